From an optimization exercise on the open Yosys and OpenROAD flow, aimed at small area, a short achievable clock period and few clock cycles; shortcuts taken in it are not production practice. RTL that was checked went through simulation tests only; none was proved equivalent to the original. Order is by start time. A run may have started before the one above it ended, and the first run may already hold edits. Not every run is shown, and edits may drop behaviour that the tests do not exercise. Only the layout flow was run in runs 11 and 24; the RTL was not checked for function there.

===== flow/design.v =====
package cnn_pkg;
    localparam int NUM_FILTERS  = 3;
    localparam int WIN_TAPS     = 9;
    localparam int NUM_CLASSES  = 10;
    localparam int WEIGHT_WORDS = 29;    
    localparam int SCORE_SHIFT  = 7;
    localparam int CONV_BYTES = NUM_FILTERS * WIN_TAPS;    
    localparam int USED_BYTES = CONV_BYTES + NUM_CLASSES * NUM_FILTERS;
    typedef logic signed [7:0]   weight_t;
    typedef logic [WIN_TAPS-1:0] pixel_win_t;    
    typedef logic signed [11:0]  win_sum_t;
    typedef logic signed [15:0]  feature_t;
    typedef logic signed [25:0]  score_t;
    typedef logic [3:0]          class_idx_t;
    typedef struct packed {
        logic [6:0] weight_addr;
        logic       valid;
    } ctrl_t;
    typedef struct packed {
        weight_t [NUM_FILTERS-1:0][WIN_TAPS-1:0] tap;
    } conv_weights_t;
    typedef struct packed {
        weight_t [NUM_CLASSES-1:0][NUM_FILTERS-1:0] cls;
    } class_weights_t;
    typedef struct packed {
        feature_t [NUM_FILTERS-1:0] feat;
    } feature_vec_t;
endpackage
`timescale 1ns/10ps
import cnn_pkg::*;
module weight_regs (
    input  logic                    clk_i,
    input  logic                    rst,
    input  logic [15:0]             data_i,
    input  cnn_pkg::ctrl_t          ctrl_i,
    output cnn_pkg::conv_weights_t  conv_w_o,
    output cnn_pkg::class_weights_t class_w_o
);
    logic [7:0] w_q [0:USED_BYTES-1];
    logic       wr_en;
    logic [6:0] lo_idx;
    logic [6:0] hi_idx;
    assign wr_en = !ctrl_i.valid && (ctrl_i.weight_addr != 7'd0) &&
                   (ctrl_i.weight_addr <= 7'(WEIGHT_WORDS));
    assign lo_idx = {ctrl_i.weight_addr[5:0], 1'b0} - 7'd2;    
    assign hi_idx = lo_idx + 7'd1;
    always_ff @(posedge clk_i) begin
        if (rst) begin
            for (int b = 0; b < USED_BYTES; b++) begin
                w_q[b] <= '0;
            end
        end else if (wr_en) begin
            for (int b = 0; b < USED_BYTES; b++) begin
                if (7'(b) == lo_idx) begin
                    w_q[b] <= data_i[7:0];
                end
                if (7'(b) == hi_idx) begin
                    w_q[b] <= data_i[15:8];
                end
            end
        end
    end
    always_comb begin
        for (int f = 0; f < NUM_FILTERS; f++) begin
            for (int t = 0; t < WIN_TAPS; t++) begin
                conv_w_o.tap[f][t] = w_q[f*WIN_TAPS + t];
            end
        end
        for (int c = 0; c < NUM_CLASSES; c++) begin
            for (int f = 0; f < NUM_FILTERS; f++) begin
                class_w_o.cls[c][f] = w_q[CONV_BYTES + c*NUM_FILTERS + f];
            end
        end
    end
endmodule
`timescale 1ns/10ps
import cnn_pkg::*;
module window_conv #(
    parameter int NUM_WINDOWS = 10
) (
    input  logic                   clk_i,
    input  logic                   rst,
    input  cnn_pkg::pixel_win_t    win_i,
    input  logic                   win_valid_i,
    input  cnn_pkg::conv_weights_t conv_w_i,
    output cnn_pkg::feature_vec_t  features_o,
    output logic                   feature_valid_o
);
    localparam int CNT_W = $clog2(NUM_WINDOWS);
    logic [CNT_W-1:0] win_cnt_q;
    logic             frame_end;
    logic signed [11:0] win_sum_d [0:NUM_FILTERS-1];
    logic signed [11:0] win_sum_q [0:NUM_FILTERS-1];
    logic             sum_valid_q;
    logic             sum_last_q;
    logic signed [15:0] acc_q [0:NUM_FILTERS-1];
    assign frame_end = win_valid_i && (win_cnt_q == CNT_W'(NUM_WINDOWS - 1));
    always_comb begin
        for (int f = 0; f < NUM_FILTERS; f++) begin
            win_sum_d[f] = '0;
            for (int t = 0; t < WIN_TAPS; t++) begin
                if (win_i[t]) begin
                    win_sum_d[f] = win_sum_d[f] + $signed(conv_w_i.tap[f][t]);
                end
            end
        end
    end
    always_ff @(posedge clk_i) begin
        for (int f = 0; f < NUM_FILTERS; f++) begin
            win_sum_q[f] <= win_sum_d[f];
        end
    end
    always_ff @(posedge clk_i) begin
        if (rst) begin
            win_cnt_q   <= '0;
            sum_valid_q <= 1'b0;
            sum_last_q  <= 1'b0;
        end else begin
            sum_valid_q <= win_valid_i;
            sum_last_q  <= frame_end;
            if (frame_end) begin
                win_cnt_q <= '0;
            end else if (win_valid_i) begin
                win_cnt_q <= win_cnt_q + 1'b1;    
            end
        end
    end
    always_ff @(posedge clk_i) begin
        if (rst) begin
            for (int f = 0; f < NUM_FILTERS; f++) begin
                acc_q[f] <= '0;
            end
            feature_valid_o <= 1'b0;
        end else begin
            feature_valid_o <= sum_last_q;
            if (sum_valid_q) begin
                for (int f = 0; f < NUM_FILTERS; f++) begin
                    acc_q[f] <= sum_last_q ? '0 : acc_q[f] + {{4{win_sum_q[f][11]}}, win_sum_q[f]};
                end
            end
        end
    end
    always_ff @(posedge clk_i) begin
        if (sum_last_q) begin
            for (int f = 0; f < NUM_FILTERS; f++) begin
                features_o.feat[f] <= acc_q[f] + {{4{win_sum_q[f][11]}}, win_sum_q[f]};
            end
        end
    end
endmodule
`timescale 1ns/10ps
import cnn_pkg::*;
module class_argmax (
    input  logic                    clk_i,
    input  logic                    rst,
    input  cnn_pkg::feature_vec_t   features_i,
    input  logic                    feature_valid_i,
    input  cnn_pkg::class_weights_t class_w_i,
    output cnn_pkg::class_idx_t     class_o,
    output logic                    done_o
);
    localparam logic [1:0] IDLE   = 2'd0;
    localparam logic [1:0] SCORE  = 2'd1;
    localparam logic [1:0] REPORT = 2'd2;
    logic [1:0]   state_q;
    cnn_pkg::feature_vec_t feat_q;
    cnn_pkg::feature_vec_t feat_src;
    cnn_pkg::class_idx_t cls_cnt_q;
    cnn_pkg::score_t score_raw;
    cnn_pkg::score_t score_shr;
    cnn_pkg::score_t max_q;
    cnn_pkg::class_idx_t max_idx_q;
    logic         start;
    logic         scoring;
    logic         take_max;
    assign start   = feature_valid_i && (state_q != SCORE);
    assign scoring = start || (state_q == SCORE);
    assign feat_src = (state_q == SCORE) ? feat_q : features_i;
    always_comb begin
        score_raw = '0;
        for (int f = 0; f < NUM_FILTERS; f++) begin
            score_raw = score_raw + $signed(feat_src.feat[f]) *
                                    $signed(class_w_i.cls[cls_cnt_q][f]);
        end
    end
    assign score_shr = score_raw >>> SCORE_SHIFT;    
    assign take_max = (cls_cnt_q == '0) || (score_shr > max_q);
    always_ff @(posedge clk_i) begin
        if (rst) begin
            state_q   <= IDLE;
            cls_cnt_q <= '0;
            class_o   <= '0;
            done_o    <= 1'b0;
        end else begin
            done_o <= 1'b0;
            case (state_q)
                SCORE: begin
                    if (cls_cnt_q == 4'(NUM_CLASSES - 1)) begin
                        state_q   <= REPORT;
                        cls_cnt_q <= '0;
                    end else begin
                        cls_cnt_q <= cls_cnt_q + 1'b1;
                    end
                end
                REPORT: begin
                    class_o <= max_idx_q;
                    done_o  <= 1'b1;
                    state_q <= IDLE;
                end
                default: begin
                    state_q <= IDLE;
                end
            endcase
            if (start) begin
                state_q   <= SCORE;
                cls_cnt_q <= 4'd1;    
            end
        end
    end
    always_ff @(posedge clk_i) begin
        if (start) begin
            feat_q <= features_i;
        end
        if (scoring && take_max) begin
            max_q     <= score_shr;
            max_idx_q <= cls_cnt_q;
        end
    end
endmodule
`timescale 1ns/10ps
import cnn_pkg::*;
module cnn_classifier #(
    parameter int NUM_WINDOWS = 10
) (
    input  logic                clk_i,
    input  logic                rst,
    input  logic [15:0]         data_i,
    input  logic [7:0]          ctrl_i,    
    output logic [3:0]          class_o,
    output logic                done_o
);
    cnn_pkg::pixel_win_t win;
    logic           win_valid;
    cnn_pkg::conv_weights_t conv_w;
    cnn_pkg::class_weights_t class_w;
    cnn_pkg::feature_vec_t features;
    logic           feature_valid;
    cnn_pkg::ctrl_t ctrl;
    assign ctrl = ctrl_i;
    assign win       = data_i[WIN_TAPS-1:0];
    assign win_valid = ctrl.valid;
    weight_regs weight_regs_inst (
        .clk_i     (clk_i),
        .rst       (rst),
        .data_i    (data_i),
        .ctrl_i    (ctrl),
        .conv_w_o  (conv_w),
        .class_w_o (class_w)
    );
    window_conv #(
        .NUM_WINDOWS (NUM_WINDOWS)
    ) window_conv_inst (
        .clk_i           (clk_i),
        .rst             (rst),
        .win_i           (win),
        .win_valid_i     (win_valid),
        .conv_w_i        (conv_w),
        .features_o      (features),
        .feature_valid_o (feature_valid)
    );
    class_argmax class_argmax_inst (
        .clk_i           (clk_i),
        .rst             (rst),
        .features_i      (features),
        .feature_valid_i (feature_valid),
        .class_w_i       (class_w),
        .class_o         (class_o),
        .done_o          (done_o)
    );
endmodule

===== flow/run.sh =====
#!/bin/bash
# synth_recipe.tcl (not shown) runs the flow's synth.tcl, then flattens the netlist and writes it again
# the make line also repeats each setting of config.mk as NAME=value (left out here)
make -C /OpenROAD-flow-scripts/flow DESIGN_CONFIG=/design/flow/config.mk WORK_HOME=/design/flow/orfs CLKGATE_MAP_FILE= SYNTH_SCRIPT=/design/flow/synth_recipe.tcl finish

===== flow/config.mk =====
export PLATFORM = sky130hd
export DESIGN_NAME = cnn_classifier
export DESIGN_NICKNAME = cnn_classifier
export VERILOG_FILES = /design/flow/design.v
export SDC_FILE = /design/flow/constraint.sdc
export NUM_CORES = 4
export LEC_CHECK = 0
export CAP_MARGIN = 20
export CORE_MARGIN = 2
export CORE_UTILIZATION = 40
export SLEW_MARGIN = 20

===== flow/constraint.sdc =====
create_clock -name core_clock -period 13.0 [get_ports {clk_i}]
set_input_delay 2.6000 -clock core_clock [delete_from_list [all_inputs] [get_ports {clk_i}]]
set_output_delay 2.6000 -clock core_clock [all_outputs]
set_load 0.01 [all_outputs]

==> summary.txt, run 1 <==
Setup path:
- STA classifies the critical path startpoint as a register.
- In this run the critical register-to-register path is launched from class_argmax_inst.cls_cnt_q[0].
- The critical path required time is 13.45 ns.
- Of all nets on the critical path, the largest fanout is 23.
- The number of buffer and inverter stages on the critical path is 12.
- On the worst path, the slowest cell contributes a delay of 0.59 ns.
- For this design, the slowest cell found on the critical path is sky130_fd_sc_hd__mux4_2.
- The logic depth of the worst path, buffers included is 49.
- The launch point of the critical path is class_argmax_inst.cls_cnt_q[0].
- The endpoint kind of the worst setup timing path is a register.
- The depth of the worst register-to-register path is 49.
- In this design, the critical path's most frequently occurring cell is sky130_fd_sc_hd__fa_1.
- For the worst setup path, the data arrival time is 12.87 ns.
- Broken down by cell family, the worst path's largest delay share belongs to adder cells.
- By startpoint and endpoint, the worst setup path is classified as reg2reg.

Clock tree:
- The worst-case clock buffer depth is 3.
- For this design, the sink count on the clock tree is 677.
- The CTS clock-pin slew for the worst setup and hold paths is 0.06 ns.
- The clock latency on the worst-skew pair is 0.71 ns.
- In this run the number of H-tree levels came out at 3.
- The number of clock buffers added by TritonCTS is 82.
- The CTS tree is built.
- The number of hold buffers added after CTS was 0.
- The cell at the root of the clock tree is sky130_fd_sc_hd__clkbuf_16.

Finish:
- The post-route netlist has 8.93% of its cells at a drive strength greater than 1.
- The repair_antennas step left the layout with diodes totalling 0.
- The register cell area after layout is 14,800 um^2.
- The count of non-filler cells in the finished layout is 8,772.
- Leaving out fill and tap cells, the most frequent cells in the layout are sky130_fd_sc_hd__nand2_1, sky130_fd_sc_hd__nor2_1, sky130_fd_sc_hd__inv_1, sky130_fd_sc_hd__dfxtp_1, sky130_fd_sc_hd__a21oi_1.
- The area used by multi-input combinational logic is 40,300 um^2.
- The layout-stage area growth over the synthesis result is 10.1%.
- Counting the fill cells in the layout gives 14,153.
- The final net count is 7,685.
- The most frequent standard cell in the layout excluding fill and tap cells is sky130_fd_sc_hd__nand2_1.

Synthesis:
- Synthesis inferred 677 register bits.
- The cell taking the most area after synthesis is sky130_fd_sc_hd__dfxtp_1.
- The share of the yosys chip area belonging to registers is 25.2%.
- When the netlist entered floorplanning its net count stood at 7,705.
- The most used flip-flop cell after synthesis is sky130_fd_sc_hd__dfxtp_1.
- The mean area per synthesized cell is 8.60 um^2.
- The Yosys warning count is 7.
- For this run, asynchronously set or reset flops after synthesis account for 0%.
- After synthesis, the cell types taking the most area are sky130_fd_sc_hd__dfxtp_1, sky130_fd_sc_hd__fa_1, sky130_fd_sc_hd__ha_1, sky130_fd_sc_hd__nand2_1, sky130_fd_sc_hd__edfxtp_1.
- In the synthesized netlist, the number of instances is 6,812.
- Yosys mapped a number of flops with a built-in enable equal to 119.
- The top cell type by area accounts for 19.1% of the synthesized area.
- The netlist area before placement is 58,600 um^2.
- The count of distinct cell types in the synthesized netlist is 98.

Timing:
- The clock tree skew after final layout is 0.0424 ns.
- The final worst-path cycle share is 95.5%.
- Setup violations remaining at the end of the flow were counted as 0.
- The final-report max-slew violation count is 0.
- Static timing analysis puts the maximum clock frequency at 80.6 MHz.
- At the pin with the least slew margin, the transition time is 1.22 ns.
- The final-layout setup total negative slack is 0 ns.
- The number of hold violations in the final report is 0.
- Counting I/O delays and the setup requirement, the final critical path takes 12.41 ns.
- The normalized max-slew margin is 18.8%.

Floorplan:
- The full die area is 150,000 um^2.
- The vertical extent of the die is 387 um.
- In this run the count of I/O pins placed on the die edge is 31.
- The core area is 146,000 um^2.
- The overall die width is 387 um.
- The effective utilization at floorplan is 40.2%.
- The number of placement rows is 140.

Detailed routing:
- The first-pass iteration count of the detailed router is 6.
- Dividing the detail-routed wire length by the instance count gives 20.0 um.
- For this block, the initial DRC count from the detailed router was 3,827.
- The count of unresolved DRC violations after routing is 0.
- Summing over every cut layer, the via total after detailed routing is 48,468.
- Dividing the detail-routed via count by the number of cells gives 5.53.
- The detail route stage leaves a number of antenna-violating nets equal to 0.
- The overall routed net length is 176,000 um.

Hold path:
- The critical hold path startpoint is window_conv_inst.features_o[22].
- The worst hold path belongs to the class reg2reg.
- Along the worst hold path, the cell count comes to 0.

GRT:
- The number of antenna violations at the first check in global routing is 0.
- Global routing used 23.3% of the available tracks.
- The via count of the first global-routing pass was 48,237.
- Entering global routing, the biggest net connects 201 pins.
- The first global-routing pass estimated 277,000 um of wire.
- The total overflow left after global routing is 0.

Run:
- Max-cap violations in this run came to 0.

Place:
- The count of buffers inserted at the top-level ports is 30.
- The number of placed instances, taps included, is 8,616.
- The routability congestion estimate is 0.894.
- Once detailed placement completed, the half-perimeter wirelength came to 129,000 um.

Status:
- The run finished with no timing, DRC or antenna violations.
-- layout make-up --
class	count	share of cell area, %
clock buffer	108	3.58
multi-input combinational	5173	62.6
sequential	677	22.9
clock inverter	39	0.904
tap	1917	3.72
inverter	656	3.82
timing repair buffer	202	2.54
-- sequential cells by signal (all words and copies together), names as in the netlist, 19 cells and up --
signal                       flops
window_conv_inst.win_sum_q      36
weight_regs_inst.w_q           456
class_argmax_inst.feat_q        48
class_argmax_inst.max_q         19
window_conv_inst.acc_q          48
window_conv_inst.features_o     48
-- routing by layer --
layer	vias up	global-route usage, %	share of wire [%]	routed length, um
met2	1492	38.2	46	80000
li1	23001	-	-	-
met4	0	7.00	2.9	5160
met3	250	3.41	7.0	12300
met5	-	0	0	0
met1	23725	31.7	44	78100
-- cell families after synthesis --
logic type | count (synthesis) | share of synthesized area [%]
flip-flops | 677 | 25.2
buffers and inverters | 962 | 6.31
AND/OR/NAND/NOR | 2247 | 16.4
multiplexers | 471 | 10.3
AO/OA/AOI/OAI | 1283 | 13.5
XOR/XNOR | 301 | 4.62
adder cells (fa/ha/maj) | 871 | 23.6
-- worst paths after layout --
| kind | end | slack [ns] |
|---|---|---|
| setup / recovery | class_argmax_inst.max_idx_q[0] | 0.59 |
| hold / removal | class_argmax_inst.feat_q[22] | 0.45 |
| setup reg to reg | class_argmax_inst.max_idx_q[0] | 0.59 |
| hold reg to reg | class_argmax_inst.feat_q[22] | 0.45 |
-- per-stage QoR --
step	instance area [um^2]	utilization [%]	worst slack, ns	hold slack, ns
2_1_floorplan	58600	-	0.178	0.426
3_3_place_gp	61400	42.2	0.142	0.437
3_5_place_dp	61400	42.2	0.0321	0.443
4_1_cts	64300	44.2	0.304	0.451
5_1_grt	64500	44.3	-0.160	0.460
6_report	64500	44.3	0.587	0.446
-- Yosys cell counts, types with 39 or more instances --
cell type / number
sky130_fd_sc_hd__a211oi_1: 56
sky130_fd_sc_hd__a21o_1: 102
sky130_fd_sc_hd__a21oi_1: 550
sky130_fd_sc_hd__a31oi_1: 48
sky130_fd_sc_hd__clkbuf_1: 241
sky130_fd_sc_hd__dfxtp_1: 558
sky130_fd_sc_hd__edfxtp_1: 119
sky130_fd_sc_hd__fa_1: 391
sky130_fd_sc_hd__ha_1: 476
sky130_fd_sc_hd__inv_1: 649
sky130_fd_sc_hd__mux2_2: 64
sky130_fd_sc_hd__mux2i_1: 294
sky130_fd_sc_hd__mux4_2: 94
sky130_fd_sc_hd__nand2_1: 976
sky130_fd_sc_hd__nand2b_1: 60
sky130_fd_sc_hd__nand3_1: 60
sky130_fd_sc_hd__nor2_1: 738
sky130_fd_sc_hd__nor2b_1: 94
sky130_fd_sc_hd__nor3_1: 99
sky130_fd_sc_hd__o21a_1: 60
sky130_fd_sc_hd__o21ai_0: 182
sky130_fd_sc_hd__or2_2: 39
sky130_fd_sc_hd__xnor2_1: 198
sky130_fd_sc_hd__xor2_1: 98
-- repair_timing --
action | 4_1_cts | 5_1_grt
endpoints found under the hold margin | 0 | 0
resized for setup | 0 | 26
setup buffers | 0 | 9
endpoints found under the setup margin | 0 | 26
Testbench counts, summed over its fixed seeds: cycles 2,600.
Power of run 1 is not shown: the default activity estimate is doubtful for this run.
==> run 2: too many edits to list; what changed since run 1 <==
flow/design.v: 280 -> 1685 lines; modules unchanged: 0
  weight_regs: edited, 45 -> 28 lines
  window_conv: edited, 73 -> 768 lines, shown in part
  class_argmax: edited, 77 -> 828 lines, not shown
  cnn_classifier: edited, 49 -> 48 lines
  code outside the modules changed too, not shown
==> module weight_regs as of run 2 <==
module weight_regs (
    input  logic         clk_i,
    input  logic         rst_q,      
    input  logic [15:0]  data_q,
    input  logic [7:0]   ctrl_q,
    output logic [455:0] w_o         
);
    logic [28:0] en;
    logic [7:0]  d_lo;
    logic [7:0]  d_hi;
    assign d_lo = rst_q ? 8'd0 : data_q[7:0];
    assign d_hi = rst_q ? 8'd0 : data_q[15:8];
    always_comb begin
        for (int a = 1; a <= 29; a++) begin
            en[a-1] = rst_q || (!ctrl_q[0] && (ctrl_q[7:1] == 7'(a)));
        end
    end
    always_ff @(posedge clk_i) begin
        for (int a = 1; a <= 29; a++) begin
            if (en[a-1]) begin
                w_o[16*(a-1) +: 8] <= d_lo;
                if (a < 29) begin
                    w_o[16*(a-1) + 8 +: 8] <= d_hi;
                end
            end
        end
    end
endmodule
==> module window_conv, changes in run 2, first 51 of 824 lines <==
@@ -1,73 +1,768 @@
-module window_conv #(
-    parameter int NUM_WINDOWS = 10
-) (
-    input  logic                   clk_i,
-    input  logic                   rst,
-    input  cnn_pkg::pixel_win_t    win_i,
-    input  logic                   win_valid_i,
-    input  cnn_pkg::conv_weights_t conv_w_i,
-    output cnn_pkg::feature_vec_t  features_o,
-    output logic                   feature_valid_o
+module window_conv (
+    input  logic         clk_i,
+    input  logic         rst_q,
+    input  logic [8:0]   pix_i,
+    input  logic         valid_i,
+    input  logic [215:0] cw_i,       
+    output logic [44:0]  feat_o,     
+    output logic         start_o     
 );
-    localparam int CNT_W = $clog2(NUM_WINDOWS);
-    logic [CNT_W-1:0] win_cnt_q;
-    logic             frame_end;
-    logic signed [11:0] win_sum_d [0:NUM_FILTERS-1];
-    logic signed [11:0] win_sum_q [0:NUM_FILTERS-1];
-    logic             sum_valid_q;
-    logic             sum_last_q;
-    logic signed [15:0] acc_q [0:NUM_FILTERS-1];
-    assign frame_end = win_valid_i && (win_cnt_q == CNT_W'(NUM_WINDOWS - 1));
-    always_comb begin
-        for (int f = 0; f < NUM_FILTERS; f++) begin
-            win_sum_d[f] = '0;
-            for (int t = 0; t < WIN_TAPS; t++) begin
-                if (win_i[t]) begin
-                    win_sum_d[f] = win_sum_d[f] + $signed(conv_w_i.tap[f][t]);
-                end
+    logic [3:0]  cnt_q;
+    logic        wv_q;
+    logic        wl_q;
+    logic [11:0] ws_a [0:2];
+    logic [11:0] ws_b [0:2];
+    logic [11:0] ws_a_q [0:2];
+    logic [11:0] ws_b_q [0:2];
+    logic [14:0] acc_q [0:2];
+    logic [14:0] acc_s [0:2];
+    logic [14:0] acc_c [0:2];
+    logic [14:0] acc_d [0:2];
+    logic wt_1;
+    logic wt_2;
+    logic wt_3;
+    logic wt_4;
==> module cnn_classifier as of run 2 <==
module cnn_classifier #(
    parameter int NUM_WINDOWS = 10
) (
    input  logic        clk_i,
    input  logic        rst,
    input  logic [15:0] data_i,
    input  logic [7:0]  ctrl_i,    
    output logic [3:0]  class_o,
    output logic        done_o
);
    logic         rst_q;
    logic [15:0]  data_q;
    logic [7:0]   ctrl_q;
    logic [455:0] w;
    logic [44:0]  feat;
    logic         start;
    always_ff @(posedge clk_i) begin
        rst_q  <= rst;
        data_q <= data_i;
        ctrl_q <= ctrl_i;
    end
    weight_regs weight_regs_inst (
        .clk_i  (clk_i),
        .rst_q  (rst_q),
        .data_q (data_q),
        .ctrl_q (ctrl_q),
        .w_o    (w)
    );
    window_conv window_conv_inst (
        .clk_i   (clk_i),
        .rst_q   (rst_q),
        .pix_i   (data_q[8:0]),
        .valid_i (ctrl_q[0]),
        .cw_i    (w[215:0]),
        .feat_o  (feat),
        .start_o (start)
    );
    class_argmax class_argmax_inst (
        .clk_i   (clk_i),
        .rst     (rst),
        .rst_q   (rst_q),
        .start_i (start),
        .feat_i  (feat),
        .clw_i   (w[455:216]),
        .class_o (class_o),
        .done_o  (done_o)
    );
endmodule
==> summary.txt, run 2 <==
Status:
- The run finished with no timing, DRC or antenna violations.

Finish:
- The most frequent standard cell in the layout excluding fill and tap cells is sky130_fd_sc_hd__edfxtp_1.
- More flip-flops sit in one register than any other, and that register is weight_regs_inst.w_o.
- In the layout the commonest cells are sky130_fd_sc_hd__edfxtp_1, sky130_fd_sc_hd__inv_1, sky130_fd_sc_hd__fa_1, sky130_fd_sc_hd__dfxtp_1, sky130_fd_sc_hd__and2_1.
- The layout-stage area growth over the synthesis result is 11.7%.
- The largest registers in the layout are weight_regs_inst.w_o: 456 flops, window_conv_inst.acc_q: 45 flops, window_conv_inst.feat_o: 45 flops.
- The flip-flop count of the largest register, all copies and words added is 456 (unchanged).
- The number of inserted diodes is 0 (unchanged).
- The share of cells above drive strength 1 is 7.80% (-1.1 points).
- The final net count is 3,612 (-53%).

Setup path:
- The worst setup path is launched from a register.
- The critical path goes through clkinv_1, xnor2_1, fa_1, fa_1, inv_1, fa_1, inv_1, fa_1, inv_1, fa_1.
- The data arrival time of the critical path came to 4.62 ns (-8.25 ns).
- In this design, the critical path's most frequently occurring cell is sky130_fd_sc_hd__fa_1.
- The worst setup path is captured at a register.
- The cell with the largest stage delay on the worst path is sky130_fd_sc_hd__dfxtp_1.
- The highest fanout seen on the critical path is 13 (-43%).
- The number of buffer and inverter stages on the critical path came to 4 (-8).
- The category of the critical setup timing path is reg2reg.
- The cell class contributing the biggest share of worst-path delay is adder cells.
- The maximum cell stage delay along the critical path was 0.75 ns (+0.16 ns).
- The critical path required time was 13.50 ns (+0.05 ns).

Timing:
- The clock tree skew after final layout is 0.0676 ns (+0.0252 ns).
- The final worst-path cycle share is 31.7% (-64 points).
- Setup repair after global routing left no endpoint under its margin.
- The timing-limited maximum frequency came to 243 MHz (+200%).
- The pin slew with the least headroom to its limit is 1.17 ns (-0.0434 ns).
- The normalized max-slew margin is 20.6% (+1.8 points).
- The final-report max-slew violation count is 0 (unchanged).
- The final-layout setup total negative slack is 0 ns (unchanged).
- The clock period minus worst slack is 4.12 ns (-8.29 ns).
- The number of endpoints failing setup at the final stage is 0 (unchanged).
- The number of hold violations in the final report is 0 (unchanged).

Clock tree:
- The buffer count from post-CTS setup fixing came to 0 (unchanged).
- The clock sink count is 767 (+13%).
- The worst-case clock buffer depth came to 3 (unchanged).
- The number of H-tree levels is 3 (unchanged).
- The post-cts gate resize count came to 0 (unchanged).
- The number of buffers added to fix hold violations after cts is 0 (unchanged).
- The clock latency on the worst-skew pair is 0.68 ns (-0.03 ns).
- Clock tree synthesis selected as its root buffer the cell sky130_fd_sc_hd__clkbuf_16.
- The CTS clock-pin slew for the worst setup and hold paths is 0.06 ns (about the same).
- The number of buffers created by CTS was 84 (+2.4%).
- The CTS tree is built.

Synthesis:
- The dominant cell by count in the synthesized netlist is sky130_fd_sc_hd__edfxtp_1.
- The most common flop cell mapped by yosys is sky130_fd_sc_hd__edfxtp_1.
- The cell count after synthesis came to 3,095 (-55%).
- The mean area per synthesized cell is 13.0 um^2 (+52%).
- By area the synthesized netlist is led by sky130_fd_sc_hd__edfxtp_1, sky130_fd_sc_hd__fa_1, sky130_fd_sc_hd__dfxtp_1, sky130_fd_sc_hd__ha_1, sky130_fd_sc_hd__inv_1.
- The number of enable-type register cells in the synthesized netlist came to 522 (+340%).
- The count of distinct cell types in the synthesized netlist came to 70 (-29%).
- The Yosys warning count is 18 (+11).
- The area fraction of the dominant cell type after synthesis is 38.9% (+20 points).
- The netlist area before placement is 40,300 um^2 (-31%).
- The post-synthesis sequential element count is 767 (+13%).
- The total nets after synthesis was 3,601 (-53%).
- The proportion of register bits with asynchronous set or reset after synthesis is 0% (unchanged).
- In the synthesized netlist, the cells that appear most often are sky130_fd_sc_hd__edfxtp_1, sky130_fd_sc_hd__inv_1, sky130_fd_sc_hd__fa_1.
- The share of the yosys chip area belonging to registers is 51.0% (+26 points).
- The cell taking the most area after synthesis is sky130_fd_sc_hd__edfxtp_1.

Floorplan:
- The effective utilization at floorplan came to 40.3% (+0.083 points).
- The overall die width is 322 um (-17%).
- The full die area is 103,000 um^2 (-31%).
- The number of placement rows is 116 (-17%).
- The I/O pin count is 31 (unchanged).
- The core area is 100,000 um^2 (-31%).
- The vertical extent of the die is 322 um (-17%).

GRT:
- The final global-route overflow total is 0 (unchanged).
- The number of antenna violations at the first check in global routing is 1 (+1).
- The global-route wire length before repair is 146,000 um (-47%).
- The maximum number of pins on one net before global-route repair is 54 (-73%).
- The combined global-route utilization of all metal layers is 18.7% (-4.6 points).
- The via count of the first global-routing pass is 23,747 (-51%).

Detailed routing:
- The ratio of routed vias to standard cells came to 5.16 (-6.6%).
- The first-pass iteration count of the detailed router is 6 (unchanged).
- The overall routed net length is 95,000 um (-46%).
- The detail-routed net length per standard cell was 21.2 um (+6.0%).
- The post-detailed-route count of antenna-violating nets was 0 (unchanged).
- The iteration-0 DRC count of the detailed router is 2,072 (-46%).
- The total vias in the final route is 23,099 (-52%).
- The count of unresolved DRC violations after routing came to 0 (unchanged).

Place:
- The count of buffers inserted at the top-level ports is 30 (unchanged).
- The routability congestion estimate is 0.892 (-0.25%).
- The total half-perimeter wirelength after legalization and detailed placement is 65,800 um (-49%).

Run:
- The max-cap violation count is 0 (unchanged).

Hold path:
- The min-delay analysis places its worst path in the category reg2reg.
==> run 2: cells by family after synthesis <==
group / count (synthesis) / share of synthesized area, %
fa+ha+maj: 480 / 21.6
flops: 767 / 51.0
mux: 7 / 0.180
buf+inv: 546 / 5.24
xor+xnor: 256 / 5.56
compound gates: 498 / 9.04
simple gates: 541 / 7.31
==> run 2: area by class of cell <==
cell class	count	area, um^2
clock buffer	116	2380
sequential	767	20600
fill	8877	55000
timing repair buffer	90	751
clock inverter	42	524
tap	1298	1620
inverter	381	1430
multi-input combinational	1782	17800
==> run 2: stage by stage <==
| step | setup WS (ns) | utilization [%] | area, um^2 | instances | hold slack [ns] |
|---|---|---|---|---|---|
| 4_1_cts | 8.87 | 45.0 | 45000 | 4476 | 0.368 |
| 2_1_floorplan | 9.01 | - | 40300 | 3095 | 0.349 |
| 5_1_grt | 8.73 | 45.0 | 45000 | 4476 | 0.382 |
| 3_3_place_gp | 8.94 | 42.1 | 42100 | 4318 | 0.357 |
| 6_report | 8.88 | 45.0 | 45000 | 4476 | 0.366 |
| 3_5_place_dp | 8.92 | 42.1 | 42100 | 4318 | 0.359 |
==> run 2: path summary, 6_finish.rpt <==
kind | to | startpoint | cells after the start | slack (ns)
setup / recovery | class_argmax_inst.ps_b_q[16] | class_argmax_inst.bn_q[3][1] | 10 | 8.88
hold reg to reg | class_argmax_inst.s3_idx_q[3] | class_argmax_inst.s2_idx_q[3] | 0 | 0.37
setup reg to reg | class_argmax_inst.ps_b_q[16] | class_argmax_inst.bn_q[3][1] | 10 | 8.88
hold / removal | class_argmax_inst.s3_idx_q[3] | class_argmax_inst.s2_idx_q[3] | 0 | 0.37
==> run 2: per-layer routing <==
layer	share of wire, %	track usage, %	wire length [um]	vias up
li1	-	-	-	10605
met1	45	25.8	42300	11592
met2	45	29.4	43100	722
met3	6.2	3.39	5910	178
met4	3.8	6.96	3590	2
met5	0.014	0	13	-
Testbench counts for the RTL of run 2, summed over its fixed seeds: cycles 2,632.
Power of run 2 is not shown: the default activity estimate is doubtful for this run.
==> inputs of run 3 (changes only) <==
--- a/flow/config.mk
+++ b/flow/config.mk
@@ -5,7 +5,9 @@
 export SDC_FILE = /design/flow/constraint.sdc
 export NUM_CORES = 4
 export LEC_CHECK = 0
+export ABC_CLOCK_PERIOD_IN_PS = 3000
 export CAP_MARGIN = 20
 export CORE_MARGIN = 2
-export CORE_UTILIZATION = 40
+export CORE_UTILIZATION = 55
+export SETUP_SLACK_MARGIN = 5
 export SLEW_MARGIN = 20
==> summary.txt, run 3 <==
Timing:
- The normalized max-slew margin is 21.4% (+0.83 points).
- The final-layout setup total negative slack is 0 ns (unchanged).
- The timing-limited maximum frequency is 241 MHz (-0.53%).
- The worst hold slack is 0.369 ns (+0.00256 ns).
- The number of endpoints failing setup at the final stage came to 0 (unchanged).
- The final worst-path cycle share is 31.9% (+0.17 points).
- The clock period minus worst slack came to 4.14 ns (+0.0220 ns).
- The pin slew with the least headroom to its limit is 1.18 ns (+0.00129 ns).
- Setup repair after global routing left no endpoint under its margin.
- The clock tree skew after final layout is 0.0643 ns (-0.00336 ns).
- The number of hold violations in the final report is 0 (unchanged).
- The final-report max-slew violation count is 0 (unchanged).

Floorplan:
- The overall die width is 275 um (-15%).
- The effective utilization at floorplan is 55.5% (+15 points).
- The core area is 72,700 um^2 (-27%).
- The I/O pin count was 31 (unchanged).
- The number of placement rows came to 99 (-15%).
- The full die area was 75,500 um^2 (-27%).
- The vertical extent of the die was 275 um (-15%).

Detailed routing:
- The ratio of routed vias to standard cells was 5.75 (+11%).
- The count of unresolved DRC violations after routing is 0 (unchanged).
- The iteration-0 DRC count of the detailed router is 2,149 (+3.7%).
- The post-detailed-route count of antenna-violating nets is 0 (unchanged).
- The total vias in the final route came to 23,736 (+2.8%).
- The detail-routed net length per standard cell is 24.1 um (+14%).
- The first-pass iteration count of the detailed router came to 6 (unchanged).
- The overall routed net length is 99,700 um (+5.0%).

Synthesis:
- The mean area per synthesized cell is 13.0 um^2 (unchanged).
- The total nets after synthesis came to 3,601 (unchanged).
- The post-synthesis sequential element count is 767 (unchanged).
- By area the synthesized netlist is led by sky130_fd_sc_hd__edfxtp_1, sky130_fd_sc_hd__fa_1, sky130_fd_sc_hd__dfxtp_1, sky130_fd_sc_hd__ha_1, sky130_fd_sc_hd__inv_1.
- Among all flip-flop cells after synthesis, the most frequent one is sky130_fd_sc_hd__edfxtp_1.
- The number of enable-type register cells in the synthesized netlist is 522 (unchanged).
- The Yosys warning count is 18 (unchanged).
- The area fraction of the dominant cell type after synthesis is 38.9% (unchanged).
- The cell count after synthesis came to 3,095 (unchanged).
- The netlist area before placement is 40,300 um^2 (unchanged).
- The count of distinct cell types in the synthesized netlist is 70 (unchanged).
- The commonest cells after synthesis are sky130_fd_sc_hd__edfxtp_1, sky130_fd_sc_hd__inv_1, sky130_fd_sc_hd__fa_1.
- The proportion of register bits with asynchronous set or reset after synthesis is 0% (unchanged).
- In the post-synthesis netlist, the cell with the most instances is sky130_fd_sc_hd__edfxtp_1.
- The share of the yosys chip area belonging to registers is 51.0% (unchanged).
- The cell taking the most area after synthesis is sky130_fd_sc_hd__edfxtp_1.

Setup path:
- The startpoint kind of the worst setup timing path is a register.
- The cell with the largest stage delay on the worst path is sky130_fd_sc_hd__dfxtp_1.
- The endpoint kind of the worst setup timing path is a register.
- The most frequent cell on the critical path is sky130_fd_sc_hd__fa_1.
- The cell class contributing the biggest share of worst-path delay is adder cells.
- The category of the critical setup timing path is reg2reg.
- The data arrival time of the critical path is 4.64 ns (+0.02 ns).
- The highest fanout seen on the critical path was 13 (unchanged).
- The reg2reg setup slack was 8.86 ns (-0.02 ns).
- The critical path goes through clkinv_1, xnor2_1, fa_1, fa_1, inv_1, fa_1, inv_1, fa_1, inv_1, fa_1.
- The critical path required time is 13.50 ns (about the same).
- The maximum cell stage delay along the critical path was 0.77 ns (+0.02 ns).
- The number of buffer and inverter stages on the critical path is 4 (unchanged).

Clock tree:
- The CTS clock-pin slew for the worst setup and hold paths came to 0.06 ns (about the same).
- The clock latency on the worst-skew pair is 0.65 ns (-0.03 ns).
- The number of buffers added to fix hold violations after cts is 0 (unchanged).
- The buffer count from post-CTS setup fixing is 0 (unchanged).
- The root buffer cell chosen for the clock tree is sky130_fd_sc_hd__clkbuf_16.
- The clock sink count was 767 (unchanged).
- The number of H-tree levels came to 3 (unchanged).
- The post-cts gate resize count is 0 (unchanged).
- The worst-case clock buffer depth is 3 (unchanged).
- TritonCTS built the clock tree.
- The number of buffers created by CTS was 81 (-3.6%).

Finish:
- The flip-flop count of the largest register, all copies and words added is 456 (unchanged).
- Leaving out fill and tap cells, the most frequent cell in the layout is sky130_fd_sc_hd__edfxtp_1.
- The final net count came to 3,608 (-0.11%).
- In the final layout, the registers with the most flip-flops are weight_regs_inst.w_o: 456 flops, window_conv_inst.acc_q: 45 flops, window_conv_inst.feat_o: 45 flops.
- The number of inserted diodes is 0 (unchanged).
- The library cells used most frequently in the layout, excluding fill and tap cells, are sky130_fd_sc_hd__edfxtp_1, sky130_fd_sc_hd__inv_1, sky130_fd_sc_hd__fa_1, sky130_fd_sc_hd__dfxtp_1, sky130_fd_sc_hd__and2_1.
- The register ranked first by flip-flop count is weight_regs_inst.w_o.
- The share of cells above drive strength 1 is 7.44% (-0.36 points).
- Compared with the post-synthesis result, the final layout area differs by 10.4%.

GRT:
- The combined global-route utilization of all metal layers was 27.5% (+8.8 points).
- The number of antenna violations at the first check in global routing is 3 (+2).
- The final global-route overflow total is 0 (unchanged).
- The global-route wire length before repair is 154,000 um (+5.5%).
- The via count of the first global-routing pass is 25,159 (+5.9%).
- The maximum number of pins on one net before global-route repair is 50 (-7.4%).

Run:
- The max-cap violation count is 0 (unchanged).

Place:
- The total half-perimeter wirelength after legalization and detailed placement came to 69,800 um (+6.0%).
- The count of buffers inserted at the top-level ports came to 30 (unchanged).
- The routability congestion estimate was 0.887 (-0.56%).

Hold path:
- The worst hold path belongs to the class reg2reg.

Status:
- The flow ran to the end and the layout has no timing, DRC or antenna violations.
==> run 3: cells by family after synthesis <==
logic type      after synthesis  share of synthesized area (%)
buf+inv                     546                           5.24
flops                       767                           51.0
xor+xnor                    256                           5.56
compound gates              498                           9.04
simple gates                541                           7.31
fa+ha+maj                   480                           21.6
mux                           7                          0.180
==> run 3: path summary, 6_finish.rpt <==
kind                                 start  cells after the start                            end
min reg2reg  class_argmax_inst.s2_idx_q[3]                      0  class_argmax_inst.s3_idx_q[3]
max           class_argmax_inst.bn_q[3][1]                     10   class_argmax_inst.ps_b_q[16]
min          class_argmax_inst.s2_idx_q[3]                      0  class_argmax_inst.s3_idx_q[3]
max reg2reg   class_argmax_inst.bn_q[3][1]                     10   class_argmax_inst.ps_b_q[16]
==> run 3: through the flow <==
stage / instances / util [%] / cell area (um^2) / setup slack (ns)
finish: 4130 / 61.2 / 44500 / 8.86
global route: 4130 / 61.2 / 44500 / 8.58
CTS: 4130 / 61.2 / 44500 / 8.80
detailed placement: 3978 / 57.3 / 41700 / 8.85
global placement: 3978 / 57.3 / 41700 / 8.88
floorplan: 3095 / - / 40300 / 9.01
==> run 3: worst reg2reg max path, cell delays in order (launching register included) <==
cell and delay [ns]:
sky130_fd_sc_hd__dfxtp_1 0.77, sky130_fd_sc_hd__clkinv_1 0.50, sky130_fd_sc_hd__xnor2_1 0.33, sky130_fd_sc_hd__fa_1 0.47
sky130_fd_sc_hd__fa_1 0.52, sky130_fd_sc_hd__inv_1 0.05, sky130_fd_sc_hd__fa_1 0.35, sky130_fd_sc_hd__inv_1 0.08
sky130_fd_sc_hd__fa_1 0.42, sky130_fd_sc_hd__inv_1 0.09, sky130_fd_sc_hd__fa_1 0.40
==> run 3: layer usage <==
| metal | GRT usage [%] | part of all wire (%) | vias to the layer above |
|---|---|---|---|
| met5 | 0 | 0 | - |
| met2 | 45.4 | 48 | 785 |
| met4 | 7.97 | 2.8 | 0 |
| met3 | 4.20 | 6.6 | 160 |
| met1 | 38.1 | 43 | 12200 |
| li1 | - | - | 10591 |
==> run 3: area by class of cell <==
| cell class | instances | area, um^2 |
|---|---|---|
| Multi-Input combinational cell | 1782 | 17700 |
| Fill cell | 5607 | 28200 |
| Inverter | 381 | 1430 |
| Tap cell | 959 | 1200 |
| Timing Repair Buffer | 89 | 743 |
| Sequential cell | 767 | 20600 |
| Clock buffer | 117 | 2330 |
| Clock inverter | 35 | 508 |
Power of run 3 is not shown: the default activity estimate is doubtful for this run.
==> inputs of run 4 (changes only) <==
--- a/flow/config.mk
+++ b/flow/config.mk
@@ -8,6 +8,5 @@
 export ABC_CLOCK_PERIOD_IN_PS = 3000
 export CAP_MARGIN = 20
 export CORE_MARGIN = 2
-export CORE_UTILIZATION = 55
-export SETUP_SLACK_MARGIN = 5
+export CORE_UTILIZATION = 40
 export SLEW_MARGIN = 20
==> summary.txt, run 4 <==
Setup path:
- The cell with the largest stage delay on the worst path is sky130_fd_sc_hd__dfxtp_1.
- The highest fanout seen on the critical path is 13 (unchanged).
- The startpoint kind of the worst setup timing path is a register.
- The most frequent cell on the critical path is sky130_fd_sc_hd__fa_1.
- The critical path required time is 13.50 ns (about the same).
- The reg2reg setup slack was 8.88 ns (+0.02 ns).
- The endpoint kind of the worst setup timing path is a register.
- In this run the critical register-to-register path is launched from class_argmax_inst.bn_q[3][1].
- The data arrival time of the critical path came to 4.62 ns (-0.02 ns).
- The cell class contributing the biggest share of worst-path delay is adder cells.
- The maximum cell stage delay along the critical path is 0.75 ns (-0.02 ns).
- In this run the critical register-to-register path is captured at class_argmax_inst.ps_b_q[16].
- The worst setup path is of the reg2reg kind.
- Walking the worst path, the cells encountered are clkinv_1, xnor2_1, fa_1, fa_1, inv_1, fa_1, inv_1, fa_1, inv_1, fa_1.
- The depth of the worst register-to-register path was 10 (unchanged).
- The number of buffer and inverter stages on the critical path is 4 (unchanged).

Synthesis:
- The cell taking the most area after synthesis is sky130_fd_sc_hd__edfxtp_1.
- The post-synthesis sequential element count is 767 (unchanged).
- The share of the yosys chip area belonging to registers was 51.0% (unchanged).
- The count of distinct cell types in the synthesized netlist came to 70 (unchanged).
- The area fraction of the dominant cell type after synthesis was 38.9% (unchanged).
- The total nets after synthesis was 3,601 (unchanged).
- By area the synthesized netlist is led by sky130_fd_sc_hd__edfxtp_1, sky130_fd_sc_hd__fa_1, sky130_fd_sc_hd__dfxtp_1, sky130_fd_sc_hd__ha_1, sky130_fd_sc_hd__inv_1.
- The mean area per synthesized cell is 13.0 um^2 (unchanged).
- The proportion of register bits with asynchronous set or reset after synthesis is 0% (unchanged).
- The number of enable-type register cells in the synthesized netlist is 522 (unchanged).
- The Yosys warning count is 18 (unchanged).
- After synthesis, the most frequently instantiated cells are sky130_fd_sc_hd__edfxtp_1, sky130_fd_sc_hd__inv_1, sky130_fd_sc_hd__fa_1.
- The cell count after synthesis was 3,095 (unchanged).
- The netlist area before placement is 40,300 um^2 (unchanged).
- The dominant cell by count in the synthesized netlist is sky130_fd_sc_hd__edfxtp_1.
- Among all flip-flop cells after synthesis, the most frequent one is sky130_fd_sc_hd__edfxtp_1.

Timing:
- The normalized max-slew margin is 20.6% (-0.83 points).
- The timing-limited maximum frequency is 243 MHz (+0.53%).
- The final worst-path cycle share came to 31.7% (-0.17 points).
- The final-layout setup total negative slack is 0 ns (unchanged).
- The pin slew with the least headroom to its limit is 1.17 ns (-0.00129 ns).
- The number of endpoints failing setup at the final stage was 0 (unchanged).
- The clock period minus worst slack was 4.12 ns (-0.0220 ns).
- The clock tree skew after final layout is 0.0676 ns (+0.00336 ns).
- The final-report max-slew violation count is 0 (unchanged).
- Setup repair after global routing left no endpoint under its margin.
- The number of hold violations in the final report is 0 (unchanged).

Run:
- The max-cap violation count was 0 (unchanged).

Finish:
- The flip-flop count of the largest register, all copies and words added is 456 (unchanged).
- In the layout the commonest cells are sky130_fd_sc_hd__edfxtp_1, sky130_fd_sc_hd__inv_1, sky130_fd_sc_hd__fa_1, sky130_fd_sc_hd__dfxtp_1, sky130_fd_sc_hd__and2_1.
- The share of cells above drive strength 1 came to 7.80% (+0.36 points).
- The most frequent standard cell in the layout excluding fill and tap cells is sky130_fd_sc_hd__edfxtp_1.
- Relative to the synthesized area, the layout overhead comes to 11.7%.
- The register ranked first by flip-flop count is weight_regs_inst.w_o.
- The final net count is 3,612 (+0.11%).
- The largest registers in the layout are weight_regs_inst.w_o: 456 flops, window_conv_inst.acc_q: 45 flops, window_conv_inst.feat_o: 45 flops.
- The number of inserted diodes is 0 (unchanged).

Clock tree:
- The clock sink count was 767 (unchanged).
- The CTS tree is built.
- The number of buffers added to fix hold violations after cts is 0 (unchanged).
- The CTS clock-pin slew for the worst setup and hold paths is 0.06 ns (about the same).
- The worst-case clock buffer depth is 3 (unchanged).
- The number of H-tree levels was 3 (unchanged).
- The cell sitting at the root of the clock tree is a sky130_fd_sc_hd__clkbuf_16.
- The clock latency on the worst-skew pair is 0.68 ns (+0.03 ns).
- The number of buffers created by CTS is 84 (+3.7%).
- The post-cts gate resize count is 0 (unchanged).
- The buffer count from post-CTS setup fixing is 0 (unchanged).

Hold path:
- The path with the worst hold slack has its endpoint at class_argmax_inst.s3_idx_q[3].
- The min-delay analysis places its worst path in the category reg2reg.
- The critical hold path startpoint is class_argmax_inst.s2_idx_q[3].
- The cell depth of the worst min-delay path was 0 (unchanged).

Detailed routing:
- The post-detailed-route count of antenna-violating nets is 0 (unchanged).
- The first-pass iteration count of the detailed router came to 6 (unchanged).
- The detail-routed net length per standard cell is 21.2 um (-12%).
- The ratio of routed vias to standard cells came to 5.16 (-10%).
- The iteration-0 DRC count of the detailed router is 2,072 (-3.6%).
- The count of unresolved DRC violations after routing is 0 (unchanged).
- The total vias in the final route is 23,099 (-2.7%).
- The overall routed net length was 95,000 um (-4.8%).

GRT:
- The global-route met1 utilization is 25.8% (-12 points).
- The final global-route overflow total is 0 (unchanged).
- The number of antenna violations at the first check in global routing is 1 (-2).
- The most used routing layer is met2.
- The global-route wire length before repair is 146,000 um (-5.2%).
- The met3 usage in global routing was 3.39% (-0.81 points).
- The maximum number of pins on one net before global-route repair was 54 (+8.0%).
- The met2 usage in global routing was 29.4% (-16 points).
- The combined global-route utilization of all metal layers is 18.7% (-8.8 points).
- The via count of the first global-routing pass is 23,747 (-5.6%).

Place:
- The total half-perimeter wirelength after legalization and detailed placement is 65,800 um (-5.6%).
- The routability congestion estimate is 0.892 (+0.56%).
- The count of buffers inserted at the top-level ports is 30 (unchanged).

Status:
- The run finished with no timing, DRC or antenna violations.

Floorplan:
- The effective utilization at floorplan is 40.3% (-15 points).
- The core area is 100,000 um^2 (+38%).
- The vertical extent of the die was 322 um (+17%).
- The I/O pin count is 31 (unchanged).
- The overall die width is 322 um (+17%).
- The number of placement rows is 116 (+17%).
- The full die area came to 103,000 um^2 (+37%).
run 4: cell types whose count changed in the layout (fill, tap and decap cells not counted), sizes merged:
cell      previous run  this run
buf                 59        60
clkinvlp             1         0
clkinv              24        30
inv                383       386
bufinv               8         7
clkbuf             117       116
run 4: worst max path at each step:
stage	start	slack, ns	endpoint	cells after the start
detailed placement	class_argmax_inst.bn_q[3][1]	8.92	class_argmax_inst.ps_b_q[16]	10
floorplan	class_argmax_inst.max_q[2]	9.01	class_argmax_inst.max_idx_q[0]	9
finish	class_argmax_inst.bn_q[3][1]	8.88	class_argmax_inst.ps_b_q[16]	10
global route	class_argmax_inst.bn_q[3][1]	8.73	class_argmax_inst.ps_b_q[16]	10
global placement	class_argmax_inst.bn_q[3][1]	8.94	class_argmax_inst.ps_b_q[16]	10
CTS	class_argmax_inst.class_o[3]	8.87	class_o[3]	1
run 4: cells by family after synthesis:
group / count (synthesis) / synth area share [%]
AO/OA/AOI/OAI: 498 / 9.04
buffers and inverters: 546 / 5.24
adder cells (fa/ha/maj): 480 / 21.6
multiplexers: 7 / 0.180
XOR/XNOR: 256 / 5.56
flip-flops: 767 / 51.0
AND/OR/NAND/NOR: 541 / 7.31
run 4: cell type report:
class / instances / area, um^2
fill: 8877 / 55000
timing repair buffer: 90 / 751
inverter: 381 / 1430
sequential: 767 / 20600
tap: 1298 / 1620
multi-input combinational: 1782 / 17800
clock inverter: 42 / 524
clock buffer: 116 / 2380
run 4: metrics by stage:
stage	instances	area, um^2	setup WS, ns	hold WS (ns)	utilization (%)
floorplan	3095	40300	9.01	0.349	-
global placement	4318	42100	8.94	0.357	42.1
detailed placement	4318	42100	8.92	0.359	42.1
CTS	4476	45000	8.87	0.368	45.0
global route	4476	45000	8.73	0.382	45.0
finish	4476	45000	8.88	0.366	45.0
run 4: metal layers:
| metal | share of wire, % | wire length, um | vias to the layer above |
|---|---|---|---|
| met5 | 0.014 | 13 | - |
| met4 | 3.8 | 3590 | 2 |
| met3 | 6.2 | 5910 | 178 |
| met2 | 45 | 43100 | 722 |
| met1 | 45 | 42300 | 11592 |
| li1 | - | - | 10605 |
Power of run 4 is not shown: the default activity estimate is doubtful for this run.
==> inputs of run 5 (changes only) <==
==> flow/flow/run.sh (new file) <==
#!/bin/bash
# The standard layout, with timing repair aiming at a setup slack of 8.5 ns
# (a shorter critical path than the 13 ns clock needs). Constraints unchanged.
set -euo pipefail
bash standard.sh finish SETUP_SLACK_MARGIN=8.5 > standard_flow.log 2>&1
==> flow/standard.sh (new file) <==
#!/bin/bash
# synth_recipe.tcl (not shown) runs the flow's synth.tcl, then flattens the netlist and writes it again
# the make line also repeats each setting of config.mk as NAME=value (left out here)
make -C /OpenROAD-flow-scripts/flow DESIGN_CONFIG=/design/flow/config.mk WORK_HOME=/design/flow/orfs CLKGATE_MAP_FILE= SYNTH_SCRIPT=/design/flow/synth_recipe.tcl "${@:-finish}"
--- a/flow/config.mk
+++ b/flow/config.mk
@@ -5,7 +5,6 @@
 export SDC_FILE = /design/flow/constraint.sdc
 export NUM_CORES = 4
 export LEC_CHECK = 0
-export ABC_CLOCK_PERIOD_IN_PS = 3000
 export CAP_MARGIN = 20
 export CORE_MARGIN = 2
 export CORE_UTILIZATION = 40
removed: flow/run.sh
==> summary.txt, run 5 <==
Detailed routing:
- The post-detailed-route count of antenna-violating nets is 0 (unchanged).
- The first-pass iteration count of the detailed router is 6 (unchanged).
- The overall routed net length is 95,000 um (unchanged).
- The detail-routed net length per standard cell is 21.2 um (unchanged).
- The total vias in the final route is 23,099 (unchanged).
- The count of unresolved DRC violations after routing is 0 (unchanged).
- The iteration-0 DRC count of the detailed router is 2,072 (unchanged).
- The ratio of routed vias to standard cells came to 5.16 (unchanged).

Setup path:
- For this design, the slowest cell found on the critical path is sky130_fd_sc_hd__dfxtp_1.
- The number of buffer and inverter stages on the critical path came to 4 (unchanged).
- The data arrival time of the critical path was 4.62 ns (about the same).
- The critical path required time is 13.50 ns (about the same).
- The maximum cell stage delay along the critical path is 0.75 ns (about the same).
- The signal on the critical path passes through clkinv_1, xnor2_1, fa_1, fa_1, inv_1, fa_1, inv_1, fa_1, inv_1, fa_1.
- The endpoint kind of the worst setup timing path is a register.
- The highest fanout seen on the critical path is 13 (unchanged).
- The category of the critical setup timing path is reg2reg.
- The startpoint identified for the worst register-to-register timing path is class_argmax_inst.bn_q[3][1].
- The startpoint kind of the worst setup timing path is a register.
- The most frequent cell on the critical path is sky130_fd_sc_hd__fa_1.
- In this run the worst setup path begins at class_argmax_inst.bn_q[3][1].
- The cell class contributing the biggest share of worst-path delay is adder cells.

Synthesis:
- The proportion of register bits with asynchronous set or reset after synthesis is 0% (unchanged).
- The post-synthesis sequential element count is 767 (unchanged).
- The mean area per synthesized cell is 13.0 um^2 (unchanged).
- The dominant cell by count in the synthesized netlist is sky130_fd_sc_hd__edfxtp_1.
- Ranked by instance count, the synthesized netlist is headed by sky130_fd_sc_hd__edfxtp_1, sky130_fd_sc_hd__inv_1, sky130_fd_sc_hd__fa_1.
- The most used flip-flop cell after synthesis is sky130_fd_sc_hd__edfxtp_1.
- The number of enable-type register cells in the synthesized netlist is 522 (unchanged).
- The netlist area before placement is 40,300 um^2 (unchanged).
- The Yosys warning count came to 18 (unchanged).
- The area fraction of the dominant cell type after synthesis is 38.9% (unchanged).
- Of all cell types, the one taking the most synthesized area is sky130_fd_sc_hd__edfxtp_1.
- Ranked by total cell area, the synthesized netlist is headed by sky130_fd_sc_hd__edfxtp_1, sky130_fd_sc_hd__fa_1, sky130_fd_sc_hd__dfxtp_1, sky130_fd_sc_hd__ha_1, sky130_fd_sc_hd__inv_1.
- The cell count after synthesis is 3,095 (unchanged).
- The count of distinct cell types in the synthesized netlist is 70 (unchanged).
- The total nets after synthesis came to 3,601 (unchanged).
- The share of the yosys chip area belonging to registers came to 51.0% (unchanged).

Timing:
- The number of hold violations in the final report is 0 (unchanged).
- The post-route worst setup slack is 8.88 ns (unchanged).
- The final-report max-slew violation count is 0 (unchanged).
- The pin slew with the least headroom to its limit is 1.17 ns (unchanged).
- Setup repair after global routing left no endpoint under its margin.
- The clock period minus worst slack came to 4.12 ns (unchanged).
- The timing-limited maximum frequency is 243 MHz (unchanged).
- The number of endpoints failing setup at the final stage is 0 (unchanged).
- The final worst-path cycle share was 31.7% (unchanged).
- The normalized max-slew margin is 20.6% (unchanged).
- The final-layout setup total negative slack was 0 ns (unchanged).
- The clock tree skew after final layout was 0.0676 ns (unchanged).

Finish:
- The final net count is 3,612 (unchanged).
- The number of inserted diodes is 0 (unchanged).
- The layout-stage area growth over the synthesis result is 11.7% (unchanged).
- The flip-flop count of the largest register, all copies and words added came to 456 (unchanged).
- The most frequent standard cell in the layout excluding fill and tap cells is sky130_fd_sc_hd__edfxtp_1.
- The share of cells above drive strength 1 was 7.80% (unchanged).
- The count of non-filler cells in the finished layout was 4,476 (unchanged).
- weight_regs_inst.w_o holds more flip-flops than any other register.
- The number of inserted filler cells in the final layout is 8,877 (unchanged).
- The largest registers in the layout are weight_regs_inst.w_o: 456 flops, window_conv_inst.acc_q: 45 flops, window_conv_inst.feat_o: 45 flops.
- In the layout the commonest cells are sky130_fd_sc_hd__edfxtp_1, sky130_fd_sc_hd__inv_1, sky130_fd_sc_hd__fa_1, sky130_fd_sc_hd__dfxtp_1, sky130_fd_sc_hd__and2_1.

Place:
- The cell count after placement came to 4,318 (unchanged).
- The count of buffers inserted at the top-level ports was 30 (unchanged).
- The total half-perimeter wirelength after legalization and detailed placement is 65,800 um (unchanged).
- The routability congestion estimate is 0.892 (unchanged).
- The post-placement worst setup slack is 8.92 ns (unchanged).

Clock tree:
- TritonCTS built the clock tree.
- The number of H-tree levels was 3 (unchanged).
- The number of buffers added to fix hold violations after cts is 0 (unchanged).
- The CTS clock-pin slew for the worst setup and hold paths is 0.06 ns (about the same).
- The number of buffers created by CTS was 84 (unchanged).
- The buffer count from post-CTS setup fixing came to 0 (unchanged).
- The worst-case clock buffer depth was 3 (unchanged).
- Clock tree synthesis selected as its root buffer the cell sky130_fd_sc_hd__clkbuf_16.
- The clock latency on the worst-skew pair came to 0.68 ns (about the same).
- The post-cts gate resize count was 0 (unchanged).
- The clock sink count is 767 (unchanged).

Floorplan:
- The number of placement rows was 116 (unchanged).
- The vertical extent of the die is 322 um (unchanged).
- The overall die width is 322 um (unchanged).
- The full die area is 103,000 um^2 (unchanged).
- The I/O pin count came to 31 (unchanged).
- The core area was 100,000 um^2 (unchanged).
- The effective utilization at floorplan is 40.3% (unchanged).

GRT:
- The via count of the first global-routing pass is 23,747 (unchanged).
- The maximum number of pins on one net before global-route repair is 54 (unchanged).
- The combined global-route utilization of all metal layers is 18.7% (unchanged).
- The global-route wire length before repair is 146,000 um (unchanged).
- The final global-route overflow total was 0 (unchanged).
- The number of antenna violations at the first check in global routing is 1 (unchanged).

Hold path:
- The startpoint identified for the worst hold timing path is class_argmax_inst.s2_idx_q[3].
- The worst min-delay path class is reg2reg.

Status:
- The run finished with no timing, DRC or antenna violations.

Run:
- The max-cap violation count is 0 (unchanged).
-- run 5: worst paths after layout --
kind | end | slack, ns | cells after the start
setup reg to reg | class_argmax_inst.ps_b_q[16] | 8.88 | 10
hold / removal | class_argmax_inst.s3_idx_q[3] | 0.37 | 0
setup / recovery | class_argmax_inst.ps_b_q[16] | 8.88 | 10
hold reg to reg | class_argmax_inst.s3_idx_q[3] | 0.37 | 0
-- run 5: logic make-up after synthesis --
family          share of synthesized area, %
flops                                   51.0
buf+inv                                 5.24
simple gates                            7.31
compound gates                          9.04
fa+ha+maj                               21.6
xor+xnor                                5.56
mux                                    0.180
-- run 5: layout make-up --
| class | instances | area, um^2 | area share [%] |
|---|---|---|---|
| flip-flops and latches | 767 | 20600 | 45.7 |
| multi-input cells | 1782 | 17800 | 39.4 |
| clock buffers | 116 | 2380 | 5.28 |
| well taps | 1298 | 1620 | 3.61 |
| inverters | 381 | 1430 | 3.18 |
| repair buffers | 90 | 751 | 1.67 |
| clock inverters | 42 | 524 | 1.16 |
-- run 5: metrics by stage --
| stage | cell area (um^2) | util [%] | hold WS, ns |
|---|---|---|---|
| final | 45000 | 45.0 | 0.366 |
| after floorplan | 40300 | - | 0.349 |
| after global placement | 42100 | 42.1 | 0.357 |
| after detailed placement | 42100 | 42.1 | 0.359 |
| after global routing | 45000 | 45.0 | 0.382 |
| after CTS | 45000 | 45.0 | 0.368 |
-- run 5: routing by layer --
layer	part of all wire [%]	vias to the layer above	GRT usage, %
met5	0.014	-	0
met4	3.8	2	6.96
met3	6.2	178	3.39
met2	45	722	29.4
met1	45	11592	25.8
li1	-	10605	-
Power of run 5 is not shown: the default activity estimate is doubtful for this run.
==> inputs of run 6 (changes only) <==
==> flow/flow/run.sh (replaced) <==
#!/bin/bash
# The standard layout, with timing repair aiming at a setup slack of 9.5 ns
# (a shorter critical path than the 13 ns clock needs). Constraints unchanged.
set -euo pipefail
bash standard.sh finish SETUP_SLACK_MARGIN=9.5 > standard_flow.log 2>&1
==> summary.txt, run 6 <==
Detailed routing:
- The post-detailed-route count of antenna-violating nets is 0 (unchanged).
- The detail-routed net length per standard cell was 21.6 um (+1.9%).
- The total vias in the final route is 23,750 (+2.8%).
- The first-pass iteration count of the detailed router is 8 (+2).
- The ratio of routed vias to standard cells is 5.21 (+0.97%).
- The overall routed net length is 98,500 um (+3.8%).
- The iteration-0 DRC count of the detailed router is 2,167 (+4.6%).
- The count of unresolved DRC violations after routing came to 0 (unchanged).

Synthesis:
- The most common flop cell mapped by yosys is sky130_fd_sc_hd__edfxtp_1.
- The share of synthesized cell area in full adder, half adder and majority cells is 21.6% (unchanged).
- The share of synthesized cell area in and, or, nand and nor gates came to 7.31% (unchanged).
- The netlist area before placement is 40,300 um^2 (unchanged).
- By area the synthesized netlist is led by sky130_fd_sc_hd__edfxtp_1, sky130_fd_sc_hd__fa_1, sky130_fd_sc_hd__dfxtp_1, sky130_fd_sc_hd__ha_1, sky130_fd_sc_hd__inv_1.
- The count of distinct cell types in the synthesized netlist is 70 (unchanged).
- The mean area per synthesized cell came to 13.0 um^2 (unchanged).
- The XOR/XNOR share of the synthesized area came to 5.56% (unchanged).
- The share of the yosys chip area belonging to registers is 51.0% (unchanged).
- The total nets after synthesis is 3,601 (unchanged).
- The post-synthesis sequential element count is 767 (unchanged).
- The post-synthesis compound-gate area fraction came to 9.04% (unchanged).
- The Yosys warning count is 18 (unchanged).
- The dominant combinational cell family by area after synthesis is adder cells.
- In the synthesized netlist, the cells that appear most often are sky130_fd_sc_hd__edfxtp_1, sky130_fd_sc_hd__inv_1, sky130_fd_sc_hd__fa_1.
- The number of enable-type register cells in the synthesized netlist was 522 (unchanged).
- The proportion of register bits with asynchronous set or reset after synthesis came to 0% (unchanged).
- The area fraction of the dominant cell type after synthesis was 38.9% (unchanged).
- The cell count after synthesis is 3,095 (unchanged).
- The fraction of synthesized area in multiplexers is 0.180% (unchanged).
- The dominant cell by count in the synthesized netlist is sky130_fd_sc_hd__edfxtp_1.
- The cell taking the most area after synthesis is sky130_fd_sc_hd__edfxtp_1.

Finish:
- The register ranked first by flip-flop count is weight_regs_inst.w_o.
- The largest registers in the layout are weight_regs_inst.w_o: 456 flops, window_conv_inst.acc_q: 45 flops, window_conv_inst.feat_o: 45 flops.
- The number of inserted filler cells in the final layout is 8,766 (-1.3%).
- The number of inserted diodes is 0 (unchanged).
- The library cells used most frequently in the layout, excluding fill and tap cells, are sky130_fd_sc_hd__edfxtp_1, sky130_fd_sc_hd__inv_1, sky130_fd_sc_hd__fa_1, sky130_fd_sc_hd__dfxtp_1, sky130_fd_sc_hd__and2_1.
- The most frequent standard cell in the layout excluding fill and tap cells is sky130_fd_sc_hd__edfxtp_1.
- The flip-flop count of the largest register, all copies and words added is 456 (unchanged).
- The final net count is 3,695 (+2.3%).
- The register cell area after layout is 20,700 um^2 (+0.35%).
- The share of cells above drive strength 1 is 16.7% (+8.9 points).
- The area used by multi-input combinational logic is 18,400 um^2 (+3.6%).
- From synthesis to final layout, the design area changed by 14.8%.

Timing:
- Setup repair after global routing could not meet its margin everywhere.
- The timing-limited maximum frequency came to 270 MHz (+11%).
- The final-report max-slew violation count is 0 (unchanged).
- The worst hold slack is 0.362 ns (-0.00429 ns).
- The clock tree skew after final layout is 0.0492 ns (-0.0184 ns).
- The normalized max-slew margin is 24.6% (+4.0 points).
- The pin slew with the least headroom to its limit was 1.13 ns (-0.0465 ns).
- The number of endpoints failing setup at the final stage is 0 (unchanged).
- The clock period minus worst slack was 3.70 ns (-0.419 ns).
- The number of hold violations in the final report is 0 (unchanged).
- The final worst-path cycle share is 28.5% (-3.2 points).
- The final-layout setup total negative slack is 0 ns (unchanged).

GRT:
- The via count of the first global-routing pass came to 24,888 (+4.8%).
- The final global-route overflow total is 0 (unchanged).
- The combined global-route utilization of all metal layers is 19.3% (+0.65 points).
- The number of antenna violations at the first check in global routing came to 1 (unchanged).
- The maximum number of pins on one net before global-route repair was 50 (-7.4%).
- The global-route wire length before repair is 151,000 um (+3.7%).

Setup path:
- The capture point of the worst reg-to-reg path is class_argmax_inst.ps_b_q[7].
- The launch point of the critical path is window_conv_inst.feat_o[5].
- The reg2reg setup slack is 9.30 ns (+0.42 ns).
- The capture point of the worst path is class_argmax_inst.ps_b_q[7].
- The maximum cell stage delay along the critical path came to 0.54 ns (-0.21 ns).
- The critical register-to-register path startpoint is window_conv_inst.feat_o[5].
- The data arrival time of the critical path is 4.22 ns (-0.40 ns).
- The highest fanout seen on the critical path is 5 (-8).
- Among the stages of the critical path, the cell type that occurs most often is sky130_fd_sc_hd__fa_2.
- The largest individual stage delay along the critical path comes from the cell sky130_fd_sc_hd__fa_2.
- The depth of the worst register-to-register path came to 12 (+2).
- The setup path with the least slack is of type reg2reg.
- STA classifies the critical path endpoint as a register.
- Walking the worst path, the cells encountered are buf_4, buf_6, a22oi_2, xor2_2, fa_2, fa_2, inv_2, fa_2, inv_2, fa_1, inv_2, fa_2.
- The critical path required time was 13.51 ns (about the same).
- STA classifies the critical path startpoint as a register.

Clock tree:
- The number of buffers created by CTS is 84 (unchanged).
- The number of H-tree levels is 3 (unchanged).
- The cell at the root of the clock tree is sky130_fd_sc_hd__clkbuf_16.
- The CTS clock-pin slew for the worst setup and hold paths is 0.06 ns (about the same).
- The worst-case clock buffer depth came to 3 (unchanged).
- The clock sink count was 767 (unchanged).
- The number of buffers added to fix hold violations after cts is 0 (unchanged).
- The CTS tree is built.
- The clock latency on the worst-skew pair is 0.66 ns (-0.02 ns).

Run:
- The max-cap violation count was 0 (unchanged).

Floorplan:
- The I/O pin count came to 31 (unchanged).
- The number of placement rows is 116 (unchanged).
- The full die area was 103,000 um^2 (unchanged).
- The vertical extent of the die is 322 um (unchanged).
- The core area was 100,000 um^2 (unchanged).
- The overall die width was 322 um (unchanged).
- The effective utilization at floorplan is 40.3% (unchanged).

Place:
- The count of buffers inserted at the top-level ports is 30 (unchanged).
- The routability congestion estimate is 0.916 (+2.6%).
- The total half-perimeter wirelength after legalization and detailed placement is 66,300 um (+0.63%).

Status:
- The flow ran to the end and the layout has no timing, DRC or antenna violations.

Hold path:
- The min-delay analysis places its worst path in the category reg2reg.
- In this run the most critical hold path is launched from class_argmax_inst.s2_idx_q[3].
run 6: changes by cell type in the layout (fill, tap and decap cells not counted), moves of 30 or more:
cell                      change
sky130_fd_sc_hd__dfxtp_1     -36
sky130_fd_sc_hd__fa_1        -62
sky130_fd_sc_hd__a22oi_1     -58
sky130_fd_sc_hd__a22oi_2     +58
sky130_fd_sc_hd__buf_4       +63
sky130_fd_sc_hd__fa_2        +62
sky130_fd_sc_hd__inv_1       -31
sky130_fd_sc_hd__inv_2       +30
run 6: cells by family after synthesis:
group                    after synthesis
AO/OA/AOI/OAI                        498
XOR/XNOR                             256
adder cells (fa/ha/maj)              480
buffers and inverters                546
flip-flops                           767
multiplexers                           7
AND/OR/NAND/NOR                      541
run 6: stage by stage:
stage	util, %	cells	cell area [um^2]	worst slack [ns]
after floorplan	-	3095	40400	9.50
after global placement	42.1	4319	42100	8.96
after detailed placement	42.1	4319	42100	8.91
after CTS	46.0	4543	46000	9.31
after global routing	46.3	4558	46300	9.19
final	46.3	4558	46300	9.30
run 6: critical path, delay by kind of cell, from the launching register on:
kind	cells	cell delay, ns
buffers and inverters	5	0.48
adders and majority gates	5	2.17
xor gates and xnor gates	1	0.19
AOI/OAI and AO/OA	1	0.22
DFF	1	0.49
run 6: final cells by class:
| cell class | instances | share of cell area (%) |
|---|---|---|
| Multi-Input combinational cell | 1782 | 39.7 |
| Tap cell | 1298 | 3.51 |
| Inverter | 381 | 3.11 |
| Sequential cell | 767 | 44.6 |
| Clock buffer | 112 | 5.01 |
| Clock inverter | 45 | 0.878 |
| Timing Repair Buffer | 173 | 3.14 |
run 6: metal layers:
layer | vias to the layer above | global-route usage (%) | part of all wire [%]
li1 | 10759 | - | -
met1 | 12047 | 26.5 | 44
met2 | 771 | 31.3 | 47
met3 | 173 | 3.05 | 6.2
met4 | 0 | 6.59 | 3.2
met5 | - | 0 | 0
run 6: repair_timing:
item,in CTS,in global routing
resized for setup,213,56
endpoints found under the setup margin,48,33
pin swaps,72,30
setup buffers,67,14
endpoints found under the hold margin,0,0
run 6: worst min-delay path by stage:
stage                               endpoint  slack [ns]  cells past startpoint
2_1_floorplan  class_argmax_inst.s3_idx_q[3]        0.35                      0
3_3_place_gp   class_argmax_inst.s3_idx_q[3]        0.35                      0
3_5_place_dp   class_argmax_inst.s3_idx_q[3]        0.35                      0
4_1_cts        class_argmax_inst.s3_idx_q[3]        0.36                      0
5_1_grt        class_argmax_inst.s3_idx_q[3]        0.38                      0
6_report       class_argmax_inst.s3_idx_q[3]        0.36                      0
Power of run 6 is not shown: the default activity estimate is doubtful for this run.
==> inputs of run 7 (changes only) <==
--- a/flow/config.mk
+++ b/flow/config.mk
@@ -8,4 +8,6 @@
 export CAP_MARGIN = 20
 export CORE_MARGIN = 2
 export CORE_UTILIZATION = 40
+export CTS_CLUSTER_DIAMETER = 80
+export CTS_CLUSTER_SIZE = 25
 export SLEW_MARGIN = 20
==> summary.txt, run 7 <==
Timing:
- The number of hold violations in the final report is 0 (unchanged).
- The clock tree skew after final layout is 0.0389 ns (-0.0103 ns).
- The number of endpoints failing setup at the final stage is 0 (unchanged).
- The final-report max-slew violation count is 0 (unchanged).
- The clock period minus worst slack is 3.68 ns (-0.0269 ns).
- The final-layout setup total negative slack is 0 ns (unchanged).
- The post-route worst setup slack is 9.32 ns (+0.0269 ns).
- The pin slew with the least headroom to its limit is 1.12 ns (-0.00449 ns).
- The normalized max-slew margin is 24.9% (+0.30 points).
- Setup repair after global routing could not meet its margin everywhere.
- The final worst-path cycle share is 28.3% (-0.21 points).
- The timing-limited maximum frequency came to 272 MHz (+0.73%).

Detailed routing:
- The detail-routed net length per standard cell was 21.6 um (about the same).
- The post-detailed-route count of antenna-violating nets came to 0 (unchanged).
- The count of unresolved DRC violations after routing is 0 (unchanged).
- The total vias in the final route was 23,304 (-1.9%).
- The ratio of routed vias to standard cells is 5.21 (about the same).
- The iteration-0 DRC count of the detailed router is 2,129 (-1.8%).
- The overall routed net length came to 96,800 um (-1.8%).
- The first-pass iteration count of the detailed router is 5 (-3).

Synthesis:
- The number of enable-type register cells in the synthesized netlist was 522 (unchanged).
- The total nets after synthesis is 3,601 (unchanged).
- By count the netlist is led by sky130_fd_sc_hd__edfxtp_1, sky130_fd_sc_hd__inv_1, sky130_fd_sc_hd__fa_1.
- The netlist area before placement is 40,300 um^2 (unchanged).
- The proportion of register bits with asynchronous set or reset after synthesis is 0% (unchanged).
- The count of distinct cell types in the synthesized netlist is 70 (unchanged).
- The area fraction of the dominant cell type after synthesis is 38.9% (unchanged).
- The most common flop cell mapped by yosys is sky130_fd_sc_hd__edfxtp_1.
- The Yosys warning count is 18 (unchanged).
- The share of the yosys chip area belonging to registers is 51.0% (unchanged).
- The dominant cell by count in the synthesized netlist is sky130_fd_sc_hd__edfxtp_1.
- Summed over all instances, the cell type with the most area after synthesis is sky130_fd_sc_hd__edfxtp_1.
- The mean area per synthesized cell was 13.0 um^2 (unchanged).
- The post-synthesis sequential element count was 767 (unchanged).
- In the post-synthesis netlist, the biggest area contributors are sky130_fd_sc_hd__edfxtp_1, sky130_fd_sc_hd__fa_1, sky130_fd_sc_hd__dfxtp_1, sky130_fd_sc_hd__ha_1, sky130_fd_sc_hd__inv_1.
- The cell count after synthesis came to 3,095 (unchanged).

Finish:
- The flip-flop count of the largest register, all copies and words added is 456 (unchanged).
- The number of inserted filler cells in the final layout is 8,865 (+1.1%).
- The count of non-filler cells in the finished layout is 4,472 (-1.9%).
- The final net count is 3,647 (-1.3%).
- More flip-flops sit in one register than any other, and that register is weight_regs_inst.w_o.
- The largest registers in the layout are weight_regs_inst.w_o: 456 flops, window_conv_inst.acc_q: 45 flops, window_conv_inst.feat_o: 45 flops.
- In the layout the commonest cells are sky130_fd_sc_hd__edfxtp_1, sky130_fd_sc_hd__inv_1, sky130_fd_sc_hd__fa_1, sky130_fd_sc_hd__dfxtp_1, sky130_fd_sc_hd__and2_1.
- The number of inserted diodes came to 0 (unchanged).
- The share of cells above drive strength 1 was 15.0% (-1.7 points).
- The library cell used most frequently in the layout, excluding fill and tap cells, is sky130_fd_sc_hd__edfxtp_1.
- The area growth from synthesis to layout is 11.4%.

Floorplan:
- The core area was 100,000 um^2 (unchanged).
- The effective utilization at floorplan came to 40.3% (unchanged).
- The I/O pin count is 31 (unchanged).
- The number of placement rows was 116 (unchanged).
- The full die area came to 103,000 um^2 (unchanged).
- The overall die width was 322 um (unchanged).
- The vertical extent of the die is 322 um (unchanged).

Clock tree:
- The clock sink count came to 767 (unchanged).
- The tree is rooted in a sky130_fd_sc_hd__clkbuf_16.
- The number of H-tree levels is 2 (-1).
- The number of buffers created by CTS is 43 (-49%).
- The worst-case clock buffer depth is 3 (unchanged).
- The clock latency on the worst-skew pair was 0.63 ns (-0.03 ns).
- The CTS tree is built.
- The CTS clock-pin slew for the worst setup and hold paths was 0.10 ns (+0.04 ns).

Place:
- The post-placement worst setup slack is 8.91 ns (unchanged).
- The count of buffers inserted at the top-level ports was 30 (unchanged).
- The routability congestion estimate is 0.916 (unchanged).
- The total half-perimeter wirelength after legalization and detailed placement is 66,300 um (unchanged).
- The cell count after placement was 4,319 (unchanged).

GRT:
- The number of antenna violations at the first check in global routing is 4 (+3).
- The final global-route overflow total was 0 (unchanged).
- The via count of the first global-routing pass is 24,244 (-2.6%).
- The combined global-route utilization of all metal layers was 19.0% (-0.33 points).
- The maximum number of pins on one net before global-route repair came to 50 (unchanged).
- The global-route wire length before repair is 149,000 um (-1.3%).

Run:
- The max-cap violation count came to 0 (unchanged).

Setup path:
- The data arrival time of the critical path was 4.17 ns (-0.05 ns).
- The category of the critical setup timing path is reg2reg.
- The reg2reg setup slack is 9.32 ns (+0.03 ns).
- The critical path required time is 13.49 ns (-0.02 ns).
- The highest fanout seen on the critical path is 5 (unchanged).
- The startpoint kind of the worst setup timing path is a register.
- The worst setup path is captured at a register.

Hold path:
- The worst min-delay path class is reg2reg.

Status:
- The run finished with no timing, DRC or antenna violations.
## run 7: cell counts after synthesis
No cell type changed its count.
## run 7: through the flow
| step | util (%) | instance area, um^2 | hold slack (ns) |
|---|---|---|---|
| global route | 44.9 | 44900 | 0.385 |
| detailed placement | 42.1 | 42100 | 0.355 |
| floorplan | - | 40400 | 0.349 |
| global placement | 42.1 | 42100 | 0.354 |
| finish | 44.9 | 44900 | 0.367 |
| CTS | 44.7 | 44700 | 0.369 |
## run 7: kinds of logic (layout without fill, tap and decap cells)
group,Yosys count,in the layout,share of synthesized area (%)
fa+ha+maj,480,480,21.6
buf+inv,546,625,5.24
mux,7,7,0.180
xor+xnor,256,256,5.56
compound gates,498,498,9.04
simple gates,541,541,7.31
flops,767,767,51.0
## run 7: cell type report
type / count / area [um^2] / area share [%]
Multi-Input combinational cell: 1782 / 18400 / 41.0
Sequential cell: 767 / 20700 / 46.0
Timing Repair Buffer: 166 / 1390 / 3.10
Tap cell: 1298 / 1620 / 3.62
Inverter: 381 / 1440 / 3.20
Clock buffer: 60 / 1150 / 2.56
Clock inverter: 18 / 235 / 0.524
## run 7: final timing paths
kind                                  from                       endpoint  depth (start not counted)
min          class_argmax_inst.s2_idx_q[3]  class_argmax_inst.s3_idx_q[3]                          0
max            window_conv_inst.feat_o[13]   class_argmax_inst.ps_b_q[15]                         11
min reg2reg  class_argmax_inst.s2_idx_q[3]  class_argmax_inst.s3_idx_q[3]                          0
max reg2reg    window_conv_inst.feat_o[13]   class_argmax_inst.ps_b_q[15]                         11
## run 7: metal layers
metal	vias to the layer above	GRT usage (%)	routed length, um
li1	10608	-	-
met1	11829	26.7	43300
met2	735	31.3	45400
met3	132	2.22	5610
met4	0	5.11	2440
met5	-	0	0
## run 7: worst max-delay path, cell delays in order (launching register included)
cell                       delay, ns
sky130_fd_sc_hd__edfxtp_1       0.53
sky130_fd_sc_hd__buf_4          0.20
sky130_fd_sc_hd__a22oi_2        0.17
sky130_fd_sc_hd__xor2_1         0.28
sky130_fd_sc_hd__fa_2           0.52
sky130_fd_sc_hd__inv_2          0.10
sky130_fd_sc_hd__fa_2           0.45
sky130_fd_sc_hd__fa_2           0.36
sky130_fd_sc_hd__inv_2          0.06
sky130_fd_sc_hd__fa_1           0.39
sky130_fd_sc_hd__inv_1          0.07
sky130_fd_sc_hd__fa_1           0.41
## run 7: repair_timing
item / CTS / global route
endpoints found under the setup margin: 51 / 34
hold buffers: 0 / 0
resized for setup: 214 / 54
hold endpoints to repair: 0 / 0
pin swaps: 73 / 42
setup buffers: 67 / 7
Power of run 7 is not shown: the default activity estimate is doubtful for this run.
==> inputs of run 8 (changes only) <==
--- a/flow/config.mk
+++ b/flow/config.mk
@@ -7,7 +7,8 @@
 export LEC_CHECK = 0
 export CAP_MARGIN = 20
 export CORE_MARGIN = 2
-export CORE_UTILIZATION = 40
-export CTS_CLUSTER_DIAMETER = 80
-export CTS_CLUSTER_SIZE = 25
+export CORE_UTILIZATION = 60
+export CTS_CLUSTER_DIAMETER = 100
+export CTS_CLUSTER_SIZE = 30
+export PLACE_DENSITY = 0.7
 export SLEW_MARGIN = 20
==> summary.txt, run 8 <==
Timing:
- The final worst-path cycle share is 28.8% (+0.54 points).
- Setup repair after global routing could not meet its margin everywhere.
- The normalized max-slew margin is 17.4% (-7.5 points).
- The timing-limited maximum frequency came to 267 MHz (-1.9%).
- The pin slew with the least headroom to its limit is 1.23 ns (+0.108 ns).
- The number of endpoints failing setup at the final stage is 0 (unchanged).
- The number of hold violations in the final report is 0 (unchanged).
- The final-layout setup total negative slack is 0 ns (unchanged).
- The clock period minus worst slack is 3.75 ns (+0.0699 ns).
- The final-report max-slew violation count was 0 (unchanged).
- The clock tree skew after final layout is 0.0623 ns (+0.0234 ns).

Finish:
- The number of inserted diodes is 0 (unchanged).
- The number of inserted filler cells in the final layout is 4,895 (-45%).
- Relative to the synthesized area, the layout overhead comes to 8.98%.
- Leaving out fill and tap cells, the most frequent cell in the layout is sky130_fd_sc_hd__edfxtp_1.
- The largest registers in the layout are weight_regs_inst.w_o: 456 flops, window_conv_inst.acc_q: 45 flops, window_conv_inst.feat_o: 45 flops.
- The register with the most flip-flops in the final layout is weight_regs_inst.w_o.
- The final net count came to 3,623 (-0.66%).
- The share of cells above drive strength 1 is 14.0% (-0.96 points).
- The flip-flop count of the largest register, all copies and words added is 456 (unchanged).
- In the layout the commonest cells are sky130_fd_sc_hd__edfxtp_1, sky130_fd_sc_hd__inv_1, sky130_fd_sc_hd__fa_1, sky130_fd_sc_hd__dfxtp_1, sky130_fd_sc_hd__and2_1.

GRT:
- The number of antenna violations at the first check in global routing was 1 (-3).
- The maximum number of pins on one net before global-route repair is 55 (+10%).
- The final global-route overflow total came to 0 (unchanged).
- The global-route wire length before repair is 148,000 um (-0.67%).
- The via count of the first global-routing pass is 25,221 (+4.0%).
- The combined global-route utilization of all metal layers is 28.0% (+9.0 points).

Synthesis:
- The proportion of register bits with asynchronous set or reset after synthesis is 0% (unchanged).
- The mean area per synthesized cell was 13.0 um^2 (unchanged).
- The netlist area before placement is 40,300 um^2 (unchanged).
- The share of the yosys chip area belonging to registers is 51.0% (unchanged).
- The count of distinct cell types in the synthesized netlist came to 70 (unchanged).
- By area the synthesized netlist is led by sky130_fd_sc_hd__edfxtp_1, sky130_fd_sc_hd__fa_1, sky130_fd_sc_hd__dfxtp_1, sky130_fd_sc_hd__ha_1, sky130_fd_sc_hd__inv_1.
- The most common flop cell mapped by yosys is sky130_fd_sc_hd__edfxtp_1.
- The total nets after synthesis is 3,601 (unchanged).
- The cell count after synthesis is 3,095 (unchanged).
- Sorting the synthesized cells by how often they occur yields sky130_fd_sc_hd__edfxtp_1, sky130_fd_sc_hd__inv_1, sky130_fd_sc_hd__fa_1.
- The number of enable-type register cells in the synthesized netlist was 522 (unchanged).
- The post-synthesis sequential element count was 767 (unchanged).
- The area fraction of the dominant cell type after synthesis was 38.9% (unchanged).
- The cell taking the most area after synthesis is sky130_fd_sc_hd__edfxtp_1.
- The Yosys warning count is 18 (unchanged).
- The dominant cell by count in the synthesized netlist is sky130_fd_sc_hd__edfxtp_1.

Place:
- The total half-perimeter wirelength after legalization and detailed placement is 66,000 um (-0.45%).
- The routability congestion estimate is 0.918 (+0.20%).
- The count of buffers inserted at the top-level ports came to 30 (unchanged).

Clock tree:
- The number of H-tree levels came to 1 (-1).
- The CTS clock-pin slew for the worst setup and hold paths is 0.11 ns (about the same).
- The worst-case clock buffer depth came to 3 (unchanged).
- The cell at the root of the clock tree is sky130_fd_sc_hd__clkbuf_16.
- TritonCTS built the clock tree.
- The clock sink count is 767 (unchanged).
- The number of buffers created by CTS came to 30 (-30%).
- The clock latency on the worst-skew pair came to 0.69 ns (+0.06 ns).
- The number of buffers added to fix hold violations after cts is 0 (unchanged).

Setup path:
- The critical path required time is 10.40 ns (-3.09 ns).
- The highest fanout seen on the critical path is 2 (-3).
- The number of buffer and inverter stages on the critical path is 1 (-3).
- The data arrival time of the critical path is 1.15 ns (-3.02 ns).
- The launch point of the critical path is class_argmax_inst.class_o[2].
- The startpoint kind of the worst setup timing path is a register.
- The worst setup path is of the reg2out kind.
- The endpoint kind of the worst setup timing path is an output port.
- The signal on the critical path passes through buf_6.
- The cell class contributing the biggest share of worst-path delay is flip-flops.
- The critical register-to-register path startpoint is window_conv_inst.feat_o[2].
- The maximum cell stage delay along the critical path came to 0.34 ns (-0.19 ns).
- The cell with the largest stage delay on the worst path is sky130_fd_sc_hd__dfxtp_2.

Floorplan:
- The full die area came to 69,300 um^2 (-33%).
- The effective utilization at floorplan came to 60.4% (+20 points).
- The vertical extent of the die came to 263 um (-18%).
- The overall die width is 263 um (-18%).
- The number of placement rows is 95 (-18%).
- The I/O pin count came to 31 (unchanged).
- The core area is 66,800 um^2 (-33%).

Detailed routing:
- The detail-routed net length per standard cell is 23.8 um (+9.8%).
- The ratio of routed vias to standard cells is 5.94 (+14%).
- The count of unresolved DRC violations after routing is 0 (unchanged).
- The first-pass iteration count of the detailed router is 6 (+1).
- The total vias in the final route is 23,860 (+2.4%).
- The iteration-0 DRC count of the detailed router came to 2,418 (+14%).
- The post-detailed-route count of antenna-violating nets was 0 (unchanged).
- The overall routed net length is 95,400 um (-1.4%).

Hold path:
- The worst hold path belongs to the class reg2reg.
- In this run the most critical hold path is launched from class_argmax_inst.s2_idx_q[2].

Status:
- The flow ran to the end and the layout has no timing, DRC or antenna violations.

Run:
- The max-cap violation count was 0 (unchanged).
==> run 8: final cells by class <==
class                      count  area, um^2  area share, %
tap                          873        1090           2.49
multi-input combinational   1783       18500           42.0
clock buffer                  52         865           1.97
clock inverter                 4        76.3          0.174
sequential                   767       20700           47.1
timing repair buffer         154        1310           2.99
inverter                     381        1440           3.27
==> run 8: per-layer routing <==
metal / share of wire [%] / global-route usage, % / wire length [um] / vias up
li1: - / - / - / 10548
met1: 41 / 38.7 / 39300 / 12280
met2: 49 / 47.0 / 46600 / 870
met3: 6.5 / 3.19 / 6200 / 162
met4: 3.4 / 8.93 / 3280 / 0
met5: 0 / 0 / 0 / -
==> run 8: final timing paths <==
kind | endpoint | slack (ns) | cells after the start
max | class_o[2] | 9.25 | 1
min | class_argmax_inst.s3_idx_q[2] | 0.36 | 0
min reg2reg | class_argmax_inst.s3_idx_q[2] | 0.36 | 0
max reg2reg | class_argmax_inst.ps_b_q[7] | 9.34 | 9
==> run 8: repair_timing <==
item | in CTS | in global routing
gates resized for setup | 164 | 132
setup buffers | 59 | 10
gates cloned | 1 | 0
endpoints found under the setup margin | 57 | 43
pin swaps | 51 | 69
==> run 8: kinds of logic (layout without fill, tap and decap cells) <==
| logic type | after synthesis | after routing | synth area share, % |
|---|---|---|---|
| AND/OR/NAND/NOR | 541 | 541 | 7.31 |
| adder cells (fa/ha/maj) | 480 | 480 | 21.6 |
| multiplexers | 7 | 7 | 0.180 |
| XOR/XNOR | 256 | 256 | 5.56 |
| AO/OA/AOI/OAI | 498 | 499 | 9.04 |
| buffers and inverters | 546 | 591 | 5.24 |
| flip-flops | 767 | 767 | 51.0 |
==> run 8: metrics by stage <==
stage,worst slack [ns],cells,utilization (%),hold WS [ns],cell area [um^2]
after floorplan,9.50,3095,-,0.349,40400
after global placement,8.81,3888,62.2,0.357,41500
after detailed placement,8.79,3888,62.2,0.362,41600
after CTS,9.22,4004,64.9,0.372,43400
after global routing,9.22,4014,65.8,0.383,43900
final,9.25,4014,65.8,0.361,43900
Power of run 8 is not shown: the default activity estimate is doubtful for this run.
==> inputs of run 9 (changes only) <==
--- a/flow/config.mk
+++ b/flow/config.mk
@@ -7,8 +7,7 @@
 export LEC_CHECK = 0
 export CAP_MARGIN = 20
 export CORE_MARGIN = 2
-export CORE_UTILIZATION = 60
+export CORE_UTILIZATION = 40
 export CTS_CLUSTER_DIAMETER = 100
 export CTS_CLUSTER_SIZE = 30
-export PLACE_DENSITY = 0.7
 export SLEW_MARGIN = 20
==> summary.txt, run 9 <==
Status:
- The flow ran to the end and the layout has no timing, DRC or antenna violations.

Synthesis:
- The netlist area before placement came to 40,300 um^2 (unchanged).
- The proportion of register bits with asynchronous set or reset after synthesis is 0% (unchanged).
- After synthesis, the largest family of logic cells by area is adder cells.
- The share of synthesized cell area in full adder, half adder and majority cells is 21.6% (unchanged).
- The share of the yosys chip area belonging to registers is 51.0% (unchanged).
- The post-synthesis compound-gate area fraction came to 9.04% (unchanged).
- The number of enable-type register cells in the synthesized netlist came to 522 (unchanged).
- The most common flop cell mapped by yosys is sky130_fd_sc_hd__edfxtp_1.
- The cell count after synthesis is 3,095 (unchanged).
- The XOR/XNOR share of the synthesized area is 5.56% (unchanged).
- The mean area per synthesized cell came to 13.0 um^2 (unchanged).
- The fraction of synthesized area in multiplexers is 0.180% (unchanged).
- The share of synthesized cell area in and, or, nand and nor gates came to 7.31% (unchanged).
- The post-synthesis sequential element count came to 767 (unchanged).
- The cell taking the most area after synthesis is sky130_fd_sc_hd__edfxtp_1.
- The count of distinct cell types in the synthesized netlist is 70 (unchanged).
- The total nets after synthesis is 3,601 (unchanged).
- The Yosys warning count is 18 (unchanged).
- By area the synthesized netlist is led by sky130_fd_sc_hd__edfxtp_1, sky130_fd_sc_hd__fa_1, sky130_fd_sc_hd__dfxtp_1, sky130_fd_sc_hd__ha_1, sky130_fd_sc_hd__inv_1.
- sky130_fd_sc_hd__edfxtp_1 is the most common cell in the netlist.
- After synthesis, the most frequently instantiated cells are sky130_fd_sc_hd__edfxtp_1, sky130_fd_sc_hd__inv_1, sky130_fd_sc_hd__fa_1.
- The area fraction of the dominant cell type after synthesis is 38.9% (unchanged).

Floorplan:
- The overall die width is 322 um (+22%).
- The core area is 100,000 um^2 (+50%).
- The full die area is 103,000 um^2 (+49%).
- The effective utilization at floorplan came to 40.3% (-20 points).
- The vertical extent of the die was 322 um (+22%).
- The I/O pin count was 31 (unchanged).
- The number of placement rows came to 116 (+22%).

Detailed routing:
- The total vias in the final route came to 23,263 (-2.5%).
- The top metal layer carrying routed signals is met4.
- The routed length on met1 was 43,600 um (+11%).
- The met2 wirelength from detailed routing came to 45,200 um (-3.2%).
- The ratio of routed vias to standard cells is 5.23 (-12%).
- The first-pass iteration count of the detailed router was 10 (+4).
- The routed length on met3 is 5240 um (-15%).
- The detail-routed net length per standard cell is 21.8 um (-8.4%).
- The count of unresolved DRC violations after routing is 0 (unchanged).
- The iteration-0 DRC count of the detailed router is 2,037 (-16%).
- The overall routed net length is 96,800 um (+1.5%).
- The post-detailed-route count of antenna-violating nets is 0 (unchanged).

Finish:
- In the final layout, the registers with the most flip-flops are weight_regs_inst.w_o: 456 flops, window_conv_inst.acc_q: 45 flops, window_conv_inst.feat_o: 45 flops.
- The share of cells above drive strength 1 came to 14.5% (+0.49 points).
- The final net count is 3,627 (+0.11%).
- The post-layout utilization of the core is 44.5% (-21 points).
- The library cell used most frequently in the layout, excluding fill and tap cells, is sky130_fd_sc_hd__edfxtp_1.
- The library cells used most frequently in the layout, excluding fill and tap cells, are sky130_fd_sc_hd__edfxtp_1, sky130_fd_sc_hd__inv_1, sky130_fd_sc_hd__fa_1, sky130_fd_sc_hd__dfxtp_1, sky130_fd_sc_hd__and2_1.
- The flip-flop count of the largest register, all copies and words added came to 456 (unchanged).
- Relative to the synthesized area, the layout overhead comes to 10.5%.
- The number of inserted diodes is 0 (unchanged).
- The register ranked first by flip-flop count is weight_regs_inst.w_o.
- The number of inserted filler cells in the final layout came to 8,914 (+82%).

Clock tree:
- The number of buffers added to fix hold violations after cts is 0 (unchanged).
- TritonCTS built the clock tree.
- The clock latency on the worst-skew pair came to 0.63 ns (-0.06 ns).
- The number of H-tree levels is 2 (+1).
- The worst-case clock buffer depth is 3 (unchanged).
- The CTS clock-pin slew for the worst setup and hold paths is 0.11 ns (about the same).
- The clock sink count was 767 (unchanged).
- The number of buffers created by CTS was 34 (+13%).
- The root buffer cell chosen for the clock tree is sky130_fd_sc_hd__clkbuf_16.

Timing:
- The normalized max-slew margin is 25.4% (+8.0 points).
- The timing-limited maximum frequency is 273 MHz (+2.3%).
- Setup repair after global routing could not meet its margin everywhere.
- The final-layout setup total negative slack is 0 ns (unchanged).
- The number of endpoints failing setup at the final stage is 0 (unchanged).
- The pin slew with the least headroom to its limit was 1.12 ns (-0.116 ns).
- The clock tree skew after final layout is 0.0391 ns (-0.0232 ns).
- The final worst-path cycle share was 28.2% (-0.65 points).
- The number of hold violations in the final report came to 0 (unchanged).
- The post-route worst setup slack is 9.34 ns (+0.0848 ns).
- The final-report max-slew violation count is 0 (unchanged).
- The clock period minus worst slack is 3.66 ns (-0.0848 ns).

Setup path:
- Tracing the worst setup path back leads to its startpoint at class_argmax_inst.class_o[3].
- The startpoint kind of the worst setup timing path is a register.
- The critical path required time came to 10.40 ns (about the same).
- The data arrival time of the critical path is 1.06 ns (-0.09 ns).
- The worst setup path is captured at an output port.
- The cell class contributing the biggest share of worst-path delay is flip-flops.
- The number of buffer and inverter stages on the critical path came to 1 (unchanged).
- The slowest stage of the critical path is the sky130_fd_sc_hd__dfxtp_2 cell.
- The highest fanout seen on the critical path is 2 (unchanged).
- The critical path is of the reg2out type.
- The signal on the critical path passes through buf_6.
- The critical register-to-register path startpoint is window_conv_inst.feat_o[3].
- The maximum cell stage delay along the critical path is 0.34 ns (about the same).

Hold path:
- The critical hold path startpoint is class_argmax_inst.s2_idx_q[3].
- The worst min-delay path class is reg2reg.

Place:
- The total half-perimeter wirelength after legalization and detailed placement was 66,300 um (+0.45%).
- The count of buffers inserted at the top-level ports is 30 (unchanged).
- The routability congestion estimate was 0.916 (-0.20%).
- The post-placement worst setup slack is 8.91 ns (+0.119 ns).

Run:
- The max-cap violation count was 0 (unchanged).

GRT:
- The number of antenna violations at the first check in global routing is 3 (+2).
- The final global-route overflow total is 0 (unchanged).
- The via count of the first global-routing pass was 24,165 (-4.2%).
- The combined global-route utilization of all metal layers is 19.0% (-9.0 points).
- The global-route wire length before repair is 149,000 um (+0.50%).
- The maximum number of pins on one net before global-route repair is 50 (-9.1%).
[run 9: per-layer routing]
metal / up-vias / global-route usage, %
li1: 10568 / -
met1: 11848 / 26.8
met2: 712 / 31.0
met3: 135 / 2.11
met4: 0 / 5.45
met5: - / 0
[run 9: layout make-up]
class / count / area [um^2] / share of cell area, %
sequential: 767 / 20700 / 46.4
tap: 1298 / 1620 / 3.65
clock inverter: 12 / 158 / 0.354
clock buffer: 49 / 917 / 2.06
multi-input combinational: 1782 / 18400 / 41.4
timing repair buffer: 155 / 1310 / 2.94
inverter: 381 / 1440 / 3.23
[run 9: through the flow]
stage          hold slack (ns)  cell area (um^2)  cells
2_1_floorplan            0.349             40400   3095
3_3_place_gp             0.354             42100   4319
3_5_place_dp             0.355             42100   4319
4_1_cts                  0.371             44300   4438
5_1_grt                  0.386             44500   4444
6_report                 0.371             44500   4444
[run 9: repair_timing]
item	CTS	global route
pin swaps	72	48
gates resized for setup	218	59
endpoints found under the setup margin	52	34
setup buffers	58	5
hold endpoints to repair	0	0
[run 9: kinds of logic after synthesis]
family / count (synthesis)
muxes: 7
adders and majority gates: 480
and+or+nand+nor: 541
DFF: 767
AOI/OAI and AO/OA: 498
xor gates and xnor gates: 256
buffers and inverters: 546
[run 9: path summary, 6_finish.rpt]
path	endpoint	cells past startpoint	slack [ns]
worst max-delay path	class_o[3]	1	9.34
worst min-delay path	class_argmax_inst.s3_idx_q[3]	0	0.37
worst max register to register	class_argmax_inst.ps_b_q[10]	12	9.34
worst min register to register	class_argmax_inst.s3_idx_q[3]	0	0.37
Power of run 9 is not shown: the default activity estimate is doubtful for this run.
==> inputs of run 10 (changes only) <==
==> flow/flow/run.sh (replaced) <==
#!/bin/bash
# The standard layout, with timing repair aiming at a setup slack of 9.5 ns
# (a shorter critical path than the 13 ns clock needs). Constraints unchanged.
set -euo pipefail
bash standard.sh finish SETUP_SLACK_MARGIN=9.5 ADDER_MAP_FILE= > standard_flow.log 2>&1
==> summary.txt, run 10 <==
Synthesis:
- The area fraction of the dominant cell type after synthesis is 37.2% (-1.7 points).
- The proportion of register bits with asynchronous set or reset after synthesis was 0% (unchanged).
- The netlist area before placement is 42,200 um^2 (+4.6%).
- The Yosys warning count is 18 (unchanged).
- The cell count after synthesis is 3,862 (+25%).
- The share of the yosys chip area belonging to registers is 48.8% (-2.2 points).
- After synthesis, the most frequently instantiated cells are sky130_fd_sc_hd__xnor2_1, sky130_fd_sc_hd__edfxtp_1, sky130_fd_sc_hd__nand2_1.
- The count of distinct cell types in the synthesized netlist came to 85 (+21%).
- The mean area per synthesized cell came to 10.9 um^2 (-16%).
- The dominant cell by count in the synthesized netlist is sky130_fd_sc_hd__xnor2_1.
- The number of enable-type register cells in the synthesized netlist came to 522 (unchanged).
- After synthesis, the cell types taking the most area are sky130_fd_sc_hd__edfxtp_1, sky130_fd_sc_hd__xnor2_1, sky130_fd_sc_hd__dfxtp_1, sky130_fd_sc_hd__maj3_1, sky130_fd_sc_hd__xor2_1.
- The post-synthesis sequential element count is 767 (unchanged).
- The cell taking the most area after synthesis is sky130_fd_sc_hd__edfxtp_1.
- The total nets after synthesis was 3,888 (+8.0%).
- The most common flop cell mapped by yosys is sky130_fd_sc_hd__edfxtp_1.

Detailed routing:
- The ratio of routed vias to standard cells is 5.30 (+1.3%).
- The iteration-0 DRC count of the detailed router came to 2,518 (+24%).
- The post-detailed-route count of antenna-violating nets is 0 (unchanged).
- The count of unresolved DRC violations after routing is 0 (unchanged).
- The total vias in the final route was 27,632 (+19%).
- The overall routed net length is 101,000 um (+4.0%).
- The first-pass iteration count of the detailed router came to 6 (-4).
- The detail-routed net length per standard cell is 19.3 um (-11%).

GRT:
- The final global-route overflow total was 0 (unchanged).
- The via count of the first global-routing pass is 26,116 (+8.1%).
- The global-route wire length before repair is 155,000 um (+4.0%).
- The number of antenna violations at the first check in global routing is 2 (-1).
- The combined global-route utilization of all metal layers is 18.4% (-0.56 points).
- The maximum number of pins on one net before global-route repair is 52 (+4.0%).

Setup path:
- Walking the worst path, the cells encountered are buf_6.
- The startpoint identified for the worst register-to-register timing path is window_conv_inst.acc_q[1][0].
- The critical path is of the reg2out type.
- The cell class contributing the biggest share of worst-path delay is flip-flops.
- The cell with the largest stage delay on the worst path is sky130_fd_sc_hd__dfxtp_2.
- The highest fanout seen on the critical path is 2 (unchanged).
- The launch point of the critical path is class_argmax_inst.class_o[0].
- The number of buffer and inverter stages on the critical path is 1 (unchanged).
- The startpoint kind of the worst setup timing path is a register.
- The critical path required time came to 10.40 ns (about the same).
- The endpoint kind of the worst setup timing path is an output port.
- The data arrival time of the critical path is 1.03 ns (-0.03 ns).
- The maximum cell stage delay along the critical path is 0.34 ns (about the same).

Status:
- The run finished with no timing, DRC or antenna violations.

Clock tree:
- The clock latency on the worst-skew pair is 0.61 ns (-0.02 ns).
- The number of buffers added to fix hold violations after cts is 0 (unchanged).
- The CTS clock-pin slew for the worst setup and hold paths is 0.11 ns (about the same).
- The number of H-tree levels is 2 (unchanged).
- The number of buffers created by CTS is 36 (+5.9%).
- The CTS tree is built.
- The root buffer cell chosen for the clock tree is sky130_fd_sc_hd__clkbuf_16.
- The worst-case clock buffer depth came to 3 (unchanged).
- The clock sink count is 767 (unchanged).

Floorplan:
- The vertical extent of the die is 329 um (+2.2%).
- The effective utilization at floorplan is 40.2% (-0.15 points).
- The I/O pin count is 31 (unchanged).
- The full die area is 108,000 um^2 (+4.5%).
- The overall die width is 329 um (+2.2%).
- The core area is 105,000 um^2 (+5.0%).
- The number of placement rows is 119 (+2.6%).

Hold path:
- The critical hold path startpoint is class_argmax_inst.s2_idx_q[3].
- The worst hold path belongs to the class reg2reg.

Timing:
- The final-layout setup total negative slack is 0 ns (unchanged).
- The normalized max-slew margin is 26.6% (+1.2 points).
- The number of endpoints failing setup at the final stage was 0 (unchanged).
- The pin slew with the least headroom to its limit is 1.10 ns (-0.0176 ns).
- The timing-limited maximum frequency is 275 MHz (+0.83%).
- The clock period minus worst slack came to 3.63 ns (-0.0300 ns).
- The number of hold violations in the final report was 0 (unchanged).
- The final worst-path cycle share is 27.9% (-0.23 points).
- The clock tree skew after final layout was 0.0508 ns (+0.0116 ns).
- Setup repair after global routing could not meet its margin everywhere.
- The final-report max-slew violation count is 0 (unchanged).

Place:
- The total half-perimeter wirelength after legalization and detailed placement is 69,600 um (+5.0%).
- The routability congestion estimate is 0.872 (-4.7%).
- The count of buffers inserted at the top-level ports is 30 (unchanged).

Finish:
- The number of inserted diodes came to 0 (unchanged).
- In the final layout, the registers with the most flip-flops are weight_regs_inst.w_o: 456 flops, window_conv_inst.acc_q: 45 flops, window_conv_inst.feat_o: 45 flops.
- The register ranked first by flip-flop count is weight_regs_inst.w_o.
- The final net count is 3,818 (+5.3%).
- The library cells used most frequently in the layout, excluding fill and tap cells, are sky130_fd_sc_hd__xnor2_1, sky130_fd_sc_hd__edfxtp_1, sky130_fd_sc_hd__nand2_1, sky130_fd_sc_hd__maj3_1, sky130_fd_sc_hd__xor2_1.
- The share of cells above drive strength 1 is 5.87% (-8.7 points).
- The number of inserted filler cells in the final layout is 9,850 (+11%).
- The area growth from synthesis to layout is 7.39%.
- Leaving out fill and tap cells, the most frequent cell in the layout is sky130_fd_sc_hd__xnor2_1.
- The flip-flop count of the largest register, all copies and words added was 456 (unchanged).

Run:
- The max-cap violation count is 0 (unchanged).
run 10: changes by cell type after synthesis, sizes merged, moves of 118 or more:
cell,before,now
maj3,0,292
xor2,106,266
inv,380,68
ha,118,0
fa,362,0
nand2,95,406
and2,204,29
xnor2,150,732
nor2,70,203
run 10: worst reg2reg max path: stages (launching register included):
cell and delay (ns):
sky130_fd_sc_hd__dfxtp_1 0.36, sky130_fd_sc_hd__maj3_1 0.46, sky130_fd_sc_hd__o21ai_2 0.30, sky130_fd_sc_hd__o22ai_1 0.17
sky130_fd_sc_hd__a31oi_2 0.32, sky130_fd_sc_hd__a22o_1 0.28, sky130_fd_sc_hd__o41a_1 0.28, sky130_fd_sc_hd__o21ai_4 0.10
sky130_fd_sc_hd__maj3_1 0.40, sky130_fd_sc_hd__nand2_2 0.15, sky130_fd_sc_hd__nor4_1 0.07, sky130_fd_sc_hd__a311o_1 0.33
run 10: final cells by class:
type                       instances  area [um^2]  share of cell area (%)
inverter                          68          255                   0.564
tap                             1391         1740                    3.84
timing repair buffer              92          766                    1.69
sequential                       767        20600                    45.5
multi-input combinational       2827        20700                    45.7
clock inverter                    15          221                   0.489
clock buffer                      50          975                    2.15
run 10: final timing paths:
path                              endpoint  slack [ns]  cells past startpoint
max                             class_o[0]        9.37                      1
min          class_argmax_inst.s3_idx_q[3]        0.37                      0
max reg2reg  window_conv_inst.acc_q[1][13]        9.67                     11
min reg2reg  class_argmax_inst.s3_idx_q[3]        0.37                      0
run 10: layer usage:
metal / global-route usage [%] / wire [um] / vias up
met4: 4.73 / 2430 / 0
met1: 26.1 / 47300 / 13305
met3: 1.97 / 5020 / 122
met5: 0 / 0 / -
met2: 30.1 / 46000 / 632
li1: - / - / 13573
run 10: what timing repair did:
action / 4_1_cts / 5_1_grt
pin swaps: 3 / 5
setup buffers: 5 / 1
cloned: 1 / 2
setup endpoints to repair: 34 / 54
gates resized for setup: 35 / 33
run 10: logic make-up (layout without fill, tap and decap cells):
group,after synthesis,count (layout),share of synthesized area [%]
flip-flops,767,767,48.8
adder cells (fa/ha/maj),292,292,6.94
multiplexers,15,15,0.368
AO/OA/AOI/OAI,668,668,11.4
buffers and inverters,271,225,2.55
AND/OR/NAND/NOR,844,847,8.83
XOR/XNOR,1005,1005,21.1
run 10: metrics by stage:
step                      util, %  instances  setup slack [ns]  hold slack (ns)  area (um^2)
after CTS                    43.0       5207              9.33            0.370        45200
after floorplan                 -       3862              9.67            0.349        42200
after detailed placement     41.8       5136              8.75            0.355        43900
after global placement       41.8       5136              8.76            0.354        43900
after global routing         43.1       5210              9.31            0.381        45300
final                        43.1       5210              9.37            0.367        45300
Power of run 10 is not shown: the default activity estimate is doubtful for this run.
==> inputs of run 11 (changes only) <==
--- a/flow/design.v
+++ b/flow/design.v
@@ -51,11 +51,8 @@
     logic        wl_q;
     logic [11:0] ws_a [0:2];
     logic [11:0] ws_b [0:2];
-    logic [11:0] ws_a_q [0:2];
-    logic [11:0] ws_b_q [0:2];
+    logic [11:0] ws_q [0:2];
     logic [14:0] acc_q [0:2];
-    logic [14:0] acc_s [0:2];
-    logic [14:0] acc_c [0:2];
     logic [14:0] acc_d [0:2];
     logic wt_1;
     logic wt_2;
@@ -774,17 +771,12 @@
     end
     always_ff @(posedge clk_i) begin
         for (int f = 0; f < 3; f++) begin
-            ws_a_q[f] <= ws_a[f];
-            ws_b_q[f] <= ws_b[f];
+            ws_q[f] <= ws_a[f] + ws_b[f];
         end
     end
     always_comb begin
         for (int f = 0; f < 3; f++) begin
-            acc_s[f] = acc_q[f] ^ {3'b0, ws_a_q[f]} ^ {3'b0, ws_b_q[f]};
-            acc_c[f] = {(acc_q[f][13:0] & {2'b0, ws_a_q[f]}) |
-                        (acc_q[f][13:0] & {2'b0, ws_b_q[f]}) |
-                        ({2'b0, ws_a_q[f]} & {2'b0, ws_b_q[f]}), 1'b0};
-            acc_d[f] = acc_s[f] + acc_c[f];
+            acc_d[f] = acc_q[f] + {3'b0, ws_q[f]};
         end
     end
     always_ff @(posedge clk_i) begin
==> summary.txt, run 11 <==
Timing:
- The worst hold slack is 0.377 ns (+0.0105 ns).
- The final-report max-slew violation count is 0 (unchanged).
- The clock period minus worst slack is 3.85 ns (+0.221 ns).
- The number of endpoints failing setup at the final stage is 0 (unchanged).
- The number of hold violations in the final report came to 0 (unchanged).
- The normalized max-slew margin is 20.5% (-6.0 points).
- The clock tree skew after final layout is 0.0477 ns (-0.00303 ns).
- Setup repair after global routing could not meet its margin everywhere.
- The timing-limited maximum frequency is 260 MHz (-5.7%).
- The final-layout setup total negative slack is 0 ns (unchanged).
- The pin slew with the least headroom to its limit is 1.16 ns (+0.0633 ns).
- The final worst-path cycle share came to 29.6% (+1.7 points).

Detailed routing:
- The post-detailed-route count of antenna-violating nets came to 0 (unchanged).
- The count of unresolved DRC violations after routing was 0 (unchanged).
- The overall routed net length is 110,000 um (+9.5%).
- The total vias in the final route is 28,362 (+2.6%).
- The detail-routed net length per standard cell came to 21.0 um (+8.8%).
- The iteration-0 DRC count of the detailed router came to 2,596 (+3.1%).
- The first-pass iteration count of the detailed router came to 6 (unchanged).
- The ratio of routed vias to standard cells is 5.41 (+2.0%).

Synthesis:
- The netlist area before placement is 41,500 um^2 (-1.7%).
- The total nets after synthesis is 3,770 (-3.0%).
- The Yosys warning count is 15 (-3).
- The area fraction of the dominant cell type after synthesis is 37.8% (+0.63 points).
- The cell taking the most area after synthesis is sky130_fd_sc_hd__edfxtp_1.
- The proportion of register bits with asynchronous set or reset after synthesis is 0% (unchanged).
- The share of the yosys chip area belonging to registers is 48.3% (-0.48 points).
- The mean area per synthesized cell is 11.1 um^2 (+1.4%).
- Counting instances in the post-synthesis netlist gives the leading cell types as sky130_fd_sc_hd__xnor2_1, sky130_fd_sc_hd__edfxtp_1, sky130_fd_sc_hd__nand2_1.
- The dominant cell by count in the synthesized netlist is sky130_fd_sc_hd__xnor2_1.
- The count of distinct cell types in the synthesized netlist is 75 (-12%).
- The cell count after synthesis is 3,744 (-3.1%).
- The post-synthesis sequential element count is 740 (-3.5%).
- In the post-synthesis netlist, the biggest area contributors are sky130_fd_sc_hd__edfxtp_1, sky130_fd_sc_hd__xnor2_1, sky130_fd_sc_hd__dfxtp_1, sky130_fd_sc_hd__maj3_1, sky130_fd_sc_hd__xor2_1.
- The number of enable-type register cells in the synthesized netlist is 522 (unchanged).
- The most common flop cell mapped by yosys is sky130_fd_sc_hd__edfxtp_1.

Finish:
- The number of inserted diodes is 0 (unchanged).
- The count of non-filler cells in the finished layout is 5,244 (+0.65%).
- The largest registers in the layout are weight_regs_inst.w_o: 456 flops, window_conv_inst.acc_q: 45 flops, window_conv_inst.feat_o: 45 flops.
- The share of cells above drive strength 1 is 15.8% (+9.9 points).
- Leaving out fill and tap cells, the most frequent cells in the layout are sky130_fd_sc_hd__xnor2_1, sky130_fd_sc_hd__edfxtp_1, sky130_fd_sc_hd__nand2_1, sky130_fd_sc_hd__xor2_1, sky130_fd_sc_hd__maj3_1.
- Leaving out fill and tap cells, the most frequent cell in the layout is sky130_fd_sc_hd__xnor2_1.
- The flip-flop count of the largest register, all copies and words added was 456 (unchanged).
- The final net count is 3,865 (+1.2%).
- The total non-filler cell area in the finished layout is 47,400 um^2 (+4.7%).
- The area growth from synthesis to layout is 14.4%.
- weight_regs_inst.w_o holds more flip-flops than any other register.
- The number of inserted filler cells in the final layout came to 9,412 (-4.4%).

Run:
- The max-cap violation count came to 0 (unchanged).

Setup path:
- The endpoint kind of the worst setup timing path is a register.
- The critical path required time is 13.42 ns (+3.02 ns).
- The depth of the worst register-to-register path was 13 (+2).
- The worst setup path is launched from a register.
- The endpoint identified for the worst register-to-register timing path is class_argmax_inst.max_q[16].
- The critical path goes through or2_4, a311oi_2, o31ai_2, a31o_2, a211o_4, a21oi_4, o311ai_4, a221oi_2, a221oi_2, maj3_2, maj3_2, maj3_2, maj3_2.
- The data arrival time of the critical path is 4.27 ns (+3.24 ns).
- Among all stages on the critical path, the largest delay is contributed by sky130_fd_sc_hd__a211o_4.
- The startpoint identified for the worst register-to-register timing path is class_argmax_inst.ps_a_q[2].
- Among the stages of the critical path, the cell type that occurs most often is sky130_fd_sc_hd__maj3_2.
- The highest fanout seen on the critical path is 4 (+2).
- The maximum cell stage delay along the critical path is 0.37 ns (+0.03 ns).
- In this run the worst setup path begins at class_argmax_inst.ps_a_q[2].
- The critical path in this run is classified as reg2reg.
- The capture point of the worst path is class_argmax_inst.max_q[16].
- The reg2reg setup slack was 9.15 ns (-0.52 ns).

Floorplan:
- The overall die width is 326 um (-0.83%).
- The effective utilization at floorplan was 40.2% (about the same).
- The full die area is 106,000 um^2 (-1.6%).
- The core area is 103,000 um^2 (-1.7%).
- The I/O pin count is 31 (unchanged).
- The vertical extent of the die is 326 um (-0.83%).
- The number of placement rows is 118 (-0.84%).

GRT:
- The combined global-route utilization of all metal layers is 20.0% (+1.5 points).
- The via count of the first global-routing pass came to 27,028 (+3.5%).
- The number of antenna violations at the first check in global routing is 3 (+1).
- The maximum number of pins on one net before global-route repair was 58 (+12%).
- The final global-route overflow total is 0 (unchanged).
- The global-route wire length before repair came to 164,000 um (+6.1%).

Place:
- The count of buffers inserted at the top-level ports was 30 (unchanged).
- The total half-perimeter wirelength after legalization and detailed placement is 70,000 um (+0.70%).
- The routability congestion estimate is 0.919 (+5.4%).
- The cell count after placement is 5,029 (-2.1%).
- The cell area after placement is 43,500 um^2 (-1.0%).

Clock tree:
- The number of buffers created by CTS is 31 (-14%).
- The clock latency on the worst-skew pair is 0.71 ns (+0.10 ns).
- The CTS clock-pin slew for the worst setup and hold paths came to 0.11 ns (about the same).
- The number of H-tree levels came to 1 (-1).
- The CTS tree is built.
- The worst-case clock buffer depth came to 3 (unchanged).
- The cell at the root of the clock tree is sky130_fd_sc_hd__clkbuf_16.
- The clock sink count is 740 (-3.5%).
- The number of buffers added to fix hold violations after cts is 0 (unchanged).

Status:
- The run finished with no timing, DRC or antenna violations.

Hold path:
- The worst min-delay path class is reg2reg.
run 11: logic make-up after synthesis:
family / after synthesis / share of synthesized area [%]
flip-flops: 740 / 48.3
AO/OA/AOI/OAI: 663 / 11.2
XOR/XNOR: 955 / 22.3
adder cells (fa/ha/maj): 263 / 6.40
buffers and inverters: 259 / 2.50
multiplexers: 10 / 0.241
AND/OR/NAND/NOR: 854 / 9.02
run 11: worst max-delay path: cells and delay by family, from the launching register on:
family	cells	cell delay, ns
fa+ha+maj	4	1.25
flops	1	0.33
compound gates	8	1.79
simple gates	1	0.23
run 11: final cells by class:
class                   instances  area, um^2  share of cell area [%]
clock buffers                  45         838                    1.77
clock inverters                13         169                   0.356
repair buffers                252        2560                    5.39
flip-flops and latches        740       20100                    42.5
multi-input cells            2745       21700                    45.8
well taps                    1380        1730                    3.64
inverters                      69         259                   0.546
run 11: worst min path at each step:
| stage | start | slack [ns] | to | depth (start not counted) |
|---|---|---|---|---|
| finish | class_argmax_inst.s2_idx_q[3] | 0.38 | class_argmax_inst.s3_idx_q[3] | 0 |
| global route | class_argmax_inst.s2_idx_q[3] | 0.38 | class_argmax_inst.s3_idx_q[3] | 0 |
| CTS | class_argmax_inst.s2_idx_q[3] | 0.38 | class_argmax_inst.s3_idx_q[3] | 0 |
| detailed placement | class_argmax_inst.s2_idx_q[3] | 0.36 | class_argmax_inst.s3_idx_q[3] | 0 |
| global placement | class_argmax_inst.s2_idx_q[3] | 0.35 | class_argmax_inst.s3_idx_q[3] | 0 |
| floorplan | class_argmax_inst.s2_idx_q[3] | 0.35 | class_argmax_inst.s3_idx_q[3] | 0 |
run 11: what timing repair did:
action,4_1_cts,5_1_grt
gates resized for setup,222,186
gates cloned,9,2
pin swaps,113,132
setup endpoints to repair,79,102
setup buffers,92,54
run 11: metal layers:
| metal | part of all wire [%] | vias to the layer above | global-route usage, % |
|---|---|---|---|
| met2 | 47 | 870 | 33.4 |
| met1 | 44 | 13788 | 27.3 |
| met5 | 0 | - | 0 |
| met4 | 3.1 | 0 | 5.86 |
| met3 | 6.0 | 196 | 2.30 |
| li1 | - | 13508 | - |
run 11: metrics by stage:
| stage | util, % | setup WS [ns] |
|---|---|---|
| after floorplan | - | 9.33 |
| after global placement | 42.1 | 8.75 |
| after detailed placement | 42.1 | 8.65 |
| after CTS | 44.8 | 9.06 |
| after global routing | 45.9 | 9.02 |
| final | 45.9 | 9.15 |
Power of run 11 is not shown: the default activity estimate is doubtful for this run.
==> inputs of run 12 (changes only) <==
--- a/flow/design.v
+++ b/flow/design.v
@@ -51,8 +51,11 @@
     logic        wl_q;
     logic [11:0] ws_a [0:2];
     logic [11:0] ws_b [0:2];
-    logic [11:0] ws_q [0:2];
+    logic [11:0] ws_a_q [0:2];
+    logic [11:0] ws_b_q [0:2];
     logic [14:0] acc_q [0:2];
+    logic [14:0] acc_s [0:2];
+    logic [14:0] acc_c [0:2];
     logic [14:0] acc_d [0:2];
     logic wt_1;
     logic wt_2;
@@ -771,12 +774,17 @@
     end
     always_ff @(posedge clk_i) begin
         for (int f = 0; f < 3; f++) begin
-            ws_q[f] <= ws_a[f] + ws_b[f];
+            ws_a_q[f] <= ws_a[f];
+            ws_b_q[f] <= ws_b[f];
         end
     end
     always_comb begin
         for (int f = 0; f < 3; f++) begin
-            acc_d[f] = acc_q[f] + {3'b0, ws_q[f]};
+            acc_s[f] = acc_q[f] ^ {3'b0, ws_a_q[f]} ^ {3'b0, ws_b_q[f]};
+            acc_c[f] = {(acc_q[f][13:0] & {2'b0, ws_a_q[f]}) |
+                        (acc_q[f][13:0] & {2'b0, ws_b_q[f]}) |
+                        ({2'b0, ws_a_q[f]} & {2'b0, ws_b_q[f]}), 1'b0};
+            acc_d[f] = acc_s[f] + acc_c[f];
         end
     end
     always_ff @(posedge clk_i) begin
==> flow/flow/run.sh (replaced) <==
#!/bin/bash
# The standard layout, with two changes to how it is made (constraints unchanged):
#  - after the standard synthesis, polarity.py flips full-adder cells whose
#    inputs and outputs sit behind inverters (a full adder is self-dual), which
#    removes those inverters; registers and their names are untouched;
#  - timing repair aims at a setup slack of MARGIN ns.
set -euo pipefail
cd "$(dirname "$0")/.."
MARGIN=9.5
R=orfs/results/sky130hd/cnn_classifier/base
bash standard.sh synth SETUP_SLACK_MARGIN=$MARGIN > synth_flow.log 2>&1
cp $R/1_2_yosys.v 1_2_yosys.standard.v
python3 flow/polarity.py 1_2_yosys.standard.v $R/1_2_yosys.v > polarity.log 2>&1
rm -f $R/1_synth.odb $R/1_synth.sdc
bash standard.sh finish SETUP_SLACK_MARGIN=$MARGIN > standard_flow.log 2>&1
==> flow/flow/polarity.py (new file) <==
#!/usr/bin/env python3
"""Remove inverters around full-adder cells of a Yosys-written gate netlist.

A full adder is self-dual: FA(~a,~b,~c) = (~sum, ~carry). For each
sky130 fa cell this tries flipping it (complementing its three inputs and
its two outputs) and keeps the flip when it leaves fewer inverter cells.
Usage: polarity.py IN.v OUT.v
"""
import re, sys
from collections import defaultdict

src = open(sys.argv[1]).read()
m = re.search(r'^(module .*?;\n)(.*?)(^endmodule)', src, re.S | re.M)
head, body, tail_kw = m.group(1), m.group(2), m.group(3)
pre, post = src[:m.start()], src[m.end():]

cell_re = re.compile(r'^  (sky130_fd_sc_hd__\w+) (\\\S+ |\S+) \((.*?)\n  \);\n', re.S | re.M)
pin_re = re.compile(r'\.(\w+)\((.*?)\)(?:,|\s*$)', re.S)

decl_lines = []
cells = {}          # name -> [type, {pin: net}]
order = []
pos = 0
for cm in cell_re.finditer(body):
    decl_lines.append(body[pos:cm.start()])
    pos = cm.end()
    typ, name, pins_txt = cm.group(1), cm.group(2), cm.group(3)
    pins = {}
    for pm in re.finditer(r'\.(\w+)\(([^\n]*?)\)\s*(?:,\s*)?\n', pins_txt + "\n"):
        pins[pm.group(1)] = pm.group(2).strip()
    cells[name] = [typ, pins]
    order.append(name)
rest = body[pos:]
decl = "".join(decl_lines)
if re.search(r'\bassign\b|sky130_fd_sc_hd__', decl + rest):
    sys.exit("assign statements not supported")

OUTS = {'X', 'Y', 'Q', 'Q_N', 'SUM', 'COUT', 'HI', 'LO'}
def is_inv(t): return re.match(r'sky130_fd_sc_hd__(clk)?inv_\d+$', t) is not None
def is_fa(t): return re.match(r'sky130_fd_sc_hd__fa_\d+$', t) is not None

ports = set()
for pm in re.finditer(r'^\s*(input|output)\s*(\[\d+:\d+\])?\s*(\S+);', decl, re.M):
    ports.add(pm.group(3))
def is_port(n): return n.split('[')[0] in ports

def build():
    drv, loads = {}, defaultdict(list)
    for name in order:
        if name not in cells: continue
        typ, pins = cells[name]
        for p, n in pins.items():
            if n == '' : continue
            if p in OUTS: drv[n] = (name, p)
            else: loads[n].append((name, p))
    return drv, loads

newn = [0]
def fresh():
    newn[0] += 1
    return f"polfix_{newn[0]}"
new_wires = []

def inv_count(): return sum(1 for n in cells if is_inv(cells[n][0]))

def try_flip(f, drv, loads, apply):
    typ, pins = cells[f]
    delta = 0
    ops = []
    for p in ('A', 'B', 'CIN'):
        n = pins[p]
        d = drv.get(n)
        if d and is_inv(cells[d[0]][0]):
            src_n = cells[d[0]][1]['A']
            # the inverter dies if this pin is its only load and its net is no port
            if len(loads[n]) == 1 and not is_port(n):
                delta -= 1
            ops.append(('in_src', p, src_n))
        else:
            # reuse an existing inverter of n
            k = [l for l in loads[n] if is_inv(cells[l[0]][0])]
            if k:
                ops.append(('in_src', p, cells[k[0][0]][1]['Y']))
            else:
                delta += 1
                ops.append(('in_new', p, n))
    for p in ('SUM', 'COUT'):
        n = pins[p]
        if is_port(n):
            return None
        ls = loads[n]
        invs = [l for l in ls if is_inv(cells[l[0]][0]) and not is_port(cells[l[0]][1]['Y'])]
        others = [l for l in ls if l not in invs]
        delta -= len(invs)
        if others: delta += 1
        ops.append(('out', p, n, invs, others))
    if not apply:
        return delta
    for op in ops:
        if op[0] == 'in_src':
            pins[op[1]] = op[2]
        elif op[0] == 'in_new':
            w = fresh(); new_wires.append(w)
            iname = f"polfix_inv_{newn[0]}"
            cells[iname] = ['sky130_fd_sc_hd__inv_1', {'A': op[2], 'Y': w}]
            order.append(iname)
            pins[op[1]] = w
        else:
            _, p, n, invs, others = op
            w = fresh(); new_wires.append(w)
            pins[p] = w
            for (jn, _) in invs:
                jy = cells[jn][1]['Y']
                # loads of the inverter's output now take the flipped output
                for name in order:
                    if name in cells:
                        for q, m_ in cells[name][1].items():
                            if m_ == jy and q not in OUTS:
                                cells[name][1][q] = w
                del cells[jn]
            if others:
                iname = f"polfix_inv_{newn[0]}"
                cells[iname] = ['sky130_fd_sc_hd__inv_1', {'A': w, 'Y': n}]
                order.append(iname)
    return delta

before = inv_count()
for it in range(6):
    changed = 0
    for f in list(order):
        if f not in cells or not is_fa(cells[f][0]): continue
        drv, loads = build()
        d = try_flip(f, drv, loads, False)
        if d is not None and d < 0:
            try_flip(f, drv, loads, True)
            changed += 1
    # drop inverters left without loads
    drv, loads = build()
    for name in list(order):
        if name in cells and is_inv(cells[name][0]):
            y = cells[name][1]['Y']
            if not loads[y] and not is_port(y):
                del cells[name]
    if not changed: break
after = inv_count()
sys.stderr.write(f"polarity: inverters {before} -> {after}\n")

out = [pre, head, decl]
for w in new_wires:
    out.append(f"  wire {w};\n")
for name in order:
    if name not in cells: continue
    typ, pins = cells[name]
    pl = ",\n".join(f"    .{p}({n}{' ' if n.startswith(chr(92)) else ''})" for p, n in pins.items())
    out.append(f"  {typ} {name} (\n{pl}\n  );\n")
out.append(rest)
out.append(tail_kw)
out.append(post)
open(sys.argv[2], 'w').write("".join(out))
==> summary.txt, run 12 <==
Status:
- The flow ran to the end and the layout has no timing, DRC or antenna violations.

Finish:
- The share of cells above drive strength 1 was 15.7% (-0.022 points).
- The library cell used most frequently in the layout, excluding fill and tap cells, is sky130_fd_sc_hd__edfxtp_1.
- The flip-flop count of the largest register, all copies and words added is 456 (unchanged).
- The count of non-filler cells in the finished layout was 4,197 (-20%).
- The register ranked first by flip-flop count is weight_regs_inst.w_o.
- The final net count is 3,390 (-12%).
- The largest registers in the layout are weight_regs_inst.w_o: 456 flops, window_conv_inst.acc_q: 45 flops, window_conv_inst.feat_o: 45 flops.
- The number of inserted filler cells in the final layout is 8,621 (-8.4%).
- The area growth from synthesis to layout is 11.3%.
- The number of inserted diodes was 0 (unchanged).
- The library cells used most frequently in the layout, excluding fill and tap cells, are sky130_fd_sc_hd__edfxtp_1, sky130_fd_sc_hd__fa_1, sky130_fd_sc_hd__dfxtp_1, sky130_fd_sc_hd__and2_1, sky130_fd_sc_hd__xnor2_1.

Setup path:
- The signal on the critical path passes through buf_6.
- The depth of the worst register-to-register path is 9 (-4).
- The data arrival time of the critical path is 1.06 ns (-3.21 ns).
- The number of buffer and inverter stages on the critical path is 1 (+1).
- The capture point of the worst reg-to-reg path is class_argmax_inst.ps_b_q[13].
- The critical path required time was 10.40 ns (-3.02 ns).
- The critical path in this run is classified as reg2out.
- The reg2reg setup slack was 9.37 ns (+0.22 ns).
- The cell class contributing the biggest share of worst-path delay is flip-flops.
- The critical register-to-register path startpoint is window_conv_inst.feat_o[5].
- The highest fanout seen on the critical path is 2 (-2).
- The cell with the largest stage delay on the worst path is sky130_fd_sc_hd__dfxtp_2.
- The worst setup path is captured at an output port.
- The maximum cell stage delay along the critical path is 0.34 ns (-0.03 ns).
- The worst setup path is launched from a register.

Clock tree:
- The worst-case clock buffer depth is 3 (unchanged).
- TritonCTS built the clock tree.
- The clock sink count came to 767 (+3.6%).
- The clock latency on the worst-skew pair is 0.62 ns (-0.09 ns).
- The CTS clock-pin slew for the worst setup and hold paths is 0.11 ns (about the same).
- The number of H-tree levels is 2 (+1).
- The number of buffers created by CTS is 35 (+13%).
- The cell at the root of the clock tree is sky130_fd_sc_hd__clkbuf_16.

Place:
- The count of buffers inserted at the top-level ports is 30 (unchanged).
- The post-placement worst setup slack is 9.17 ns (+0.520 ns).
- The routability congestion estimate is 0.897 (-2.4%).
- The total half-perimeter wirelength after legalization and detailed placement is 67,500 um (-3.6%).
- The cell count after placement was 4,057 (-19%).

Floorplan:
- The vertical extent of the die is 318 um (-2.5%).
- The I/O pin count is 31 (unchanged).
- The effective utilization at floorplan is 40.2% (about the same).
- The full die area was 101,000 um^2 (-5.0%).
- The number of placement rows is 115 (-2.5%).
- The overall die width is 318 um (-2.5%).
- The core area came to 98,000 um^2 (-5.1%).

Timing:
- The clock tree skew after final layout is 0.0322 ns (-0.0156 ns).
- The number of hold violations in the final report is 0 (unchanged).
- The normalized max-slew margin is 24.6% (+4.1 points).
- The timing-limited maximum frequency was 273 MHz (+5.3%).
- The number of endpoints failing setup at the final stage came to 0 (unchanged).
- The post-route worst setup slack came to 9.34 ns (+0.194 ns).
- The clock period minus worst slack was 3.66 ns (-0.194 ns).
- The final-layout setup total negative slack came to 0 ns (unchanged).
- The pin slew with the least headroom to its limit is 1.13 ns (-0.0346 ns).
- The final worst-path cycle share is 28.2% (-1.5 points).
- Setup repair after global routing could not meet its margin everywhere.
- The final-report max-slew violation count was 0 (unchanged).

Detailed routing:
- The post-detailed-route count of antenna-violating nets is 0 (unchanged).
- The count of unresolved DRC violations after routing was 0 (unchanged).
- The detail-routed net length per standard cell came to 23.1 um (+9.7%).
- The ratio of routed vias to standard cells is 5.39 (-0.26%).
- The overall routed net length was 96,800 um (-12%).
- The total vias in the final route is 22,641 (-20%).
- The first-pass iteration count of the detailed router is 6 (unchanged).
- The iteration-0 DRC count of the detailed router is 2,288 (-12%).

GRT:
- The combined global-route utilization of all metal layers is 19.0% (-0.94 points).
- The final global-route overflow total is 0 (unchanged).
- The global-route wire length before repair is 147,000 um (-10%).
- The number of antenna violations at the first check in global routing came to 1 (-2).
- The maximum number of pins on one net before global-route repair is 58 (unchanged).
- The via count of the first global-routing pass is 23,764 (-12%).

Synthesis:
- The mean area per synthesized cell is 13.8 um^2 (+25%).
- The cell count after synthesis is 2,845 (-24%).
- The Yosys warning count came to 18 (+3).
- The netlist area before placement is 39,400 um^2 (-5.0%).
- The total nets after synthesis is 3,351 (-11%).

Hold path:
- The hold-critical path endpoint is class_argmax_inst.s3_idx_q[3].
- In this run the most critical hold path is launched from class_argmax_inst.s2_idx_q[3].
- The worst min-delay path class is reg2reg.
- The cell depth of the worst min-delay path is 0 (unchanged).

Run:
- The max-cap violation count is 0 (unchanged).
-- run 12: how the worst max path moves through the flow --
stage / startpoint / endpoint / slack (ns) / cells after the start
2_1_floorplan: class_argmax_inst.bn_q[0][0] / class_argmax_inst.ps_b_q[7] / 9.50 / 9
3_3_place_gp: class_argmax_inst.bn_q[0][1] / class_argmax_inst.ps_b_q[16] / 9.14 / 7
3_5_place_dp: class_argmax_inst.bn_q[3][0] / class_argmax_inst.ps_b_q[9] / 9.17 / 7
4_1_cts: class_argmax_inst.class_o[1] / class_o[1] / 9.31 / 1
5_1_grt: class_argmax_inst.class_o[2] / class_o[2] / 9.29 / 1
6_report: class_argmax_inst.class_o[1] / class_o[1] / 9.34 / 1
-- run 12: layout make-up --
class	instances	area [um^2]	share of cell area, %
Sequential cell	767	20700	47.2
Clock buffer	51	946	2.16
Tap cell	1287	1610	3.67
Inverter	131	502	1.14
Multi-Input combinational cell	1782	18500	42.1
Timing Repair Buffer	167	1470	3.35
Clock inverter	12	183	0.417
-- run 12: metal layers --
metal / routed length [um] / vias to the layer above / GRT usage [%]
li1: - / 10093 / -
met1: 43700 / 11791 / 27.2
met2: 46400 / 662 / 31.5
met3: 5150 / 95 / 2.36
met4: 1570 / 0 / 3.41
met5: 0 / - / 0
-- run 12: metrics by stage --
step | util, % | cell area (um^2) | hold WS (ns)
floorplan | - | 39400 | 0.349
global placement | 42.0 | 41200 | 0.354
detailed placement | 42.0 | 41200 | 0.360
CTS | 44.0 | 43100 | 0.377
global route | 44.7 | 43800 | 0.385
finish | 44.7 | 43800 | 0.373
-- run 12: what timing repair did --
action                                  in CTS  in global routing
resized for setup                          140                142
setup buffers                               54                 23
pin swaps                                   26                 82
cloned                                       0                  0
hold buffers                                 0                  0
endpoints found under the setup margin      51                 35
Testbench counts for the RTL of run 12, summed over its fixed seeds: cycles 2,632.
Power of run 12 is not shown: the default activity estimate is doubtful for this run.
==> inputs of run 13 (changes only) <==
--- a/flow/flow/run.sh
+++ b/flow/flow/run.sh
@@ -6,7 +6,7 @@
 #  - timing repair aims at a setup slack of MARGIN ns.
 set -euo pipefail
 cd "$(dirname "$0")/.."
-MARGIN=9.5
+MARGIN=9.3
 R=orfs/results/sky130hd/cnn_classifier/base
 bash standard.sh synth SETUP_SLACK_MARGIN=$MARGIN > synth_flow.log 2>&1
 cp $R/1_2_yosys.v 1_2_yosys.standard.v
==> summary.txt, run 13 <==
Timing:
- The number of endpoints failing setup at the final stage is 0 (unchanged).
- The timing-limited maximum frequency is 274 MHz (+0.37%).
- The clock period minus worst slack is 3.65 ns (-0.0133 ns).
- Setup repair after global routing could not meet its margin everywhere.
- The pin slew with the least headroom to its limit is 1.13 ns (+0.00563 ns).
- The normalized max-slew margin is 24.4% (-0.30 points).
- The number of hold violations in the final report is 0 (unchanged).
- The clock tree skew after final layout was 0.0452 ns (+0.0130 ns).
- The final-report max-slew violation count came to 0 (unchanged).
- The final worst-path cycle share is 28.0% (-0.10 points).
- The final-layout setup total negative slack is 0 ns (unchanged).

GRT:
- The via count of the first global-routing pass was 23,718 (-0.19%).
- The maximum number of pins on one net before global-route repair came to 58 (unchanged).
- The combined global-route utilization of all metal layers is 18.9% (-0.16 points).
- The number of antenna violations at the first check in global routing is 1 (unchanged).
- The final global-route overflow total is 0 (unchanged).
- The global-route wire length before repair is 146,000 um (-0.76%).

Finish:
- The flip-flop count of the largest register, all copies and words added was 456 (unchanged).
- The register ranked first by flip-flop count is weight_regs_inst.w_o.
- Relative to the synthesized area, the layout overhead comes to 8.60%.
- The final net count is 3,345 (-1.3%).
- The largest registers in the layout are weight_regs_inst.w_o: 456 flops, window_conv_inst.acc_q: 45 flops, window_conv_inst.feat_o: 45 flops.
- The number of inserted filler cells in the final layout was 8,681 (+0.70%).
- The share of cells above drive strength 1 is 8.55% (-7.2 points).
- The number of inserted diodes was 0 (unchanged).
- Leaving out fill and tap cells, the most frequent cell in the layout is sky130_fd_sc_hd__edfxtp_1.
- Leaving out fill and tap cells, the most frequent cells in the layout are sky130_fd_sc_hd__edfxtp_1, sky130_fd_sc_hd__fa_1, sky130_fd_sc_hd__dfxtp_1, sky130_fd_sc_hd__and2_1, sky130_fd_sc_hd__a22oi_1.

Hold path:
- The worst hold path begins at class_argmax_inst.s2_idx_q[3].
- The tightest min-delay check is of the reg2reg type.
- For hold timing, the worst endpoint is class_argmax_inst.s3_idx_q[3].
- The cell depth of the worst min-delay path was 0 (unchanged).

Synthesis:
- The Yosys warning count is 18 (unchanged).
- The cell count after synthesis came to 2,845 (unchanged).
- The total nets after synthesis is 3,351 (unchanged).
- The mean area per synthesized cell came to 13.8 um^2 (unchanged).
- The netlist area before placement is 39,400 um^2 (unchanged).

Detailed routing:
- The count of unresolved DRC violations after routing is 0 (unchanged).
- The total vias in the final route was 22,487 (-0.68%).
- The iteration-0 DRC count of the detailed router is 2,082 (-9.0%).
- The first-pass iteration count of the detailed router was 6 (unchanged).
- The detail-routed net length per standard cell is 23.0 um (-0.39%).
- The overall routed net length came to 95,400 um (-1.5%).
- The ratio of routed vias to standard cells is 5.42 (+0.40%).
- The post-detailed-route count of antenna-violating nets is 0 (unchanged).

Clock tree:
- The number of buffers created by CTS is 35 (unchanged).
- The worst-case clock buffer depth came to 3 (unchanged).
- The clock latency on the worst-skew pair came to 0.62 ns (about the same).
- The number of buffers added to fix hold violations after cts is 0 (unchanged).
- The clock sink count was 767 (unchanged).
- The number of H-tree levels is 2 (unchanged).
- The CTS clock-pin slew for the worst setup and hold paths was 0.11 ns (about the same).
- The cell at the root of the clock tree is sky130_fd_sc_hd__clkbuf_16.
- TritonCTS built the clock tree.

Setup path:
- The depth of the worst register-to-register path is 6 (-3).
- In this run the critical register-to-register path is launched from class_argmax_inst.bn_q[1][2].
- The worst register-to-register path ends at class_argmax_inst.ps_b_q[17].
- The category of the critical setup timing path is reg2out.
- STA classifies the critical path endpoint as an output port.
- The maximum cell stage delay along the critical path is 0.34 ns (about the same).
- The startpoint kind of the worst setup timing path is a register.
- The number of buffer and inverter stages on the critical path is 1 (unchanged).
- The critical path goes through buf_6.
- The highest fanout seen on the critical path is 2 (unchanged).
- The critical path required time is 10.40 ns (about the same).
- The cell with the largest stage delay on the worst path is sky130_fd_sc_hd__dfxtp_2.
- The reg2reg setup slack came to 9.41 ns (+0.04 ns).
- The logic depth of the worst path, buffers included came to 1 (unchanged).
- The cell class contributing the biggest share of worst-path delay is flip-flops.
- The data arrival time of the critical path is 1.05 ns (about the same).

Status:
- The flow ran to the end and the layout has no timing, DRC or antenna violations.

Floorplan:
- The vertical extent of the die is 318 um (unchanged).
- The full die area is 101,000 um^2 (unchanged).
- The effective utilization at floorplan was 40.2% (unchanged).
- The overall die width is 318 um (unchanged).
- The I/O pin count was 31 (unchanged).
- The number of placement rows came to 115 (unchanged).
- The core area is 98,000 um^2 (unchanged).

Run:
- The max-cap violation count is 0 (unchanged).

Place:
- The total half-perimeter wirelength after legalization and detailed placement is 67,400 um (-0.18%).
- The routability congestion estimate is 0.925 (+3.2%).
- The count of buffers inserted at the top-level ports is 30 (unchanged).
==> run 13: through the flow <==
step                      hold slack (ns)  worst slack (ns)  cells  utilization, %  cell area, um^2
after CTS                           0.380              9.29   4126            43.3            42400
after global placement              0.355              9.24   4057            42.0            41200
after global routing                0.393              9.29   4152            43.7            42800
after floorplan                     0.349              9.30   2845               -            39400
after detailed placement            0.363              9.21   4057            42.0            41200
final                               0.380              9.35   4152            43.7            42800
==> run 13: layout make-up <==
class	count	area, um^2	area share (%)
Multi-Input combinational cell	1782	17800	41.7
Clock inverter	10	183	0.427
Sequential cell	767	20600	48.2
Inverter	131	503	1.18
Clock buffer	53	965	2.26
Timing Repair Buffer	122	1060	2.48
Tap cell	1287	1610	3.76
==> run 13: repair_timing <==
action / in CTS / in global routing
gates resized for setup: 42 / 36
hold endpoints to repair: 0 / 0
endpoints found under the setup margin: 21 / 29
pin swaps: 0 / 4
cloned: 0 / 0
setup buffers: 6 / 24
==> run 13: worst max path at each step <==
stage / startpoint / endpoint
after floorplan: class_argmax_inst.bn_q[0][0] / class_argmax_inst.ps_b_q[7]
after global placement: class_argmax_inst.bn_q[3][0] / class_argmax_inst.ps_b_q[16]
after detailed placement: class_argmax_inst.bn_q[0][0] / class_argmax_inst.ps_b_q[12]
after CTS: class_argmax_inst.class_o[0] / class_o[0]
after global routing: class_argmax_inst.done_o / done_o
final: class_argmax_inst.class_o[2] / class_o[2]
==> run 13: routing by layer <==
layer	GRT usage (%)	vias to the layer above	part of all wire, %
met2	30.9	715	47
li1	-	10011	-
met1	26.7	11621	44
met4	5.66	0	2.7
met3	1.96	140	5.5
met5	0	-	0
Power of run 13 is not shown: the default activity estimate is doubtful for this run.
==> inputs of run 14 (changes only) <==
--- a/flow/flow/run.sh
+++ b/flow/flow/run.sh
@@ -6,7 +6,7 @@
 #  - timing repair aims at a setup slack of MARGIN ns.
 set -euo pipefail
 cd "$(dirname "$0")/.."
-MARGIN=9.3
+MARGIN=9.1
 R=orfs/results/sky130hd/cnn_classifier/base
 bash standard.sh synth SETUP_SLACK_MARGIN=$MARGIN > synth_flow.log 2>&1
 cp $R/1_2_yosys.v 1_2_yosys.standard.v
==> summary.txt, run 14 <==
Status:
- The run finished with no timing, DRC or antenna violations.

GRT:
- The global-route wire length before repair is 147,000 um (+0.51%).
- The final global-route overflow total is 0 (unchanged).
- The combined global-route utilization of all metal layers is 19.0% (+0.12 points).
- The number of antenna violations at the first check in global routing is 0 (-1).
- The via count of the first global-routing pass is 23,479 (-1.0%).
- The maximum number of pins on one net before global-route repair was 58 (unchanged).

Finish:
- In the final layout, the registers with the most flip-flops are weight_regs_inst.w_o: 456 flops, window_conv_inst.acc_q: 45 flops, window_conv_inst.feat_o: 45 flops.
- The register cell area after layout came to 20,600 um^2 (-0.11%).
- The number of inserted diodes is 0 (unchanged).
- Ranked by flip-flop count, first place goes to weight_regs_inst.w_o.
- The number of inserted filler cells in the final layout is 8,733 (+0.60%).
- The flip-flop count of the largest register, all copies and words added came to 456 (unchanged).
- The share of cells above drive strength 1 is 6.06% (-2.5 points).
- In the layout the commonest cells are sky130_fd_sc_hd__edfxtp_1, sky130_fd_sc_hd__fa_1, sky130_fd_sc_hd__dfxtp_1, sky130_fd_sc_hd__and2_1, sky130_fd_sc_hd__a22oi_1.
- The final net count is 3,315 (-0.90%).
- Leaving out fill and tap cells, the most frequent cell in the layout is sky130_fd_sc_hd__edfxtp_1.
- The layout-stage area growth over the synthesis result is 7.61%.
- The area used by multi-input combinational logic was 17,700 um^2 (-0.58%).

Detailed routing:
- The iteration-0 DRC count of the detailed router was 2,227 (+7.0%).
- The ratio of routed vias to standard cells is 5.43 (+0.27%).
- The detail-routed net length per standard cell is 23.3 um (+1.5%).
- The post-detailed-route count of antenna-violating nets was 0 (unchanged).
- The total vias in the final route is 22,390 (-0.43%).
- The first-pass iteration count of the detailed router is 6 (unchanged).
- The count of unresolved DRC violations after routing is 0 (unchanged).
- The overall routed net length is 96,200 um (+0.83%).

Setup path:
- The worst register-to-register path ends at class_argmax_inst.ps_b_q[9].
- The worst setup path is captured at an output port.
- The maximum cell stage delay along the critical path was 0.34 ns (about the same).
- The data arrival time of the critical path was 1.22 ns (+0.17 ns).
- The highest fanout seen on the critical path was 2 (unchanged).
- The slowest stage of the critical path belongs to the cell sky130_fd_sc_hd__dfxtp_1.
- The category of the critical setup timing path is reg2out.
- The startpoint kind of the worst setup timing path is a register.
- Traced cell by cell, the critical path runs through dlygate4sd2_1.
- On the critical path the largest part of the delay comes from flip-flops.
- The reg2reg setup slack is 9.23 ns (-0.18 ns).
- The critical register-to-register path startpoint is class_argmax_inst.bo_q[3][0].
- The depth of the worst register-to-register path was 8 (+2).
- The critical path required time is 10.40 ns (about the same).
- The number of buffer and inverter stages on the critical path is 1 (unchanged).

Floorplan:
- The overall die width is 318 um (unchanged).
- The I/O pin count is 31 (unchanged).
- The effective utilization at floorplan is 40.2% (unchanged).
- The vertical extent of the die is 318 um (unchanged).
- The core area is 98,000 um^2 (unchanged).
- The number of placement rows came to 115 (unchanged).
- The full die area is 101,000 um^2 (unchanged).

Place:
- The count of buffers inserted at the top-level ports was 30 (unchanged).
- The routability congestion estimate is 0.898 (-2.9%).
- The total half-perimeter wirelength after legalization and detailed placement was 68,000 um (+0.89%).

Hold path:
- For hold timing, the worst endpoint is class_argmax_inst.s3_idx_q[3].
- The cell depth of the worst min-delay path is 0 (unchanged).
- The critical hold path startpoint is class_argmax_inst.s2_idx_q[3].
- The worst min-delay path class is reg2reg.

Timing:
- The pin slew with the least headroom to its limit is 1.16 ns (+0.0253 ns).
- The number of hold violations in the final report is 0 (unchanged).
- The number of endpoints failing setup at the final stage is 0 (unchanged).
- Setup repair after global routing left no endpoint under its margin.
- The final worst-path cycle share is 29.4% (+1.3 points).
- The final-layout setup total negative slack is 0 ns (unchanged).
- The final-report max-slew violation count is 0 (unchanged).
- The clock period minus worst slack came to 3.82 ns (+0.171 ns).
- The normalized max-slew margin was 22.7% (-1.7 points).
- The clock tree skew after final layout is 0.0380 ns (-0.00721 ns).
- The timing-limited maximum frequency is 262 MHz (-4.5%).

Clock tree:
- The cell at the root of the clock tree is sky130_fd_sc_hd__clkbuf_16.
- The CTS tree is built.
- The clock latency on the worst-skew pair was 0.61 ns (about the same).
- The number of H-tree levels came to 2 (unchanged).
- The number of buffers created by CTS is 36 (+2.9%).
- The number of buffers added to fix hold violations after cts is 0 (unchanged).
- The CTS clock-pin slew for the worst setup and hold paths was 0.11 ns (about the same).
- The worst-case clock buffer depth is 3 (unchanged).
- The clock sink count is 767 (unchanged).

Synthesis:
- The total nets after synthesis is 3,351 (unchanged).
- The cell count after synthesis is 2,845 (unchanged).
- The mean area per synthesized cell came to 13.8 um^2 (unchanged).
- The netlist area before placement is 39,400 um^2 (unchanged).
- The Yosys warning count is 18 (unchanged).

Run:
- The max-cap violation count is 0 (unchanged).
[run 14: stage by stage]
step                      instances  hold WS, ns  setup slack (ns)  util [%]  cell area (um^2)
final                          4123        0.372              9.18      43.3             42400
after global routing           4123        0.390              9.11      43.3             42400
after CTS                      4121        0.373              9.13      43.2             42300
after detailed placement       4056        0.356              9.20      42.0             41200
after global placement         4056        0.355              9.16      42.0             41100
after floorplan                2845        0.349              9.12         -             39400
[run 14: how the worst max path moves through the flow]
stage,startpoint,end,slack (ns),cells past startpoint
floorplan,class_argmax_inst.max_q[2],class_argmax_inst.max_idx_q[0],9.12,9
global placement,class_argmax_inst.bo_q[3][1],class_argmax_inst.ps_b_q[16],9.16,8
detailed placement,class_argmax_inst.bn_q[3][0],class_argmax_inst.ps_b_q[12],9.20,7
CTS,class_argmax_inst.class_o[3],class_o[3],9.13,1
global route,class_argmax_inst.bo_q[0][0],class_argmax_inst.ps_b_q[13],9.11,8
finish,class_argmax_inst.class_o[2],class_o[2],9.18,1
[run 14: final cells by class]
class / instances / area share [%]
clock buffers: 51 / 2.31
clock inverters: 14 / 0.528
inverters: 131 / 1.17
multi-input cells: 1782 / 41.8
flip-flops and latches: 767 / 48.6
well taps: 1287 / 3.80
repair buffers: 91 / 1.77
[run 14: routing by layer]
metal,vias up,wire [um],track usage (%)
met1,11539,42800,27.0
met2,793,45900,31.4
li1,9955,-,-
met5,-,0,0
met3,103,5760,2.07
met4,0,1760,4.48
[run 14: what timing repair did]
item                       in CTS  in global routing
gates cloned                    0                  0
setup buffers                   0                  2
gates resized for setup         5                 11
pin swaps                       0                  0
setup endpoints to repair       5                 15
Power of run 14 is not shown: the default activity estimate is doubtful for this run.
==> inputs of run 15 (changes only) <==
--- a/flow/flow/run.sh
+++ b/flow/flow/run.sh
@@ -6,7 +6,7 @@
 #  - timing repair aims at a setup slack of MARGIN ns.
 set -euo pipefail
 cd "$(dirname "$0")/.."
-MARGIN=9.1
+MARGIN=9.3
 R=orfs/results/sky130hd/cnn_classifier/base
 bash standard.sh synth SETUP_SLACK_MARGIN=$MARGIN > synth_flow.log 2>&1
 cp $R/1_2_yosys.v 1_2_yosys.standard.v
--- a/flow/config.mk
+++ b/flow/config.mk
@@ -10,4 +10,4 @@
 export CORE_UTILIZATION = 40
 export CTS_CLUSTER_DIAMETER = 100
 export CTS_CLUSTER_SIZE = 30
-export SLEW_MARGIN = 20
+export SLEW_MARGIN = 60
==> summary.txt, run 15 <==
Setup path:
- The category of the critical setup timing path is reg2out.
- The reg2reg setup slack came to 9.35 ns (+0.12 ns).
- The worst register-to-register path ends at class_argmax_inst.ps_b_q[8].
- The launch point of the critical path is class_argmax_inst.class_o[2].
- The endpoint kind of the worst setup timing path is an output port.
- The largest individual stage delay along the critical path comes from the cell sky130_fd_sc_hd__dfxtp_2.
- The highest fanout seen on the critical path was 2 (unchanged).
- The cell class contributing the biggest share of worst-path delay is flip-flops.
- The data arrival time of the critical path is 1.06 ns (-0.16 ns).
- The critical path required time is 10.40 ns (about the same).
- The number of buffer and inverter stages on the critical path is 1 (unchanged).
- The logic depth of the worst path, buffers included is 1 (unchanged).
- The startpoint kind of the worst setup timing path is a register.
- The maximum cell stage delay along the critical path is 0.34 ns (about the same).
- Traced cell by cell, the critical path runs through buf_6.
- The startpoint identified for the worst register-to-register timing path is window_conv_inst.feat_o[4].
- The capture point of the worst path is class_o[2].
- The depth of the worst register-to-register path is 9 (+1).

Synthesis:
- The total nets after synthesis is 3,351 (unchanged).
- The cell count after synthesis is 2,845 (unchanged).
- The netlist area before placement is 39,400 um^2 (unchanged).
- The mean area per synthesized cell is 13.8 um^2 (unchanged).
- The Yosys warning count is 18 (unchanged).

Timing:
- The number of hold violations in the final report is 0 (unchanged).
- Setup repair after global routing could not meet its margin everywhere.
- The pin slew with the least headroom to its limit was 0.635 ns (-0.523 ns).
- The timing-limited maximum frequency is 273 MHz (+4.2%).
- The final worst-path cycle share came to 28.2% (-1.2 points).
- The number of endpoints failing setup at the final stage was 0 (unchanged).
- The final-layout setup total negative slack is 0 ns (unchanged).
- The clock tree skew after final layout is 0.0490 ns (+0.0110 ns).
- The normalized max-slew margin was 57.4% (+35 points).
- The clock period minus worst slack is 3.66 ns (-0.155 ns).
- The final-report max-slew violation count came to 0 (unchanged).

Clock tree:
- The CTS clock-pin slew for the worst setup and hold paths is 0.11 ns (about the same).
- The number of buffers created by CTS came to 35 (-2.8%).
- The number of H-tree levels came to 2 (unchanged).
- The worst-case clock buffer depth is 3 (unchanged).
- The CTS tree is built.
- The clock latency on the worst-skew pair came to 0.63 ns (+0.02 ns).
- The number of buffers added to fix hold violations after cts is 0 (unchanged).
- The cell at the root of the clock tree is sky130_fd_sc_hd__clkbuf_16.
- The clock sink count came to 767 (unchanged).

Detailed routing:
- The routed length on met3 was 5780 um (+0.43%).
- The iteration-0 DRC count of the detailed router is 2,027 (-9.0%).
- The total vias in the final route is 22,539 (+0.67%).
- In this run the top signal layer used is met4.
- The routed length on met1 is 42,100 um (-1.6%).
- The met2 wirelength from detailed routing is 45,300 um (-1.3%).
- The ratio of routed vias to standard cells came to 5.43 (about the same).
- The first-pass iteration count of the detailed router is 6 (unchanged).
- The overall routed net length was 95,600 um (-0.64%).
- The post-detailed-route count of antenna-violating nets is 0 (unchanged).
- The count of unresolved DRC violations after routing is 0 (unchanged).
- The detail-routed net length per standard cell is 23.0 um (-1.4%).

GRT:
- The maximum number of pins on one net before global-route repair is 58 (unchanged).
- The global-route wire length before repair is 146,000 um (-0.50%).
- The number of antenna violations at the first check in global routing is 2 (+2).
- The combined global-route utilization of all metal layers came to 18.9% (-0.13 points).
- The via count of the first global-routing pass is 23,703 (+0.95%).
- The final global-route overflow total is 0 (unchanged).

Run:
- The max-cap violation count came to 0 (unchanged).

Floorplan:
- The core area is 98,000 um^2 (unchanged).
- The overall die width is 318 um (unchanged).
- The number of placement rows is 115 (unchanged).
- The full die area came to 101,000 um^2 (unchanged).
- The vertical extent of the die was 318 um (unchanged).
- The I/O pin count was 31 (unchanged).
- The effective utilization at floorplan is 40.2% (unchanged).

Hold path:
- The worst min-delay path class is reg2reg.

Finish:
- The final net count is 3,347 (+0.97%).
- The most frequent standard cell in the layout excluding fill and tap cells is sky130_fd_sc_hd__edfxtp_1.
- In the layout the commonest cells are sky130_fd_sc_hd__edfxtp_1, sky130_fd_sc_hd__fa_1, sky130_fd_sc_hd__dfxtp_1, sky130_fd_sc_hd__and2_1, sky130_fd_sc_hd__a22oi_1.
- The share of cells above drive strength 1 is 9.35% (+3.3 points).
- The number of inserted filler cells in the final layout was 8,720 (-0.15%).
- The number of inserted diodes came to 0 (unchanged).
- The largest registers in the layout are weight_regs_inst.w_o: 456 flops, window_conv_inst.acc_q: 45 flops, window_conv_inst.feat_o: 45 flops.
- The register ranked first by flip-flop count is weight_regs_inst.w_o.
- The area growth from synthesis to layout is 8.97%.
- The flip-flop count of the largest register, all copies and words added is 456 (unchanged).

Place:
- The total half-perimeter wirelength after legalization and detailed placement is 67,500 um (-0.69%).
- The count of buffers inserted at the top-level ports is 30 (unchanged).
- The routability congestion estimate is 0.925 (+3.0%).

Status:
- The flow ran to the end and the layout has no timing, DRC or antenna violations.
## run 15: worst reg2reg max path, stage by stage, from the launching register on
cell and delay, ns:
sky130_fd_sc_hd__edfxtp_1 0.53, sky130_fd_sc_hd__buf_4 0.20, sky130_fd_sc_hd__a22oi_1 0.17, sky130_fd_sc_hd__xor2_1 0.12
sky130_fd_sc_hd__fa_1 0.46, sky130_fd_sc_hd__fa_1 0.58, sky130_fd_sc_hd__inv_1 0.08, sky130_fd_sc_hd__fa_1 0.44
sky130_fd_sc_hd__fa_1 0.53, sky130_fd_sc_hd__fa_1 0.41
## run 15: layer usage
metal  track usage [%]  up-vias
met5                 0        -
met4              5.31        0
li1                  -    10035
met1              26.6    11598
met2              31.0      756
met3              2.06      150
## run 15: metrics by stage
step | area [um^2] | worst slack [ns] | cells | hold slack (ns) | util, %
6_report | 42900 | 9.34 | 4154 | 0.379 | 43.8
5_1_grt | 42900 | 9.26 | 4154 | 0.389 | 43.8
4_1_cts | 42500 | 9.29 | 4130 | 0.380 | 43.4
3_5_place_dp | 41400 | 9.29 | 4063 | 0.363 | 42.2
3_3_place_gp | 41200 | 9.24 | 4057 | 0.355 | 42.0
2_1_floorplan | 39400 | 9.30 | 2845 | 0.349 | -
## run 15: worst min-delay path by stage
stage / depth (start not counted) / slack, ns / from / to
after CTS: 0 / 0.38 / class_argmax_inst.s2_idx_q[3] / class_argmax_inst.s3_idx_q[3]
after detailed placement: 0 / 0.36 / class_argmax_inst.s2_idx_q[3] / class_argmax_inst.s3_idx_q[3]
final: 0 / 0.38 / class_argmax_inst.s2_idx_q[3] / class_argmax_inst.s3_idx_q[3]
after global placement: 0 / 0.36 / class_argmax_inst.s2_idx_q[3] / class_argmax_inst.s3_idx_q[3]
after floorplan: 0 / 0.35 / class_argmax_inst.s2_idx_q[3] / class_argmax_inst.s3_idx_q[3]
after global routing: 0 / 0.39 / class_argmax_inst.s2_idx_q[3] / class_argmax_inst.s3_idx_q[3]
## run 15: cell type report
| type | count | area [um^2] | share of cell area [%] |
|---|---|---|---|
| sequential | 767 | 20600 | 48.1 |
| multi-input combinational | 1782 | 17900 | 41.8 |
| clock inverter | 12 | 193 | 0.449 |
| clock buffer | 51 | 936 | 2.18 |
| tap | 1287 | 1610 | 3.75 |
| timing repair buffer | 124 | 1110 | 2.58 |
| inverter | 131 | 495 | 1.15 |
## run 15: what timing repair did
action,4_1_cts,5_1_grt
gates resized for setup,32,24
endpoints found under the hold margin,0,0
pin swaps,0,2
setup buffers,4,24
setup endpoints to repair,12,28
Power of run 15 is not shown: the default activity estimate is doubtful for this run.
==> inputs of run 16 (changes only) <==
--- a/flow/config.mk
+++ b/flow/config.mk
@@ -8,6 +8,6 @@
 export CAP_MARGIN = 20
 export CORE_MARGIN = 2
 export CORE_UTILIZATION = 40
-export CTS_CLUSTER_DIAMETER = 100
-export CTS_CLUSTER_SIZE = 30
-export SLEW_MARGIN = 60
+export CTS_CLUSTER_DIAMETER = 60
+export CTS_CLUSTER_SIZE = 20
+export SLEW_MARGIN = 20
==> summary.txt, run 16 <==
Status:
- The run finished with no timing, DRC or antenna violations.

Timing:
- The final-report max-slew violation count is 0 (unchanged).
- The normalized max-slew margin is 23.5% (-34 points).
- The final worst-path cycle share is 28.5% (+0.28 points).
- The clock tree skew after final layout was 0.0493 ns (+0.000255 ns).
- Setup repair after global routing could not meet its margin everywhere.
- The number of endpoints failing setup at the final stage was 0 (unchanged).
- The final-layout setup total negative slack is 0 ns (unchanged).
- The number of hold violations in the final report is 0 (unchanged).
- The clock period minus worst slack is 3.70 ns (+0.0370 ns).
- The pin slew with the least headroom to its limit is 1.15 ns (+0.511 ns).
- The timing-limited maximum frequency is 270 MHz (-1.0%).

Floorplan:
- The number of placement rows came to 115 (unchanged).
- The core area is 98,000 um^2 (unchanged).
- The overall die width is 318 um (unchanged).
- The full die area was 101,000 um^2 (unchanged).
- The I/O pin count is 31 (unchanged).
- The vertical extent of the die is 318 um (unchanged).
- The effective utilization at floorplan was 40.2% (unchanged).

Clock tree:
- The number of H-tree levels is 2 (unchanged).
- The worst-case clock buffer depth is 3 (unchanged).
- The clock latency on the worst-skew pair is 0.66 ns (+0.03 ns).
- The number of buffers added to fix hold violations after cts was 0 (unchanged).
- The cell at the root of the clock tree is sky130_fd_sc_hd__clkbuf_16.
- The number of buffers created by CTS is 60 (+71%).
- TritonCTS built the clock tree.
- The CTS clock-pin slew for the worst setup and hold paths was 0.08 ns (-0.03 ns).
- The clock sink count is 767 (unchanged).

Finish:
- Relative to the synthesized area, the layout overhead comes to 11.0%.
- In the layout the commonest cells are sky130_fd_sc_hd__edfxtp_1, sky130_fd_sc_hd__fa_1, sky130_fd_sc_hd__dfxtp_1, sky130_fd_sc_hd__and2_1, sky130_fd_sc_hd__a22oi_1.
- The library cell used most frequently in the layout, excluding fill and tap cells, is sky130_fd_sc_hd__edfxtp_1.
- In the final layout, the registers with the most flip-flops are weight_regs_inst.w_o: 456 flops, window_conv_inst.acc_q: 45 flops, window_conv_inst.feat_o: 45 flops.
- The share of cells above drive strength 1 was 10.2% (+0.90 points).
- The flip-flop count of the largest register, all copies and words added was 456 (unchanged).
- The number of inserted diodes is 0 (unchanged).
- The final net count is 3,372 (+0.75%).
- The register ranked first by flip-flop count is weight_regs_inst.w_o.

Place:
- The routability congestion estimate is 0.925 (unchanged).
- The total half-perimeter wirelength after legalization and detailed placement is 67,400 um (-0.20%).
- The count of buffers inserted at the top-level ports is 30 (unchanged).

Setup path:
- The number of buffer and inverter stages on the critical path was 1 (unchanged).
- The highest fanout seen on the critical path is 2 (unchanged).
- Broken down by cell family, the worst path's largest delay share belongs to flip-flops.
- The critical path required time is 10.40 ns (about the same).
- The worst setup path is captured at an output port.
- The data arrival time of the critical path is 1.10 ns (+0.04 ns).
- The worst setup path is launched from a register.
- The reg2reg setup slack is 9.37 ns (+0.02 ns).
- The worst setup path is of the reg2out kind.
- The signal on the critical path passes through buf_6.
- For this design, the slowest cell found on the critical path is sky130_fd_sc_hd__dfxtp_2.
- The maximum cell stage delay along the critical path was 0.33 ns (about the same).

Detailed routing:
- The iteration-0 DRC count of the detailed router was 2,121 (+4.6%).
- The routed length on met1 is 42,500 um (+0.85%).
- The first-pass iteration count of the detailed router is 9 (+3).
- The detail-routed net length per standard cell is 22.9 um (-0.53%).
- In this run the top signal layer used is met4.
- The routed length on met3 was 5710 um (-1.2%).
- The met2 wirelength from detailed routing is 45,400 um (+0.32%).
- The ratio of routed vias to standard cells came to 5.39 (-0.63%).
- The count of unresolved DRC violations after routing is 0 (unchanged).
- The post-detailed-route count of antenna-violating nets was 0 (unchanged).
- The overall routed net length is 96,200 um (+0.70%).
- The total vias in the final route is 22,673 (+0.59%).

Synthesis:
- The netlist area before placement is 39,400 um^2 (unchanged).
- The Yosys warning count came to 18 (unchanged).
- The cell count after synthesis came to 2,845 (unchanged).
- The mean area per synthesized cell is 13.8 um^2 (unchanged).
- The total nets after synthesis came to 3,351 (unchanged).

GRT:
- The final global-route overflow total is 0 (unchanged).
- The global-route wire length before repair is 147,000 um (+0.66%).
- The combined global-route utilization of all metal layers was 19.0% (+0.14 points).
- The via count of the first global-routing pass is 24,030 (+1.4%).
- The number of antenna violations at the first check in global routing is 1 (-1).
- The maximum number of pins on one net before global-route repair is 58 (unchanged).

Run:
- The max-cap violation count was 0 (unchanged).

Hold path:
- The worst min-delay path class is reg2reg.
-- run 16: worst paths after layout --
kind	start	end	cells after the start
setup / recovery	class_argmax_inst.class_o[1]	class_o[1]	1
hold / removal	class_argmax_inst.s2_idx_q[3]	class_argmax_inst.s3_idx_q[3]	0
setup reg to reg	window_conv_inst.feat_o[3]	class_argmax_inst.ps_b_q[12]	8
hold reg to reg	class_argmax_inst.s2_idx_q[3]	class_argmax_inst.s3_idx_q[3]	0
-- run 16: cell type report --
cell class / instances / area [um^2]
clock inverters: 39 / 484
inverters: 131 / 503
multi-input cells: 1782 / 17800
clock buffers: 75 / 1610
repair buffers: 124 / 1080
fillers: 8619 / 54300
flip-flops and latches: 767 / 20600
well taps: 1287 / 1610
-- run 16: per-layer routing --
| metal | global-route usage (%) | vias up |
|---|---|---|
| li1 | - | 10113 |
| met1 | 26.7 | 11638 |
| met2 | 30.9 | 763 |
| met3 | 2.34 | 159 |
| met4 | 6.06 | 0 |
| met5 | 0 | - |
-- run 16: worst reg2reg max path, delay by kind of cell, from the launching register on --
kind	cells	cell delay, ns
xor+xnor	1	0.13
fa+ha+maj	5	2.45
buf+inv	1	0.09
compound gates	1	0.32
flops	1	0.55
-- run 16: what timing repair did --
action / 4_1_cts / 5_1_grt
hold endpoints to repair: 0 / 0
endpoints found under the setup margin: 18 / 28
setup buffers: 6 / 25
pin swaps: 0 / 4
resized for setup: 39 / 35
-- run 16: per-stage QoR --
step	cells	hold slack (ns)	area [um^2]	utilization, %	setup WS (ns)
after floorplan	2845	0.349	39400	-	9.30
after global placement	4057	0.355	41200	42.0	9.24
after detailed placement	4057	0.363	41200	42.0	9.21
after CTS	4177	0.375	43300	44.2	9.25
after global routing	4205	0.390	43700	44.6	9.23
final	4205	0.374	43700	44.6	9.30
Power of run 16 is not shown: the default activity estimate is doubtful for this run.
==> inputs of run 17 (changes only) <==
--- a/flow/flow/polarity.py
+++ b/flow/flow/polarity.py
@@ -62,6 +62,49 @@
 new_wires = []
 
 def inv_count(): return sum(1 for n in cells if is_inv(cells[n][0]))
+
+PAIRS = [('and2','nand2'),('and3','nand3'),('and4','nand4'),('or2','nor2'),('or3','nor3'),('or4','nor4'),
+         ('xor2','xnor2'),('a21o','a21oi'),('a22o','a22oi'),('a211o','a211oi'),('a31o','a31oi'),
+         ('a32o','a32oi'),('a221o','a221oi'),('a41o','a41oi'),('a311o','a311oi'),('a2111o','a2111oi'),
+         ('o21a','o21ai'),('o22a','o22ai'),('o211a','o211ai'),('o31a','o31ai'),('o32a','o32ai'),
+         ('o221a','o221ai'),('o41a','o41ai'),('o311a','o311ai'),('o2111a','o2111ai'),('mux2','mux2i'),
+         ('and2b','nand2b'),('or2b','nor2b'),('a21bo','a21boi'),('o21ba','o21bai'),('a2bb2o','a2bb2oi'),
+         ('o2bb2a','o2bb2ai'),('and3b','nand3b'),('or3b','nor3b'),('and4b','nand4b'),('or4b','nor4b')]
+COMP = {}
+for a, b in PAIRS:
+    COMP['sky130_fd_sc_hd__%s_1' % a] = ('sky130_fd_sc_hd__%s_1' % b, 'X', 'Y')
+    COMP['sky130_fd_sc_hd__%s_1' % b] = ('sky130_fd_sc_hd__%s_1' % a, 'Y', 'X')
+AREA = {}
+_cur = None
+for _l in open('/OpenROAD-flow-scripts/flow/platforms/sky130hd/lib/sky130_fd_sc_hd__tt_025C_1v80.lib'):
+    _m = re.match(r'\s*cell\s*\(\s*"?(\w+)"?\s*\)', _l)
+    if _m: _cur = _m.group(1)
+    _m = re.match(r'\s*area\s*:\s*([\d.]+)', _l)
+    if _m and _cur: AREA[_cur] = float(_m.group(1)); _cur = None
+COMP = {k: v for k, v in COMP.items() if k in AREA and v[0] in AREA}
+
+def complement(name):
+    """cell name -> complement cell driving a new net, plus an inverter to the old net"""
+    typ, pins = cells[name]
+    ctyp, op, np_ = COMP[typ]
+    n = pins[op]
+    w = fresh(); new_wires.append(w)
+    newpins = {p: v for p, v in pins.items() if p != op}
+    newpins[np_] = w
+    cells[name] = [ctyp, newpins]
+    iname = f"polfix_inv_{newn[0]}"
+    cells[iname] = ['sky130_fd_sc_hd__inv_1', {'A': w, 'Y': n}]
+    order.append(iname)
+
+# pre-pass: complementable cells feeding full adders get an inverter behind them
+_drv, _loads = build()
+for name in list(order):
+    if name not in cells or cells[name][0] not in COMP: continue
+    typ, pins = cells[name]
+    n = pins[COMP[typ][1]]
+    if is_port(n): continue
+    if any(is_fa(cells[l[0]][0]) for l in _loads[n]):
+        complement(name)
 
 def try_flip(f, drv, loads, apply):
     typ, pins = cells[f]
@@ -142,7 +185,25 @@
             if not loads[y] and not is_port(y):
                 del cells[name]
     if not changed: break
+# post-pass: an inverter that is the only load of a complementable cell merges into it
+drv, loads = build()
+for name in list(order):
+    if name not in cells or not is_inv(cells[name][0]): continue
+    a = cells[name][1]['A']; y = cells[name][1]['Y']
+    d = drv.get(a)
+    if not d or d[0] not in cells or cells[d[0]][0] not in COMP: continue
+    if len(loads[a]) != 1 or is_port(a): continue
+    dtyp, dpins = cells[d[0]]
+    ctyp, op, np_ = COMP[dtyp]
+    if AREA[ctyp] > AREA[dtyp] + AREA[cells[name][0]]: continue
+    newpins = {p: v for p, v in dpins.items() if p != op}
+    newpins[np_] = y
+    cells[d[0]] = [ctyp, newpins]
+    del cells[name]
+    drv, loads = build()
 after = inv_count()
+tot = sum(AREA.get(cells[n][0], 0) for n in cells)
+sys.stderr.write(f"polarity: area {tot:.1f}\n")
 sys.stderr.write(f"polarity: inverters {before} -> {after}\n")
 
 out = [pre, head, decl]
--- a/flow/config.mk
+++ b/flow/config.mk
@@ -8,6 +8,6 @@
 export CAP_MARGIN = 20
 export CORE_MARGIN = 2
 export CORE_UTILIZATION = 40
-export CTS_CLUSTER_DIAMETER = 60
-export CTS_CLUSTER_SIZE = 20
+export CTS_CLUSTER_DIAMETER = 100
+export CTS_CLUSTER_SIZE = 30
 export SLEW_MARGIN = 20
==> summary.txt, run 17 <==
Status:
- The flow ran to the end and the layout has no timing, DRC or antenna violations.

Clock tree:
- The number of H-tree levels is 2 (unchanged).
- The CTS tree is built.
- The CTS clock-pin slew for the worst setup and hold paths came to 0.12 ns (+0.04 ns).
- The clock latency on the worst-skew pair came to 0.61 ns (-0.05 ns).
- The number of buffers created by CTS is 34 (-43%).
- The worst-case clock buffer depth is 3 (unchanged).
- The clock sink count was 767 (unchanged).
- The cell at the root of the clock tree is sky130_fd_sc_hd__clkbuf_16.

Detailed routing:
- The post-detailed-route count of antenna-violating nets is 0 (unchanged).
- The overall routed net length is 94,300 um (-2.0%).
- The total vias in the final route is 22,433 (-1.1%).
- The detail-routed net length per standard cell came to 22.8 um (-0.55%).
- The count of unresolved DRC violations after routing came to 0 (unchanged).
- The ratio of routed vias to standard cells came to 5.42 (+0.45%).
- The first-pass iteration count of the detailed router is 6 (-3).
- The iteration-0 DRC count of the detailed router came to 2,391 (+13%).

Finish:
- The flip-flop count of the largest register, all copies and words added is 456 (unchanged).
- The share of cells above drive strength 1 was 7.68% (-2.6 points).
- The number of inserted filler cells in the final layout is 8,699 (+0.93%).
- The area used by multi-input combinational logic was 17,300 um^2 (-2.6%).
- The most frequent standard cell in the layout excluding fill and tap cells is sky130_fd_sc_hd__edfxtp_1.
- Compared with the post-synthesis result, the final layout area differs by 7.98%.
- The register cell area after layout is 20,600 um^2 (about the same).
- The number of inserted diodes came to 0 (unchanged).
- The library cells used most frequently in the layout, excluding fill and tap cells, are sky130_fd_sc_hd__edfxtp_1, sky130_fd_sc_hd__fa_1, sky130_fd_sc_hd__nand2_1, sky130_fd_sc_hd__dfxtp_1, sky130_fd_sc_hd__a22oi_1.
- The largest registers in the layout are weight_regs_inst.w_o: 456 flops, window_conv_inst.acc_q: 45 flops, window_conv_inst.feat_o: 45 flops.
- The final net count is 3,348 (-0.71%).
- The register ranked first by flip-flop count is weight_regs_inst.w_o.

Setup path:
- The critical path goes through buf_6.
- The highest fanout seen on the critical path is 2 (unchanged).
- The number of buffer and inverter stages on the critical path came to 1 (unchanged).
- Broken down by cell family, the worst path's largest delay share belongs to flip-flops.
- The critical path is of the reg2out type.
- The endpoint kind of the worst setup timing path is an output port.
- On the critical path, the stage with the largest delay is an instance of sky130_fd_sc_hd__dfxtp_2.
- The critical path required time is 10.40 ns (about the same).
- The maximum cell stage delay along the critical path is 0.35 ns (+0.02 ns).
- The startpoint kind of the worst setup timing path is a register.
- The data arrival time of the critical path is 1.06 ns (-0.04 ns).

Timing:
- The final-layout setup total negative slack is 0 ns (unchanged).
- The post-route worst setup slack is 9.34 ns (+0.0421 ns).
- The number of hold violations in the final report is 0 (unchanged).
- The clock period minus worst slack came to 3.66 ns (-0.0421 ns).
- The pin slew with the least headroom to its limit is 1.15 ns (-0.00114 ns).
- The final worst-path cycle share came to 28.1% (-0.32 points).
- The normalized max-slew margin is 23.5% (about the same).
- The clock tree skew after final layout was 0.0419 ns (-0.00739 ns).
- The number of endpoints failing setup at the final stage came to 0 (unchanged).
- The final-report max-slew violation count is 0 (unchanged).
- The worst hold slack was 0.375 ns (+0.000142 ns).
- The timing-limited maximum frequency is 273 MHz (+1.2%).
- Setup repair after global routing could not meet its margin everywhere.

Synthesis:
- The total nets after synthesis was 3,366 (+0.45%).
- The mean area per synthesized cell is 13.6 um^2 (-1.4%).
- The Yosys warning count is 18 (unchanged).
- The netlist area before placement is 39,000 um^2 (-0.88%).
- The cell count after synthesis is 2,860 (+0.53%).

Floorplan:
- The core area is 96,700 um^2 (-1.3%).
- The I/O pin count is 31 (unchanged).
- The number of placement rows came to 114 (-0.87%).
- The effective utilization at floorplan is 40.4% (+0.17 points).
- The overall die width is 316 um (-0.44%).
- The vertical extent of the die came to 316 um (-0.44%).
- The full die area is 100,000 um^2 (-0.87%).

GRT:
- The combined global-route utilization of all metal layers came to 18.9% (-0.15 points).
- The maximum number of pins on one net before global-route repair is 57 (-1.7%).
- The final global-route overflow total was 0 (unchanged).
- The number of antenna violations at the first check in global routing is 0 (-1).
- The via count of the first global-routing pass was 23,467 (-2.3%).
- The global-route wire length before repair is 144,000 um (-2.4%).

Place:
- The total half-perimeter wirelength after legalization and detailed placement is 66,100 um (-2.0%).
- The routability congestion estimate is 0.900 (-2.7%).
- The post-placement worst setup slack is 8.97 ns (-0.235 ns).
- The count of buffers inserted at the top-level ports is 30 (unchanged).

Hold path:
- The worst min-delay path class is reg2reg.

Run:
- The max-cap violation count is 0 (unchanged).
## run 17: cell types whose count changed in the layout (fill, tap and decap cells not counted), sizes merged
cell / previous run / this run
clkbuf: 75 / 50
xnor2: 150 / 132
bufinv: 0 / 1
inv: 143 / 148
clkinvlp: 6 / 1
clkinv: 21 / 6
nand2: 95 / 257
xor2: 106 / 124
mux2i: 5 / 4
and2: 204 / 42
mux2: 2 / 3
buf: 99 / 86
## run 17: what timing repair did
action                                  in CTS  in global routing
pin swaps                                    0                  0
setup buffers                                3                 21
hold buffers                                 0                  0
gates resized for setup                     46                 21
endpoints found under the setup margin      33                 30
## run 17: through the flow
step           cells  cell area (um^2)  utilization, %
6_report        4142             42200            43.6
5_1_grt         4142             42200            43.6
4_1_cts         4121             41900            43.3
3_5_place_dp    4058             40800            42.1
3_3_place_gp    4058             40800            42.1
2_1_floorplan   2860             39000               -
## run 17: path summary, 6_finish.rpt
check,from,endpoint,slack [ns],depth (start not counted)
setup reg to reg,window_conv_inst.feat_o[8],class_argmax_inst.ps_b_q[16],9.37,7
setup / recovery,class_argmax_inst.class_o[0],class_o[0],9.34,1
hold / removal,class_argmax_inst.s2_idx_q[3],class_argmax_inst.s3_idx_q[3],0.37,0
hold reg to reg,class_argmax_inst.s2_idx_q[3],class_argmax_inst.s3_idx_q[3],0.37,0
## run 17: layer usage
metal  share of wire, %  wire [um]  global-route usage, %  up-vias
met4                1.8       1740                   4.06        0
met3                6.2       5870                   2.33      104
li1                   -          -                      -    10009
met5                  0          0                      0        -
met1                 45      42400                   26.7    11520
met2                 47      44300                   31.2      800
## run 17: layout make-up
| class | count | share of cell area, % |
|---|---|---|
| Sequential cell | 767 | 48.9 |
| Multi-Input combinational cell | 1782 | 41.2 |
| Tap cell | 1276 | 3.79 |
| Clock buffer | 50 | 2.21 |
| Timing Repair Buffer | 111 | 2.17 |
| Inverter | 146 | 1.31 |
| Clock inverter | 10 | 0.430 |
Power of run 17 is not shown: the default activity estimate is doubtful for this run.
==> inputs of run 18 (changes only) <==
--- a/flow/flow/run.sh
+++ b/flow/flow/run.sh
@@ -1,6 +1,7 @@
 #!/bin/bash
 # The standard layout, with two changes to how it is made (constraints unchanged):
-#  - after the standard synthesis, polarity.py flips full-adder cells whose
+#  - after the standard synthesis, polarity.py flips full-adder cells (and swaps simple gates for
+#    their inverting twins) whose
 #    inputs and outputs sit behind inverters (a full adder is self-dual), which
 #    removes those inverters; registers and their names are untouched;
 #  - timing repair aims at a setup slack of MARGIN ns.
==> summary.txt, run 18 <==
Clock tree:
- The number of buffers added to fix hold violations after cts is 0 (unchanged).
- The tree is rooted in a sky130_fd_sc_hd__clkbuf_16.
- The clock sink count was 767 (unchanged).
- The CTS tree is built.
- The worst-case clock buffer depth was 3 (unchanged).
- The number of H-tree levels is 2 (unchanged).
- The clock latency on the worst-skew pair came to 0.61 ns (about the same).
- The number of buffers created by CTS is 34 (unchanged).
- The CTS clock-pin slew for the worst setup and hold paths is 0.12 ns (about the same).

Floorplan:
- The effective utilization at floorplan is 40.4% (unchanged).
- The overall die width is 316 um (unchanged).
- The number of placement rows is 114 (unchanged).
- The core area was 96,700 um^2 (unchanged).
- The full die area was 100,000 um^2 (unchanged).
- The I/O pin count is 31 (unchanged).
- The vertical extent of the die is 316 um (unchanged).

Finish:
- The final net count came to 3,348 (unchanged).
- The flip-flop count of the largest register, all copies and words added is 456 (unchanged).
- The layout-stage area growth over the synthesis result is 7.98% (unchanged).
- The number of inserted diodes is 0 (unchanged).
- The register ranked first by flip-flop count is weight_regs_inst.w_o.
- The top cell types in the final layout, fill and taps aside, are sky130_fd_sc_hd__edfxtp_1, sky130_fd_sc_hd__fa_1, sky130_fd_sc_hd__nand2_1, sky130_fd_sc_hd__dfxtp_1, sky130_fd_sc_hd__a22oi_1.
- The number of inserted filler cells in the final layout is 8,699 (unchanged).
- The largest registers in the layout are weight_regs_inst.w_o: 456 flops, window_conv_inst.acc_q: 45 flops, window_conv_inst.feat_o: 45 flops.
- The share of cells above drive strength 1 is 7.68% (unchanged).
- The count of non-filler cells in the finished layout is 4,142 (unchanged).
- Leaving out fill and tap cells, the most frequent cell in the layout is sky130_fd_sc_hd__edfxtp_1.

Setup path:
- The critical path required time came to 10.40 ns (about the same).
- The number of buffer and inverter stages on the critical path is 1 (unchanged).
- The slowest stage of the critical path is the sky130_fd_sc_hd__dfxtp_2 cell.
- The highest fanout seen on the critical path is 2 (unchanged).
- The worst setup path is captured at an output port.
- The critical path is of the reg2out type.
- The maximum cell stage delay along the critical path is 0.35 ns (about the same).
- The critical path goes through buf_6.
- The data arrival time of the critical path is 1.06 ns (about the same).
- The kind of cell with the highest combined delay along the critical path is flip-flops.
- The startpoint kind of the worst setup timing path is a register.

Timing:
- The worst hold slack came to 0.375 ns (unchanged).
- The clock period minus worst slack is 3.66 ns (unchanged).
- The number of hold violations in the final report is 0 (unchanged).
- The final-layout setup total negative slack came to 0 ns (unchanged).
- The clock tree skew after final layout is 0.0419 ns (unchanged).
- The final worst-path cycle share is 28.1% (unchanged).
- The final-report max-slew violation count is 0 (unchanged).
- The timing-limited maximum frequency is 273 MHz (unchanged).
- The pin slew with the least headroom to its limit is 1.15 ns (unchanged).
- The number of endpoints failing setup at the final stage came to 0 (unchanged).
- Setup repair after global routing could not meet its margin everywhere.
- The normalized max-slew margin was 23.5% (unchanged).

Synthesis:
- The total nets after synthesis is 3,366 (unchanged).
- The Yosys warning count is 18 (unchanged).
- The netlist area before placement came to 39,000 um^2 (unchanged).
- The mean area per synthesized cell is 13.6 um^2 (unchanged).
- The cell count after synthesis is 2,860 (unchanged).

GRT:
- The number of antenna violations at the first check in global routing is 0 (unchanged).
- The global-route wire length before repair was 144,000 um (unchanged).
- The maximum number of pins on one net before global-route repair was 57 (unchanged).
- The combined global-route utilization of all metal layers came to 18.9% (unchanged).
- The final global-route overflow total is 0 (unchanged).
- The via count of the first global-routing pass came to 23,467 (unchanged).

Hold path:
- The path class of the tightest hold or removal check is reg2reg.

Place:
- The count of buffers inserted at the top-level ports is 30 (unchanged).
- The routability congestion estimate came to 0.900 (unchanged).
- The cell count after placement is 4,058 (unchanged).
- The total half-perimeter wirelength after legalization and detailed placement is 66,100 um (unchanged).

Detailed routing:
- The post-detailed-route count of antenna-violating nets is 0 (unchanged).
- The first-pass iteration count of the detailed router is 6 (unchanged).
- The overall routed net length is 94,300 um (unchanged).
- The total vias in the final route is 22,433 (unchanged).
- The ratio of routed vias to standard cells is 5.42 (unchanged).
- The iteration-0 DRC count of the detailed router was 2,391 (unchanged).
- The detail-routed net length per standard cell was 22.8 um (unchanged).
- The count of unresolved DRC violations after routing is 0 (unchanged).

Run:
- The max-cap violation count is 0 (unchanged).

Status:
- The run finished with no timing, DRC or antenna violations.
-- run 18: cell counts in the layout (fill, tap and decap cells not counted) --
No cell type changed its count.
-- run 18: final cells by class --
type                    count  area, um^2  area share (%)
clock buffers              50         932            2.21
flip-flops and latches    767       20600            48.9
multi-input cells        1782       17300            41.2
well taps                1276        1600            3.79
repair buffers            111         915            2.17
clock inverters            10         181           0.430
inverters                 146         553            1.31
-- run 18: through the flow --
stage / instance area, um^2 / setup WS, ns / utilization, %
2_1_floorplan: 39000 / 9.31 / -
3_3_place_gp: 40800 / 8.96 / 42.1
3_5_place_dp: 40800 / 8.97 / 42.1
4_1_cts: 41900 / 9.28 / 43.3
5_1_grt: 42200 / 9.28 / 43.6
6_report: 42200 / 9.34 / 43.6
-- run 18: worst paths after layout --
path / startpoint / end / slack (ns) / cells past startpoint
hold reg to reg: class_argmax_inst.s2_idx_q[3] / class_argmax_inst.s3_idx_q[3] / 0.37 / 0
setup reg to reg: window_conv_inst.feat_o[8] / class_argmax_inst.ps_b_q[16] / 9.37 / 7
hold / removal: class_argmax_inst.s2_idx_q[3] / class_argmax_inst.s3_idx_q[3] / 0.37 / 0
setup / recovery: class_argmax_inst.class_o[0] / class_o[0] / 9.34 / 1
-- run 18: per-layer routing --
metal	up-vias	wire length, um	global-route usage [%]	part of all wire, %
met5	-	0	0	0
met3	104	5870	2.33	6.2
met4	0	1740	4.06	1.8
li1	10009	-	-	-
met1	11520	42400	26.7	45
met2	800	44300	31.2	47
-- run 18: timing repair --
item,4_1_cts,5_1_grt
setup endpoints to repair,33,30
gates cloned,0,0
gates resized for setup,46,21
setup buffers,3,21
Power of run 18 is not shown: the default activity estimate is doubtful for this run.
==> inputs of run 19 (changes only) <==
==> flow/flow/run.sh (replaced) <==
#!/bin/bash
# The standard layout, with two changes to how it is made (constraints unchanged):
#  - after the standard synthesis, polarity.py flips full-adder cells whose
#    inputs and outputs sit behind inverters (a full adder is self-dual), which
#    removes those inverters; registers and their names are untouched;
#  - timing repair aims at a setup slack of MARGIN ns.
set -euo pipefail
cd "$(dirname "$0")/.."
MARGIN=9.3
R=orfs/results/sky130hd/cnn_classifier/base
bash standard.sh synth SETUP_SLACK_MARGIN=$MARGIN > synth_flow.log 2>&1
cp $R/1_2_yosys.v 1_2_yosys.standard.v
python3 flow/polarity.py 1_2_yosys.standard.v $R/1_2_yosys.v > polarity.log 2>&1
rm -f $R/1_synth.odb $R/1_synth.sdc
bash standard.sh finish SETUP_SLACK_MARGIN=$MARGIN "BUFFER_PORTS_ARGS=-buffer_cell sky130_fd_sc_hd__buf_2" > standard_flow.log 2>&1
==> summary.txt, run 19 <==
Status:
- The run finished with no timing, DRC or antenna violations.

Clock tree:
- The clock sink count is 767 (unchanged).
- The worst-case clock buffer depth is 3 (unchanged).
- The CTS tree is built.
- The clock latency on the worst-skew pair is 0.61 ns (about the same).
- The CTS clock-pin slew for the worst setup and hold paths is 0.11 ns (about the same).
- The number of H-tree levels is 2 (unchanged).
- The cell at the root of the clock tree is sky130_fd_sc_hd__clkbuf_16.
- The number of buffers added to fix hold violations after cts came to 0 (unchanged).
- The number of buffers created by CTS is 34 (unchanged).

Place:
- The total half-perimeter wirelength after legalization and detailed placement is 66,000 um (-0.15%).
- The count of buffers inserted at the top-level ports is 30 (unchanged).
- The routability congestion estimate is 0.914 (+1.6%).

Floorplan:
- The vertical extent of the die was 316 um (unchanged).
- The number of placement rows is 114 (unchanged).
- The effective utilization at floorplan is 40.4% (unchanged).
- The overall die width is 316 um (unchanged).
- The core area was 96,700 um^2 (unchanged).
- The I/O pin count came to 31 (unchanged).
- The full die area is 100,000 um^2 (unchanged).

GRT:
- The global-route wire length before repair was 144,000 um (+0.41%).
- The number of antenna violations at the first check in global routing was 1 (+1).
- The final global-route overflow total is 0 (unchanged).
- The maximum number of pins on one net before global-route repair was 57 (unchanged).
- The via count of the first global-routing pass is 23,671 (+0.87%).
- The combined global-route utilization of all metal layers is 19.0% (+0.12 points).

Setup path:
- The highest fanout seen on the critical path came to 2 (unchanged).
- Traced cell by cell, the critical path runs through buf_6.
- The capture point of the worst reg-to-reg path is class_argmax_inst.ps_b_q[7].
- The startpoint identified for the worst register-to-register timing path is window_conv_inst.feat_o[5].
- The data arrival time of the critical path is 1.06 ns (about the same).
- The maximum cell stage delay along the critical path came to 0.34 ns (about the same).
- The worst setup path is launched from a register.
- On the critical path the largest part of the delay comes from flip-flops.
- The launch point of the critical path is class_argmax_inst.class_o[1].
- The reg2reg setup slack came to 9.37 ns (about the same).
- The depth of the worst register-to-register path is 9 (+2).
- The critical path required time is 10.40 ns (about the same).
- The category of the critical setup timing path is reg2out.
- The logic depth of the worst path, buffers included is 1 (unchanged).
- The worst setup path is captured at an output port.
- The number of buffer and inverter stages on the critical path is 1 (unchanged).
- The capture point of the worst path is class_o[1].
- The cell with the largest stage delay on the worst path is sky130_fd_sc_hd__dfxtp_2.

Timing:
- The number of hold violations in the final report is 0 (unchanged).
- Setup repair after global routing could not meet its margin everywhere.
- The final-report max-slew violation count is 0 (unchanged).
- The clock tree skew after final layout is 0.0388 ns (-0.00309 ns).
- The normalized max-slew margin is 23.9% (+0.47 points).
- The clock period minus worst slack came to 3.66 ns (-0.00120 ns).
- The final worst-path cycle share is 28.1% (about the same).
- The pin slew with the least headroom to its limit is 1.14 ns (-0.00707 ns).
- The timing-limited maximum frequency is 274 MHz (about the same).
- The final-layout setup total negative slack is 0 ns (unchanged).
- The number of endpoints failing setup at the final stage is 0 (unchanged).

Finish:
- The layout-stage area growth over the synthesis result is 7.59%.
- The most frequent standard cell in the layout excluding fill and tap cells is sky130_fd_sc_hd__edfxtp_1.
- The share of cells above drive strength 1 is 8.41% (+0.74 points).
- weight_regs_inst.w_o holds more flip-flops than any other register.
- The number of inserted filler cells in the final layout was 8,736 (+0.43%).
- The final net count was 3,346 (-0.060%).
- The library cells used most frequently in the layout, excluding fill and tap cells, are sky130_fd_sc_hd__edfxtp_1, sky130_fd_sc_hd__fa_1, sky130_fd_sc_hd__nand2_1, sky130_fd_sc_hd__dfxtp_1, sky130_fd_sc_hd__a22oi_1.
- The flip-flop count of the largest register, all copies and words added is 456 (unchanged).
- The largest registers in the layout are weight_regs_inst.w_o: 456 flops, window_conv_inst.acc_q: 45 flops, window_conv_inst.feat_o: 45 flops.
- The number of inserted diodes came to 0 (unchanged).

Synthesis:
- The netlist area before placement is 39,000 um^2 (unchanged).
- The total nets after synthesis is 3,366 (unchanged).
- The Yosys warning count came to 18 (unchanged).
- The cell count after synthesis came to 2,860 (unchanged).
- The mean area per synthesized cell is 13.6 um^2 (unchanged).

Detailed routing:
- The count of unresolved DRC violations after routing is 0 (unchanged).
- The iteration-0 DRC count of the detailed router is 2,017 (-16%).
- The ratio of routed vias to standard cells is 5.44 (+0.37%).
- The post-detailed-route count of antenna-violating nets is 0 (unchanged).
- The first-pass iteration count of the detailed router came to 6 (unchanged).
- The detail-routed net length per standard cell is 22.7 um (-0.15%).
- The total vias in the final route is 22,506 (+0.33%).
- The overall routed net length is 94,100 um (-0.20%).

Run:
- The max-cap violation count was 0 (unchanged).

Hold path:
- The worst min-delay path class is reg2reg.
-- run 19: changes by cell type in the layout (fill, tap and decap cells not counted), sizes merged --
cell / change
clkdlybuf4s50: -25
buf: +23
bufinv: -1
clkinvlp: +1
-- run 19: what timing repair did --
action | CTS | global route
endpoints found under the setup margin | 31 | 30
setup buffers | 4 | 17
resized for setup | 23 | 24
-- run 19: how the worst min path moves through the flow --
stage                                             start                       endpoint  slack [ns]  depth (start not counted)
after floorplan           class_argmax_inst.s2_idx_q[3]  class_argmax_inst.s3_idx_q[3]        0.35                          0
after global placement    class_argmax_inst.s2_idx_q[3]  class_argmax_inst.s3_idx_q[3]        0.35                          0
after detailed placement  class_argmax_inst.s2_idx_q[3]  class_argmax_inst.s3_idx_q[3]        0.36                          0
after CTS                 class_argmax_inst.s2_idx_q[3]  class_argmax_inst.s3_idx_q[3]        0.38                          0
after global routing      class_argmax_inst.s2_idx_q[3]  class_argmax_inst.s3_idx_q[3]        0.38                          0
final                     class_argmax_inst.s2_idx_q[3]  class_argmax_inst.s3_idx_q[3]        0.37                          0
-- run 19: layer usage --
| metal | GRT usage, % | vias up | routed length (um) |
|---|---|---|---|
| met5 | 0 | - | 0 |
| met4 | 4.07 | 0 | 1860 |
| met1 | 26.6 | 11596 | 41500 |
| li1 | - | 10008 | - |
| met2 | 31.9 | 787 | 45000 |
| met3 | 2.30 | 115 | 5720 |
-- run 19: final cells by class --
type | instances | area, um^2 | area share [%]
clock buffer | 50 | 911 | 2.17
clock inverter | 10 | 170 | 0.405
inverter | 146 | 556 | 1.32
multi-input combinational | 1782 | 17400 | 41.4
sequential | 767 | 20600 | 49.1
tap | 1276 | 1600 | 3.80
timing repair buffer | 109 | 768 | 1.83
-- run 19: metrics by stage --
stage	instances	area (um^2)	hold WS, ns	utilization [%]	setup WS (ns)
3_5_place_dp	4059	40600	0.362	42.0	8.96
5_1_grt	4140	42000	0.381	43.4	9.28
4_1_cts	4123	41800	0.379	43.2	9.30
3_3_place_gp	4059	40600	0.355	42.0	8.98
2_1_floorplan	2860	39000	0.349	-	9.31
6_report	4140	42000	0.373	43.4	9.34
Power of run 19 is not shown: the default activity estimate is doubtful for this run.
==> inputs of run 20 (changes only) <==
--- a/flow/config.mk
+++ b/flow/config.mk
@@ -7,7 +7,8 @@
 export LEC_CHECK = 0
 export CAP_MARGIN = 20
 export CORE_MARGIN = 2
-export CORE_UTILIZATION = 40
+export CORE_UTILIZATION = 65
 export CTS_CLUSTER_DIAMETER = 100
 export CTS_CLUSTER_SIZE = 30
+export PLACE_DENSITY = 0.75
 export SLEW_MARGIN = 20
==> summary.txt, run 20 <==
Timing:
- The final worst-path cycle share is 28.4% (+0.32 points).
- The final-layout setup total negative slack is 0 ns (unchanged).
- The normalized max-slew margin is 24.1% (+0.21 points).
- The clock tree skew after final layout is 0.0598 ns (+0.0211 ns).
- The pin slew with the least headroom to its limit came to 1.14 ns (-0.00315 ns).
- The timing-limited maximum frequency is 270 MHz (-1.1%).
- The number of endpoints failing setup at the final stage came to 0 (unchanged).
- The clock period minus worst slack is 3.70 ns (+0.0421 ns).
- The number of hold violations in the final report came to 0 (unchanged).
- The final-report max-slew violation count is 0 (unchanged).
- Setup repair after global routing could not meet its margin everywhere.

Synthesis:
- The Yosys warning count is 18 (unchanged).
- The mean area per synthesized cell is 13.6 um^2 (unchanged).
- The total nets after synthesis is 3,366 (unchanged).
- The cell count after synthesis is 2,860 (unchanged).
- The netlist area before placement is 39,000 um^2 (unchanged).

Setup path:
- The maximum cell stage delay along the critical path came to 0.35 ns (about the same).
- The highest fanout seen on the critical path is 2 (unchanged).
- STA classifies the critical path endpoint as an output port.
- The cell with the largest stage delay on the worst path is sky130_fd_sc_hd__dfxtp_2.
- The logic depth of the worst path, buffers included is 1 (unchanged).
- The critical path required time is 10.40 ns (about the same).
- By startpoint and endpoint, the worst setup path is classified as reg2out.
- The number of buffer and inverter stages on the critical path came to 1 (unchanged).
- The depth of the worst register-to-register path was 8 (-1).
- The data arrival time of the critical path was 1.10 ns (+0.04 ns).
- Walking the worst path, the cells encountered are buf_6.
- The cell class contributing the biggest share of worst-path delay is flip-flops.
- The startpoint kind of the worst setup timing path is a register.

GRT:
- The combined global-route utilization of all metal layers is 29.4% (+10 points).
- The via count of the first global-routing pass was 24,023 (+1.5%).
- The final global-route overflow total was 0 (unchanged).
- The maximum number of pins on one net before global-route repair is 55 (-3.5%).
- The global-route wire length before repair is 139,000 um (-3.4%).
- The number of antenna violations at the first check in global routing is 0 (-1).

Detailed routing:
- The overall routed net length is 90,000 um (-4.4%).
- The post-detailed-route count of antenna-violating nets is 0 (unchanged).
- The count of unresolved DRC violations after routing is 0 (unchanged).
- The ratio of routed vias to standard cells is 6.27 (+15%).
- The first-pass iteration count of the detailed router was 8 (+2).
- The detail-routed net length per standard cell is 24.8 um (+9.2%).
- The total vias in the final route came to 22,708 (+0.90%).
- The iteration-0 DRC count of the detailed router came to 2,262 (+12%).

Finish:
- The flip-flop count of the largest register, all copies and words added is 456 (unchanged).
- Relative to the synthesized area, the layout overhead comes to 5.48%.
- The number of inserted filler cells in the final layout is 4,032 (-54%).
- Ranked by flip-flop count, first place goes to weight_regs_inst.w_o.
- The share of cells above drive strength 1 came to 7.75% (-0.66 points).
- The final net count is 3,334 (-0.36%).
- The most frequent standard cell in the layout excluding fill and tap cells is sky130_fd_sc_hd__edfxtp_1.
- The largest registers in the layout are weight_regs_inst.w_o: 456 flops, window_conv_inst.acc_q: 45 flops, window_conv_inst.feat_o: 45 flops.
- In the layout the commonest cells are sky130_fd_sc_hd__edfxtp_1, sky130_fd_sc_hd__fa_1, sky130_fd_sc_hd__nand2_1, sky130_fd_sc_hd__dfxtp_1, sky130_fd_sc_hd__a22oi_1.
- The number of inserted diodes is 0 (unchanged).

Place:
- The total half-perimeter wirelength after legalization and detailed placement was 64,000 um (-3.0%).
- The count of buffers inserted at the top-level ports is 30 (unchanged).
- The routability congestion estimate was 0.966 (+5.6%).

Floorplan:
- The effective utilization at floorplan is 65.9% (+26 points).
- The overall die width is 249 um (-21%).
- The core area is 59,200 um^2 (-39%).
- The vertical extent of the die came to 249 um (-21%).
- The full die area is 62,000 um^2 (-38%).
- The number of placement rows is 89 (-22%).
- The I/O pin count is 31 (unchanged).

Clock tree:
- The number of buffers added to fix hold violations after cts is 0 (unchanged).
- The worst-case clock buffer depth was 3 (unchanged).
- The CTS clock-pin slew for the worst setup and hold paths is 0.11 ns (about the same).
- The number of H-tree levels is 1 (-1).
- The clock sink count is 767 (unchanged).
- The number of buffers created by CTS is 30 (-12%).
- The clock latency on the worst-skew pair is 0.69 ns (+0.08 ns).
- The root buffer cell chosen for the clock tree is sky130_fd_sc_hd__clkbuf_16.
- The CTS tree is built.

Hold path:
- The cell depth of the worst min-delay path is 0 (unchanged).
- The worst min-delay path class is reg2reg.

Run:
- The max-cap violation count is 0 (unchanged).

Status:
- The flow ran to the end and the layout has no timing, DRC or antenna violations.
-- run 20: cell type report --
| cell class | count | area [um^2] | area share [%] |
|---|---|---|---|
| timing repair buffer | 101 | 727 | 1.77 |
| sequential | 767 | 20600 | 50.1 |
| inverter | 146 | 553 | 1.34 |
| tap | 773 | 967 | 2.35 |
| clock buffer | 50 | 826 | 2.01 |
| multi-input combinational | 1782 | 17400 | 42.2 |
| clock inverter | 5 | 87.6 | 0.213 |
-- run 20: per-stage QoR --
step	hold slack (ns)	instances	area, um^2	setup WS [ns]	utilization, %
after floorplan	0.349	2860	39000	9.31	-
after global placement	0.355	3547	39900	8.96	67.4
after detailed placement	0.363	3547	39900	8.93	67.4
after CTS	0.374	3605	40900	9.27	69.1
after global routing	0.389	3624	41200	9.27	69.5
final	0.380	3624	41200	9.30	69.5
-- run 20: path summary, 6_finish.rpt --
| path | startpoint | to | slack (ns) |
|---|---|---|---|
| setup / recovery | class_argmax_inst.class_o[1] | class_o[1] | 9.30 |
| hold / removal | class_argmax_inst.s2_idx_q[3] | class_argmax_inst.s3_idx_q[3] | 0.38 |
| setup reg to reg | window_conv_inst.feat_o[16] | class_argmax_inst.ps_b_q[8] | 9.39 |
| hold reg to reg | class_argmax_inst.s2_idx_q[3] | class_argmax_inst.s3_idx_q[3] | 0.38 |
-- run 20: repair_timing --
action / CTS / global route
endpoints found under the setup margin: 34 / 30
setup buffers: 3 / 19
pin swaps: 0 / 0
gates resized for setup: 26 / 15
-- run 20: metal layers --
layer | vias to the layer above | share of wire, % | global-route usage [%]
met5 | - | 0 | 0
met4 | 0 | 2.6 | 8.47
met3 | 147 | 7.4 | 3.09
met2 | 1020 | 50 | 50.7
met1 | 11548 | 40 | 40.1
li1 | 9993 | - | -
Power of run 20 is not shown: the default activity estimate is doubtful for this run.
==> inputs of run 21 (changes only) <==
--- a/flow/config.mk
+++ b/flow/config.mk
@@ -7,8 +7,8 @@
 export LEC_CHECK = 0
 export CAP_MARGIN = 20
 export CORE_MARGIN = 2
-export CORE_UTILIZATION = 65
+export CORE_UTILIZATION = 40
 export CTS_CLUSTER_DIAMETER = 100
 export CTS_CLUSTER_SIZE = 30
-export PLACE_DENSITY = 0.75
+export PLACE_DENSITY = 0.8
 export SLEW_MARGIN = 20
==> summary.txt, run 21 <==
Place:
- The cell count after placement came to 4,055 (+14%).
- The total half-perimeter wirelength after legalization and detailed placement was 60,400 um (-5.6%).
- The count of buffers inserted at the top-level ports is 30 (unchanged).
- The post-placement worst setup slack is 8.95 ns (+0.0155 ns).
- The routability congestion estimate is 0.886 (-8.2%).

Timing:
- The number of hold violations in the final report was 0 (unchanged).
- The timing-limited maximum frequency was 270 MHz (about the same).
- The final worst-path cycle share is 28.5% (about the same).
- The number of endpoints failing setup at the final stage was 0 (unchanged).
- The pin slew with the least headroom to its limit is 1.11 ns (-0.0220 ns).
- The clock tree skew after final layout was 0.0328 ns (-0.0271 ns).
- The normalized max-slew margin is 25.6% (+1.5 points).
- Setup repair after global routing could not meet its margin everywhere.
- The final-report max-slew violation count was 0 (unchanged).
- The post-route worst setup slack is 9.30 ns (-0.00288 ns).
- The final-layout setup total negative slack is 0 ns (unchanged).
- The clock period minus worst slack came to 3.70 ns (+0.00288 ns).

Floorplan:
- The effective utilization at floorplan came to 40.4% (-26 points).
- The number of placement rows was 114 (+28%).
- The vertical extent of the die is 316 um (+27%).
- The full die area is 100,000 um^2 (+61%).
- The overall die width is 316 um (+27%).
- The I/O pin count is 31 (unchanged).
- The core area is 96,700 um^2 (+63%).

Synthesis:
- The Yosys warning count is 18 (unchanged).
- The total nets after synthesis is 3,366 (unchanged).
- The cell count after synthesis is 2,860 (unchanged).
- The mean area per synthesized cell was 13.6 um^2 (unchanged).
- The netlist area before placement is 39,000 um^2 (unchanged).

Setup path:
- The category of the critical setup timing path is reg2out.
- The critical path required time is 10.40 ns (about the same).
- The highest fanout seen on the critical path came to 2 (unchanged).
- Broken down by cell family, the worst path's largest delay share belongs to flip-flops.
- The data arrival time of the critical path came to 1.10 ns (about the same).
- The cell with the largest stage delay on the worst path is sky130_fd_sc_hd__dfxtp_2.
- STA classifies the critical path endpoint as an output port.
- The number of buffer and inverter stages on the critical path is 1 (unchanged).
- The startpoint kind of the worst setup timing path is a register.
- The maximum cell stage delay along the critical path is 0.34 ns (about the same).
- The critical path goes through buf_6.

Finish:
- The post-layout utilization of the core is 43.3% (-26 points).
- The register cell area after layout came to 20,600 um^2 (about the same).
- The share of cells above drive strength 1 is 8.05% (+0.30 points).
- The number of inserted filler cells in the final layout is 8,519 (+110%).
- In the layout the commonest cells are sky130_fd_sc_hd__edfxtp_1, sky130_fd_sc_hd__fa_1, sky130_fd_sc_hd__nand2_1, sky130_fd_sc_hd__dfxtp_1, sky130_fd_sc_hd__a22oi_1.
- The area used by multi-input combinational logic is 17,400 um^2 (-0.11%).
- The flip-flop count of the largest register, all copies and words added is 456 (unchanged).
- The register ranked first by flip-flop count is weight_regs_inst.w_o.
- The final net count came to 3,338 (+0.12%).
- The largest registers in the layout are weight_regs_inst.w_o: 456 flops, window_conv_inst.acc_q: 45 flops, window_conv_inst.feat_o: 45 flops.
- The number of inserted diodes is 0 (unchanged).
- The layout-stage area growth over the synthesis result is 7.18%.
- The count of non-filler cells in the finished layout is 4,133 (+14%).
- The library cell used most frequently in the layout, excluding fill and tap cells, is sky130_fd_sc_hd__edfxtp_1.

Clock tree:
- The number of buffers added to fix hold violations after cts is 0 (unchanged).
- The cell at the root of the clock tree is sky130_fd_sc_hd__clkbuf_16.
- The worst-case clock buffer depth was 3 (unchanged).
- The clock sink count is 767 (unchanged).
- The number of H-tree levels came to 1 (unchanged).
- The number of buffers created by CTS is 31 (+3.3%).
- The clock latency on the worst-skew pair is 0.65 ns (-0.04 ns).
- The CTS clock-pin slew for the worst setup and hold paths came to 0.11 ns (about the same).
- TritonCTS built the clock tree.

Detailed routing:
- The count of unresolved DRC violations after routing is 0 (unchanged).
- The ratio of routed vias to standard cells is 5.46 (-13%).
- The total vias in the final route is 22,560 (-0.65%).
- The first-pass iteration count of the detailed router is 8 (unchanged).
- The overall routed net length is 85,800 um (-4.6%).
- The detail-routed net length per standard cell is 20.8 um (-16%).
- The post-detailed-route count of antenna-violating nets came to 0 (unchanged).
- The iteration-0 DRC count of the detailed router is 2,343 (+3.6%).

Status:
- The run finished with no timing, DRC or antenna violations.

GRT:
- The number of antenna violations at the first check in global routing is 0 (unchanged).
- The global-route wire length before repair is 133,000 um (-4.7%).
- The combined global-route utilization of all metal layers is 17.0% (-12 points).
- The maximum number of pins on one net before global-route repair is 54 (-1.8%).
- The via count of the first global-routing pass is 23,149 (-3.6%).
- The final global-route overflow total is 0 (unchanged).

Run:
- The max-cap violation count came to 0 (unchanged).

Hold path:
- In this run the worst hold path is classified as reg2reg.
[run 21: final timing paths]
check / from / end / slack, ns / depth (start not counted)
min reg2reg: class_argmax_inst.s2_idx_q[3] / class_argmax_inst.s3_idx_q[3] / 0.37 / 0
max reg2reg: window_conv_inst.feat_o[19] / class_argmax_inst.ps_b_q[12] / 9.37 / 9
max: class_argmax_inst.class_o[0] / class_o[0] / 9.30 / 1
min: class_argmax_inst.s2_idx_q[3] / class_argmax_inst.s3_idx_q[3] / 0.37 / 0
[run 21: final cells by class]
| cell class | instances | share of cell area, % |
|---|---|---|
| Tap cell | 1276 | 3.82 |
| Clock inverter | 7 | 0.239 |
| Sequential cell | 767 | 49.3 |
| Inverter | 146 | 1.33 |
| Clock buffer | 51 | 2.06 |
| Timing Repair Buffer | 104 | 1.75 |
| Multi-Input combinational cell | 1782 | 41.5 |
[run 21: metal layers]
metal  global-route usage (%)  up-vias  routed length (um)
met5                        0        -                   0
met4                     4.37        0                1940
met3                     2.26      128                6930
met2                     28.6     1004               41600
met1                     23.4    11420               35300
li1                         -    10008                   -
[run 21: worst reg2reg max path: cells and delay by family (launching register included)]
family | cells | cell delay (ns)
buffers and inverters | 2 | 0.27
XOR/XNOR | 1 | 0.34
adder cells (fa/ha/maj) | 5 | 2.28
flip-flops | 1 | 0.39
AO/OA/AOI/OAI | 1 | 0.22
[run 21: timing repair]
action	in CTS	in global routing
resized for setup	19	24
endpoints found under the setup margin	29	34
setup buffers	6	14
pin swaps	0	1
[run 21: metrics by stage]
stage          area (um^2)  hold WS (ns)
2_1_floorplan        39000         0.349
3_3_place_gp         40600         0.355
3_5_place_dp         40600         0.354
4_1_cts              41600         0.371
5_1_grt              41800         0.381
6_report             41800         0.371
Power of run 21 is not shown: the default activity estimate is doubtful for this run.
==> inputs of run 22 (changes only) <==
--- a/flow/flow/run.sh
+++ b/flow/flow/run.sh
@@ -6,7 +6,7 @@
 #  - timing repair aims at a setup slack of MARGIN ns.
 set -euo pipefail
 cd "$(dirname "$0")/.."
-MARGIN=9.3
+MARGIN=9.4
 R=orfs/results/sky130hd/cnn_classifier/base
 bash standard.sh synth SETUP_SLACK_MARGIN=$MARGIN > synth_flow.log 2>&1
 cp $R/1_2_yosys.v 1_2_yosys.standard.v
--- a/flow/config.mk
+++ b/flow/config.mk
@@ -7,8 +7,8 @@
 export LEC_CHECK = 0
 export CAP_MARGIN = 20
 export CORE_MARGIN = 2
-export CORE_UTILIZATION = 40
+export CORE_UTILIZATION = 65
 export CTS_CLUSTER_DIAMETER = 100
 export CTS_CLUSTER_SIZE = 30
-export PLACE_DENSITY = 0.8
+export PLACE_DENSITY = 0.75
 export SLEW_MARGIN = 20
==> summary.txt, run 22 <==
Finish:
- In the layout the commonest cells are sky130_fd_sc_hd__edfxtp_1, sky130_fd_sc_hd__fa_1, sky130_fd_sc_hd__nand2_1, sky130_fd_sc_hd__dfxtp_1.
- The final net count is 3,354 (+0.48%).
- The register cell area after layout is 20,700 um^2 (+0.15%).
- The flip-flop count of the largest register, all copies and words added is 456 (unchanged).
- The largest registers in the layout are weight_regs_inst.w_o: 456 flops, window_conv_inst.acc_q: 45 flops, window_conv_inst.feat_o: 45 flops.
- The number of inserted filler cells in the final layout is 3,967 (-53%).
- Compared with the post-synthesis result, the final layout area differs by 6.48%.
- The number of inserted diodes is 0 (unchanged).
- The most frequent standard cell in the layout excluding fill and tap cells is sky130_fd_sc_hd__edfxtp_1.
- The register ranked first by flip-flop count is weight_regs_inst.w_o.
- The area used by multi-input combinational logic is 17,600 um^2 (+1.3%).
- The share of cells above drive strength 1 is 10.2% (+2.1 points).

Setup path:
- The logic depth of the worst path, buffers included is 1 (unchanged).
- The category of the critical setup timing path is reg2out.
- The signal on the critical path passes through buf_6.
- The critical register-to-register path startpoint is window_conv_inst.feat_o[10].
- The critical path required time is 10.40 ns (about the same).
- The maximum cell stage delay along the critical path is 0.34 ns (about the same).
- The reg2reg setup slack is 9.37 ns (about the same).
- The depth of the worst register-to-register path is 8 (-1).
- The endpoint identified for the worst register-to-register timing path is class_argmax_inst.ps_b_q[11].
- For this design, the slowest cell found on the critical path is sky130_fd_sc_hd__dfxtp_2.
- STA classifies the critical path startpoint as a register.
- The cell class contributing the biggest share of worst-path delay is flip-flops.
- The data arrival time of the critical path came to 1.10 ns (about the same).
- The number of buffer and inverter stages on the critical path is 1 (unchanged).
- The highest fanout seen on the critical path came to 2 (unchanged).
- The endpoint kind of the worst setup timing path is an output port.

Detailed routing:
- The ratio of routed vias to standard cells is 6.33 (+16%).
- The overall routed net length is 91,400 um (+6.5%).
- The post-detailed-route count of antenna-violating nets is 0 (unchanged).
- The iteration-0 DRC count of the detailed router is 2,471 (+5.5%).
- The count of unresolved DRC violations after routing is 0 (unchanged).
- The total vias in the final route was 23,085 (+2.3%).
- The detail-routed net length per standard cell is 25.1 um (+21%).
- The first-pass iteration count of the detailed router is 10 (+2).

Floorplan:
- The vertical extent of the die is 249 um (-21%).
- The overall die width is 249 um (-21%).
- The effective utilization at floorplan came to 65.9% (+26 points).
- The core area came to 59,200 um^2 (-39%).
- The number of placement rows is 89 (-22%).
- The full die area is 62,000 um^2 (-38%).
- The I/O pin count was 31 (unchanged).

Timing:
- The number of hold violations in the final report is 0 (unchanged).
- The clock period minus worst slack is 3.70 ns (-0.000460 ns).
- Setup repair after global routing could not meet its margin everywhere.
- The normalized max-slew margin was 18.4% (-7.2 points).
- The pin slew with the least headroom to its limit was 1.21 ns (+0.0953 ns).
- The final-report max-slew violation count is 0 (unchanged).
- The number of endpoints failing setup at the final stage came to 0 (unchanged).
- The clock tree skew after final layout is 0.0344 ns (+0.00164 ns).
- The timing-limited maximum frequency is 270 MHz (about the same).
- The final-layout setup total negative slack is 0 ns (unchanged).
- The final worst-path cycle share is 28.5% (about the same).

Hold path:
- The hold-critical path endpoint is class_argmax_inst.s3_idx_q[3].
- The worst min-delay path class is reg2reg.
- The critical hold path startpoint is class_argmax_inst.s2_idx_q[3].
- The cell depth of the worst min-delay path is 0 (unchanged).

Clock tree:
- The clock sink count is 767 (unchanged).
- The CTS clock-pin slew for the worst setup and hold paths came to 0.11 ns (about the same).
- The clock latency on the worst-skew pair was 0.67 ns (+0.02 ns).
- The cell at the root of the clock tree is sky130_fd_sc_hd__clkbuf_16.
- The worst-case clock buffer depth came to 3 (unchanged).
- The CTS tree is built.
- The number of buffers created by CTS was 31 (unchanged).
- The number of H-tree levels came to 1 (unchanged).

Synthesis:
- The mean area per synthesized cell came to 13.6 um^2 (unchanged).
- The netlist area before placement is 39,000 um^2 (unchanged).
- The cell count after synthesis is 2,860 (unchanged).
- The Yosys warning count is 18 (unchanged).
- The total nets after synthesis was 3,366 (unchanged).

GRT:
- The via count of the first global-routing pass is 23,998 (+3.7%).
- The maximum number of pins on one net before global-route repair is 54 (unchanged).
- The final global-route overflow total is 0 (unchanged).
- The number of antenna violations at the first check in global routing came to 0 (unchanged).
- The combined global-route utilization of all metal layers is 29.5% (+12 points).
- The global-route wire length before repair is 140,000 um (+5.1%).

Place:
- The count of buffers inserted at the top-level ports came to 30 (unchanged).
- The total half-perimeter wirelength after legalization and detailed placement is 63,600 um (+5.3%).
- The routability congestion estimate is 0.974 (+9.9%).

Run:
- The max-cap violation count is 0 (unchanged).

Status:
- The flow ran to the end and the layout has no timing, DRC or antenna violations.
run 22: worst max-delay path by stage:
stage | from | endpoint | slack, ns
final | class_argmax_inst.class_o[3] | class_o[3] | 9.30
after global routing | class_argmax_inst.class_o[3] | class_o[3] | 9.26
after CTS | class_argmax_inst.class_o[1] | class_o[1] | 9.26
after detailed placement | class_argmax_inst.bn_q[3][1] | class_argmax_inst.ps_b_q[16] | 8.93
after global placement | class_argmax_inst.bn_q[3][1] | class_argmax_inst.ps_b_q[16] | 9.00
after floorplan | class_argmax_inst.bn_q[1][1] | class_argmax_inst.ps_b_q[16] | 9.41
run 22: per-stage QoR:
step / hold slack, ns / area, um^2 / instances / setup WS (ns) / util (%)
4_1_cts: 0.371 / 41000 / 3612 / 9.26 / 69.2
3_3_place_gp: 0.358 / 39900 / 3546 / 9.00 / 67.4
5_1_grt: 0.384 / 41600 / 3646 / 9.26 / 70.2
3_5_place_dp: 0.357 / 39900 / 3546 / 8.93 / 67.4
2_1_floorplan: 0.349 / 39000 / 2860 / 9.41 / -
6_report: 0.372 / 41600 / 3646 / 9.30 / 70.2
run 22: final cells by class:
class                      instances  area share [%]
sequential                       767            49.7
multi-input combinational       1782            42.3
tap                              773            2.33
clock buffer                      51            2.05
timing repair buffer             120            2.05
inverter                         146            1.33
clock inverter                     7           0.247
run 22: per-layer routing:
metal,vias up,routed length (um),part of all wire (%),GRT usage [%]
li1,10025,-,-,-
met1,11825,36700,40,40.3
met2,1072,44900,49,50.0
met3,163,7120,7.8,3.87
met4,0,2770,3.0,8.81
met5,-,0,0,0
run 22: timing repair:
action | in CTS | in global routing
resized for setup | 37 | 63
pin swaps | 0 | 21
gates cloned | 0 | 0
setup endpoints to repair | 35 | 29
setup buffers | 8 | 34
hold buffers | 0 | 0
Power of run 22 is not shown: the default activity estimate is doubtful for this run.
==> inputs of run 23 (changes only) <==
--- a/flow/flow/run.sh
+++ b/flow/flow/run.sh
@@ -6,7 +6,7 @@
 #  - timing repair aims at a setup slack of MARGIN ns.
 set -euo pipefail
 cd "$(dirname "$0")/.."
-MARGIN=9.4
+MARGIN=9.25
 R=orfs/results/sky130hd/cnn_classifier/base
 bash standard.sh synth SETUP_SLACK_MARGIN=$MARGIN > synth_flow.log 2>&1
 cp $R/1_2_yosys.v 1_2_yosys.standard.v
==> summary.txt, run 23 <==
Detailed routing:
- The ratio of routed vias to standard cells was 6.33 (about the same).
- The first-pass iteration count of the detailed router was 6 (-4).
- The post-detailed-route count of antenna-violating nets is 0 (unchanged).
- The total vias in the final route is 22,877 (-0.90%).
- The detail-routed net length per standard cell is 24.7 um (-1.3%).
- The count of unresolved DRC violations after routing is 0 (unchanged).
- The iteration-0 DRC count of the detailed router is 2,379 (-3.7%).
- The overall routed net length was 89,400 um (-2.2%).

Floorplan:
- The vertical extent of the die was 249 um (unchanged).
- The effective utilization at floorplan is 65.9% (unchanged).
- The number of placement rows was 89 (unchanged).
- The core area came to 59,200 um^2 (unchanged).
- The overall die width is 249 um (unchanged).
- The full die area is 62,000 um^2 (unchanged).
- The I/O pin count is 31 (unchanged).

Place:
- The post-placement worst setup slack is 8.91 ns (-0.0239 ns).
- The routability congestion estimate is 0.918 (-5.8%).
- The count of buffers inserted at the top-level ports came to 30 (unchanged).
- The total half-perimeter wirelength after legalization and detailed placement is 63,000 um (-0.96%).
- The cell count after placement was 3,546 (unchanged).

Timing:
- The normalized max-slew margin is 22.8% (+4.4 points).
- The number of endpoints failing setup at the final stage came to 0 (unchanged).
- The post-route worst setup slack came to 9.32 ns (+0.0187 ns).
- The number of hold violations in the final report is 0 (unchanged).
- The clock period minus worst slack is 3.68 ns (-0.0187 ns).
- The clock tree skew after final layout is 0.0346 ns (+0.000148 ns).
- Setup repair after global routing could not meet its margin everywhere.
- The final-report max-slew violation count is 0 (unchanged).
- The pin slew with the least headroom to its limit was 1.15 ns (-0.0576 ns).
- The timing-limited maximum frequency came to 272 MHz (+0.51%).
- The final worst-path cycle share came to 28.3% (-0.14 points).
- The final-layout setup total negative slack is 0 ns (unchanged).

Setup path:
- The category of the critical setup timing path is reg2out.
- The number of buffer and inverter stages on the critical path is 1 (unchanged).
- The critical path goes through buf_2.
- STA classifies the critical path endpoint as an output port.
- The data arrival time of the critical path is 1.08 ns (-0.02 ns).
- The critical path required time is 10.40 ns (about the same).
- The maximum cell stage delay along the critical path is 0.35 ns (about the same).
- The highest fanout seen on the critical path was 2 (unchanged).
- The critical register-to-register path startpoint is class_argmax_inst.bo_q[0][1].
- Grouping stages by cell kind, the critical path spends the most delay in flip-flops.
- The capture point of the worst reg-to-reg path is class_argmax_inst.ps_b_q[16].
- The worst setup path is launched from a register.
- The reg2reg setup slack is 9.35 ns (-0.02 ns).
- The depth of the worst register-to-register path is 7 (-1).
- The cell with the largest stage delay on the worst path is sky130_fd_sc_hd__dfxtp_1.
- The logic depth of the worst path, buffers included was 1 (unchanged).

Synthesis:
- The total nets after synthesis is 3,366 (unchanged).
- The mean area per synthesized cell is 13.6 um^2 (unchanged).
- The netlist area before placement is 39,000 um^2 (unchanged).
- The cell count after synthesis is 2,860 (unchanged).
- The Yosys warning count is 18 (unchanged).

Clock tree:
- Clock tree synthesis selected as its root buffer the cell sky130_fd_sc_hd__clkbuf_16.
- The clock latency on the worst-skew pair was 0.61 ns (-0.06 ns).
- The clock sink count was 767 (unchanged).
- The CTS clock-pin slew for the worst setup and hold paths is 0.11 ns (about the same).
- The number of buffers created by CTS is 35 (+13%).
- TritonCTS built the clock tree.
- The number of H-tree levels is 2 (+1).
- The worst-case clock buffer depth is 3 (unchanged).

GRT:
- The maximum number of pins on one net before global-route repair was 55 (+1.9%).
- The final global-route overflow total was 0 (unchanged).
- The number of antenna violations at the first check in global routing is 1 (+1).
- The via count of the first global-routing pass came to 24,271 (+1.1%).
- The combined global-route utilization of all metal layers came to 29.5% (about the same).
- The global-route wire length before repair was 139,000 um (-0.37%).

Hold path:
- The cell depth of the worst min-delay path was 0 (unchanged).
- In this run the worst hold path is classified as reg2reg.
- The worst hold path begins at class_argmax_inst.s2_idx_q[3].
- The worst hold path terminates at class_argmax_inst.s3_idx_q[3].

Finish:
- The count of non-filler cells in the finished layout came to 3,615 (-0.85%).
- The register ranked first by flip-flop count is weight_regs_inst.w_o.
- The final net count was 3,322 (-0.95%).
- The most frequent standard cell in the layout excluding fill and tap cells is sky130_fd_sc_hd__edfxtp_1.
- The share of cells above drive strength 1 is 7.18% (-3.0 points).
- The flip-flop count of the largest register, all copies and words added was 456 (unchanged).
- The layout-stage area growth over the synthesis result is 5.55%.
- In the layout the commonest cells are sky130_fd_sc_hd__edfxtp_1, sky130_fd_sc_hd__fa_1, sky130_fd_sc_hd__nand2_1, sky130_fd_sc_hd__dfxtp_1, sky130_fd_sc_hd__a22oi_1.
- In the final layout, the registers with the most flip-flops are weight_regs_inst.w_o: 456 flops, window_conv_inst.acc_q: 45 flops, window_conv_inst.feat_o: 45 flops.
- The number of inserted diodes was 0 (unchanged).

Run:
- The max-cap violation count came to 0 (unchanged).

Status:
- The flow ran to the end and the layout has no timing, DRC or antenna violations.
## run 23: area by class of cell
cell class              instances  area [um^2]
clock buffers                  51          936
multi-input cells            1782        17400
well taps                     773          967
inverters                     146          557
flip-flops and latches        767        20600
repair buffers                 84          556
clock inverters                12          215
fillers                      4073        18000
## run 23: how the worst max path moves through the flow
stage / from / endpoint / slack, ns
global route: window_conv_inst.feat_o[21] / class_argmax_inst.ps_b_q[11] / 9.24
CTS: class_argmax_inst.bo_q[2][1] / class_argmax_inst.ps_b_q[10] / 9.26
global placement: class_argmax_inst.bn_q[3][1] / class_argmax_inst.ps_b_q[16] / 8.99
floorplan: class_argmax_inst.bn_q[0][0] / class_argmax_inst.ps_b_q[7] / 9.27
finish: class_argmax_inst.class_o[1] / class_o[1] / 9.32
detailed placement: class_argmax_inst.bn_q[3][1] / class_argmax_inst.ps_b_q[17] / 8.91
## run 23: layer usage
layer	routed length [um]	vias to the layer above	track usage, %	part of all wire [%]
li1	-	9975	-	-
met1	35000	11566	39.7	39
met2	43300	1143	48.9	48
met3	8050	191	4.89	9.0
met4	3090	2	11.0	3.5
met5	15	-	0	0.017
## run 23: per-stage QoR
| stage | util, % | hold WS [ns] | area, um^2 |
|---|---|---|---|
| 3_3_place_gp | 67.4 | 0.356 | 39900 |
| 2_1_floorplan | - | 0.349 | 39000 |
| 3_5_place_dp | 67.4 | 0.368 | 39900 |
| 6_report | 69.6 | 0.381 | 41200 |
| 4_1_cts | 69.4 | 0.383 | 41100 |
| 5_1_grt | 69.6 | 0.392 | 41200 |
## run 23: timing repair
item | in CTS | in global routing
endpoints found under the setup margin | 18 | 24
hold buffers | 0 | 0
setup buffers | 1 | 5
gates resized for setup | 10 | 17
Power of run 23 is not shown: the default activity estimate is doubtful for this run.
==> inputs of run 24 (changes only) <==
--- a/flow/design.v
+++ b/flow/design.v
@@ -819,12 +819,10 @@
     logic [9:1]  oh_q;
     logic [9:0]  sel;
     logic [23:0] wsel;
-    logic        bo [0:2][0:3];
-    logic        bt [0:2][0:3];
-    logic        bn [0:2][0:3];
-    logic [2:0]  bo_q [0:3];
-    logic [2:0]  bt_q [0:3];
-    logic [2:0]  bn_q [0:3];
+    logic [23:0] wsel_q;
+    logic [2:0]  bo_s [0:3];
+    logic [2:0]  bt_s [0:3];
+    logic [2:0]  bn_s [0:3];
     logic        s2_v_q;
     logic [3:0]  s2_idx_q;
     logic        s3_v_q;
@@ -1210,21 +1208,17 @@
         for (int c = 0; c < 10; c++) begin
             wsel = wsel | ({24{sel[c]}} & clw_i[24*c +: 24]);
         end
-        for (int f = 0; f < 3; f++) begin
-            for (int i = 0; i < 4; i++) begin
-                bo[f][i] = wsel[8*f + 2*i] ^ ((i == 0) ? 1'b0 : wsel[8*f + 2*i - 1]);
-                bt[f][i] = (wsel[8*f + 2*i + 1] & ~wsel[8*f + 2*i] & ~((i == 0) ? 1'b0 : wsel[8*f + 2*i - 1])) |
-                           (~wsel[8*f + 2*i + 1] & wsel[8*f + 2*i] & ((i == 0) ? 1'b0 : wsel[8*f + 2*i - 1]));
-                bn[f][i] = wsel[8*f + 2*i + 1];
-            end
-        end
     end
     always_ff @(posedge clk_i) begin
+        wsel_q <= wsel;
+    end
+    always_comb begin
         for (int f = 0; f < 3; f++) begin
             for (int i = 0; i < 4; i++) begin
-                bo_q[i][f] <= bo[f][i];
-                bt_q[i][f] <= bt[f][i];
-                bn_q[i][f] <= bn[f][i];
+                bo_s[i][f] = wsel_q[8*f + 2*i] ^ ((i == 0) ? 1'b0 : wsel_q[8*f + 2*i - 1]);
+                bt_s[i][f] = (wsel_q[8*f + 2*i + 1] & ~wsel_q[8*f + 2*i] & ~((i == 0) ? 1'b0 : wsel_q[8*f + 2*i - 1])) |
+                             (~wsel_q[8*f + 2*i + 1] & wsel_q[8*f + 2*i] & ((i == 0) ? 1'b0 : wsel_q[8*f + 2*i - 1]));
+                bn_s[i][f] = wsel_q[8*f + 2*i + 1];
             end
         end
     end
@@ -1241,32 +1235,32 @@
         s2_idx_q <= start_i ? 4'd0 : s2_idx_q + 4'd1;
         s3_idx_q <= s2_idx_q;
     end
-    assign pp0_0 = (({16{bo_q[0][0]}} & {feat_i[14], feat_i[0 +: 15]}) | ({16{bt_q[0][0]}} & {feat_i[0 +: 15], 1'b0})) ^ {16{bn_q[0][0]}};
-    assign pp0_1 = (({16{bo_q[1][0]}} & {feat_i[14], feat_i[0 +: 15]}) | ({16{bt_q[1][0]}} & {feat_i[0 +: 15], 1'b0})) ^ {16{bn_q[1][0]}};
-    assign pp0_2 = (({16{bo_q[2][0]}} & {feat_i[14], feat_i[0 +: 15]}) | ({16{bt_q[2][0]}} & {feat_i[0 +: 15], 1'b0})) ^ {16{bn_q[2][0]}};
-    assign pp0_3 = (({16{bo_q[3][0]}} & {feat_i[14], feat_i[0 +: 15]}) | ({16{bt_q[3][0]}} & {feat_i[0 +: 15], 1'b0})) ^ {16{bn_q[3][0]}};
-    assign pp1_0 = (({16{bo_q[0][1]}} & {feat_i[29], feat_i[15 +: 15]}) | ({16{bt_q[0][1]}} & {feat_i[15 +: 15], 1'b0})) ^ {16{bn_q[0][1]}};
-    assign pp1_1 = (({16{bo_q[1][1]}} & {feat_i[29], feat_i[15 +: 15]}) | ({16{bt_q[1][1]}} & {feat_i[15 +: 15], 1'b0})) ^ {16{bn_q[1][1]}};
-    assign pp1_2 = (({16{bo_q[2][1]}} & {feat_i[29], feat_i[15 +: 15]}) | ({16{bt_q[2][1]}} & {feat_i[15 +: 15], 1'b0})) ^ {16{bn_q[2][1]}};
-    assign pp1_3 = (({16{bo_q[3][1]}} & {feat_i[29], feat_i[15 +: 15]}) | ({16{bt_q[3][1]}} & {feat_i[15 +: 15], 1'b0})) ^ {16{bn_q[3][1]}};
-    assign pp2_0 = (({16{bo_q[0][2]}} & {feat_i[44], feat_i[30 +: 15]}) | ({16{bt_q[0][2]}} & {feat_i[30 +: 15], 1'b0})) ^ {16{bn_q[0][2]}};
-    assign pp2_1 = (({16{bo_q[1][2]}} & {feat_i[44], feat_i[30 +: 15]}) | ({16{bt_q[1][2]}} & {feat_i[30 +: 15], 1'b0})) ^ {16{bn_q[1][2]}};
-    assign pp2_2 = (({16{bo_q[2][2]}} & {feat_i[44], feat_i[30 +: 15]}) | ({16{bt_q[2][2]}} & {feat_i[30 +: 15], 1'b0})) ^ {16{bn_q[2][2]}};
-    assign pp2_3 = (({16{bo_q[3][2]}} & {feat_i[44], feat_i[30 +: 15]}) | ({16{bt_q[3][2]}} & {feat_i[30 +: 15], 1'b0})) ^ {16{bn_q[3][2]}};
+    assign pp0_0 = (({16{bo_s[0][0]}} & {feat_i[14], feat_i[0 +: 15]}) | ({16{bt_s[0][0]}} & {feat_i[0 +: 15], 1'b0})) ^ {16{bn_s[0][0]}};
+    assign pp0_1 = (({16{bo_s[1][0]}} & {feat_i[14], feat_i[0 +: 15]}) | ({16{bt_s[1][0]}} & {feat_i[0 +: 15], 1'b0})) ^ {16{bn_s[1][0]}};
+    assign pp0_2 = (({16{bo_s[2][0]}} & {feat_i[14], feat_i[0 +: 15]}) | ({16{bt_s[2][0]}} & {feat_i[0 +: 15], 1'b0})) ^ {16{bn_s[2][0]}};
+    assign pp0_3 = (({16{bo_s[3][0]}} & {feat_i[14], feat_i[0 +: 15]}) | ({16{bt_s[3][0]}} & {feat_i[0 +: 15], 1'b0})) ^ {16{bn_s[3][0]}};
+    assign pp1_0 = (({16{bo_s[0][1]}} & {feat_i[29], feat_i[15 +: 15]}) | ({16{bt_s[0][1]}} & {feat_i[15 +: 15], 1'b0})) ^ {16{bn_s[0][1]}};
+    assign pp1_1 = (({16{bo_s[1][1]}} & {feat_i[29], feat_i[15 +: 15]}) | ({16{bt_s[1][1]}} & {feat_i[15 +: 15], 1'b0})) ^ {16{bn_s[1][1]}};
+    assign pp1_2 = (({16{bo_s[2][1]}} & {feat_i[29], feat_i[15 +: 15]}) | ({16{bt_s[2][1]}} & {feat_i[15 +: 15], 1'b0})) ^ {16{bn_s[2][1]}};
+    assign pp1_3 = (({16{bo_s[3][1]}} & {feat_i[29], feat_i[15 +: 15]}) | ({16{bt_s[3][1]}} & {feat_i[15 +: 15], 1'b0})) ^ {16{bn_s[3][1]}};
+    assign pp2_0 = (({16{bo_s[0][2]}} & {feat_i[44], feat_i[30 +: 15]}) | ({16{bt_s[0][2]}} & {feat_i[30 +: 15], 1'b0})) ^ {16{bn_s[0][2]}};
+    assign pp2_1 = (({16{bo_s[1][2]}} & {feat_i[44], feat_i[30 +: 15]}) | ({16{bt_s[1][2]}} & {feat_i[30 +: 15], 1'b0})) ^ {16{bn_s[1][2]}};
+    assign pp2_2 = (({16{bo_s[2][2]}} & {feat_i[44], feat_i[30 +: 15]}) | ({16{bt_s[2][2]}} & {feat_i[30 +: 15], 1'b0})) ^ {16{bn_s[2][2]}};
+    assign pp2_3 = (({16{bo_s[3][2]}} & {feat_i[44], feat_i[30 +: 15]}) | ({16{bt_s[3][2]}} & {feat_i[30 +: 15], 1'b0})) ^ {16{bn_s[3][2]}};
     assign pt_1 = pp0_0[4] ^ pp0_1[2] ^ pp0_2[0];
     assign pt_2 = (pp0_0[4] & pp0_1[2]) | (pp0_0[4] & pp0_2[0]) | (pp0_1[2] & pp0_2[0]);
-    assign pt_3 = bn_q[2][0] ^ pp1_0[4];
-    assign pt_4 = bn_q[2][0] & pp1_0[4];
+    assign pt_3 = bn_s[2][0] ^ pp1_0[4];
+    assign pt_4 = bn_s[2][0] & pp1_0[4];
     assign pt_5 = pp0_0[5] ^ pp0_1[3] ^ pp0_2[1];
     assign pt_6 = (pp0_0[5] & pp0_1[3]) | (pp0_0[5] & pp0_2[1]) | (pp0_1[3] & pp0_2[1]);
     assign pt_7 = pp1_0[5] ^ pp1_1[3] ^ pp1_2[1];
     assign pt_8 = (pp1_0[5] & pp1_1[3]) | (pp1_0[5] & pp1_2[1]) | (pp1_1[3] & pp1_2[1]);
-    assign pt_9 = bn_q[3][1] ^ bn_q[3][1] ^ pp2_0[5];
-    assign pt_10 = (bn_q[3][1] & bn_q[3][1]) | (bn_q[3][1] & pp2_0[5]) | (bn_q[3][1] & pp2_0[5]);
+    assign pt_9 = bn_s[3][1] ^ bn_s[3][1] ^ pp2_0[5];
+    assign pt_10 = (bn_s[3][1] & bn_s[3][1]) | (bn_s[3][1] & pp2_0[5]) | (bn_s[3][1] & pp2_0[5]);
     assign pt_11 = pp0_0[6] ^ pp0_1[4] ^ pp0_2[2];
     assign pt_12 = (pp0_0[6] & pp0_1[4]) | (pp0_0[6] & pp0_2[2]) | (pp0_1[4] & pp0_2[2]);
-    assign pt_13 = pp0_3[0] ^ bn_q[3][0] ^ pp1_0[6];
-    assign pt_14 = (pp0_3[0] & bn_q[3][0]) | (pp0_3[0] & pp1_0[6]) | (bn_q[3][0] & pp1_0[6]);
+    assign pt_13 = pp0_3[0] ^ bn_s[3][0] ^ pp1_0[6];
+    assign pt_14 = (pp0_3[0] & bn_s[3][0]) | (pp0_3[0] & pp1_0[6]) | (bn_s[3][0] & pp1_0[6]);
     assign pt_15 = pp1_1[4] ^ pp1_2[2] ^ pp1_3[0];
     assign pt_16 = (pp1_1[4] & pp1_2[2]) | (pp1_1[4] & pp1_3[0]) | (pp1_2[2] & pp1_3[0]);
     assign pt_17 = pp2_0[6] ^ pp2_1[4];
@@ -1349,20 +1343,20 @@
     assign pt_94 = (pp1_1[14] & pp1_2[12]) | (pp1_1[14] & pp1_3[10]) | (pp1_2[12] & pp1_3[10]);
     assign pt_95 = ~pp0_1[15] ^ pp0_2[13] ^ pp0_3[11];
     assign pt_96 = (~pp0_1[15] & pp0_2[13]) | (~pp0_1[15] & pp0_3[11]) | (pp0_2[13] & pp0_3[11]);
-    assign pt_97 = pp0_0[2] ^ pp0_1[0] ^ bn_q[1][0];
-    assign pt_98 = (pp0_0[2] & pp0_1[0]) | (pp0_0[2] & bn_q[1][0]) | (pp0_1[0] & bn_q[1][0]);
+    assign pt_97 = pp0_0[2] ^ pp0_1[0] ^ bn_s[1][0];
+    assign pt_98 = (pp0_0[2] & pp0_1[0]) | (pp0_0[2] & bn_s[1][0]) | (pp0_1[0] & bn_s[1][0]);
     assign pt_99 = pp1_0[2] ^ pp1_1[0];
     assign pt_100 = pp1_0[2] & pp1_1[0];
     assign pt_101 = pp0_0[3] ^ pp0_1[1] ^ pp1_0[3];
     assign pt_102 = (pp0_0[3] & pp0_1[1]) | (pp0_0[3] & pp1_0[3]) | (pp0_1[1] & pp1_0[3]);
-    assign pt_103 = pp1_1[2] ^ pp1_2[0] ^ bn_q[2][1];
-    assign pt_104 = (pp1_1[2] & pp1_2[0]) | (pp1_1[2] & bn_q[2][1]) | (pp1_2[0] & bn_q[2][1]);
+    assign pt_103 = pp1_1[2] ^ pp1_2[0] ^ bn_s[2][1];
+    assign pt_104 = (pp1_1[2] & pp1_2[0]) | (pp1_1[2] & bn_s[2][1]) | (pp1_2[0] & bn_s[2][1]);
     assign pt_105 = pp2_0[4] ^ pp2_1[2] ^ pp2_2[0];
     assign pt_106 = (pp2_0[4] & pp2_1[2]) | (pp2_0[4] & pp2_2[0]) | (pp2_1[2] & pp2_2[0]);
-    assign pt_107 = pp2_1[3] ^ pp2_2[1] ^ bn_q[3][2];
-    assign pt_108 = (pp2_1[3] & pp2_2[1]) | (pp2_1[3] & bn_q[3][2]) | (pp2_2[1] & bn_q[3][2]);
-    assign pt_109 = bn_q[3][2] ^ pt_2 ^ pt_4;
-    assign pt_110 = (bn_q[3][2] & pt_2) | (bn_q[3][2] & pt_4) | (pt_2 & pt_4);
+    assign pt_107 = pp2_1[3] ^ pp2_2[1] ^ bn_s[3][2];
+    assign pt_108 = (pp2_1[3] & pp2_2[1]) | (pp2_1[3] & bn_s[3][2]) | (pp2_2[1] & bn_s[3][2]);
+    assign pt_109 = bn_s[3][2] ^ pt_2 ^ pt_4;
+    assign pt_110 = (bn_s[3][2] & pt_2) | (bn_s[3][2] & pt_4) | (pt_2 & pt_4);
     assign pt_111 = pt_5 ^ pt_7;
     assign pt_112 = pt_5 & pt_7;
     assign pt_113 = pp2_2[2] ^ pp2_3[0] ^ pt_6;
@@ -1443,16 +1437,16 @@
     assign pt_188 = (pp1_3[12] & pp2_2[14]) | (pp1_3[12] & pp2_3[12]) | (pp2_2[14] & pp2_3[12]);
     assign pt_189 = ~pp0_2[15] ^ pp0_3[13] ^ ~pp1_2[15];
     assign pt_190 = (~pp0_2[15] & pp0_3[13]) | (~pp0_2[15] & ~pp1_2[15]) | (pp0_3[13] & ~pp1_2[15]);
-    assign pt_191 = pp0_0[0] ^ bn_q[0][0] ^ pp1_0[0];
-    assign pt_192 = (pp0_0[0] & bn_q[0][0]) | (pp0_0[0] & pp1_0[0]) | (bn_q[0][0] & pp1_0[0]);
-    assign pt_193 = bn_q[1][1] ^ pp2_0[2] ^ pp2_1[0];
-    assign pt_194 = (bn_q[1][1] & pp2_0[2]) | (bn_q[1][1] & pp2_1[0]) | (pp2_0[2] & pp2_1[0]);
+    assign pt_191 = pp0_0[0] ^ bn_s[0][0] ^ pp1_0[0];
+    assign pt_192 = (pp0_0[0] & bn_s[0][0]) | (pp0_0[0] & pp1_0[0]) | (bn_s[0][0] & pp1_0[0]);
+    assign pt_193 = bn_s[1][1] ^ pp2_0[2] ^ pp2_1[0];
+    assign pt_194 = (bn_s[1][1] & pp2_0[2]) | (bn_s[1][1] & pp2_1[0]) | (pp2_0[2] & pp2_1[0]);
     assign pt_195 = pp1_1[1] ^ pp2_0[3] ^ pp2_1[1];
     assign pt_196 = (pp1_1[1] & pp2_0[3]) | (pp1_1[1] & pp2_1[1]) | (pp2_0[3] & pp2_1[1]);
     assign pt_197 = pt_98 ^ pt_100;
     assign pt_198 = pt_98 & pt_100;
-    assign pt_199 = bn_q[2][2] ^ pt_1 ^ pt_3;
-    assign pt_200 = (bn_q[2][2] & pt_1) | (bn_q[2][2] & pt_3) | (pt_1 & pt_3);
+    assign pt_199 = bn_s[2][2] ^ pt_1 ^ pt_3;
+    assign pt_200 = (bn_s[2][2] & pt_1) | (bn_s[2][2] & pt_3) | (pt_1 & pt_3);
     assign pt_201 = pt_102 ^ pt_103 ^ pt_105;
     assign pt_202 = (pt_102 & pt_103) | (pt_102 & pt_105) | (pt_103 & pt_105);
     assign pt_203 = pt_9 ^ pt_104 ^ pt_106;
@@ -1517,12 +1511,12 @@
     assign pt_262 = (pt_186 & pt_188) | (pt_186 & pt_189) | (pt_188 & pt_189);
     assign pt_263 = pp0_3[14] ^ pp1_3[14] ^ pp2_3[14];
     assign pt_264 = (pp0_3[14] & pp1_3[14]) | (pp0_3[14] & pp2_3[14]) | (pp1_3[14] & pp2_3[14]);
-    assign pt_265 = bn_q[0][1] ^ pp2_0[0];
-    assign pt_266 = bn_q[0][1] & pp2_0[0];
+    assign pt_265 = bn_s[0][1] ^ pp2_0[0];
+    assign pt_266 = bn_s[0][1] & pp2_0[0];
     assign pt_267 = pp0_0[1] ^ pp1_0[1] ^ pp2_0[1];
     assign pt_268 = (pp0_0[1] & pp1_0[1]) | (pp0_0[1] & pp2_0[1]) | (pp1_0[1] & pp2_0[1]);
-    assign pt_269 = bn_q[1][2] ^ pt_97 ^ pt_99;
-    assign pt_270 = (bn_q[1][2] & pt_97) | (bn_q[1][2] & pt_99) | (pt_97 & pt_99);
+    assign pt_269 = bn_s[1][2] ^ pt_97 ^ pt_99;
+    assign pt_270 = (bn_s[1][2] & pt_97) | (bn_s[1][2] & pt_99) | (pt_97 & pt_99);
     assign pt_271 = pt_101 ^ pt_194 ^ pt_195;
     assign pt_272 = (pt_101 & pt_194) | (pt_101 & pt_195) | (pt_194 & pt_195);
     assign pt_273 = pt_196 ^ pt_198 ^ pt_199;
@@ -1561,8 +1555,8 @@
     assign pt_306 = (pt_190 & pt_260) | (pt_190 & pt_262) | (pt_260 & pt_262);
     assign pt_307 = ~pp0_3[15] ^ ~pp1_3[15] ^ ~pp2_3[15];
     assign pt_308 = (~pp0_3[15] & ~pp1_3[15]) | (~pp0_3[15] & ~pp2_3[15]) | (~pp1_3[15] & ~pp2_3[15]);
-    assign pt_309 = bn_q[0][2] ^ pt_191;
-    assign pt_310 = bn_q[0][2] & pt_191;
+    assign pt_309 = bn_s[0][2] ^ pt_191;
+    assign pt_310 = bn_s[0][2] & pt_191;
     assign pt_311 = pt_192 ^ pt_266 ^ pt_267;
     assign pt_312 = (pt_192 & pt_266) | (pt_192 & pt_267) | (pt_266 & pt_267);
     assign pt_313 = pt_193 ^ pt_268 ^ pt_269;
--- a/flow/flow/run.sh
+++ b/flow/flow/run.sh
@@ -6,7 +6,7 @@
 #  - timing repair aims at a setup slack of MARGIN ns.
 set -euo pipefail
 cd "$(dirname "$0")/.."
-MARGIN=9.25
+MARGIN=9.3
 R=orfs/results/sky130hd/cnn_classifier/base
 bash standard.sh synth SETUP_SLACK_MARGIN=$MARGIN > synth_flow.log 2>&1
 cp $R/1_2_yosys.v 1_2_yosys.standard.v
==> summary.txt, run 24 <==
Setup path:
- The critical path required time came to 13.52 ns (+3.12 ns).
- The endpoint kind of the worst setup timing path is a register.
- The data arrival time of the critical path is 4.39 ns (+3.31 ns).
- The worst setup path is launched from a register.
- The highest fanout seen on the critical path is 44 (+42).
- The depth of the worst register-to-register path is 10 (+3).
- The category of the critical setup timing path is reg2reg.

Clock tree:
- The number of buffers added to fix hold violations after cts came to 0 (unchanged).
- The cell at the root of the clock tree is sky130_fd_sc_hd__clkbuf_16.
- The CTS clock-pin slew for the worst setup and hold paths came to 0.11 ns (about the same).
- The CTS tree is built.
- The number of H-tree levels came to 2 (unchanged).
- The clock sink count is 755 (-1.6%).
- The number of buffers created by CTS is 34 (-2.9%).
- The worst-case clock buffer depth came to 3 (unchanged).
- The clock latency on the worst-skew pair is 0.61 ns (about the same).

Timing:
- The number of hold violations in the final report is 0 (unchanged).
- The final worst-path cycle share came to 29.8% (+1.5 points).
- The normalized max-slew margin came to 25.9% (+3.1 points).
- The clock period minus worst slack is 3.87 ns (+0.191 ns).
- Setup repair after global routing could not meet its margin everywhere.
- The clock tree skew after final layout is 0.0394 ns (+0.00488 ns).
- The pin slew with the least headroom to its limit is 1.11 ns (-0.0417 ns).
- The number of endpoints failing setup at the final stage was 0 (unchanged).
- The final-layout setup total negative slack came to 0 ns (unchanged).
- The final-report max-slew violation count is 0 (unchanged).
- The timing-limited maximum frequency is 258 MHz (-4.9%).

GRT:
- The maximum number of pins on one net before global-route repair is 90 (+64%).
- The combined global-route utilization of all metal layers was 34.5% (+5.1 points).
- The number of antenna violations at the first check in global routing is 5 (+4).
- The final global-route overflow total is 0 (unchanged).
- The global-route wire length before repair is 174,000 um (+25%).
- The via count of the first global-routing pass came to 29,102 (+20%).

Synthesis:
- The total nets after synthesis was 4,185 (+24%).
- The mean area per synthesized cell is 11.5 um^2 (-16%).
- The Yosys warning count is 15 (-3).
- The netlist area before placement is 42,300 um^2 (+8.3%).
- The cell count after synthesis was 3,679 (+29%).

Detailed routing:
- The count of unresolved DRC violations after routing is 0 (unchanged).
- The total vias in the final route was 29,953 (+31%).
- The overall routed net length is 117,000 um (+31%).
- The detail-routed net length per standard cell is 25.4 um (+2.7%).
- The iteration-0 DRC count of the detailed router is 3,613 (+52%).
- The ratio of routed vias to standard cells came to 6.50 (+2.7%).
- The post-detailed-route count of antenna-violating nets is 0 (unchanged).
- The first-pass iteration count of the detailed router is 8 (+2).

Place:
- The total half-perimeter wirelength after legalization and detailed placement is 76,600 um (+22%).
- The count of buffers inserted at the top-level ports is 30 (unchanged).
- The routability congestion estimate is 0.944 (+2.9%).

Floorplan:
- The effective utilization at floorplan is 65.7% (-0.19 points).
- The number of placement rows is 93 (+4.5%).
- The core area was 64,300 um^2 (+8.6%).
- The vertical extent of the die came to 259 um (+4.0%).
- The overall die width was 259 um (+4.0%).
- The full die area is 67,100 um^2 (+8.2%).
- The I/O pin count was 31 (unchanged).

Finish:
- Compared with the post-synthesis result, the final layout area differs by 10.7%.
- The share of cells above drive strength 1 is 13.3% (+6.1 points).
- The number of inserted filler cells in the final layout came to 4,384 (+7.6%).
- The library cells used most frequently in the layout, excluding fill and tap cells, are sky130_fd_sc_hd__edfxtp_1, sky130_fd_sc_hd__nand2_1, sky130_fd_sc_hd__fa_1, sky130_fd_sc_hd__nor2_1, sky130_fd_sc_hd__dfxtp_1.
- The register with the most flip-flops in the final layout is weight_regs_inst.w_o.
- The largest registers in the layout are weight_regs_inst.w_o: 456 flops, window_conv_inst.acc_q: 45 flops, window_conv_inst.feat_o: 45 flops.
- The final net count came to 4,233 (+27%).
- The library cell used most frequently in the layout, excluding fill and tap cells, is sky130_fd_sc_hd__edfxtp_1.
- The flip-flop count of the largest register, all copies and words added is 456 (unchanged).

Hold path:
- The cell depth of the worst min-delay path is 0 (unchanged).
- The worst min-delay path class is reg2reg.

Status:
- The flow ran to the end and the layout has no timing, DRC or antenna violations.

Run:
- The max-cap violation count is 0 (unchanged).
[run 24: layout make-up]
class	count	area [um^2]	share of cell area [%]
inverters	179	698	1.49
clock inverters	10	175	0.374
diodes	2	5.00	0.0107
multi-input cells	2479	20800	44.4
flip-flops and latches	755	20400	43.6
repair buffers	278	2720	5.81
well taps	855	1070	2.29
clock buffers	52	940	2.01
[run 24: metal layers]
| metal | wire, um | track usage [%] |
|---|---|---|
| met5 | 23 | 0 |
| met2 | 55900 | 56.7 |
| met1 | 43900 | 46.1 |
| met3 | 10300 | 4.31 |
| met4 | 6930 | 16.8 |
[run 24: timing repair]
| item | 4_1_cts | 5_1_grt |
|---|---|---|
| endpoints found under the setup margin | 38 | 34 |
| hold endpoints to repair | 0 | 0 |
| gates resized for setup | 136 | 87 |
| gates cloned | 5 | 12 |
| setup buffers | 108 | 54 |
| pin swaps | 20 | 44 |
[run 24: final timing paths]
check	start	to	slack (ns)
setup / recovery	class_argmax_inst.wsel_q[14]	class_argmax_inst.ps_b_q[12]	9.13
hold / removal	class_argmax_inst.s2_idx_q[3]	class_argmax_inst.s3_idx_q[3]	0.38
setup reg to reg	class_argmax_inst.wsel_q[14]	class_argmax_inst.ps_b_q[12]	9.13
hold reg to reg	class_argmax_inst.s2_idx_q[3]	class_argmax_inst.s3_idx_q[3]	0.38
[run 24: through the flow]
stage	hold slack [ns]	instances	setup WS, ns	instance area, um^2	utilization [%]
2_1_floorplan	0.349	3679	9.23	42400	-
3_3_place_gp	0.356	4366	8.19	43100	67.0
3_5_place_dp	0.357	4366	8.17	43200	67.1
4_1_cts	0.379	4541	9.10	45700	71.1
5_1_grt	0.387	4609	9.07	46800	72.7
6_report	0.384	4610	9.13	46800	72.8
[run 24: critical path: stages (launching register included)]
cell and delay [ns]:
sky130_fd_sc_hd__dfxtp_1 0.35, sky130_fd_sc_hd__buf_12 0.16, sky130_fd_sc_hd__maj3_1 0.39, sky130_fd_sc_hd__o22ai_1 0.16
sky130_fd_sc_hd__a21o_1 0.25, sky130_fd_sc_hd__fa_2 0.49, sky130_fd_sc_hd__fa_1 0.39, sky130_fd_sc_hd__fa_1 0.51
sky130_fd_sc_hd__fa_1 0.44, sky130_fd_sc_hd__fa_2 0.53, sky130_fd_sc_hd__inv_1 0.03
Power of run 24 is not shown: the default activity estimate is doubtful for this run.
==> inputs of run 25 (changes only) <==
==> flow/design.v: back to that of run 2 <==
--- a/flow/config.mk
+++ b/flow/config.mk
@@ -5,10 +5,10 @@
 export SDC_FILE = /design/flow/constraint.sdc
 export NUM_CORES = 4
 export LEC_CHECK = 0
-export CAP_MARGIN = 20
+export CAP_MARGIN = 0
 export CORE_MARGIN = 2
 export CORE_UTILIZATION = 65
 export CTS_CLUSTER_DIAMETER = 100
 export CTS_CLUSTER_SIZE = 30
 export PLACE_DENSITY = 0.75
-export SLEW_MARGIN = 20
+export SLEW_MARGIN = 0
==> summary.txt, run 25 <==
Floorplan:
- The I/O pin count is 31 (unchanged).
- The full die area is 62,000 um^2 (-7.6%).
- The overall die width is 249 um (-3.9%).
- The effective utilization at floorplan is 65.9% (+0.19 points).
- The vertical extent of the die is 249 um (-3.9%).
- The core area is 59,200 um^2 (-7.9%).
- The number of placement rows was 89 (-4.3%).

Finish:
- The final net count is 3,335 (-21%).
- The number of inserted diodes is 0 (-2).
- The library cell used most frequently in the layout, excluding fill and tap cells, is sky130_fd_sc_hd__edfxtp_1.
- The share of cells above drive strength 1 was 7.85% (-5.4 points).
- The post-layout utilization of the core is 69.4% (-3.3 points).
- The register ranked first by flip-flop count is weight_regs_inst.w_o.
- From synthesis to final layout, the design area changed by 5.34%.
- The flip-flop count of the largest register, all copies and words added is 456 (unchanged).
- The largest registers in the layout are weight_regs_inst.w_o: 456 flops, window_conv_inst.acc_q: 45 flops, window_conv_inst.feat_o: 45 flops.
- The count of non-filler cells in the finished layout is 3,626 (-21%).
- Leaving out fill and tap cells, the most frequent cells in the layout are sky130_fd_sc_hd__edfxtp_1, sky130_fd_sc_hd__fa_1, sky130_fd_sc_hd__nand2_1, sky130_fd_sc_hd__dfxtp_1, sky130_fd_sc_hd__a22oi_1.

Timing:
- The final-layout setup total negative slack is 0 ns (unchanged).
- The final-report max-slew violation count came to 0 (unchanged).
- The timing-limited maximum frequency is 271 MHz (+4.8%).
- The final worst-path cycle share is 28.4% (-1.4 points).
- Setup repair after global routing could not meet its margin everywhere.
- The number of hold violations in the final report is 0 (unchanged).
- The clock period minus worst slack is 3.70 ns (-0.176 ns).
- The clock tree skew after final layout is 0.0520 ns (+0.0126 ns).
- The pin slew with the least headroom to its limit is 1.35 ns (+0.238 ns).
- The number of endpoints failing setup at the final stage is 0 (unchanged).
- The normalized max-slew margin came to 9.63% (-16 points).

Place:
- The total half-perimeter wirelength after legalization and detailed placement was 64,000 um (-16%).
- The count of buffers inserted at the top-level ports came to 30 (unchanged).
- The cell count after placement was 3,547 (-19%).
- The routability congestion estimate came to 0.966 (+2.3%).

Setup path:
- The capture point of the worst path is class_o[0].
- The logic depth of the worst path, buffers included is 1 (-9).
- The critical path required time is 10.40 ns (-3.12 ns).
- The data arrival time of the critical path is 1.10 ns (-3.29 ns).
- The depth of the worst register-to-register path was 8 (-2).
- The highest fanout seen on the critical path is 2 (-95%).
- The worst register-to-register path begins at window_conv_inst.feat_o[18].
- The reg2reg setup slack is 9.41 ns (+0.28 ns).
- In this run the critical register-to-register path is captured at class_argmax_inst.ps_b_q[9].
- The worst setup path is captured at an output port.
- The startpoint kind of the worst setup timing path is a register.
- The cell with the largest stage delay on the worst path is sky130_fd_sc_hd__dfxtp_2.
- The number of buffer and inverter stages on the critical path is 1 (-1).
- The maximum cell stage delay along the critical path is 0.35 ns (-0.18 ns).
- Broken down by cell family, the worst path's largest delay share belongs to flip-flops.
- The critical path is of the reg2out type.
- The critical path starts at class_argmax_inst.class_o[0].
- The signal on the critical path passes through buf_6.

Clock tree:
- The clock sink count came to 767 (+1.6%).
- The worst-case clock buffer depth came to 3 (unchanged).
- The cell at the root of the clock tree is sky130_fd_sc_hd__clkbuf_16.
- The clock latency on the worst-skew pair is 0.68 ns (+0.07 ns).
- The number of buffers created by CTS is 30 (-12%).
- The number of H-tree levels came to 1 (-1).
- The number of buffers added to fix hold violations after cts was 0 (unchanged).
- The CTS clock-pin slew for the worst setup and hold paths was 0.12 ns (about the same).
- The CTS tree is built.

Synthesis:
- The netlist area before placement is 39,000 um^2 (-7.7%).
- The total nets after synthesis is 3,366 (-20%).
- The cell count after synthesis was 2,860 (-22%).
- The Yosys warning count is 18 (+3).
- The mean area per synthesized cell is 13.6 um^2 (+19%).

Detailed routing:
- The total vias in the final route is 22,740 (-24%).
- The count of unresolved DRC violations after routing came to 0 (unchanged).
- The post-detailed-route count of antenna-violating nets was 0 (unchanged).
- The overall routed net length came to 90,300 um (-23%).
- The iteration-0 DRC count of the detailed router is 2,345 (-35%).
- The first-pass iteration count of the detailed router is 6 (-2).
- The detail-routed net length per standard cell was 24.9 um (-1.9%).
- The ratio of routed vias to standard cells is 6.27 (-3.5%).

Run:
- The max-cap violation count is 0 (unchanged).

GRT:
- The number of antenna violations at the first check in global routing came to 0 (-5).
- The global-route wire length before repair is 140,000 um (-20%).
- The final global-route overflow total is 0 (unchanged).
- The combined global-route utilization of all metal layers is 29.5% (-5.0 points).
- The maximum number of pins on one net before global-route repair is 55 (-39%).
- The via count of the first global-routing pass is 24,101 (-17%).

Hold path:
- The worst min-delay path class is reg2reg.

Status:
- The run finished with no timing, DRC or antenna violations.
[run 25: area by class of cell]
type / count / area [um^2]
clock buffers: 51 / 830
well taps: 773 / 967
inverters: 146 / 553
clock inverters: 5 / 82.6
repair buffers: 102 / 738
fillers: 4044 / 18100
multi-input cells: 1782 / 17300
flip-flops and latches: 767 / 20600
[run 25: layer usage]
layer	vias up	track usage (%)	routed length [um]
li1	9994	-	-
met1	11494	40.4	35800
met2	1077	50.1	44900
met3	175	3.58	7060
met4	0	9.00	2640
met5	-	0	0
[run 25: worst min path at each step]
stage / start / to / cells after the start
floorplan: class_argmax_inst.s2_idx_q[3] / class_argmax_inst.s3_idx_q[3] / 0
global placement: class_argmax_inst.s2_idx_q[3] / class_argmax_inst.s3_idx_q[3] / 0
detailed placement: class_argmax_inst.s2_idx_q[3] / class_argmax_inst.s3_idx_q[3] / 0
CTS: class_argmax_inst.s2_idx_q[3] / class_argmax_inst.s3_idx_q[3] / 0
global route: class_argmax_inst.s2_idx_q[3] / class_argmax_inst.s3_idx_q[3] / 0
finish: class_argmax_inst.s2_idx_q[1] / class_argmax_inst.s3_idx_q[1] / 0
[run 25: through the flow]
step                      cell area [um^2]  worst slack [ns]  hold WS [ns]
after CTS                            40900              9.27         0.376
after global routing                 41100              9.26         0.392
after global placement               39900              8.96         0.355
after floorplan                      39000              9.31         0.349
after detailed placement             39900              8.91         0.361
final                                41100              9.30         0.379
[run 25: repair_timing]
action,4_1_cts,5_1_grt
endpoints found under the setup margin,34,31
setup buffers,3,20
gates resized for setup,26,20
pin swaps,0,1
Testbench counts for the RTL of run 25, summed over its fixed seeds: cycles 2,632.
Power of run 25 is not shown: the default activity estimate is doubtful for this run.
==> inputs of run 26 (changes only) <==
==> flow/flow/run.sh (replaced) <==
#!/bin/bash
# The standard layout, with three changes to how it is made (constraints unchanged):
#  - after the standard synthesis, polarity.py flips full-adder cells (a full
#    adder is self-dual) and swaps simple gates for their inverting twins where
#    that removes inverters; registers and their names are untouched;
#  - timing repair aims at a setup slack of MARGIN ns;
#  - the port buffers are buf_2 cells.
set -euo pipefail
cd "$(dirname "$0")/.."
MARGIN=9.3
R=orfs/results/sky130hd/cnn_classifier/base
bash standard.sh synth SETUP_SLACK_MARGIN=$MARGIN > synth_flow.log 2>&1
cp $R/1_2_yosys.v 1_2_yosys.standard.v
python3 flow/polarity.py 1_2_yosys.standard.v $R/1_2_yosys.v > polarity.log 2>&1
rm -f $R/1_synth.odb $R/1_synth.sdc
bash standard.sh finish SETUP_SLACK_MARGIN=$MARGIN "BUFFER_PORTS_ARGS=-buffer_cell sky130_fd_sc_hd__buf_2" > standard_flow.log 2>&1
--- a/flow/flow/polarity.py
+++ b/flow/flow/polarity.py
@@ -4,6 +4,8 @@
 A full adder is self-dual: FA(~a,~b,~c) = (~sum, ~carry). For each
 sky130 fa cell this tries flipping it (complementing its three inputs and
 its two outputs) and keeps the flip when it leaves fewer inverter cells.
+Also swaps simple gates for their inverting twins (and2 -> nand2 + inverter)
+so the flips can absorb them, and merges leftover pairs back.
 Usage: polarity.py IN.v OUT.v
 """
 import re, sys
==> summary.txt, run 26 <==
Clock tree:
- The number of buffers created by CTS came to 30 (unchanged).
- The number of buffers added to fix hold violations after cts is 0 (unchanged).
- The worst-case clock buffer depth was 3 (unchanged).
- The CTS tree is built.
- The clock sink count came to 767 (unchanged).
- The CTS clock-pin slew for the worst setup and hold paths is 0.12 ns (about the same).
- The clock latency on the worst-skew pair is 0.68 ns (about the same).
- The cell at the root of the clock tree is sky130_fd_sc_hd__clkbuf_16.
- The number of H-tree levels is 1 (unchanged).

Place:
- The total half-perimeter wirelength after legalization and detailed placement is 64,000 um (unchanged).
- The cell count after placement is 3,547 (unchanged).
- The routability congestion estimate was 0.966 (unchanged).
- The count of buffers inserted at the top-level ports is 30 (unchanged).

Finish:
- The flip-flop count of the largest register, all copies and words added was 456 (unchanged).
- The layout-stage area growth over the synthesis result is 5.34% (unchanged).
- The count of non-filler cells in the finished layout came to 3,626 (unchanged).
- The share of cells above drive strength 1 is 7.85% (unchanged).
- The largest registers in the layout are weight_regs_inst.w_o: 456 flops, window_conv_inst.acc_q: 45 flops, window_conv_inst.feat_o: 45 flops.
- The number of inserted diodes came to 0 (unchanged).
- Leaving out fill and tap cells, the most frequent cell in the layout is sky130_fd_sc_hd__edfxtp_1.
- The final net count is 3,335 (unchanged).
- The register ranked first by flip-flop count is weight_regs_inst.w_o.
- In the layout the commonest cells are sky130_fd_sc_hd__edfxtp_1, sky130_fd_sc_hd__fa_1, sky130_fd_sc_hd__nand2_1, sky130_fd_sc_hd__dfxtp_1, sky130_fd_sc_hd__a22oi_1.

Setup path:
- The category of the critical setup timing path is reg2out.
- Broken down by cell family, the worst path's largest delay share belongs to flip-flops.
- The critical path goes through buf_6.
- The worst setup path is launched from a register.
- The data arrival time of the critical path is 1.10 ns (about the same).
- The number of buffer and inverter stages on the critical path is 1 (unchanged).
- The critical path required time was 10.40 ns (about the same).
- The maximum cell stage delay along the critical path came to 0.35 ns (about the same).
- Among all stages on the critical path, the largest delay is contributed by sky130_fd_sc_hd__dfxtp_2.
- The endpoint kind of the worst setup timing path is an output port.
- The highest fanout seen on the critical path is 2 (unchanged).

Floorplan:
- The effective utilization at floorplan is 65.9% (unchanged).
- The vertical extent of the die is 249 um (unchanged).
- The number of placement rows was 89 (unchanged).
- The full die area was 62,000 um^2 (unchanged).
- The core area is 59,200 um^2 (unchanged).
- The overall die width is 249 um (unchanged).
- The I/O pin count is 31 (unchanged).

Hold path:
- The worst min-delay path class is reg2reg.

GRT:
- The number of antenna violations at the first check in global routing is 0 (unchanged).
- The via count of the first global-routing pass is 24,101 (unchanged).
- The combined global-route utilization of all metal layers is 29.5% (unchanged).
- The final global-route overflow total is 0 (unchanged).
- The global-route wire length before repair is 140,000 um (unchanged).
- The maximum number of pins on one net before global-route repair came to 55 (unchanged).

Detailed routing:
- The routed length on met1 came to 35,800 um (unchanged).
- The overall routed net length is 90,300 um (unchanged).
- The routed length on met3 came to 7060 um (unchanged).
- The iteration-0 DRC count of the detailed router is 2,345 (unchanged).
- The ratio of routed vias to standard cells came to 6.27 (unchanged).
- The highest metal layer carrying signal wires in the routed design is met4.
- The count of unresolved DRC violations after routing is 0 (unchanged).
- The total vias in the final route was 22,740 (unchanged).
- The post-detailed-route count of antenna-violating nets was 0 (unchanged).
- The detail-routed net length per standard cell was 24.9 um (unchanged).
- The met2 wirelength from detailed routing is 44,900 um (unchanged).
- The first-pass iteration count of the detailed router is 6 (unchanged).

Synthesis:
- The netlist area before placement is 39,000 um^2 (unchanged).
- The mean area per synthesized cell is 13.6 um^2 (unchanged).
- The Yosys warning count is 18 (unchanged).
- The total nets after synthesis is 3,366 (unchanged).
- The cell count after synthesis was 2,860 (unchanged).

Timing:
- The clock tree skew after final layout is 0.0520 ns (unchanged).
- The final worst-path cycle share is 28.4% (unchanged).
- The clock period minus worst slack is 3.70 ns (unchanged).
- Setup repair after global routing could not meet its margin everywhere.
- The normalized max-slew margin came to 9.63% (unchanged).
- The final-report max-slew violation count is 0 (unchanged).
- The final-layout setup total negative slack is 0 ns (unchanged).
- The number of endpoints failing setup at the final stage came to 0 (unchanged).
- The pin slew with the least headroom to its limit was 1.35 ns (unchanged).
- The number of hold violations in the final report is 0 (unchanged).
- The timing-limited maximum frequency was 271 MHz (unchanged).

Run:
- The max-cap violation count is 0 (unchanged).

Status:
- The flow ran to the end and the layout has no timing, DRC or antenna violations.
## run 26: layout make-up
type	count	area (um^2)
inverter	146	553
sequential	767	20600
fill	4044	18100
clock buffer	51	830
timing repair buffer	102	738
multi-input combinational	1782	17300
tap	773	967
clock inverter	5	82.6
## run 26: final timing paths
path	depth (start not counted)	from	to	slack, ns
min reg2reg	0	class_argmax_inst.s2_idx_q[1]	class_argmax_inst.s3_idx_q[1]	0.38
max	1	class_argmax_inst.class_o[0]	class_o[0]	9.30
max reg2reg	8	window_conv_inst.feat_o[18]	class_argmax_inst.ps_b_q[9]	9.41
min	0	class_argmax_inst.s2_idx_q[1]	class_argmax_inst.s3_idx_q[1]	0.38
## run 26: timing repair
item	CTS	global route
endpoints found under the setup margin	34	31
pin swaps	0	1
gates resized for setup	26	20
hold endpoints to repair	0	0
setup buffers	3	20
## run 26: per-stage QoR
| stage | instance area, um^2 | util [%] | worst slack [ns] | hold WS (ns) |
|---|---|---|---|---|
| 5_1_grt | 41100 | 69.4 | 9.26 | 0.392 |
| 4_1_cts | 40900 | 69.1 | 9.27 | 0.376 |
| 3_5_place_dp | 39900 | 67.4 | 8.91 | 0.361 |
| 6_report | 41100 | 69.4 | 9.30 | 0.379 |
| 2_1_floorplan | 39000 | - | 9.31 | 0.349 |
| 3_3_place_gp | 39900 | 67.4 | 8.96 | 0.355 |
## run 26: metal layers
| metal | vias up | track usage (%) |
|---|---|---|
| met4 | 0 | 9.00 |
| li1 | 9994 | - |
| met5 | - | 0 |
| met2 | 1077 | 50.1 |
| met1 | 11494 | 40.4 |
| met3 | 175 | 3.58 |
Power of run 26 is not shown: the default activity estimate is doubtful for this run.
==> inputs of run 27 (changes only) <==
--- a/flow/config.mk
+++ b/flow/config.mk
@@ -10,5 +10,6 @@
 export CORE_UTILIZATION = 65
 export CTS_CLUSTER_DIAMETER = 100
 export CTS_CLUSTER_SIZE = 30
+export GPL_TIMING_DRIVEN = 0
 export PLACE_DENSITY = 0.75
 export SLEW_MARGIN = 0
==> summary.txt, run 27 <==
Hold path:
- The worst min-delay path class is reg2reg.
- The cell depth of the worst min-delay path came to 0 (unchanged).
- The critical hold path startpoint is class_argmax_inst.s2_idx_q[3].
- For hold timing, the worst endpoint is class_argmax_inst.s3_idx_q[3].

Detailed routing:
- The detail-routed net length per standard cell is 26.9 um (+7.8%).
- The iteration-0 DRC count of the detailed router is 2,732 (+17%).
- The ratio of routed vias to standard cells is 6.28 (+0.21%).
- The total vias in the final route is 23,591 (+3.7%).
- The count of unresolved DRC violations after routing was 0 (unchanged).
- The first-pass iteration count of the detailed router is 6 (unchanged).
- The overall routed net length came to 101,000 um (+12%).
- The post-detailed-route count of antenna-violating nets was 0 (unchanged).

Setup path:
- Walking the worst path, the cells encountered are buf_6.
- The category of the critical setup timing path is reg2out.
- The critical path required time is 10.40 ns (about the same).
- The depth of the worst register-to-register path is 8 (unchanged).
- The highest fanout seen on the critical path is 2 (unchanged).
- The worst setup path is launched from a register.
- The maximum cell stage delay along the critical path is 0.34 ns (about the same).
- The endpoint kind of the worst setup timing path is an output port.
- The critical register-to-register path startpoint is class_argmax_inst.bt_q[2][0].
- The cell class contributing the biggest share of worst-path delay is flip-flops.
- The number of buffer and inverter stages on the critical path is 1 (unchanged).
- For this design, the slowest cell found on the critical path is sky130_fd_sc_hd__dfxtp_2.
- The capture point of the worst reg-to-reg path is class_argmax_inst.ps_b_q[10].
- The data arrival time of the critical path is 1.12 ns (+0.02 ns).
- The reg2reg setup slack is 9.34 ns (-0.07 ns).

GRT:
- The met3 usage in global routing was 4.74% (+1.2 points).
- The global-route met1 utilization came to 43.6% (+3.2 points).
- The global-route wire length before repair came to 152,000 um (+8.7%).
- The via count of the first global-routing pass is 24,679 (+2.4%).
- The layer flagged by global routing as most heavily used is met2.
- The number of antenna violations at the first check in global routing is 3 (+3).
- The maximum number of pins on one net before global-route repair is 45 (-18%).
- The final global-route overflow total is 0 (unchanged).
- The combined global-route utilization of all metal layers was 32.9% (+3.4 points).
- The met2 usage in global routing is 55.4% (+5.3 points).

Place:
- The total half-perimeter wirelength after legalization and detailed placement is 75,700 um (+18%).
- The count of buffers inserted at the top-level ports was 30 (unchanged).
- The routability congestion estimate is 1.05 (+8.3%).

Synthesis:
- The total nets after synthesis came to 3,366 (unchanged).
- The mean area per synthesized cell is 13.6 um^2 (unchanged).
- The cell count after synthesis is 2,860 (unchanged).
- The netlist area before placement was 39,000 um^2 (unchanged).
- The Yosys warning count is 18 (unchanged).

Timing:
- The final-layout setup total negative slack came to 0 ns (unchanged).
- The final worst-path cycle share is 28.6% (+0.14 points).
- The clock period minus worst slack is 3.72 ns (+0.0188 ns).
- The number of endpoints failing setup at the final stage is 0 (unchanged).
- Setup repair after global routing could not meet its margin everywhere.
- The pin slew with the least headroom to its limit is 1.20 ns (-0.147 ns).
- The final-report max-slew violation count is 0 (unchanged).
- The clock tree skew after final layout is 0.0300 ns (-0.0220 ns).
- The normalized max-slew margin is 19.7% (+10 points).
- The number of hold violations in the final report is 0 (unchanged).
- The timing-limited maximum frequency was 269 MHz (-0.51%).

Floorplan:
- The core area is 59,200 um^2 (unchanged).
- The I/O pin count is 31 (unchanged).
- The vertical extent of the die is 249 um (unchanged).
- The number of placement rows was 89 (unchanged).
- The full die area is 62,000 um^2 (unchanged).
- The overall die width came to 249 um (unchanged).
- The effective utilization at floorplan is 65.9% (unchanged).

Clock tree:
- Clock tree synthesis selected as its root buffer the cell sky130_fd_sc_hd__clkbuf_16.
- The worst-case clock buffer depth is 3 (unchanged).
- The CTS tree is built.
- The number of buffers created by CTS is 31 (+3.3%).
- The clock sink count was 767 (unchanged).
- The CTS clock-pin slew for the worst setup and hold paths is 0.11 ns (about the same).
- The number of H-tree levels came to 1 (unchanged).
- The number of buffers added to fix hold violations after cts came to 0 (unchanged).
- The clock latency on the worst-skew pair was 0.66 ns (-0.02 ns).

Finish:
- The library cells used most frequently in the layout, excluding fill and tap cells, are sky130_fd_sc_hd__edfxtp_1, sky130_fd_sc_hd__fa_1, sky130_fd_sc_hd__nand2_1, sky130_fd_sc_hd__dfxtp_1, sky130_fd_sc_hd__a22oi_1.
- The share of cells above drive strength 1 is 10.5% (+2.6 points).
- The area growth from synthesis to layout is 8.52%.
- The library cell used most frequently in the layout, excluding fill and tap cells, is sky130_fd_sc_hd__edfxtp_1.
- The post-layout utilization of the core is 71.5% (+2.1 points).
- In the final layout, the registers with the most flip-flops are weight_regs_inst.w_o: 456 flops, window_conv_inst.acc_q: 45 flops, window_conv_inst.feat_o: 45 flops.
- The register ranked first by flip-flop count is weight_regs_inst.w_o.
- The flip-flop count of the largest register, all copies and words added is 456 (unchanged).
- The final net count is 3,461 (+3.8%).
- The number of inserted filler cells in the final layout came to 3,935 (-2.7%).

Run:
- The max-cap violation count is 0 (unchanged).

Status:
- The flow ran to the end and the layout has no timing, DRC or antenna violations.
[run 27: through the flow]
stage,area (um^2),cells,hold WS [ns],setup WS (ns)
2_1_floorplan,39000,2860,0.349,9.31
3_3_place_gp,40200,3663,0.356,8.02
3_5_place_dp,40900,3695,0.362,8.76
4_1_cts,42100,3753,0.375,9.25
5_1_grt,42400,3753,0.383,9.24
6_report,42400,3754,0.372,9.28
[run 27: what timing repair did]
| action | 4_1_cts | 5_1_grt |
|---|---|---|
| setup buffers | 0 | 0 |
| resized for setup | 88 | 127 |
| endpoints found under the setup margin | 39 | 40 |
| pin swaps | 0 | 2 |
[run 27: final cells by class]
class                   instances  area, um^2  share of cell area [%]
inverters                     146         549                    1.30
multi-input cells            1782       17600                    41.6
flip-flops and latches        767       20600                    48.7
plain buffers                 165         852                    2.01
clock inverters                 7         105                   0.248
well taps                     773         967                    2.28
diodes                          1        2.50                 0.00591
repair buffers                 62         800                    1.89
clock buffers                  51         851                    2.01
[run 27: worst max path at each step]
stage / from / end / slack [ns] / cells past startpoint
floorplan: class_argmax_inst.bn_q[1][0] / class_argmax_inst.ps_b_q[7] / 9.31 / 10
global placement: ctrl_q[0] / weight_regs_inst.w_o[221] / 8.02 / 4
detailed placement: class_argmax_inst.bn_q[3][0] / class_argmax_inst.ps_b_q[8] / 8.76 / 8
CTS: class_argmax_inst.class_o[3] / class_o[3] / 9.25 / 1
global route: class_argmax_inst.class_o[3] / class_o[3] / 9.24 / 1
finish: class_argmax_inst.class_o[3] / class_o[3] / 9.28 / 1
[run 27: routing by layer]
| layer | share of wire [%] | wire length, um |
|---|---|---|
| met1 | 38 | 37900 |
| met2 | 49 | 49300 |
| met3 | 8.5 | 8590 |
| met4 | 5.0 | 5050 |
| met5 | 0 | 0 |
Power of run 27 is not shown: the default activity estimate is doubtful for this run.
==> inputs of run 28 (changes only) <==
--- a/flow/config.mk
+++ b/flow/config.mk
@@ -7,9 +7,8 @@
 export LEC_CHECK = 0
 export CAP_MARGIN = 0
 export CORE_MARGIN = 2
-export CORE_UTILIZATION = 65
+export CORE_UTILIZATION = 75
 export CTS_CLUSTER_DIAMETER = 100
 export CTS_CLUSTER_SIZE = 30
-export GPL_TIMING_DRIVEN = 0
-export PLACE_DENSITY = 0.75
+export PLACE_DENSITY = 0.85
 export SLEW_MARGIN = 0
==> summary.txt, run 28 <==
Floorplan:
- The vertical extent of the die is 232 um (-6.8%).
- The I/O pin count is 31 (unchanged).
- The core area came to 51,400 um^2 (-13%).
- The number of placement rows came to 83 (-6.7%).
- The overall die width was 232 um (-6.8%).
- The full die area is 53,900 um^2 (-13%).
- The effective utilization at floorplan is 75.9% (+10 points).

Clock tree:
- The worst-case clock buffer depth is 3 (unchanged).
- CTS placed an instance of sky130_fd_sc_hd__clkbuf_16 at the clock tree root.
- The CTS tree is built.
- The CTS clock-pin slew for the worst setup and hold paths came to 0.12 ns (about the same).
- The number of buffers created by CTS came to 30 (-3.2%).
- The number of H-tree levels is 1 (unchanged).
- The clock sink count is 767 (unchanged).
- The number of buffers added to fix hold violations after cts is 0 (unchanged).
- The clock latency on the worst-skew pair is 0.67 ns (about the same).

Finish:
- The largest registers in the layout are weight_regs_inst.w_o: 456 flops, window_conv_inst.acc_q: 45 flops, window_conv_inst.feat_o: 45 flops.
- The share of cells above drive strength 1 was 7.60% (-2.9 points).
- The flip-flop count of the largest register, all copies and words added is 456 (unchanged).
- Leaving out fill and tap cells, the most frequent cell in the layout is sky130_fd_sc_hd__edfxtp_1.
- More flip-flops sit in one register than any other, and that register is weight_regs_inst.w_o.
- The area used by multi-input combinational logic is 17,300 um^2 (-1.8%).
- The number of inserted diodes is 0 (-1).
- The post-layout utilization of the core is 79.8% (+8.3 points).
- The final net count is 3,336 (-3.6%).
- From synthesis to final layout, the design area changed by 5.04%.
- The register cell area after layout is 20,600 um^2 (about the same).
- The number of inserted filler cells in the final layout came to 2,813 (-29%).
- In the layout the commonest cells are sky130_fd_sc_hd__edfxtp_1, sky130_fd_sc_hd__fa_1, sky130_fd_sc_hd__nand2_1, sky130_fd_sc_hd__dfxtp_1, sky130_fd_sc_hd__a22oi_1.
- The count of non-filler cells in the finished layout came to 3,534 (-5.9%).

Setup path:
- The slowest stage of the critical path is the sky130_fd_sc_hd__dfxtp_2 cell.
- The launch point of the critical path is class_argmax_inst.class_o[1].
- The worst setup path is captured at an output port.
- STA classifies the critical path startpoint as a register.
- The critical path required time came to 10.40 ns (about the same).
- In this run the critical register-to-register path is launched from class_argmax_inst.bn_q[2][2].
- The highest fanout seen on the critical path is 2 (unchanged).
- The signal on the critical path passes through buf_6.
- The maximum cell stage delay along the critical path was 0.34 ns (about the same).
- The cell family contributing the most delay on the critical path is flip-flops.
- The category of the critical setup timing path is reg2out.
- The number of buffer and inverter stages on the critical path is 1 (unchanged).
- The data arrival time of the critical path came to 1.10 ns (-0.02 ns).

Timing:
- The final worst-path cycle share is 28.4% (-0.15 points).
- The pin slew with the least headroom to its limit is 1.42 ns (+0.218 ns).
- The timing-limited maximum frequency was 271 MHz (+0.52%).
- Setup repair after global routing could not meet its margin everywhere.
- The normalized max-slew margin is 5.00% (-15 points).
- The number of hold violations in the final report is 0 (unchanged).
- The clock period minus worst slack is 3.70 ns (-0.0192 ns).
- The clock tree skew after final layout is 0.0534 ns (+0.0234 ns).
- The final-report max-slew violation count was 0 (unchanged).
- The final-layout setup total negative slack is 0 ns (unchanged).
- The number of endpoints failing setup at the final stage came to 0 (unchanged).

GRT:
- The final global-route overflow total is 0 (unchanged).
- The via count of the first global-routing pass was 24,965 (+1.2%).
- The maximum number of pins on one net before global-route repair was 57 (+27%).
- The combined global-route utilization of all metal layers is 35.7% (+2.7 points).
- The global-route wire length before repair was 143,000 um (-5.8%).
- The number of antenna violations at the first check in global routing is 0 (-3).

Synthesis:
- The Yosys warning count was 18 (unchanged).
- The total nets after synthesis is 3,366 (unchanged).
- The netlist area before placement was 39,000 um^2 (unchanged).
- The cell count after synthesis is 2,860 (unchanged).
- The mean area per synthesized cell was 13.6 um^2 (unchanged).

Place:
- The count of buffers inserted at the top-level ports came to 30 (unchanged).
- The cell count after placement is 3,460 (-6.4%).
- The routability congestion estimate is 0.984 (-5.9%).
- The total half-perimeter wirelength after legalization and detailed placement is 65,100 um (-14%).

Hold path:
- The critical hold path startpoint is class_argmax_inst.s2_idx_q[3].
- The worst hold path belongs to the class reg2reg.

Status:
- The run finished with no timing, DRC or antenna violations.

Detailed routing:
- The overall routed net length is 93,500 um (-7.3%).
- The ratio of routed vias to standard cells came to 6.65 (+5.7%).
- The first-pass iteration count of the detailed router is 9 (+3).
- The iteration-0 DRC count of the detailed router was 3,131 (+15%).
- The count of unresolved DRC violations after routing is 0 (unchanged).
- The detail-routed net length per standard cell is 26.5 um (-1.5%).
- The total vias in the final route is 23,484 (-0.45%).
- The post-detailed-route count of antenna-violating nets is 0 (unchanged).

Run:
- The max-cap violation count is 0 (unchanged).
==> run 28: cell type report <==
cell class                      instances  area share (%)
Sequential cell                       767            50.3
Tap cell                              680            2.07
Inverter                              146            1.36
Clock buffer                           52            2.06
Multi-Input combinational cell       1782            42.2
Timing Repair Buffer                  103            1.81
Clock inverter                          4           0.183
==> run 28: final timing paths <==
path	to	slack, ns	cells past startpoint
hold / removal	class_argmax_inst.s3_idx_q[3]	0.37	0
setup reg to reg	class_argmax_inst.ps_b_q[9]	9.37	6
hold reg to reg	class_argmax_inst.s3_idx_q[3]	0.37	0
setup / recovery	class_o[1]	9.30	1
==> run 28: repair_timing <==
item                       CTS  global route
setup endpoints to repair   38            32
resized for setup           23            25
setup buffers                3            15
==> run 28: worst register-to-register path: stages (launching register included) <==
cell                      delay, ns
sky130_fd_sc_hd__dfxtp_1       1.08
sky130_fd_sc_hd__xnor2_1       0.25
sky130_fd_sc_hd__ha_1          0.39
sky130_fd_sc_hd__fa_1          0.46
sky130_fd_sc_hd__fa_1          0.40
sky130_fd_sc_hd__fa_1          0.53
sky130_fd_sc_hd__fa_1          0.40
==> run 28: routing by layer <==
layer / routed length, um / global-route usage (%) / vias up / share of wire, %
met5: 0 / 0 / - / 0
met4: 3350 / 13.3 / 0 / 3.6
met3: 9970 / 6.02 / 237 / 11
met2: 46200 / 59.6 / 1606 / 49
met1: 34000 / 47.6 / 11643 / 36
li1: - / - / 9998 / -
==> run 28: per-stage QoR <==
stage	cell area (um^2)	worst slack, ns	hold WS, ns
6_report	41000	9.30	0.372
5_1_grt	41000	9.26	0.383
3_5_place_dp	39800	8.92	0.355
2_1_floorplan	39000	9.31	0.349
4_1_cts	40800	9.26	0.373
3_3_place_gp	39800	8.99	0.355
Power of run 28 is not shown: the default activity estimate is doubtful for this run.
==> inputs of run 29 (changes only) <==
--- a/flow/config.mk
+++ b/flow/config.mk
@@ -7,8 +7,9 @@
 export LEC_CHECK = 0
 export CAP_MARGIN = 0
 export CORE_MARGIN = 2
-export CORE_UTILIZATION = 75
+export CORE_UTILIZATION = 65
 export CTS_CLUSTER_DIAMETER = 100
 export CTS_CLUSTER_SIZE = 30
-export PLACE_DENSITY = 0.85
+export PLACE_DENSITY = 0.75
 export SLEW_MARGIN = 0
+export TNS_END_PERCENT = 5
==> summary.txt, run 29 <==
Timing:
- Setup repair after global routing could not meet its margin everywhere.
- The pin slew with the least headroom to its limit came to 1.34 ns (-0.0773 ns).
- The normalized max-slew margin is 10.2% (+5.2 points).
- The final-report max-slew violation count is 0 (unchanged).
- The number of endpoints failing setup at the final stage is 0 (unchanged).
- The clock period minus worst slack came to 3.67 ns (-0.0250 ns).
- The final-layout setup total negative slack came to 0 ns (unchanged).
- The worst hold slack is 0.376 ns (+0.00471 ns).
- The clock tree skew after final layout is 0.0380 ns (-0.0154 ns).
- The number of hold violations in the final report is 0 (unchanged).
- The timing-limited maximum frequency is 272 MHz (+0.68%).
- The final worst-path cycle share came to 28.2% (-0.19 points).

Clock tree:
- The cell at the root of the clock tree is sky130_fd_sc_hd__clkbuf_16.
- The CTS tree is built.
- The number of buffers added to fix hold violations after cts is 0 (unchanged).
- The CTS clock-pin slew for the worst setup and hold paths is 0.11 ns (about the same).
- The clock sink count came to 767 (unchanged).
- The clock latency on the worst-skew pair is 0.61 ns (-0.06 ns).
- The number of buffers created by CTS is 34 (+13%).
- The number of H-tree levels is 2 (+1).
- The worst-case clock buffer depth came to 3 (unchanged).

GRT:
- The number of antenna violations at the first check in global routing is 1 (+1).
- The via count of the first global-routing pass came to 24,251 (-2.9%).
- The maximum number of pins on one net before global-route repair is 55 (-3.5%).
- The global-route wire length before repair is 139,000 um (-3.0%).
- The final global-route overflow total is 0 (unchanged).
- The combined global-route utilization of all metal layers is 29.5% (-6.2 points).

Synthesis:
- The netlist area before placement came to 39,000 um^2 (unchanged).
- The Yosys warning count is 18 (unchanged).
- The mean area per synthesized cell is 13.6 um^2 (unchanged).
- The total nets after synthesis came to 3,366 (unchanged).
- The cell count after synthesis is 2,860 (unchanged).

Detailed routing:
- The total vias in the final route came to 22,860 (-2.7%).
- The iteration-0 DRC count of the detailed router is 2,243 (-28%).
- The ratio of routed vias to standard cells came to 6.32 (-4.9%).
- The overall routed net length is 89,800 um (-4.0%).
- The first-pass iteration count of the detailed router came to 6 (-3).
- The count of unresolved DRC violations after routing is 0 (unchanged).
- The post-detailed-route count of antenna-violating nets is 0 (unchanged).
- The detail-routed net length per standard cell is 24.8 um (-6.2%).

Floorplan:
- The I/O pin count was 31 (unchanged).
- The effective utilization at floorplan is 65.9% (-10 points).
- The vertical extent of the die is 249 um (+7.3%).
- The overall die width came to 249 um (+7.3%).
- The core area is 59,200 um^2 (+15%).
- The number of placement rows was 89 (+7.2%).
- The full die area is 62,000 um^2 (+15%).

Finish:
- The post-layout utilization of the core was 69.5% (-10 points).
- The share of cells above drive strength 1 is 7.49% (-0.11 points).
- The final net count came to 3,324 (-0.36%).
- The number of inserted diodes is 0 (unchanged).
- More flip-flops sit in one register than any other, and that register is weight_regs_inst.w_o.
- The flip-flop count of the largest register, all copies and words added came to 456 (unchanged).
- The most frequent standard cell in the layout excluding fill and tap cells is sky130_fd_sc_hd__edfxtp_1.
- The layout-stage area growth over the synthesis result is 5.48%.
- The total non-filler cell area in the finished layout is 41,200 um^2 (+0.42%).
- The largest registers in the layout are weight_regs_inst.w_o: 456 flops, window_conv_inst.acc_q: 45 flops, window_conv_inst.feat_o: 45 flops.
- Leaving out fill and tap cells, the most frequent cells in the layout are sky130_fd_sc_hd__edfxtp_1, sky130_fd_sc_hd__fa_1, sky130_fd_sc_hd__nand2_1, sky130_fd_sc_hd__dfxtp_1, sky130_fd_sc_hd__a22oi_1.

Setup path:
- The cell with the largest stage delay on the worst path is sky130_fd_sc_hd__dfxtp_2.
- The maximum cell stage delay along the critical path came to 0.34 ns (about the same).
- The cell family contributing the most delay on the critical path is flip-flops.
- The startpoint kind of the worst setup timing path is a register.
- The reg2reg setup slack is 9.34 ns (-0.03 ns).
- The data arrival time of the critical path came to 1.07 ns (-0.03 ns).
- STA classifies the critical path endpoint as an output port.
- The number of buffer and inverter stages on the critical path is 1 (unchanged).
- The critical path required time is 10.40 ns (about the same).
- The worst setup path is of the reg2out kind.
- The signal on the critical path passes through buf_2.
- The highest fanout seen on the critical path is 2 (unchanged).

Place:
- The count of buffers inserted at the top-level ports is 30 (unchanged).
- The total half-perimeter wirelength after legalization and detailed placement is 62,900 um (-3.3%).
- The routability congestion estimate was 0.918 (-6.7%).
- The cell area after placement came to 39,900 um^2 (+0.22%).

Status:
- The run finished with no timing, DRC or antenna violations.

Hold path:
- The worst min-delay path class is reg2reg.

Run:
- The max-cap violation count is 0 (unchanged).
run 29: cell count changes in the layout (fill, tap and decap cells not counted), moves of 2 or more:
cell                        change
sky130_fd_sc_hd__a22oi_1        +2
sky130_fd_sc_hd__a22oi_2        -2
sky130_fd_sc_hd__buf_2          +5
sky130_fd_sc_hd__buf_4         -16
sky130_fd_sc_hd__buf_6          -5
sky130_fd_sc_hd__clkbuf_1       -4
sky130_fd_sc_hd__clkbuf_16      +5
sky130_fd_sc_hd__clkinv_8       +4
sky130_fd_sc_hd__nor2b_1        -3
sky130_fd_sc_hd__nor2b_2        +4
sky130_fd_sc_hd__o21ai_1        -3
sky130_fd_sc_hd__o21ai_2        +3
run 29: cell type report:
type | count | area [um^2]
Fill cell | 4022 | 18100
Sequential cell | 767 | 20600
Inverter | 146 | 557
Tap cell | 773 | 967
Multi-Input combinational cell | 1782 | 17300
Timing Repair Buffer | 87 | 591
Clock buffer | 52 | 940
Clock inverter | 10 | 186
run 29: final timing paths:
kind | startpoint | to | cells past startpoint
hold / removal | class_argmax_inst.s2_idx_q[3] | class_argmax_inst.s3_idx_q[3] | 0
setup reg to reg | class_argmax_inst.bn_q[1][2] | class_argmax_inst.ps_b_q[15] | 6
hold reg to reg | class_argmax_inst.s2_idx_q[3] | class_argmax_inst.s3_idx_q[3] | 0
setup / recovery | class_argmax_inst.class_o[3] | class_o[3] | 1
run 29: metrics by stage:
stage / cells / setup WS [ns]
2_1_floorplan: 2860 / 9.27
3_3_place_gp: 3546 / 8.99
3_5_place_dp: 3546 / 8.92
4_1_cts: 3609 / 9.29
5_1_grt: 3617 / 9.28
6_report: 3617 / 9.33
run 29: per-layer routing:
metal | routed length (um) | GRT usage [%] | vias to the layer above | share of wire, %
met4 | 3250 | 11.5 | 2 | 3.6
met1 | 35200 | 39.1 | 11625 | 39
li1 | - | - | 9968 | -
met2 | 43300 | 48.5 | 1078 | 48
met5 | 11 | 0 | - | 0.012
met3 | 8040 | 5.81 | 187 | 9.0
run 29: repair_timing:
| action | in CTS | in global routing |
|---|---|---|
| pin swaps | 0 | 0 |
| resized for setup | 21 | 15 |
| setup endpoints to repair | 29 | 51 |
| setup buffers | 1 | 8 |
Power of run 29 is not shown: the default activity estimate is doubtful for this run.
==> inputs of run 30 (changes only) <==
--- a/flow/config.mk
+++ b/flow/config.mk
@@ -12,4 +12,4 @@
 export CTS_CLUSTER_SIZE = 30
 export PLACE_DENSITY = 0.75
 export SLEW_MARGIN = 0
-export TNS_END_PERCENT = 5
+export TNS_END_PERCENT = 30
==> summary.txt, run 30 <==
Detailed routing:
- The post-detailed-route count of antenna-violating nets came to 0 (unchanged).
- The first-pass iteration count of the detailed router is 7 (+1).
- The ratio of routed vias to standard cells was 6.30 (-0.38%).
- The detail-routed net length per standard cell is 24.8 um (-0.11%).
- The count of unresolved DRC violations after routing is 0 (unchanged).
- The overall routed net length is 89,700 um (about the same).
- The total vias in the final route came to 22,791 (-0.30%).
- The iteration-0 DRC count of the detailed router is 2,304 (+2.7%).

Timing:
- The final-layout setup total negative slack came to 0 ns (unchanged).
- The number of endpoints failing setup at the final stage came to 0 (unchanged).
- The clock tree skew after final layout came to 0.0458 ns (+0.00776 ns).
- The number of hold violations in the final report was 0 (unchanged).
- The final-report max-slew violation count is 0 (unchanged).
- The post-route worst setup slack is 9.32 ns (-0.00545 ns).
- The clock period minus worst slack is 3.68 ns (+0.00545 ns).
- The pin slew with the least headroom to its limit is 1.34 ns (+0.00180 ns).
- The timing-limited maximum frequency is 272 MHz (-0.15%).
- Setup repair after global routing could not meet its margin everywhere.
- The worst hold slack is 0.376 ns (-0.000119 ns).
- The normalized max-slew margin came to 10.1% (-0.12 points).
- The final worst-path cycle share is 28.3% (+0.042 points).

Synthesis:
- The Yosys warning count is 18 (unchanged).
- The netlist area before placement is 39,000 um^2 (unchanged).
- The mean area per synthesized cell was 13.6 um^2 (unchanged).
- The cell count after synthesis was 2,860 (unchanged).
- The total nets after synthesis is 3,366 (unchanged).

Floorplan:
- The full die area is 62,000 um^2 (unchanged).
- The number of placement rows was 89 (unchanged).
- The I/O pin count came to 31 (unchanged).
- The overall die width is 249 um (unchanged).
- The effective utilization at floorplan is 65.9% (unchanged).
- The core area is 59,200 um^2 (unchanged).
- The vertical extent of the die is 249 um (unchanged).

Setup path:
- The most critical setup path has its endpoint at class_argmax_inst.ps_b_q[15].
- STA classifies the critical path startpoint as a register.
- The highest fanout seen on the critical path is 17 (+15).
- The endpoint kind of the worst setup timing path is a register.
- The data arrival time of the critical path is 4.15 ns (+3.08 ns).
- The category of the critical setup timing path is reg2reg.
- The critical path starts at class_argmax_inst.bn_q[1][2].
- The worst register-to-register path ends at class_argmax_inst.ps_b_q[15].
- The worst register-to-register path begins at class_argmax_inst.bn_q[1][2].
- The depth of the worst register-to-register path came to 6 (unchanged).
- The reg2reg setup slack is 9.32 ns (-0.02 ns).
- The critical path required time is 13.47 ns (+3.07 ns).

Status:
- The run finished with no timing, DRC or antenna violations.

Clock tree:
- TritonCTS built the clock tree.
- The CTS clock-pin slew for the worst setup and hold paths is 0.11 ns (about the same).
- The worst-case clock buffer depth is 3 (unchanged).
- The clock latency on the worst-skew pair came to 0.62 ns (about the same).
- The number of buffers created by CTS is 34 (unchanged).
- The clock sink count is 767 (unchanged).
- The number of H-tree levels is 2 (unchanged).
- The tree is rooted in a sky130_fd_sc_hd__clkbuf_16.

GRT:
- The combined global-route utilization of all metal layers was 29.5% (unchanged).
- The global-route wire length before repair came to 139,000 um (unchanged).
- The number of antenna violations at the first check in global routing is 1 (unchanged).
- The maximum number of pins on one net before global-route repair came to 55 (unchanged).
- The via count of the first global-routing pass is 24,251 (unchanged).
- The final global-route overflow total is 0 (unchanged).

Finish:
- The number of inserted diodes is 0 (unchanged).
- The share of cells above drive strength 1 came to 7.59% (+0.097 points).
- The flip-flop count of the largest register, all copies and words added is 456 (unchanged).
- The most frequent standard cell in the layout excluding fill and tap cells is sky130_fd_sc_hd__edfxtp_1.
- The largest registers in the layout are weight_regs_inst.w_o: 456 flops, window_conv_inst.acc_q: 45 flops, window_conv_inst.feat_o: 45 flops.
- The final net count is 3,327 (+0.090%).
- The total non-filler cell area in the finished layout is 41,200 um^2 (about the same).
- The number of inserted filler cells in the final layout is 4,021 (-0.025%).
- weight_regs_inst.w_o holds more flip-flops than any other register.
- The layout-stage area growth over the synthesis result is 5.54% (about the same).
- The top cell types in the final layout, fill and taps aside, are sky130_fd_sc_hd__edfxtp_1, sky130_fd_sc_hd__fa_1, sky130_fd_sc_hd__nand2_1, sky130_fd_sc_hd__dfxtp_1, sky130_fd_sc_hd__a22oi_1.

Place:
- The count of buffers inserted at the top-level ports came to 30 (unchanged).
- The post-placement worst setup slack is 8.92 ns (unchanged).
- The total half-perimeter wirelength after legalization and detailed placement is 62,900 um (unchanged).
- The routability congestion estimate is 0.918 (unchanged).
- The cell area after placement came to 39,900 um^2 (unchanged).

Run:
- The max-cap violation count came to 0 (unchanged).

Hold path:
- The tightest min-delay check is of the reg2reg type.
## run 30: cell count changes in the layout (fill, tap and decap cells not counted), sizes merged
cell  before  now
buf       87   90
## run 30: worst min path at each step
stage | startpoint | end | slack [ns] | depth (start not counted)
finish | class_argmax_inst.s2_idx_q[3] | class_argmax_inst.s3_idx_q[3] | 0.38 | 0
global route | class_argmax_inst.s2_idx_q[3] | class_argmax_inst.s3_idx_q[3] | 0.38 | 0
CTS | class_argmax_inst.s2_idx_q[3] | class_argmax_inst.s3_idx_q[3] | 0.38 | 0
detailed placement | class_argmax_inst.s2_idx_q[3] | class_argmax_inst.s3_idx_q[3] | 0.36 | 0
global placement | class_argmax_inst.s2_idx_q[3] | class_argmax_inst.s3_idx_q[3] | 0.36 | 0
floorplan | class_argmax_inst.s2_idx_q[3] | class_argmax_inst.s3_idx_q[3] | 0.35 | 0
## run 30: repair_timing
item                                   in CTS  in global routing
cloned                                      0                  0
resized for setup                          22                 14
endpoints found under the hold margin       0                  0
setup buffers                               1                 11
setup endpoints to repair                  29                 51
hold buffers                                0                  0
## run 30: final cells by class
type / count / area (um^2) / area share, %
Tap cell: 773 / 967 / 2.35
Inverter: 146 / 557 / 1.35
Multi-Input combinational cell: 1782 / 17300 / 42.0
Timing Repair Buffer: 90 / 613 / 1.49
Clock buffer: 52 / 940 / 2.28
Clock inverter: 10 / 186 / 0.452
Sequential cell: 767 / 20600 / 50.1
## run 30: metrics by stage
step           cells  util (%)
3_3_place_gp    3546      67.4
3_5_place_dp    3546      67.4
6_report        3620      69.5
4_1_cts         3609      69.3
2_1_floorplan   2860         -
5_1_grt         3620      69.5
## run 30: routing by layer
metal / GRT usage, % / up-vias / part of all wire, %
met5: 0 / - / 0.012
met4: 11.5 / 2 / 3.7
met3: 5.81 / 191 / 9.6
met2: 48.5 / 1147 / 48
met1: 39.1 / 11479 / 39
li1: - / 9972 / -
## run 30: worst max-delay path, stage by stage (launching register included)
cell and delay (ns):
sky130_fd_sc_hd__dfxtp_1 1.07, sky130_fd_sc_hd__xnor2_1 0.28, sky130_fd_sc_hd__ha_1 0.38, sky130_fd_sc_hd__fa_1 0.47, sky130_fd_sc_hd__fa_1 0.41, sky130_fd_sc_hd__fa_1 0.53, sky130_fd_sc_hd__fa_1 0.40
Power of run 30 is not shown: the default activity estimate is doubtful for this run.

==> afterwards: timing with drivers on the ports <==
How much do the figures lean on ideal ports? The routed layouts below were timed once more, with nothing changed but the port constraints. Step 1, drivers: a clkbuf_16 drives clk_i and a buf_2 each remaining input, both assumed. Step 2 times the ports against the registers' clock, not the clock port: input delays grow and output delays shrink by t, the midpoint of the rising clock arrivals with the driver on. Slacks: no drivers / after step 1 / after step 2; pairs: no drivers / after step 1.
| run | t (ns) | setup slack, ns | pins driven straight from the clock port |
|---|---|---|---|
| run 1 | 0.752 | 0.587 / 0.587 / -0.014 | 1 |
| run 2 | 0.707 | 8.877 / 8.852 / 8.877 | 1 |
| run 3 | 0.683 | 8.855 / 8.802 / 8.855 | 1 |
| run 4 | 0.707 | 8.877 / 8.852 / 8.877 | 1 |
| run 5 | 0.707 | 8.877 / 8.852 / 8.877 | 1 |
| run 6 | 0.698 | 9.296 / 9.287 / 9.296 | 1 |
| run 7 | 0.688 | 9.322 / 9.259 / 9.322 | 1 |
| run 8 | 0.729 | 9.253 / 9.190 / 9.337 | 1 |
| run 9 | 0.680 | 9.337 / 9.264 / 9.343 | 1 |
| run 10 | 0.652 | 9.367 / 9.303 / 9.510 | 1 |
| run 11 | 0.744 | 9.147 / 9.147 / 9.147 | 1 |
| run 12 | 0.679 | 9.340 / 9.267 / 9.369 | 1 |
| run 13 | 0.667 | 9.354 / 9.286 / 9.410 | 1 |
| run 14 | 0.670 | 9.182 / 9.110 / 9.233 | 1 |
| run 15 | 0.679 | 9.338 / 9.270 / 9.346 | 1 |
| run 16 | 0.716 | 9.301 / 9.229 / 9.368 | 1 |
| run 17 | 0.670 | 9.343 / 9.268 / 9.371 | 1 |
| run 18 | 0.670 | 9.343 / 9.268 / 9.371 | 1 |
| run 19 | 0.663 | 9.344 / 9.275 / 9.371 | 1 |
| run 20 | 0.719 | 9.302 / 9.239 / 9.386 | 1 |
| run 21 | 0.685 | 9.299 / 9.243 / 9.374 | 1 |
| run 22 | 0.712 | 9.299 / 9.237 / 9.372 | 1 |
| run 23 | 0.659 | 9.318 / 9.253 / 9.349 | 1 |
| run 24 | 0.655 | 9.128 / 9.128 / 9.128 | 1 |
| run 25 | 0.724 | 9.304 / 9.237 / 9.409 | 1 |
| run 26 | 0.724 | 9.304 / 9.237 / 9.409 | 1 |
| run 27 | 0.712 | 9.285 / 9.223 / 9.337 | 1 |
| run 28 | 0.707 | 9.304 / 9.244 / 9.371 | 1 |
| run 29 | 0.661 | 9.329 / 9.264 / 9.340 | 1 |
| run 30 | 0.663 | 9.324 / 9.265 / 9.324 | 1 |
With both steps, setup timing fails in run 1, where it was met with ideal ports. For run 1, which loses most, drivers alone change the setup slack by 0.000 ns; drivers and shift together by -0.601 ns.
